This is an optimization exercise on Yosys and OpenROAD, whose aim is small area, a short achievable clock period and few clock cycles per item, not a production implementation.
Where RTL was checked, it was by simulation tests only, not by an equivalence proof against the original.
Runs are listed by start time; runs that overlapped did not see each other's results, and the first one shown may already differ from the original design.
The series may have gaps, and a smaller design here may also do less where the tests do not look.
No functional check of the RTL was part of runs 2 and 3.
Power figures rest on the tool's default switching activity, not on a simulated workload.

==> constraint.sdc <==
create_clock -name core_clock -period 12.0 [get_ports {clk}]
set_input_delay 2.4000 -clock core_clock [delete_from_list [all_inputs] [get_ports {clk}]]
set_output_delay 2.4000 -clock core_clock [all_outputs]
set_load 0.01 [all_outputs]
==> run.sh <==
#!/bin/bash
# synth_recipe.tcl (not shown) runs the flow's synth.tcl, then flattens the netlist and writes it again
# the make line also repeats each setting of config.mk as NAME=value (left out here)
make -C /OpenROAD-flow-scripts/flow DESIGN_CONFIG=/design/flow/config.mk WORK_HOME=/design/flow/orfs CLKGATE_MAP_FILE= SYNTH_SCRIPT=/design/flow/synth_recipe.tcl finish
==> config.mk <==
export PLATFORM = sky130hd
export DESIGN_NAME = svf_multichannel
export DESIGN_NICKNAME = svf_multichannel
export VERILOG_FILES = /design/flow/design.v
export SDC_FILE = /design/flow/constraint.sdc
export NUM_CORES = 4
export LEC_CHECK = 0
export CAP_MARGIN = 20
export CORE_MARGIN = 2
export CORE_UTILIZATION = 40
export SLEW_MARGIN = 20
==> design.v <==
module svf_multichannel #(
  parameter int SAMPLE_BITS = 16,
  parameter int CHANNELS    = 4,
  parameter int COEF_BITS   = 18
) (
  input  logic                            clk,
  input  logic                            rst,
  input  logic                            sample_clk,
  input  logic [CHANNELS*SAMPLE_BITS-1:0] in_data,
  input  logic [CHANNELS*COEF_BITS-1:0]   F,
  input  logic [CHANNELS*COEF_BITS-1:0]   Q1,
  input  logic [CHANNELS*2-1:0]           mode,
  input  logic [CHANNELS-1:0]             clear,
  output logic [CHANNELS*SAMPLE_BITS-1:0] out_data,
  output logic                            out_valid,
  output logic                            busy,
  output logic                            overrun
);
  localparam int W  = SAMPLE_BITS + 3;
  localparam int PW = W + COEF_BITS;
  localparam int CW = (CHANNELS > 1) ? $clog2(CHANNELS) : 1;
  localparam logic [CW-1:0]       LAST_CH = CW'(CHANNELS - 1);
  localparam logic signed [W-1:0] OUT_MAX = W'((2 ** (SAMPLE_BITS - 1)) - 1);
  localparam logic signed [W-1:0] OUT_MIN = ~OUT_MAX;
  typedef enum logic [2:0] {IDLE, P0, P1, P2, P3} state_t;
  state_t          state_reg, state_next;
  logic [CW-1:0]   ch_reg, ch_next;
  logic            sc_hist_reg, busy_reg, out_valid_reg, overrun_reg;
  logic            edge_seen, start;
  logic signed [SAMPLE_BITS-1:0] in_ch [CHANNELS];
  logic signed [COEF_BITS-1:0]   f_ch [CHANNELS];
  logic signed [COEF_BITS-1:0]   q1_ch [CHANNELS];
  logic [1:0]                    mode_ch [CHANNELS];
  logic signed [SAMPLE_BITS-1:0] in_frm_reg [CHANNELS];
  logic signed [COEF_BITS-1:0]   f_frm_reg [CHANNELS];
  logic signed [COEF_BITS-1:0]   q1_frm_reg [CHANNELS];
  logic [1:0]                    mode_frm_reg [CHANNELS];
  logic [CHANNELS-1:0]           clear_frm_reg;
  logic signed [W-1:0]           lp_mem [CHANNELS];
  logic signed [W-1:0]           bp_mem [CHANNELS];
  logic signed [SAMPLE_BITS-1:0] out_reg [CHANNELS];
  logic signed [W-1:0] q_reg, lp_new_reg, hp_reg, bp_new_reg, notch_reg;
  logic signed [W-1:0] lp_cur, bp_cur, in_sext, prod_f, lp_new, hp, bp_new, sel;
  logic signed [W-1:0] mul_a;
  logic signed [COEF_BITS-1:0] mul_b;
  logic signed [PW-1:0] product;
  function automatic logic signed [W-1:0] add_state(input logic signed [W-1:0] a,
                                                    input logic signed [W-1:0] b);
    add_state = a + b;
  endfunction
  function automatic logic signed [SAMPLE_BITS-1:0] clamp_out(input logic signed [W-1:0] v);
    if (v > OUT_MAX)      clamp_out = OUT_MAX[SAMPLE_BITS-1:0];
    else if (v < OUT_MIN) clamp_out = OUT_MIN[SAMPLE_BITS-1:0];
    else                  clamp_out = v[SAMPLE_BITS-1:0];
  endfunction
  generate
    for (genvar gi = 0; gi < CHANNELS; gi++) begin : g_ch
      assign in_ch[gi]   = in_data[gi*SAMPLE_BITS +: SAMPLE_BITS];
      assign f_ch[gi]    = F[gi*COEF_BITS +: COEF_BITS];
      assign q1_ch[gi]   = Q1[gi*COEF_BITS +: COEF_BITS];
      assign mode_ch[gi] = mode[gi*2 +: 2];
      assign out_data[gi*SAMPLE_BITS +: SAMPLE_BITS] = out_reg[gi];
    end
  endgenerate
  assign edge_seen     = sample_clk & ~sc_hist_reg;
  assign start         = edge_seen & ~busy_reg;
  assign busy      = busy_reg;
  assign out_valid = out_valid_reg;
  assign overrun   = overrun_reg;
  assign lp_cur  = clear_frm_reg[ch_reg] ? '0 : lp_mem[ch_reg];
  assign bp_cur  = clear_frm_reg[ch_reg] ? '0 : bp_mem[ch_reg];
  assign in_sext = W'(in_frm_reg[ch_reg]);
  always_comb begin
    mul_a = bp_cur;
    mul_b = q1_frm_reg[ch_reg];
    case (state_reg)
      P1:      mul_b = f_frm_reg[ch_reg];
      P2:      begin mul_a = hp_reg; mul_b = f_frm_reg[ch_reg]; end
      default: ;
    endcase
  end
  assign product = mul_a * mul_b;
  assign prod_f  = W'(product >>> (COEF_BITS - 1));
  assign lp_new  = add_state(lp_cur, prod_f);
  assign hp      = in_sext - lp_new - q_reg;
  assign bp_new  = add_state(bp_cur, prod_f);
  always_comb begin
    sel = lp_new_reg;
    case (mode_frm_reg[ch_reg])
      2'b01:   sel = hp_reg;
      2'b10:   sel = bp_new_reg;
      2'b11:   sel = notch_reg;
      default: sel = lp_new_reg;
    endcase
  end
  always_comb begin
    state_next = state_reg;
    ch_next    = ch_reg;
    case (state_reg)
      IDLE: if (start) begin state_next = P0; ch_next = '0; end
      P0:   state_next = P1;
      P1:   state_next = P2;
      P2:   state_next = P3;
      P3: begin
        if (ch_reg == LAST_CH) state_next = IDLE;
        else begin state_next = P0; ch_next = ch_reg + CW'(1); end
      end
      default: state_next = IDLE;
    endcase
  end
  always_ff @(posedge clk) begin
    if (rst) begin
      state_reg <= IDLE;
      ch_reg    <= '0;
    end else begin
      state_reg <= state_next;
      ch_reg    <= ch_next;
    end
  end
  always_ff @(posedge clk) begin
    if (rst) begin
      sc_hist_reg   <= 1'b0;
      busy_reg      <= 1'b0;
      out_valid_reg <= 1'b0;
      overrun_reg   <= 1'b0;
      clear_frm_reg <= '0;
      q_reg         <= '0;
      lp_new_reg    <= '0;
      hp_reg        <= '0;
      bp_new_reg    <= '0;
      notch_reg     <= '0;
      for (int i = 0; i < CHANNELS; i++) begin
        in_frm_reg[i]   <= '0;
        f_frm_reg[i]    <= '0;
        q1_frm_reg[i]   <= '0;
        mode_frm_reg[i] <= '0;
        lp_mem[i]       <= '0;
        bp_mem[i]       <= '0;
        out_reg[i]      <= '0;
      end
    end else begin
      sc_hist_reg   <= sample_clk;
      out_valid_reg <= 1'b0;
      overrun_reg   <= edge_seen & busy_reg;
      if (start) begin
        busy_reg      <= 1'b1;
        clear_frm_reg <= clear;
        for (int i = 0; i < CHANNELS; i++) begin
          in_frm_reg[i]   <= in_ch[i];
          f_frm_reg[i]    <= f_ch[i];
          q1_frm_reg[i]   <= q1_ch[i];
          mode_frm_reg[i] <= mode_ch[i];
        end
      end
      case (state_reg)
        P0: q_reg <= W'(product >>> (COEF_BITS - 2));
        P1: begin lp_new_reg <= lp_new; hp_reg <= hp; end
        P2: begin bp_new_reg <= bp_new; notch_reg <= hp_reg + lp_new_reg; end
        P3: begin
          lp_mem[ch_reg]  <= lp_new_reg;
          bp_mem[ch_reg]  <= bp_new_reg;
          out_reg[ch_reg] <= clamp_out(sel);
          if (ch_reg == LAST_CH) begin
            busy_reg      <= 1'b0;
            out_valid_reg <= 1'b1;
          end
        end
        default: ;
      endcase
    end
  end
endmodule
==> flow_summary.toml, run 1 <==
[status]
status = "complete, no violations"

[logic_synthesis]
synth-simple-area-share_pct = 17.6
synth.area.top_cells = "fa_1, dfxtp_1, edfxtp_1"
synth_compound_area_share_pct = 10.4
netlist_instances = 4060
synth_seq_cells = 542
synthAdderAreaFrac_pct = 24.6
synth.avg_cell_area_um2 = 9.27
async_reset_ff_share_pct = 0
yosys.area_share.xor_xnor_pct = 2.15
synth_edf_count = 216
synth_common_cells = "nand2_1, inv_1, a21oi_1"
synth_top_cell_area_share_pct = 19.2
yosys.cell_count.top_type = "nand2_1"
synth-warning-count = 9
synthMuxAreaShare_pct = 4.17
yosysSeqAreaShare_pct = 34.6
synth_top_area_cell = "fa_1"
ys.flop_type = "dfxtp_1"
synth_area_um2 = 37600
ys_types = 70
synth_comb_area_leader = "adder cells"

[drt]
route.detailed.drc = 0
drt-wirelength-per-cell_um = 21.0
via_count = 30300
viasPerCell = 5.27
wl_um = 120000
drt_iter0_markers = 3090
ant_nets = 0
drtPass1Iterations = 9

[cts]
clk_path_buf_depth = 3
clk_pin_slew_ps = 70
tritoncts = "done"
cts.sinks = 542
clkLatencyLatePin_ps = 670
cts_max_level = 2
numCtsBuffers = 58
clockRootBuffer = "clkbuf_16"

[grt]
antenna_found_initial = 2
overflow = 0
grt_pass1_wl_um = 182000
grt_pass1_vias = 29700
track_usage_pct = 24.5
grt_max_degree = 221

[flow_run]
maxCapViolations = 0

[placed_design]
dp_hpwl_um = 90200
routabilityCongestion = 0.956
portBuffers = 289
placed_cell_area_um2 = 43200

[final_layout]
final_cell_area_um2 = 45400
fin_util_pct = 48.7
area_growth_pct = 20.8
nNetsFinal = 5185
antenna_cells = 0
drive_gt1_share_pct = 9.90

[power]
cellPowerDensity_nw_per_um2 = 208
p_total_mw = 9.44
ir_drop_v = 0.000344
leakage_nw = 19.1

[worst_setup_path]
critical_path_class = "flop to flop"
critPathRequiredTime_ps = 12540
startpoint_type = "flop"
cpPeakStageDelay_ps = 560
cp_data_arrival_time_ps = 12010
rr_startpoint = "ch_reg[0]$_SDFFE_PP0P_"
critPathMostFrequentCell = "fa_1"
critPathTopFamily = "adder cells"
cpMaxStageDelayCell = "fa_1"
r2r-end = "hp_reg[18]$_SDFFE_PP0P_"
end_kind = "flop"
regToRegSetupSlack_ps = 530
path_buf_inv = 6
rr_worst_depth = 42
cp_max_fo = 17

[floorplan]
core_um2 = 93300
die_h_um = 311
num_rows = 112
dieArea_um2 = 96500
fp.dieW_um = 311
initial_utilization_pct = 40.3
ios = 290

[sta]
timing.fmax_ghz = 0.0872
clock_skew_ps = 48.0
whs_ps = 453
finalSetupViolCount = 0
worst_slew_pin_slew_ps = 1090
min_period_over_period_pct = 95.6
final_hold_viol_count = 0
slew_viol_final = 0
period_needed_ps = 11470
relSlewSlack_pct = 27.3

[hold_path]
min_to = "in_frm_reg[0][0]$_SDFFE_PP0P_"
hold_path.class = "flop to flop"
holdCritStartpoint = "in_frm_reg[0][0]$_SDFFE_PP0P_"
worstHoldPathCells = 2
## worst max path at each step
stage	startpoint	endpoint	cells after the start
after floorplan	flop	hp_reg[18]$_SDFFE_PP0P_	45
after global placement	ch_reg[0]$_SDFFE_PP0P_	hp_reg[18]$_SDFFE_PP0P_	45
after detailed placement	ch_reg[0]$_SDFFE_PP0P_	hp_reg[18]$_SDFFE_PP0P_	41
after CTS	ch_reg[0]$_SDFFE_PP0P_	hp_reg[18]$_SDFFE_PP0P_	41
after global routing	ch_reg[0]$_SDFFE_PP0P_	hp_reg[18]$_SDFFE_PP0P_	52
final	ch_reg[0]$_SDFFE_PP0P_	hp_reg[18]$_SDFFE_PP0P_	42
## through the flow
step                setup TNS (ps)  setup WS (ps)  instances
CTS                              0           42.6       5724
detailed placement               0           90.0       5617
global route                -0.198         -0.198       5739
floorplan                        0            545       4060
global placement                 0            171       5617
finish                           0            533       5739
## kinds of logic (layout without fill, tap and decap cells)
family	Yosys count	count (layout)
and+or+nand+nor	1528	1528
buffers and inverters	645	1070
AOI/OAI and AO/OA	643	643
DFF	542	542
adders and majority gates	524	524
xor gates and xnor gates	89	89
muxes	89	89
## layout by cell type (no fill, tap or decap), types with 67 or more instances in the layout
| cell | n |
|---|---|
| nand2_1 | 833 |
| fa_1 | 360 |
| nor2_1 | 316 |
| xnor2_1 | 67 |
| a21oi_1 | 381 |
| and2_1 | 171 |
| clkdlybuf4s50_1 | 288 |
| dfxtp_1 | 322 |
| ha_1 | 161 |
| buf_4 | 226 |
| inv_1 | 430 |
| edfxtp_1 | 216 |
## worst min-delay path: stages, from the launching register on
cell and delay [ps]:
dfxtp_1 310, nand2_1 50, a21oi_1 50
## power breakdown
group	leakage, nW	internal, mW	switching [mW]
clock	0.936	1.05	0.790
sequential	4.89	2.02	0.115
combinational	13.2	2.56	2.90
## timing repair
action,CTS,global route
setup buffers,0,15
gates resized for setup,0,38
hold endpoints to repair,0,0
hold buffers,0,0
setup endpoints to repair,0,9
## area by class of cell
class                           instances  area (um2)
Fill cell                            8957       47900
Multi-Input combinational cell       2873       22500
Sequential cell                       542       13000
Timing Repair Buffer                  529        4820
Inverter                              434        1630
Tap cell                             1254        1570
Clock buffer                           78        1570
Clock inverter                         29         367
## layer usage
metal	up-vias	GRT usage (%)	part of all wire, %
li1	14000	-	-
met1	14800	34.9	43
met2	1247	38.7	46
met3	174	4.07	8.4
met4	2	6.18	2.7
met5	-	0	0.010
Testbench counts, summed over its fixed seeds: cycles 54,408, frames 3,200.
==> run 2: changes to the inputs <==
==> design.v (replaced) <==
module svf_multichannel #(
  parameter int SAMPLE_BITS = 16,
  parameter int CHANNELS    = 4,
  parameter int COEF_BITS   = 18
) (
  input  logic                            clk,
  input  logic                            rst,
  input  logic                            sample_clk,
  input  logic [CHANNELS*SAMPLE_BITS-1:0] in_data,
  input  logic [CHANNELS*COEF_BITS-1:0]   F,
  input  logic [CHANNELS*COEF_BITS-1:0]   Q1,
  input  logic [CHANNELS*2-1:0]           mode,
  input  logic [CHANNELS-1:0]             clear,
  output logic [CHANNELS*SAMPLE_BITS-1:0] out_data,
  output logic                            out_valid,
  output logic                            busy,
  output logic                            overrun
);
  localparam int W = 19;
  function automatic logic [15:0] clamp16(input logic [W-1:0] v);
    if (v[18:15] == 4'b0000 || v[18:15] == 4'b1111) clamp16 = v[15:0];
    else clamp16 = v[18] ? 16'h8000 : 16'h7fff;
  endfunction
  logic       sc_hist_reg, busy_reg, out_valid_reg, overrun_reg, zero_reg;
  logic [2:0] ph_reg;
  logic       edge_seen, start;
  assign edge_seen = sample_clk & ~sc_hist_reg;
  assign start     = edge_seen & ~busy_reg;
  assign busy      = busy_reg;
  assign out_valid = out_valid_reg;
  assign overrun   = overrun_reg;
  always_ff @(posedge clk) begin
    if (rst) begin
      sc_hist_reg   <= 1'b0;
      busy_reg      <= 1'b0;
      out_valid_reg <= 1'b0;
      overrun_reg   <= 1'b0;
      zero_reg      <= 1'b1;
      ph_reg        <= 3'd0;
    end else begin
      sc_hist_reg   <= sample_clk;
      overrun_reg   <= edge_seen & busy_reg;
      out_valid_reg <= 1'b0;
      if (start) begin
        busy_reg <= 1'b1;
        ph_reg   <= 3'd1;
      end else if (busy_reg) begin
        ph_reg <= ph_reg + 3'd1;
        if (ph_reg == 3'd6) begin
          busy_reg      <= 1'b0;
          out_valid_reg <= 1'b1;
        end
        if (ph_reg == 3'd4) zero_reg <= 1'b0;
      end
    end
  end
  wire lp_shift = busy_reg & ~ph_reg[2] | busy_reg & (ph_reg == 3'd4);   
  wire bp_shift = busy_reg;                                            
  logic [15:0] fx_reg [4];
  logic [17:0] ff_reg [4];
  logic [17:0] fq_reg [4];
  logic [1:0]  fm_reg [4];
  logic        fc_reg [4];
  always_ff @(posedge clk) begin
    for (int i = 0; i < 3; i++) begin
      if (busy_reg) begin
        fx_reg[i] <= fx_reg[i+1];
        ff_reg[i] <= ff_reg[i+1];
        fq_reg[i] <= fq_reg[i+1];
        fm_reg[i] <= fm_reg[i+1];
        fc_reg[i] <= fc_reg[i+1];
      end else begin
        fx_reg[i] <= in_data[16*i +: 16];
        ff_reg[i] <= F[18*i +: 18];
        fq_reg[i] <= Q1[18*i +: 18];
        fm_reg[i] <= mode[2*i +: 2];
        fc_reg[i] <= clear[i];
      end
    end
    fx_reg[3] <= in_data[48 +: 16];
    ff_reg[3] <= F[54 +: 18];
    fq_reg[3] <= Q1[54 +: 18];
    fm_reg[3] <= mode[6 +: 2];
    fc_reg[3] <= clear[3];
  end
  logic [W-1:0] lp_reg [4];
  logic [W-1:0] bp_reg [4];
  logic [W-1:0] lpn, bpn;
  always_ff @(posedge clk) begin
    if (lp_shift) begin
      for (int i = 0; i < 3; i++) lp_reg[i] <= lp_reg[i+1];
      lp_reg[3] <= lpn;
    end
    if (bp_shift) begin
      for (int i = 0; i < 3; i++) bp_reg[i] <= bp_reg[i+1];
      bp_reg[3] <= bpn;
    end
  end
  logic         clr1;
  logic [W-1:0] lp1, q1v;
  logic [8:0]   f_one, f_two, f_neg, q_one, q_two, q_neg;
  assign clr1 = fc_reg[0] | zero_reg;
  assign lp1  = clr1 ? '0 : lp_reg[0];
  svf_benc u_encf (.b(ff_reg[0]), .en(~clr1), .one(f_one), .two(f_two), .neg(f_neg));
  svf_benc u_encq (.b(fq_reg[0]), .en(~clr1), .one(q_one), .two(q_two), .neg(q_neg));
  svf_mac_f u_macf (.a(bp_reg[0]), .one(f_one), .two(f_two), .neg(f_neg), .c(lp1), .y(lpn));
  svf_mac_q u_macq (.a(bp_reg[0]), .one(q_one), .two(q_two), .neg(q_neg), .y(q1v));
  logic [W-1:0] lp2_reg, q2_reg, bp2_reg;
  logic [15:0]  x2_reg;
  logic [17:0]  f2_reg;
  logic [1:0]   m2_reg;
  always_ff @(posedge clk) begin
    lp2_reg <= lpn;
    q2_reg  <= q1v;
    bp2_reg <= clr1 ? '0 : bp_reg[0];
    x2_reg  <= fx_reg[0];
    f2_reg  <= ff_reg[0];
    m2_reg  <= fm_reg[0];
  end
  logic [W-1:0] x2, hp2, notch2, cs_s, cs_c;
  logic [19:0]  hp_sum, notch_sum;
  logic [15:0]  sel2;
  assign x2 = {{3{x2_reg[15]}}, x2_reg};
  assign cs_s = x2 ^ ~lp2_reg ^ ~q2_reg;
  assign cs_c = (x2 & ~lp2_reg) | (x2 & ~q2_reg) | (~lp2_reg & ~q2_reg);
  assign hp_sum    = {cs_s, 1'b1} + {cs_c[17:0], 1'b1, 1'b1};
  assign hp2       = hp_sum[19:1];
  assign notch_sum = {x2, 1'b1} + {~q2_reg, 1'b1};
  assign notch2    = notch_sum[19:1];
  always_comb begin
    case (m2_reg)
      2'b01:   sel2 = clamp16(hp2);
      2'b11:   sel2 = clamp16(notch2);
      default: sel2 = clamp16(lp2_reg);
    endcase
  end
  logic [W-1:0] hp3_reg, bp3_reg;
  logic [17:0]  f3_reg;
  logic [15:0]  sel3_reg;
  logic         isbp3_reg;
  always_ff @(posedge clk) begin
    hp3_reg   <= hp2;
    bp3_reg   <= bp2_reg;
    f3_reg    <= f2_reg;
    sel3_reg  <= sel2;
    isbp3_reg <= (m2_reg == 2'b10);
  end
  logic [8:0] g_one, g_two, g_neg;
  svf_benc u_encg (.b(f3_reg), .en(1'b1), .one(g_one), .two(g_two), .neg(g_neg));
  svf_mac_f u_macb (.a(hp3_reg), .one(g_one), .two(g_two), .neg(g_neg), .c(bp3_reg), .y(bpn));
  logic [15:0] out_reg [4];
  always_ff @(posedge clk) begin
    for (int i = 0; i < 3; i++) out_reg[i] <= out_reg[i+1];
    out_reg[3] <= isbp3_reg ? clamp16(bpn) : sel3_reg;
  end
  generate
    for (genvar gi = 0; gi < CHANNELS; gi++) begin : g_out
      assign out_data[gi*SAMPLE_BITS +: SAMPLE_BITS] = out_reg[gi];
    end
  endgenerate
endmodule
module svf_benc (
  input  logic [17:0] b,
  input  logic        en,
  output logic [8:0]  one,
  output logic [8:0]  two,
  output logic [8:0]  neg
);
  always_comb begin
    for (int i = 0; i < 9; i++) begin
      logic b2, b1, b0;
      b2 = b[2*i+1];
      b1 = b[2*i];
      b0 = (i == 0) ? 1'b0 : b[2*i-1];
      one[i] = en & (b1 ^ b0);
      two[i] = en & ((b2 & ~b1 & ~b0) | (~b2 & b1 & b0));
      neg[i] = en & b2;
    end
  end
endmodule
module svf_mac_f (input logic [18:0] a, input logic [8:0] one, two, neg, input logic [18:0] c, output logic [18:0] y);
  wire [20:0] ae = {{2{a[18]}}, a};
  wire p0_0 = (one[0] & ae[0]) ^ neg[0];
  wire p0_1 = ((one[0] & ae[1]) | (two[0] & ae[0])) ^ neg[0];
  wire p0_2 = ((one[0] & ae[2]) | (two[0] & ae[1])) ^ neg[0];
  wire p0_3 = ((one[0] & ae[3]) | (two[0] & ae[2])) ^ neg[0];
  wire p0_4 = ((one[0] & ae[4]) | (two[0] & ae[3])) ^ neg[0];
  wire p0_5 = ((one[0] & ae[5]) | (two[0] & ae[4])) ^ neg[0];
  wire p0_6 = ((one[0] & ae[6]) | (two[0] & ae[5])) ^ neg[0];
  wire p0_7 = ((one[0] & ae[7]) | (two[0] & ae[6])) ^ neg[0];
  wire p0_8 = ((one[0] & ae[8]) | (two[0] & ae[7])) ^ neg[0];
  wire p0_9 = ((one[0] & ae[9]) | (two[0] & ae[8])) ^ neg[0];
  wire p0_10 = ((one[0] & ae[10]) | (two[0] & ae[9])) ^ neg[0];
  wire p0_11 = ((one[0] & ae[11]) | (two[0] & ae[10])) ^ neg[0];
  wire p0_12 = ((one[0] & ae[12]) | (two[0] & ae[11])) ^ neg[0];
  wire p0_13 = ((one[0] & ae[13]) | (two[0] & ae[12])) ^ neg[0];
  wire p0_14 = ((one[0] & ae[14]) | (two[0] & ae[13])) ^ neg[0];
  wire p0_15 = ((one[0] & ae[15]) | (two[0] & ae[14])) ^ neg[0];
  wire p0_16 = ((one[0] & ae[16]) | (two[0] & ae[15])) ^ neg[0];
  wire p0_17 = ((one[0] & ae[17]) | (two[0] & ae[16])) ^ neg[0];
  wire p0_18 = ((one[0] & ae[18]) | (two[0] & ae[17])) ^ neg[0];
  wire p0_19 = ((one[0] & ae[19]) | (two[0] & ae[18])) ^ neg[0];
  wire p0_20 = ((one[0] & ae[20]) | (two[0] & ae[19])) ^ neg[0];
  wire p1_0 = (one[1] & ae[0]) ^ neg[1];
  wire p1_1 = ((one[1] & ae[1]) | (two[1] & ae[0])) ^ neg[1];
  wire p1_2 = ((one[1] & ae[2]) | (two[1] & ae[1])) ^ neg[1];
  wire p1_3 = ((one[1] & ae[3]) | (two[1] & ae[2])) ^ neg[1];
  wire p1_4 = ((one[1] & ae[4]) | (two[1] & ae[3])) ^ neg[1];
  wire p1_5 = ((one[1] & ae[5]) | (two[1] & ae[4])) ^ neg[1];
  wire p1_6 = ((one[1] & ae[6]) | (two[1] & ae[5])) ^ neg[1];
  wire p1_7 = ((one[1] & ae[7]) | (two[1] & ae[6])) ^ neg[1];
  wire p1_8 = ((one[1] & ae[8]) | (two[1] & ae[7])) ^ neg[1];
  wire p1_9 = ((one[1] & ae[9]) | (two[1] & ae[8])) ^ neg[1];
  wire p1_10 = ((one[1] & ae[10]) | (two[1] & ae[9])) ^ neg[1];
  wire p1_11 = ((one[1] & ae[11]) | (two[1] & ae[10])) ^ neg[1];
  wire p1_12 = ((one[1] & ae[12]) | (two[1] & ae[11])) ^ neg[1];
  wire p1_13 = ((one[1] & ae[13]) | (two[1] & ae[12])) ^ neg[1];
  wire p1_14 = ((one[1] & ae[14]) | (two[1] & ae[13])) ^ neg[1];
  wire p1_15 = ((one[1] & ae[15]) | (two[1] & ae[14])) ^ neg[1];
  wire p1_16 = ((one[1] & ae[16]) | (two[1] & ae[15])) ^ neg[1];
  wire p1_17 = ((one[1] & ae[17]) | (two[1] & ae[16])) ^ neg[1];
  wire p1_18 = ((one[1] & ae[18]) | (two[1] & ae[17])) ^ neg[1];
  wire p1_19 = ((one[1] & ae[19]) | (two[1] & ae[18])) ^ neg[1];
  wire p1_20 = ((one[1] & ae[20]) | (two[1] & ae[19])) ^ neg[1];
  wire p2_0 = (one[2] & ae[0]) ^ neg[2];
  wire p2_1 = ((one[2] & ae[1]) | (two[2] & ae[0])) ^ neg[2];
  wire p2_2 = ((one[2] & ae[2]) | (two[2] & ae[1])) ^ neg[2];
  wire p2_3 = ((one[2] & ae[3]) | (two[2] & ae[2])) ^ neg[2];
  wire p2_4 = ((one[2] & ae[4]) | (two[2] & ae[3])) ^ neg[2];
  wire p2_5 = ((one[2] & ae[5]) | (two[2] & ae[4])) ^ neg[2];
  wire p2_6 = ((one[2] & ae[6]) | (two[2] & ae[5])) ^ neg[2];
  wire p2_7 = ((one[2] & ae[7]) | (two[2] & ae[6])) ^ neg[2];
  wire p2_8 = ((one[2] & ae[8]) | (two[2] & ae[7])) ^ neg[2];
  wire p2_9 = ((one[2] & ae[9]) | (two[2] & ae[8])) ^ neg[2];
  wire p2_10 = ((one[2] & ae[10]) | (two[2] & ae[9])) ^ neg[2];
  wire p2_11 = ((one[2] & ae[11]) | (two[2] & ae[10])) ^ neg[2];
  wire p2_12 = ((one[2] & ae[12]) | (two[2] & ae[11])) ^ neg[2];
  wire p2_13 = ((one[2] & ae[13]) | (two[2] & ae[12])) ^ neg[2];
  wire p2_14 = ((one[2] & ae[14]) | (two[2] & ae[13])) ^ neg[2];
  wire p2_15 = ((one[2] & ae[15]) | (two[2] & ae[14])) ^ neg[2];
  wire p2_16 = ((one[2] & ae[16]) | (two[2] & ae[15])) ^ neg[2];
  wire p2_17 = ((one[2] & ae[17]) | (two[2] & ae[16])) ^ neg[2];
  wire p2_18 = ((one[2] & ae[18]) | (two[2] & ae[17])) ^ neg[2];
  wire p2_19 = ((one[2] & ae[19]) | (two[2] & ae[18])) ^ neg[2];
  wire p2_20 = ((one[2] & ae[20]) | (two[2] & ae[19])) ^ neg[2];
  wire p3_0 = (one[3] & ae[0]) ^ neg[3];
  wire p3_1 = ((one[3] & ae[1]) | (two[3] & ae[0])) ^ neg[3];
  wire p3_2 = ((one[3] & ae[2]) | (two[3] & ae[1])) ^ neg[3];
  wire p3_3 = ((one[3] & ae[3]) | (two[3] & ae[2])) ^ neg[3];
  wire p3_4 = ((one[3] & ae[4]) | (two[3] & ae[3])) ^ neg[3];
  wire p3_5 = ((one[3] & ae[5]) | (two[3] & ae[4])) ^ neg[3];
  wire p3_6 = ((one[3] & ae[6]) | (two[3] & ae[5])) ^ neg[3];
  wire p3_7 = ((one[3] & ae[7]) | (two[3] & ae[6])) ^ neg[3];
  wire p3_8 = ((one[3] & ae[8]) | (two[3] & ae[7])) ^ neg[3];
  wire p3_9 = ((one[3] & ae[9]) | (two[3] & ae[8])) ^ neg[3];
  wire p3_10 = ((one[3] & ae[10]) | (two[3] & ae[9])) ^ neg[3];
  wire p3_11 = ((one[3] & ae[11]) | (two[3] & ae[10])) ^ neg[3];
  wire p3_12 = ((one[3] & ae[12]) | (two[3] & ae[11])) ^ neg[3];
  wire p3_13 = ((one[3] & ae[13]) | (two[3] & ae[12])) ^ neg[3];
  wire p3_14 = ((one[3] & ae[14]) | (two[3] & ae[13])) ^ neg[3];
  wire p3_15 = ((one[3] & ae[15]) | (two[3] & ae[14])) ^ neg[3];
  wire p3_16 = ((one[3] & ae[16]) | (two[3] & ae[15])) ^ neg[3];
  wire p3_17 = ((one[3] & ae[17]) | (two[3] & ae[16])) ^ neg[3];
  wire p3_18 = ((one[3] & ae[18]) | (two[3] & ae[17])) ^ neg[3];
  wire p3_19 = ((one[3] & ae[19]) | (two[3] & ae[18])) ^ neg[3];
  wire p3_20 = ((one[3] & ae[20]) | (two[3] & ae[19])) ^ neg[3];
  wire p4_0 = (one[4] & ae[0]) ^ neg[4];
  wire p4_1 = ((one[4] & ae[1]) | (two[4] & ae[0])) ^ neg[4];
  wire p4_2 = ((one[4] & ae[2]) | (two[4] & ae[1])) ^ neg[4];
  wire p4_3 = ((one[4] & ae[3]) | (two[4] & ae[2])) ^ neg[4];
  wire p4_4 = ((one[4] & ae[4]) | (two[4] & ae[3])) ^ neg[4];
  wire p4_5 = ((one[4] & ae[5]) | (two[4] & ae[4])) ^ neg[4];
  wire p4_6 = ((one[4] & ae[6]) | (two[4] & ae[5])) ^ neg[4];
  wire p4_7 = ((one[4] & ae[7]) | (two[4] & ae[6])) ^ neg[4];
  wire p4_8 = ((one[4] & ae[8]) | (two[4] & ae[7])) ^ neg[4];
  wire p4_9 = ((one[4] & ae[9]) | (two[4] & ae[8])) ^ neg[4];
  wire p4_10 = ((one[4] & ae[10]) | (two[4] & ae[9])) ^ neg[4];
  wire p4_11 = ((one[4] & ae[11]) | (two[4] & ae[10])) ^ neg[4];
  wire p4_12 = ((one[4] & ae[12]) | (two[4] & ae[11])) ^ neg[4];
  wire p4_13 = ((one[4] & ae[13]) | (two[4] & ae[12])) ^ neg[4];
  wire p4_14 = ((one[4] & ae[14]) | (two[4] & ae[13])) ^ neg[4];
  wire p4_15 = ((one[4] & ae[15]) | (two[4] & ae[14])) ^ neg[4];
  wire p4_16 = ((one[4] & ae[16]) | (two[4] & ae[15])) ^ neg[4];
  wire p4_17 = ((one[4] & ae[17]) | (two[4] & ae[16])) ^ neg[4];
  wire p4_18 = ((one[4] & ae[18]) | (two[4] & ae[17])) ^ neg[4];
  wire p4_19 = ((one[4] & ae[19]) | (two[4] & ae[18])) ^ neg[4];
  wire p4_20 = ((one[4] & ae[20]) | (two[4] & ae[19])) ^ neg[4];
  wire p5_0 = (one[5] & ae[0]) ^ neg[5];
  wire p5_1 = ((one[5] & ae[1]) | (two[5] & ae[0])) ^ neg[5];
  wire p5_2 = ((one[5] & ae[2]) | (two[5] & ae[1])) ^ neg[5];
  wire p5_3 = ((one[5] & ae[3]) | (two[5] & ae[2])) ^ neg[5];
  wire p5_4 = ((one[5] & ae[4]) | (two[5] & ae[3])) ^ neg[5];
  wire p5_5 = ((one[5] & ae[5]) | (two[5] & ae[4])) ^ neg[5];
  wire p5_6 = ((one[5] & ae[6]) | (two[5] & ae[5])) ^ neg[5];
  wire p5_7 = ((one[5] & ae[7]) | (two[5] & ae[6])) ^ neg[5];
  wire p5_8 = ((one[5] & ae[8]) | (two[5] & ae[7])) ^ neg[5];
  wire p5_9 = ((one[5] & ae[9]) | (two[5] & ae[8])) ^ neg[5];
  wire p5_10 = ((one[5] & ae[10]) | (two[5] & ae[9])) ^ neg[5];
  wire p5_11 = ((one[5] & ae[11]) | (two[5] & ae[10])) ^ neg[5];
  wire p5_12 = ((one[5] & ae[12]) | (two[5] & ae[11])) ^ neg[5];
  wire p5_13 = ((one[5] & ae[13]) | (two[5] & ae[12])) ^ neg[5];
  wire p5_14 = ((one[5] & ae[14]) | (two[5] & ae[13])) ^ neg[5];
  wire p5_15 = ((one[5] & ae[15]) | (two[5] & ae[14])) ^ neg[5];
  wire p5_16 = ((one[5] & ae[16]) | (two[5] & ae[15])) ^ neg[5];
  wire p5_17 = ((one[5] & ae[17]) | (two[5] & ae[16])) ^ neg[5];
  wire p5_18 = ((one[5] & ae[18]) | (two[5] & ae[17])) ^ neg[5];
  wire p5_19 = ((one[5] & ae[19]) | (two[5] & ae[18])) ^ neg[5];
  wire p5_20 = ((one[5] & ae[20]) | (two[5] & ae[19])) ^ neg[5];
  wire p6_0 = (one[6] & ae[0]) ^ neg[6];
  wire p6_1 = ((one[6] & ae[1]) | (two[6] & ae[0])) ^ neg[6];
  wire p6_2 = ((one[6] & ae[2]) | (two[6] & ae[1])) ^ neg[6];
  wire p6_3 = ((one[6] & ae[3]) | (two[6] & ae[2])) ^ neg[6];
  wire p6_4 = ((one[6] & ae[4]) | (two[6] & ae[3])) ^ neg[6];
  wire p6_5 = ((one[6] & ae[5]) | (two[6] & ae[4])) ^ neg[6];
  wire p6_6 = ((one[6] & ae[6]) | (two[6] & ae[5])) ^ neg[6];
  wire p6_7 = ((one[6] & ae[7]) | (two[6] & ae[6])) ^ neg[6];
  wire p6_8 = ((one[6] & ae[8]) | (two[6] & ae[7])) ^ neg[6];
  wire p6_9 = ((one[6] & ae[9]) | (two[6] & ae[8])) ^ neg[6];
  wire p6_10 = ((one[6] & ae[10]) | (two[6] & ae[9])) ^ neg[6];
  wire p6_11 = ((one[6] & ae[11]) | (two[6] & ae[10])) ^ neg[6];
  wire p6_12 = ((one[6] & ae[12]) | (two[6] & ae[11])) ^ neg[6];
  wire p6_13 = ((one[6] & ae[13]) | (two[6] & ae[12])) ^ neg[6];
  wire p6_14 = ((one[6] & ae[14]) | (two[6] & ae[13])) ^ neg[6];
  wire p6_15 = ((one[6] & ae[15]) | (two[6] & ae[14])) ^ neg[6];
  wire p6_16 = ((one[6] & ae[16]) | (two[6] & ae[15])) ^ neg[6];
  wire p6_17 = ((one[6] & ae[17]) | (two[6] & ae[16])) ^ neg[6];
  wire p6_18 = ((one[6] & ae[18]) | (two[6] & ae[17])) ^ neg[6];
  wire p6_19 = ((one[6] & ae[19]) | (two[6] & ae[18])) ^ neg[6];
  wire p6_20 = ((one[6] & ae[20]) | (two[6] & ae[19])) ^ neg[6];
  wire p7_0 = (one[7] & ae[0]) ^ neg[7];
  wire p7_1 = ((one[7] & ae[1]) | (two[7] & ae[0])) ^ neg[7];
  wire p7_2 = ((one[7] & ae[2]) | (two[7] & ae[1])) ^ neg[7];
  wire p7_3 = ((one[7] & ae[3]) | (two[7] & ae[2])) ^ neg[7];
  wire p7_4 = ((one[7] & ae[4]) | (two[7] & ae[3])) ^ neg[7];
  wire p7_5 = ((one[7] & ae[5]) | (two[7] & ae[4])) ^ neg[7];
  wire p7_6 = ((one[7] & ae[6]) | (two[7] & ae[5])) ^ neg[7];
  wire p7_7 = ((one[7] & ae[7]) | (two[7] & ae[6])) ^ neg[7];
  wire p7_8 = ((one[7] & ae[8]) | (two[7] & ae[7])) ^ neg[7];
  wire p7_9 = ((one[7] & ae[9]) | (two[7] & ae[8])) ^ neg[7];
  wire p7_10 = ((one[7] & ae[10]) | (two[7] & ae[9])) ^ neg[7];
  wire p7_11 = ((one[7] & ae[11]) | (two[7] & ae[10])) ^ neg[7];
  wire p7_12 = ((one[7] & ae[12]) | (two[7] & ae[11])) ^ neg[7];
  wire p7_13 = ((one[7] & ae[13]) | (two[7] & ae[12])) ^ neg[7];
  wire p7_14 = ((one[7] & ae[14]) | (two[7] & ae[13])) ^ neg[7];
  wire p7_15 = ((one[7] & ae[15]) | (two[7] & ae[14])) ^ neg[7];
  wire p7_16 = ((one[7] & ae[16]) | (two[7] & ae[15])) ^ neg[7];
  wire p7_17 = ((one[7] & ae[17]) | (two[7] & ae[16])) ^ neg[7];
  wire p7_18 = ((one[7] & ae[18]) | (two[7] & ae[17])) ^ neg[7];
  wire p7_19 = ((one[7] & ae[19]) | (two[7] & ae[18])) ^ neg[7];
  wire p7_20 = ((one[7] & ae[20]) | (two[7] & ae[19])) ^ neg[7];
  wire p8_0 = (one[8] & ae[0]) ^ neg[8];
  wire p8_1 = ((one[8] & ae[1]) | (two[8] & ae[0])) ^ neg[8];
  wire p8_2 = ((one[8] & ae[2]) | (two[8] & ae[1])) ^ neg[8];
  wire p8_3 = ((one[8] & ae[3]) | (two[8] & ae[2])) ^ neg[8];
  wire p8_4 = ((one[8] & ae[4]) | (two[8] & ae[3])) ^ neg[8];
  wire p8_5 = ((one[8] & ae[5]) | (two[8] & ae[4])) ^ neg[8];
  wire p8_6 = ((one[8] & ae[6]) | (two[8] & ae[5])) ^ neg[8];
  wire p8_7 = ((one[8] & ae[7]) | (two[8] & ae[6])) ^ neg[8];
  wire p8_8 = ((one[8] & ae[8]) | (two[8] & ae[7])) ^ neg[8];
  wire p8_9 = ((one[8] & ae[9]) | (two[8] & ae[8])) ^ neg[8];
  wire p8_10 = ((one[8] & ae[10]) | (two[8] & ae[9])) ^ neg[8];
  wire p8_11 = ((one[8] & ae[11]) | (two[8] & ae[10])) ^ neg[8];
  wire p8_12 = ((one[8] & ae[12]) | (two[8] & ae[11])) ^ neg[8];
  wire p8_13 = ((one[8] & ae[13]) | (two[8] & ae[12])) ^ neg[8];
  wire p8_14 = ((one[8] & ae[14]) | (two[8] & ae[13])) ^ neg[8];
  wire p8_15 = ((one[8] & ae[15]) | (two[8] & ae[14])) ^ neg[8];
  wire p8_16 = ((one[8] & ae[16]) | (two[8] & ae[15])) ^ neg[8];
  wire p8_17 = ((one[8] & ae[17]) | (two[8] & ae[16])) ^ neg[8];
  wire p8_18 = ((one[8] & ae[18]) | (two[8] & ae[17])) ^ neg[8];
  wire p8_19 = ((one[8] & ae[19]) | (two[8] & ae[18])) ^ neg[8];
  wire p8_20 = ((one[8] & ae[20]) | (two[8] & ae[19])) ^ neg[8];
  wire t1 = p0_16 ^ p1_14;
  wire t2 = p0_16 & p1_14;
  wire t3 = p0_17 ^ p1_15 ^ p2_13;
  wire t4 = (p0_17 & p1_15) | (p0_17 & p2_13) | (p1_15 & p2_13);
  wire t5 = p0_18 ^ p1_16 ^ p2_14;
  wire t6 = (p0_18 & p1_16) | (p0_18 & p2_14) | (p1_16 & p2_14);
  wire t7 = p0_19 ^ p1_17 ^ p2_15;
  wire t8 = (p0_19 & p1_17) | (p0_19 & p2_15) | (p1_17 & p2_15);
  wire t9 = ~p0_20 ^ p1_18 ^ p2_16;
  wire t10 = (~p0_20 & p1_18) | (~p0_20 & p2_16) | (p1_18 & p2_16);
  wire t11 = p3_14 ^ p4_12;
  wire t12 = p3_14 & p4_12;
  wire t13 = p1_19 ^ p2_17 ^ p3_15;
  wire t14 = (p1_19 & p2_17) | (p1_19 & p3_15) | (p2_17 & p3_15);
  wire t15 = p4_13 ^ p5_11;
  wire t16 = p4_13 & p5_11;
  wire t17 = ~p1_20 ^ p2_18 ^ p3_16;
  wire t18 = (~p1_20 & p2_18) | (~p1_20 & p3_16) | (p2_18 & p3_16);
  wire t19 = p2_19 ^ p3_17;
  wire t20 = p2_19 & p3_17;
  wire t21 = p0_10 ^ p1_8;
  wire t22 = p0_10 & p1_8;
  wire t23 = p0_11 ^ p1_9;
  wire t24 = p0_11 & p1_9;
  wire t25 = p0_12 ^ p1_10 ^ p2_8;
  wire t26 = (p0_12 & p1_10) | (p0_12 & p2_8) | (p1_10 & p2_8);
  wire t27 = p3_6 ^ p4_4;
  wire t28 = p3_6 & p4_4;
  wire t29 = p0_13 ^ p1_11 ^ p2_9;
  wire t30 = (p0_13 & p1_11) | (p0_13 & p2_9) | (p1_11 & p2_9);
  wire t31 = p3_7 ^ p4_5;
  wire t32 = p3_7 & p4_5;
  wire t33 = p0_14 ^ p1_12 ^ p2_10;
  wire t34 = (p0_14 & p1_12) | (p0_14 & p2_10) | (p1_12 & p2_10);
  wire t35 = p3_8 ^ p4_6 ^ p5_4;
  wire t36 = (p3_8 & p4_6) | (p3_8 & p5_4) | (p4_6 & p5_4);
  wire t37 = p6_2 ^ p7_0;
  wire t38 = p6_2 & p7_0;
  wire t39 = p0_15 ^ p1_13 ^ p2_11;
  wire t40 = (p0_15 & p1_13) | (p0_15 & p2_11) | (p1_13 & p2_11);
  wire t41 = p3_9 ^ p4_7 ^ p5_5;
  wire t42 = (p3_9 & p4_7) | (p3_9 & p5_5) | (p4_7 & p5_5);
  wire t43 = p6_3 ^ p7_1;
  wire t44 = p6_3 & p7_1;
  wire t45 = t1 ^ p2_12 ^ p3_10;
  wire t46 = (t1 & p2_12) | (t1 & p3_10) | (p2_12 & p3_10);
  wire t47 = p4_8 ^ p5_6 ^ p6_4;
  wire t48 = (p4_8 & p5_6) | (p4_8 & p6_4) | (p5_6 & p6_4);
  wire t49 = p7_2 ^ p8_0 ^ neg[8];
  wire t50 = (p7_2 & p8_0) | (p7_2 & neg[8]) | (p8_0 & neg[8]);
  wire t51 = t2 ^ t3 ^ p3_11;
  wire t52 = (t2 & t3) | (t2 & p3_11) | (t3 & p3_11);
  wire t53 = p4_9 ^ p5_7 ^ p6_5;
  wire t54 = (p4_9 & p5_7) | (p4_9 & p6_5) | (p5_7 & p6_5);
  wire t55 = p7_3 ^ p8_1 ^ c[0];
  wire t56 = (p7_3 & p8_1) | (p7_3 & c[0]) | (p8_1 & c[0]);
  wire t57 = t4 ^ t5 ^ p3_12;
  wire t58 = (t4 & t5) | (t4 & p3_12) | (t5 & p3_12);
  wire t59 = p4_10 ^ p5_8 ^ p6_6;
  wire t60 = (p4_10 & p5_8) | (p4_10 & p6_6) | (p5_8 & p6_6);
  wire t61 = p7_4 ^ p8_2 ^ c[1];
  wire t62 = (p7_4 & p8_2) | (p7_4 & c[1]) | (p8_2 & c[1]);
  wire t63 = t6 ^ t7 ^ p3_13;
  wire t64 = (t6 & t7) | (t6 & p3_13) | (t7 & p3_13);
  wire t65 = p4_11 ^ p5_9 ^ p6_7;
  wire t66 = (p4_11 & p5_9) | (p4_11 & p6_7) | (p5_9 & p6_7);
  wire t67 = p7_5 ^ p8_3 ^ c[2];
  wire t68 = (p7_5 & p8_3) | (p7_5 & c[2]) | (p8_3 & c[2]);
  wire t69 = t8 ^ t9 ^ t11;
  wire t70 = (t8 & t9) | (t8 & t11) | (t9 & t11);
  wire t71 = p5_10 ^ p6_8 ^ p7_6;
  wire t72 = (p5_10 & p6_8) | (p5_10 & p7_6) | (p6_8 & p7_6);
  wire t73 = p8_4 ^ c[3] ^ 1'b1;
  wire t74 = (p8_4 & c[3]) | (p8_4 & 1'b1) | (c[3] & 1'b1);
  wire t75 = t10 ^ t12 ^ t13;
  wire t76 = (t10 & t12) | (t10 & t13) | (t12 & t13);
  wire t77 = t15 ^ p6_9 ^ p7_7;
  wire t78 = (t15 & p6_9) | (t15 & p7_7) | (p6_9 & p7_7);
  wire t79 = p8_5 ^ c[4] ^ 1'b1;
  wire t80 = (p8_5 & c[4]) | (p8_5 & 1'b1) | (c[4] & 1'b1);
  wire t81 = t14 ^ t16 ^ t17;
  wire t82 = (t14 & t16) | (t14 & t17) | (t16 & t17);
  wire t83 = p4_14 ^ p5_12 ^ p6_10;
  wire t84 = (p4_14 & p5_12) | (p4_14 & p6_10) | (p5_12 & p6_10);
  wire t85 = p7_8 ^ p8_6 ^ c[5];
  wire t86 = (p7_8 & p8_6) | (p7_8 & c[5]) | (p8_6 & c[5]);
  wire t87 = t18 ^ t19 ^ p4_15;
  wire t88 = (t18 & t19) | (t18 & p4_15) | (t19 & p4_15);
  wire t89 = p5_13 ^ p6_11 ^ p7_9;
  wire t90 = (p5_13 & p6_11) | (p5_13 & p7_9) | (p6_11 & p7_9);
  wire t91 = p8_7 ^ c[6] ^ 1'b1;
  wire t92 = (p8_7 & c[6]) | (p8_7 & 1'b1) | (c[6] & 1'b1);
  wire t93 = t20 ^ ~p2_20 ^ p3_18;
  wire t94 = (t20 & ~p2_20) | (t20 & p3_18) | (~p2_20 & p3_18);
  wire t95 = p4_16 ^ p5_14 ^ p6_12;
  wire t96 = (p4_16 & p5_14) | (p4_16 & p6_12) | (p5_14 & p6_12);
  wire t97 = p7_10 ^ p8_8 ^ c[7];
  wire t98 = (p7_10 & p8_8) | (p7_10 & c[7]) | (p8_8 & c[7]);
  wire t99 = p3_19 ^ p4_17 ^ p5_15;
  wire t100 = (p3_19 & p4_17) | (p3_19 & p5_15) | (p4_17 & p5_15);
  wire t101 = p6_13 ^ p7_11 ^ p8_9;
  wire t102 = (p6_13 & p7_11) | (p6_13 & p8_9) | (p7_11 & p8_9);
  wire t103 = c[8] ^ 1'b1;
  wire t104 = c[8] & 1'b1;
  wire t105 = ~p3_20 ^ p4_18 ^ p5_16;
  wire t106 = (~p3_20 & p4_18) | (~p3_20 & p5_16) | (p4_18 & p5_16);
  wire t107 = p6_14 ^ p7_12 ^ p8_10;
  wire t108 = (p6_14 & p7_12) | (p6_14 & p8_10) | (p7_12 & p8_10);
  wire t109 = p4_19 ^ p5_17 ^ p6_15;
  wire t110 = (p4_19 & p5_17) | (p4_19 & p6_15) | (p5_17 & p6_15);
  wire t111 = p7_13 ^ p8_11;
  wire t112 = p7_13 & p8_11;
  wire t113 = ~p4_20 ^ p5_18 ^ p6_16;
  wire t114 = (~p4_20 & p5_18) | (~p4_20 & p6_16) | (p5_18 & p6_16);
  wire t115 = p5_19 ^ p6_17;
  wire t116 = p5_19 & p6_17;
  wire t117 = p0_6 ^ p1_4;
  wire t118 = p0_6 & p1_4;
  wire t119 = p0_7 ^ p1_5;
  wire t120 = p0_7 & p1_5;
  wire t121 = p0_8 ^ p1_6 ^ p2_4;
  wire t122 = (p0_8 & p1_6) | (p0_8 & p2_4) | (p1_6 & p2_4);
  wire t123 = p3_2 ^ p4_0;
  wire t124 = p3_2 & p4_0;
  wire t125 = p0_9 ^ p1_7 ^ p2_5;
  wire t126 = (p0_9 & p1_7) | (p0_9 & p2_5) | (p1_7 & p2_5);
  wire t127 = p3_3 ^ p4_1;
  wire t128 = p3_3 & p4_1;
  wire t129 = t21 ^ p2_6 ^ p3_4;
  wire t130 = (t21 & p2_6) | (t21 & p3_4) | (p2_6 & p3_4);
  wire t131 = p4_2 ^ p5_0 ^ neg[5];
  wire t132 = (p4_2 & p5_0) | (p4_2 & neg[5]) | (p5_0 & neg[5]);
  wire t133 = t22 ^ t23 ^ p2_7;
  wire t134 = (t22 & t23) | (t22 & p2_7) | (t23 & p2_7);
  wire t135 = p3_5 ^ p4_3 ^ p5_1;
  wire t136 = (p3_5 & p4_3) | (p3_5 & p5_1) | (p4_3 & p5_1);
  wire t137 = t24 ^ t25 ^ t27;
  wire t138 = (t24 & t25) | (t24 & t27) | (t25 & t27);
  wire t139 = p5_2 ^ p6_0 ^ neg[6];
  wire t140 = (p5_2 & p6_0) | (p5_2 & neg[6]) | (p6_0 & neg[6]);
  wire t141 = t26 ^ t28 ^ t29;
  wire t142 = (t26 & t28) | (t26 & t29) | (t28 & t29);
  wire t143 = t31 ^ p5_3 ^ p6_1;
  wire t144 = (t31 & p5_3) | (t31 & p6_1) | (p5_3 & p6_1);
  wire t145 = t30 ^ t32 ^ t33;
  wire t146 = (t30 & t32) | (t30 & t33) | (t32 & t33);
  wire t147 = t35 ^ t37 ^ neg[7];
  wire t148 = (t35 & t37) | (t35 & neg[7]) | (t37 & neg[7]);
  wire t149 = t34 ^ t36 ^ t38;
  wire t150 = (t34 & t36) | (t34 & t38) | (t36 & t38);
  wire t151 = t39 ^ t41 ^ t43;
  wire t152 = (t39 & t41) | (t39 & t43) | (t41 & t43);
  wire t153 = t40 ^ t42 ^ t44;
  wire t154 = (t40 & t42) | (t40 & t44) | (t42 & t44);
  wire t155 = t45 ^ t47 ^ t49;
  wire t156 = (t45 & t47) | (t45 & t49) | (t47 & t49);
  wire t157 = t46 ^ t48 ^ t50;
  wire t158 = (t46 & t48) | (t46 & t50) | (t48 & t50);
  wire t159 = t51 ^ t53 ^ t55;
  wire t160 = (t51 & t53) | (t51 & t55) | (t53 & t55);
  wire t161 = t52 ^ t54 ^ t56;
  wire t162 = (t52 & t54) | (t52 & t56) | (t54 & t56);
  wire t163 = t57 ^ t59 ^ t61;
  wire t164 = (t57 & t59) | (t57 & t61) | (t59 & t61);
  wire t165 = t58 ^ t60 ^ t62;
  wire t166 = (t58 & t60) | (t58 & t62) | (t60 & t62);
  wire t167 = t63 ^ t65 ^ t67;
  wire t168 = (t63 & t65) | (t63 & t67) | (t65 & t67);
  wire t169 = t64 ^ t66 ^ t68;
  wire t170 = (t64 & t66) | (t64 & t68) | (t66 & t68);
  wire t171 = t69 ^ t71 ^ t73;
  wire t172 = (t69 & t71) | (t69 & t73) | (t71 & t73);
  wire t173 = t70 ^ t72 ^ t74;
  wire t174 = (t70 & t72) | (t70 & t74) | (t72 & t74);
  wire t175 = t75 ^ t77 ^ t79;
  wire t176 = (t75 & t77) | (t75 & t79) | (t77 & t79);
  wire t177 = t76 ^ t78 ^ t80;
  wire t178 = (t76 & t78) | (t76 & t80) | (t78 & t80);
  wire t179 = t81 ^ t83 ^ t85;
  wire t180 = (t81 & t83) | (t81 & t85) | (t83 & t85);
  wire t181 = t82 ^ t84 ^ t86;
  wire t182 = (t82 & t84) | (t82 & t86) | (t84 & t86);
  wire t183 = t87 ^ t89 ^ t91;
  wire t184 = (t87 & t89) | (t87 & t91) | (t89 & t91);
  wire t185 = t88 ^ t90 ^ t92;
  wire t186 = (t88 & t90) | (t88 & t92) | (t90 & t92);
  wire t187 = t93 ^ t95 ^ t97;
  wire t188 = (t93 & t95) | (t93 & t97) | (t95 & t97);
  wire t189 = t94 ^ t96 ^ t98;
  wire t190 = (t94 & t96) | (t94 & t98) | (t96 & t98);
  wire t191 = t99 ^ t101 ^ t103;
  wire t192 = (t99 & t101) | (t99 & t103) | (t101 & t103);
  wire t193 = t100 ^ t102 ^ t104;
  wire t194 = (t100 & t102) | (t100 & t104) | (t102 & t104);
  wire t195 = t105 ^ t107 ^ c[9];
  wire t196 = (t105 & t107) | (t105 & c[9]) | (t107 & c[9]);
  wire t197 = t106 ^ t108 ^ t109;
  wire t198 = (t106 & t108) | (t106 & t109) | (t108 & t109);
  wire t199 = t111 ^ c[10] ^ 1'b1;
  wire t200 = (t111 & c[10]) | (t111 & 1'b1) | (c[10] & 1'b1);
  wire t201 = t110 ^ t112 ^ t113;
  wire t202 = (t110 & t112) | (t110 & t113) | (t112 & t113);
  wire t203 = p7_14 ^ p8_12 ^ c[11];
  wire t204 = (p7_14 & p8_12) | (p7_14 & c[11]) | (p8_12 & c[11]);
  wire t205 = t114 ^ t115 ^ p7_15;
  wire t206 = (t114 & t115) | (t114 & p7_15) | (t115 & p7_15);
  wire t207 = p8_13 ^ c[12] ^ 1'b1;
  wire t208 = (p8_13 & c[12]) | (p8_13 & 1'b1) | (c[12] & 1'b1);
  wire t209 = t116 ^ ~p5_20 ^ p6_18;
  wire t210 = (t116 & ~p5_20) | (t116 & p6_18) | (~p5_20 & p6_18);
  wire t211 = p7_16 ^ p8_14 ^ c[13];
  wire t212 = (p7_16 & p8_14) | (p7_16 & c[13]) | (p8_14 & c[13]);
  wire t213 = p6_19 ^ p7_17 ^ p8_15;
  wire t214 = (p6_19 & p7_17) | (p6_19 & p8_15) | (p7_17 & p8_15);
  wire t215 = c[14] ^ 1'b1;
  wire t216 = c[14] & 1'b1;
  wire t217 = ~p6_20 ^ p7_18 ^ p8_16;
  wire t218 = (~p6_20 & p7_18) | (~p6_20 & p8_16) | (p7_18 & p8_16);
  wire t219 = p7_19 ^ p8_17;
  wire t220 = p7_19 & p8_17;
  wire t221 = p0_4 ^ p1_2;
  wire t222 = p0_4 & p1_2;
  wire t223 = p0_5 ^ p1_3;
  wire t224 = p0_5 & p1_3;
  wire t225 = t117 ^ p2_2 ^ p3_0;
  wire t226 = (t117 & p2_2) | (t117 & p3_0) | (p2_2 & p3_0);
  wire t227 = t118 ^ t119 ^ p2_3;
  wire t228 = (t118 & t119) | (t118 & p2_3) | (t119 & p2_3);
  wire t229 = t120 ^ t121 ^ t123;
  wire t230 = (t120 & t121) | (t120 & t123) | (t121 & t123);
  wire t231 = t122 ^ t124 ^ t125;
  wire t232 = (t122 & t124) | (t122 & t125) | (t124 & t125);
  wire t233 = t126 ^ t128 ^ t129;
  wire t234 = (t126 & t128) | (t126 & t129) | (t128 & t129);
  wire t235 = t130 ^ t132 ^ t133;
  wire t236 = (t130 & t132) | (t130 & t133) | (t132 & t133);
  wire t237 = t134 ^ t136 ^ t137;
  wire t238 = (t134 & t136) | (t134 & t137) | (t136 & t137);
  wire t239 = t138 ^ t140 ^ t141;
  wire t240 = (t138 & t140) | (t138 & t141) | (t140 & t141);
  wire t241 = t142 ^ t144 ^ t145;
  wire t242 = (t142 & t144) | (t142 & t145) | (t144 & t145);
  wire t243 = t146 ^ t148 ^ t149;
  wire t244 = (t146 & t148) | (t146 & t149) | (t148 & t149);
  wire t245 = t150 ^ t152 ^ t153;
  wire t246 = (t150 & t152) | (t150 & t153) | (t152 & t153);
  wire t247 = t154 ^ t156 ^ t157;
  wire t248 = (t154 & t156) | (t154 & t157) | (t156 & t157);
  wire t249 = t158 ^ t160 ^ t161;
  wire t250 = (t158 & t160) | (t158 & t161) | (t160 & t161);
  wire t251 = t162 ^ t164 ^ t165;
  wire t252 = (t162 & t164) | (t162 & t165) | (t164 & t165);
  wire t253 = t166 ^ t168 ^ t169;
  wire t254 = (t166 & t168) | (t166 & t169) | (t168 & t169);
  wire t255 = t170 ^ t172 ^ t173;
  wire t256 = (t170 & t172) | (t170 & t173) | (t172 & t173);
  wire t257 = t174 ^ t176 ^ t177;
  wire t258 = (t174 & t176) | (t174 & t177) | (t176 & t177);
  wire t259 = t178 ^ t180 ^ t181;
  wire t260 = (t178 & t180) | (t178 & t181) | (t180 & t181);
  wire t261 = t182 ^ t184 ^ t185;
  wire t262 = (t182 & t184) | (t182 & t185) | (t184 & t185);
  wire t263 = t186 ^ t188 ^ t189;
  wire t264 = (t186 & t188) | (t186 & t189) | (t188 & t189);
  wire t265 = t190 ^ t192 ^ t193;
  wire t266 = (t190 & t192) | (t190 & t193) | (t192 & t193);
  wire t267 = t194 ^ t196 ^ t197;
  wire t268 = (t194 & t196) | (t194 & t197) | (t196 & t197);
  wire t269 = t198 ^ t200 ^ t201;
  wire t270 = (t198 & t200) | (t198 & t201) | (t200 & t201);
  wire t271 = t202 ^ t204 ^ t205;
  wire t272 = (t202 & t204) | (t202 & t205) | (t204 & t205);
  wire t273 = t206 ^ t208 ^ t209;
  wire t274 = (t206 & t208) | (t206 & t209) | (t208 & t209);
  wire t275 = t210 ^ t212 ^ t213;
  wire t276 = (t210 & t212) | (t210 & t213) | (t212 & t213);
  wire t277 = t214 ^ t216 ^ t217;
  wire t278 = (t214 & t216) | (t214 & t217) | (t216 & t217);
  wire t279 = t218 ^ t219 ^ c[16];
  wire t280 = (t218 & t219) | (t218 & c[16]) | (t219 & c[16]);
  wire t281 = t220 ^ ~p7_20 ^ p8_18;
  wire t282 = (t220 & ~p7_20) | (t220 & p8_18) | (~p7_20 & p8_18);
  wire t283 = p8_19 ^ c[18];
  wire t284 = p8_19 & c[18];
  wire t285 = p0_2 ^ p1_0;
  wire t286 = p0_2 & p1_0;
  wire t287 = p0_3 ^ p1_1;
  wire t288 = p0_3 & p1_1;
  wire t289 = t221 ^ p2_0 ^ neg[2];
  wire t290 = (t221 & p2_0) | (t221 & neg[2]) | (p2_0 & neg[2]);
  wire t291 = t222 ^ t223 ^ p2_1;
  wire t292 = (t222 & t223) | (t222 & p2_1) | (t223 & p2_1);
  wire t293 = t224 ^ t225 ^ neg[3];
  wire t294 = (t224 & t225) | (t224 & neg[3]) | (t225 & neg[3]);
  wire t295 = t226 ^ t227 ^ p3_1;
  wire t296 = (t226 & t227) | (t226 & p3_1) | (t227 & p3_1);
  wire t297 = t228 ^ t229 ^ neg[4];
  wire t298 = (t228 & t229) | (t228 & neg[4]) | (t229 & neg[4]);
  wire t299 = t230 ^ t231 ^ t127;
  wire t300 = (t230 & t231) | (t230 & t127) | (t231 & t127);
  wire t301 = t232 ^ t233 ^ t131;
  wire t302 = (t232 & t233) | (t232 & t131) | (t233 & t131);
  wire t303 = t234 ^ t235 ^ t135;
  wire t304 = (t234 & t235) | (t234 & t135) | (t235 & t135);
  wire t305 = t236 ^ t237 ^ t139;
  wire t306 = (t236 & t237) | (t236 & t139) | (t237 & t139);
  wire t307 = t238 ^ t239 ^ t143;
  wire t308 = (t238 & t239) | (t238 & t143) | (t239 & t143);
  wire t309 = t240 ^ t241 ^ t147;
  wire t310 = (t240 & t241) | (t240 & t147) | (t241 & t147);
  wire t311 = t242 ^ t243 ^ t151;
  wire t312 = (t242 & t243) | (t242 & t151) | (t243 & t151);
  wire t313 = t244 ^ t245 ^ t155;
  wire t314 = (t244 & t245) | (t244 & t155) | (t245 & t155);
  wire t315 = t246 ^ t247 ^ t159;
  wire t316 = (t246 & t247) | (t246 & t159) | (t247 & t159);
  wire t317 = t248 ^ t249 ^ t163;
  wire t318 = (t248 & t249) | (t248 & t163) | (t249 & t163);
  wire t319 = t250 ^ t251 ^ t167;
  wire t320 = (t250 & t251) | (t250 & t167) | (t251 & t167);
  wire t321 = t252 ^ t253 ^ t171;
  wire t322 = (t252 & t253) | (t252 & t171) | (t253 & t171);
  wire t323 = t254 ^ t255 ^ t175;
  wire t324 = (t254 & t255) | (t254 & t175) | (t255 & t175);
  wire t325 = t256 ^ t257 ^ t179;
  wire t326 = (t256 & t257) | (t256 & t179) | (t257 & t179);
  wire t327 = t258 ^ t259 ^ t183;
  wire t328 = (t258 & t259) | (t258 & t183) | (t259 & t183);
  wire t329 = t260 ^ t261 ^ t187;
  wire t330 = (t260 & t261) | (t260 & t187) | (t261 & t187);
  wire t331 = t262 ^ t263 ^ t191;
  wire t332 = (t262 & t263) | (t262 & t191) | (t263 & t191);
  wire t333 = t264 ^ t265 ^ t195;
  wire t334 = (t264 & t265) | (t264 & t195) | (t265 & t195);
  wire t335 = t266 ^ t267 ^ t199;
  wire t336 = (t266 & t267) | (t266 & t199) | (t267 & t199);
  wire t337 = t268 ^ t269 ^ t203;
  wire t338 = (t268 & t269) | (t268 & t203) | (t269 & t203);
  wire t339 = t270 ^ t271 ^ t207;
  wire t340 = (t270 & t271) | (t270 & t207) | (t271 & t207);
  wire t341 = t272 ^ t273 ^ t211;
  wire t342 = (t272 & t273) | (t272 & t211) | (t273 & t211);
  wire t343 = t274 ^ t275 ^ t215;
  wire t344 = (t274 & t275) | (t274 & t215) | (t275 & t215);
  wire t345 = t276 ^ t277 ^ c[15];
  wire t346 = (t276 & t277) | (t276 & c[15]) | (t277 & c[15]);
  wire t347 = t278 ^ t279 ^ 1'b1;
  wire t348 = (t278 & t279) | (t278 & 1'b1) | (t279 & 1'b1);
  wire t349 = t280 ^ t281 ^ c[17];
  wire t350 = (t280 & t281) | (t280 & c[17]) | (t281 & c[17]);
  wire t351 = t282 ^ t283 ^ 1'b1;
  wire t352 = (t282 & t283) | (t282 & 1'b1) | (t283 & 1'b1);
  wire [35:0] ra = {t350, t348, t346, t344, t342, t340, t338, t336, t334, t332, t330, t328, t326, t324, t322, t320, t318, t316, t314, t312, t310, t308, t306, t304, t302, t300, t298, t296, t294, t292, t290, t288, t286, t285, p0_1, p0_0};
  wire [35:0] rb = {t351, t349, t347, t345, t343, t341, t339, t337, t335, t333, t331, t329, t327, t325, t323, t321, t319, t317, t315, t313, t311, t309, t307, t305, t303, t301, t299, t297, t295, t293, t291, t289, t287, neg[1], 1'b0, neg[0]};
  wire [35:0] s = ra + rb;
  assign y = s[35:17];
endmodule
module svf_mac_q (input logic [18:0] a, input logic [8:0] one, two, neg, output logic [18:0] y);
  wire [20:0] ae = {{2{a[18]}}, a};
  wire p0_0 = (one[0] & ae[0]) ^ neg[0];
  wire p0_1 = ((one[0] & ae[1]) | (two[0] & ae[0])) ^ neg[0];
  wire p0_2 = ((one[0] & ae[2]) | (two[0] & ae[1])) ^ neg[0];
  wire p0_3 = ((one[0] & ae[3]) | (two[0] & ae[2])) ^ neg[0];
  wire p0_4 = ((one[0] & ae[4]) | (two[0] & ae[3])) ^ neg[0];
  wire p0_5 = ((one[0] & ae[5]) | (two[0] & ae[4])) ^ neg[0];
  wire p0_6 = ((one[0] & ae[6]) | (two[0] & ae[5])) ^ neg[0];
  wire p0_7 = ((one[0] & ae[7]) | (two[0] & ae[6])) ^ neg[0];
  wire p0_8 = ((one[0] & ae[8]) | (two[0] & ae[7])) ^ neg[0];
  wire p0_9 = ((one[0] & ae[9]) | (two[0] & ae[8])) ^ neg[0];
  wire p0_10 = ((one[0] & ae[10]) | (two[0] & ae[9])) ^ neg[0];
  wire p0_11 = ((one[0] & ae[11]) | (two[0] & ae[10])) ^ neg[0];
  wire p0_12 = ((one[0] & ae[12]) | (two[0] & ae[11])) ^ neg[0];
  wire p0_13 = ((one[0] & ae[13]) | (two[0] & ae[12])) ^ neg[0];
  wire p0_14 = ((one[0] & ae[14]) | (two[0] & ae[13])) ^ neg[0];
  wire p0_15 = ((one[0] & ae[15]) | (two[0] & ae[14])) ^ neg[0];
  wire p0_16 = ((one[0] & ae[16]) | (two[0] & ae[15])) ^ neg[0];
  wire p0_17 = ((one[0] & ae[17]) | (two[0] & ae[16])) ^ neg[0];
  wire p0_18 = ((one[0] & ae[18]) | (two[0] & ae[17])) ^ neg[0];
  wire p0_19 = ((one[0] & ae[19]) | (two[0] & ae[18])) ^ neg[0];
  wire p0_20 = ((one[0] & ae[20]) | (two[0] & ae[19])) ^ neg[0];
  wire p1_0 = (one[1] & ae[0]) ^ neg[1];
  wire p1_1 = ((one[1] & ae[1]) | (two[1] & ae[0])) ^ neg[1];
  wire p1_2 = ((one[1] & ae[2]) | (two[1] & ae[1])) ^ neg[1];
  wire p1_3 = ((one[1] & ae[3]) | (two[1] & ae[2])) ^ neg[1];
  wire p1_4 = ((one[1] & ae[4]) | (two[1] & ae[3])) ^ neg[1];
  wire p1_5 = ((one[1] & ae[5]) | (two[1] & ae[4])) ^ neg[1];
  wire p1_6 = ((one[1] & ae[6]) | (two[1] & ae[5])) ^ neg[1];
  wire p1_7 = ((one[1] & ae[7]) | (two[1] & ae[6])) ^ neg[1];
  wire p1_8 = ((one[1] & ae[8]) | (two[1] & ae[7])) ^ neg[1];
  wire p1_9 = ((one[1] & ae[9]) | (two[1] & ae[8])) ^ neg[1];
  wire p1_10 = ((one[1] & ae[10]) | (two[1] & ae[9])) ^ neg[1];
  wire p1_11 = ((one[1] & ae[11]) | (two[1] & ae[10])) ^ neg[1];
  wire p1_12 = ((one[1] & ae[12]) | (two[1] & ae[11])) ^ neg[1];
  wire p1_13 = ((one[1] & ae[13]) | (two[1] & ae[12])) ^ neg[1];
  wire p1_14 = ((one[1] & ae[14]) | (two[1] & ae[13])) ^ neg[1];
  wire p1_15 = ((one[1] & ae[15]) | (two[1] & ae[14])) ^ neg[1];
  wire p1_16 = ((one[1] & ae[16]) | (two[1] & ae[15])) ^ neg[1];
  wire p1_17 = ((one[1] & ae[17]) | (two[1] & ae[16])) ^ neg[1];
  wire p1_18 = ((one[1] & ae[18]) | (two[1] & ae[17])) ^ neg[1];
  wire p1_19 = ((one[1] & ae[19]) | (two[1] & ae[18])) ^ neg[1];
  wire p1_20 = ((one[1] & ae[20]) | (two[1] & ae[19])) ^ neg[1];
  wire p2_0 = (one[2] & ae[0]) ^ neg[2];
  wire p2_1 = ((one[2] & ae[1]) | (two[2] & ae[0])) ^ neg[2];
  wire p2_2 = ((one[2] & ae[2]) | (two[2] & ae[1])) ^ neg[2];
  wire p2_3 = ((one[2] & ae[3]) | (two[2] & ae[2])) ^ neg[2];
  wire p2_4 = ((one[2] & ae[4]) | (two[2] & ae[3])) ^ neg[2];
  wire p2_5 = ((one[2] & ae[5]) | (two[2] & ae[4])) ^ neg[2];
  wire p2_6 = ((one[2] & ae[6]) | (two[2] & ae[5])) ^ neg[2];
  wire p2_7 = ((one[2] & ae[7]) | (two[2] & ae[6])) ^ neg[2];
  wire p2_8 = ((one[2] & ae[8]) | (two[2] & ae[7])) ^ neg[2];
  wire p2_9 = ((one[2] & ae[9]) | (two[2] & ae[8])) ^ neg[2];
  wire p2_10 = ((one[2] & ae[10]) | (two[2] & ae[9])) ^ neg[2];
  wire p2_11 = ((one[2] & ae[11]) | (two[2] & ae[10])) ^ neg[2];
  wire p2_12 = ((one[2] & ae[12]) | (two[2] & ae[11])) ^ neg[2];
  wire p2_13 = ((one[2] & ae[13]) | (two[2] & ae[12])) ^ neg[2];
  wire p2_14 = ((one[2] & ae[14]) | (two[2] & ae[13])) ^ neg[2];
  wire p2_15 = ((one[2] & ae[15]) | (two[2] & ae[14])) ^ neg[2];
  wire p2_16 = ((one[2] & ae[16]) | (two[2] & ae[15])) ^ neg[2];
  wire p2_17 = ((one[2] & ae[17]) | (two[2] & ae[16])) ^ neg[2];
  wire p2_18 = ((one[2] & ae[18]) | (two[2] & ae[17])) ^ neg[2];
  wire p2_19 = ((one[2] & ae[19]) | (two[2] & ae[18])) ^ neg[2];
  wire p2_20 = ((one[2] & ae[20]) | (two[2] & ae[19])) ^ neg[2];
  wire p3_0 = (one[3] & ae[0]) ^ neg[3];
  wire p3_1 = ((one[3] & ae[1]) | (two[3] & ae[0])) ^ neg[3];
  wire p3_2 = ((one[3] & ae[2]) | (two[3] & ae[1])) ^ neg[3];
  wire p3_3 = ((one[3] & ae[3]) | (two[3] & ae[2])) ^ neg[3];
  wire p3_4 = ((one[3] & ae[4]) | (two[3] & ae[3])) ^ neg[3];
  wire p3_5 = ((one[3] & ae[5]) | (two[3] & ae[4])) ^ neg[3];
  wire p3_6 = ((one[3] & ae[6]) | (two[3] & ae[5])) ^ neg[3];
  wire p3_7 = ((one[3] & ae[7]) | (two[3] & ae[6])) ^ neg[3];
  wire p3_8 = ((one[3] & ae[8]) | (two[3] & ae[7])) ^ neg[3];
  wire p3_9 = ((one[3] & ae[9]) | (two[3] & ae[8])) ^ neg[3];
  wire p3_10 = ((one[3] & ae[10]) | (two[3] & ae[9])) ^ neg[3];
  wire p3_11 = ((one[3] & ae[11]) | (two[3] & ae[10])) ^ neg[3];
  wire p3_12 = ((one[3] & ae[12]) | (two[3] & ae[11])) ^ neg[3];
  wire p3_13 = ((one[3] & ae[13]) | (two[3] & ae[12])) ^ neg[3];
  wire p3_14 = ((one[3] & ae[14]) | (two[3] & ae[13])) ^ neg[3];
  wire p3_15 = ((one[3] & ae[15]) | (two[3] & ae[14])) ^ neg[3];
  wire p3_16 = ((one[3] & ae[16]) | (two[3] & ae[15])) ^ neg[3];
  wire p3_17 = ((one[3] & ae[17]) | (two[3] & ae[16])) ^ neg[3];
  wire p3_18 = ((one[3] & ae[18]) | (two[3] & ae[17])) ^ neg[3];
  wire p3_19 = ((one[3] & ae[19]) | (two[3] & ae[18])) ^ neg[3];
  wire p3_20 = ((one[3] & ae[20]) | (two[3] & ae[19])) ^ neg[3];
  wire p4_0 = (one[4] & ae[0]) ^ neg[4];
  wire p4_1 = ((one[4] & ae[1]) | (two[4] & ae[0])) ^ neg[4];
  wire p4_2 = ((one[4] & ae[2]) | (two[4] & ae[1])) ^ neg[4];
  wire p4_3 = ((one[4] & ae[3]) | (two[4] & ae[2])) ^ neg[4];
  wire p4_4 = ((one[4] & ae[4]) | (two[4] & ae[3])) ^ neg[4];
  wire p4_5 = ((one[4] & ae[5]) | (two[4] & ae[4])) ^ neg[4];
  wire p4_6 = ((one[4] & ae[6]) | (two[4] & ae[5])) ^ neg[4];
  wire p4_7 = ((one[4] & ae[7]) | (two[4] & ae[6])) ^ neg[4];
  wire p4_8 = ((one[4] & ae[8]) | (two[4] & ae[7])) ^ neg[4];
  wire p4_9 = ((one[4] & ae[9]) | (two[4] & ae[8])) ^ neg[4];
  wire p4_10 = ((one[4] & ae[10]) | (two[4] & ae[9])) ^ neg[4];
  wire p4_11 = ((one[4] & ae[11]) | (two[4] & ae[10])) ^ neg[4];
  wire p4_12 = ((one[4] & ae[12]) | (two[4] & ae[11])) ^ neg[4];
  wire p4_13 = ((one[4] & ae[13]) | (two[4] & ae[12])) ^ neg[4];
  wire p4_14 = ((one[4] & ae[14]) | (two[4] & ae[13])) ^ neg[4];
  wire p4_15 = ((one[4] & ae[15]) | (two[4] & ae[14])) ^ neg[4];
  wire p4_16 = ((one[4] & ae[16]) | (two[4] & ae[15])) ^ neg[4];
  wire p4_17 = ((one[4] & ae[17]) | (two[4] & ae[16])) ^ neg[4];
  wire p4_18 = ((one[4] & ae[18]) | (two[4] & ae[17])) ^ neg[4];
  wire p4_19 = ((one[4] & ae[19]) | (two[4] & ae[18])) ^ neg[4];
  wire p4_20 = ((one[4] & ae[20]) | (two[4] & ae[19])) ^ neg[4];
  wire p5_0 = (one[5] & ae[0]) ^ neg[5];
  wire p5_1 = ((one[5] & ae[1]) | (two[5] & ae[0])) ^ neg[5];
  wire p5_2 = ((one[5] & ae[2]) | (two[5] & ae[1])) ^ neg[5];
  wire p5_3 = ((one[5] & ae[3]) | (two[5] & ae[2])) ^ neg[5];
  wire p5_4 = ((one[5] & ae[4]) | (two[5] & ae[3])) ^ neg[5];
  wire p5_5 = ((one[5] & ae[5]) | (two[5] & ae[4])) ^ neg[5];
  wire p5_6 = ((one[5] & ae[6]) | (two[5] & ae[5])) ^ neg[5];
  wire p5_7 = ((one[5] & ae[7]) | (two[5] & ae[6])) ^ neg[5];
  wire p5_8 = ((one[5] & ae[8]) | (two[5] & ae[7])) ^ neg[5];
  wire p5_9 = ((one[5] & ae[9]) | (two[5] & ae[8])) ^ neg[5];
  wire p5_10 = ((one[5] & ae[10]) | (two[5] & ae[9])) ^ neg[5];
  wire p5_11 = ((one[5] & ae[11]) | (two[5] & ae[10])) ^ neg[5];
  wire p5_12 = ((one[5] & ae[12]) | (two[5] & ae[11])) ^ neg[5];
  wire p5_13 = ((one[5] & ae[13]) | (two[5] & ae[12])) ^ neg[5];
  wire p5_14 = ((one[5] & ae[14]) | (two[5] & ae[13])) ^ neg[5];
  wire p5_15 = ((one[5] & ae[15]) | (two[5] & ae[14])) ^ neg[5];
  wire p5_16 = ((one[5] & ae[16]) | (two[5] & ae[15])) ^ neg[5];
  wire p5_17 = ((one[5] & ae[17]) | (two[5] & ae[16])) ^ neg[5];
  wire p5_18 = ((one[5] & ae[18]) | (two[5] & ae[17])) ^ neg[5];
  wire p5_19 = ((one[5] & ae[19]) | (two[5] & ae[18])) ^ neg[5];
  wire p5_20 = ((one[5] & ae[20]) | (two[5] & ae[19])) ^ neg[5];
  wire p6_0 = (one[6] & ae[0]) ^ neg[6];
  wire p6_1 = ((one[6] & ae[1]) | (two[6] & ae[0])) ^ neg[6];
  wire p6_2 = ((one[6] & ae[2]) | (two[6] & ae[1])) ^ neg[6];
  wire p6_3 = ((one[6] & ae[3]) | (two[6] & ae[2])) ^ neg[6];
  wire p6_4 = ((one[6] & ae[4]) | (two[6] & ae[3])) ^ neg[6];
  wire p6_5 = ((one[6] & ae[5]) | (two[6] & ae[4])) ^ neg[6];
  wire p6_6 = ((one[6] & ae[6]) | (two[6] & ae[5])) ^ neg[6];
  wire p6_7 = ((one[6] & ae[7]) | (two[6] & ae[6])) ^ neg[6];
  wire p6_8 = ((one[6] & ae[8]) | (two[6] & ae[7])) ^ neg[6];
  wire p6_9 = ((one[6] & ae[9]) | (two[6] & ae[8])) ^ neg[6];
  wire p6_10 = ((one[6] & ae[10]) | (two[6] & ae[9])) ^ neg[6];
  wire p6_11 = ((one[6] & ae[11]) | (two[6] & ae[10])) ^ neg[6];
  wire p6_12 = ((one[6] & ae[12]) | (two[6] & ae[11])) ^ neg[6];
  wire p6_13 = ((one[6] & ae[13]) | (two[6] & ae[12])) ^ neg[6];
  wire p6_14 = ((one[6] & ae[14]) | (two[6] & ae[13])) ^ neg[6];
  wire p6_15 = ((one[6] & ae[15]) | (two[6] & ae[14])) ^ neg[6];
  wire p6_16 = ((one[6] & ae[16]) | (two[6] & ae[15])) ^ neg[6];
  wire p6_17 = ((one[6] & ae[17]) | (two[6] & ae[16])) ^ neg[6];
  wire p6_18 = ((one[6] & ae[18]) | (two[6] & ae[17])) ^ neg[6];
  wire p6_19 = ((one[6] & ae[19]) | (two[6] & ae[18])) ^ neg[6];
  wire p6_20 = ((one[6] & ae[20]) | (two[6] & ae[19])) ^ neg[6];
  wire p7_0 = (one[7] & ae[0]) ^ neg[7];
  wire p7_1 = ((one[7] & ae[1]) | (two[7] & ae[0])) ^ neg[7];
  wire p7_2 = ((one[7] & ae[2]) | (two[7] & ae[1])) ^ neg[7];
  wire p7_3 = ((one[7] & ae[3]) | (two[7] & ae[2])) ^ neg[7];
  wire p7_4 = ((one[7] & ae[4]) | (two[7] & ae[3])) ^ neg[7];
  wire p7_5 = ((one[7] & ae[5]) | (two[7] & ae[4])) ^ neg[7];
  wire p7_6 = ((one[7] & ae[6]) | (two[7] & ae[5])) ^ neg[7];
  wire p7_7 = ((one[7] & ae[7]) | (two[7] & ae[6])) ^ neg[7];
  wire p7_8 = ((one[7] & ae[8]) | (two[7] & ae[7])) ^ neg[7];
  wire p7_9 = ((one[7] & ae[9]) | (two[7] & ae[8])) ^ neg[7];
  wire p7_10 = ((one[7] & ae[10]) | (two[7] & ae[9])) ^ neg[7];
  wire p7_11 = ((one[7] & ae[11]) | (two[7] & ae[10])) ^ neg[7];
  wire p7_12 = ((one[7] & ae[12]) | (two[7] & ae[11])) ^ neg[7];
  wire p7_13 = ((one[7] & ae[13]) | (two[7] & ae[12])) ^ neg[7];
  wire p7_14 = ((one[7] & ae[14]) | (two[7] & ae[13])) ^ neg[7];
  wire p7_15 = ((one[7] & ae[15]) | (two[7] & ae[14])) ^ neg[7];
  wire p7_16 = ((one[7] & ae[16]) | (two[7] & ae[15])) ^ neg[7];
  wire p7_17 = ((one[7] & ae[17]) | (two[7] & ae[16])) ^ neg[7];
  wire p7_18 = ((one[7] & ae[18]) | (two[7] & ae[17])) ^ neg[7];
  wire p7_19 = ((one[7] & ae[19]) | (two[7] & ae[18])) ^ neg[7];
  wire p7_20 = ((one[7] & ae[20]) | (two[7] & ae[19])) ^ neg[7];
  wire p8_0 = (one[8] & ae[0]) ^ neg[8];
  wire p8_1 = ((one[8] & ae[1]) | (two[8] & ae[0])) ^ neg[8];
  wire p8_2 = ((one[8] & ae[2]) | (two[8] & ae[1])) ^ neg[8];
  wire p8_3 = ((one[8] & ae[3]) | (two[8] & ae[2])) ^ neg[8];
  wire p8_4 = ((one[8] & ae[4]) | (two[8] & ae[3])) ^ neg[8];
  wire p8_5 = ((one[8] & ae[5]) | (two[8] & ae[4])) ^ neg[8];
  wire p8_6 = ((one[8] & ae[6]) | (two[8] & ae[5])) ^ neg[8];
  wire p8_7 = ((one[8] & ae[7]) | (two[8] & ae[6])) ^ neg[8];
  wire p8_8 = ((one[8] & ae[8]) | (two[8] & ae[7])) ^ neg[8];
  wire p8_9 = ((one[8] & ae[9]) | (two[8] & ae[8])) ^ neg[8];
  wire p8_10 = ((one[8] & ae[10]) | (two[8] & ae[9])) ^ neg[8];
  wire p8_11 = ((one[8] & ae[11]) | (two[8] & ae[10])) ^ neg[8];
  wire p8_12 = ((one[8] & ae[12]) | (two[8] & ae[11])) ^ neg[8];
  wire p8_13 = ((one[8] & ae[13]) | (two[8] & ae[12])) ^ neg[8];
  wire p8_14 = ((one[8] & ae[14]) | (two[8] & ae[13])) ^ neg[8];
  wire p8_15 = ((one[8] & ae[15]) | (two[8] & ae[14])) ^ neg[8];
  wire p8_16 = ((one[8] & ae[16]) | (two[8] & ae[15])) ^ neg[8];
  wire p8_17 = ((one[8] & ae[17]) | (two[8] & ae[16])) ^ neg[8];
  wire p8_18 = ((one[8] & ae[18]) | (two[8] & ae[17])) ^ neg[8];
  wire p8_19 = ((one[8] & ae[19]) | (two[8] & ae[18])) ^ neg[8];
  wire p8_20 = ((one[8] & ae[20]) | (two[8] & ae[19])) ^ neg[8];
  wire t1 = p0_16 ^ p1_14;
  wire t2 = p0_16 & p1_14;
  wire t3 = p0_17 ^ p1_15;
  wire t4 = p0_17 & p1_15;
  wire t5 = p0_18 ^ p1_16;
  wire t6 = p0_18 & p1_16;
  wire t7 = p0_19 ^ p1_17;
  wire t8 = p0_19 & p1_17;
  wire t9 = ~p0_20 ^ p1_18 ^ p2_16;
  wire t10 = (~p0_20 & p1_18) | (~p0_20 & p2_16) | (p1_18 & p2_16);
  wire t11 = p1_19 ^ p2_17;
  wire t12 = p1_19 & p2_17;
  wire t13 = p0_10 ^ p1_8;
  wire t14 = p0_10 & p1_8;
  wire t15 = p0_11 ^ p1_9;
  wire t16 = p0_11 & p1_9;
  wire t17 = p0_12 ^ p1_10 ^ p2_8;
  wire t18 = (p0_12 & p1_10) | (p0_12 & p2_8) | (p1_10 & p2_8);
  wire t19 = p3_6 ^ p4_4;
  wire t20 = p3_6 & p4_4;
  wire t21 = p0_13 ^ p1_11 ^ p2_9;
  wire t22 = (p0_13 & p1_11) | (p0_13 & p2_9) | (p1_11 & p2_9);
  wire t23 = p3_7 ^ p4_5;
  wire t24 = p3_7 & p4_5;
  wire t25 = p0_14 ^ p1_12 ^ p2_10;
  wire t26 = (p0_14 & p1_12) | (p0_14 & p2_10) | (p1_12 & p2_10);
  wire t27 = p3_8 ^ p4_6 ^ p5_4;
  wire t28 = (p3_8 & p4_6) | (p3_8 & p5_4) | (p4_6 & p5_4);
  wire t29 = p6_2 ^ p7_0;
  wire t30 = p6_2 & p7_0;
  wire t31 = p0_15 ^ p1_13 ^ p2_11;
  wire t32 = (p0_15 & p1_13) | (p0_15 & p2_11) | (p1_13 & p2_11);
  wire t33 = p3_9 ^ p4_7 ^ p5_5;
  wire t34 = (p3_9 & p4_7) | (p3_9 & p5_5) | (p4_7 & p5_5);
  wire t35 = p6_3 ^ p7_1;
  wire t36 = p6_3 & p7_1;
  wire t37 = t1 ^ p2_12 ^ p3_10;
  wire t38 = (t1 & p2_12) | (t1 & p3_10) | (p2_12 & p3_10);
  wire t39 = p4_8 ^ p5_6 ^ p6_4;
  wire t40 = (p4_8 & p5_6) | (p4_8 & p6_4) | (p5_6 & p6_4);
  wire t41 = p7_2 ^ p8_0 ^ neg[8];
  wire t42 = (p7_2 & p8_0) | (p7_2 & neg[8]) | (p8_0 & neg[8]);
  wire t43 = t2 ^ t3 ^ p2_13;
  wire t44 = (t2 & t3) | (t2 & p2_13) | (t3 & p2_13);
  wire t45 = p3_11 ^ p4_9 ^ p5_7;
  wire t46 = (p3_11 & p4_9) | (p3_11 & p5_7) | (p4_9 & p5_7);
  wire t47 = p6_5 ^ p7_3 ^ p8_1;
  wire t48 = (p6_5 & p7_3) | (p6_5 & p8_1) | (p7_3 & p8_1);
  wire t49 = t4 ^ t5 ^ p2_14;
  wire t50 = (t4 & t5) | (t4 & p2_14) | (t5 & p2_14);
  wire t51 = p3_12 ^ p4_10 ^ p5_8;
  wire t52 = (p3_12 & p4_10) | (p3_12 & p5_8) | (p4_10 & p5_8);
  wire t53 = p6_6 ^ p7_4 ^ p8_2;
  wire t54 = (p6_6 & p7_4) | (p6_6 & p8_2) | (p7_4 & p8_2);
  wire t55 = t6 ^ t7 ^ p2_15;
  wire t56 = (t6 & t7) | (t6 & p2_15) | (t7 & p2_15);
  wire t57 = p3_13 ^ p4_11 ^ p5_9;
  wire t58 = (p3_13 & p4_11) | (p3_13 & p5_9) | (p4_11 & p5_9);
  wire t59 = p6_7 ^ p7_5 ^ p8_3;
  wire t60 = (p6_7 & p7_5) | (p6_7 & p8_3) | (p7_5 & p8_3);
  wire t61 = t8 ^ t9 ^ p3_14;
  wire t62 = (t8 & t9) | (t8 & p3_14) | (t9 & p3_14);
  wire t63 = p4_12 ^ p5_10 ^ p6_8;
  wire t64 = (p4_12 & p5_10) | (p4_12 & p6_8) | (p5_10 & p6_8);
  wire t65 = p7_6 ^ p8_4 ^ 1'b1;
  wire t66 = (p7_6 & p8_4) | (p7_6 & 1'b1) | (p8_4 & 1'b1);
  wire t67 = t10 ^ t11 ^ p3_15;
  wire t68 = (t10 & t11) | (t10 & p3_15) | (t11 & p3_15);
  wire t69 = p4_13 ^ p5_11 ^ p6_9;
  wire t70 = (p4_13 & p5_11) | (p4_13 & p6_9) | (p5_11 & p6_9);
  wire t71 = p7_7 ^ p8_5 ^ 1'b1;
  wire t72 = (p7_7 & p8_5) | (p7_7 & 1'b1) | (p8_5 & 1'b1);
  wire t73 = t12 ^ ~p1_20 ^ p2_18;
  wire t74 = (t12 & ~p1_20) | (t12 & p2_18) | (~p1_20 & p2_18);
  wire t75 = p3_16 ^ p4_14 ^ p5_12;
  wire t76 = (p3_16 & p4_14) | (p3_16 & p5_12) | (p4_14 & p5_12);
  wire t77 = p6_10 ^ p7_8 ^ p8_6;
  wire t78 = (p6_10 & p7_8) | (p6_10 & p8_6) | (p7_8 & p8_6);
  wire t79 = p2_19 ^ p3_17 ^ p4_15;
  wire t80 = (p2_19 & p3_17) | (p2_19 & p4_15) | (p3_17 & p4_15);
  wire t81 = p5_13 ^ p6_11 ^ p7_9;
  wire t82 = (p5_13 & p6_11) | (p5_13 & p7_9) | (p6_11 & p7_9);
  wire t83 = p8_7 ^ 1'b1;
  wire t84 = p8_7 & 1'b1;
  wire t85 = ~p2_20 ^ p3_18 ^ p4_16;
  wire t86 = (~p2_20 & p3_18) | (~p2_20 & p4_16) | (p3_18 & p4_16);
  wire t87 = p5_14 ^ p6_12 ^ p7_10;
  wire t88 = (p5_14 & p6_12) | (p5_14 & p7_10) | (p6_12 & p7_10);
  wire t89 = p3_19 ^ p4_17 ^ p5_15;
  wire t90 = (p3_19 & p4_17) | (p3_19 & p5_15) | (p4_17 & p5_15);
  wire t91 = p6_13 ^ p7_11;
  wire t92 = p6_13 & p7_11;
  wire t93 = ~p3_20 ^ p4_18 ^ p5_16;
  wire t94 = (~p3_20 & p4_18) | (~p3_20 & p5_16) | (p4_18 & p5_16);
  wire t95 = p4_19 ^ p5_17;
  wire t96 = p4_19 & p5_17;
  wire t97 = p0_6 ^ p1_4;
  wire t98 = p0_6 & p1_4;
  wire t99 = p0_7 ^ p1_5;
  wire t100 = p0_7 & p1_5;
  wire t101 = p0_8 ^ p1_6 ^ p2_4;
  wire t102 = (p0_8 & p1_6) | (p0_8 & p2_4) | (p1_6 & p2_4);
  wire t103 = p3_2 ^ p4_0;
  wire t104 = p3_2 & p4_0;
  wire t105 = p0_9 ^ p1_7 ^ p2_5;
  wire t106 = (p0_9 & p1_7) | (p0_9 & p2_5) | (p1_7 & p2_5);
  wire t107 = p3_3 ^ p4_1;
  wire t108 = p3_3 & p4_1;
  wire t109 = t13 ^ p2_6 ^ p3_4;
  wire t110 = (t13 & p2_6) | (t13 & p3_4) | (p2_6 & p3_4);
  wire t111 = p4_2 ^ p5_0 ^ neg[5];
  wire t112 = (p4_2 & p5_0) | (p4_2 & neg[5]) | (p5_0 & neg[5]);
  wire t113 = t14 ^ t15 ^ p2_7;
  wire t114 = (t14 & t15) | (t14 & p2_7) | (t15 & p2_7);
  wire t115 = p3_5 ^ p4_3 ^ p5_1;
  wire t116 = (p3_5 & p4_3) | (p3_5 & p5_1) | (p4_3 & p5_1);
  wire t117 = t16 ^ t17 ^ t19;
  wire t118 = (t16 & t17) | (t16 & t19) | (t17 & t19);
  wire t119 = p5_2 ^ p6_0 ^ neg[6];
  wire t120 = (p5_2 & p6_0) | (p5_2 & neg[6]) | (p6_0 & neg[6]);
  wire t121 = t18 ^ t20 ^ t21;
  wire t122 = (t18 & t20) | (t18 & t21) | (t20 & t21);
  wire t123 = t23 ^ p5_3 ^ p6_1;
  wire t124 = (t23 & p5_3) | (t23 & p6_1) | (p5_3 & p6_1);
  wire t125 = t22 ^ t24 ^ t25;
  wire t126 = (t22 & t24) | (t22 & t25) | (t24 & t25);
  wire t127 = t27 ^ t29 ^ neg[7];
  wire t128 = (t27 & t29) | (t27 & neg[7]) | (t29 & neg[7]);
  wire t129 = t26 ^ t28 ^ t30;
  wire t130 = (t26 & t28) | (t26 & t30) | (t28 & t30);
  wire t131 = t31 ^ t33 ^ t35;
  wire t132 = (t31 & t33) | (t31 & t35) | (t33 & t35);
  wire t133 = t32 ^ t34 ^ t36;
  wire t134 = (t32 & t34) | (t32 & t36) | (t34 & t36);
  wire t135 = t37 ^ t39 ^ t41;
  wire t136 = (t37 & t39) | (t37 & t41) | (t39 & t41);
  wire t137 = t38 ^ t40 ^ t42;
  wire t138 = (t38 & t40) | (t38 & t42) | (t40 & t42);
  wire t139 = t43 ^ t45 ^ t47;
  wire t140 = (t43 & t45) | (t43 & t47) | (t45 & t47);
  wire t141 = t44 ^ t46 ^ t48;
  wire t142 = (t44 & t46) | (t44 & t48) | (t46 & t48);
  wire t143 = t49 ^ t51 ^ t53;
  wire t144 = (t49 & t51) | (t49 & t53) | (t51 & t53);
  wire t145 = t50 ^ t52 ^ t54;
  wire t146 = (t50 & t52) | (t50 & t54) | (t52 & t54);
  wire t147 = t55 ^ t57 ^ t59;
  wire t148 = (t55 & t57) | (t55 & t59) | (t57 & t59);
  wire t149 = t56 ^ t58 ^ t60;
  wire t150 = (t56 & t58) | (t56 & t60) | (t58 & t60);
  wire t151 = t61 ^ t63 ^ t65;
  wire t152 = (t61 & t63) | (t61 & t65) | (t63 & t65);
  wire t153 = t62 ^ t64 ^ t66;
  wire t154 = (t62 & t64) | (t62 & t66) | (t64 & t66);
  wire t155 = t67 ^ t69 ^ t71;
  wire t156 = (t67 & t69) | (t67 & t71) | (t69 & t71);
  wire t157 = t68 ^ t70 ^ t72;
  wire t158 = (t68 & t70) | (t68 & t72) | (t70 & t72);
  wire t159 = t73 ^ t75 ^ t77;
  wire t160 = (t73 & t75) | (t73 & t77) | (t75 & t77);
  wire t161 = t74 ^ t76 ^ t78;
  wire t162 = (t74 & t76) | (t74 & t78) | (t76 & t78);
  wire t163 = t79 ^ t81 ^ t83;
  wire t164 = (t79 & t81) | (t79 & t83) | (t81 & t83);
  wire t165 = t80 ^ t82 ^ t84;
  wire t166 = (t80 & t82) | (t80 & t84) | (t82 & t84);
  wire t167 = t85 ^ t87 ^ p8_8;
  wire t168 = (t85 & t87) | (t85 & p8_8) | (t87 & p8_8);
  wire t169 = t86 ^ t88 ^ t89;
  wire t170 = (t86 & t88) | (t86 & t89) | (t88 & t89);
  wire t171 = t91 ^ p8_9 ^ 1'b1;
  wire t172 = (t91 & p8_9) | (t91 & 1'b1) | (p8_9 & 1'b1);
  wire t173 = t90 ^ t92 ^ t93;
  wire t174 = (t90 & t92) | (t90 & t93) | (t92 & t93);
  wire t175 = p6_14 ^ p7_12 ^ p8_10;
  wire t176 = (p6_14 & p7_12) | (p6_14 & p8_10) | (p7_12 & p8_10);
  wire t177 = t94 ^ t95 ^ p6_15;
  wire t178 = (t94 & t95) | (t94 & p6_15) | (t95 & p6_15);
  wire t179 = p7_13 ^ p8_11 ^ 1'b1;
  wire t180 = (p7_13 & p8_11) | (p7_13 & 1'b1) | (p8_11 & 1'b1);
  wire t181 = t96 ^ ~p4_20 ^ p5_18;
  wire t182 = (t96 & ~p4_20) | (t96 & p5_18) | (~p4_20 & p5_18);
  wire t183 = p6_16 ^ p7_14 ^ p8_12;
  wire t184 = (p6_16 & p7_14) | (p6_16 & p8_12) | (p7_14 & p8_12);
  wire t185 = p5_19 ^ p6_17 ^ p7_15;
  wire t186 = (p5_19 & p6_17) | (p5_19 & p7_15) | (p6_17 & p7_15);
  wire t187 = p8_13 ^ 1'b1;
  wire t188 = p8_13 & 1'b1;
  wire t189 = ~p5_20 ^ p6_18 ^ p7_16;
  wire t190 = (~p5_20 & p6_18) | (~p5_20 & p7_16) | (p6_18 & p7_16);
  wire t191 = p6_19 ^ p7_17;
  wire t192 = p6_19 & p7_17;
  wire t193 = p0_4 ^ p1_2;
  wire t194 = p0_4 & p1_2;
  wire t195 = p0_5 ^ p1_3;
  wire t196 = p0_5 & p1_3;
  wire t197 = t97 ^ p2_2 ^ p3_0;
  wire t198 = (t97 & p2_2) | (t97 & p3_0) | (p2_2 & p3_0);
  wire t199 = t98 ^ t99 ^ p2_3;
  wire t200 = (t98 & t99) | (t98 & p2_3) | (t99 & p2_3);
  wire t201 = t100 ^ t101 ^ t103;
  wire t202 = (t100 & t101) | (t100 & t103) | (t101 & t103);
  wire t203 = t102 ^ t104 ^ t105;
  wire t204 = (t102 & t104) | (t102 & t105) | (t104 & t105);
  wire t205 = t106 ^ t108 ^ t109;
  wire t206 = (t106 & t108) | (t106 & t109) | (t108 & t109);
  wire t207 = t110 ^ t112 ^ t113;
  wire t208 = (t110 & t112) | (t110 & t113) | (t112 & t113);
  wire t209 = t114 ^ t116 ^ t117;
  wire t210 = (t114 & t116) | (t114 & t117) | (t116 & t117);
  wire t211 = t118 ^ t120 ^ t121;
  wire t212 = (t118 & t120) | (t118 & t121) | (t120 & t121);
  wire t213 = t122 ^ t124 ^ t125;
  wire t214 = (t122 & t124) | (t122 & t125) | (t124 & t125);
  wire t215 = t126 ^ t128 ^ t129;
  wire t216 = (t126 & t128) | (t126 & t129) | (t128 & t129);
  wire t217 = t130 ^ t132 ^ t133;
  wire t218 = (t130 & t132) | (t130 & t133) | (t132 & t133);
  wire t219 = t134 ^ t136 ^ t137;
  wire t220 = (t134 & t136) | (t134 & t137) | (t136 & t137);
  wire t221 = t138 ^ t140 ^ t141;
  wire t222 = (t138 & t140) | (t138 & t141) | (t140 & t141);
  wire t223 = t142 ^ t144 ^ t145;
  wire t224 = (t142 & t144) | (t142 & t145) | (t144 & t145);
  wire t225 = t146 ^ t148 ^ t149;
  wire t226 = (t146 & t148) | (t146 & t149) | (t148 & t149);
  wire t227 = t150 ^ t152 ^ t153;
  wire t228 = (t150 & t152) | (t150 & t153) | (t152 & t153);
  wire t229 = t154 ^ t156 ^ t157;
  wire t230 = (t154 & t156) | (t154 & t157) | (t156 & t157);
  wire t231 = t158 ^ t160 ^ t161;
  wire t232 = (t158 & t160) | (t158 & t161) | (t160 & t161);
  wire t233 = t162 ^ t164 ^ t165;
  wire t234 = (t162 & t164) | (t162 & t165) | (t164 & t165);
  wire t235 = t166 ^ t168 ^ t169;
  wire t236 = (t166 & t168) | (t166 & t169) | (t168 & t169);
  wire t237 = t170 ^ t172 ^ t173;
  wire t238 = (t170 & t172) | (t170 & t173) | (t172 & t173);
  wire t239 = t174 ^ t176 ^ t177;
  wire t240 = (t174 & t176) | (t174 & t177) | (t176 & t177);
  wire t241 = t178 ^ t180 ^ t181;
  wire t242 = (t178 & t180) | (t178 & t181) | (t180 & t181);
  wire t243 = t182 ^ t184 ^ t185;
  wire t244 = (t182 & t184) | (t182 & t185) | (t184 & t185);
  wire t245 = t186 ^ t188 ^ t189;
  wire t246 = (t186 & t188) | (t186 & t189) | (t188 & t189);
  wire t247 = t190 ^ t191 ^ p8_15;
  wire t248 = (t190 & t191) | (t190 & p8_15) | (t191 & p8_15);
  wire t249 = t192 ^ ~p6_20 ^ p7_18;
  wire t250 = (t192 & ~p6_20) | (t192 & p7_18) | (~p6_20 & p7_18);
  wire t251 = p7_19 ^ p8_17;
  wire t252 = p7_19 & p8_17;
  wire t253 = p0_2 ^ p1_0;
  wire t254 = p0_2 & p1_0;
  wire t255 = p0_3 ^ p1_1;
  wire t256 = p0_3 & p1_1;
  wire t257 = t193 ^ p2_0 ^ neg[2];
  wire t258 = (t193 & p2_0) | (t193 & neg[2]) | (p2_0 & neg[2]);
  wire t259 = t194 ^ t195 ^ p2_1;
  wire t260 = (t194 & t195) | (t194 & p2_1) | (t195 & p2_1);
  wire t261 = t196 ^ t197 ^ neg[3];
  wire t262 = (t196 & t197) | (t196 & neg[3]) | (t197 & neg[3]);
  wire t263 = t198 ^ t199 ^ p3_1;
  wire t264 = (t198 & t199) | (t198 & p3_1) | (t199 & p3_1);
  wire t265 = t200 ^ t201 ^ neg[4];
  wire t266 = (t200 & t201) | (t200 & neg[4]) | (t201 & neg[4]);
  wire t267 = t202 ^ t203 ^ t107;
  wire t268 = (t202 & t203) | (t202 & t107) | (t203 & t107);
  wire t269 = t204 ^ t205 ^ t111;
  wire t270 = (t204 & t205) | (t204 & t111) | (t205 & t111);
  wire t271 = t206 ^ t207 ^ t115;
  wire t272 = (t206 & t207) | (t206 & t115) | (t207 & t115);
  wire t273 = t208 ^ t209 ^ t119;
  wire t274 = (t208 & t209) | (t208 & t119) | (t209 & t119);
  wire t275 = t210 ^ t211 ^ t123;
  wire t276 = (t210 & t211) | (t210 & t123) | (t211 & t123);
  wire t277 = t212 ^ t213 ^ t127;
  wire t278 = (t212 & t213) | (t212 & t127) | (t213 & t127);
  wire t279 = t214 ^ t215 ^ t131;
  wire t280 = (t214 & t215) | (t214 & t131) | (t215 & t131);
  wire t281 = t216 ^ t217 ^ t135;
  wire t282 = (t216 & t217) | (t216 & t135) | (t217 & t135);
  wire t283 = t218 ^ t219 ^ t139;
  wire t284 = (t218 & t219) | (t218 & t139) | (t219 & t139);
  wire t285 = t220 ^ t221 ^ t143;
  wire t286 = (t220 & t221) | (t220 & t143) | (t221 & t143);
  wire t287 = t222 ^ t223 ^ t147;
  wire t288 = (t222 & t223) | (t222 & t147) | (t223 & t147);
  wire t289 = t224 ^ t225 ^ t151;
  wire t290 = (t224 & t225) | (t224 & t151) | (t225 & t151);
  wire t291 = t226 ^ t227 ^ t155;
  wire t292 = (t226 & t227) | (t226 & t155) | (t227 & t155);
  wire t293 = t228 ^ t229 ^ t159;
  wire t294 = (t228 & t229) | (t228 & t159) | (t229 & t159);
  wire t295 = t230 ^ t231 ^ t163;
  wire t296 = (t230 & t231) | (t230 & t163) | (t231 & t163);
  wire t297 = t232 ^ t233 ^ t167;
  wire t298 = (t232 & t233) | (t232 & t167) | (t233 & t167);
  wire t299 = t234 ^ t235 ^ t171;
  wire t300 = (t234 & t235) | (t234 & t171) | (t235 & t171);
  wire t301 = t236 ^ t237 ^ t175;
  wire t302 = (t236 & t237) | (t236 & t175) | (t237 & t175);
  wire t303 = t238 ^ t239 ^ t179;
  wire t304 = (t238 & t239) | (t238 & t179) | (t239 & t179);
  wire t305 = t240 ^ t241 ^ t183;
  wire t306 = (t240 & t241) | (t240 & t183) | (t241 & t183);
  wire t307 = t242 ^ t243 ^ t187;
  wire t308 = (t242 & t243) | (t242 & t187) | (t243 & t187);
  wire t309 = t244 ^ t245 ^ p8_14;
  wire t310 = (t244 & t245) | (t244 & p8_14) | (t245 & p8_14);
  wire t311 = t246 ^ t247 ^ 1'b1;
  wire t312 = (t246 & t247) | (t246 & 1'b1) | (t247 & 1'b1);
  wire t313 = t248 ^ t249 ^ p8_16;
  wire t314 = (t248 & t249) | (t248 & p8_16) | (t249 & p8_16);
  wire t315 = t250 ^ t251 ^ 1'b1;
  wire t316 = (t250 & t251) | (t250 & 1'b1) | (t251 & 1'b1);
  wire t317 = t252 ^ ~p7_20 ^ p8_18;
  wire t318 = (t252 & ~p7_20) | (t252 & p8_18) | (~p7_20 & p8_18);
  wire [34:0] ra = {t316, t314, t312, t310, t308, t306, t304, t302, t300, t298, t296, t294, t292, t290, t288, t286, t284, t282, t280, t278, t276, t274, t272, t270, t268, t266, t264, t262, t260, t258, t256, t254, t253, p0_1, p0_0};
  wire [34:0] rb = {t317, t315, t313, t311, t309, t307, t305, t303, t301, t299, t297, t295, t293, t291, t289, t287, t285, t283, t281, t279, t277, t275, t273, t271, t269, t267, t265, t263, t261, t259, t257, t255, neg[1], 1'b0, neg[0]};
  wire [34:0] s = ra + rb;
  assign y = s[34:16];
endmodule
==> run 2 against run 1 <==
  * Still clean on timing, DRC and antenna
  * Clock-buffer cell count is 19 higher
  * First-iteration DRC count is 66% higher
  * Design area is 27% higher
  * Critical path depth is 23 lower
  * Setup slack better by 4000 ps
  * Synthesized area is 37% higher
  * Fmax is 53% higher
  * Utilization is 3.5 points lower
  * Global-route usage is 0.41 points higher
  * Non-clock buffer count is 106 lower
  * Cell count is 36% higher
  * Register-to-register slack better by 4000 ps
  * Critical endpoint is now lp_reg[3][12]$_DFFE_PP_
==> flow_summary.toml, run 2 <==
[final_layout]
final_cell_area_um2 = 57800
final_common_cell = "nor2_1"
drive_gt1_share_pct = 7.67
area_growth_pct = 11.8
nNetsFinal = 6941
antenna_cells = 0
layout_common_cells = "nor2_1, o21ai_0, inv_1, nand2_1, dfxtp_1"

[cts]
cts_max_level = 3
cts-resized-gates = 0
clk_path_buf_depth = 3
cts_hold_buf = 0
clockRootBuffer = "clkbuf_16"
clkLatencyLatePin_ps = 690
tritoncts = "done"
numCtsBuffers = 69
post-cts-setup-buffers = 0
cts.sinks = 610
clk_pin_slew_ps = 60

[worst_setup_path]
cp_data_arrival_time_ps = 7870
path_cells = "and2_1, a22oi_1, nand2_1, nand2_1, fa_1, fa_1, fa_1, inv_1, fa_1, ha_1, a2111oi_0, o211ai_1, a211oi_1, a31oi_1, a211oi_1, o21ai_0, a31oi_1, o21ai_1, xor2_1"
critical_path_class = "flop to flop"
cpPeakStageDelay_ps = 990
end_kind = "flop"
cp_max_fo = 32
startpoint_type = "flop"
critPathMostFrequentCell = "fa_1"
cpMaxStageDelayCell = "dfxtp_1"
critPathRequiredTime_ps = 12400

[sta]
worst_slew_pin_slew_ps = 1160
period_needed_ps = 7470
clock_skew_ps = 39.7
final_hold_viol_count = 0
finalSetupViolCount = 0
min_period_over_period_pct = 62.3
timing.fmax_ghz = 0.134
setup_slack_ps = 4530
relSlewSlack_pct = 22.0
rsz0062_at_grt = "false"
fin_tns_setup_ps = 0
slew_viol_final = 0

[grt]
grt_pass1_wl_um = 258000
overflow = 0
antenna_found_initial = 2
grt_pass1_vias = 43300
grt_max_degree = 139
track_usage_pct = 24.9

[drt]
wl_um = 166000
route.detailed.drc = 0
via_count = 45200
ant_nets = 0
drt_iter0_markers = 5119
viasPerCell = 5.80
drtPass1Iterations = 7
drt-wirelength-per-cell_um = 21.3

[floorplan]
fp.dieW_um = 363
num_rows = 131
dieArea_um2 = 132000
die_h_um = 363
ios = 290
initial_utilization_pct = 40.4
core_um2 = 128000

[logic_synthesis]
yosysSeqAreaShare_pct = 26.6
synth.area.top_cells = "dfxtp_1, fa_1, edfxtp_1"
synth_top_cell_area_share_pct = 17.7
yosys.cell_count.top_type = "nor2_1"
synth_top_area_cell = "dfxtp_1"
netlist_instances = 6210
ys.flop_type = "dfxtp_1"
synth_seq_cells = 610
synth.avg_cell_area_um2 = 8.32
synth_common_cells = "nor2_1, o21ai_0, clkbuf_1"
async_reset_ff_share_pct = 0
ys_types = 81
synth_edf_count = 152
synth-warning-count = 18
synth_area_um2 = 51700

[placed_design]
dp_hpwl_um = 116000
placed_cell_area_um2 = 55400
portBuffers = 289
place_ws_ps = 4500
routabilityCongestion = 0.936

[flow_run]
maxCapViolations = 0

[hold_path]
hold_path.class = "flop to flop"

[status]
status = "complete, no violations"
==> run 2: per-stage QoR <==
stage / std cells / utilization [%] / hold slack [ps]
after floorplan: 6210 / - / 310
after detailed placement: 7666 / 43.3 / 312
final: 7793 / 45.2 / 324
after global routing: 7793 / 45.2 / 327
after CTS: 7793 / 45.2 / 324
after global placement: 7666 / 43.3 / 311
==> run 2: cells by family after synthesis <==
| kind of cell | after synthesis | synth area share [%] |
|---|---|---|
| AOI/OAI and AO/OA | 1819 | 22.2 |
| and+or+nand+nor | 1554 | 12.9 |
| buffers and inverters | 1163 | 8.48 |
| adders and majority gates | 692 | 22.5 |
| DFF | 610 | 26.6 |
| muxes | 229 | 4.85 |
| xor gates and xnor gates | 143 | 2.42 |
==> run 2: area by class of cell <==
class,count,area (um2)
clock buffers,97,1970
inverters,534,2000
well taps,1662,2080
repair buffers,423,3940
flip-flops and latches,610,13800
clock inverters,30,429
fillers,12500,70100
multi-input cells,4437,33600
==> run 2: final timing paths <==
check | start | endpoint | slack (ps) | cells after the start
worst max-delay path | ff_reg[0][3]$_DFF_P_ | lp_reg[3][12]$_DFFE_PP_ | 4530 | 19
worst max register to register | ff_reg[0][3]$_DFF_P_ | lp_reg[3][12]$_DFFE_PP_ | 4530 | 19
worst min-delay path | f2_reg[14]$_DFF_P_ | f3_reg[14]$_DFF_P_ | 320 | 0
worst min register to register | f2_reg[14]$_DFF_P_ | f3_reg[14]$_DFF_P_ | 320 | 0
==> run 2: critical path: cells and delay by family (launching register included) <==
family	cells	cell delay (ps)
compound gates	9	2670
fa+ha+maj	5	2440
flops	1	990
simple gates	3	850
xor+xnor	1	170
buf+inv	1	60
==> run 2: layer usage <==
metal	vias up	global-route usage [%]	share of wire, %
met2	2189	38.8	45
met3	344	3.81	8.3
met4	0	10.5	4.4
met5	-	0	0
met1	21700	34.3	43
li1	21000	-	-
Power of run 2 is not shown: the default activity estimate is doubtful for this run.
==> run 3: changes to the inputs <==
--- a/config.mk
+++ b/config.mk
@@ -10,2 +10,3 @@
 export CORE_UTILIZATION = 40
+export SETUP_SLACK_MARGIN = 5
 export SLEW_MARGIN = 20
==> run 3 against run 2 <==
  * Clock-buffer cell count decreased by 6
  * First-iteration DRC count rose by 7.3%
  * Utilization increased by 0.16 points
  * Critical path depth up 3
  * Worst hold slack got worse by 7.3 ps
  * Cell count about the same
  * Clock skew increased by 23 ps
  * Still clean
  * Register-to-register slack improved by 720 ps
  * Synthesized cell count unchanged
  * Synthesized area unchanged
==> flow_summary.toml, run 3 <==
[status]
status = "complete, no violations"

[worst_setup_path]
critPathRequiredTime_ps = 12390
cp_data_arrival_time_ps = 7150
cp_max_fo = 19
startpoint_type = "flop"
critical_path_class = "flop to flop"
end_kind = "flop"

[sta]
timing.fmax_ghz = 0.148
setup_slack_ps = 5240
relSlewSlack_pct = 21.1
min_period_over_period_pct = 56.3
finalSetupViolCount = 0
final_hold_viol_count = 0
whs_ps = 316
fin_tns_setup_ps = 0
clock_skew_ps = 63.0
worst_slew_pin_slew_ps = 1180
rsz0062_at_grt = "true"
slew_viol_final = 0
period_needed_ps = 6760

[logic_synthesis]
synth.avg_cell_area_um2 = 8.32
synth.area.top_cells = "dfxtp_1, fa_1, edfxtp_1"
synth_comb_area_leader = "adder cells"
yosysSeqAreaShare_pct = 26.6
ys_types = 81
synth_area_um2 = 51700
synth_top_cell_area_share_pct = 17.7
synth-warning-count = 18
ys.flop_type = "dfxtp_1"
yosys.area_share.xor_xnor_pct = 2.42
yosys.cell_count.top_type = "nor2_1"
synth_compound_area_share_pct = 22.2
synthAdderAreaFrac_pct = 22.5
netlist_instances = 6210
synthMuxAreaShare_pct = 4.85
synth_common_cells = "nor2_1, o21ai_0, clkbuf_1"
synth-simple-area-share_pct = 12.9
synth_seq_cells = 610
synth_edf_count = 152
synth_top_area_cell = "dfxtp_1"
async_reset_ff_share_pct = 0

[floorplan]
core_um2 = 128000
dieArea_um2 = 132000
num_rows = 131
fp.dieW_um = 363
die_h_um = 363
initial_utilization_pct = 40.4
ios = 290

[placed_design]
placed_cells = 7668
routabilityCongestion = 0.935
place_ws_ps = 4410
portBuffers = 289
dp_hpwl_um = 116000

[drt]
drtPass1Iterations = 12
wl_um = 166000
via_count = 45300
drt_iter0_markers = 5495
drt-wirelength-per-cell_um = 21.3
viasPerCell = 5.81
ant_nets = 0
route.detailed.drc = 0

[grt]
grt_pass1_vias = 43000
antenna_found_initial = 5
grt_max_degree = 91
overflow = 0
grt_pass1_wl_um = 256000
track_usage_pct = 24.7

[cts]
clk_path_buf_depth = 3
clk_pin_slew_ps = 60
numCtsBuffers = 69
cts_hold_buf = 0
cts_max_level = 3
cts.sinks = 610
clockRootBuffer = "clkbuf_16"
tritoncts = "done"
clkLatencyLatePin_ps = 690

[final_layout]
fin_cells = 7798
area_growth_pct = 12.2
drive_gt1_share_pct = 8.36
nNetsFinal = 6947
layout_common_cells = "nor2_1, o21ai_0, inv_1, nand2_1, dfxtp_1"
antenna_cells = 0
final_common_cell = "nor2_1"

[flow_run]
maxCapViolations = 0

[hold_path]
hold_path.class = "flop to flop"
run 3: final cells by class:
cell class	instances	area [um2]
Clock buffer	91	1950
Clock inverter	35	420
Fill cell	12400	69800
Inverter	534	2010
Multi-Input combinational cell	4439	33800
Sequential cell	610	13800
Tap cell	1662	2080
Timing Repair Buffer	427	4030
run 3: cell families (layout without fill, tap and decap cells):
group           after synthesis  after routing
buf+inv                    1163           1087
compound gates             1819           1819
fa+ha+maj                   692            692
flops                       610            610
xor+xnor                    143            143
simple gates               1554           1556
mux                         229            229
run 3: worst paths after layout:
| check | from | endpoint | slack, ps | depth (start not counted) |
|---|---|---|---|---|
| min reg2reg | f2_reg[14]$_DFF_P_ | f3_reg[14]$_DFF_P_ | 320 | 0 |
| max reg2reg | bp_reg[0][12]$_DFFE_PP_ | lp_reg[3][12]$_DFFE_PP_ | 5240 | 22 |
| max | bp_reg[0][12]$_DFFE_PP_ | lp_reg[3][12]$_DFFE_PP_ | 5240 | 22 |
| min | f2_reg[14]$_DFF_P_ | f3_reg[14]$_DFF_P_ | 320 | 0 |
run 3: worst max-delay path: stages (launching register included):
cell and delay, ps:
edfxtp_1 320, buf_4 270, inv_1 320, buf_4 280
maj3_1 330, a22oi_1 180, o21ai_0 180, nand2_1 140
fa_1 480, fa_1 520, fa_1 540, inv_1 50
fa_1 450, ha_1 230, a2111oi_1 300, o211ai_1 180
a211oi_2 330, a31oi_4 230, a211oi_4 370, o21ai_0 160
a31oi_1 290, o21ai_1 120, xor2_1 170
run 3: metal layers:
layer | vias up | global-route usage (%) | share of wire (%)
li1 | 21000 | - | -
met1 | 21700 | 34.1 | 42
met2 | 2237 | 38.7 | 45
met3 | 337 | 3.73 | 8.9
met4 | 2 | 10.2 | 4.3
met5 | - | 0 | 0.0078
run 3: per-stage QoR:
stage,instance area [um2],utilization (%)
final,58000,45.4
after global routing,58000,45.4
after CTS,57800,45.2
after detailed placement,55400,43.3
after global placement,55400,43.3
after floorplan,51700,-
run 3: timing repair:
action | 4_1_cts | 5_1_grt
pin swaps | 2 | 2
gates resized for setup | 17 | 52
hold endpoints to repair | 0 | 0
setup buffers | 1 | 1
endpoints found under the setup margin | 50 | 49
cloned | 0 | 2
Power of run 3 is not shown: the default activity estimate is doubtful for this run.
==> run 4: changes to the inputs <==
==> design.v (replaced) <==
module svf_multichannel #(
  parameter int SAMPLE_BITS = 16,
  parameter int CHANNELS    = 4,
  parameter int COEF_BITS   = 18
) (
  input  logic                            clk,
  input  logic                            rst,
  input  logic                            sample_clk,
  input  logic [CHANNELS*SAMPLE_BITS-1:0] in_data,
  input  logic [CHANNELS*COEF_BITS-1:0]   F,
  input  logic [CHANNELS*COEF_BITS-1:0]   Q1,
  input  logic [CHANNELS*2-1:0]           mode,
  input  logic [CHANNELS-1:0]             clear,
  output logic [CHANNELS*SAMPLE_BITS-1:0] out_data,
  output logic                            out_valid,
  output logic                            busy,
  output logic                            overrun
);
  localparam int W = 19;
  function automatic logic [15:0] clamp16(input logic [W-1:0] v);
    if (v[18:15] == 4'b0000 || v[18:15] == 4'b1111) clamp16 = v[15:0];
    else clamp16 = v[18] ? 16'h8000 : 16'h7fff;
  endfunction
  logic       sc_hist_reg, busy_reg, out_valid_reg, overrun_reg, zero_reg;
  logic [2:0] ph_reg;
  logic       edge_seen, start;
  assign edge_seen = sample_clk & ~sc_hist_reg;
  assign start     = edge_seen & ~busy_reg;
  assign busy      = busy_reg;
  assign out_valid = out_valid_reg;
  assign overrun   = overrun_reg;
  always_ff @(posedge clk) begin
    if (rst) begin
      sc_hist_reg   <= 1'b0;
      busy_reg      <= 1'b0;
      out_valid_reg <= 1'b0;
      overrun_reg   <= 1'b0;
      zero_reg      <= 1'b1;
      ph_reg        <= 3'd0;
    end else begin
      sc_hist_reg   <= sample_clk;
      overrun_reg   <= edge_seen & busy_reg;
      out_valid_reg <= 1'b0;
      if (start) begin
        busy_reg <= 1'b1;
        ph_reg   <= 3'd1;
      end else if (busy_reg) begin
        ph_reg <= ph_reg + 3'd1;
        if (ph_reg == 3'd6) begin
          busy_reg      <= 1'b0;
          out_valid_reg <= 1'b1;
        end
        if (ph_reg == 3'd4) zero_reg <= 1'b0;
      end
    end
  end
  wire lp_shift = busy_reg & ~ph_reg[2] | busy_reg & (ph_reg == 3'd4);   
  wire bp_shift = busy_reg;                                            
  logic [15:0] fx_reg [4];
  logic [17:0] ff_reg [1:3];
  logic [17:0] fq_reg [1:3];
  logic [1:0]  fm_reg [4];
  logic        fc_reg [4];
  logic [26:0] fd_reg, qd_reg;
  logic [26:0] fd_next, qd_next;
  svf_benc u_encf (.b(busy_reg ? ff_reg[1] : F[17:0]), .d(fd_next));
  svf_benc u_encq (.b(busy_reg ? fq_reg[1] : Q1[17:0]), .d(qd_next));
  always_ff @(posedge clk) begin
    fd_reg <= fd_next;
    qd_reg <= qd_next;
    for (int i = 0; i < 3; i++) begin
      if (busy_reg) begin
        fx_reg[i] <= fx_reg[i+1];
        fm_reg[i] <= fm_reg[i+1];
        fc_reg[i] <= fc_reg[i+1];
      end else begin
        fx_reg[i] <= in_data[16*i +: 16];
        fm_reg[i] <= mode[2*i +: 2];
        fc_reg[i] <= clear[i];
      end
    end
    for (int i = 1; i < 3; i++) begin
      if (busy_reg) begin
        ff_reg[i] <= ff_reg[i+1];
        fq_reg[i] <= fq_reg[i+1];
      end else begin
        ff_reg[i] <= F[18*i +: 18];
        fq_reg[i] <= Q1[18*i +: 18];
      end
    end
    fx_reg[3] <= in_data[48 +: 16];
    ff_reg[3] <= F[54 +: 18];
    fq_reg[3] <= Q1[54 +: 18];
    fm_reg[3] <= mode[6 +: 2];
    fc_reg[3] <= clear[3];
  end
  logic [W-1:0] lp_reg [4];
  logic [W-1:0] bp_reg [4];
  logic [W-1:0] lpn, bpn;
  logic         zero_head, head_in;
  assign head_in   = busy_reg & ~ph_reg[2];                
  assign zero_head = zero_reg | (busy_reg ? fc_reg[1] : clear[0]);
  always_ff @(posedge clk) begin
    if (lp_shift | start) begin
      if (start) lp_reg[0] <= zero_head ? '0 : lp_reg[0];
      else       lp_reg[0] <= (head_in & zero_head) ? '0 : lp_reg[1];
    end
    if (lp_shift) begin
      for (int i = 1; i < 3; i++) lp_reg[i] <= lp_reg[i+1];
      lp_reg[3] <= lpn;
    end
    if (bp_shift | start) begin
      if (start) bp_reg[0] <= zero_head ? '0 : bp_reg[0];
      else       bp_reg[0] <= (head_in & zero_head) ? '0 : bp_reg[1];
    end
    if (bp_shift) begin
      for (int i = 1; i < 3; i++) bp_reg[i] <= bp_reg[i+1];
      bp_reg[3] <= bpn;
    end
  end
  logic [W-1:0] q1v;
  svf_mac_f u_macf (.a(bp_reg[0]), .one(fd_reg[8:0]), .two(fd_reg[17:9]), .neg(fd_reg[26:18]),
                    .c(lp_reg[0]), .y(lpn));
  svf_mac_q u_macq (.a(bp_reg[0]), .one(qd_reg[8:0]), .two(qd_reg[17:9]), .neg(qd_reg[26:18]),
                    .y(q1v));
  logic [W-1:0] q2_reg, bp2_reg;
  logic [15:0]  x2_reg;
  logic [26:0]  fd2_reg;
  logic [1:0]   m2_reg;
  always_ff @(posedge clk) begin
    q2_reg  <= q1v;
    bp2_reg <= bp_reg[0];
    x2_reg  <= fx_reg[0];
    fd2_reg <= fd_reg;
    m2_reg  <= fm_reg[0];
  end
  wire [W-1:0] lp2_reg = lp_reg[3];
  logic [W-1:0] x2, hp2, notch2, cs_s, cs_c;
  logic [19:0]  hp_sum, notch_sum;
  logic [15:0]  sel2;
  assign x2 = {{3{x2_reg[15]}}, x2_reg};
  assign cs_s = x2 ^ ~lp2_reg ^ ~q2_reg;
  assign cs_c = (x2 & ~lp2_reg) | (x2 & ~q2_reg) | (~lp2_reg & ~q2_reg);
  assign hp_sum    = {cs_s, 1'b1} + {cs_c[17:0], 1'b1, 1'b1};
  assign hp2       = hp_sum[19:1];
  assign notch_sum = {x2, 1'b1} + {~q2_reg, 1'b1};
  assign notch2    = notch_sum[19:1];
  always_comb begin
    case (m2_reg)
      2'b01:   sel2 = clamp16(hp2);
      2'b11:   sel2 = clamp16(notch2);
      default: sel2 = clamp16(lp2_reg);
    endcase
  end
  logic [W-1:0] hp3_reg, bp3_reg;
  logic [26:0]  fd3_reg;
  logic [15:0]  sel3_reg;
  logic         isbp3_reg;
  always_ff @(posedge clk) begin
    hp3_reg   <= hp2;
    bp3_reg   <= bp2_reg;
    fd3_reg   <= fd2_reg;
    sel3_reg  <= sel2;
    isbp3_reg <= (m2_reg == 2'b10);
  end
  svf_mac_f u_macb (.a(hp3_reg), .one(fd3_reg[8:0]), .two(fd3_reg[17:9]), .neg(fd3_reg[26:18]),
                    .c(bp3_reg), .y(bpn));
  logic [15:0] out_reg [3];
  logic [15:0] osel_reg, out3;
  logic        obp_reg;
  assign out3 = obp_reg ? clamp16(bp_reg[3]) : osel_reg;
  always_ff @(posedge clk) begin
    for (int i = 0; i < 2; i++) out_reg[i] <= out_reg[i+1];
    out_reg[2] <= out3;
    osel_reg   <= sel3_reg;
    obp_reg    <= isbp3_reg;
  end
  generate
    for (genvar gi = 0; gi < 3; gi++) begin : g_out
      assign out_data[gi*SAMPLE_BITS +: SAMPLE_BITS] = out_reg[gi];
    end
  endgenerate
  assign out_data[3*SAMPLE_BITS +: SAMPLE_BITS] = out3;
endmodule
module svf_benc (
  input  logic [17:0] b,
  output logic [26:0] d
);
  always_comb begin
    for (int i = 0; i < 9; i++) begin
      logic b2, b1, b0;
      b2 = b[2*i+1];
      b1 = b[2*i];
      b0 = (i == 0) ? 1'b0 : b[2*i-1];
      d[i]      = b1 ^ b0;
      d[9 + i]  = (b2 & ~b1 & ~b0) | (~b2 & b1 & b0);
      d[18 + i] = b2;
    end
  end
endmodule
module svf_fa (input logic a, input logic b, input logic c, output logic s, output logic co);
  assign s  = a ^ b ^ c;
  assign co = (a & b) | (a & c) | (b & c);
endmodule
module svf_ha (input logic a, input logic b, output logic s, output logic co);
  assign s  = a ^ b;
  assign co = a & b;
endmodule
module svf_mac_f (input logic [18:0] a, input logic [8:0] one, two, neg, input logic [18:0] c, output logic [18:0] y);
  wire [20:0] ae = {{2{a[18]}}, a};
  wire p0_0 = (one[0] & ae[0]) ^ neg[0];
  wire p0_1 = ((one[0] & ae[1]) | (two[0] & ae[0])) ^ neg[0];
  wire p0_2 = ((one[0] & ae[2]) | (two[0] & ae[1])) ^ neg[0];
  wire p0_3 = ((one[0] & ae[3]) | (two[0] & ae[2])) ^ neg[0];
  wire p0_4 = ((one[0] & ae[4]) | (two[0] & ae[3])) ^ neg[0];
  wire p0_5 = ((one[0] & ae[5]) | (two[0] & ae[4])) ^ neg[0];
  wire p0_6 = ((one[0] & ae[6]) | (two[0] & ae[5])) ^ neg[0];
  wire p0_7 = ((one[0] & ae[7]) | (two[0] & ae[6])) ^ neg[0];
  wire p0_8 = ((one[0] & ae[8]) | (two[0] & ae[7])) ^ neg[0];
  wire p0_9 = ((one[0] & ae[9]) | (two[0] & ae[8])) ^ neg[0];
  wire p0_10 = ((one[0] & ae[10]) | (two[0] & ae[9])) ^ neg[0];
  wire p0_11 = ((one[0] & ae[11]) | (two[0] & ae[10])) ^ neg[0];
  wire p0_12 = ((one[0] & ae[12]) | (two[0] & ae[11])) ^ neg[0];
  wire p0_13 = ((one[0] & ae[13]) | (two[0] & ae[12])) ^ neg[0];
  wire p0_14 = ((one[0] & ae[14]) | (two[0] & ae[13])) ^ neg[0];
  wire p0_15 = ((one[0] & ae[15]) | (two[0] & ae[14])) ^ neg[0];
  wire p0_16 = ((one[0] & ae[16]) | (two[0] & ae[15])) ^ neg[0];
  wire p0_17 = ((one[0] & ae[17]) | (two[0] & ae[16])) ^ neg[0];
  wire p0_18 = ((one[0] & ae[18]) | (two[0] & ae[17])) ^ neg[0];
  wire p0_19 = ((one[0] & ae[19]) | (two[0] & ae[18])) ^ neg[0];
  wire p0_20 = ((one[0] & ae[20]) | (two[0] & ae[19])) ^ neg[0];
  wire p1_0 = (one[1] & ae[0]) ^ neg[1];
  wire p1_1 = ((one[1] & ae[1]) | (two[1] & ae[0])) ^ neg[1];
  wire p1_2 = ((one[1] & ae[2]) | (two[1] & ae[1])) ^ neg[1];
  wire p1_3 = ((one[1] & ae[3]) | (two[1] & ae[2])) ^ neg[1];
  wire p1_4 = ((one[1] & ae[4]) | (two[1] & ae[3])) ^ neg[1];
  wire p1_5 = ((one[1] & ae[5]) | (two[1] & ae[4])) ^ neg[1];
  wire p1_6 = ((one[1] & ae[6]) | (two[1] & ae[5])) ^ neg[1];
  wire p1_7 = ((one[1] & ae[7]) | (two[1] & ae[6])) ^ neg[1];
  wire p1_8 = ((one[1] & ae[8]) | (two[1] & ae[7])) ^ neg[1];
  wire p1_9 = ((one[1] & ae[9]) | (two[1] & ae[8])) ^ neg[1];
  wire p1_10 = ((one[1] & ae[10]) | (two[1] & ae[9])) ^ neg[1];
  wire p1_11 = ((one[1] & ae[11]) | (two[1] & ae[10])) ^ neg[1];
  wire p1_12 = ((one[1] & ae[12]) | (two[1] & ae[11])) ^ neg[1];
  wire p1_13 = ((one[1] & ae[13]) | (two[1] & ae[12])) ^ neg[1];
  wire p1_14 = ((one[1] & ae[14]) | (two[1] & ae[13])) ^ neg[1];
  wire p1_15 = ((one[1] & ae[15]) | (two[1] & ae[14])) ^ neg[1];
  wire p1_16 = ((one[1] & ae[16]) | (two[1] & ae[15])) ^ neg[1];
  wire p1_17 = ((one[1] & ae[17]) | (two[1] & ae[16])) ^ neg[1];
  wire p1_18 = ((one[1] & ae[18]) | (two[1] & ae[17])) ^ neg[1];
  wire p1_19 = ((one[1] & ae[19]) | (two[1] & ae[18])) ^ neg[1];
  wire p1_20 = ((one[1] & ae[20]) | (two[1] & ae[19])) ^ neg[1];
  wire p2_0 = (one[2] & ae[0]) ^ neg[2];
  wire p2_1 = ((one[2] & ae[1]) | (two[2] & ae[0])) ^ neg[2];
  wire p2_2 = ((one[2] & ae[2]) | (two[2] & ae[1])) ^ neg[2];
  wire p2_3 = ((one[2] & ae[3]) | (two[2] & ae[2])) ^ neg[2];
  wire p2_4 = ((one[2] & ae[4]) | (two[2] & ae[3])) ^ neg[2];
  wire p2_5 = ((one[2] & ae[5]) | (two[2] & ae[4])) ^ neg[2];
  wire p2_6 = ((one[2] & ae[6]) | (two[2] & ae[5])) ^ neg[2];
  wire p2_7 = ((one[2] & ae[7]) | (two[2] & ae[6])) ^ neg[2];
  wire p2_8 = ((one[2] & ae[8]) | (two[2] & ae[7])) ^ neg[2];
  wire p2_9 = ((one[2] & ae[9]) | (two[2] & ae[8])) ^ neg[2];
  wire p2_10 = ((one[2] & ae[10]) | (two[2] & ae[9])) ^ neg[2];
  wire p2_11 = ((one[2] & ae[11]) | (two[2] & ae[10])) ^ neg[2];
  wire p2_12 = ((one[2] & ae[12]) | (two[2] & ae[11])) ^ neg[2];
  wire p2_13 = ((one[2] & ae[13]) | (two[2] & ae[12])) ^ neg[2];
  wire p2_14 = ((one[2] & ae[14]) | (two[2] & ae[13])) ^ neg[2];
  wire p2_15 = ((one[2] & ae[15]) | (two[2] & ae[14])) ^ neg[2];
  wire p2_16 = ((one[2] & ae[16]) | (two[2] & ae[15])) ^ neg[2];
  wire p2_17 = ((one[2] & ae[17]) | (two[2] & ae[16])) ^ neg[2];
  wire p2_18 = ((one[2] & ae[18]) | (two[2] & ae[17])) ^ neg[2];
  wire p2_19 = ((one[2] & ae[19]) | (two[2] & ae[18])) ^ neg[2];
  wire p2_20 = ((one[2] & ae[20]) | (two[2] & ae[19])) ^ neg[2];
  wire p3_0 = (one[3] & ae[0]) ^ neg[3];
  wire p3_1 = ((one[3] & ae[1]) | (two[3] & ae[0])) ^ neg[3];
  wire p3_2 = ((one[3] & ae[2]) | (two[3] & ae[1])) ^ neg[3];
  wire p3_3 = ((one[3] & ae[3]) | (two[3] & ae[2])) ^ neg[3];
  wire p3_4 = ((one[3] & ae[4]) | (two[3] & ae[3])) ^ neg[3];
  wire p3_5 = ((one[3] & ae[5]) | (two[3] & ae[4])) ^ neg[3];
  wire p3_6 = ((one[3] & ae[6]) | (two[3] & ae[5])) ^ neg[3];
  wire p3_7 = ((one[3] & ae[7]) | (two[3] & ae[6])) ^ neg[3];
  wire p3_8 = ((one[3] & ae[8]) | (two[3] & ae[7])) ^ neg[3];
  wire p3_9 = ((one[3] & ae[9]) | (two[3] & ae[8])) ^ neg[3];
  wire p3_10 = ((one[3] & ae[10]) | (two[3] & ae[9])) ^ neg[3];
  wire p3_11 = ((one[3] & ae[11]) | (two[3] & ae[10])) ^ neg[3];
  wire p3_12 = ((one[3] & ae[12]) | (two[3] & ae[11])) ^ neg[3];
  wire p3_13 = ((one[3] & ae[13]) | (two[3] & ae[12])) ^ neg[3];
  wire p3_14 = ((one[3] & ae[14]) | (two[3] & ae[13])) ^ neg[3];
  wire p3_15 = ((one[3] & ae[15]) | (two[3] & ae[14])) ^ neg[3];
  wire p3_16 = ((one[3] & ae[16]) | (two[3] & ae[15])) ^ neg[3];
  wire p3_17 = ((one[3] & ae[17]) | (two[3] & ae[16])) ^ neg[3];
  wire p3_18 = ((one[3] & ae[18]) | (two[3] & ae[17])) ^ neg[3];
  wire p3_19 = ((one[3] & ae[19]) | (two[3] & ae[18])) ^ neg[3];
  wire p3_20 = ((one[3] & ae[20]) | (two[3] & ae[19])) ^ neg[3];
  wire p4_0 = (one[4] & ae[0]) ^ neg[4];
  wire p4_1 = ((one[4] & ae[1]) | (two[4] & ae[0])) ^ neg[4];
  wire p4_2 = ((one[4] & ae[2]) | (two[4] & ae[1])) ^ neg[4];
  wire p4_3 = ((one[4] & ae[3]) | (two[4] & ae[2])) ^ neg[4];
  wire p4_4 = ((one[4] & ae[4]) | (two[4] & ae[3])) ^ neg[4];
  wire p4_5 = ((one[4] & ae[5]) | (two[4] & ae[4])) ^ neg[4];
  wire p4_6 = ((one[4] & ae[6]) | (two[4] & ae[5])) ^ neg[4];
  wire p4_7 = ((one[4] & ae[7]) | (two[4] & ae[6])) ^ neg[4];
  wire p4_8 = ((one[4] & ae[8]) | (two[4] & ae[7])) ^ neg[4];
  wire p4_9 = ((one[4] & ae[9]) | (two[4] & ae[8])) ^ neg[4];
  wire p4_10 = ((one[4] & ae[10]) | (two[4] & ae[9])) ^ neg[4];
  wire p4_11 = ((one[4] & ae[11]) | (two[4] & ae[10])) ^ neg[4];
  wire p4_12 = ((one[4] & ae[12]) | (two[4] & ae[11])) ^ neg[4];
  wire p4_13 = ((one[4] & ae[13]) | (two[4] & ae[12])) ^ neg[4];
  wire p4_14 = ((one[4] & ae[14]) | (two[4] & ae[13])) ^ neg[4];
  wire p4_15 = ((one[4] & ae[15]) | (two[4] & ae[14])) ^ neg[4];
  wire p4_16 = ((one[4] & ae[16]) | (two[4] & ae[15])) ^ neg[4];
  wire p4_17 = ((one[4] & ae[17]) | (two[4] & ae[16])) ^ neg[4];
  wire p4_18 = ((one[4] & ae[18]) | (two[4] & ae[17])) ^ neg[4];
  wire p4_19 = ((one[4] & ae[19]) | (two[4] & ae[18])) ^ neg[4];
  wire p4_20 = ((one[4] & ae[20]) | (two[4] & ae[19])) ^ neg[4];
  wire p5_0 = (one[5] & ae[0]) ^ neg[5];
  wire p5_1 = ((one[5] & ae[1]) | (two[5] & ae[0])) ^ neg[5];
  wire p5_2 = ((one[5] & ae[2]) | (two[5] & ae[1])) ^ neg[5];
  wire p5_3 = ((one[5] & ae[3]) | (two[5] & ae[2])) ^ neg[5];
  wire p5_4 = ((one[5] & ae[4]) | (two[5] & ae[3])) ^ neg[5];
  wire p5_5 = ((one[5] & ae[5]) | (two[5] & ae[4])) ^ neg[5];
  wire p5_6 = ((one[5] & ae[6]) | (two[5] & ae[5])) ^ neg[5];
  wire p5_7 = ((one[5] & ae[7]) | (two[5] & ae[6])) ^ neg[5];
  wire p5_8 = ((one[5] & ae[8]) | (two[5] & ae[7])) ^ neg[5];
  wire p5_9 = ((one[5] & ae[9]) | (two[5] & ae[8])) ^ neg[5];
  wire p5_10 = ((one[5] & ae[10]) | (two[5] & ae[9])) ^ neg[5];
  wire p5_11 = ((one[5] & ae[11]) | (two[5] & ae[10])) ^ neg[5];
  wire p5_12 = ((one[5] & ae[12]) | (two[5] & ae[11])) ^ neg[5];
  wire p5_13 = ((one[5] & ae[13]) | (two[5] & ae[12])) ^ neg[5];
  wire p5_14 = ((one[5] & ae[14]) | (two[5] & ae[13])) ^ neg[5];
  wire p5_15 = ((one[5] & ae[15]) | (two[5] & ae[14])) ^ neg[5];
  wire p5_16 = ((one[5] & ae[16]) | (two[5] & ae[15])) ^ neg[5];
  wire p5_17 = ((one[5] & ae[17]) | (two[5] & ae[16])) ^ neg[5];
  wire p5_18 = ((one[5] & ae[18]) | (two[5] & ae[17])) ^ neg[5];
  wire p5_19 = ((one[5] & ae[19]) | (two[5] & ae[18])) ^ neg[5];
  wire p5_20 = ((one[5] & ae[20]) | (two[5] & ae[19])) ^ neg[5];
  wire p6_0 = (one[6] & ae[0]) ^ neg[6];
  wire p6_1 = ((one[6] & ae[1]) | (two[6] & ae[0])) ^ neg[6];
  wire p6_2 = ((one[6] & ae[2]) | (two[6] & ae[1])) ^ neg[6];
  wire p6_3 = ((one[6] & ae[3]) | (two[6] & ae[2])) ^ neg[6];
  wire p6_4 = ((one[6] & ae[4]) | (two[6] & ae[3])) ^ neg[6];
  wire p6_5 = ((one[6] & ae[5]) | (two[6] & ae[4])) ^ neg[6];
  wire p6_6 = ((one[6] & ae[6]) | (two[6] & ae[5])) ^ neg[6];
  wire p6_7 = ((one[6] & ae[7]) | (two[6] & ae[6])) ^ neg[6];
  wire p6_8 = ((one[6] & ae[8]) | (two[6] & ae[7])) ^ neg[6];
  wire p6_9 = ((one[6] & ae[9]) | (two[6] & ae[8])) ^ neg[6];
  wire p6_10 = ((one[6] & ae[10]) | (two[6] & ae[9])) ^ neg[6];
  wire p6_11 = ((one[6] & ae[11]) | (two[6] & ae[10])) ^ neg[6];
  wire p6_12 = ((one[6] & ae[12]) | (two[6] & ae[11])) ^ neg[6];
  wire p6_13 = ((one[6] & ae[13]) | (two[6] & ae[12])) ^ neg[6];
  wire p6_14 = ((one[6] & ae[14]) | (two[6] & ae[13])) ^ neg[6];
  wire p6_15 = ((one[6] & ae[15]) | (two[6] & ae[14])) ^ neg[6];
  wire p6_16 = ((one[6] & ae[16]) | (two[6] & ae[15])) ^ neg[6];
  wire p6_17 = ((one[6] & ae[17]) | (two[6] & ae[16])) ^ neg[6];
  wire p6_18 = ((one[6] & ae[18]) | (two[6] & ae[17])) ^ neg[6];
  wire p6_19 = ((one[6] & ae[19]) | (two[6] & ae[18])) ^ neg[6];
  wire p6_20 = ((one[6] & ae[20]) | (two[6] & ae[19])) ^ neg[6];
  wire p7_0 = (one[7] & ae[0]) ^ neg[7];
  wire p7_1 = ((one[7] & ae[1]) | (two[7] & ae[0])) ^ neg[7];
  wire p7_2 = ((one[7] & ae[2]) | (two[7] & ae[1])) ^ neg[7];
  wire p7_3 = ((one[7] & ae[3]) | (two[7] & ae[2])) ^ neg[7];
  wire p7_4 = ((one[7] & ae[4]) | (two[7] & ae[3])) ^ neg[7];
  wire p7_5 = ((one[7] & ae[5]) | (two[7] & ae[4])) ^ neg[7];
  wire p7_6 = ((one[7] & ae[6]) | (two[7] & ae[5])) ^ neg[7];
  wire p7_7 = ((one[7] & ae[7]) | (two[7] & ae[6])) ^ neg[7];
  wire p7_8 = ((one[7] & ae[8]) | (two[7] & ae[7])) ^ neg[7];
  wire p7_9 = ((one[7] & ae[9]) | (two[7] & ae[8])) ^ neg[7];
  wire p7_10 = ((one[7] & ae[10]) | (two[7] & ae[9])) ^ neg[7];
  wire p7_11 = ((one[7] & ae[11]) | (two[7] & ae[10])) ^ neg[7];
  wire p7_12 = ((one[7] & ae[12]) | (two[7] & ae[11])) ^ neg[7];
  wire p7_13 = ((one[7] & ae[13]) | (two[7] & ae[12])) ^ neg[7];
  wire p7_14 = ((one[7] & ae[14]) | (two[7] & ae[13])) ^ neg[7];
  wire p7_15 = ((one[7] & ae[15]) | (two[7] & ae[14])) ^ neg[7];
  wire p7_16 = ((one[7] & ae[16]) | (two[7] & ae[15])) ^ neg[7];
  wire p7_17 = ((one[7] & ae[17]) | (two[7] & ae[16])) ^ neg[7];
  wire p7_18 = ((one[7] & ae[18]) | (two[7] & ae[17])) ^ neg[7];
  wire p7_19 = ((one[7] & ae[19]) | (two[7] & ae[18])) ^ neg[7];
  wire p7_20 = ((one[7] & ae[20]) | (two[7] & ae[19])) ^ neg[7];
  wire p8_0 = (one[8] & ae[0]) ^ neg[8];
  wire p8_1 = ((one[8] & ae[1]) | (two[8] & ae[0])) ^ neg[8];
  wire p8_2 = ((one[8] & ae[2]) | (two[8] & ae[1])) ^ neg[8];
  wire p8_3 = ((one[8] & ae[3]) | (two[8] & ae[2])) ^ neg[8];
  wire p8_4 = ((one[8] & ae[4]) | (two[8] & ae[3])) ^ neg[8];
  wire p8_5 = ((one[8] & ae[5]) | (two[8] & ae[4])) ^ neg[8];
  wire p8_6 = ((one[8] & ae[6]) | (two[8] & ae[5])) ^ neg[8];
  wire p8_7 = ((one[8] & ae[7]) | (two[8] & ae[6])) ^ neg[8];
  wire p8_8 = ((one[8] & ae[8]) | (two[8] & ae[7])) ^ neg[8];
  wire p8_9 = ((one[8] & ae[9]) | (two[8] & ae[8])) ^ neg[8];
  wire p8_10 = ((one[8] & ae[10]) | (two[8] & ae[9])) ^ neg[8];
  wire p8_11 = ((one[8] & ae[11]) | (two[8] & ae[10])) ^ neg[8];
  wire p8_12 = ((one[8] & ae[12]) | (two[8] & ae[11])) ^ neg[8];
  wire p8_13 = ((one[8] & ae[13]) | (two[8] & ae[12])) ^ neg[8];
  wire p8_14 = ((one[8] & ae[14]) | (two[8] & ae[13])) ^ neg[8];
  wire p8_15 = ((one[8] & ae[15]) | (two[8] & ae[14])) ^ neg[8];
  wire p8_16 = ((one[8] & ae[16]) | (two[8] & ae[15])) ^ neg[8];
  wire p8_17 = ((one[8] & ae[17]) | (two[8] & ae[16])) ^ neg[8];
  wire p8_18 = ((one[8] & ae[18]) | (two[8] & ae[17])) ^ neg[8];
  wire p8_19 = ((one[8] & ae[19]) | (two[8] & ae[18])) ^ neg[8];
  wire p8_20 = ((one[8] & ae[20]) | (two[8] & ae[19])) ^ neg[8];
  wire t1, t2;
  svf_ha u_t1 (.a(p0_16), .b(p1_14), .s(t1), .co(t2));
  wire t3, t4;
  svf_fa u_t3 (.a(p0_17), .b(p1_15), .c(p2_13), .s(t3), .co(t4));
  wire t5, t6;
  svf_fa u_t5 (.a(p0_18), .b(p1_16), .c(p2_14), .s(t5), .co(t6));
  wire t7, t8;
  svf_fa u_t7 (.a(p0_19), .b(p1_17), .c(p2_15), .s(t7), .co(t8));
  wire t9, t10;
  svf_fa u_t9 (.a(~p0_20), .b(p1_18), .c(p2_16), .s(t9), .co(t10));
  wire t11, t12;
  svf_ha u_t11 (.a(p3_14), .b(p4_12), .s(t11), .co(t12));
  wire t13, t14;
  svf_fa u_t13 (.a(p1_19), .b(p2_17), .c(p3_15), .s(t13), .co(t14));
  wire t15, t16;
  svf_ha u_t15 (.a(p4_13), .b(p5_11), .s(t15), .co(t16));
  wire t17, t18;
  svf_fa u_t17 (.a(~p1_20), .b(p2_18), .c(p3_16), .s(t17), .co(t18));
  wire t19, t20;
  svf_ha u_t19 (.a(p2_19), .b(p3_17), .s(t19), .co(t20));
  wire t21, t22;
  svf_ha u_t21 (.a(p0_10), .b(p1_8), .s(t21), .co(t22));
  wire t23, t24;
  svf_ha u_t23 (.a(p0_11), .b(p1_9), .s(t23), .co(t24));
  wire t25, t26;
  svf_fa u_t25 (.a(p0_12), .b(p1_10), .c(p2_8), .s(t25), .co(t26));
  wire t27, t28;
  svf_ha u_t27 (.a(p3_6), .b(p4_4), .s(t27), .co(t28));
  wire t29, t30;
  svf_fa u_t29 (.a(p0_13), .b(p1_11), .c(p2_9), .s(t29), .co(t30));
  wire t31, t32;
  svf_ha u_t31 (.a(p3_7), .b(p4_5), .s(t31), .co(t32));
  wire t33, t34;
  svf_fa u_t33 (.a(p0_14), .b(p1_12), .c(p2_10), .s(t33), .co(t34));
  wire t35, t36;
  svf_fa u_t35 (.a(p3_8), .b(p4_6), .c(p5_4), .s(t35), .co(t36));
  wire t37, t38;
  svf_ha u_t37 (.a(p6_2), .b(p7_0), .s(t37), .co(t38));
  wire t39, t40;
  svf_fa u_t39 (.a(p0_15), .b(p1_13), .c(p2_11), .s(t39), .co(t40));
  wire t41, t42;
  svf_fa u_t41 (.a(p3_9), .b(p4_7), .c(p5_5), .s(t41), .co(t42));
  wire t43, t44;
  svf_ha u_t43 (.a(p6_3), .b(p7_1), .s(t43), .co(t44));
  wire t45, t46;
  svf_fa u_t45 (.a(t1), .b(p2_12), .c(p3_10), .s(t45), .co(t46));
  wire t47, t48;
  svf_fa u_t47 (.a(p4_8), .b(p5_6), .c(p6_4), .s(t47), .co(t48));
  wire t49, t50;
  svf_fa u_t49 (.a(p7_2), .b(p8_0), .c(neg[8]), .s(t49), .co(t50));
  wire t51, t52;
  svf_fa u_t51 (.a(t2), .b(t3), .c(p3_11), .s(t51), .co(t52));
  wire t53, t54;
  svf_fa u_t53 (.a(p4_9), .b(p5_7), .c(p6_5), .s(t53), .co(t54));
  wire t55, t56;
  svf_fa u_t55 (.a(p7_3), .b(p8_1), .c(c[0]), .s(t55), .co(t56));
  wire t57, t58;
  svf_fa u_t57 (.a(t4), .b(t5), .c(p3_12), .s(t57), .co(t58));
  wire t59, t60;
  svf_fa u_t59 (.a(p4_10), .b(p5_8), .c(p6_6), .s(t59), .co(t60));
  wire t61, t62;
  svf_fa u_t61 (.a(p7_4), .b(p8_2), .c(c[1]), .s(t61), .co(t62));
  wire t63, t64;
  svf_fa u_t63 (.a(t6), .b(t7), .c(p3_13), .s(t63), .co(t64));
  wire t65, t66;
  svf_fa u_t65 (.a(p4_11), .b(p5_9), .c(p6_7), .s(t65), .co(t66));
  wire t67, t68;
  svf_fa u_t67 (.a(p7_5), .b(p8_3), .c(c[2]), .s(t67), .co(t68));
  wire t69, t70;
  svf_fa u_t69 (.a(t8), .b(t9), .c(t11), .s(t69), .co(t70));
  wire t71, t72;
  svf_fa u_t71 (.a(p5_10), .b(p6_8), .c(p7_6), .s(t71), .co(t72));
  wire t73, t74;
  svf_fa u_t73 (.a(p8_4), .b(c[3]), .c(1'b1), .s(t73), .co(t74));
  wire t75, t76;
  svf_fa u_t75 (.a(t10), .b(t12), .c(t13), .s(t75), .co(t76));
  wire t77, t78;
  svf_fa u_t77 (.a(t15), .b(p6_9), .c(p7_7), .s(t77), .co(t78));
  wire t79, t80;
  svf_fa u_t79 (.a(p8_5), .b(c[4]), .c(1'b1), .s(t79), .co(t80));
  wire t81, t82;
  svf_fa u_t81 (.a(t14), .b(t16), .c(t17), .s(t81), .co(t82));
  wire t83, t84;
  svf_fa u_t83 (.a(p4_14), .b(p5_12), .c(p6_10), .s(t83), .co(t84));
  wire t85, t86;
  svf_fa u_t85 (.a(p7_8), .b(p8_6), .c(c[5]), .s(t85), .co(t86));
  wire t87, t88;
  svf_fa u_t87 (.a(t18), .b(t19), .c(p4_15), .s(t87), .co(t88));
  wire t89, t90;
  svf_fa u_t89 (.a(p5_13), .b(p6_11), .c(p7_9), .s(t89), .co(t90));
  wire t91, t92;
  svf_fa u_t91 (.a(p8_7), .b(c[6]), .c(1'b1), .s(t91), .co(t92));
  wire t93, t94;
  svf_fa u_t93 (.a(t20), .b(~p2_20), .c(p3_18), .s(t93), .co(t94));
  wire t95, t96;
  svf_fa u_t95 (.a(p4_16), .b(p5_14), .c(p6_12), .s(t95), .co(t96));
  wire t97, t98;
  svf_fa u_t97 (.a(p7_10), .b(p8_8), .c(c[7]), .s(t97), .co(t98));
  wire t99, t100;
  svf_fa u_t99 (.a(p3_19), .b(p4_17), .c(p5_15), .s(t99), .co(t100));
  wire t101, t102;
  svf_fa u_t101 (.a(p6_13), .b(p7_11), .c(p8_9), .s(t101), .co(t102));
  wire t103, t104;
  svf_ha u_t103 (.a(c[8]), .b(1'b1), .s(t103), .co(t104));
  wire t105, t106;
  svf_fa u_t105 (.a(~p3_20), .b(p4_18), .c(p5_16), .s(t105), .co(t106));
  wire t107, t108;
  svf_fa u_t107 (.a(p6_14), .b(p7_12), .c(p8_10), .s(t107), .co(t108));
  wire t109, t110;
  svf_fa u_t109 (.a(p4_19), .b(p5_17), .c(p6_15), .s(t109), .co(t110));
  wire t111, t112;
  svf_ha u_t111 (.a(p7_13), .b(p8_11), .s(t111), .co(t112));
  wire t113, t114;
  svf_fa u_t113 (.a(~p4_20), .b(p5_18), .c(p6_16), .s(t113), .co(t114));
  wire t115, t116;
  svf_ha u_t115 (.a(p5_19), .b(p6_17), .s(t115), .co(t116));
  wire t117, t118;
  svf_ha u_t117 (.a(p0_6), .b(p1_4), .s(t117), .co(t118));
  wire t119, t120;
  svf_ha u_t119 (.a(p0_7), .b(p1_5), .s(t119), .co(t120));
  wire t121, t122;
  svf_fa u_t121 (.a(p0_8), .b(p1_6), .c(p2_4), .s(t121), .co(t122));
  wire t123, t124;
  svf_ha u_t123 (.a(p3_2), .b(p4_0), .s(t123), .co(t124));
  wire t125, t126;
  svf_fa u_t125 (.a(p0_9), .b(p1_7), .c(p2_5), .s(t125), .co(t126));
  wire t127, t128;
  svf_ha u_t127 (.a(p3_3), .b(p4_1), .s(t127), .co(t128));
  wire t129, t130;
  svf_fa u_t129 (.a(t21), .b(p2_6), .c(p3_4), .s(t129), .co(t130));
  wire t131, t132;
  svf_fa u_t131 (.a(p4_2), .b(p5_0), .c(neg[5]), .s(t131), .co(t132));
  wire t133, t134;
  svf_fa u_t133 (.a(t22), .b(t23), .c(p2_7), .s(t133), .co(t134));
  wire t135, t136;
  svf_fa u_t135 (.a(p3_5), .b(p4_3), .c(p5_1), .s(t135), .co(t136));
  wire t137, t138;
  svf_fa u_t137 (.a(t24), .b(t25), .c(t27), .s(t137), .co(t138));
  wire t139, t140;
  svf_fa u_t139 (.a(p5_2), .b(p6_0), .c(neg[6]), .s(t139), .co(t140));
  wire t141, t142;
  svf_fa u_t141 (.a(t26), .b(t28), .c(t29), .s(t141), .co(t142));
  wire t143, t144;
  svf_fa u_t143 (.a(t31), .b(p5_3), .c(p6_1), .s(t143), .co(t144));
  wire t145, t146;
  svf_fa u_t145 (.a(t30), .b(t32), .c(t33), .s(t145), .co(t146));
  wire t147, t148;
  svf_fa u_t147 (.a(t35), .b(t37), .c(neg[7]), .s(t147), .co(t148));
  wire t149, t150;
  svf_fa u_t149 (.a(t34), .b(t36), .c(t38), .s(t149), .co(t150));
  wire t151, t152;
  svf_fa u_t151 (.a(t39), .b(t41), .c(t43), .s(t151), .co(t152));
  wire t153, t154;
  svf_fa u_t153 (.a(t40), .b(t42), .c(t44), .s(t153), .co(t154));
  wire t155, t156;
  svf_fa u_t155 (.a(t45), .b(t47), .c(t49), .s(t155), .co(t156));
  wire t157, t158;
  svf_fa u_t157 (.a(t46), .b(t48), .c(t50), .s(t157), .co(t158));
  wire t159, t160;
  svf_fa u_t159 (.a(t51), .b(t53), .c(t55), .s(t159), .co(t160));
  wire t161, t162;
  svf_fa u_t161 (.a(t52), .b(t54), .c(t56), .s(t161), .co(t162));
  wire t163, t164;
  svf_fa u_t163 (.a(t57), .b(t59), .c(t61), .s(t163), .co(t164));
  wire t165, t166;
  svf_fa u_t165 (.a(t58), .b(t60), .c(t62), .s(t165), .co(t166));
  wire t167, t168;
  svf_fa u_t167 (.a(t63), .b(t65), .c(t67), .s(t167), .co(t168));
  wire t169, t170;
  svf_fa u_t169 (.a(t64), .b(t66), .c(t68), .s(t169), .co(t170));
  wire t171, t172;
  svf_fa u_t171 (.a(t69), .b(t71), .c(t73), .s(t171), .co(t172));
  wire t173, t174;
  svf_fa u_t173 (.a(t70), .b(t72), .c(t74), .s(t173), .co(t174));
  wire t175, t176;
  svf_fa u_t175 (.a(t75), .b(t77), .c(t79), .s(t175), .co(t176));
  wire t177, t178;
  svf_fa u_t177 (.a(t76), .b(t78), .c(t80), .s(t177), .co(t178));
  wire t179, t180;
  svf_fa u_t179 (.a(t81), .b(t83), .c(t85), .s(t179), .co(t180));
  wire t181, t182;
  svf_fa u_t181 (.a(t82), .b(t84), .c(t86), .s(t181), .co(t182));
  wire t183, t184;
  svf_fa u_t183 (.a(t87), .b(t89), .c(t91), .s(t183), .co(t184));
  wire t185, t186;
  svf_fa u_t185 (.a(t88), .b(t90), .c(t92), .s(t185), .co(t186));
  wire t187, t188;
  svf_fa u_t187 (.a(t93), .b(t95), .c(t97), .s(t187), .co(t188));
  wire t189, t190;
  svf_fa u_t189 (.a(t94), .b(t96), .c(t98), .s(t189), .co(t190));
  wire t191, t192;
  svf_fa u_t191 (.a(t99), .b(t101), .c(t103), .s(t191), .co(t192));
  wire t193, t194;
  svf_fa u_t193 (.a(t100), .b(t102), .c(t104), .s(t193), .co(t194));
  wire t195, t196;
  svf_fa u_t195 (.a(t105), .b(t107), .c(c[9]), .s(t195), .co(t196));
  wire t197, t198;
  svf_fa u_t197 (.a(t106), .b(t108), .c(t109), .s(t197), .co(t198));
  wire t199, t200;
  svf_fa u_t199 (.a(t111), .b(c[10]), .c(1'b1), .s(t199), .co(t200));
  wire t201, t202;
  svf_fa u_t201 (.a(t110), .b(t112), .c(t113), .s(t201), .co(t202));
  wire t203, t204;
  svf_fa u_t203 (.a(p7_14), .b(p8_12), .c(c[11]), .s(t203), .co(t204));
  wire t205, t206;
  svf_fa u_t205 (.a(t114), .b(t115), .c(p7_15), .s(t205), .co(t206));
  wire t207, t208;
  svf_fa u_t207 (.a(p8_13), .b(c[12]), .c(1'b1), .s(t207), .co(t208));
  wire t209, t210;
  svf_fa u_t209 (.a(t116), .b(~p5_20), .c(p6_18), .s(t209), .co(t210));
  wire t211, t212;
  svf_fa u_t211 (.a(p7_16), .b(p8_14), .c(c[13]), .s(t211), .co(t212));
  wire t213, t214;
  svf_fa u_t213 (.a(p6_19), .b(p7_17), .c(p8_15), .s(t213), .co(t214));
  wire t215, t216;
  svf_ha u_t215 (.a(c[14]), .b(1'b1), .s(t215), .co(t216));
  wire t217, t218;
  svf_fa u_t217 (.a(~p6_20), .b(p7_18), .c(p8_16), .s(t217), .co(t218));
  wire t219, t220;
  svf_ha u_t219 (.a(p7_19), .b(p8_17), .s(t219), .co(t220));
  wire t221, t222;
  svf_ha u_t221 (.a(p0_4), .b(p1_2), .s(t221), .co(t222));
  wire t223, t224;
  svf_ha u_t223 (.a(p0_5), .b(p1_3), .s(t223), .co(t224));
  wire t225, t226;
  svf_fa u_t225 (.a(t117), .b(p2_2), .c(p3_0), .s(t225), .co(t226));
  wire t227, t228;
  svf_fa u_t227 (.a(t118), .b(t119), .c(p2_3), .s(t227), .co(t228));
  wire t229, t230;
  svf_fa u_t229 (.a(t120), .b(t121), .c(t123), .s(t229), .co(t230));
  wire t231, t232;
  svf_fa u_t231 (.a(t122), .b(t124), .c(t125), .s(t231), .co(t232));
  wire t233, t234;
  svf_fa u_t233 (.a(t126), .b(t128), .c(t129), .s(t233), .co(t234));
  wire t235, t236;
  svf_fa u_t235 (.a(t130), .b(t132), .c(t133), .s(t235), .co(t236));
  wire t237, t238;
  svf_fa u_t237 (.a(t134), .b(t136), .c(t137), .s(t237), .co(t238));
  wire t239, t240;
  svf_fa u_t239 (.a(t138), .b(t140), .c(t141), .s(t239), .co(t240));
  wire t241, t242;
  svf_fa u_t241 (.a(t142), .b(t144), .c(t145), .s(t241), .co(t242));
  wire t243, t244;
  svf_fa u_t243 (.a(t146), .b(t148), .c(t149), .s(t243), .co(t244));
  wire t245, t246;
  svf_fa u_t245 (.a(t150), .b(t152), .c(t153), .s(t245), .co(t246));
  wire t247, t248;
  svf_fa u_t247 (.a(t154), .b(t156), .c(t157), .s(t247), .co(t248));
  wire t249, t250;
  svf_fa u_t249 (.a(t158), .b(t160), .c(t161), .s(t249), .co(t250));
  wire t251, t252;
  svf_fa u_t251 (.a(t162), .b(t164), .c(t165), .s(t251), .co(t252));
  wire t253, t254;
  svf_fa u_t253 (.a(t166), .b(t168), .c(t169), .s(t253), .co(t254));
  wire t255, t256;
  svf_fa u_t255 (.a(t170), .b(t172), .c(t173), .s(t255), .co(t256));
  wire t257, t258;
  svf_fa u_t257 (.a(t174), .b(t176), .c(t177), .s(t257), .co(t258));
  wire t259, t260;
  svf_fa u_t259 (.a(t178), .b(t180), .c(t181), .s(t259), .co(t260));
  wire t261, t262;
  svf_fa u_t261 (.a(t182), .b(t184), .c(t185), .s(t261), .co(t262));
  wire t263, t264;
  svf_fa u_t263 (.a(t186), .b(t188), .c(t189), .s(t263), .co(t264));
  wire t265, t266;
  svf_fa u_t265 (.a(t190), .b(t192), .c(t193), .s(t265), .co(t266));
  wire t267, t268;
  svf_fa u_t267 (.a(t194), .b(t196), .c(t197), .s(t267), .co(t268));
  wire t269, t270;
  svf_fa u_t269 (.a(t198), .b(t200), .c(t201), .s(t269), .co(t270));
  wire t271, t272;
  svf_fa u_t271 (.a(t202), .b(t204), .c(t205), .s(t271), .co(t272));
  wire t273, t274;
  svf_fa u_t273 (.a(t206), .b(t208), .c(t209), .s(t273), .co(t274));
  wire t275, t276;
  svf_fa u_t275 (.a(t210), .b(t212), .c(t213), .s(t275), .co(t276));
  wire t277, t278;
  svf_fa u_t277 (.a(t214), .b(t216), .c(t217), .s(t277), .co(t278));
  wire t279, t280;
  svf_fa u_t279 (.a(t218), .b(t219), .c(c[16]), .s(t279), .co(t280));
  wire t281, t282;
  svf_fa u_t281 (.a(t220), .b(~p7_20), .c(p8_18), .s(t281), .co(t282));
  wire t283, t284;
  svf_ha u_t283 (.a(p8_19), .b(c[18]), .s(t283), .co(t284));
  wire t285, t286;
  svf_ha u_t285 (.a(p0_2), .b(p1_0), .s(t285), .co(t286));
  wire t287, t288;
  svf_ha u_t287 (.a(p0_3), .b(p1_1), .s(t287), .co(t288));
  wire t289, t290;
  svf_fa u_t289 (.a(t221), .b(p2_0), .c(neg[2]), .s(t289), .co(t290));
  wire t291, t292;
  svf_fa u_t291 (.a(t222), .b(t223), .c(p2_1), .s(t291), .co(t292));
  wire t293, t294;
  svf_fa u_t293 (.a(t224), .b(t225), .c(neg[3]), .s(t293), .co(t294));
  wire t295, t296;
  svf_fa u_t295 (.a(t226), .b(t227), .c(p3_1), .s(t295), .co(t296));
  wire t297, t298;
  svf_fa u_t297 (.a(t228), .b(t229), .c(neg[4]), .s(t297), .co(t298));
  wire t299, t300;
  svf_fa u_t299 (.a(t230), .b(t231), .c(t127), .s(t299), .co(t300));
  wire t301, t302;
  svf_fa u_t301 (.a(t232), .b(t233), .c(t131), .s(t301), .co(t302));
  wire t303, t304;
  svf_fa u_t303 (.a(t234), .b(t235), .c(t135), .s(t303), .co(t304));
  wire t305, t306;
  svf_fa u_t305 (.a(t236), .b(t237), .c(t139), .s(t305), .co(t306));
  wire t307, t308;
  svf_fa u_t307 (.a(t238), .b(t239), .c(t143), .s(t307), .co(t308));
  wire t309, t310;
  svf_fa u_t309 (.a(t240), .b(t241), .c(t147), .s(t309), .co(t310));
  wire t311, t312;
  svf_fa u_t311 (.a(t242), .b(t243), .c(t151), .s(t311), .co(t312));
  wire t313, t314;
  svf_fa u_t313 (.a(t244), .b(t245), .c(t155), .s(t313), .co(t314));
  wire t315, t316;
  svf_fa u_t315 (.a(t246), .b(t247), .c(t159), .s(t315), .co(t316));
  wire t317, t318;
  svf_fa u_t317 (.a(t248), .b(t249), .c(t163), .s(t317), .co(t318));
  wire t319, t320;
  svf_fa u_t319 (.a(t250), .b(t251), .c(t167), .s(t319), .co(t320));
  wire t321, t322;
  svf_fa u_t321 (.a(t252), .b(t253), .c(t171), .s(t321), .co(t322));
  wire t323, t324;
  svf_fa u_t323 (.a(t254), .b(t255), .c(t175), .s(t323), .co(t324));
  wire t325, t326;
  svf_fa u_t325 (.a(t256), .b(t257), .c(t179), .s(t325), .co(t326));
  wire t327, t328;
  svf_fa u_t327 (.a(t258), .b(t259), .c(t183), .s(t327), .co(t328));
  wire t329, t330;
  svf_fa u_t329 (.a(t260), .b(t261), .c(t187), .s(t329), .co(t330));
  wire t331, t332;
  svf_fa u_t331 (.a(t262), .b(t263), .c(t191), .s(t331), .co(t332));
  wire t333, t334;
  svf_fa u_t333 (.a(t264), .b(t265), .c(t195), .s(t333), .co(t334));
  wire t335, t336;
  svf_fa u_t335 (.a(t266), .b(t267), .c(t199), .s(t335), .co(t336));
  wire t337, t338;
  svf_fa u_t337 (.a(t268), .b(t269), .c(t203), .s(t337), .co(t338));
  wire t339, t340;
  svf_fa u_t339 (.a(t270), .b(t271), .c(t207), .s(t339), .co(t340));
  wire t341, t342;
  svf_fa u_t341 (.a(t272), .b(t273), .c(t211), .s(t341), .co(t342));
  wire t343, t344;
  svf_fa u_t343 (.a(t274), .b(t275), .c(t215), .s(t343), .co(t344));
  wire t345, t346;
  svf_fa u_t345 (.a(t276), .b(t277), .c(c[15]), .s(t345), .co(t346));
  wire t347, t348;
  svf_fa u_t347 (.a(t278), .b(t279), .c(1'b1), .s(t347), .co(t348));
  wire t349, t350;
  svf_fa u_t349 (.a(t280), .b(t281), .c(c[17]), .s(t349), .co(t350));
  wire t351, t352;
  svf_fa u_t351 (.a(t282), .b(t283), .c(1'b1), .s(t351), .co(t352));
  wire [35:0] ra = {t350, t348, t346, t344, t342, t340, t338, t336, t334, t332, t330, t328, t326, t324, t322, t320, t318, t316, t314, t312, t310, t308, t306, t304, t302, t300, t298, t296, t294, t292, t290, t288, t286, t285, p0_1, p0_0};
  wire [35:0] rb = {t351, t349, t347, t345, t343, t341, t339, t337, t335, t333, t331, t329, t327, t325, t323, t321, t319, t317, t315, t313, t311, t309, t307, t305, t303, t301, t299, t297, t295, t293, t291, t289, t287, neg[1], 1'b0, neg[0]};
  wire [35:0] s = ra + rb;
  assign y = s[35:17];
endmodule
module svf_mac_q (input logic [18:0] a, input logic [8:0] one, two, neg, output logic [18:0] y);
  wire [20:0] ae = {{2{a[18]}}, a};
  wire p0_0 = (one[0] & ae[0]) ^ neg[0];
  wire p0_1 = ((one[0] & ae[1]) | (two[0] & ae[0])) ^ neg[0];
  wire p0_2 = ((one[0] & ae[2]) | (two[0] & ae[1])) ^ neg[0];
  wire p0_3 = ((one[0] & ae[3]) | (two[0] & ae[2])) ^ neg[0];
  wire p0_4 = ((one[0] & ae[4]) | (two[0] & ae[3])) ^ neg[0];
  wire p0_5 = ((one[0] & ae[5]) | (two[0] & ae[4])) ^ neg[0];
  wire p0_6 = ((one[0] & ae[6]) | (two[0] & ae[5])) ^ neg[0];
  wire p0_7 = ((one[0] & ae[7]) | (two[0] & ae[6])) ^ neg[0];
  wire p0_8 = ((one[0] & ae[8]) | (two[0] & ae[7])) ^ neg[0];
  wire p0_9 = ((one[0] & ae[9]) | (two[0] & ae[8])) ^ neg[0];
  wire p0_10 = ((one[0] & ae[10]) | (two[0] & ae[9])) ^ neg[0];
  wire p0_11 = ((one[0] & ae[11]) | (two[0] & ae[10])) ^ neg[0];
  wire p0_12 = ((one[0] & ae[12]) | (two[0] & ae[11])) ^ neg[0];
  wire p0_13 = ((one[0] & ae[13]) | (two[0] & ae[12])) ^ neg[0];
  wire p0_14 = ((one[0] & ae[14]) | (two[0] & ae[13])) ^ neg[0];
  wire p0_15 = ((one[0] & ae[15]) | (two[0] & ae[14])) ^ neg[0];
  wire p0_16 = ((one[0] & ae[16]) | (two[0] & ae[15])) ^ neg[0];
  wire p0_17 = ((one[0] & ae[17]) | (two[0] & ae[16])) ^ neg[0];
  wire p0_18 = ((one[0] & ae[18]) | (two[0] & ae[17])) ^ neg[0];
  wire p0_19 = ((one[0] & ae[19]) | (two[0] & ae[18])) ^ neg[0];
  wire p0_20 = ((one[0] & ae[20]) | (two[0] & ae[19])) ^ neg[0];
  wire p1_0 = (one[1] & ae[0]) ^ neg[1];
  wire p1_1 = ((one[1] & ae[1]) | (two[1] & ae[0])) ^ neg[1];
  wire p1_2 = ((one[1] & ae[2]) | (two[1] & ae[1])) ^ neg[1];
  wire p1_3 = ((one[1] & ae[3]) | (two[1] & ae[2])) ^ neg[1];
  wire p1_4 = ((one[1] & ae[4]) | (two[1] & ae[3])) ^ neg[1];
  wire p1_5 = ((one[1] & ae[5]) | (two[1] & ae[4])) ^ neg[1];
  wire p1_6 = ((one[1] & ae[6]) | (two[1] & ae[5])) ^ neg[1];
  wire p1_7 = ((one[1] & ae[7]) | (two[1] & ae[6])) ^ neg[1];
  wire p1_8 = ((one[1] & ae[8]) | (two[1] & ae[7])) ^ neg[1];
  wire p1_9 = ((one[1] & ae[9]) | (two[1] & ae[8])) ^ neg[1];
  wire p1_10 = ((one[1] & ae[10]) | (two[1] & ae[9])) ^ neg[1];
  wire p1_11 = ((one[1] & ae[11]) | (two[1] & ae[10])) ^ neg[1];
  wire p1_12 = ((one[1] & ae[12]) | (two[1] & ae[11])) ^ neg[1];
  wire p1_13 = ((one[1] & ae[13]) | (two[1] & ae[12])) ^ neg[1];
  wire p1_14 = ((one[1] & ae[14]) | (two[1] & ae[13])) ^ neg[1];
  wire p1_15 = ((one[1] & ae[15]) | (two[1] & ae[14])) ^ neg[1];
  wire p1_16 = ((one[1] & ae[16]) | (two[1] & ae[15])) ^ neg[1];
  wire p1_17 = ((one[1] & ae[17]) | (two[1] & ae[16])) ^ neg[1];
  wire p1_18 = ((one[1] & ae[18]) | (two[1] & ae[17])) ^ neg[1];
  wire p1_19 = ((one[1] & ae[19]) | (two[1] & ae[18])) ^ neg[1];
  wire p1_20 = ((one[1] & ae[20]) | (two[1] & ae[19])) ^ neg[1];
  wire p2_0 = (one[2] & ae[0]) ^ neg[2];
  wire p2_1 = ((one[2] & ae[1]) | (two[2] & ae[0])) ^ neg[2];
  wire p2_2 = ((one[2] & ae[2]) | (two[2] & ae[1])) ^ neg[2];
  wire p2_3 = ((one[2] & ae[3]) | (two[2] & ae[2])) ^ neg[2];
  wire p2_4 = ((one[2] & ae[4]) | (two[2] & ae[3])) ^ neg[2];
  wire p2_5 = ((one[2] & ae[5]) | (two[2] & ae[4])) ^ neg[2];
  wire p2_6 = ((one[2] & ae[6]) | (two[2] & ae[5])) ^ neg[2];
  wire p2_7 = ((one[2] & ae[7]) | (two[2] & ae[6])) ^ neg[2];
  wire p2_8 = ((one[2] & ae[8]) | (two[2] & ae[7])) ^ neg[2];
  wire p2_9 = ((one[2] & ae[9]) | (two[2] & ae[8])) ^ neg[2];
  wire p2_10 = ((one[2] & ae[10]) | (two[2] & ae[9])) ^ neg[2];
  wire p2_11 = ((one[2] & ae[11]) | (two[2] & ae[10])) ^ neg[2];
  wire p2_12 = ((one[2] & ae[12]) | (two[2] & ae[11])) ^ neg[2];
  wire p2_13 = ((one[2] & ae[13]) | (two[2] & ae[12])) ^ neg[2];
  wire p2_14 = ((one[2] & ae[14]) | (two[2] & ae[13])) ^ neg[2];
  wire p2_15 = ((one[2] & ae[15]) | (two[2] & ae[14])) ^ neg[2];
  wire p2_16 = ((one[2] & ae[16]) | (two[2] & ae[15])) ^ neg[2];
  wire p2_17 = ((one[2] & ae[17]) | (two[2] & ae[16])) ^ neg[2];
  wire p2_18 = ((one[2] & ae[18]) | (two[2] & ae[17])) ^ neg[2];
  wire p2_19 = ((one[2] & ae[19]) | (two[2] & ae[18])) ^ neg[2];
  wire p2_20 = ((one[2] & ae[20]) | (two[2] & ae[19])) ^ neg[2];
  wire p3_0 = (one[3] & ae[0]) ^ neg[3];
  wire p3_1 = ((one[3] & ae[1]) | (two[3] & ae[0])) ^ neg[3];
  wire p3_2 = ((one[3] & ae[2]) | (two[3] & ae[1])) ^ neg[3];
  wire p3_3 = ((one[3] & ae[3]) | (two[3] & ae[2])) ^ neg[3];
  wire p3_4 = ((one[3] & ae[4]) | (two[3] & ae[3])) ^ neg[3];
  wire p3_5 = ((one[3] & ae[5]) | (two[3] & ae[4])) ^ neg[3];
  wire p3_6 = ((one[3] & ae[6]) | (two[3] & ae[5])) ^ neg[3];
  wire p3_7 = ((one[3] & ae[7]) | (two[3] & ae[6])) ^ neg[3];
  wire p3_8 = ((one[3] & ae[8]) | (two[3] & ae[7])) ^ neg[3];
  wire p3_9 = ((one[3] & ae[9]) | (two[3] & ae[8])) ^ neg[3];
  wire p3_10 = ((one[3] & ae[10]) | (two[3] & ae[9])) ^ neg[3];
  wire p3_11 = ((one[3] & ae[11]) | (two[3] & ae[10])) ^ neg[3];
  wire p3_12 = ((one[3] & ae[12]) | (two[3] & ae[11])) ^ neg[3];
  wire p3_13 = ((one[3] & ae[13]) | (two[3] & ae[12])) ^ neg[3];
  wire p3_14 = ((one[3] & ae[14]) | (two[3] & ae[13])) ^ neg[3];
  wire p3_15 = ((one[3] & ae[15]) | (two[3] & ae[14])) ^ neg[3];
  wire p3_16 = ((one[3] & ae[16]) | (two[3] & ae[15])) ^ neg[3];
  wire p3_17 = ((one[3] & ae[17]) | (two[3] & ae[16])) ^ neg[3];
  wire p3_18 = ((one[3] & ae[18]) | (two[3] & ae[17])) ^ neg[3];
  wire p3_19 = ((one[3] & ae[19]) | (two[3] & ae[18])) ^ neg[3];
  wire p3_20 = ((one[3] & ae[20]) | (two[3] & ae[19])) ^ neg[3];
  wire p4_0 = (one[4] & ae[0]) ^ neg[4];
  wire p4_1 = ((one[4] & ae[1]) | (two[4] & ae[0])) ^ neg[4];
  wire p4_2 = ((one[4] & ae[2]) | (two[4] & ae[1])) ^ neg[4];
  wire p4_3 = ((one[4] & ae[3]) | (two[4] & ae[2])) ^ neg[4];
  wire p4_4 = ((one[4] & ae[4]) | (two[4] & ae[3])) ^ neg[4];
  wire p4_5 = ((one[4] & ae[5]) | (two[4] & ae[4])) ^ neg[4];
  wire p4_6 = ((one[4] & ae[6]) | (two[4] & ae[5])) ^ neg[4];
  wire p4_7 = ((one[4] & ae[7]) | (two[4] & ae[6])) ^ neg[4];
  wire p4_8 = ((one[4] & ae[8]) | (two[4] & ae[7])) ^ neg[4];
  wire p4_9 = ((one[4] & ae[9]) | (two[4] & ae[8])) ^ neg[4];
  wire p4_10 = ((one[4] & ae[10]) | (two[4] & ae[9])) ^ neg[4];
  wire p4_11 = ((one[4] & ae[11]) | (two[4] & ae[10])) ^ neg[4];
  wire p4_12 = ((one[4] & ae[12]) | (two[4] & ae[11])) ^ neg[4];
  wire p4_13 = ((one[4] & ae[13]) | (two[4] & ae[12])) ^ neg[4];
  wire p4_14 = ((one[4] & ae[14]) | (two[4] & ae[13])) ^ neg[4];
  wire p4_15 = ((one[4] & ae[15]) | (two[4] & ae[14])) ^ neg[4];
  wire p4_16 = ((one[4] & ae[16]) | (two[4] & ae[15])) ^ neg[4];
  wire p4_17 = ((one[4] & ae[17]) | (two[4] & ae[16])) ^ neg[4];
  wire p4_18 = ((one[4] & ae[18]) | (two[4] & ae[17])) ^ neg[4];
  wire p4_19 = ((one[4] & ae[19]) | (two[4] & ae[18])) ^ neg[4];
  wire p4_20 = ((one[4] & ae[20]) | (two[4] & ae[19])) ^ neg[4];
  wire p5_0 = (one[5] & ae[0]) ^ neg[5];
  wire p5_1 = ((one[5] & ae[1]) | (two[5] & ae[0])) ^ neg[5];
  wire p5_2 = ((one[5] & ae[2]) | (two[5] & ae[1])) ^ neg[5];
  wire p5_3 = ((one[5] & ae[3]) | (two[5] & ae[2])) ^ neg[5];
  wire p5_4 = ((one[5] & ae[4]) | (two[5] & ae[3])) ^ neg[5];
  wire p5_5 = ((one[5] & ae[5]) | (two[5] & ae[4])) ^ neg[5];
  wire p5_6 = ((one[5] & ae[6]) | (two[5] & ae[5])) ^ neg[5];
  wire p5_7 = ((one[5] & ae[7]) | (two[5] & ae[6])) ^ neg[5];
  wire p5_8 = ((one[5] & ae[8]) | (two[5] & ae[7])) ^ neg[5];
  wire p5_9 = ((one[5] & ae[9]) | (two[5] & ae[8])) ^ neg[5];
  wire p5_10 = ((one[5] & ae[10]) | (two[5] & ae[9])) ^ neg[5];
  wire p5_11 = ((one[5] & ae[11]) | (two[5] & ae[10])) ^ neg[5];
  wire p5_12 = ((one[5] & ae[12]) | (two[5] & ae[11])) ^ neg[5];
  wire p5_13 = ((one[5] & ae[13]) | (two[5] & ae[12])) ^ neg[5];
  wire p5_14 = ((one[5] & ae[14]) | (two[5] & ae[13])) ^ neg[5];
  wire p5_15 = ((one[5] & ae[15]) | (two[5] & ae[14])) ^ neg[5];
  wire p5_16 = ((one[5] & ae[16]) | (two[5] & ae[15])) ^ neg[5];
  wire p5_17 = ((one[5] & ae[17]) | (two[5] & ae[16])) ^ neg[5];
  wire p5_18 = ((one[5] & ae[18]) | (two[5] & ae[17])) ^ neg[5];
  wire p5_19 = ((one[5] & ae[19]) | (two[5] & ae[18])) ^ neg[5];
  wire p5_20 = ((one[5] & ae[20]) | (two[5] & ae[19])) ^ neg[5];
  wire p6_0 = (one[6] & ae[0]) ^ neg[6];
  wire p6_1 = ((one[6] & ae[1]) | (two[6] & ae[0])) ^ neg[6];
  wire p6_2 = ((one[6] & ae[2]) | (two[6] & ae[1])) ^ neg[6];
  wire p6_3 = ((one[6] & ae[3]) | (two[6] & ae[2])) ^ neg[6];
  wire p6_4 = ((one[6] & ae[4]) | (two[6] & ae[3])) ^ neg[6];
  wire p6_5 = ((one[6] & ae[5]) | (two[6] & ae[4])) ^ neg[6];
  wire p6_6 = ((one[6] & ae[6]) | (two[6] & ae[5])) ^ neg[6];
  wire p6_7 = ((one[6] & ae[7]) | (two[6] & ae[6])) ^ neg[6];
  wire p6_8 = ((one[6] & ae[8]) | (two[6] & ae[7])) ^ neg[6];
  wire p6_9 = ((one[6] & ae[9]) | (two[6] & ae[8])) ^ neg[6];
  wire p6_10 = ((one[6] & ae[10]) | (two[6] & ae[9])) ^ neg[6];
  wire p6_11 = ((one[6] & ae[11]) | (two[6] & ae[10])) ^ neg[6];
  wire p6_12 = ((one[6] & ae[12]) | (two[6] & ae[11])) ^ neg[6];
  wire p6_13 = ((one[6] & ae[13]) | (two[6] & ae[12])) ^ neg[6];
  wire p6_14 = ((one[6] & ae[14]) | (two[6] & ae[13])) ^ neg[6];
  wire p6_15 = ((one[6] & ae[15]) | (two[6] & ae[14])) ^ neg[6];
  wire p6_16 = ((one[6] & ae[16]) | (two[6] & ae[15])) ^ neg[6];
  wire p6_17 = ((one[6] & ae[17]) | (two[6] & ae[16])) ^ neg[6];
  wire p6_18 = ((one[6] & ae[18]) | (two[6] & ae[17])) ^ neg[6];
  wire p6_19 = ((one[6] & ae[19]) | (two[6] & ae[18])) ^ neg[6];
  wire p6_20 = ((one[6] & ae[20]) | (two[6] & ae[19])) ^ neg[6];
  wire p7_0 = (one[7] & ae[0]) ^ neg[7];
  wire p7_1 = ((one[7] & ae[1]) | (two[7] & ae[0])) ^ neg[7];
  wire p7_2 = ((one[7] & ae[2]) | (two[7] & ae[1])) ^ neg[7];
  wire p7_3 = ((one[7] & ae[3]) | (two[7] & ae[2])) ^ neg[7];
  wire p7_4 = ((one[7] & ae[4]) | (two[7] & ae[3])) ^ neg[7];
  wire p7_5 = ((one[7] & ae[5]) | (two[7] & ae[4])) ^ neg[7];
  wire p7_6 = ((one[7] & ae[6]) | (two[7] & ae[5])) ^ neg[7];
  wire p7_7 = ((one[7] & ae[7]) | (two[7] & ae[6])) ^ neg[7];
  wire p7_8 = ((one[7] & ae[8]) | (two[7] & ae[7])) ^ neg[7];
  wire p7_9 = ((one[7] & ae[9]) | (two[7] & ae[8])) ^ neg[7];
  wire p7_10 = ((one[7] & ae[10]) | (two[7] & ae[9])) ^ neg[7];
  wire p7_11 = ((one[7] & ae[11]) | (two[7] & ae[10])) ^ neg[7];
  wire p7_12 = ((one[7] & ae[12]) | (two[7] & ae[11])) ^ neg[7];
  wire p7_13 = ((one[7] & ae[13]) | (two[7] & ae[12])) ^ neg[7];
  wire p7_14 = ((one[7] & ae[14]) | (two[7] & ae[13])) ^ neg[7];
  wire p7_15 = ((one[7] & ae[15]) | (two[7] & ae[14])) ^ neg[7];
  wire p7_16 = ((one[7] & ae[16]) | (two[7] & ae[15])) ^ neg[7];
  wire p7_17 = ((one[7] & ae[17]) | (two[7] & ae[16])) ^ neg[7];
  wire p7_18 = ((one[7] & ae[18]) | (two[7] & ae[17])) ^ neg[7];
  wire p7_19 = ((one[7] & ae[19]) | (two[7] & ae[18])) ^ neg[7];
  wire p7_20 = ((one[7] & ae[20]) | (two[7] & ae[19])) ^ neg[7];
  wire p8_0 = (one[8] & ae[0]) ^ neg[8];
  wire p8_1 = ((one[8] & ae[1]) | (two[8] & ae[0])) ^ neg[8];
  wire p8_2 = ((one[8] & ae[2]) | (two[8] & ae[1])) ^ neg[8];
  wire p8_3 = ((one[8] & ae[3]) | (two[8] & ae[2])) ^ neg[8];
  wire p8_4 = ((one[8] & ae[4]) | (two[8] & ae[3])) ^ neg[8];
  wire p8_5 = ((one[8] & ae[5]) | (two[8] & ae[4])) ^ neg[8];
  wire p8_6 = ((one[8] & ae[6]) | (two[8] & ae[5])) ^ neg[8];
  wire p8_7 = ((one[8] & ae[7]) | (two[8] & ae[6])) ^ neg[8];
  wire p8_8 = ((one[8] & ae[8]) | (two[8] & ae[7])) ^ neg[8];
  wire p8_9 = ((one[8] & ae[9]) | (two[8] & ae[8])) ^ neg[8];
  wire p8_10 = ((one[8] & ae[10]) | (two[8] & ae[9])) ^ neg[8];
  wire p8_11 = ((one[8] & ae[11]) | (two[8] & ae[10])) ^ neg[8];
  wire p8_12 = ((one[8] & ae[12]) | (two[8] & ae[11])) ^ neg[8];
  wire p8_13 = ((one[8] & ae[13]) | (two[8] & ae[12])) ^ neg[8];
  wire p8_14 = ((one[8] & ae[14]) | (two[8] & ae[13])) ^ neg[8];
  wire p8_15 = ((one[8] & ae[15]) | (two[8] & ae[14])) ^ neg[8];
  wire p8_16 = ((one[8] & ae[16]) | (two[8] & ae[15])) ^ neg[8];
  wire p8_17 = ((one[8] & ae[17]) | (two[8] & ae[16])) ^ neg[8];
  wire p8_18 = ((one[8] & ae[18]) | (two[8] & ae[17])) ^ neg[8];
  wire p8_19 = ((one[8] & ae[19]) | (two[8] & ae[18])) ^ neg[8];
  wire p8_20 = ((one[8] & ae[20]) | (two[8] & ae[19])) ^ neg[8];
  wire t1, t2;
  svf_ha u_t1 (.a(p0_16), .b(p1_14), .s(t1), .co(t2));
  wire t3, t4;
  svf_ha u_t3 (.a(p0_17), .b(p1_15), .s(t3), .co(t4));
  wire t5, t6;
  svf_ha u_t5 (.a(p0_18), .b(p1_16), .s(t5), .co(t6));
  wire t7, t8;
  svf_ha u_t7 (.a(p0_19), .b(p1_17), .s(t7), .co(t8));
  wire t9, t10;
  svf_fa u_t9 (.a(~p0_20), .b(p1_18), .c(p2_16), .s(t9), .co(t10));
  wire t11, t12;
  svf_ha u_t11 (.a(p1_19), .b(p2_17), .s(t11), .co(t12));
  wire t13, t14;
  svf_ha u_t13 (.a(p0_10), .b(p1_8), .s(t13), .co(t14));
  wire t15, t16;
  svf_ha u_t15 (.a(p0_11), .b(p1_9), .s(t15), .co(t16));
  wire t17, t18;
  svf_fa u_t17 (.a(p0_12), .b(p1_10), .c(p2_8), .s(t17), .co(t18));
  wire t19, t20;
  svf_ha u_t19 (.a(p3_6), .b(p4_4), .s(t19), .co(t20));
  wire t21, t22;
  svf_fa u_t21 (.a(p0_13), .b(p1_11), .c(p2_9), .s(t21), .co(t22));
  wire t23, t24;
  svf_ha u_t23 (.a(p3_7), .b(p4_5), .s(t23), .co(t24));
  wire t25, t26;
  svf_fa u_t25 (.a(p0_14), .b(p1_12), .c(p2_10), .s(t25), .co(t26));
  wire t27, t28;
  svf_fa u_t27 (.a(p3_8), .b(p4_6), .c(p5_4), .s(t27), .co(t28));
  wire t29, t30;
  svf_ha u_t29 (.a(p6_2), .b(p7_0), .s(t29), .co(t30));
  wire t31, t32;
  svf_fa u_t31 (.a(p0_15), .b(p1_13), .c(p2_11), .s(t31), .co(t32));
  wire t33, t34;
  svf_fa u_t33 (.a(p3_9), .b(p4_7), .c(p5_5), .s(t33), .co(t34));
  wire t35, t36;
  svf_ha u_t35 (.a(p6_3), .b(p7_1), .s(t35), .co(t36));
  wire t37, t38;
  svf_fa u_t37 (.a(t1), .b(p2_12), .c(p3_10), .s(t37), .co(t38));
  wire t39, t40;
  svf_fa u_t39 (.a(p4_8), .b(p5_6), .c(p6_4), .s(t39), .co(t40));
  wire t41, t42;
  svf_fa u_t41 (.a(p7_2), .b(p8_0), .c(neg[8]), .s(t41), .co(t42));
  wire t43, t44;
  svf_fa u_t43 (.a(t2), .b(t3), .c(p2_13), .s(t43), .co(t44));
  wire t45, t46;
  svf_fa u_t45 (.a(p3_11), .b(p4_9), .c(p5_7), .s(t45), .co(t46));
  wire t47, t48;
  svf_fa u_t47 (.a(p6_5), .b(p7_3), .c(p8_1), .s(t47), .co(t48));
  wire t49, t50;
  svf_fa u_t49 (.a(t4), .b(t5), .c(p2_14), .s(t49), .co(t50));
  wire t51, t52;
  svf_fa u_t51 (.a(p3_12), .b(p4_10), .c(p5_8), .s(t51), .co(t52));
  wire t53, t54;
  svf_fa u_t53 (.a(p6_6), .b(p7_4), .c(p8_2), .s(t53), .co(t54));
  wire t55, t56;
  svf_fa u_t55 (.a(t6), .b(t7), .c(p2_15), .s(t55), .co(t56));
  wire t57, t58;
  svf_fa u_t57 (.a(p3_13), .b(p4_11), .c(p5_9), .s(t57), .co(t58));
  wire t59, t60;
  svf_fa u_t59 (.a(p6_7), .b(p7_5), .c(p8_3), .s(t59), .co(t60));
  wire t61, t62;
  svf_fa u_t61 (.a(t8), .b(t9), .c(p3_14), .s(t61), .co(t62));
  wire t63, t64;
  svf_fa u_t63 (.a(p4_12), .b(p5_10), .c(p6_8), .s(t63), .co(t64));
  wire t65, t66;
  svf_fa u_t65 (.a(p7_6), .b(p8_4), .c(1'b1), .s(t65), .co(t66));
  wire t67, t68;
  svf_fa u_t67 (.a(t10), .b(t11), .c(p3_15), .s(t67), .co(t68));
  wire t69, t70;
  svf_fa u_t69 (.a(p4_13), .b(p5_11), .c(p6_9), .s(t69), .co(t70));
  wire t71, t72;
  svf_fa u_t71 (.a(p7_7), .b(p8_5), .c(1'b1), .s(t71), .co(t72));
  wire t73, t74;
  svf_fa u_t73 (.a(t12), .b(~p1_20), .c(p2_18), .s(t73), .co(t74));
  wire t75, t76;
  svf_fa u_t75 (.a(p3_16), .b(p4_14), .c(p5_12), .s(t75), .co(t76));
  wire t77, t78;
  svf_fa u_t77 (.a(p6_10), .b(p7_8), .c(p8_6), .s(t77), .co(t78));
  wire t79, t80;
  svf_fa u_t79 (.a(p2_19), .b(p3_17), .c(p4_15), .s(t79), .co(t80));
  wire t81, t82;
  svf_fa u_t81 (.a(p5_13), .b(p6_11), .c(p7_9), .s(t81), .co(t82));
  wire t83, t84;
  svf_ha u_t83 (.a(p8_7), .b(1'b1), .s(t83), .co(t84));
  wire t85, t86;
  svf_fa u_t85 (.a(~p2_20), .b(p3_18), .c(p4_16), .s(t85), .co(t86));
  wire t87, t88;
  svf_fa u_t87 (.a(p5_14), .b(p6_12), .c(p7_10), .s(t87), .co(t88));
  wire t89, t90;
  svf_fa u_t89 (.a(p3_19), .b(p4_17), .c(p5_15), .s(t89), .co(t90));
  wire t91, t92;
  svf_ha u_t91 (.a(p6_13), .b(p7_11), .s(t91), .co(t92));
  wire t93, t94;
  svf_fa u_t93 (.a(~p3_20), .b(p4_18), .c(p5_16), .s(t93), .co(t94));
  wire t95, t96;
  svf_ha u_t95 (.a(p4_19), .b(p5_17), .s(t95), .co(t96));
  wire t97, t98;
  svf_ha u_t97 (.a(p0_6), .b(p1_4), .s(t97), .co(t98));
  wire t99, t100;
  svf_ha u_t99 (.a(p0_7), .b(p1_5), .s(t99), .co(t100));
  wire t101, t102;
  svf_fa u_t101 (.a(p0_8), .b(p1_6), .c(p2_4), .s(t101), .co(t102));
  wire t103, t104;
  svf_ha u_t103 (.a(p3_2), .b(p4_0), .s(t103), .co(t104));
  wire t105, t106;
  svf_fa u_t105 (.a(p0_9), .b(p1_7), .c(p2_5), .s(t105), .co(t106));
  wire t107, t108;
  svf_ha u_t107 (.a(p3_3), .b(p4_1), .s(t107), .co(t108));
  wire t109, t110;
  svf_fa u_t109 (.a(t13), .b(p2_6), .c(p3_4), .s(t109), .co(t110));
  wire t111, t112;
  svf_fa u_t111 (.a(p4_2), .b(p5_0), .c(neg[5]), .s(t111), .co(t112));
  wire t113, t114;
  svf_fa u_t113 (.a(t14), .b(t15), .c(p2_7), .s(t113), .co(t114));
  wire t115, t116;
  svf_fa u_t115 (.a(p3_5), .b(p4_3), .c(p5_1), .s(t115), .co(t116));
  wire t117, t118;
  svf_fa u_t117 (.a(t16), .b(t17), .c(t19), .s(t117), .co(t118));
  wire t119, t120;
  svf_fa u_t119 (.a(p5_2), .b(p6_0), .c(neg[6]), .s(t119), .co(t120));
  wire t121, t122;
  svf_fa u_t121 (.a(t18), .b(t20), .c(t21), .s(t121), .co(t122));
  wire t123, t124;
  svf_fa u_t123 (.a(t23), .b(p5_3), .c(p6_1), .s(t123), .co(t124));
  wire t125, t126;
  svf_fa u_t125 (.a(t22), .b(t24), .c(t25), .s(t125), .co(t126));
  wire t127, t128;
  svf_fa u_t127 (.a(t27), .b(t29), .c(neg[7]), .s(t127), .co(t128));
  wire t129, t130;
  svf_fa u_t129 (.a(t26), .b(t28), .c(t30), .s(t129), .co(t130));
  wire t131, t132;
  svf_fa u_t131 (.a(t31), .b(t33), .c(t35), .s(t131), .co(t132));
  wire t133, t134;
  svf_fa u_t133 (.a(t32), .b(t34), .c(t36), .s(t133), .co(t134));
  wire t135, t136;
  svf_fa u_t135 (.a(t37), .b(t39), .c(t41), .s(t135), .co(t136));
  wire t137, t138;
  svf_fa u_t137 (.a(t38), .b(t40), .c(t42), .s(t137), .co(t138));
  wire t139, t140;
  svf_fa u_t139 (.a(t43), .b(t45), .c(t47), .s(t139), .co(t140));
  wire t141, t142;
  svf_fa u_t141 (.a(t44), .b(t46), .c(t48), .s(t141), .co(t142));
  wire t143, t144;
  svf_fa u_t143 (.a(t49), .b(t51), .c(t53), .s(t143), .co(t144));
  wire t145, t146;
  svf_fa u_t145 (.a(t50), .b(t52), .c(t54), .s(t145), .co(t146));
  wire t147, t148;
  svf_fa u_t147 (.a(t55), .b(t57), .c(t59), .s(t147), .co(t148));
  wire t149, t150;
  svf_fa u_t149 (.a(t56), .b(t58), .c(t60), .s(t149), .co(t150));
  wire t151, t152;
  svf_fa u_t151 (.a(t61), .b(t63), .c(t65), .s(t151), .co(t152));
  wire t153, t154;
  svf_fa u_t153 (.a(t62), .b(t64), .c(t66), .s(t153), .co(t154));
  wire t155, t156;
  svf_fa u_t155 (.a(t67), .b(t69), .c(t71), .s(t155), .co(t156));
  wire t157, t158;
  svf_fa u_t157 (.a(t68), .b(t70), .c(t72), .s(t157), .co(t158));
  wire t159, t160;
  svf_fa u_t159 (.a(t73), .b(t75), .c(t77), .s(t159), .co(t160));
  wire t161, t162;
  svf_fa u_t161 (.a(t74), .b(t76), .c(t78), .s(t161), .co(t162));
  wire t163, t164;
  svf_fa u_t163 (.a(t79), .b(t81), .c(t83), .s(t163), .co(t164));
  wire t165, t166;
  svf_fa u_t165 (.a(t80), .b(t82), .c(t84), .s(t165), .co(t166));
  wire t167, t168;
  svf_fa u_t167 (.a(t85), .b(t87), .c(p8_8), .s(t167), .co(t168));
  wire t169, t170;
  svf_fa u_t169 (.a(t86), .b(t88), .c(t89), .s(t169), .co(t170));
  wire t171, t172;
  svf_fa u_t171 (.a(t91), .b(p8_9), .c(1'b1), .s(t171), .co(t172));
  wire t173, t174;
  svf_fa u_t173 (.a(t90), .b(t92), .c(t93), .s(t173), .co(t174));
  wire t175, t176;
  svf_fa u_t175 (.a(p6_14), .b(p7_12), .c(p8_10), .s(t175), .co(t176));
  wire t177, t178;
  svf_fa u_t177 (.a(t94), .b(t95), .c(p6_15), .s(t177), .co(t178));
  wire t179, t180;
  svf_fa u_t179 (.a(p7_13), .b(p8_11), .c(1'b1), .s(t179), .co(t180));
  wire t181, t182;
  svf_fa u_t181 (.a(t96), .b(~p4_20), .c(p5_18), .s(t181), .co(t182));
  wire t183, t184;
  svf_fa u_t183 (.a(p6_16), .b(p7_14), .c(p8_12), .s(t183), .co(t184));
  wire t185, t186;
  svf_fa u_t185 (.a(p5_19), .b(p6_17), .c(p7_15), .s(t185), .co(t186));
  wire t187, t188;
  svf_ha u_t187 (.a(p8_13), .b(1'b1), .s(t187), .co(t188));
  wire t189, t190;
  svf_fa u_t189 (.a(~p5_20), .b(p6_18), .c(p7_16), .s(t189), .co(t190));
  wire t191, t192;
  svf_ha u_t191 (.a(p6_19), .b(p7_17), .s(t191), .co(t192));
  wire t193, t194;
  svf_ha u_t193 (.a(p0_4), .b(p1_2), .s(t193), .co(t194));
  wire t195, t196;
  svf_ha u_t195 (.a(p0_5), .b(p1_3), .s(t195), .co(t196));
  wire t197, t198;
  svf_fa u_t197 (.a(t97), .b(p2_2), .c(p3_0), .s(t197), .co(t198));
  wire t199, t200;
  svf_fa u_t199 (.a(t98), .b(t99), .c(p2_3), .s(t199), .co(t200));
  wire t201, t202;
  svf_fa u_t201 (.a(t100), .b(t101), .c(t103), .s(t201), .co(t202));
  wire t203, t204;
  svf_fa u_t203 (.a(t102), .b(t104), .c(t105), .s(t203), .co(t204));
  wire t205, t206;
  svf_fa u_t205 (.a(t106), .b(t108), .c(t109), .s(t205), .co(t206));
  wire t207, t208;
  svf_fa u_t207 (.a(t110), .b(t112), .c(t113), .s(t207), .co(t208));
  wire t209, t210;
  svf_fa u_t209 (.a(t114), .b(t116), .c(t117), .s(t209), .co(t210));
  wire t211, t212;
  svf_fa u_t211 (.a(t118), .b(t120), .c(t121), .s(t211), .co(t212));
  wire t213, t214;
  svf_fa u_t213 (.a(t122), .b(t124), .c(t125), .s(t213), .co(t214));
  wire t215, t216;
  svf_fa u_t215 (.a(t126), .b(t128), .c(t129), .s(t215), .co(t216));
  wire t217, t218;
  svf_fa u_t217 (.a(t130), .b(t132), .c(t133), .s(t217), .co(t218));
  wire t219, t220;
  svf_fa u_t219 (.a(t134), .b(t136), .c(t137), .s(t219), .co(t220));
  wire t221, t222;
  svf_fa u_t221 (.a(t138), .b(t140), .c(t141), .s(t221), .co(t222));
  wire t223, t224;
  svf_fa u_t223 (.a(t142), .b(t144), .c(t145), .s(t223), .co(t224));
  wire t225, t226;
  svf_fa u_t225 (.a(t146), .b(t148), .c(t149), .s(t225), .co(t226));
  wire t227, t228;
  svf_fa u_t227 (.a(t150), .b(t152), .c(t153), .s(t227), .co(t228));
  wire t229, t230;
  svf_fa u_t229 (.a(t154), .b(t156), .c(t157), .s(t229), .co(t230));
  wire t231, t232;
  svf_fa u_t231 (.a(t158), .b(t160), .c(t161), .s(t231), .co(t232));
  wire t233, t234;
  svf_fa u_t233 (.a(t162), .b(t164), .c(t165), .s(t233), .co(t234));
  wire t235, t236;
  svf_fa u_t235 (.a(t166), .b(t168), .c(t169), .s(t235), .co(t236));
  wire t237, t238;
  svf_fa u_t237 (.a(t170), .b(t172), .c(t173), .s(t237), .co(t238));
  wire t239, t240;
  svf_fa u_t239 (.a(t174), .b(t176), .c(t177), .s(t239), .co(t240));
  wire t241, t242;
  svf_fa u_t241 (.a(t178), .b(t180), .c(t181), .s(t241), .co(t242));
  wire t243, t244;
  svf_fa u_t243 (.a(t182), .b(t184), .c(t185), .s(t243), .co(t244));
  wire t245, t246;
  svf_fa u_t245 (.a(t186), .b(t188), .c(t189), .s(t245), .co(t246));
  wire t247, t248;
  svf_fa u_t247 (.a(t190), .b(t191), .c(p8_15), .s(t247), .co(t248));
  wire t249, t250;
  svf_fa u_t249 (.a(t192), .b(~p6_20), .c(p7_18), .s(t249), .co(t250));
  wire t251, t252;
  svf_ha u_t251 (.a(p7_19), .b(p8_17), .s(t251), .co(t252));
  wire t253, t254;
  svf_ha u_t253 (.a(p0_2), .b(p1_0), .s(t253), .co(t254));
  wire t255, t256;
  svf_ha u_t255 (.a(p0_3), .b(p1_1), .s(t255), .co(t256));
  wire t257, t258;
  svf_fa u_t257 (.a(t193), .b(p2_0), .c(neg[2]), .s(t257), .co(t258));
  wire t259, t260;
  svf_fa u_t259 (.a(t194), .b(t195), .c(p2_1), .s(t259), .co(t260));
  wire t261, t262;
  svf_fa u_t261 (.a(t196), .b(t197), .c(neg[3]), .s(t261), .co(t262));
  wire t263, t264;
  svf_fa u_t263 (.a(t198), .b(t199), .c(p3_1), .s(t263), .co(t264));
  wire t265, t266;
  svf_fa u_t265 (.a(t200), .b(t201), .c(neg[4]), .s(t265), .co(t266));
  wire t267, t268;
  svf_fa u_t267 (.a(t202), .b(t203), .c(t107), .s(t267), .co(t268));
  wire t269, t270;
  svf_fa u_t269 (.a(t204), .b(t205), .c(t111), .s(t269), .co(t270));
  wire t271, t272;
  svf_fa u_t271 (.a(t206), .b(t207), .c(t115), .s(t271), .co(t272));
  wire t273, t274;
  svf_fa u_t273 (.a(t208), .b(t209), .c(t119), .s(t273), .co(t274));
  wire t275, t276;
  svf_fa u_t275 (.a(t210), .b(t211), .c(t123), .s(t275), .co(t276));
  wire t277, t278;
  svf_fa u_t277 (.a(t212), .b(t213), .c(t127), .s(t277), .co(t278));
  wire t279, t280;
  svf_fa u_t279 (.a(t214), .b(t215), .c(t131), .s(t279), .co(t280));
  wire t281, t282;
  svf_fa u_t281 (.a(t216), .b(t217), .c(t135), .s(t281), .co(t282));
  wire t283, t284;
  svf_fa u_t283 (.a(t218), .b(t219), .c(t139), .s(t283), .co(t284));
  wire t285, t286;
  svf_fa u_t285 (.a(t220), .b(t221), .c(t143), .s(t285), .co(t286));
  wire t287, t288;
  svf_fa u_t287 (.a(t222), .b(t223), .c(t147), .s(t287), .co(t288));
  wire t289, t290;
  svf_fa u_t289 (.a(t224), .b(t225), .c(t151), .s(t289), .co(t290));
  wire t291, t292;
  svf_fa u_t291 (.a(t226), .b(t227), .c(t155), .s(t291), .co(t292));
  wire t293, t294;
  svf_fa u_t293 (.a(t228), .b(t229), .c(t159), .s(t293), .co(t294));
  wire t295, t296;
  svf_fa u_t295 (.a(t230), .b(t231), .c(t163), .s(t295), .co(t296));
  wire t297, t298;
  svf_fa u_t297 (.a(t232), .b(t233), .c(t167), .s(t297), .co(t298));
  wire t299, t300;
  svf_fa u_t299 (.a(t234), .b(t235), .c(t171), .s(t299), .co(t300));
  wire t301, t302;
  svf_fa u_t301 (.a(t236), .b(t237), .c(t175), .s(t301), .co(t302));
  wire t303, t304;
  svf_fa u_t303 (.a(t238), .b(t239), .c(t179), .s(t303), .co(t304));
  wire t305, t306;
  svf_fa u_t305 (.a(t240), .b(t241), .c(t183), .s(t305), .co(t306));
  wire t307, t308;
  svf_fa u_t307 (.a(t242), .b(t243), .c(t187), .s(t307), .co(t308));
  wire t309, t310;
  svf_fa u_t309 (.a(t244), .b(t245), .c(p8_14), .s(t309), .co(t310));
  wire t311, t312;
  svf_fa u_t311 (.a(t246), .b(t247), .c(1'b1), .s(t311), .co(t312));
  wire t313, t314;
  svf_fa u_t313 (.a(t248), .b(t249), .c(p8_16), .s(t313), .co(t314));
  wire t315, t316;
  svf_fa u_t315 (.a(t250), .b(t251), .c(1'b1), .s(t315), .co(t316));
  wire t317, t318;
  svf_fa u_t317 (.a(t252), .b(~p7_20), .c(p8_18), .s(t317), .co(t318));
  wire [34:0] ra = {t316, t314, t312, t310, t308, t306, t304, t302, t300, t298, t296, t294, t292, t290, t288, t286, t284, t282, t280, t278, t276, t274, t272, t270, t268, t266, t264, t262, t260, t258, t256, t254, t253, p0_1, p0_0};
  wire [34:0] rb = {t317, t315, t313, t311, t309, t307, t305, t303, t301, t299, t297, t295, t293, t291, t289, t287, t285, t283, t281, t279, t277, t275, t273, t271, t269, t267, t265, t263, t261, t259, t257, t255, neg[1], 1'b0, neg[0]};
  wire [34:0] s = ra + rb;
  assign y = s[34:16];
endmodule
==> flow/run.sh (new file) <==
#!/bin/bash
# The standard layout (standard synthesis included), with timing repair asked to
# leave more setup slack than the default, so that paths end up shorter than the period.
set -euo pipefail
bash standard.sh SETUP_SLACK_MARGIN=7.5 finish > standard_flow.log 2>&1
==> standard.sh (new file) <==
#!/bin/bash
# synth_recipe.tcl (not shown) runs the flow's synth.tcl, then flattens the netlist and writes it again
# the make line also repeats each setting of config.mk as NAME=value (left out here)
make -C /OpenROAD-flow-scripts/flow DESIGN_CONFIG=/design/flow/config.mk WORK_HOME=/design/flow/orfs CLKGATE_MAP_FILE= SYNTH_SCRIPT=/design/flow/synth_recipe.tcl "${@:-finish}"
--- a/config.mk
+++ b/config.mk
@@ -10,3 +10,3 @@
 export CORE_UTILIZATION = 40
-export SETUP_SLACK_MARGIN = 5
 export SLEW_MARGIN = 20
+export SYNTH_HIERARCHICAL = 1
removed: run.sh
==> run 4 against run 3 <==
  * Critical path depth decreased by 4
  * Still clean on timing, DRC and antenna
  * Clock-buffer cell count decreased by 1
  * Critical path type unchanged
  * Cell count decreased by 25%
  * Flip-flop and latch count increased by 17
  * Design area decreased by 2.0%
  * Worst hold slack got worse by 0.66 ps
  * Wire length decreased by 16%
  * Via count decreased by 27%
  * Fmax increased by 30%
  * Die area decreased by 14%
  * Synthesized cell count decreased by 36%
==> flow_summary.toml, run 4 <==
[worst_setup_path]
startpoint_type = "flop"
cp_max_fo = 8
critPathRequiredTime_ps = 12380
cp_data_arrival_time_ps = 5600
critical_path_class = "flop to flop"
end_kind = "flop"

[logic_synthesis]
yosys.cell_count.top_type = "xnor2_1"
synth-warning-count = 24
synth.area.top_cells = "dfxtp_1, fa_1, xnor2_1"
yosysSeqAreaShare_pct = 31.6
synth_edf_count = 152
synth_top_cell_area_share_pct = 21.3
synth.avg_cell_area_um2 = 11.2
ys_types = 88
synth_top_area_cell = "dfxtp_1"
synth_seq_cells = 627
netlist_instances = 3998
ys.flop_type = "dfxtp_1"
async_reset_ff_share_pct = 0
synth_common_cells = "xnor2_1, a22oi_1, dfxtp_1"
synth_area_um2 = 44600

[final_layout]
drive_gt1_share_pct = 26.8
layout_common_cells = "xnor2_1, a22oi_1, dfxtp_1, fa_1, clkdlybuf4s50_1"
final_common_cell = "xnor2_1"
nNetsFinal = 5226
multiInputGateArea_um2 = 31800
fin_cells = 5876
area_growth_pct = 27.5
seq_area_um2 = 14300
nFillCells = 9668

[drt]
wl_um = 139000
drt_iter0_markers = 2817
via_count = 32900
viasPerCell = 5.60
route.detailed.drc = 0
ant_nets = 0
drt-wirelength-per-cell_um = 23.6
drtPass1Iterations = 6

[grt]
antenna_found_initial = 2
grt_max_degree = 60
grt_pass1_wl_um = 208000
grt_pass1_vias = 33800
overflow = 0
track_usage_pct = 23.9

[cts]
numCtsBuffers = 67
clkLatencyLatePin_ps = 640
clk_path_buf_depth = 3
tritoncts = "done"
cts_max_level = 3
cts_hold_buf = 0
clockRootBuffer = "clkbuf_16"
clk_pin_slew_ps = 70
cts.sinks = 627

[sta]
timing.fmax_ghz = 0.192
rsz0062_at_grt = "true"
relSlewSlack_pct = 32.8
min_period_over_period_pct = 43.5
clock_skew_ps = 30.9
finalSetupViolCount = 0
period_needed_ps = 5220
fin_tns_setup_ps = 0
slew_viol_final = 0
final_hold_viol_count = 0
worst_slew_pin_slew_ps = 1000

[floorplan]
ios = 290
dieArea_um2 = 114000
initial_utilization_pct = 40.3
die_h_um = 338
core_um2 = 111000
num_rows = 122
fp.dieW_um = 338

[placed_design]
portBuffers = 289
dp_hpwl_um = 91000
routabilityCongestion = 0.911
placed_cells = 5511

[hold_path]
hold_path.class = "flop to flop"

[status]
status = "complete, no violations"

[flow_run]
maxCapViolations = 0
## run 4: changes by cell type after synthesis, sizes merged, moves of 81 or more
| cell | before | now |
|---|---|---|
| nor2 | 686 | 96 |
| a21oi | 381 | 132 |
| a22oi | 241 | 483 |
| clkbuf | 542 | 252 |
| o21ai | 654 | 131 |
| nand2 | 511 | 130 |
| a222oi | 118 | 0 |
| inv | 531 | 92 |
| xnor2 | 88 | 585 |
| nand2b | 111 | 30 |
## run 4: cell families after synthesis
group	after synthesis	synth area share [%]
mux	168	4.24
simple gates	467	5.33
flops	627	31.6
xor+xnor	639	12.6
buf+inv	444	4.12
other cells	3	0.0253
compound gates	982	15.7
fa+ha+maj	668	26.5
## run 4: worst paths after layout
check	start	endpoint	slack [ps]	cells after the start
worst min-delay path	bp2_reg[11]$_DFF_P_	bp3_reg[11]$_DFF_P_	320	0
worst max-delay path	bp_reg[0][14]$_SDFFCE_PP0P_	lp_reg[3][8]$_DFFE_PP_	6780	18
worst max register to register	bp_reg[0][14]$_SDFFCE_PP0P_	lp_reg[3][8]$_DFFE_PP_	6780	18
worst min register to register	bp2_reg[11]$_DFF_P_	bp3_reg[11]$_DFF_P_	320	0
## run 4: cell type report
cell class | instances | area share [%]
Antenna cell | 1 | 0.00440
Clock inverter | 31 | 0.693
Inverter | 92 | 0.607
Sequential cell | 627 | 25.1
Timing Repair Buffer | 596 | 10.9
Clock buffer | 90 | 3.42
Tap cell | 1488 | 3.28
Multi-Input combinational cell | 2951 | 56.0
## run 4: metrics by stage
step | utilization, % | hold slack (ps) | instance area, um2 | worst slack [ps]
finish | 51.4 | 316 | 56800 | 6780
global route | 51.4 | 330 | 56800 | 6640
CTS | 49.6 | 317 | 54900 | 6770
detailed placement | 44.5 | 312 | 49300 | 6230
global placement | 44.5 | 310 | 49200 | 6330
floorplan | - | 310 | 45900 | 6930
## run 4: routing by layer
metal / GRT usage [%] / vias to the layer above / wire, um
li1: - / 14700 / -
met1: 31.2 / 16800 / 57400
met2: 39.3 / 1202 / 66300
met3: 4.03 / 241 / 9070
met4: 9.94 / 0 / 5840
met5: 0 / - / 0
## run 4: modules after synthesis, one instance, submodules excluded
| module | cells | times used | area [um2] | flip-flops and latches |
|---|---|---|---|---|
| svf_mac_q | 633 | 1 | 4610 | 0 |
| svf_fa | 1 | 438 | 20.0 | 0 |
| svf_mac_f | 693 | 2 | 4900 | 0 |
| svf_benc | 43 | 2 | 299 | 0 |
| svf_ha | 1 | 73 | 12.5 | 0 |
| svf_multichannel | 1382 | 1 | 19900 | 627 |
## run 4: what timing repair did
action | 4_1_cts | 5_1_grt
pin swaps | 166 | 215
setup buffers | 146 | 82
gates cloned | 12 | 3
gates resized for setup | 479 | 254
setup endpoints to repair | 92 | 73
## run 4: critical path: stages, from the launching register on
cell      delay [ps]
edfxtp_1         430
buf_12           170
buf_4            130
a22oi_2          120
xnor2_1          140
ha_1             270
fa_2             400
fa_1             560
fa_1             430
fa_1             520
ha_2             350
a21o_1           220
a211o_1          350
a21oi_2          150
o21ai_2           90
nor3_4           220
buf_12           150
o31ai_4           60
xor2_1           170
Testbench counts for the RTL of run 4, summed over its fixed seeds: cycles 22,408, frames 3,200.
Power of run 4 is left out: the tool's default activity adds up to more than one toggle a clock period on the data nets, which glitch-free logic cannot reach.
==> run 5: changes to the inputs <==
--- a/design.v
+++ b/design.v
@@ -18,3 +18,4 @@
 );
-  localparam int W = 19;
+  localparam int W  = 19;
+  localparam int SP = 15;   
   function automatic logic [15:0] clamp16(input logic [W-1:0] v);
@@ -48,3 +49,3 @@
         ph_reg <= ph_reg + 3'd1;
-        if (ph_reg == 3'd6) begin
+        if (ph_reg == 3'd7) begin
           busy_reg      <= 1'b0;
@@ -56,4 +57,4 @@
   end
-  wire lp_shift = busy_reg & ~ph_reg[2] | busy_reg & (ph_reg == 3'd4);   
-  wire bp_shift = busy_reg;                                            
+  wire lp_shift = busy_reg & ~(ph_reg[2] & ph_reg[1]);   
+  wire bp_shift = busy_reg;                               
   logic [15:0] fx_reg [4];
@@ -120,13 +121,23 @@
   end
-  logic [W-1:0] q1v;
+  logic [35-SP:0] fs1, fc1;
+  logic [34-SP:0] qs1, qc1;
+  logic           fl1, ql1;
   svf_mac_f u_macf (.a(bp_reg[0]), .one(fd_reg[8:0]), .two(fd_reg[17:9]), .neg(fd_reg[26:18]),
-                    .c(lp_reg[0]), .y(lpn));
+                    .c(lp_reg[0]), .ys(fs1), .yc(fc1), .cl(fl1));
   svf_mac_q u_macq (.a(bp_reg[0]), .one(qd_reg[8:0]), .two(qd_reg[17:9]), .neg(qd_reg[26:18]),
-                    .y(q1v));
-  logic [W-1:0] q2_reg, bp2_reg;
-  logic [15:0]  x2_reg;
-  logic [26:0]  fd2_reg;
-  logic [1:0]   m2_reg;
+                    .ys(qs1), .yc(qc1), .cl(ql1));
+  logic [35-SP:0] fs2_reg, fc2_reg;
+  logic [34-SP:0] qs2_reg, qc2_reg;
+  logic           fl2_reg, ql2_reg;
+  logic [W-1:0]   bp2_reg;
+  logic [15:0]    x2_reg;
+  logic [26:0]    fd2_reg;
+  logic [1:0]     m2_reg;
   always_ff @(posedge clk) begin
-    q2_reg  <= q1v;
+    fs2_reg <= fs1;
+    fc2_reg <= fc1;
+    fl2_reg <= fl1;
+    qs2_reg <= qs1;
+    qc2_reg <= qc1;
+    ql2_reg <= ql1;
     bp2_reg <= bp_reg[0];
@@ -136,18 +147,11 @@
   end
-  wire [W-1:0] lp2_reg = lp_reg[3];
-  logic [W-1:0] x2, hp2, notch2, cs_s, cs_c;
-  logic [19:0]  hp_sum, notch_sum;
-  logic [15:0]  sel2;
+  logic [W-1:0] x2, hp2, notch2, sel2;
   assign x2 = {{3{x2_reg[15]}}, x2_reg};
-  assign cs_s = x2 ^ ~lp2_reg ^ ~q2_reg;
-  assign cs_c = (x2 & ~lp2_reg) | (x2 & ~q2_reg) | (~lp2_reg & ~q2_reg);
-  assign hp_sum    = {cs_s, 1'b1} + {cs_c[17:0], 1'b1, 1'b1};
-  assign hp2       = hp_sum[19:1];
-  assign notch_sum = {x2, 1'b1} + {~q2_reg, 1'b1};
-  assign notch2    = notch_sum[19:1];
+  svf_s2 u_s2 (.fs(fs2_reg), .fc(fc2_reg), .fl(fl2_reg), .qs(qs2_reg), .qc(qc2_reg),
+               .ql(ql2_reg), .x(x2), .lpn(lpn), .hp(hp2), .notch(notch2));
   always_comb begin
     case (m2_reg)
-      2'b01:   sel2 = clamp16(hp2);
-      2'b11:   sel2 = clamp16(notch2);
-      default: sel2 = clamp16(lp2_reg);
+      2'b01:   sel2 = hp2;
+      2'b11:   sel2 = notch2;
+      default: sel2 = lpn;
     endcase
@@ -156,3 +160,3 @@
   logic [26:0]  fd3_reg;
-  logic [15:0]  sel3_reg;
+  logic [W-1:0] sel3_reg;
   logic         isbp3_reg;
@@ -165,16 +169,27 @@
   end
+  logic [35-SP:0] bs3, bc3;
+  logic           bl3;
   svf_mac_f u_macb (.a(hp3_reg), .one(fd3_reg[8:0]), .two(fd3_reg[17:9]), .neg(fd3_reg[26:18]),
-                    .c(bp3_reg), .y(bpn));
-  logic [15:0] out_reg [3];
-  logic [15:0] osel_reg, out3;
-  logic        obp_reg;
-  assign out3 = obp_reg ? clamp16(bp_reg[3]) : osel_reg;
+                    .c(bp3_reg), .ys(bs3), .yc(bc3), .cl(bl3));
+  logic [35-SP:0] bs4_reg, bc4_reg;
+  logic           bl4_reg;
+  logic [15:0]    sel4_reg;
+  logic           isbp4_reg;
   always_ff @(posedge clk) begin
-    for (int i = 0; i < 2; i++) out_reg[i] <= out_reg[i+1];
-    out_reg[2] <= out3;
-    osel_reg   <= sel3_reg;
-    obp_reg    <= isbp3_reg;
+    bs4_reg   <= bs3;
+    bc4_reg   <= bc3;
+    bl4_reg   <= bl3;
+    sel4_reg  <= clamp16(sel3_reg);
+    isbp4_reg <= isbp3_reg;
+  end
+  logic [35-SP:0] bp_sum;
+  assign bp_sum = bs4_reg + bc4_reg + (36-SP)'(bl4_reg);
+  assign bpn    = bp_sum[35-SP:17-SP];
+  logic [15:0] out_reg [4];
+  always_ff @(posedge clk) begin
+    for (int i = 0; i < 3; i++) out_reg[i] <= out_reg[i+1];
+    out_reg[3] <= isbp4_reg ? clamp16(bpn) : sel4_reg;
   end
   generate
-    for (genvar gi = 0; gi < 3; gi++) begin : g_out
+    for (genvar gi = 0; gi < CHANNELS; gi++) begin : g_out
       assign out_data[gi*SAMPLE_BITS +: SAMPLE_BITS] = out_reg[gi];
@@ -182,3 +197,2 @@
   endgenerate
-  assign out_data[3*SAMPLE_BITS +: SAMPLE_BITS] = out3;
 endmodule
@@ -208,3 +222,3 @@
 endmodule
-module svf_mac_f (input logic [18:0] a, input logic [8:0] one, two, neg, input logic [18:0] c, output logic [18:0] y);
+module svf_mac_f (input logic [18:0] a, input logic [8:0] one, two, neg, input logic [18:0] c, output logic [20:0] ys, yc, output logic cl);
   wire [20:0] ae = {{2{a[18]}}, a};
@@ -753,6 +767,8 @@
   wire [35:0] rb = {t351, t349, t347, t345, t343, t341, t339, t337, t335, t333, t331, t329, t327, t325, t323, t321, t319, t317, t315, t313, t311, t309, t307, t305, t303, t301, t299, t297, t295, t293, t291, t289, t287, neg[1], 1'b0, neg[0]};
-  wire [35:0] s = ra + rb;
-  assign y = s[35:17];
+  wire [15:0] sl = {1'b0, ra[14:0]} + {1'b0, rb[14:0]};
+  assign cl = sl[15];
+  assign ys = ra[35:15];
+  assign yc = rb[35:15];
 endmodule
-module svf_mac_q (input logic [18:0] a, input logic [8:0] one, two, neg, output logic [18:0] y);
+module svf_mac_q (input logic [18:0] a, input logic [8:0] one, two, neg, output logic [19:0] ys, yc, output logic cl);
   wire [20:0] ae = {{2{a[18]}}, a};
@@ -1267,4 +1283,257 @@
   wire [34:0] rb = {t317, t315, t313, t311, t309, t307, t305, t303, t301, t299, t297, t295, t293, t291, t289, t287, t285, t283, t281, t279, t277, t275, t273, t271, t269, t267, t265, t263, t261, t259, t257, t255, neg[1], 1'b0, neg[0]};
-  wire [34:0] s = ra + rb;
-  assign y = s[34:16];
+  wire [15:0] sl = {1'b0, ra[14:0]} + {1'b0, rb[14:0]};
+  assign cl = sl[15];
+  assign ys = ra[34:15];
+  assign yc = rb[34:15];
+endmodule
+module svf_s2 (input logic [20:0] fs, fc, input logic fl,
+               input logic [19:0] qs, qc, input logic ql,
+               input logic [18:0] x, output logic [18:0] lpn, hp, notch);
+  wire [2:0] fl_sum = {1'b0, fs[1:0]} + {1'b0, fc[1:0]} + 3'(fl);
+  wire c1 = fl_sum[2];
+  wire [1:0] ql_sum = {1'b0, qs[0:0]} + {1'b0, qc[0:0]} + 2'(ql);
+  wire c2 = ql_sum[1];
+  wire [18:0] fsh = fs[20:2], fch = fc[20:2];
+  wire [18:0] qsh = qs[19:1], qch = qc[19:1];
+  wire [19:0] lp_sum = {fsh, c1} + {fch, c1};
+  assign lpn = lp_sum[19:1];
+  wire [18:0] nfs = ~fsh, nfc = ~fch, nqs = ~qsh, nqc = ~qch;
+  wire h1, h2;
+  svf_ha u_h1 (.a(x[0]), .b(nfs[0]), .s(h1), .co(h2));
+  wire h3, h4;
+  svf_ha u_h3 (.a(x[1]), .b(nfs[1]), .s(h3), .co(h4));
+  wire h5, h6;
+  svf_fa u_h5 (.a(h1), .b(nfc[0]), .c(nqs[0]), .s(h5), .co(h6));
+  wire h7, h8;
+  svf_fa u_h7 (.a(h2), .b(h3), .c(nfc[1]), .s(h7), .co(h8));
+  wire h9, h10;
+  svf_ha u_h9 (.a(nqs[1]), .b(nqc[1]), .s(h9), .co(h10));
+  wire h11, h12;
+  svf_fa u_h11 (.a(h4), .b(x[2]), .c(nfs[2]), .s(h11), .co(h12));
+  wire h13, h14;
+  svf_fa u_h13 (.a(nfc[2]), .b(nqs[2]), .c(nqc[2]), .s(h13), .co(h14));
+  wire h15, h16;
+  svf_fa u_h15 (.a(x[3]), .b(nfs[3]), .c(nfc[3]), .s(h15), .co(h16));
+  wire h17, h18;
+  svf_ha u_h17 (.a(nqs[3]), .b(nqc[3]), .s(h17), .co(h18));
+  wire h19, h20;
+  svf_fa u_h19 (.a(x[4]), .b(nfs[4]), .c(nfc[4]), .s(h19), .co(h20));
+  wire h21, h22;
+  svf_ha u_h21 (.a(nqs[4]), .b(nqc[4]), .s(h21), .co(h22));
+  wire h23, h24;
+  svf_fa u_h23 (.a(x[5]), .b(nfs[5]), .c(nfc[5]), .s(h23), .co(h24));
+  wire h25, h26;
+  svf_ha u_h25 (.a(nqs[5]), .b(nqc[5]), .s(h25), .co(h26));
+  wire h27, h28;
+  svf_fa u_h27 (.a(x[6]), .b(nfs[6]), .c(nfc[6]), .s(h27), .co(h28));
+  wire h29, h30;
+  svf_ha u_h29 (.a(nqs[6]), .b(nqc[6]), .s(h29), .co(h30));
+  wire h31, h32;
+  svf_fa u_h31 (.a(x[7]), .b(nfs[7]), .c(nfc[7]), .s(h31), .co(h32));
+  wire h33, h34;
+  svf_ha u_h33 (.a(nqs[7]), .b(nqc[7]), .s(h33), .co(h34));
+  wire h35, h36;
+  svf_fa u_h35 (.a(x[8]), .b(nfs[8]), .c(nfc[8]), .s(h35), .co(h36));
+  wire h37, h38;
+  svf_ha u_h37 (.a(nqs[8]), .b(nqc[8]), .s(h37), .co(h38));
+  wire h39, h40;
+  svf_fa u_h39 (.a(x[9]), .b(nfs[9]), .c(nfc[9]), .s(h39), .co(h40));
+  wire h41, h42;
+  svf_ha u_h41 (.a(nqs[9]), .b(nqc[9]), .s(h41), .co(h42));
+  wire h43, h44;
+  svf_fa u_h43 (.a(x[10]), .b(nfs[10]), .c(nfc[10]), .s(h43), .co(h44));
+  wire h45, h46;
+  svf_ha u_h45 (.a(nqs[10]), .b(nqc[10]), .s(h45), .co(h46));
+  wire h47, h48;
+  svf_fa u_h47 (.a(x[11]), .b(nfs[11]), .c(nfc[11]), .s(h47), .co(h48));
+  wire h49, h50;
+  svf_ha u_h49 (.a(nqs[11]), .b(nqc[11]), .s(h49), .co(h50));
+  wire h51, h52;
+  svf_fa u_h51 (.a(x[12]), .b(nfs[12]), .c(nfc[12]), .s(h51), .co(h52));
+  wire h53, h54;
+  svf_ha u_h53 (.a(nqs[12]), .b(nqc[12]), .s(h53), .co(h54));
+  wire h55, h56;
+  svf_fa u_h55 (.a(x[13]), .b(nfs[13]), .c(nfc[13]), .s(h55), .co(h56));
+  wire h57, h58;
+  svf_ha u_h57 (.a(nqs[13]), .b(nqc[13]), .s(h57), .co(h58));
+  wire h59, h60;
+  svf_fa u_h59 (.a(x[14]), .b(nfs[14]), .c(nfc[14]), .s(h59), .co(h60));
+  wire h61, h62;
+  svf_ha u_h61 (.a(nqs[14]), .b(nqc[14]), .s(h61), .co(h62));
+  wire h63, h64;
+  svf_fa u_h63 (.a(x[15]), .b(nfs[15]), .c(nfc[15]), .s(h63), .co(h64));
+  wire h65, h66;
+  svf_ha u_h65 (.a(nqs[15]), .b(nqc[15]), .s(h65), .co(h66));
+  wire h67, h68;
+  svf_fa u_h67 (.a(x[16]), .b(nfs[16]), .c(nfc[16]), .s(h67), .co(h68));
+  wire h69, h70;
+  svf_ha u_h69 (.a(nqs[16]), .b(nqc[16]), .s(h69), .co(h70));
+  wire h71, h72;
+  svf_fa u_h71 (.a(x[17]), .b(nfs[17]), .c(nfc[17]), .s(h71), .co(h72));
+  wire h73, h74;
+  svf_ha u_h73 (.a(nqs[17]), .b(nqc[17]), .s(h73), .co(h74));
+  wire h75, h76;
+  svf_fa u_h75 (.a(x[18]), .b(nfs[18]), .c(nfc[18]), .s(h75), .co(h76));
+  wire h77, h78;
+  svf_ha u_h77 (.a(nqs[18]), .b(nqc[18]), .s(h77), .co(h78));
+  wire h79, h80;
+  svf_ha u_h79 (.a(h5), .b(nqc[0]), .s(h79), .co(h80));
+  wire h81, h82;
+  svf_fa u_h81 (.a(h6), .b(h7), .c(h9), .s(h81), .co(h82));
+  wire h83, h84;
+  svf_fa u_h83 (.a(h8), .b(h10), .c(h11), .s(h83), .co(h84));
+  wire h85, h86;
+  svf_fa u_h85 (.a(h12), .b(h14), .c(h15), .s(h85), .co(h86));
+  wire h87, h88;
+  svf_fa u_h87 (.a(h16), .b(h18), .c(h19), .s(h87), .co(h88));
+  wire h89, h90;
+  svf_fa u_h89 (.a(h20), .b(h22), .c(h23), .s(h89), .co(h90));
+  wire h91, h92;
+  svf_fa u_h91 (.a(h24), .b(h26), .c(h27), .s(h91), .co(h92));
+  wire h93, h94;
+  svf_fa u_h93 (.a(h28), .b(h30), .c(h31), .s(h93), .co(h94));
+  wire h95, h96;
+  svf_fa u_h95 (.a(h32), .b(h34), .c(h35), .s(h95), .co(h96));
+  wire h97, h98;
+  svf_fa u_h97 (.a(h36), .b(h38), .c(h39), .s(h97), .co(h98));
+  wire h99, h100;
+  svf_fa u_h99 (.a(h40), .b(h42), .c(h43), .s(h99), .co(h100));
+  wire h101, h102;
+  svf_fa u_h101 (.a(h44), .b(h46), .c(h47), .s(h101), .co(h102));
+  wire h103, h104;
+  svf_fa u_h103 (.a(h48), .b(h50), .c(h51), .s(h103), .co(h104));
+  wire h105, h106;
+  svf_fa u_h105 (.a(h52), .b(h54), .c(h55), .s(h105), .co(h106));
+  wire h107, h108;
+  svf_fa u_h107 (.a(h56), .b(h58), .c(h59), .s(h107), .co(h108));
+  wire h109, h110;
+  svf_fa u_h109 (.a(h60), .b(h62), .c(h63), .s(h109), .co(h110));
+  wire h111, h112;
+  svf_fa u_h111 (.a(h64), .b(h66), .c(h67), .s(h111), .co(h112));
+  wire h113, h114;
+  svf_fa u_h113 (.a(h68), .b(h70), .c(h71), .s(h113), .co(h114));
+  wire h115, h116;
+  svf_fa u_h115 (.a(h72), .b(h74), .c(h75), .s(h115), .co(h116));
+  wire h117, h118;
+  svf_ha u_h117 (.a(h79), .b(~c1), .s(h117), .co(h118));
+  wire h119, h120;
+  svf_fa u_h119 (.a(h80), .b(h81), .c(1'b1), .s(h119), .co(h120));
+  wire h121, h122;
+  svf_fa u_h121 (.a(h82), .b(h83), .c(h13), .s(h121), .co(h122));
+  wire h123, h124;
+  svf_fa u_h123 (.a(h84), .b(h85), .c(h17), .s(h123), .co(h124));
+  wire h125, h126;
+  svf_fa u_h125 (.a(h86), .b(h87), .c(h21), .s(h125), .co(h126));
+  wire h127, h128;
+  svf_fa u_h127 (.a(h88), .b(h89), .c(h25), .s(h127), .co(h128));
+  wire h129, h130;
+  svf_fa u_h129 (.a(h90), .b(h91), .c(h29), .s(h129), .co(h130));
+  wire h131, h132;
+  svf_fa u_h131 (.a(h92), .b(h93), .c(h33), .s(h131), .co(h132));
+  wire h133, h134;
+  svf_fa u_h133 (.a(h94), .b(h95), .c(h37), .s(h133), .co(h134));
+  wire h135, h136;
+  svf_fa u_h135 (.a(h96), .b(h97), .c(h41), .s(h135), .co(h136));
+  wire h137, h138;
+  svf_fa u_h137 (.a(h98), .b(h99), .c(h45), .s(h137), .co(h138));
+  wire h139, h140;
+  svf_fa u_h139 (.a(h100), .b(h101), .c(h49), .s(h139), .co(h140));
+  wire h141, h142;
+  svf_fa u_h141 (.a(h102), .b(h103), .c(h53), .s(h141), .co(h142));
+  wire h143, h144;
+  svf_fa u_h143 (.a(h104), .b(h105), .c(h57), .s(h143), .co(h144));
+  wire h145, h146;
+  svf_fa u_h145 (.a(h106), .b(h107), .c(h61), .s(h145), .co(h146));
+  wire h147, h148;
+  svf_fa u_h147 (.a(h108), .b(h109), .c(h65), .s(h147), .co(h148));
+  wire h149, h150;
+  svf_fa u_h149 (.a(h110), .b(h111), .c(h69), .s(h149), .co(h150));
+  wire h151, h152;
+  svf_fa u_h151 (.a(h112), .b(h113), .c(h73), .s(h151), .co(h152));
+  wire h153, h154;
+  svf_fa u_h153 (.a(h114), .b(h115), .c(h77), .s(h153), .co(h154));
+  wire [18:0] hra = {h152, h150, h148, h146, h144, h142, h140, h138, h136, h134, h132, h130, h128, h126, h124, h122, h120, h118, h117};
+  wire [18:0] hrb = {h153, h151, h149, h147, h145, h143, h141, h139, h137, h135, h133, h131, h129, h127, h125, h123, h121, h119, ~c2};
+  assign hp = hra + hrb;
+  wire n1, n2;
+  svf_ha u_n1 (.a(x[0]), .b(nqs[0]), .s(n1), .co(n2));
+  wire n3, n4;
+  svf_ha u_n3 (.a(n1), .b(nqc[0]), .s(n3), .co(n4));
+  wire n5, n6;
+  svf_fa u_n5 (.a(n2), .b(x[1]), .c(nqs[1]), .s(n5), .co(n6));
+  wire n7, n8;
+  svf_ha u_n7 (.a(x[2]), .b(nqs[2]), .s(n7), .co(n8));
+  wire n9, n10;
+  svf_ha u_n9 (.a(x[3]), .b(nqs[3]), .s(n9), .co(n10));
+  wire n11, n12;
+  svf_ha u_n11 (.a(x[4]), .b(nqs[4]), .s(n11), .co(n12));
+  wire n13, n14;
+  svf_ha u_n13 (.a(x[5]), .b(nqs[5]), .s(n13), .co(n14));
+  wire n15, n16;
+  svf_ha u_n15 (.a(x[6]), .b(nqs[6]), .s(n15), .co(n16));
+  wire n17, n18;
+  svf_ha u_n17 (.a(x[7]), .b(nqs[7]), .s(n17), .co(n18));
+  wire n19, n20;
+  svf_ha u_n19 (.a(x[8]), .b(nqs[8]), .s(n19), .co(n20));
+  wire n21, n22;
+  svf_ha u_n21 (.a(x[9]), .b(nqs[9]), .s(n21), .co(n22));
+  wire n23, n24;
+  svf_ha u_n23 (.a(x[10]), .b(nqs[10]), .s(n23), .co(n24));
+  wire n25, n26;
+  svf_ha u_n25 (.a(x[11]), .b(nqs[11]), .s(n25), .co(n26));
+  wire n27, n28;
+  svf_ha u_n27 (.a(x[12]), .b(nqs[12]), .s(n27), .co(n28));
+  wire n29, n30;
+  svf_ha u_n29 (.a(x[13]), .b(nqs[13]), .s(n29), .co(n30));
+  wire n31, n32;
+  svf_ha u_n31 (.a(x[14]), .b(nqs[14]), .s(n31), .co(n32));
+  wire n33, n34;
+  svf_ha u_n33 (.a(x[15]), .b(nqs[15]), .s(n33), .co(n34));
+  wire n35, n36;
+  svf_ha u_n35 (.a(x[16]), .b(nqs[16]), .s(n35), .co(n36));
+  wire n37, n38;
+  svf_ha u_n37 (.a(x[17]), .b(nqs[17]), .s(n37), .co(n38));
+  wire n39, n40;
+  svf_ha u_n39 (.a(x[18]), .b(nqs[18]), .s(n39), .co(n40));
+  wire n41, n42;
+  svf_ha u_n41 (.a(n3), .b(~c2), .s(n41), .co(n42));
+  wire n43, n44;
+  svf_fa u_n43 (.a(n4), .b(n5), .c(nqc[1]), .s(n43), .co(n44));
+  wire n45, n46;
+  svf_fa u_n45 (.a(n6), .b(n7), .c(nqc[2]), .s(n45), .co(n46));
+  wire n47, n48;
+  svf_fa u_n47 (.a(n8), .b(n9), .c(nqc[3]), .s(n47), .co(n48));
+  wire n49, n50;
+  svf_fa u_n49 (.a(n10), .b(n11), .c(nqc[4]), .s(n49), .co(n50));
+  wire n51, n52;
+  svf_fa u_n51 (.a(n12), .b(n13), .c(nqc[5]), .s(n51), .co(n52));
+  wire n53, n54;
+  svf_fa u_n53 (.a(n14), .b(n15), .c(nqc[6]), .s(n53), .co(n54));
+  wire n55, n56;
+  svf_fa u_n55 (.a(n16), .b(n17), .c(nqc[7]), .s(n55), .co(n56));
+  wire n57, n58;
+  svf_fa u_n57 (.a(n18), .b(n19), .c(nqc[8]), .s(n57), .co(n58));
+  wire n59, n60;
+  svf_fa u_n59 (.a(n20), .b(n21), .c(nqc[9]), .s(n59), .co(n60));
+  wire n61, n62;
+  svf_fa u_n61 (.a(n22), .b(n23), .c(nqc[10]), .s(n61), .co(n62));
+  wire n63, n64;
+  svf_fa u_n63 (.a(n24), .b(n25), .c(nqc[11]), .s(n63), .co(n64));
+  wire n65, n66;
+  svf_fa u_n65 (.a(n26), .b(n27), .c(nqc[12]), .s(n65), .co(n66));
+  wire n67, n68;
+  svf_fa u_n67 (.a(n28), .b(n29), .c(nqc[13]), .s(n67), .co(n68));
+  wire n69, n70;
+  svf_fa u_n69 (.a(n30), .b(n31), .c(nqc[14]), .s(n69), .co(n70));
+  wire n71, n72;
+  svf_fa u_n71 (.a(n32), .b(n33), .c(nqc[15]), .s(n71), .co(n72));
+  wire n73, n74;
+  svf_fa u_n73 (.a(n34), .b(n35), .c(nqc[16]), .s(n73), .co(n74));
+  wire n75, n76;
+  svf_fa u_n75 (.a(n36), .b(n37), .c(nqc[17]), .s(n75), .co(n76));
+  wire n77, n78;
+  svf_fa u_n77 (.a(n38), .b(n39), .c(nqc[18]), .s(n77), .co(n78));
+  wire [18:0] nra = {n76, n74, n72, n70, n68, n66, n64, n62, n60, n58, n56, n54, n52, n50, n48, n46, n44, n42, n41};
+  wire [18:0] nrb = {n77, n75, n73, n71, n69, n67, n65, n63, n61, n59, n57, n55, n53, n51, n49, n47, n45, n43, 1'b1};
+  assign notch = nra + nrb;
 endmodule
==> flow/run.sh (replaced) <==
#!/bin/bash
# The standard layout (standard synthesis included), with two changes to how the
# layout is made: timing repair is asked to leave more setup slack than the default,
# so that paths end up well inside the period, and the port buffers are buf_1 cells.
set -euo pipefail
bash standard.sh SETUP_SLACK_MARGIN=8 "BUFFER_PORTS_ARGS=-buffer_cell sky130_fd_sc_hd__buf_1" finish > standard_flow.log 2>&1
==> run 5 against run 4 <==
  * Worst hold slack improved by 4.0 ps
  * Flip-flop and latch count increased by 127
  * First-iteration DRC count decreased by 17%
  * Wire length decreased by 5.9%
  * Clock-buffer cell count increased by 22
  * Utilization decreased by 7.5 points
  * Highest routed layer unchanged
==> flow_summary.toml, run 5 <==
[sta]
finalSetupViolCount = 0
clock_skew_ps = 70.3
relSlewSlack_pct = 25.7
fin_tns_setup_ps = 0
min_period_over_period_pct = 34.7
period_needed_ps = 4170
slew_viol_final = 0
timing.fmax_ghz = 0.240
final_hold_viol_count = 0
rsz0062_at_grt = "true"
worst_slew_pin_slew_ps = 1100

[floorplan]
num_rows = 128
initial_utilization_pct = 40.4
core_um2 = 122000
dieArea_um2 = 126000
fp.dieW_um = 355
die_h_um = 355
ios = 290

[logic_synthesis]
yosysSeqAreaShare_pct = 33.7
synth_edf_count = 152
synth-warning-count = 24
synth_top_cell_area_share_pct = 24.4
async_reset_ff_share_pct = 0
synth.avg_cell_area_um2 = 12.0
synth_area_um2 = 49400
synth_common_cells = "dfxtp_1, xnor2_1, fa_1"
synth_top_area_cell = "dfxtp_1"
netlist_instances = 4102
ys.flop_type = "dfxtp_1"
ys_types = 73
synth.area.top_cells = "dfxtp_1, fa_1, xnor2_1"
yosys.cell_count.top_type = "dfxtp_1"
synth_seq_cells = 754

[grt]
grt_pass1_vias = 33500
grt_max_degree = 177
grt_pass1_wl_um = 200000
track_usage_pct = 20.5
antenna_found_initial = 5
overflow = 0

[worst_setup_path]
critPathRequiredTime_ps = 12570
end_kind = "flop"
cp_max_fo = 5
cp_data_arrival_time_ps = 4740
critPathTopFamily = "adder cells"
cpPeakStageDelay_ps = 580
critical_path_class = "flop to flop"
path_buf_inv = 4
cpMaxStageDelayCell = "fa_1"
path_cells = "inv_1, fa_1, fa_1, fa_1, ha_2, a21o_1, a21oi_1, o21bai_1, a21o_1, a31oi_4, buf_6, nor4b_4, or3_1, buf_4, buf_6"
critPathMostFrequentCell = "fa_1"
startpoint_type = "flop"

[placed_design]
placed_cell_area_um2 = 49800
placed_cells = 5676
routabilityCongestion = 0.871
portBuffers = 289
dp_hpwl_um = 90500

[final_layout]
area_growth_pct = 8.71
nNetsFinal = 5146
fin_cells = 5871
final_cell_area_um2 = 53700
layout_common_cells = "dfxtp_1, xnor2_1, fa_1, a22oi_1, buf_1"
nFillCells = 11400
final_common_cell = "dfxtp_1"
drive_gt1_share_pct = 14.6

[hold_path]
hold_path.class = "flop to flop"

[drt]
drtPass1Iterations = 6
viasPerCell = 5.35
drt_iter0_markers = 2326
route.detailed.drc = 0
via_count = 31400
ant_nets = 0
wl_um = 130000
drt-wirelength-per-cell_um = 22.2

[cts]
numCtsBuffers = 82
tritoncts = "done"
clkLatencyLatePin_ps = 680
cts_max_level = 3
clk_pin_slew_ps = 60
cts.sinks = 754
clk_path_buf_depth = 3
clockRootBuffer = "clkbuf_16"

[status]
status = "complete, no violations"

[flow_run]
maxCapViolations = 0
run 5: changes by cell type in the layout (fill, tap and decap cells not counted), sizes merged, moves of 21 or more:
cell | before | now
clkdlybuf4s50 | 274 | 0
dfxtp | 475 | 602
xor2 | 54 | 33
buf | 309 | 423
clkbuf | 94 | 116
o21ai | 131 | 105
a21oi | 132 | 102
fa | 458 | 516
inv | 97 | 142
ha | 210 | 232
run 5: logic make-up after synthesis:
family	count (synthesis)	share of synthesized area, %
buffers and inverters	593	8.18
AO/OA/AOI/OAI	818	12.3
flip-flops	754	33.7
other	4	0.0304
AND/OR/NAND/NOR	395	4.08
multiplexers	185	4.17
XOR/XNOR	605	10.7
adder cells (fa/ha/maj)	748	26.8
run 5: final timing paths:
check                                          start                  end  slack [ps]  cells past startpoint
worst max register to register   fs2_reg[10]$_DFF_P_  hp3_reg[16]$_DFF_P_        7830                     15
worst min register to register  fx_reg[0][0]$_DFF_P_    x2_reg[0]$_DFF_P_         320                      0
worst max-delay path             fs2_reg[10]$_DFF_P_  hp3_reg[16]$_DFF_P_        7830                     15
worst min-delay path            fx_reg[0][0]$_DFF_P_    x2_reg[0]$_DFF_P_         320                      0
run 5: routing by layer:
layer  global-route usage, %  vias up  share of wire [%]
met5                       0        -                  0
met4                    5.87        0                2.4
met3                    3.93      205                7.1
met2                    33.6     1255                 47
met1                    27.6    15900                 43
li1                        -    14100                  -
run 5: Yosys stat by module, one instance, submodules excluded:
module / cells inside / cell area, um2
svf_benc: 43 / 299
svf_fa: 1 / 20.0
svf_ha: 1 / 12.5
svf_mac_f: 536 / 4330
svf_mac_q: 532 / 4370
svf_multichannel: 1336 / 21100
svf_s2: 449 / 3000
run 5: cell type report:
type | instances | area [um2] | share of cell area [%]
Timing Repair Buffer | 427 | 2430 | 4.53
Sequential cell | 754 | 16700 | 31.1
Clock inverter | 39 | 425 | 0.793
Clock buffer | 112 | 2350 | 4.38
Inverter | 132 | 495 | 0.923
Antenna cell | 4 | 10.0 | 0.0187
Multi-Input combinational cell | 2778 | 29200 | 54.5
Tap cell | 1625 | 2030 | 3.79
run 5: through the flow:
stage,hold slack (ps),util (%),worst slack [ps]
finish,320,43.9,7830
global route,315,43.9,7680
CTS,316,43.3,7790
detailed placement,312,40.8,7560
global placement,311,40.8,7580
floorplan,310,-,8030
run 5: timing repair:
action | CTS | global route
hold buffers | 0 | 0
resized for setup | 75 | 102
pin swaps | 27 | 37
setup buffers | 15 | 21
cloned | 0 | 4
endpoints found under the setup margin | 51 | 49
Testbench counts for the RTL of run 5, summed over its fixed seeds: cycles 25,608, frames 3,200.
Power of run 5 is left out for the same reason.
==> run 6: changes to the inputs <==
--- a/design.v
+++ b/design.v
@@ -147,23 +147,23 @@
   end
-  logic [W-1:0] x2, hp2, notch2, sel2;
+  logic [W-1:0] x2, hp2;
   assign x2 = {{3{x2_reg[15]}}, x2_reg};
   svf_s2 u_s2 (.fs(fs2_reg), .fc(fc2_reg), .fl(fl2_reg), .qs(qs2_reg), .qc(qc2_reg),
-               .ql(ql2_reg), .x(x2), .lpn(lpn), .hp(hp2), .notch(notch2));
-  always_comb begin
-    case (m2_reg)
-      2'b01:   sel2 = hp2;
-      2'b11:   sel2 = notch2;
-      default: sel2 = lpn;
-    endcase
-  end
+               .ql(ql2_reg), .x(x2), .lpn(lpn), .hp(hp2));
   logic [W-1:0] hp3_reg, bp3_reg;
   logic [26:0]  fd3_reg;
-  logic [W-1:0] sel3_reg;
-  logic         isbp3_reg;
+  logic [1:0]   m3_reg;
   always_ff @(posedge clk) begin
-    hp3_reg   <= hp2;
-    bp3_reg   <= bp2_reg;
-    fd3_reg   <= fd2_reg;
-    sel3_reg  <= sel2;
-    isbp3_reg <= (m2_reg == 2'b10);
+    hp3_reg <= hp2;
+    bp3_reg <= bp2_reg;
+    fd3_reg <= fd2_reg;
+    m3_reg  <= m2_reg;
+  end
+  logic [W-1:0] notch3, sel3;
+  assign notch3 = hp3_reg + lp_reg[3];
+  always_comb begin
+    case (m3_reg)
+      2'b01:   sel3 = hp3_reg;
+      2'b11:   sel3 = notch3;
+      default: sel3 = lp_reg[3];
+    endcase
   end
@@ -181,4 +181,4 @@
     bl4_reg   <= bl3;
-    sel4_reg  <= clamp16(sel3_reg);
-    isbp4_reg <= isbp3_reg;
+    sel4_reg  <= clamp16(sel3);
+    isbp4_reg <= (m3_reg == 2'b10);
   end
@@ -1290,3 +1290,3 @@
                input logic [19:0] qs, qc, input logic ql,
-               input logic [18:0] x, output logic [18:0] lpn, hp, notch);
+               input logic [18:0] x, output logic [18:0] lpn, hp);
   wire [2:0] fl_sum = {1'b0, fs[1:0]} + {1'b0, fc[1:0]} + 3'(fl);
@@ -1457,83 +1457,2 @@
   assign hp = hra + hrb;
-  wire n1, n2;
-  svf_ha u_n1 (.a(x[0]), .b(nqs[0]), .s(n1), .co(n2));
-  wire n3, n4;
-  svf_ha u_n3 (.a(n1), .b(nqc[0]), .s(n3), .co(n4));
-  wire n5, n6;
-  svf_fa u_n5 (.a(n2), .b(x[1]), .c(nqs[1]), .s(n5), .co(n6));
-  wire n7, n8;
-  svf_ha u_n7 (.a(x[2]), .b(nqs[2]), .s(n7), .co(n8));
-  wire n9, n10;
-  svf_ha u_n9 (.a(x[3]), .b(nqs[3]), .s(n9), .co(n10));
-  wire n11, n12;
-  svf_ha u_n11 (.a(x[4]), .b(nqs[4]), .s(n11), .co(n12));
-  wire n13, n14;
-  svf_ha u_n13 (.a(x[5]), .b(nqs[5]), .s(n13), .co(n14));
-  wire n15, n16;
-  svf_ha u_n15 (.a(x[6]), .b(nqs[6]), .s(n15), .co(n16));
-  wire n17, n18;
-  svf_ha u_n17 (.a(x[7]), .b(nqs[7]), .s(n17), .co(n18));
-  wire n19, n20;
-  svf_ha u_n19 (.a(x[8]), .b(nqs[8]), .s(n19), .co(n20));
-  wire n21, n22;
-  svf_ha u_n21 (.a(x[9]), .b(nqs[9]), .s(n21), .co(n22));
-  wire n23, n24;
-  svf_ha u_n23 (.a(x[10]), .b(nqs[10]), .s(n23), .co(n24));
-  wire n25, n26;
-  svf_ha u_n25 (.a(x[11]), .b(nqs[11]), .s(n25), .co(n26));
-  wire n27, n28;
-  svf_ha u_n27 (.a(x[12]), .b(nqs[12]), .s(n27), .co(n28));
-  wire n29, n30;
-  svf_ha u_n29 (.a(x[13]), .b(nqs[13]), .s(n29), .co(n30));
-  wire n31, n32;
-  svf_ha u_n31 (.a(x[14]), .b(nqs[14]), .s(n31), .co(n32));
-  wire n33, n34;
-  svf_ha u_n33 (.a(x[15]), .b(nqs[15]), .s(n33), .co(n34));
-  wire n35, n36;
-  svf_ha u_n35 (.a(x[16]), .b(nqs[16]), .s(n35), .co(n36));
-  wire n37, n38;
-  svf_ha u_n37 (.a(x[17]), .b(nqs[17]), .s(n37), .co(n38));
-  wire n39, n40;
-  svf_ha u_n39 (.a(x[18]), .b(nqs[18]), .s(n39), .co(n40));
-  wire n41, n42;
-  svf_ha u_n41 (.a(n3), .b(~c2), .s(n41), .co(n42));
-  wire n43, n44;
-  svf_fa u_n43 (.a(n4), .b(n5), .c(nqc[1]), .s(n43), .co(n44));
-  wire n45, n46;
-  svf_fa u_n45 (.a(n6), .b(n7), .c(nqc[2]), .s(n45), .co(n46));
-  wire n47, n48;
-  svf_fa u_n47 (.a(n8), .b(n9), .c(nqc[3]), .s(n47), .co(n48));
-  wire n49, n50;
-  svf_fa u_n49 (.a(n10), .b(n11), .c(nqc[4]), .s(n49), .co(n50));
-  wire n51, n52;
-  svf_fa u_n51 (.a(n12), .b(n13), .c(nqc[5]), .s(n51), .co(n52));
-  wire n53, n54;
-  svf_fa u_n53 (.a(n14), .b(n15), .c(nqc[6]), .s(n53), .co(n54));
-  wire n55, n56;
-  svf_fa u_n55 (.a(n16), .b(n17), .c(nqc[7]), .s(n55), .co(n56));
-  wire n57, n58;
-  svf_fa u_n57 (.a(n18), .b(n19), .c(nqc[8]), .s(n57), .co(n58));
-  wire n59, n60;
-  svf_fa u_n59 (.a(n20), .b(n21), .c(nqc[9]), .s(n59), .co(n60));
-  wire n61, n62;
-  svf_fa u_n61 (.a(n22), .b(n23), .c(nqc[10]), .s(n61), .co(n62));
-  wire n63, n64;
-  svf_fa u_n63 (.a(n24), .b(n25), .c(nqc[11]), .s(n63), .co(n64));
-  wire n65, n66;
-  svf_fa u_n65 (.a(n26), .b(n27), .c(nqc[12]), .s(n65), .co(n66));
-  wire n67, n68;
-  svf_fa u_n67 (.a(n28), .b(n29), .c(nqc[13]), .s(n67), .co(n68));
-  wire n69, n70;
-  svf_fa u_n69 (.a(n30), .b(n31), .c(nqc[14]), .s(n69), .co(n70));
-  wire n71, n72;
-  svf_fa u_n71 (.a(n32), .b(n33), .c(nqc[15]), .s(n71), .co(n72));
-  wire n73, n74;
-  svf_fa u_n73 (.a(n34), .b(n35), .c(nqc[16]), .s(n73), .co(n74));
-  wire n75, n76;
-  svf_fa u_n75 (.a(n36), .b(n37), .c(nqc[17]), .s(n75), .co(n76));
-  wire n77, n78;
-  svf_fa u_n77 (.a(n38), .b(n39), .c(nqc[18]), .s(n77), .co(n78));
-  wire [18:0] nra = {n76, n74, n72, n70, n68, n66, n64, n62, n60, n58, n56, n54, n52, n50, n48, n46, n44, n42, n41};
-  wire [18:0] nrb = {n77, n75, n73, n71, n69, n67, n65, n63, n61, n59, n57, n55, n53, n51, n49, n47, n45, n43, 1'b1};
-  assign notch = nra + nrb;
 endmodule
==> run 6 against run 5 <==
  * Cell count down 1.3%
  * Synthesized area down 1.4%
  * Via count shrank 0.47%
  * Sequential share of layout area down 0.15 points
  * Highest routed layer is now met5
  * Wire length increased by 2.1%
  * Clock-buffer cell count down 9
  * First-iteration DRC count increased by 10%
  * Synthesized cell count fell by 1.5%
  * Non-clock buffer count is 5 lower
  * Clock skew decreased by 10 ps
==> flow_summary.toml, run 6 <==
[logic_synthesis]
synth_top_cell_area_share_pct = 24.0
yosys.cell_count.top_type = "dfxtp_1"
synth.area.top_cells = "dfxtp_1, fa_1, xnor2_1"
ys_types = 92
ys.flop_type = "dfxtp_1"
synth-warning-count = 24
synth_seq_cells = 736
synth_top_area_cell = "dfxtp_1"
synth.avg_cell_area_um2 = 12.0
yosysSeqAreaShare_pct = 33.4
async_reset_ff_share_pct = 0
synth_edf_count = 152
synth_area_um2 = 48700
synth_common_cells = "dfxtp_1, xnor2_1, fa_1"
netlist_instances = 4041

[sta]
finalSetupViolCount = 0
period_needed_ps = 3920
timing.fmax_ghz = 0.255
relSlewSlack_pct = 23.8
rsz0062_at_grt = "true"
fin_tns_setup_ps = 0
final_hold_viol_count = 0
clock_skew_ps = 60.3
worst_slew_pin_slew_ps = 1140
min_period_over_period_pct = 32.7
slew_viol_final = 0

[drt]
drt-wirelength-per-cell_um = 23.0
wl_um = 133000
ant_nets = 0
drtPass1Iterations = 6
route.detailed.drc = 0
via_count = 31300
viasPerCell = 5.39
drt_iter0_markers = 2561

[worst_setup_path]
cp_data_arrival_time_ps = 4480
cp_max_fo = 7
cpMaxStageDelayCell = "fa_1"
path_cells = "inv_1, fa_1, fa_1, fa_1, ha_1, nand4_1, o211ai_1, or3_1, o221ai_2, nand2b_1, xor2_1"
startpoint_type = "flop"
critPathMostFrequentCell = "fa_1"
critPathRequiredTime_ps = 12560
cpPeakStageDelay_ps = 530
end_kind = "flop"
critical_path_class = "flop to flop"

[cts]
cts.sinks = 736
clk_path_buf_depth = 3
numCtsBuffers = 80
clk_pin_slew_ps = 70
cts_hold_buf = 0
cts_max_level = 3
tritoncts = "done"
clkLatencyLatePin_ps = 700
clockRootBuffer = "clkbuf_16"

[floorplan]
die_h_um = 353
dieArea_um2 = 125000
fp.dieW_um = 353
core_um2 = 121000
ios = 290
num_rows = 128
initial_utilization_pct = 40.2

[grt]
antenna_found_initial = 7
grt_max_degree = 177
overflow = 0
track_usage_pct = 20.9
grt_pass1_wl_um = 200000
grt_pass1_vias = 32400

[placed_design]
routabilityCongestion = 0.860
dp_hpwl_um = 90800
portBuffers = 289

[final_layout]
nFillCells = 11300
nNetsFinal = 5038
area_growth_pct = 8.30
drive_gt1_share_pct = 14.8
layout_common_cells = "xnor2_1, dfxtp_1, fa_1, a22oi_1, buf_1"
final_common_cell = "xnor2_1"

[status]
status = "complete, no violations"

[flow_run]
maxCapViolations = 0

[hold_path]
hold_path.class = "flop to flop"
[run 6: timing repair]
item | 4_1_cts | 5_1_grt
gates resized for setup | 37 | 80
setup buffers | 3 | 29
pin swaps | 2 | 21
cloned | 0 | 8
endpoints found under the setup margin | 36 | 33
[run 6: Yosys stat by module, one instance, submodules excluded]
module / cells inside / times used / area [um2]
svf_multichannel: 1405 / 1 / 21700
svf_mac_q: 532 / 1 / 4370
svf_mac_f: 536 / 2 / 4330
svf_s2: 358 / 1 / 2320
svf_benc: 43 / 2 / 299
svf_fa: 1 / 494 / 20.0
svf_ha: 1 / 94 / 12.5
[run 6: final cells by class]
| type | count | area (um2) | area share [%] |
|---|---|---|---|
| tap | 1625 | 2030 | 3.86 |
| sequential | 736 | 16300 | 31.0 |
| clock buffer | 103 | 2210 | 4.20 |
| timing repair buffer | 422 | 2460 | 4.66 |
| clock inverter | 45 | 594 | 1.13 |
| inverter | 153 | 577 | 1.09 |
| multi-input combinational | 2712 | 28500 | 54.1 |
| antenna | 1 | 2.50 | 0.00475 |
[run 6: stage by stage]
step / util (%) / std cells / setup WS, ps / hold WS (ps) / cell area, um2
after global routing: 43.5 / 5797 / 7920 / 316 / 52700
after floorplan: - / 4064 / 8270 / 310 / 48800
final: 43.5 / 5797 / 8080 / 317 / 52700
after CTS: 42.9 / 5757 / 7980 / 317 / 52000
after detailed placement: 40.5 / 5606 / 7640 / 312 / 49000
after global placement: 40.5 / 5606 / 7630 / 310 / 49000
[run 6: path summary, 6_finish.rpt]
| path | start | endpoint | slack, ps | cells after the start |
|---|---|---|---|---|
| worst max-delay path | fc2_reg[10]$_DFF_P_ | hp3_reg[13]$_DFF_P_ | 8080 | 11 |
| worst min-delay path | bp2_reg[4]$_DFF_P_ | bp3_reg[4]$_DFF_P_ | 320 | 0 |
| worst max register to register | fc2_reg[10]$_DFF_P_ | hp3_reg[13]$_DFF_P_ | 8080 | 11 |
| worst min register to register | bp2_reg[4]$_DFF_P_ | bp3_reg[4]$_DFF_P_ | 320 | 0 |
[run 6: cells by family after synthesis]
| family | Yosys count | synth area share, % |
|---|---|---|
| AOI/OAI and AO/OA | 847 | 13.6 |
| xor gates and xnor gates | 606 | 10.9 |
| adders and majority gates | 710 | 25.9 |
| buffers and inverters | 616 | 8.51 |
| DFF | 736 | 33.4 |
| muxes | 177 | 4.07 |
| other | 4 | 0.0308 |
| and+or+nand+nor | 345 | 3.60 |
[run 6: worst max-delay path, delay by kind of cell (launching register included)]
family | cells | cell delay [ps]
AO/OA/AOI/OAI | 2 | 400
XOR/XNOR | 1 | 280
adder cells (fa/ha/maj) | 4 | 1910
buffers and inverters | 1 | 90
flip-flops | 1 | 420
AND/OR/NAND/NOR | 3 | 670
[run 6: layer usage]
layer / wire [um] / GRT usage, % / share of wire (%)
met1: 57700 / 28.8 / 43
met2: 61300 / 33.2 / 46
met3: 10800 / 4.67 / 8.1
met4: 3450 / 5.03 / 2.6
met5: 25 / 0 / 0.019
Testbench counts for the RTL of run 6, summed over its fixed seeds: cycles 25,608, frames 3,200.
Power of run 6 is left out for the same reason.
==> run 7: changes to the inputs <==
--- a/design.v
+++ b/design.v
@@ -67,3 +67,5 @@
   svf_benc u_encf (.b(busy_reg ? ff_reg[1] : F[17:0]), .d(fd_next));
-  svf_benc u_encq (.b(busy_reg ? fq_reg[1] : Q1[17:0]), .d(qd_next));
+  logic [26:0] qd_enc;
+  svf_benc u_encq (.b(busy_reg ? fq_reg[1] : Q1[17:0]), .d(qd_enc));
+  assign qd_next = {~qd_enc[26:18], qd_enc[17:0]};   
   always_ff @(posedge clk) begin
@@ -127,3 +129,3 @@
   svf_mac_q u_macq (.a(bp_reg[0]), .one(qd_reg[8:0]), .two(qd_reg[17:9]), .neg(qd_reg[26:18]),
-                    .ys(qs1), .yc(qc1), .cl(ql1));
+                    .c({{3{fx_reg[0][15]}}, fx_reg[0]}), .ys(qs1), .yc(qc1), .cl(ql1));
   logic [35-SP:0] fs2_reg, fc2_reg;
@@ -132,3 +134,2 @@
   logic [W-1:0]   bp2_reg;
-  logic [15:0]    x2_reg;
   logic [26:0]    fd2_reg;
@@ -143,3 +144,2 @@
     bp2_reg <= bp_reg[0];
-    x2_reg  <= fx_reg[0];
     fd2_reg <= fd_reg;
@@ -147,6 +147,5 @@
   end
-  logic [W-1:0] x2, hp2;
-  assign x2 = {{3{x2_reg[15]}}, x2_reg};
+  logic [W-1:0] hp2;
   svf_s2 u_s2 (.fs(fs2_reg), .fc(fc2_reg), .fl(fl2_reg), .qs(qs2_reg), .qc(qc2_reg),
-               .ql(ql2_reg), .x(x2), .lpn(lpn), .hp(hp2));
+               .ql(ql2_reg), .lpn(lpn), .hp(hp2));
   logic [W-1:0] hp3_reg, bp3_reg;
@@ -772,3 +771,3 @@
 endmodule
-module svf_mac_q (input logic [18:0] a, input logic [8:0] one, two, neg, output logic [19:0] ys, yc, output logic cl);
+module svf_mac_q (input logic [18:0] a, input logic [8:0] one, two, neg, input logic [18:0] c, output logic [19:0] ys, yc, output logic cl);
   wire [20:0] ae = {{2{a[18]}}, a};
@@ -964,251 +963,251 @@
   wire t1, t2;
-  svf_ha u_t1 (.a(p0_16), .b(p1_14), .s(t1), .co(t2));
+  svf_ha u_t1 (.a(p0_14), .b(p1_12), .s(t1), .co(t2));
   wire t3, t4;
-  svf_ha u_t3 (.a(p0_17), .b(p1_15), .s(t3), .co(t4));
+  svf_ha u_t3 (.a(p0_15), .b(p1_13), .s(t3), .co(t4));
   wire t5, t6;
-  svf_ha u_t5 (.a(p0_18), .b(p1_16), .s(t5), .co(t6));
+  svf_fa u_t5 (.a(p0_16), .b(p1_14), .c(p2_12), .s(t5), .co(t6));
   wire t7, t8;
-  svf_ha u_t7 (.a(p0_19), .b(p1_17), .s(t7), .co(t8));
+  svf_ha u_t7 (.a(p3_10), .b(p4_8), .s(t7), .co(t8));
   wire t9, t10;
-  svf_fa u_t9 (.a(~p0_20), .b(p1_18), .c(p2_16), .s(t9), .co(t10));
+  svf_fa u_t9 (.a(p0_17), .b(p1_15), .c(p2_13), .s(t9), .co(t10));
   wire t11, t12;
-  svf_ha u_t11 (.a(p1_19), .b(p2_17), .s(t11), .co(t12));
+  svf_ha u_t11 (.a(p3_11), .b(p4_9), .s(t11), .co(t12));
   wire t13, t14;
-  svf_ha u_t13 (.a(p0_10), .b(p1_8), .s(t13), .co(t14));
+  svf_fa u_t13 (.a(p0_18), .b(p1_16), .c(p2_14), .s(t13), .co(t14));
   wire t15, t16;
-  svf_ha u_t15 (.a(p0_11), .b(p1_9), .s(t15), .co(t16));
+  svf_ha u_t15 (.a(p3_12), .b(p4_10), .s(t15), .co(t16));
   wire t17, t18;
-  svf_fa u_t17 (.a(p0_12), .b(p1_10), .c(p2_8), .s(t17), .co(t18));
+  svf_fa u_t17 (.a(p0_19), .b(p1_17), .c(p2_15), .s(t17), .co(t18));
   wire t19, t20;
-  svf_ha u_t19 (.a(p3_6), .b(p4_4), .s(t19), .co(t20));
+  svf_ha u_t19 (.a(p3_13), .b(p4_11), .s(t19), .co(t20));
   wire t21, t22;
-  svf_fa u_t21 (.a(p0_13), .b(p1_11), .c(p2_9), .s(t21), .co(t22));
+  svf_fa u_t21 (.a(~p0_20), .b(p1_18), .c(p2_16), .s(t21), .co(t22));
   wire t23, t24;
-  svf_ha u_t23 (.a(p3_7), .b(p4_5), .s(t23), .co(t24));
+  svf_fa u_t23 (.a(p3_14), .b(p4_12), .c(p5_10), .s(t23), .co(t24));
   wire t25, t26;
-  svf_fa u_t25 (.a(p0_14), .b(p1_12), .c(p2_10), .s(t25), .co(t26));
+  svf_fa u_t25 (.a(p1_19), .b(p2_17), .c(p3_15), .s(t25), .co(t26));
   wire t27, t28;
-  svf_fa u_t27 (.a(p3_8), .b(p4_6), .c(p5_4), .s(t27), .co(t28));
+  svf_ha u_t27 (.a(p4_13), .b(p5_11), .s(t27), .co(t28));
   wire t29, t30;
-  svf_ha u_t29 (.a(p6_2), .b(p7_0), .s(t29), .co(t30));
+  svf_fa u_t29 (.a(~p1_20), .b(p2_18), .c(p3_16), .s(t29), .co(t30));
   wire t31, t32;
-  svf_fa u_t31 (.a(p0_15), .b(p1_13), .c(p2_11), .s(t31), .co(t32));
+  svf_ha u_t31 (.a(p2_19), .b(p3_17), .s(t31), .co(t32));
   wire t33, t34;
-  svf_fa u_t33 (.a(p3_9), .b(p4_7), .c(p5_5), .s(t33), .co(t34));
+  svf_ha u_t33 (.a(p0_8), .b(p1_6), .s(t33), .co(t34));
   wire t35, t36;
-  svf_ha u_t35 (.a(p6_3), .b(p7_1), .s(t35), .co(t36));
+  svf_ha u_t35 (.a(p0_9), .b(p1_7), .s(t35), .co(t36));
   wire t37, t38;
-  svf_fa u_t37 (.a(t1), .b(p2_12), .c(p3_10), .s(t37), .co(t38));
+  svf_fa u_t37 (.a(p0_10), .b(p1_8), .c(p2_6), .s(t37), .co(t38));
   wire t39, t40;
-  svf_fa u_t39 (.a(p4_8), .b(p5_6), .c(p6_4), .s(t39), .co(t40));
+  svf_ha u_t39 (.a(p3_4), .b(p4_2), .s(t39), .co(t40));
   wire t41, t42;
-  svf_fa u_t41 (.a(p7_2), .b(p8_0), .c(neg[8]), .s(t41), .co(t42));
+  svf_fa u_t41 (.a(p0_11), .b(p1_9), .c(p2_7), .s(t41), .co(t42));
   wire t43, t44;
-  svf_fa u_t43 (.a(t2), .b(t3), .c(p2_13), .s(t43), .co(t44));
+  svf_ha u_t43 (.a(p3_5), .b(p4_3), .s(t43), .co(t44));
   wire t45, t46;
-  svf_fa u_t45 (.a(p3_11), .b(p4_9), .c(p5_7), .s(t45), .co(t46));
+  svf_fa u_t45 (.a(p0_12), .b(p1_10), .c(p2_8), .s(t45), .co(t46));
   wire t47, t48;
-  svf_fa u_t47 (.a(p6_5), .b(p7_3), .c(p8_1), .s(t47), .co(t48));
+  svf_fa u_t47 (.a(p3_6), .b(p4_4), .c(p5_2), .s(t47), .co(t48));
   wire t49, t50;
-  svf_fa u_t49 (.a(t4), .b(t5), .c(p2_14), .s(t49), .co(t50));
+  svf_ha u_t49 (.a(p6_0), .b(neg[6]), .s(t49), .co(t50));
   wire t51, t52;
-  svf_fa u_t51 (.a(p3_12), .b(p4_10), .c(p5_8), .s(t51), .co(t52));
+  svf_fa u_t51 (.a(p0_13), .b(p1_11), .c(p2_9), .s(t51), .co(t52));
   wire t53, t54;
-  svf_fa u_t53 (.a(p6_6), .b(p7_4), .c(p8_2), .s(t53), .co(t54));
+  svf_fa u_t53 (.a(p3_7), .b(p4_5), .c(p5_3), .s(t53), .co(t54));
   wire t55, t56;
-  svf_fa u_t55 (.a(t6), .b(t7), .c(p2_15), .s(t55), .co(t56));
+  svf_ha u_t55 (.a(p6_1), .b(1'b1), .s(t55), .co(t56));
   wire t57, t58;
-  svf_fa u_t57 (.a(p3_13), .b(p4_11), .c(p5_9), .s(t57), .co(t58));
+  svf_fa u_t57 (.a(t1), .b(p2_10), .c(p3_8), .s(t57), .co(t58));
   wire t59, t60;
-  svf_fa u_t59 (.a(p6_7), .b(p7_5), .c(p8_3), .s(t59), .co(t60));
+  svf_fa u_t59 (.a(p4_6), .b(p5_4), .c(p6_2), .s(t59), .co(t60));
   wire t61, t62;
-  svf_fa u_t61 (.a(t8), .b(t9), .c(p3_14), .s(t61), .co(t62));
+  svf_fa u_t61 (.a(p7_0), .b(neg[7]), .c(1'b1), .s(t61), .co(t62));
   wire t63, t64;
-  svf_fa u_t63 (.a(p4_12), .b(p5_10), .c(p6_8), .s(t63), .co(t64));
+  svf_fa u_t63 (.a(t2), .b(t3), .c(p2_11), .s(t63), .co(t64));
   wire t65, t66;
-  svf_fa u_t65 (.a(p7_6), .b(p8_4), .c(1'b1), .s(t65), .co(t66));
+  svf_fa u_t65 (.a(p3_9), .b(p4_7), .c(p5_5), .s(t65), .co(t66));
   wire t67, t68;
-  svf_fa u_t67 (.a(t10), .b(t11), .c(p3_15), .s(t67), .co(t68));
+  svf_fa u_t67 (.a(p6_3), .b(p7_1), .c(1'b1), .s(t67), .co(t68));
   wire t69, t70;
-  svf_fa u_t69 (.a(p4_13), .b(p5_11), .c(p6_9), .s(t69), .co(t70));
+  svf_fa u_t69 (.a(t4), .b(t5), .c(t7), .s(t69), .co(t70));
   wire t71, t72;
-  svf_fa u_t71 (.a(p7_7), .b(p8_5), .c(1'b1), .s(t71), .co(t72));
+  svf_fa u_t71 (.a(p5_6), .b(p6_4), .c(p7_2), .s(t71), .co(t72));
   wire t73, t74;
-  svf_fa u_t73 (.a(t12), .b(~p1_20), .c(p2_18), .s(t73), .co(t74));
+  svf_fa u_t73 (.a(p8_0), .b(neg[8]), .c(c[0]), .s(t73), .co(t74));
   wire t75, t76;
-  svf_fa u_t75 (.a(p3_16), .b(p4_14), .c(p5_12), .s(t75), .co(t76));
+  svf_fa u_t75 (.a(t6), .b(t8), .c(t9), .s(t75), .co(t76));
   wire t77, t78;
-  svf_fa u_t77 (.a(p6_10), .b(p7_8), .c(p8_6), .s(t77), .co(t78));
+  svf_fa u_t77 (.a(t11), .b(p5_7), .c(p6_5), .s(t77), .co(t78));
   wire t79, t80;
-  svf_fa u_t79 (.a(p2_19), .b(p3_17), .c(p4_15), .s(t79), .co(t80));
+  svf_fa u_t79 (.a(p7_3), .b(p8_1), .c(c[1]), .s(t79), .co(t80));
   wire t81, t82;
-  svf_fa u_t81 (.a(p5_13), .b(p6_11), .c(p7_9), .s(t81), .co(t82));
+  svf_fa u_t81 (.a(t10), .b(t12), .c(t13), .s(t81), .co(t82));
   wire t83, t84;
-  svf_ha u_t83 (.a(p8_7), .b(1'b1), .s(t83), .co(t84));
+  svf_fa u_t83 (.a(t15), .b(p5_8), .c(p6_6), .s(t83), .co(t84));
   wire t85, t86;
-  svf_fa u_t85 (.a(~p2_20), .b(p3_18), .c(p4_16), .s(t85), .co(t86));
+  svf_fa u_t85 (.a(p7_4), .b(p8_2), .c(c[2]), .s(t85), .co(t86));
   wire t87, t88;
-  svf_fa u_t87 (.a(p5_14), .b(p6_12), .c(p7_10), .s(t87), .co(t88));
+  svf_fa u_t87 (.a(t14), .b(t16), .c(t17), .s(t87), .co(t88));
   wire t89, t90;
-  svf_fa u_t89 (.a(p3_19), .b(p4_17), .c(p5_15), .s(t89), .co(t90));
+  svf_fa u_t89 (.a(t19), .b(p5_9), .c(p6_7), .s(t89), .co(t90));
   wire t91, t92;
-  svf_ha u_t91 (.a(p6_13), .b(p7_11), .s(t91), .co(t92));
+  svf_fa u_t91 (.a(p7_5), .b(p8_3), .c(c[3]), .s(t91), .co(t92));
   wire t93, t94;
-  svf_fa u_t93 (.a(~p3_20), .b(p4_18), .c(p5_16), .s(t93), .co(t94));
+  svf_fa u_t93 (.a(t18), .b(t20), .c(t21), .s(t93), .co(t94));
   wire t95, t96;
-  svf_ha u_t95 (.a(p4_19), .b(p5_17), .s(t95), .co(t96));
+  svf_fa u_t95 (.a(t23), .b(p6_8), .c(p7_6), .s(t95), .co(t96));
   wire t97, t98;
-  svf_ha u_t97 (.a(p0_6), .b(p1_4), .s(t97), .co(t98));
+  svf_fa u_t97 (.a(p8_4), .b(c[4]), .c(1'b1), .s(t97), .co(t98));
   wire t99, t100;
-  svf_ha u_t99 (.a(p0_7), .b(p1_5), .s(t99), .co(t100));
+  svf_fa u_t99 (.a(t22), .b(t24), .c(t25), .s(t99), .co(t100));
   wire t101, t102;
-  svf_fa u_t101 (.a(p0_8), .b(p1_6), .c(p2_4), .s(t101), .co(t102));
+  svf_fa u_t101 (.a(t27), .b(p6_9), .c(p7_7), .s(t101), .co(t102));
   wire t103, t104;
-  svf_ha u_t103 (.a(p3_2), .b(p4_0), .s(t103), .co(t104));
+  svf_fa u_t103 (.a(p8_5), .b(c[5]), .c(1'b1), .s(t103), .co(t104));
   wire t105, t106;
-  svf_fa u_t105 (.a(p0_9), .b(p1_7), .c(p2_5), .s(t105), .co(t106));
+  svf_fa u_t105 (.a(t26), .b(t28), .c(t29), .s(t105), .co(t106));
   wire t107, t108;
-  svf_ha u_t107 (.a(p3_3), .b(p4_1), .s(t107), .co(t108));
+  svf_fa u_t107 (.a(p4_14), .b(p5_12), .c(p6_10), .s(t107), .co(t108));
   wire t109, t110;
-  svf_fa u_t109 (.a(t13), .b(p2_6), .c(p3_4), .s(t109), .co(t110));
+  svf_fa u_t109 (.a(p7_8), .b(p8_6), .c(c[6]), .s(t109), .co(t110));
   wire t111, t112;
-  svf_fa u_t111 (.a(p4_2), .b(p5_0), .c(neg[5]), .s(t111), .co(t112));
+  svf_fa u_t111 (.a(t30), .b(t31), .c(p4_15), .s(t111), .co(t112));
   wire t113, t114;
-  svf_fa u_t113 (.a(t14), .b(t15), .c(p2_7), .s(t113), .co(t114));
+  svf_fa u_t113 (.a(p5_13), .b(p6_11), .c(p7_9), .s(t113), .co(t114));
   wire t115, t116;
-  svf_fa u_t115 (.a(p3_5), .b(p4_3), .c(p5_1), .s(t115), .co(t116));
+  svf_fa u_t115 (.a(p8_7), .b(c[7]), .c(1'b1), .s(t115), .co(t116));
   wire t117, t118;
-  svf_fa u_t117 (.a(t16), .b(t17), .c(t19), .s(t117), .co(t118));
+  svf_fa u_t117 (.a(t32), .b(~p2_20), .c(p3_18), .s(t117), .co(t118));
   wire t119, t120;
-  svf_fa u_t119 (.a(p5_2), .b(p6_0), .c(neg[6]), .s(t119), .co(t120));
+  svf_fa u_t119 (.a(p4_16), .b(p5_14), .c(p6_12), .s(t119), .co(t120));
   wire t121, t122;
-  svf_fa u_t121 (.a(t18), .b(t20), .c(t21), .s(t121), .co(t122));
+  svf_fa u_t121 (.a(p7_10), .b(p8_8), .c(c[8]), .s(t121), .co(t122));
   wire t123, t124;
-  svf_fa u_t123 (.a(t23), .b(p5_3), .c(p6_1), .s(t123), .co(t124));
+  svf_fa u_t123 (.a(p3_19), .b(p4_17), .c(p5_15), .s(t123), .co(t124));
   wire t125, t126;
-  svf_fa u_t125 (.a(t22), .b(t24), .c(t25), .s(t125), .co(t126));
+  svf_fa u_t125 (.a(p6_13), .b(p7_11), .c(p8_9), .s(t125), .co(t126));
   wire t127, t128;
-  svf_fa u_t127 (.a(t27), .b(t29), .c(neg[7]), .s(t127), .co(t128));
+  svf_ha u_t127 (.a(c[9]), .b(1'b1), .s(t127), .co(t128));
   wire t129, t130;
-  svf_fa u_t129 (.a(t26), .b(t28), .c(t30), .s(t129), .co(t130));
+  svf_fa u_t129 (.a(~p3_20), .b(p4_18), .c(p5_16), .s(t129), .co(t130));
   wire t131, t132;
-  svf_fa u_t131 (.a(t31), .b(t33), .c(t35), .s(t131), .co(t132));
+  svf_fa u_t131 (.a(p6_14), .b(p7_12), .c(p8_10), .s(t131), .co(t132));
   wire t133, t134;
-  svf_fa u_t133 (.a(t32), .b(t34), .c(t36), .s(t133), .co(t134));
+  svf_fa u_t133 (.a(p4_19), .b(p5_17), .c(p6_15), .s(t133), .co(t134));
   wire t135, t136;
-  svf_fa u_t135 (.a(t37), .b(t39), .c(t41), .s(t135), .co(t136));
+  svf_ha u_t135 (.a(p7_13), .b(p8_11), .s(t135), .co(t136));
   wire t137, t138;
-  svf_fa u_t137 (.a(t38), .b(t40), .c(t42), .s(t137), .co(t138));
+  svf_fa u_t137 (.a(~p4_20), .b(p5_18), .c(p6_16), .s(t137), .co(t138));
   wire t139, t140;
-  svf_fa u_t139 (.a(t43), .b(t45), .c(t47), .s(t139), .co(t140));
+  svf_ha u_t139 (.a(p5_19), .b(p6_17), .s(t139), .co(t140));
   wire t141, t142;
-  svf_fa u_t141 (.a(t44), .b(t46), .c(t48), .s(t141), .co(t142));
+  svf_ha u_t141 (.a(p0_4), .b(p1_2), .s(t141), .co(t142));
   wire t143, t144;
-  svf_fa u_t143 (.a(t49), .b(t51), .c(t53), .s(t143), .co(t144));
+  svf_ha u_t143 (.a(p0_5), .b(p1_3), .s(t143), .co(t144));
   wire t145, t146;
-  svf_fa u_t145 (.a(t50), .b(t52), .c(t54), .s(t145), .co(t146));
+  svf_fa u_t145 (.a(p0_6), .b(p1_4), .c(p2_2), .s(t145), .co(t146));
   wire t147, t148;
-  svf_fa u_t147 (.a(t55), .b(t57), .c(t59), .s(t147), .co(t148));
+  svf_ha u_t147 (.a(p3_0), .b(neg[3]), .s(t147), .co(t148));
   wire t149, t150;
-  svf_fa u_t149 (.a(t56), .b(t58), .c(t60), .s(t149), .co(t150));
+  svf_fa u_t149 (.a(p0_7), .b(p1_5), .c(p2_3), .s(t149), .co(t150));
   wire t151, t152;
-  svf_fa u_t151 (.a(t61), .b(t63), .c(t65), .s(t151), .co(t152));
+  svf_ha u_t151 (.a(p3_1), .b(1'b1), .s(t151), .co(t152));
   wire t153, t154;
-  svf_fa u_t153 (.a(t62), .b(t64), .c(t66), .s(t153), .co(t154));
+  svf_fa u_t153 (.a(t33), .b(p2_4), .c(p3_2), .s(t153), .co(t154));
   wire t155, t156;
-  svf_fa u_t155 (.a(t67), .b(t69), .c(t71), .s(t155), .co(t156));
+  svf_fa u_t155 (.a(p4_0), .b(neg[4]), .c(1'b1), .s(t155), .co(t156));
   wire t157, t158;
-  svf_fa u_t157 (.a(t68), .b(t70), .c(t72), .s(t157), .co(t158));
+  svf_fa u_t157 (.a(t34), .b(t35), .c(p2_5), .s(t157), .co(t158));
   wire t159, t160;
-  svf_fa u_t159 (.a(t73), .b(t75), .c(t77), .s(t159), .co(t160));
+  svf_fa u_t159 (.a(p3_3), .b(p4_1), .c(1'b1), .s(t159), .co(t160));
   wire t161, t162;
-  svf_fa u_t161 (.a(t74), .b(t76), .c(t78), .s(t161), .co(t162));
+  svf_fa u_t161 (.a(t36), .b(t37), .c(t39), .s(t161), .co(t162));
   wire t163, t164;
-  svf_fa u_t163 (.a(t79), .b(t81), .c(t83), .s(t163), .co(t164));
+  svf_fa u_t163 (.a(p5_0), .b(neg[5]), .c(1'b1), .s(t163), .co(t164));
   wire t165, t166;
-  svf_fa u_t165 (.a(t80), .b(t82), .c(t84), .s(t165), .co(t166));
+  svf_fa u_t165 (.a(t38), .b(t40), .c(t41), .s(t165), .co(t166));
   wire t167, t168;
-  svf_fa u_t167 (.a(t85), .b(t87), .c(p8_8), .s(t167), .co(t168));
+  svf_fa u_t167 (.a(t43), .b(p5_1), .c(1'b1), .s(t167), .co(t168));
   wire t169, t170;
-  svf_fa u_t169 (.a(t86), .b(t88), .c(t89), .s(t169), .co(t170));
+  svf_fa u_t169 (.a(t42), .b(t44), .c(t45), .s(t169), .co(t170));
   wire t171, t172;
-  svf_fa u_t171 (.a(t91), .b(p8_9), .c(1'b1), .s(t171), .co(t172));
+  svf_fa u_t171 (.a(t47), .b(t49), .c(1'b1), .s(t171), .co(t172));
   wire t173, t174;
-  svf_fa u_t173 (.a(t90), .b(t92), .c(t93), .s(t173), .co(t174));
+  svf_fa u_t173 (.a(t46), .b(t48), .c(t50), .s(t173), .co(t174));
   wire t175, t176;
-  svf_fa u_t175 (.a(p6_14), .b(p7_12), .c(p8_10), .s(t175), .co(t176));
+  svf_fa u_t175 (.a(t51), .b(t53), .c(t55), .s(t175), .co(t176));
   wire t177, t178;
-  svf_fa u_t177 (.a(t94), .b(t95), .c(p6_15), .s(t177), .co(t178));
+  svf_fa u_t177 (.a(t52), .b(t54), .c(t56), .s(t177), .co(t178));
   wire t179, t180;
-  svf_fa u_t179 (.a(p7_13), .b(p8_11), .c(1'b1), .s(t179), .co(t180));
+  svf_fa u_t179 (.a(t57), .b(t59), .c(t61), .s(t179), .co(t180));
   wire t181, t182;
-  svf_fa u_t181 (.a(t96), .b(~p4_20), .c(p5_18), .s(t181), .co(t182));
+  svf_fa u_t181 (.a(t58), .b(t60), .c(t62), .s(t181), .co(t182));
   wire t183, t184;
-  svf_fa u_t183 (.a(p6_16), .b(p7_14), .c(p8_12), .s(t183), .co(t184));
+  svf_fa u_t183 (.a(t63), .b(t65), .c(t67), .s(t183), .co(t184));
   wire t185, t186;
-  svf_fa u_t185 (.a(p5_19), .b(p6_17), .c(p7_15), .s(t185), .co(t186));
+  svf_fa u_t185 (.a(t64), .b(t66), .c(t68), .s(t185), .co(t186));
   wire t187, t188;
-  svf_ha u_t187 (.a(p8_13), .b(1'b1), .s(t187), .co(t188));
+  svf_fa u_t187 (.a(t69), .b(t71), .c(t73), .s(t187), .co(t188));
   wire t189, t190;
-  svf_fa u_t189 (.a(~p5_20), .b(p6_18), .c(p7_16), .s(t189), .co(t190));
+  svf_fa u_t189 (.a(t70), .b(t72), .c(t74), .s(t189), .co(t190));
   wire t191, t192;
-  svf_ha u_t191 (.a(p6_19), .b(p7_17), .s(t191), .co(t192));
+  svf_fa u_t191 (.a(t75), .b(t77), .c(t79), .s(t191), .co(t192));
   wire t193, t194;
-  svf_ha u_t193 (.a(p0_4), .b(p1_2), .s(t193), .co(t194));
+  svf_fa u_t193 (.a(t76), .b(t78), .c(t80), .s(t193), .co(t194));
   wire t195, t196;
-  svf_ha u_t195 (.a(p0_5), .b(p1_3), .s(t195), .co(t196));
+  svf_fa u_t195 (.a(t81), .b(t83), .c(t85), .s(t195), .co(t196));
   wire t197, t198;
-  svf_fa u_t197 (.a(t97), .b(p2_2), .c(p3_0), .s(t197), .co(t198));
+  svf_fa u_t197 (.a(t82), .b(t84), .c(t86), .s(t197), .co(t198));
   wire t199, t200;
-  svf_fa u_t199 (.a(t98), .b(t99), .c(p2_3), .s(t199), .co(t200));
+  svf_fa u_t199 (.a(t87), .b(t89), .c(t91), .s(t199), .co(t200));
   wire t201, t202;
-  svf_fa u_t201 (.a(t100), .b(t101), .c(t103), .s(t201), .co(t202));
+  svf_fa u_t201 (.a(t88), .b(t90), .c(t92), .s(t201), .co(t202));
   wire t203, t204;
-  svf_fa u_t203 (.a(t102), .b(t104), .c(t105), .s(t203), .co(t204));
+  svf_fa u_t203 (.a(t93), .b(t95), .c(t97), .s(t203), .co(t204));
   wire t205, t206;
-  svf_fa u_t205 (.a(t106), .b(t108), .c(t109), .s(t205), .co(t206));
+  svf_fa u_t205 (.a(t94), .b(t96), .c(t98), .s(t205), .co(t206));
   wire t207, t208;
-  svf_fa u_t207 (.a(t110), .b(t112), .c(t113), .s(t207), .co(t208));
+  svf_fa u_t207 (.a(t99), .b(t101), .c(t103), .s(t207), .co(t208));
   wire t209, t210;
-  svf_fa u_t209 (.a(t114), .b(t116), .c(t117), .s(t209), .co(t210));
+  svf_fa u_t209 (.a(t100), .b(t102), .c(t104), .s(t209), .co(t210));
   wire t211, t212;
-  svf_fa u_t211 (.a(t118), .b(t120), .c(t121), .s(t211), .co(t212));
+  svf_fa u_t211 (.a(t105), .b(t107), .c(t109), .s(t211), .co(t212));
   wire t213, t214;
-  svf_fa u_t213 (.a(t122), .b(t124), .c(t125), .s(t213), .co(t214));
+  svf_fa u_t213 (.a(t106), .b(t108), .c(t110), .s(t213), .co(t214));
   wire t215, t216;
-  svf_fa u_t215 (.a(t126), .b(t128), .c(t129), .s(t215), .co(t216));
+  svf_fa u_t215 (.a(t111), .b(t113), .c(t115), .s(t215), .co(t216));
   wire t217, t218;
-  svf_fa u_t217 (.a(t130), .b(t132), .c(t133), .s(t217), .co(t218));
+  svf_fa u_t217 (.a(t112), .b(t114), .c(t116), .s(t217), .co(t218));
   wire t219, t220;
-  svf_fa u_t219 (.a(t134), .b(t136), .c(t137), .s(t219), .co(t220));
+  svf_fa u_t219 (.a(t117), .b(t119), .c(t121), .s(t219), .co(t220));
   wire t221, t222;
-  svf_fa u_t221 (.a(t138), .b(t140), .c(t141), .s(t221), .co(t222));
+  svf_fa u_t221 (.a(t118), .b(t120), .c(t122), .s(t221), .co(t222));
   wire t223, t224;
-  svf_fa u_t223 (.a(t142), .b(t144), .c(t145), .s(t223), .co(t224));
+  svf_fa u_t223 (.a(t123), .b(t125), .c(t127), .s(t223), .co(t224));
   wire t225, t226;
-  svf_fa u_t225 (.a(t146), .b(t148), .c(t149), .s(t225), .co(t226));
+  svf_fa u_t225 (.a(t124), .b(t126), .c(t128), .s(t225), .co(t226));
   wire t227, t228;
-  svf_fa u_t227 (.a(t150), .b(t152), .c(t153), .s(t227), .co(t228));
+  svf_fa u_t227 (.a(t129), .b(t131), .c(c[10]), .s(t227), .co(t228));
   wire t229, t230;
-  svf_fa u_t229 (.a(t154), .b(t156), .c(t157), .s(t229), .co(t230));
+  svf_fa u_t229 (.a(t130), .b(t132), .c(t133), .s(t229), .co(t230));
   wire t231, t232;
-  svf_fa u_t231 (.a(t158), .b(t160), .c(t161), .s(t231), .co(t232));
+  svf_fa u_t231 (.a(t135), .b(c[11]), .c(1'b1), .s(t231), .co(t232));
   wire t233, t234;
-  svf_fa u_t233 (.a(t162), .b(t164), .c(t165), .s(t233), .co(t234));
+  svf_fa u_t233 (.a(t134), .b(t136), .c(t137), .s(t233), .co(t234));
   wire t235, t236;
-  svf_fa u_t235 (.a(t166), .b(t168), .c(t169), .s(t235), .co(t236));
+  svf_fa u_t235 (.a(p7_14), .b(p8_12), .c(c[12]), .s(t235), .co(t236));
   wire t237, t238;
-  svf_fa u_t237 (.a(t170), .b(t172), .c(t173), .s(t237), .co(t238));
+  svf_fa u_t237 (.a(t138), .b(t139), .c(p7_15), .s(t237), .co(t238));
   wire t239, t240;
-  svf_fa u_t239 (.a(t174), .b(t176), .c(t177), .s(t239), .co(t240));
+  svf_fa u_t239 (.a(p8_13), .b(c[13]), .c(1'b1), .s(t239), .co(t240));
   wire t241, t242;
-  svf_fa u_t241 (.a(t178), .b(t180), .c(t181), .s(t241), .co(t242));
+  svf_fa u_t241 (.a(t140), .b(~p5_20), .c(p6_18), .s(t241), .co(t242));
   wire t243, t244;
-  svf_fa u_t243 (.a(t182), .b(t184), .c(t185), .s(t243), .co(t244));
+  svf_fa u_t243 (.a(p7_16), .b(p8_14), .c(c[14]), .s(t243), .co(t244));
   wire t245, t246;
-  svf_fa u_t245 (.a(t186), .b(t188), .c(t189), .s(t245), .co(t246));
+  svf_fa u_t245 (.a(p6_19), .b(p7_17), .c(p8_15), .s(t245), .co(t246));
   wire t247, t248;
-  svf_fa u_t247 (.a(t190), .b(t191), .c(p8_15), .s(t247), .co(t248));
+  svf_ha u_t247 (.a(c[15]), .b(1'b1), .s(t247), .co(t248));
   wire t249, t250;
-  svf_fa u_t249 (.a(t192), .b(~p6_20), .c(p7_18), .s(t249), .co(t250));
+  svf_fa u_t249 (.a(~p6_20), .b(p7_18), .c(p8_16), .s(t249), .co(t250));
   wire t251, t252;
@@ -1220,65 +1219,135 @@
   wire t257, t258;
-  svf_fa u_t257 (.a(t193), .b(p2_0), .c(neg[2]), .s(t257), .co(t258));
+  svf_fa u_t257 (.a(t141), .b(p2_0), .c(neg[2]), .s(t257), .co(t258));
   wire t259, t260;
-  svf_fa u_t259 (.a(t194), .b(t195), .c(p2_1), .s(t259), .co(t260));
+  svf_fa u_t259 (.a(t142), .b(t143), .c(p2_1), .s(t259), .co(t260));
   wire t261, t262;
-  svf_fa u_t261 (.a(t196), .b(t197), .c(neg[3]), .s(t261), .co(t262));
+  svf_fa u_t261 (.a(t144), .b(t145), .c(t147), .s(t261), .co(t262));
   wire t263, t264;
-  svf_fa u_t263 (.a(t198), .b(t199), .c(p3_1), .s(t263), .co(t264));
+  svf_fa u_t263 (.a(t146), .b(t148), .c(t149), .s(t263), .co(t264));
   wire t265, t266;
-  svf_fa u_t265 (.a(t200), .b(t201), .c(neg[4]), .s(t265), .co(t266));
+  svf_fa u_t265 (.a(t150), .b(t152), .c(t153), .s(t265), .co(t266));
   wire t267, t268;
-  svf_fa u_t267 (.a(t202), .b(t203), .c(t107), .s(t267), .co(t268));
+  svf_fa u_t267 (.a(t154), .b(t156), .c(t157), .s(t267), .co(t268));
   wire t269, t270;
-  svf_fa u_t269 (.a(t204), .b(t205), .c(t111), .s(t269), .co(t270));
+  svf_fa u_t269 (.a(t158), .b(t160), .c(t161), .s(t269), .co(t270));
   wire t271, t272;
-  svf_fa u_t271 (.a(t206), .b(t207), .c(t115), .s(t271), .co(t272));
+  svf_fa u_t271 (.a(t162), .b(t164), .c(t165), .s(t271), .co(t272));
   wire t273, t274;
-  svf_fa u_t273 (.a(t208), .b(t209), .c(t119), .s(t273), .co(t274));
+  svf_fa u_t273 (.a(t166), .b(t168), .c(t169), .s(t273), .co(t274));
   wire t275, t276;
-  svf_fa u_t275 (.a(t210), .b(t211), .c(t123), .s(t275), .co(t276));
+  svf_fa u_t275 (.a(t170), .b(t172), .c(t173), .s(t275), .co(t276));
   wire t277, t278;
-  svf_fa u_t277 (.a(t212), .b(t213), .c(t127), .s(t277), .co(t278));
+  svf_fa u_t277 (.a(t174), .b(t176), .c(t177), .s(t277), .co(t278));
   wire t279, t280;
-  svf_fa u_t279 (.a(t214), .b(t215), .c(t131), .s(t279), .co(t280));
+  svf_fa u_t279 (.a(t178), .b(t180), .c(t181), .s(t279), .co(t280));
   wire t281, t282;
-  svf_fa u_t281 (.a(t216), .b(t217), .c(t135), .s(t281), .co(t282));
+  svf_fa u_t281 (.a(t182), .b(t184), .c(t185), .s(t281), .co(t282));
   wire t283, t284;
-  svf_fa u_t283 (.a(t218), .b(t219), .c(t139), .s(t283), .co(t284));
+  svf_fa u_t283 (.a(t186), .b(t188), .c(t189), .s(t283), .co(t284));
   wire t285, t286;
-  svf_fa u_t285 (.a(t220), .b(t221), .c(t143), .s(t285), .co(t286));
+  svf_fa u_t285 (.a(t190), .b(t192), .c(t193), .s(t285), .co(t286));
   wire t287, t288;
-  svf_fa u_t287 (.a(t222), .b(t223), .c(t147), .s(t287), .co(t288));
+  svf_fa u_t287 (.a(t194), .b(t196), .c(t197), .s(t287), .co(t288));
   wire t289, t290;
-  svf_fa u_t289 (.a(t224), .b(t225), .c(t151), .s(t289), .co(t290));
+  svf_fa u_t289 (.a(t198), .b(t200), .c(t201), .s(t289), .co(t290));
   wire t291, t292;
-  svf_fa u_t291 (.a(t226), .b(t227), .c(t155), .s(t291), .co(t292));
+  svf_fa u_t291 (.a(t202), .b(t204), .c(t205), .s(t291), .co(t292));
   wire t293, t294;
-  svf_fa u_t293 (.a(t228), .b(t229), .c(t159), .s(t293), .co(t294));
+  svf_fa u_t293 (.a(t206), .b(t208), .c(t209), .s(t293), .co(t294));
   wire t295, t296;
-  svf_fa u_t295 (.a(t230), .b(t231), .c(t163), .s(t295), .co(t296));
+  svf_fa u_t295 (.a(t210), .b(t212), .c(t213), .s(t295), .co(t296));
   wire t297, t298;
-  svf_fa u_t297 (.a(t232), .b(t233), .c(t167), .s(t297), .co(t298));
+  svf_fa u_t297 (.a(t214), .b(t216), .c(t217), .s(t297), .co(t298));
   wire t299, t300;
-  svf_fa u_t299 (.a(t234), .b(t235), .c(t171), .s(t299), .co(t300));
+  svf_fa u_t299 (.a(t218), .b(t220), .c(t221), .s(t299), .co(t300));
   wire t301, t302;
-  svf_fa u_t301 (.a(t236), .b(t237), .c(t175), .s(t301), .co(t302));
+  svf_fa u_t301 (.a(t222), .b(t224), .c(t225), .s(t301), .co(t302));
   wire t303, t304;
-  svf_fa u_t303 (.a(t238), .b(t239), .c(t179), .s(t303), .co(t304));
+  svf_fa u_t303 (.a(t226), .b(t228), .c(t229), .s(t303), .co(t304));
   wire t305, t306;
-  svf_fa u_t305 (.a(t240), .b(t241), .c(t183), .s(t305), .co(t306));
+  svf_fa u_t305 (.a(t230), .b(t232), .c(t233), .s(t305), .co(t306));
   wire t307, t308;
-  svf_fa u_t307 (.a(t242), .b(t243), .c(t187), .s(t307), .co(t308));
+  svf_fa u_t307 (.a(t234), .b(t236), .c(t237), .s(t307), .co(t308));
   wire t309, t310;
-  svf_fa u_t309 (.a(t244), .b(t245), .c(p8_14), .s(t309), .co(t310));
+  svf_fa u_t309 (.a(t238), .b(t240), .c(t241), .s(t309), .co(t310));
   wire t311, t312;
-  svf_fa u_t311 (.a(t246), .b(t247), .c(1'b1), .s(t311), .co(t312));
+  svf_fa u_t311 (.a(t242), .b(t244), .c(t245), .s(t311), .co(t312));
   wire t313, t314;
-  svf_fa u_t313 (.a(t248), .b(t249), .c(p8_16), .s(t313), .co(t314));
+  svf_fa u_t313 (.a(t246), .b(t248), .c(t249), .s(t313), .co(t314));
   wire t315, t316;
-  svf_fa u_t315 (.a(t250), .b(t251), .c(1'b1), .s(t315), .co(t316));
+  svf_fa u_t315 (.a(t250), .b(t251), .c(c[17]), .s(t315), .co(t316));
   wire t317, t318;
   svf_fa u_t317 (.a(t252), .b(~p7_20), .c(p8_18), .s(t317), .co(t318));
-  wire [34:0] ra = {t316, t314, t312, t310, t308, t306, t304, t302, t300, t298, t296, t294, t292, t290, t288, t286, t284, t282, t280, t278, t276, t274, t272, t270, t268, t266, t264, t262, t260, t258, t256, t254, t253, p0_1, p0_0};
-  wire [34:0] rb = {t317, t315, t313, t311, t309, t307, t305, t303, t301, t299, t297, t295, t293, t291, t289, t287, t285, t283, t281, t279, t277, t275, t273, t271, t269, t267, t265, t263, t261, t259, t257, t255, neg[1], 1'b0, neg[0]};
+  wire t319, t320;
+  svf_ha u_t319 (.a(p0_0), .b(neg[0]), .s(t319), .co(t320));
+  wire t321, t322;
+  svf_ha u_t321 (.a(p0_1), .b(1'b1), .s(t321), .co(t322));
+  wire t323, t324;
+  svf_fa u_t323 (.a(t253), .b(neg[1]), .c(1'b1), .s(t323), .co(t324));
+  wire t325, t326;
+  svf_fa u_t325 (.a(t254), .b(t255), .c(1'b1), .s(t325), .co(t326));
+  wire t327, t328;
+  svf_fa u_t327 (.a(t256), .b(t257), .c(1'b1), .s(t327), .co(t328));
+  wire t329, t330;
+  svf_fa u_t329 (.a(t258), .b(t259), .c(1'b1), .s(t329), .co(t330));
+  wire t331, t332;
+  svf_fa u_t331 (.a(t260), .b(t261), .c(1'b1), .s(t331), .co(t332));
+  wire t333, t334;
+  svf_fa u_t333 (.a(t262), .b(t263), .c(t151), .s(t333), .co(t334));
+  wire t335, t336;
+  svf_fa u_t335 (.a(t264), .b(t265), .c(t155), .s(t335), .co(t336));
+  wire t337, t338;
+  svf_fa u_t337 (.a(t266), .b(t267), .c(t159), .s(t337), .co(t338));
+  wire t339, t340;
+  svf_fa u_t339 (.a(t268), .b(t269), .c(t163), .s(t339), .co(t340));
+  wire t341, t342;
+  svf_fa u_t341 (.a(t270), .b(t271), .c(t167), .s(t341), .co(t342));
+  wire t343, t344;
+  svf_fa u_t343 (.a(t272), .b(t273), .c(t171), .s(t343), .co(t344));
+  wire t345, t346;
+  svf_fa u_t345 (.a(t274), .b(t275), .c(t175), .s(t345), .co(t346));
+  wire t347, t348;
+  svf_fa u_t347 (.a(t276), .b(t277), .c(t179), .s(t347), .co(t348));
+  wire t349, t350;
+  svf_fa u_t349 (.a(t278), .b(t279), .c(t183), .s(t349), .co(t350));
+  wire t351, t352;
+  svf_fa u_t351 (.a(t280), .b(t281), .c(t187), .s(t351), .co(t352));
+  wire t353, t354;
+  svf_fa u_t353 (.a(t282), .b(t283), .c(t191), .s(t353), .co(t354));
+  wire t355, t356;
+  svf_fa u_t355 (.a(t284), .b(t285), .c(t195), .s(t355), .co(t356));
+  wire t357, t358;
+  svf_fa u_t357 (.a(t286), .b(t287), .c(t199), .s(t357), .co(t358));
+  wire t359, t360;
+  svf_fa u_t359 (.a(t288), .b(t289), .c(t203), .s(t359), .co(t360));
+  wire t361, t362;
+  svf_fa u_t361 (.a(t290), .b(t291), .c(t207), .s(t361), .co(t362));
+  wire t363, t364;
+  svf_fa u_t363 (.a(t292), .b(t293), .c(t211), .s(t363), .co(t364));
+  wire t365, t366;
+  svf_fa u_t365 (.a(t294), .b(t295), .c(t215), .s(t365), .co(t366));
+  wire t367, t368;
+  svf_fa u_t367 (.a(t296), .b(t297), .c(t219), .s(t367), .co(t368));
+  wire t369, t370;
+  svf_fa u_t369 (.a(t298), .b(t299), .c(t223), .s(t369), .co(t370));
+  wire t371, t372;
+  svf_fa u_t371 (.a(t300), .b(t301), .c(t227), .s(t371), .co(t372));
+  wire t373, t374;
+  svf_fa u_t373 (.a(t302), .b(t303), .c(t231), .s(t373), .co(t374));
+  wire t375, t376;
+  svf_fa u_t375 (.a(t304), .b(t305), .c(t235), .s(t375), .co(t376));
+  wire t377, t378;
+  svf_fa u_t377 (.a(t306), .b(t307), .c(t239), .s(t377), .co(t378));
+  wire t379, t380;
+  svf_fa u_t379 (.a(t308), .b(t309), .c(t243), .s(t379), .co(t380));
+  wire t381, t382;
+  svf_fa u_t381 (.a(t310), .b(t311), .c(t247), .s(t381), .co(t382));
+  wire t383, t384;
+  svf_fa u_t383 (.a(t312), .b(t313), .c(c[16]), .s(t383), .co(t384));
+  wire t385, t386;
+  svf_fa u_t385 (.a(t314), .b(t315), .c(1'b1), .s(t385), .co(t386));
+  wire t387, t388;
+  svf_fa u_t387 (.a(t316), .b(t317), .c(c[18]), .s(t387), .co(t388));
+  wire [34:0] ra = {t386, t384, t382, t380, t378, t376, t374, t372, t370, t368, t366, t364, t362, t360, t358, t356, t354, t352, t350, t348, t346, t344, t342, t340, t338, t336, t334, t332, t330, t328, t326, t324, t322, t320, t319};
+  wire [34:0] rb = {t387, t385, t383, t381, t379, t377, t375, t373, t371, t369, t367, t365, t363, t361, t359, t357, t355, t353, t351, t349, t347, t345, t343, t341, t339, t337, t335, t333, t331, t329, t327, t325, t323, t321, 1'b1};
   wire [15:0] sl = {1'b0, ra[14:0]} + {1'b0, rb[14:0]};
@@ -1290,3 +1359,3 @@
                input logic [19:0] qs, qc, input logic ql,
-               input logic [18:0] x, output logic [18:0] lpn, hp);
+               output logic [18:0] lpn, hp);
   wire [2:0] fl_sum = {1'b0, fs[1:0]} + {1'b0, fc[1:0]} + 3'(fl);
@@ -1299,159 +1368,121 @@
   assign lpn = lp_sum[19:1];
-  wire [18:0] nfs = ~fsh, nfc = ~fch, nqs = ~qsh, nqc = ~qch;
+  wire [18:0] nfs = ~fsh, nfc = ~fch;
   wire h1, h2;
-  svf_ha u_h1 (.a(x[0]), .b(nfs[0]), .s(h1), .co(h2));
+  svf_ha u_h1 (.a(qsh[0]), .b(qch[0]), .s(h1), .co(h2));
   wire h3, h4;
-  svf_ha u_h3 (.a(x[1]), .b(nfs[1]), .s(h3), .co(h4));
+  svf_fa u_h3 (.a(h1), .b(nfs[0]), .c(nfc[0]), .s(h3), .co(h4));
   wire h5, h6;
-  svf_fa u_h5 (.a(h1), .b(nfc[0]), .c(nqs[0]), .s(h5), .co(h6));
+  svf_fa u_h5 (.a(h2), .b(qsh[1]), .c(qch[1]), .s(h5), .co(h6));
   wire h7, h8;
-  svf_fa u_h7 (.a(h2), .b(h3), .c(nfc[1]), .s(h7), .co(h8));
+  svf_ha u_h7 (.a(qsh[2]), .b(qch[2]), .s(h7), .co(h8));
   wire h9, h10;
-  svf_ha u_h9 (.a(nqs[1]), .b(nqc[1]), .s(h9), .co(h10));
+  svf_ha u_h9 (.a(qsh[3]), .b(qch[3]), .s(h9), .co(h10));
   wire h11, h12;
-  svf_fa u_h11 (.a(h4), .b(x[2]), .c(nfs[2]), .s(h11), .co(h12));
+  svf_ha u_h11 (.a(qsh[4]), .b(qch[4]), .s(h11), .co(h12));
   wire h13, h14;
-  svf_fa u_h13 (.a(nfc[2]), .b(nqs[2]), .c(nqc[2]), .s(h13), .co(h14));
+  svf_ha u_h13 (.a(qsh[5]), .b(qch[5]), .s(h13), .co(h14));
   wire h15, h16;
-  svf_fa u_h15 (.a(x[3]), .b(nfs[3]), .c(nfc[3]), .s(h15), .co(h16));
+  svf_ha u_h15 (.a(qsh[6]), .b(qch[6]), .s(h15), .co(h16));
   wire h17, h18;
-  svf_ha u_h17 (.a(nqs[3]), .b(nqc[3]), .s(h17), .co(h18));
+  svf_ha u_h17 (.a(qsh[7]), .b(qch[7]), .s(h17), .co(h18));
   wire h19, h20;
-  svf_fa u_h19 (.a(x[4]), .b(nfs[4]), .c(nfc[4]), .s(h19), .co(h20));
+  svf_ha u_h19 (.a(qsh[8]), .b(qch[8]), .s(h19), .co(h20));
   wire h21, h22;
-  svf_ha u_h21 (.a(nqs[4]), .b(nqc[4]), .s(h21), .co(h22));
+  svf_ha u_h21 (.a(qsh[9]), .b(qch[9]), .s(h21), .co(h22));
   wire h23, h24;
-  svf_fa u_h23 (.a(x[5]), .b(nfs[5]), .c(nfc[5]), .s(h23), .co(h24));
+  svf_ha u_h23 (.a(qsh[10]), .b(qch[10]), .s(h23), .co(h24));
   wire h25, h26;
-  svf_ha u_h25 (.a(nqs[5]), .b(nqc[5]), .s(h25), .co(h26));
+  svf_ha u_h25 (.a(qsh[11]), .b(qch[11]), .s(h25), .co(h26));
   wire h27, h28;
-  svf_fa u_h27 (.a(x[6]), .b(nfs[6]), .c(nfc[6]), .s(h27), .co(h28));
+  svf_ha u_h27 (.a(qsh[12]), .b(qch[12]), .s(h27), .co(h28));
   wire h29, h30;
-  svf_ha u_h29 (.a(nqs[6]), .b(nqc[6]), .s(h29), .co(h30));
+  svf_ha u_h29 (.a(qsh[13]), .b(qch[13]), .s(h29), .co(h30));
   wire h31, h32;
-  svf_fa u_h31 (.a(x[7]), .b(nfs[7]), .c(nfc[7]), .s(h31), .co(h32));
+  svf_ha u_h31 (.a(qsh[14]), .b(qch[14]), .s(h31), .co(h32));
   wire h33, h34;
-  svf_ha u_h33 (.a(nqs[7]), .b(nqc[7]), .s(h33), .co(h34));
+  svf_ha u_h33 (.a(qsh[15]), .b(qch[15]), .s(h33), .co(h34));
   wire h35, h36;
-  svf_fa u_h35 (.a(x[8]), .b(nfs[8]), .c(nfc[8]), .s(h35), .co(h36));
+  svf_ha u_h35 (.a(qsh[16]), .b(qch[16]), .s(h35), .co(h36));
   wire h37, h38;
-  svf_ha u_h37 (.a(nqs[8]), .b(nqc[8]), .s(h37), .co(h38));
+  svf_ha u_h37 (.a(qsh[17]), .b(qch[17]), .s(h37), .co(h38));
   wire h39, h40;
-  svf_fa u_h39 (.a(x[9]), .b(nfs[9]), .c(nfc[9]), .s(h39), .co(h40));
+  svf_ha u_h39 (.a(qsh[18]), .b(qch[18]), .s(h39), .co(h40));
   wire h41, h42;
-  svf_ha u_h41 (.a(nqs[9]), .b(nqc[9]), .s(h41), .co(h42));
+  svf_ha u_h41 (.a(h3), .b(c2), .s(h41), .co(h42));
   wire h43, h44;
-  svf_fa u_h43 (.a(x[10]), .b(nfs[10]), .c(nfc[10]), .s(h43), .co(h44));
+  svf_fa u_h43 (.a(h4), .b(h5), .c(nfs[1]), .s(h43), .co(h44));
   wire h45, h46;
-  svf_ha u_h45 (.a(nqs[10]), .b(nqc[10]), .s(h45), .co(h46));
+  svf_fa u_h45 (.a(h6), .b(h7), .c(nfs[2]), .s(h45), .co(h46));
   wire h47, h48;
-  svf_fa u_h47 (.a(x[11]), .b(nfs[11]), .c(nfc[11]), .s(h47), .co(h48));
+  svf_fa u_h47 (.a(h8), .b(h9), .c(nfs[3]), .s(h47), .co(h48));
   wire h49, h50;
-  svf_ha u_h49 (.a(nqs[11]), .b(nqc[11]), .s(h49), .co(h50));
+  svf_fa u_h49 (.a(h10), .b(h11), .c(nfs[4]), .s(h49), .co(h50));
   wire h51, h52;
-  svf_fa u_h51 (.a(x[12]), .b(nfs[12]), .c(nfc[12]), .s(h51), .co(h52));
+  svf_fa u_h51 (.a(h12), .b(h13), .c(nfs[5]), .s(h51), .co(h52));
   wire h53, h54;
-  svf_ha u_h53 (.a(nqs[12]), .b(nqc[12]), .s(h53), .co(h54));
+  svf_fa u_h53 (.a(h14), .b(h15), .c(nfs[6]), .s(h53), .co(h54));
   wire h55, h56;
-  svf_fa u_h55 (.a(x[13]), .b(nfs[13]), .c(nfc[13]), .s(h55), .co(h56));
+  svf_fa u_h55 (.a(h16), .b(h17), .c(nfs[7]), .s(h55), .co(h56));
   wire h57, h58;
-  svf_ha u_h57 (.a(nqs[13]), .b(nqc[13]), .s(h57), .co(h58));
+  svf_fa u_h57 (.a(h18), .b(h19), .c(nfs[8]), .s(h57), .co(h58));
   wire h59, h60;
-  svf_fa u_h59 (.a(x[14]), .b(nfs[14]), .c(nfc[14]), .s(h59), .co(h60));
+  svf_fa u_h59 (.a(h20), .b(h21), .c(nfs[9]), .s(h59), .co(h60));
   wire h61, h62;
-  svf_ha u_h61 (.a(nqs[14]), .b(nqc[14]), .s(h61), .co(h62));
+  svf_fa u_h61 (.a(h22), .b(h23), .c(nfs[10]), .s(h61), .co(h62));
   wire h63, h64;
-  svf_fa u_h63 (.a(x[15]), .b(nfs[15]), .c(nfc[15]), .s(h63), .co(h64));
+  svf_fa u_h63 (.a(h24), .b(h25), .c(nfs[11]), .s(h63), .co(h64));
   wire h65, h66;
-  svf_ha u_h65 (.a(nqs[15]), .b(nqc[15]), .s(h65), .co(h66));
+  svf_fa u_h65 (.a(h26), .b(h27), .c(nfs[12]), .s(h65), .co(h66));
   wire h67, h68;
-  svf_fa u_h67 (.a(x[16]), .b(nfs[16]), .c(nfc[16]), .s(h67), .co(h68));
+  svf_fa u_h67 (.a(h28), .b(h29), .c(nfs[13]), .s(h67), .co(h68));
   wire h69, h70;
-  svf_ha u_h69 (.a(nqs[16]), .b(nqc[16]), .s(h69), .co(h70));
+  svf_fa u_h69 (.a(h30), .b(h31), .c(nfs[14]), .s(h69), .co(h70));
   wire h71, h72;
-  svf_fa u_h71 (.a(x[17]), .b(nfs[17]), .c(nfc[17]), .s(h71), .co(h72));
+  svf_fa u_h71 (.a(h32), .b(h33), .c(nfs[15]), .s(h71), .co(h72));
   wire h73, h74;
-  svf_ha u_h73 (.a(nqs[17]), .b(nqc[17]), .s(h73), .co(h74));
+  svf_fa u_h73 (.a(h34), .b(h35), .c(nfs[16]), .s(h73), .co(h74));
   wire h75, h76;
-  svf_fa u_h75 (.a(x[18]), .b(nfs[18]), .c(nfc[18]), .s(h75), .co(h76));
+  svf_fa u_h75 (.a(h36), .b(h37), .c(nfs[17]), .s(h75), .co(h76));
   wire h77, h78;
-  svf_ha u_h77 (.a(nqs[18]), .b(nqc[18]), .s(h77), .co(h78));
+  svf_fa u_h77 (.a(h38), .b(h39), .c(nfs[18]), .s(h77), .co(h78));
   wire h79, h80;
-  svf_ha u_h79 (.a(h5), .b(nqc[0]), .s(h79), .co(h80));
+  svf_ha u_h79 (.a(h41), .b(~c1), .s(h79), .co(h80));
   wire h81, h82;
-  svf_fa u_h81 (.a(h6), .b(h7), .c(h9), .s(h81), .co(h82));
+  svf_fa u_h81 (.a(h42), .b(h43), .c(nfc[1]), .s(h81), .co(h82));
   wire h83, h84;
-  svf_fa u_h83 (.a(h8), .b(h10), .c(h11), .s(h83), .co(h84));
+  svf_fa u_h83 (.a(h44), .b(h45), .c(nfc[2]), .s(h83), .co(h84));
   wire h85, h86;
-  svf_fa u_h85 (.a(h12), .b(h14), .c(h15), .s(h85), .co(h86));
+  svf_fa u_h85 (.a(h46), .b(h47), .c(nfc[3]), .s(h85), .co(h86));
   wire h87, h88;
-  svf_fa u_h87 (.a(h16), .b(h18), .c(h19), .s(h87), .co(h88));
+  svf_fa u_h87 (.a(h48), .b(h49), .c(nfc[4]), .s(h87), .co(h88));
   wire h89, h90;
-  svf_fa u_h89 (.a(h20), .b(h22), .c(h23), .s(h89), .co(h90));
+  svf_fa u_h89 (.a(h50), .b(h51), .c(nfc[5]), .s(h89), .co(h90));
   wire h91, h92;
-  svf_fa u_h91 (.a(h24), .b(h26), .c(h27), .s(h91), .co(h92));
+  svf_fa u_h91 (.a(h52), .b(h53), .c(nfc[6]), .s(h91), .co(h92));
   wire h93, h94;
-  svf_fa u_h93 (.a(h28), .b(h30), .c(h31), .s(h93), .co(h94));
+  svf_fa u_h93 (.a(h54), .b(h55), .c(nfc[7]), .s(h93), .co(h94));
   wire h95, h96;
-  svf_fa u_h95 (.a(h32), .b(h34), .c(h35), .s(h95), .co(h96));
+  svf_fa u_h95 (.a(h56), .b(h57), .c(nfc[8]), .s(h95), .co(h96));
   wire h97, h98;
-  svf_fa u_h97 (.a(h36), .b(h38), .c(h39), .s(h97), .co(h98));
+  svf_fa u_h97 (.a(h58), .b(h59), .c(nfc[9]), .s(h97), .co(h98));
   wire h99, h100;
-  svf_fa u_h99 (.a(h40), .b(h42), .c(h43), .s(h99), .co(h100));
+  svf_fa u_h99 (.a(h60), .b(h61), .c(nfc[10]), .s(h99), .co(h100));
   wire h101, h102;
-  svf_fa u_h101 (.a(h44), .b(h46), .c(h47), .s(h101), .co(h102));
+  svf_fa u_h101 (.a(h62), .b(h63), .c(nfc[11]), .s(h101), .co(h102));
   wire h103, h104;
-  svf_fa u_h103 (.a(h48), .b(h50), .c(h51), .s(h103), .co(h104));
+  svf_fa u_h103 (.a(h64), .b(h65), .c(nfc[12]), .s(h103), .co(h104));
   wire h105, h106;
-  svf_fa u_h105 (.a(h52), .b(h54), .c(h55), .s(h105), .co(h106));
+  svf_fa u_h105 (.a(h66), .b(h67), .c(nfc[13]), .s(h105), .co(h106));
   wire h107, h108;
-  svf_fa u_h107 (.a(h56), .b(h58), .c(h59), .s(h107), .co(h108));
+  svf_fa u_h107 (.a(h68), .b(h69), .c(nfc[14]), .s(h107), .co(h108));
   wire h109, h110;
-  svf_fa u_h109 (.a(h60), .b(h62), .c(h63), .s(h109), .co(h110));
+  svf_fa u_h109 (.a(h70), .b(h71), .c(nfc[15]), .s(h109), .co(h110));
   wire h111, h112;
-  svf_fa u_h111 (.a(h64), .b(h66), .c(h67), .s(h111), .co(h112));
+  svf_fa u_h111 (.a(h72), .b(h73), .c(nfc[16]), .s(h111), .co(h112));
   wire h113, h114;
-  svf_fa u_h113 (.a(h68), .b(h70), .c(h71), .s(h113), .co(h114));
+  svf_fa u_h113 (.a(h74), .b(h75), .c(nfc[17]), .s(h113), .co(h114));
   wire h115, h116;
-  svf_fa u_h115 (.a(h72), .b(h74), .c(h75), .s(h115), .co(h116));
-  wire h117, h118;
-  svf_ha u_h117 (.a(h79), .b(~c1), .s(h117), .co(h118));
-  wire h119, h120;
-  svf_fa u_h119 (.a(h80), .b(h81), .c(1'b1), .s(h119), .co(h120));
-  wire h121, h122;
-  svf_fa u_h121 (.a(h82), .b(h83), .c(h13), .s(h121), .co(h122));
-  wire h123, h124;
-  svf_fa u_h123 (.a(h84), .b(h85), .c(h17), .s(h123), .co(h124));
-  wire h125, h126;
-  svf_fa u_h125 (.a(h86), .b(h87), .c(h21), .s(h125), .co(h126));
-  wire h127, h128;
-  svf_fa u_h127 (.a(h88), .b(h89), .c(h25), .s(h127), .co(h128));
-  wire h129, h130;
-  svf_fa u_h129 (.a(h90), .b(h91), .c(h29), .s(h129), .co(h130));
-  wire h131, h132;
-  svf_fa u_h131 (.a(h92), .b(h93), .c(h33), .s(h131), .co(h132));
-  wire h133, h134;
-  svf_fa u_h133 (.a(h94), .b(h95), .c(h37), .s(h133), .co(h134));
-  wire h135, h136;
-  svf_fa u_h135 (.a(h96), .b(h97), .c(h41), .s(h135), .co(h136));
-  wire h137, h138;
-  svf_fa u_h137 (.a(h98), .b(h99), .c(h45), .s(h137), .co(h138));
-  wire h139, h140;
-  svf_fa u_h139 (.a(h100), .b(h101), .c(h49), .s(h139), .co(h140));
-  wire h141, h142;
-  svf_fa u_h141 (.a(h102), .b(h103), .c(h53), .s(h141), .co(h142));
-  wire h143, h144;
-  svf_fa u_h143 (.a(h104), .b(h105), .c(h57), .s(h143), .co(h144));
-  wire h145, h146;
-  svf_fa u_h145 (.a(h106), .b(h107), .c(h61), .s(h145), .co(h146));
-  wire h147, h148;
-  svf_fa u_h147 (.a(h108), .b(h109), .c(h65), .s(h147), .co(h148));
-  wire h149, h150;
-  svf_fa u_h149 (.a(h110), .b(h111), .c(h69), .s(h149), .co(h150));
-  wire h151, h152;
-  svf_fa u_h151 (.a(h112), .b(h113), .c(h73), .s(h151), .co(h152));
-  wire h153, h154;
-  svf_fa u_h153 (.a(h114), .b(h115), .c(h77), .s(h153), .co(h154));
-  wire [18:0] hra = {h152, h150, h148, h146, h144, h142, h140, h138, h136, h134, h132, h130, h128, h126, h124, h122, h120, h118, h117};
-  wire [18:0] hrb = {h153, h151, h149, h147, h145, h143, h141, h139, h137, h135, h133, h131, h129, h127, h125, h123, h121, h119, ~c2};
+  svf_fa u_h115 (.a(h76), .b(h77), .c(nfc[18]), .s(h115), .co(h116));
+  wire [18:0] hra = {h114, h112, h110, h108, h106, h104, h102, h100, h98, h96, h94, h92, h90, h88, h86, h84, h82, h80, h79};
+  wire [18:0] hrb = {h115, h113, h111, h109, h107, h105, h103, h101, h99, h97, h95, h93, h91, h89, h87, h85, h83, h81, 1'b1};
   assign hp = hra + hrb;
--- a/config.mk
+++ b/config.mk
@@ -10,2 +10,5 @@
 export CORE_UTILIZATION = 40
+export CTS_BUF_LIST = sky130_fd_sc_hd__clkbuf_8 sky130_fd_sc_hd__clkbuf_16
+export CTS_CLUSTER_DIAMETER = 80
+export CTS_CLUSTER_SIZE = 40
 export SLEW_MARGIN = 20
==> run 7 against run 6 <==
  * Highest routed layer unchanged
  * Setup slack worse by 33 ps
  * Clock skew grew 8.2 ps
  * Register-to-register slack worse by 30 ps
  * Design area down 2.8%
  * Synthesized area is 1.2% lower
  * Non-clock buffer count shrank 7
==> flow_summary.toml, run 7 <==
[flow_run]
maxCapViolations = 0

[cts]
clockRootBuffer = "clkbuf_16"
numCtsBuffers = 41
clk_path_buf_depth = 3
cts_max_level = 2
cts_hold_buf = 0
clkLatencyLatePin_ps = 680
cts.sinks = 720
clk_pin_slew_ps = 110
tritoncts = "done"

[logic_synthesis]
yosys.cell_count.top_type = "xnor2_1"
netlist_instances = 3995
synth_top_cell_area_share_pct = 23.6
synth.area.top_cells = "dfxtp_1, fa_1, xnor2_1"
synth.avg_cell_area_um2 = 12.0
ys_types = 77
synth_edf_count = 152
ys.flop_type = "dfxtp_1"
async_reset_ff_share_pct = 0
synth_area_um2 = 48100
yosysSeqAreaShare_pct = 33.1
synth_seq_cells = 720
synth-warning-count = 24
synth_top_area_cell = "dfxtp_1"
synth_common_cells = "xnor2_1, dfxtp_1, fa_1"

[placed_design]
dp_hpwl_um = 83700
portBuffers = 289
routabilityCongestion = 0.871
place_ws_ps = 7450

[worst_setup_path]
path_cells = "buf_12, buf_16, a22oi_2, xnor2_2, fa_2, fa_2, fa_2, fa_2, ha_1, nand2_1, o21ai_0, a21oi_1, o21ai_1"
cpMaxStageDelayCell = "fa_2"
critical_path_class = "flop to flop"
critPathTopFamily = "adder cells"
end_kind = "flop"
cp_max_fo = 7
rr_worst_depth = 13
critPathRequiredTime_ps = 12510
path_buf_inv = 2
cpPeakStageDelay_ps = 560
critPathMostFrequentCell = "fa_2"
path_depth = 13
startpoint_type = "flop"
cp_data_arrival_time_ps = 4470

[floorplan]
num_rows = 127
ios = 290
dieArea_um2 = 123000
initial_utilization_pct = 40.2
die_h_um = 351
fp.dieW_um = 351
core_um2 = 120000

[sta]
finalSetupViolCount = 0
setup_slack_ps = 8040
slew_viol_final = 0
final_hold_viol_count = 0
period_needed_ps = 3960
worst_slew_pin_slew_ps = 1160
timing.fmax_ghz = 0.253
clock_skew_ps = 68.6
relSlewSlack_pct = 22.7
min_period_over_period_pct = 33.0
fin_tns_setup_ps = 0
rsz0062_at_grt = "true"

[final_layout]
area_growth_pct = 6.57
layout_common_cells = "xnor2_1, dfxtp_1, fa_1, a22oi_1, buf_1"
final_common_cell = "xnor2_1"
drive_gt1_share_pct = 13.0
nNetsFinal = 4970

[grt]
use_met3_pct = 3.51
use_met2_pct = 31.8
grt_pass1_vias = 31200
antenna_found_initial = 4
grt_util_met1_pct = 26.2
overflow = 0
grt_busiest_layer = "met2"
track_usage_pct = 19.5
grt_pass1_wl_um = 185000
grt_max_degree = 76

[hold_path]
worstHoldPathCells = 0
hold_path.class = "flop to flop"

[drt]
drtPass1Iterations = 6
drt-wirelength-per-cell_um = 21.8
via_count = 30400
wl_um = 124000
route.detailed.drc = 0
drt_iter0_markers = 2277
viasPerCell = 5.36
ant_nets = 0

[status]
status = "complete, no violations"
[run 7: cell types whose count changed in the layout (fill, tap and decap cells not counted), sizes merged, moves of 6 or more]
cell    before  now
conb        27   41
nor2        63   85
nand4       15    8
fa         497  512
bufinv       9    2
clkinv      27   17
xnor2      572  578
clkbuf     113   51
inv        160  108
o221ai      16    0
dfxtp      584  568
a21oi       96  103
[run 7: worst reg2reg max path, delay by kind of cell, from the launching register on]
kind,cells,cell delay [ps]
xor gates and xnor gates,1,150
AOI/OAI and AO/OA,4,490
adders and majority gates,5,2240
DFF,1,460
buffers and inverters,2,370
and+or+nand+nor,1,100
[run 7: per-module statistics from Yosys (local to each module, per instance)]
| module | flip-flops and latches | area [um2] | times used |
|---|---|---|---|
| svf_fa | 0 | 20.0 | 509 |
| svf_ha | 0 | 12.5 | 95 |
| svf_benc | 0 | 299 | 2 |
| svf_multichannel | 720 | 21200 | 1 |
| svf_s2 | 0 | 1990 | 1 |
| svf_mac_f | 0 | 4330 | 2 |
| svf_mac_q | 0 | 4310 | 1 |
[run 7: repair_timing]
item                       CTS  global route
resized for setup           69            77
setup endpoints to repair   37            56
gates cloned                 0             8
pin swaps                    1            29
setup buffers                2            31
[run 7: final timing paths]
path / start / end / slack, ps
worst min-delay path: fd2_reg[13]$_DFF_P_ / fd3_reg[13]$_DFF_P_ / 330
worst min register to register: fd2_reg[13]$_DFF_P_ / fd3_reg[13]$_DFF_P_ / 330
worst max-delay path: bp_reg[0][10]$_SDFFCE_PP0P_ / fl2_reg$_DFF_P_ / 8040
worst max register to register: bp_reg[0][10]$_SDFFCE_PP0P_ / fl2_reg$_DFF_P_ / 8040
[run 7: area by class of cell]
type	instances	area, um2
Antenna cell	4	10.0
Clock buffer	43	1060
Clock inverter	33	718
Multi-Input combinational cell	2748	28600
Inverter	95	357
Fill cell	11200	68400
Timing Repair Buffer	415	2490
Tap cell	1612	2020
Sequential cell	720	16000
[run 7: through the flow]
| stage | utilization [%] | hold WS [ps] | cell area, um2 | cells |
|---|---|---|---|---|
| after CTS | 42.2 | 330 | 50500 | 5625 |
| after floorplan | - | 310 | 48200 | 4033 |
| final | 42.8 | 330 | 51200 | 5670 |
| after global routing | 42.8 | 336 | 51200 | 5666 |
| after detailed placement | 40.5 | 312 | 48400 | 5547 |
| after global placement | 40.5 | 310 | 48400 | 5547 |
[run 7: cells by family (layout without fill, tap and decap cells)]
family	after synthesis	count (layout)	share of synthesized area (%)
other	3	45	0.0234
DFF	720	720	33.1
muxes	179	179	4.16
and+or+nand+nor	354	354	3.62
xor gates and xnor gates	613	613	11.2
AOI/OAI and AO/OA	835	835	12.9
buffers and inverters	565	586	8.13
adders and majority gates	726	726	26.9
[run 7: metal layers]
metal | routed length, um | up-vias
li1 | - | 13600
met3 | 9480 | 228
met1 | 53400 | 15300
met4 | 3420 | 4
met5 | 27 | -
met2 | 57400 | 1239
Testbench counts for the RTL of run 7, summed over its fixed seeds: cycles 25,608, frames 3,200.
Power of run 7 is left out for the same reason.
==> run 8: changes to the inputs <==
--- a/design.v
+++ b/design.v
@@ -58,3 +58,2 @@
   wire lp_shift = busy_reg & ~(ph_reg[2] & ph_reg[1]);   
-  wire bp_shift = busy_reg;                               
   logic [15:0] fx_reg [4];
@@ -114,9 +113,6 @@
     end
-    if (bp_shift | start) begin
-      if (start) bp_reg[0] <= zero_head ? '0 : bp_reg[0];
-      else       bp_reg[0] <= (head_in & zero_head) ? '0 : bp_reg[1];
-    end
-    if (bp_shift) begin
-      for (int i = 1; i < 3; i++) bp_reg[i] <= bp_reg[i+1];
-      bp_reg[3] <= bpn;
+    if (start | busy_reg) begin
+      for (int i = 0; i < 3; i++) bp_reg[i] <= bp_reg[i+1];
+      if (ph_reg[2]) bp_reg[3] <= bpn;                     
+      else           bp_reg[3] <= zero_head ? '0 : bp_reg[0];
     end
@@ -126,5 +122,5 @@
   logic           fl1, ql1;
-  svf_mac_f u_macf (.a(bp_reg[0]), .one(fd_reg[8:0]), .two(fd_reg[17:9]), .neg(fd_reg[26:18]),
+  svf_mac_f u_macf (.a(bp_reg[3]), .one(fd_reg[8:0]), .two(fd_reg[17:9]), .neg(fd_reg[26:18]),
                     .c(lp_reg[0]), .ys(fs1), .yc(fc1), .cl(fl1));
-  svf_mac_q u_macq (.a(bp_reg[0]), .one(qd_reg[8:0]), .two(qd_reg[17:9]), .neg(qd_reg[26:18]),
+  svf_mac_q u_macq (.a(bp_reg[3]), .one(qd_reg[8:0]), .two(qd_reg[17:9]), .neg(qd_reg[26:18]),
                     .c({{3{fx_reg[0][15]}}, fx_reg[0]}), .ys(qs1), .yc(qc1), .cl(ql1));
@@ -133,3 +129,2 @@
   logic           fl2_reg, ql2_reg;
-  logic [W-1:0]   bp2_reg;
   logic [26:0]    fd2_reg;
@@ -143,3 +138,2 @@
     ql2_reg <= ql1;
-    bp2_reg <= bp_reg[0];
     fd2_reg <= fd_reg;
@@ -150,3 +144,3 @@
                .ql(ql2_reg), .lpn(lpn), .hp(hp2));
-  logic [W-1:0] hp3_reg, bp3_reg;
+  logic [W-1:0] hp3_reg;
   logic [26:0]  fd3_reg;
@@ -155,3 +149,2 @@
     hp3_reg <= hp2;
-    bp3_reg <= bp2_reg;
     fd3_reg <= fd2_reg;
@@ -171,3 +164,3 @@
   svf_mac_f u_macb (.a(hp3_reg), .one(fd3_reg[8:0]), .two(fd3_reg[17:9]), .neg(fd3_reg[26:18]),
-                    .c(bp3_reg), .ys(bs3), .yc(bc3), .cl(bl3));
+                    .c(bp_reg[1]), .ys(bs3), .yc(bc3), .cl(bl3));
   logic [35-SP:0] bs4_reg, bc4_reg;
--- a/config.mk
+++ b/config.mk
@@ -10,5 +10,2 @@
 export CORE_UTILIZATION = 40
-export CTS_BUF_LIST = sky130_fd_sc_hd__clkbuf_8 sky130_fd_sc_hd__clkbuf_16
-export CTS_CLUSTER_DIAMETER = 80
-export CTS_CLUSTER_SIZE = 40
 export SLEW_MARGIN = 20
==> run 8 against run 7 <==
  * Worst hold slack lost 11 ps
  * Clock skew is 27 ps lower
  * Largest cell class unchanged
  * Global-route usage is 1.0 points higher
==> flow_summary.toml, run 8 <==
[floorplan]
dieArea_um2 = 121000
core_um2 = 117000
fp.dieW_um = 347
die_h_um = 347
initial_utilization_pct = 40.4
num_rows = 125
ios = 290

[final_layout]
layout_common_cells = "xnor2_1, fa_1, dfxtp_1, a22oi_1, buf_1"
nFillCells = 10800
fin_util_pct = 43.7
drive_gt1_share_pct = 14.3
nNetsFinal = 4870
area_growth_pct = 8.12
multiInputGateArea_um2 = 28300
seq_area_um2 = 15300
fin_cells = 5512
final_common_cell = "xnor2_1"

[drt]
drt-wirelength-per-cell_um = 22.9
drt_iter0_markers = 2334
viasPerCell = 5.46
drtPass1Iterations = 5
route.detailed.drc = 0
wl_um = 126000
ant_nets = 0
via_count = 30100

[grt]
grt_pass1_wl_um = 191000
overflow = 0
grt_max_degree = 69
track_usage_pct = 20.5
antenna_found_initial = 5
grt_pass1_vias = 32100

[sta]
rsz0062_at_grt = "true"
relSlewSlack_pct = 21.7
slew_viol_final = 0
timing.fmax_ghz = 0.249
min_period_over_period_pct = 33.5
final_hold_viol_count = 0
worst_slew_pin_slew_ps = 1170
finalSetupViolCount = 0
fin_tns_setup_ps = 0
clock_skew_ps = 41.9
period_needed_ps = 4020

[worst_setup_path]
path_cells = "buf_12, a22oi_1, xnor2_1, fa_1, fa_1, fa_1, fa_1, ha_1, nand3_1, nor3_2, o31ai_1, o211ai_1"
critPathTopFamily = "adder cells"
end_kind = "flop"
startpoint_type = "flop"
cp_max_fo = 37
path_buf_inv = 1
critical_path_class = "flop to flop"
critPathRequiredTime_ps = 12590
cpMaxStageDelayCell = "fa_1"
cpPeakStageDelay_ps = 550
cp_data_arrival_time_ps = 4610
critPathMostFrequentCell = "fa_1"

[logic_synthesis]
netlist_instances = 3873
async_reset_ff_share_pct = 0
synth_edf_count = 152
synth.avg_cell_area_um2 = 12.2
ys.flop_type = "dfxtp_1"
synth_seq_cells = 682
ys_types = 86
synth-warning-count = 24
synth_top_area_cell = "dfxtp_1"
yosysSeqAreaShare_pct = 32.2
yosys.cell_count.top_type = "xnor2_1"
synth_top_cell_area_share_pct = 22.5
synth_common_cells = "xnor2_1, dfxtp_1, fa_1"
synth_area_um2 = 47100
synth.area.top_cells = "dfxtp_1, fa_1, xnor2_1"

[flow_run]
maxCapViolations = 0

[placed_design]
portBuffers = 289
routabilityCongestion = 0.874
dp_hpwl_um = 85000
placed_cells = 5344

[cts]
numCtsBuffers = 81
clk_path_buf_depth = 3
clk_pin_slew_ps = 60
cts_max_level = 3
tritoncts = "done"
clockRootBuffer = "clkbuf_16"
clkLatencyLatePin_ps = 670
cts_hold_buf = 0
cts.sinks = 682

[hold_path]
hold_path.class = "flop to flop"

[status]
status = "complete, no violations"
-- run 8: cell types whose count changed after synthesis, moves of 6 or more --
| cell | before | now |
|---|---|---|
| a31oi_1 | 7 | 13 |
| dfxtp_1 | 568 | 530 |
| clkbuf_1 | 40 | 33 |
| nor2_1 | 85 | 53 |
| a22o_1 | 0 | 16 |
| nand3_1 | 21 | 14 |
| and2_1 | 44 | 19 |
| o21ai_0 | 79 | 66 |
| nand2_1 | 105 | 81 |
| a221o_1 | 1 | 10 |
-- run 8: layout make-up --
type / count / area share, %
sequential: 682 / 29.9
multi-input combinational: 2664 / 55.6
timing repair buffer: 392 / 4.35
clock buffer: 108 / 4.52
tap: 1524 / 3.74
inverter: 100 / 0.737
clock inverter: 41 / 1.09
antenna: 1 / 0.00491
-- run 8: timing repair --
item / in CTS / in global routing
gates resized for setup: 45 / 94
endpoints found under the setup margin: 55 / 60
pin swaps: 1 / 14
setup buffers: 1 / 11
cloned: 0 / 6
hold endpoints to repair: 0 / 0
-- run 8: final timing paths --
check,slack [ps],endpoint,cells past startpoint,startpoint
worst max register to register,7980,ql2_reg$_DFF_P_,12,bp_reg[3][6]$_DFFE_PP_
worst min register to register,320,fd3_reg[23]$_DFF_P_,0,fd2_reg[23]$_DFF_P_
worst min-delay path,320,fd3_reg[23]$_DFF_P_,0,fd2_reg[23]$_DFF_P_
worst max-delay path,7980,ql2_reg$_DFF_P_,12,bp_reg[3][6]$_DFFE_PP_
-- run 8: cells by family (layout without fill, tap and decap cells) --
family,count (synthesis),in the layout,share of synthesized area [%]
compound gates,854,854,13.8
xor+xnor,614,614,11.4
fa+ha+maj,726,726,27.4
buf+inv,565,641,8.33
flops,682,682,32.2
mux,173,173,4.11
other cells,3,42,0.0239
simple gates,256,256,2.69
-- run 8: through the flow --
stage               worst slack, ps  hold slack, ps  area, um2
CTS                            7910             321      50400
detailed placement             7600             312      47400
finish                         7980             319      51000
global placement               7720             310      47400
global route                   7790             332      51000
floorplan                      8120             310      47300
-- run 8: layer usage --
layer | vias up | global-route usage (%) | share of wire [%]
li1 | 13400 | - | -
met1 | 15300 | 26.6 | 42
met2 | 1181 | 33.9 | 48
met3 | 233 | 3.91 | 6.5
met4 | 4 | 8.09 | 3.2
met5 | - | 0 | 0.021
-- run 8: Yosys stat by module, one instance, submodules excluded --
module / cell area [um2] / copies in the design / cells inside
svf_mac_f: 4330 / 2 / 536
svf_fa: 20.0 / 509 / 1
svf_ha: 12.5 / 95 / 1
svf_mac_q: 4310 / 1 / 531
svf_s2: 1990 / 1 / 287
svf_multichannel: 20200 / 1 / 1293
svf_benc: 299 / 2 / 43
Testbench counts for the RTL of run 8, summed over its fixed seeds: cycles 25,608, frames 3,200.
Power of run 8 is left out for the same reason.
==> run 9: changes to the inputs <==
--- a/config.mk
+++ b/config.mk
@@ -10,2 +10,5 @@
 export CORE_UTILIZATION = 40
+export CTS_BUF_LIST = sky130_fd_sc_hd__clkbuf_8
+export CTS_CLUSTER_DIAMETER = 50
+export CTS_CLUSTER_SIZE = 20
 export SLEW_MARGIN = 20
==> run 9 against run 8 <==
  * Clock skew grew 7.8 ps
  * Via count decreased by 0.47%
  * Fmax decreased by 0.39%
  * Setup slack got worse by 16 ps
  * Die area unchanged
  * First-iteration DRC count fell by 4.9%
  * Critical path type unchanged
  * Critical endpoint unchanged
==> flow_summary.toml, run 9 <==
[status]
status = "complete, no violations"

[sta]
rsz0062_at_grt = "true"
fin_tns_setup_ps = 0
period_needed_ps = 4040
finalSetupViolCount = 0
clock_skew_ps = 49.6
relSlewSlack_pct = 22.4
min_period_over_period_pct = 33.6
slew_viol_final = 0
worst_slew_pin_slew_ps = 1160
final_hold_viol_count = 0
timing.fmax_ghz = 0.248

[floorplan]
die_h_um = 347
initial_utilization_pct = 40.4
core_um2 = 117000
ios = 290
num_rows = 125
dieArea_um2 = 121000
fp.dieW_um = 347

[grt]
grt_pass1_vias = 31900
antenna_found_initial = 6
grt_max_degree = 69
grt_pass1_wl_um = 190000
track_usage_pct = 20.5
overflow = 0

[cts]
cts.sinks = 682
clkLatencyLatePin_ps = 760
clk_path_buf_depth = 3
tritoncts = "done"
cts_max_level = 3
clk_pin_slew_ps = 110
cts_hold_buf = 0
clockRootBuffer = "clkbuf_8"
numCtsBuffers = 79

[placed_design]
dp_hpwl_um = 85000
portBuffers = 289
routabilityCongestion = 0.874

[logic_synthesis]
async_reset_ff_share_pct = 0
synth_edf_count = 152
synth_top_cell_area_share_pct = 22.5
yosys.cell_count.top_type = "xnor2_1"
synth_area_um2 = 47100
yosysSeqAreaShare_pct = 32.2
netlist_instances = 3873
synth-warning-count = 24
synth_seq_cells = 682
synth.area.top_cells = "dfxtp_1, fa_1, xnor2_1"
ys_types = 86
ys.flop_type = "dfxtp_1"
synth.avg_cell_area_um2 = 12.2
synth_top_area_cell = "dfxtp_1"
synth_common_cells = "xnor2_1, dfxtp_1, fa_1"

[drt]
wl_met2_um = 60100
viasPerCell = 5.44
highest_layer = "met5"
drtPass1Iterations = 7
route.detailed.drc = 0
wl_um = 125000
m1WireLength_um = 52600
ant_nets = 0
wl_met3_um = 8430
drt-wirelength-per-cell_um = 22.6
via_count = 30000
drt_iter0_markers = 2220

[final_layout]
nNetsFinal = 4866
nFillCells = 10900
multiInputGateArea_um2 = 28300
layout_common_cells = "xnor2_1, fa_1, dfxtp_1, a22oi_1, buf_1"
area_growth_pct = 5.76
final_common_cell = "xnor2_1"
drive_gt1_share_pct = 14.1
seq_area_um2 = 15200

[worst_setup_path]
cp_data_arrival_time_ps = 4700
startpoint_type = "flop"
rr_worst_depth = 12
critical_path_class = "flop to flop"
end_kind = "flop"
critPathRequiredTime_ps = 12670
cp_max_fo = 37

[flow_run]
maxCapViolations = 0

[hold_path]
hold_path.class = "flop to flop"
worstHoldPathCells = 0
run 9: cell count changes in the layout (fill, tap and decap cells not counted), sizes merged, moves of 4 or more:
cell	delta
inv	+26
bufinv	-5
clkbuf	-26
clkinv	+5
clkinvlp	-4
run 9: cell families after synthesis:
| group | count (synthesis) | share of synthesized area, % |
|---|---|---|
| buffers and inverters | 565 | 8.33 |
| flip-flops | 682 | 32.2 |
| XOR/XNOR | 614 | 11.4 |
| AND/OR/NAND/NOR | 256 | 2.69 |
| adder cells (fa/ha/maj) | 726 | 27.4 |
| other | 3 | 0.0239 |
| AO/OA/AOI/OAI | 854 | 13.8 |
| multiplexers | 173 | 4.11 |
run 9: critical path, stage by stage (launching register included):
cell,delay [ps]
edfxtp_1,430
buf_12,220
a22oi_1,280
xnor2_1,150
fa_1,520
fa_1,480
fa_1,550
fa_1,430
ha_1,320
nand3_1,110
nor3_2,210
o31ai_1,110
o211ai_1,100
run 9: repair_timing:
action | in CTS | in global routing
setup endpoints to repair | 54 | 59
gates resized for setup | 60 | 51
setup buffers | 2 | 10
cloned | 1 | 3
pin swaps | 0 | 15
run 9: layer usage:
metal / track usage (%) / up-vias
met1: 26.5 / 15200
met2: 33.8 / 1158
met5: 0 / -
met3: 3.99 / 245
met4: 7.69 / 4
li1: - / 13300
run 9: cell type report:
cell class / instances / area share (%)
clock buffer: 84 / 2.32
antenna: 2 / 0.0100
multi-input combinational: 2664 / 56.8
timing repair buffer: 390 / 4.33
inverter: 100 / 0.753
tap: 1524 / 3.83
sequential: 682 / 30.6
clock inverter: 63 / 1.40
run 9: worst paths after layout:
check                         startpoint                   to  slack [ps]
setup / recovery  bp_reg[3][5]$_DFFE_PP_      ql2_reg$_DFF_P_        7960
hold / removal       fd2_reg[13]$_DFF_P_  fd3_reg[13]$_DFF_P_         330
setup reg to reg  bp_reg[3][5]$_DFFE_PP_      ql2_reg$_DFF_P_        7960
hold reg to reg      fd2_reg[13]$_DFF_P_  fd3_reg[13]$_DFF_P_         330
run 9: through the flow:
| step | instance area, um2 | hold slack [ps] | utilization [%] | std cells | setup slack [ps] |
|---|---|---|---|---|---|
| 3_3_place_gp | 47400 | 310 | 40.7 | 5344 | 7720 |
| 4_1_cts | 49500 | 330 | 42.4 | 5494 | 7960 |
| 6_report | 49800 | 329 | 42.8 | 5509 | 7960 |
| 5_1_grt | 49800 | 334 | 42.8 | 5509 | 7780 |
| 3_5_place_dp | 47400 | 312 | 40.7 | 5344 | 7600 |
| 2_1_floorplan | 47300 | 310 | - | 3911 | 8120 |
run 9: modules after synthesis (local to each module, per instance):
module	cell area (um2)	cells
svf_multichannel	20200	1293
svf_mac_f	4330	536
svf_mac_q	4310	531
svf_s2	1990	287
svf_benc	299	43
svf_fa	20.0	1
svf_ha	12.5	1
Power of run 9 is left out for the same reason.
==> run 10: changes to the inputs <==
--- a/config.mk
+++ b/config.mk
@@ -9,6 +9,3 @@
 export CORE_MARGIN = 2
-export CORE_UTILIZATION = 40
-export CTS_BUF_LIST = sky130_fd_sc_hd__clkbuf_8
-export CTS_CLUSTER_DIAMETER = 50
-export CTS_CLUSTER_SIZE = 20
+export CORE_UTILIZATION = 55
 export SLEW_MARGIN = 20
==> run 10 against run 9 <==
  * Global-route usage grew 6.2 points
  * Critical path depth shrank 1
  * Fmax rose by 3.3%
  * Design area up 0.15%
  * Die area shrank 27%
  * Cell count is 7.3% lower
  * Setup slack better by 130 ps
  * Clock-buffer cell count rose by 16
  * Utilization is 16 points higher
  * Worst hold slack worse by 8.5 ps
  * Critical endpoint unchanged
==> flow_summary.toml, run 10 <==
[status]
status = "complete, no violations"

[floorplan]
core_um2 = 85000
die_h_um = 297
initial_utilization_pct = 55.4
fp.dieW_um = 297
dieArea_um2 = 88000
ios = 290
num_rows = 107

[worst_setup_path]
startpoint_type = "flop"
regToRegSetupSlack_ps = 8090
critical_path_class = "flop to flop"
end_kind = "flop"
rr_startpoint = "bp_reg[3][3]$_DFFE_PP_"
r2r-end = "ql2_reg$_DFF_P_"
endpoint = "ql2_reg$_DFF_P_"
critPathRequiredTime_ps = 12500
cp_max_fo = 37
rr_worst_depth = 11
cp_data_arrival_time_ps = 4410
crit_start = "bp_reg[3][3]$_DFFE_PP_"

[grt]
track_usage_pct = 26.7
grt_max_degree = 132
overflow = 0
grt_pass1_vias = 31000
antenna_found_initial = 0
grt_pass1_wl_um = 182000

[logic_synthesis]
synth_area_um2 = 47100
synth_edf_count = 152
synth_top_area_cell = "dfxtp_1"
synth.avg_cell_area_um2 = 12.2
synth-warning-count = 24
yosysSeqAreaShare_pct = 32.2
synth_common_cells = "xnor2_1, dfxtp_1, fa_1"
yosys.cell_count.top_type = "xnor2_1"
synth_top_cell_area_share_pct = 22.5
async_reset_ff_share_pct = 0
ys_types = 86
synth_seq_cells = 682
netlist_instances = 3873
ys.flop_type = "dfxtp_1"
synth.area.top_cells = "dfxtp_1, fa_1, xnor2_1"

[drt]
drt_iter0_markers = 2372
drt-wirelength-per-cell_um = 23.1
viasPerCell = 5.76
via_count = 29400
ant_nets = 0
wl_um = 118000
route.detailed.drc = 0
drtPass1Iterations = 6

[sta]
clock_skew_ps = 40.0
slew_viol_final = 0
relSlewSlack_pct = 22.5
worst_slew_pin_slew_ps = 1160
finalSetupViolCount = 0
period_needed_ps = 3910
fin_tns_setup_ps = 0
rsz0062_at_grt = "true"
min_period_over_period_pct = 32.6
final_hold_viol_count = 0
timing.fmax_ghz = 0.256

[hold_path]
hold_path.class = "flop to flop"

[cts]
cts.sinks = 682
clkLatencyLatePin_ps = 640
numCtsBuffers = 77
cts_max_level = 3
tritoncts = "done"
clockRootBuffer = "clkbuf_16"
cts_hold_buf = 0
clk_pin_slew_ps = 60
clk_path_buf_depth = 3

[final_layout]
drive_gt1_share_pct = 13.4
final_common_cell = "xnor2_1"
antenna_cells = 0
fin_cells = 5105
layout_common_cells = "xnor2_1, fa_1, dfxtp_1, a22oi_1, buf_1"
nNetsFinal = 4850
area_growth_pct = 5.92
nFillCells = 7178

[placed_design]
dp_hpwl_um = 82200
portBuffers = 289
placed_cells = 4960
routabilityCongestion = 0.877

[flow_run]
maxCapViolations = 0
run 10: worst max-delay path, stage by stage, from the launching register on:
cell and delay [ps]:
edfxtp_1 420, buf_12 200, a22oi_1 260, xnor2_1 180
fa_1 490, fa_1 470, fa_1 550, fa_1 430
ha_1 300, a21o_1 180, a21oi_1 160, o211ai_1 100
run 10: stage by stage:
| step | cell area, um2 | hold WS (ps) | worst slack [ps] | util, % |
|---|---|---|---|---|
| 2_1_floorplan | 47300 | 310 | 8120 | - |
| 3_3_place_gp | 46900 | 310 | 7820 | 55.2 |
| 3_5_place_dp | 46900 | 312 | 7720 | 55.2 |
| 4_1_cts | 49600 | 319 | 8000 | 58.4 |
| 5_1_grt | 49900 | 326 | 7940 | 58.7 |
| 6_report | 49900 | 321 | 8090 | 58.7 |
run 10: area by class of cell:
| type | instances | area, um2 | share of cell area [%] |
|---|---|---|---|
| inverter | 100 | 375 | 0.752 |
| multi-input combinational | 2664 | 28300 | 56.7 |
| clock inverter | 39 | 448 | 0.897 |
| timing repair buffer | 376 | 2010 | 4.03 |
| clock buffer | 100 | 2120 | 4.25 |
| tap | 1144 | 1430 | 2.87 |
| sequential | 682 | 15200 | 30.5 |
run 10: per-layer routing:
layer	part of all wire (%)	track usage, %	vias to the layer above	wire [um]
met4	2.8	9.74	0	3340
met1	43	35.8	14800	50400
met3	6.5	4.24	210	7700
li1	-	-	13300	-
met5	0	0	-	0
met2	48	43.9	1072	56600
run 10: repair_timing:
action                                  4_1_cts  5_1_grt
resized for setup                            45       70
setup buffers                                 2        3
gates cloned                                  0        1
pin swaps                                     1        6
endpoints found under the setup margin       59       31
run 10: worst min path at each step:
stage,startpoint,to,slack (ps),depth (start not counted)
final,fd2_reg[24]$_DFF_P_,fd3_reg[24]$_DFF_P_,320,0
after global routing,fd2_reg[21]$_DFF_P_,fd3_reg[21]$_DFF_P_,330,0
after CTS,fd2_reg[24]$_DFF_P_,fd3_reg[24]$_DFF_P_,320,0
after detailed placement,fd2_reg[12]$_DFF_P_,fd3_reg[12]$_DFF_P_,310,0
after global placement,fd2_reg[25]$_DFF_P_,fd3_reg[25]$_DFF_P_,310,0
after floorplan,fd2_reg[0]$_DFF_P_,fd3_reg[0]$_DFF_P_,310,0
run 10: cells by family after synthesis:
group                    after synthesis  synth area share [%]
other                                  3                0.0239
AO/OA/AOI/OAI                        854                  13.8
flip-flops                           682                  32.2
multiplexers                         173                  4.11
XOR/XNOR                             614                  11.4
AND/OR/NAND/NOR                      256                  2.69
adder cells (fa/ha/maj)              726                  27.4
buffers and inverters                565                  8.33
run 10: modules after synthesis (local to each module, per instance):
module	flip-flops and latches	cells	copies in the design
svf_benc	0	43	2
svf_fa	0	1	509
svf_ha	0	1	95
svf_mac_f	0	536	2
svf_mac_q	0	531	1
svf_multichannel	682	1293	1
svf_s2	0	287	1
Power of run 10 is left out for the same reason.
==> run 11: changes to the inputs <==
--- a/design.v
+++ b/design.v
@@ -478,3 +478,4 @@
   wire t73, t74;
-  svf_fa u_t73 (.a(p8_4), .b(c[3]), .c(1'b1), .s(t73), .co(t74));
+  assign t73 = ~(p8_4 ^ c[3]);
+  assign t74 = p8_4 | c[3];
   wire t75, t76;
@@ -484,3 +485,4 @@
   wire t79, t80;
-  svf_fa u_t79 (.a(p8_5), .b(c[4]), .c(1'b1), .s(t79), .co(t80));
+  assign t79 = ~(p8_5 ^ c[4]);
+  assign t80 = p8_5 | c[4];
   wire t81, t82;
@@ -496,3 +498,4 @@
   wire t91, t92;
-  svf_fa u_t91 (.a(p8_7), .b(c[6]), .c(1'b1), .s(t91), .co(t92));
+  assign t91 = ~(p8_7 ^ c[6]);
+  assign t92 = p8_7 | c[6];
   wire t93, t94;
@@ -508,3 +511,4 @@
   wire t103, t104;
-  svf_ha u_t103 (.a(c[8]), .b(1'b1), .s(t103), .co(t104));
+  assign t103 = ~c[8];
+  assign t104 = c[8];
   wire t105, t106;
@@ -604,3 +608,4 @@
   wire t199, t200;
-  svf_fa u_t199 (.a(t111), .b(c[10]), .c(1'b1), .s(t199), .co(t200));
+  assign t199 = ~(t111 ^ c[10]);
+  assign t200 = t111 | c[10];
   wire t201, t202;
@@ -612,3 +617,4 @@
   wire t207, t208;
-  svf_fa u_t207 (.a(p8_13), .b(c[12]), .c(1'b1), .s(t207), .co(t208));
+  assign t207 = ~(p8_13 ^ c[12]);
+  assign t208 = p8_13 | c[12];
   wire t209, t210;
@@ -620,3 +626,4 @@
   wire t215, t216;
-  svf_ha u_t215 (.a(c[14]), .b(1'b1), .s(t215), .co(t216));
+  assign t215 = ~c[14];
+  assign t216 = c[14];
   wire t217, t218;
@@ -752,3 +759,4 @@
   wire t347, t348;
-  svf_fa u_t347 (.a(t278), .b(t279), .c(1'b1), .s(t347), .co(t348));
+  assign t347 = ~(t278 ^ t279);
+  assign t348 = t278 | t279;
   wire t349, t350;
@@ -756,3 +764,4 @@
   wire t351, t352;
-  svf_fa u_t351 (.a(t282), .b(t283), .c(1'b1), .s(t351), .co(t352));
+  assign t351 = ~(t282 ^ t283);
+  assign t352 = t282 | t283;
   wire [35:0] ra = {t350, t348, t346, t344, t342, t340, t338, t336, t334, t332, t330, t328, t326, t324, t322, t320, t318, t316, t314, t312, t310, t308, t306, t304, t302, t300, t298, t296, t294, t292, t290, t288, t286, t285, p0_1, p0_0};
@@ -1010,3 +1019,4 @@
   wire t55, t56;
-  svf_ha u_t55 (.a(p6_1), .b(1'b1), .s(t55), .co(t56));
+  assign t55 = ~p6_1;
+  assign t56 = p6_1;
   wire t57, t58;
@@ -1016,3 +1026,4 @@
   wire t61, t62;
-  svf_fa u_t61 (.a(p7_0), .b(neg[7]), .c(1'b1), .s(t61), .co(t62));
+  assign t61 = ~(p7_0 ^ neg[7]);
+  assign t62 = p7_0 | neg[7];
   wire t63, t64;
@@ -1022,3 +1033,4 @@
   wire t67, t68;
-  svf_fa u_t67 (.a(p6_3), .b(p7_1), .c(1'b1), .s(t67), .co(t68));
+  assign t67 = ~(p6_3 ^ p7_1);
+  assign t68 = p6_3 | p7_1;
   wire t69, t70;
@@ -1052,3 +1064,4 @@
   wire t97, t98;
-  svf_fa u_t97 (.a(p8_4), .b(c[4]), .c(1'b1), .s(t97), .co(t98));
+  assign t97 = ~(p8_4 ^ c[4]);
+  assign t98 = p8_4 | c[4];
   wire t99, t100;
@@ -1058,3 +1071,4 @@
   wire t103, t104;
-  svf_fa u_t103 (.a(p8_5), .b(c[5]), .c(1'b1), .s(t103), .co(t104));
+  assign t103 = ~(p8_5 ^ c[5]);
+  assign t104 = p8_5 | c[5];
   wire t105, t106;
@@ -1070,3 +1084,4 @@
   wire t115, t116;
-  svf_fa u_t115 (.a(p8_7), .b(c[7]), .c(1'b1), .s(t115), .co(t116));
+  assign t115 = ~(p8_7 ^ c[7]);
+  assign t116 = p8_7 | c[7];
   wire t117, t118;
@@ -1082,3 +1097,4 @@
   wire t127, t128;
-  svf_ha u_t127 (.a(c[9]), .b(1'b1), .s(t127), .co(t128));
+  assign t127 = ~c[9];
+  assign t128 = c[9];
   wire t129, t130;
@@ -1106,3 +1122,4 @@
   wire t151, t152;
-  svf_ha u_t151 (.a(p3_1), .b(1'b1), .s(t151), .co(t152));
+  assign t151 = ~p3_1;
+  assign t152 = p3_1;
   wire t153, t154;
@@ -1110,3 +1127,4 @@
   wire t155, t156;
-  svf_fa u_t155 (.a(p4_0), .b(neg[4]), .c(1'b1), .s(t155), .co(t156));
+  assign t155 = ~(p4_0 ^ neg[4]);
+  assign t156 = p4_0 | neg[4];
   wire t157, t158;
@@ -1114,3 +1132,4 @@
   wire t159, t160;
-  svf_fa u_t159 (.a(p3_3), .b(p4_1), .c(1'b1), .s(t159), .co(t160));
+  assign t159 = ~(p3_3 ^ p4_1);
+  assign t160 = p3_3 | p4_1;
   wire t161, t162;
@@ -1118,3 +1137,4 @@
   wire t163, t164;
-  svf_fa u_t163 (.a(p5_0), .b(neg[5]), .c(1'b1), .s(t163), .co(t164));
+  assign t163 = ~(p5_0 ^ neg[5]);
+  assign t164 = p5_0 | neg[5];
   wire t165, t166;
@@ -1122,3 +1142,4 @@
   wire t167, t168;
-  svf_fa u_t167 (.a(t43), .b(p5_1), .c(1'b1), .s(t167), .co(t168));
+  assign t167 = ~(t43 ^ p5_1);
+  assign t168 = t43 | p5_1;
   wire t169, t170;
@@ -1126,3 +1147,4 @@
   wire t171, t172;
-  svf_fa u_t171 (.a(t47), .b(t49), .c(1'b1), .s(t171), .co(t172));
+  assign t171 = ~(t47 ^ t49);
+  assign t172 = t47 | t49;
   wire t173, t174;
@@ -1186,3 +1208,4 @@
   wire t231, t232;
-  svf_fa u_t231 (.a(t135), .b(c[11]), .c(1'b1), .s(t231), .co(t232));
+  assign t231 = ~(t135 ^ c[11]);
+  assign t232 = t135 | c[11];
   wire t233, t234;
@@ -1194,3 +1217,4 @@
   wire t239, t240;
-  svf_fa u_t239 (.a(p8_13), .b(c[13]), .c(1'b1), .s(t239), .co(t240));
+  assign t239 = ~(p8_13 ^ c[13]);
+  assign t240 = p8_13 | c[13];
   wire t241, t242;
@@ -1202,3 +1226,4 @@
   wire t247, t248;
-  svf_ha u_t247 (.a(c[15]), .b(1'b1), .s(t247), .co(t248));
+  assign t247 = ~c[15];
+  assign t248 = c[15];
   wire t249, t250;
@@ -1276,13 +1301,19 @@
   wire t321, t322;
-  svf_ha u_t321 (.a(p0_1), .b(1'b1), .s(t321), .co(t322));
+  assign t321 = ~p0_1;
+  assign t322 = p0_1;
   wire t323, t324;
-  svf_fa u_t323 (.a(t253), .b(neg[1]), .c(1'b1), .s(t323), .co(t324));
+  assign t323 = ~(t253 ^ neg[1]);
+  assign t324 = t253 | neg[1];
   wire t325, t326;
-  svf_fa u_t325 (.a(t254), .b(t255), .c(1'b1), .s(t325), .co(t326));
+  assign t325 = ~(t254 ^ t255);
+  assign t326 = t254 | t255;
   wire t327, t328;
-  svf_fa u_t327 (.a(t256), .b(t257), .c(1'b1), .s(t327), .co(t328));
+  assign t327 = ~(t256 ^ t257);
+  assign t328 = t256 | t257;
   wire t329, t330;
-  svf_fa u_t329 (.a(t258), .b(t259), .c(1'b1), .s(t329), .co(t330));
+  assign t329 = ~(t258 ^ t259);
+  assign t330 = t258 | t259;
   wire t331, t332;
-  svf_fa u_t331 (.a(t260), .b(t261), .c(1'b1), .s(t331), .co(t332));
+  assign t331 = ~(t260 ^ t261);
+  assign t332 = t260 | t261;
   wire t333, t334;
@@ -1340,3 +1371,4 @@
   wire t385, t386;
-  svf_fa u_t385 (.a(t314), .b(t315), .c(1'b1), .s(t385), .co(t386));
+  assign t385 = ~(t314 ^ t315);
+  assign t386 = t314 | t315;
   wire t387, t388;
==> run 11 against run 10 <==
  * Still clean
  * Synthesized cell count grew 2.3%
  * Setup slack lost 16 ps
  * Wire length grew 2.3%
  * Sequential share of layout area grew 0.20 points
  * First-iteration DRC count grew 5.1%
  * Via count grew 1.5%
  * Critical path depth grew 1
  * Largest cell class unchanged
==> flow_summary.toml, run 11 <==
[status]
status = "complete, no violations"

[logic_synthesis]
synth.area.top_cells = "dfxtp_1, fa_1, xnor2_1"
synth_area_um2 = 46600
ys.flop_type = "dfxtp_1"
async_reset_ff_share_pct = 0
yosysSeqAreaShare_pct = 32.6
synth_seq_cells = 682
synth_common_cells = "xnor2_1, dfxtp_1, fa_1"
synth_top_cell_area_share_pct = 22.8
synth_edf_count = 152
synth.avg_cell_area_um2 = 11.8
netlist_instances = 3963
synth_top_area_cell = "dfxtp_1"
ys_types = 85
synth-warning-count = 24
yosys.cell_count.top_type = "xnor2_1"

[worst_setup_path]
critPathRequiredTime_ps = 12530
cpMaxStageDelayCell = "fa_1"
path_cells = "buf_6, a22oi_1, xnor2_1, fa_1, fa_1, fa_1, fa_1, ha_1, a21oi_1, o21ai_0, a21oi_1, o21ai_1"
critPathTopFamily = "adder cells"
cp_data_arrival_time_ps = 4450
end_kind = "flop"
path_buf_inv = 1
cp_max_fo = 37
startpoint_type = "flop"
critPathMostFrequentCell = "fa_1"
critical_path_class = "flop to flop"
cpPeakStageDelay_ps = 540

[grt]
track_usage_pct = 27.9
grt_pass1_wl_um = 185000
antenna_found_initial = 1
overflow = 0
grt_pass1_vias = 31200
grt_max_degree = 78

[cts]
clockRootBuffer = "clkbuf_16"
numCtsBuffers = 76
clk_pin_slew_ps = 70
cts.sinks = 682
cts_max_level = 3
clk_path_buf_depth = 3
clkLatencyLatePin_ps = 650
tritoncts = "done"
cts_hold_buf = 0

[sta]
min_period_over_period_pct = 32.7
period_needed_ps = 3930
rsz0062_at_grt = "true"
setup_slack_ps = 8070
relSlewSlack_pct = 18.4
fin_tns_setup_ps = 0
final_hold_viol_count = 0
worst_slew_pin_slew_ps = 1220
clock_skew_ps = 53.5
slew_viol_final = 0
finalSetupViolCount = 0
timing.fmax_ghz = 0.255

[placed_design]
routabilityCongestion = 0.894
placed_cell_area_um2 = 46500
place_ws_ps = 7710
portBuffers = 289
dp_hpwl_um = 83300

[floorplan]
die_h_um = 295
fp.dieW_um = 295
dieArea_um2 = 87100
core_um2 = 83800
ios = 290
initial_utilization_pct = 55.6
num_rows = 106

[flow_run]
maxCapViolations = 0

[drt]
ant_nets = 0
route.detailed.drc = 0
drt_iter0_markers = 2492
drtPass1Iterations = 7
via_count = 29900
drt-wirelength-per-cell_um = 23.4
viasPerCell = 5.79
wl_um = 121000

[final_layout]
nNetsFinal = 4894
final_cell_area_um2 = 49600
area_growth_pct = 6.47
layout_common_cells = "xnor2_1, dfxtp_1, fa_1, a22oi_1, buf_1"
final_common_cell = "xnor2_1"
drive_gt1_share_pct = 12.4

[hold_path]
hold_path.class = "flop to flop"
==> run 11: worst paths after layout <==
kind,startpoint,endpoint,slack [ps],depth (start not counted)
worst max register to register,bp_reg[3][2]$_DFFE_PP_,ql2_reg$_DFF_P_,8070,12
worst min register to register,fd2_reg[11]$_DFF_P_,fd3_reg[11]$_DFF_P_,310,0
worst max-delay path,bp_reg[3][2]$_DFFE_PP_,ql2_reg$_DFF_P_,8070,12
worst min-delay path,fd2_reg[11]$_DFF_P_,fd3_reg[11]$_DFF_P_,310,0
==> run 11: repair_timing <==
| item | 4_1_cts | 5_1_grt |
|---|---|---|
| setup endpoints to repair | 50 | 41 |
| cloned | 0 | 3 |
| gates resized for setup | 40 | 64 |
| pin swaps | 1 | 9 |
| setup buffers | 2 | 8 |
==> run 11: logic make-up after synthesis <==
family	share of synthesized area (%)
XOR/XNOR	11.5
AND/OR/NAND/NOR	2.80
multiplexers	4.16
buffers and inverters	8.53
adder cells (fa/ha/maj)	26.9
AO/OA/AOI/OAI	13.5
flip-flops	32.6
==> run 11: worst register-to-register path: stages (launching register included) <==
cell      delay [ps]
edfxtp_1         350
buf_6            370
a22oi_1          200
xnor2_1          210
fa_1             480
fa_1             430
fa_1             540
fa_1             440
ha_1             310
a21oi_1          170
o21ai_0          120
a21oi_1          120
o21ai_1           80
==> run 11: metal layers <==
metal	vias up	track usage, %	share of wire, %
met4	0	8.56	2.6
li1	13500	-	-
met5	-	0	0
met3	205	4.70	6.7
met1	15100	36.8	42
met2	1139	47.2	49
==> run 11: through the flow <==
step	hold slack (ps)	cells	utilization [%]
floorplan	310	3963	-
global placement	310	5002	55.5
detailed placement	312	5002	55.5
CTS	294	5144	58.8
global route	306	5156	59.2
finish	307	5158	59.2
==> run 11: cell type report <==
| class | instances | area, um2 |
|---|---|---|
| repair buffers | 384 | 2050 |
| flip-flops and latches | 682 | 15200 |
| fillers | 7080 | 34200 |
| diodes | 3 | 7.51 |
| clock buffers | 105 | 2170 |
| multi-input cells | 2615 | 27600 |
| inverters | 200 | 751 |
| clock inverters | 35 | 402 |
| well taps | 1134 | 1420 |
==> run 11: Yosys stat by module, one instance, submodules excluded <==
module | copies in the design | flip-flops and latches
svf_benc | 2 | 0
svf_mac_q | 1 | 0
svf_multichannel | 1 | 682
svf_fa | 477 | 0
svf_s2 | 1 | 0
svf_ha | 86 | 0
svf_mac_f | 2 | 0
Testbench counts for the RTL of run 11, summed over its fixed seeds: cycles 25,608, frames 3,200.
Power of run 11 is left out for the same reason.
==> run 12: changes to the inputs <==
--- a/config.mk
+++ b/config.mk
@@ -9,3 +9,6 @@
 export CORE_MARGIN = 2
-export CORE_UTILIZATION = 55
+export CORE_UTILIZATION = 60
+export CTS_BUF_LIST = sky130_fd_sc_hd__clkbuf_8
+export CTS_CLUSTER_DIAMETER = 50
+export CTS_CLUSTER_SIZE = 20
 export SLEW_MARGIN = 20
==> run 12 against run 11 <==
  * Still clean
  * Synthesized cell count is the same
  * Fmax shrank 2.5%
  * Utilization grew 4.7 points
  * Wire length grew 6.0%
  * Via count grew 3.4%
==> flow_summary.toml, run 12 <==
[status]
status = "complete, no violations"

[drt]
viasPerCell = 6.06
via_count = 30900
drt_iter0_markers = 2537
ant_nets = 0
drt-wirelength-per-cell_um = 25.1
drtPass1Iterations = 6
wl_um = 128000
route.detailed.drc = 0

[final_layout]
final_common_cell = "xnor2_1"
layout_common_cells = "xnor2_1, dfxtp_1, fa_1, a22oi_1, buf_1"
seq_area_um2 = 15200
multiInputGateArea_um2 = 27700
nFillCells = 6165
final_cell_area_um2 = 49300
area_growth_pct = 5.81
nNetsFinal = 4925
drive_gt1_share_pct = 14.0

[logic_synthesis]
synthMuxAreaShare_pct = 4.16
synth-warning-count = 24
async_reset_ff_share_pct = 0
synth_top_cell_area_share_pct = 22.8
synth.area.top_cells = "dfxtp_1, fa_1, xnor2_1"
synth-simple-area-share_pct = 2.80
synth_common_cells = "xnor2_1, dfxtp_1, fa_1"
synth_area_um2 = 46600
yosysSeqAreaShare_pct = 32.6
netlist_instances = 3963
synth_top_area_cell = "dfxtp_1"
synthAdderAreaFrac_pct = 26.9
synth_compound_area_share_pct = 13.5
ys.flop_type = "dfxtp_1"
ys_types = 85
yosys.cell_count.top_type = "xnor2_1"
synth_seq_cells = 682
synth.avg_cell_area_um2 = 11.8
synth_comb_area_leader = "adder cells"
yosys.area_share.xor_xnor_pct = 11.5
synth_edf_count = 152

[floorplan]
initial_utilization_pct = 60.3
num_rows = 102
ios = 290
die_h_um = 283
dieArea_um2 = 79900
fp.dieW_um = 283
core_um2 = 77200

[cts]
numCtsBuffers = 75
clk_path_buf_depth = 3
tritoncts = "done"
clkLatencyLatePin_ps = 710
cts_max_level = 3
clk_pin_slew_ps = 90
clockRootBuffer = "clkbuf_8"
cts_hold_buf = 0
cts.sinks = 682

[sta]
setup_slack_ps = 7970
rsz0062_at_grt = "true"
min_period_over_period_pct = 33.5
slew_viol_final = 0
finalSetupViolCount = 0
timing.fmax_ghz = 0.248
period_needed_ps = 4030
final_hold_viol_count = 0
clock_skew_ps = 55.1
worst_slew_pin_slew_ps = 1200
relSlewSlack_pct = 20.1
fin_tns_setup_ps = 0

[grt]
grt_pass1_vias = 32400
grt_pass1_wl_um = 190000
grt_max_degree = 167
track_usage_pct = 31.4
antenna_found_initial = 4
overflow = 0

[hold_path]
hold_path.class = "flop to flop"
worstHoldPathCells = 0

[placed_design]
portBuffers = 289
placed_cell_area_um2 = 46500
routabilityCongestion = 0.964
place_ws_ps = 7620
dp_hpwl_um = 88900

[worst_setup_path]
cp_data_arrival_time_ps = 4560
critPathRequiredTime_ps = 12530
startpoint_type = "flop"
end_kind = "flop"
critical_path_class = "flop to flop"
rr_worst_depth = 12
cp_max_fo = 6

[flow_run]
maxCapViolations = 0
-- run 12: timing repair --
action                     4_1_cts  5_1_grt
gates resized for setup         48       95
pin swaps                        2       39
setup endpoints to repair       66       47
setup buffers                    3       29
cloned                           0        8
-- run 12: cell type report --
cell class                 count  share of cell area (%)
tap                         1040                    2.64
clock inverter                59                    1.59
antenna                        4                  0.0203
timing repair buffer         416                    4.92
clock buffer                  79                    2.21
multi-input combinational   2615                    56.2
inverter                     200                    1.52
sequential                   682                    30.9
-- run 12: final timing paths --
path	from	to	slack (ps)
worst max-delay path	bp_reg[3][9]$_DFFE_PP_	ql2_reg$_DFF_P_	7970
worst min-delay path	fd2_reg[0]$_DFF_P_	fd3_reg[0]$_DFF_P_	330
worst max register to register	bp_reg[3][9]$_DFFE_PP_	ql2_reg$_DFF_P_	7970
worst min register to register	fd2_reg[0]$_DFF_P_	fd3_reg[0]$_DFF_P_	330
-- run 12: layer usage --
layer / part of all wire, % / track usage, % / up-vias
met1: 40 / 40.2 / 15400
met2: 48 / 52.2 / 1669
met4: 4.0 / 13.9 / 4
li1: - / - / 13500
met5: 0.022 / 0 / -
met3: 8.4 / 5.62 / 303
-- run 12: cell families after synthesis --
kind of cell | count (synthesis)
AOI/OAI and AO/OA | 853
adders and majority gates | 712
DFF | 682
buffers and inverters | 666
xor gates and xnor gates | 613
and+or+nand+nor | 264
muxes | 173
-- run 12: per-module statistics from Yosys (local to each module, per instance), a selection --
module,cells inside,area [um2]
svf_benc,43,299
svf_fa,1,20.0
svf_mac_f,564,4430
svf_mac_q,606,4320
svf_multichannel,1293,20200
svf_s2,287,1990
-- run 12: through the flow --
step	hold WS (ps)	cells	utilization, %
after floorplan	310	3963	-
after global placement	310	4913	60.2
after detailed placement	312	4913	60.2
after CTS	325	5054	62.8
after global routing	333	5094	63.8
final	327	5095	63.8
-- run 12: critical path, stage by stage, from the launching register on --
cell      delay [ps]
edfxtp_1         520
buf_12           210
a22oi_1          240
xnor2_1          190
fa_2             490
fa_1             530
fa_1             450
fa_1             440
ha_1             330
a21oi_1          180
o21ai_1          100
a21oi_1          110
o21ai_1           80
Power of run 12 is left out for the same reason.
==> run 13: changes to the inputs <==
--- a/design.v
+++ b/design.v
@@ -19,3 +19,3 @@
   localparam int W  = 19;
-  localparam int SP = 15;   
+  localparam int SP = 12;   
   function automatic logic [15:0] clamp16(input logic [W-1:0] v);
@@ -214,3 +214,3 @@
 endmodule
-module svf_mac_f (input logic [18:0] a, input logic [8:0] one, two, neg, input logic [18:0] c, output logic [20:0] ys, yc, output logic cl);
+module svf_mac_f (input logic [18:0] a, input logic [8:0] one, two, neg, input logic [18:0] c, output logic [23:0] ys, yc, output logic cl);
   wire [20:0] ae = {{2{a[18]}}, a};
@@ -768,8 +768,8 @@
   wire [35:0] rb = {t351, t349, t347, t345, t343, t341, t339, t337, t335, t333, t331, t329, t327, t325, t323, t321, t319, t317, t315, t313, t311, t309, t307, t305, t303, t301, t299, t297, t295, t293, t291, t289, t287, neg[1], 1'b0, neg[0]};
-  wire [15:0] sl = {1'b0, ra[14:0]} + {1'b0, rb[14:0]};
-  assign cl = sl[15];
-  assign ys = ra[35:15];
-  assign yc = rb[35:15];
+  wire [12:0] sl = {1'b0, ra[11:0]} + {1'b0, rb[11:0]};
+  assign cl = sl[12];
+  assign ys = ra[35:12];
+  assign yc = rb[35:12];
 endmodule
-module svf_mac_q (input logic [18:0] a, input logic [8:0] one, two, neg, input logic [18:0] c, output logic [19:0] ys, yc, output logic cl);
+module svf_mac_q (input logic [18:0] a, input logic [8:0] one, two, neg, input logic [18:0] c, output logic [22:0] ys, yc, output logic cl);
   wire [20:0] ae = {{2{a[18]}}, a};
@@ -1377,16 +1377,16 @@
   wire [34:0] rb = {t387, t385, t383, t381, t379, t377, t375, t373, t371, t369, t367, t365, t363, t361, t359, t357, t355, t353, t351, t349, t347, t345, t343, t341, t339, t337, t335, t333, t331, t329, t327, t325, t323, t321, 1'b1};
-  wire [15:0] sl = {1'b0, ra[14:0]} + {1'b0, rb[14:0]};
-  assign cl = sl[15];
-  assign ys = ra[34:15];
-  assign yc = rb[34:15];
+  wire [12:0] sl = {1'b0, ra[11:0]} + {1'b0, rb[11:0]};
+  assign cl = sl[12];
+  assign ys = ra[34:12];
+  assign yc = rb[34:12];
 endmodule
-module svf_s2 (input logic [20:0] fs, fc, input logic fl,
-               input logic [19:0] qs, qc, input logic ql,
+module svf_s2 (input logic [23:0] fs, fc, input logic fl,
+               input logic [22:0] qs, qc, input logic ql,
                output logic [18:0] lpn, hp);
-  wire [2:0] fl_sum = {1'b0, fs[1:0]} + {1'b0, fc[1:0]} + 3'(fl);
-  wire c1 = fl_sum[2];
-  wire [1:0] ql_sum = {1'b0, qs[0:0]} + {1'b0, qc[0:0]} + 2'(ql);
-  wire c2 = ql_sum[1];
-  wire [18:0] fsh = fs[20:2], fch = fc[20:2];
-  wire [18:0] qsh = qs[19:1], qch = qc[19:1];
+  wire [5:0] fl_sum = {1'b0, fs[4:0]} + {1'b0, fc[4:0]} + 6'(fl);
+  wire c1 = fl_sum[5];
+  wire [4:0] ql_sum = {1'b0, qs[3:0]} + {1'b0, qc[3:0]} + 5'(ql);
+  wire c2 = ql_sum[4];
+  wire [18:0] fsh = fs[23:5], fch = fc[23:5];
+  wire [18:0] qsh = qs[22:4], qch = qc[22:4];
   wire [19:0] lp_sum = {fsh, c1} + {fch, c1};
--- a/config.mk
+++ b/config.mk
@@ -9,6 +9,3 @@
 export CORE_MARGIN = 2
-export CORE_UTILIZATION = 60
-export CTS_BUF_LIST = sky130_fd_sc_hd__clkbuf_8
-export CTS_CLUSTER_DIAMETER = 50
-export CTS_CLUSTER_SIZE = 20
+export CORE_UTILIZATION = 55
 export SLEW_MARGIN = 20
==> run 13 against run 12 <==
  * Still clean
  * Clock-buffer cell count grew 21
  * Via count shrank 0.95%
  * Clock skew shrank 38 ps
  * Die area grew 11%
  * Setup slack gained 100 ps
  * Utilization shrank 4.8 points
  * Register-to-register slack gained 160 ps
  * Non-clock buffer count shrank 24
  * Sequential share of layout area shrank 0.061 points
  * Critical path depth shrank 11
  * Design area grew 2.3%
  * Cell count grew 3.2%
  * Critical endpoint is now busy
  * Critical path type is now flop to output pin
==> flow_summary.toml, run 13 <==
[status]
status = "complete, no violations"

[grt]
antenna_found_initial = 1
track_usage_pct = 27.9
grt_pass1_vias = 31700
overflow = 0
grt_max_degree = 78
grt_pass1_wl_um = 191000

[logic_synthesis]
ys.flop_type = "dfxtp_1"
synth_common_cells = "xnor2_1, dfxtp_1, fa_1"
synth_seq_cells = 700
yosysSeqAreaShare_pct = 32.7
netlist_instances = 4064
synth_edf_count = 152
synth.area.top_cells = "dfxtp_1, fa_1, xnor2_1"
async_reset_ff_share_pct = 0
ys_types = 78
synth_top_area_cell = "dfxtp_1"
synth.avg_cell_area_um2 = 11.7
synth_area_um2 = 47500
yosys.cell_count.top_type = "xnor2_1"
synth_top_cell_area_share_pct = 23.1
synth-warning-count = 24

[floorplan]
num_rows = 107
initial_utilization_pct = 55.6
ios = 290
core_um2 = 85400
die_h_um = 298
dieArea_um2 = 88700
fp.dieW_um = 298

[worst_setup_path]
cpPeakStageDelay_ps = 570
critPathRequiredTime_ps = 9600
regToRegSetupSlack_ps = 8130
critPathTopFamily = "flip-flops"
cpMaxStageDelayCell = "dfxtp_4"
r2r-end = "qc2_reg[5]$_DFF_P_"
rr_startpoint = "bp_reg[3][15]$_DFFE_PP_"
path_buf_inv = 1
startpoint_type = "flop"
cp_data_arrival_time_ps = 1520
rr_worst_depth = 8
cp_max_fo = 13
critical_path_class = "flop to output pin"
end_kind = "output pin"
path_cells = "buf_1"

[sta]
worst_slew_pin_slew_ps = 1190
period_needed_ps = 3920
timing.fmax_ghz = 0.255
fin_tns_setup_ps = 0
slew_viol_final = 0
relSlewSlack_pct = 20.9
finalSetupViolCount = 0
clock_skew_ps = 17.2
min_period_over_period_pct = 32.7
final_hold_viol_count = 0
rsz0062_at_grt = "true"

[final_layout]
fin_util_pct = 59.0
area_growth_pct = 6.18
fin_cells = 5258
drive_gt1_share_pct = 11.8
final_common_cell = "xnor2_1"
layout_common_cells = "xnor2_1, dfxtp_1, fa_1, a22oi_1, buf_1"
antenna_cells = 0
final_cell_area_um2 = 50400
nNetsFinal = 4985
nFillCells = 7299

[drt]
drt_iter0_markers = 2339
drt-wirelength-per-cell_um = 23.7
route.detailed.drc = 0
via_count = 30600
viasPerCell = 5.82
wl_um = 125000
ant_nets = 0
drtPass1Iterations = 6

[hold_path]
hold_path.class = "flop to flop"
worstHoldPathCells = 0
min_to = "fd3_reg[13]$_DFF_P_"
holdCritStartpoint = "fd2_reg[13]$_DFF_P_"

[placed_design]
placed_cell_area_um2 = 47300
dp_hpwl_um = 87600
routabilityCongestion = 0.889
portBuffers = 289
placed_cells = 5108

[cts]
clk_pin_slew_ps = 60
numCtsBuffers = 77
tritoncts = "done"
clkLatencyLatePin_ps = 650
cts.sinks = 700
clockRootBuffer = "clkbuf_16"
cts_max_level = 3
clk_path_buf_depth = 3

[flow_run]
maxCapViolations = 0
## run 13: cell count changes after synthesis, sizes merged, moves of 9 or more
cell,change
a221o,-14
dfxtp,+18
a22oi,+12
o211ai,+10
xnor2,+9
o21ai,+9
a211oi,+10
buf,+17
xor2,-9
## run 13: layout make-up
class                           count  area (um2)  area share [%]
Multi-Input combinational cell   2678       27900            55.3
Sequential cell                   700       15600            30.9
Clock buffer                      100        2150            4.26
Timing Repair Buffer              392        2020            4.01
Tap cell                         1144        1430            2.84
Inverter                          203         762            1.51
Clock inverter                     41         631            1.25
## run 13: modules after synthesis, one instance, submodules excluded
module	times used	cell area, um2
svf_benc	2	299
svf_fa	477	20.0
svf_mac_f	2	4250
svf_multichannel	1	20900
svf_s2	1	2100
svf_ha	86	12.5
svf_mac_q	1	4780
## run 13: worst max-delay path by stage
stage                        startpoint                endpoint  slack [ps]  depth (start not counted)
floorplan                    sample_clk  bp_reg[0][0]$_DFFE_PP_        8120                          2
global placement      qd_reg[0]$_DFF_P_      qc2_reg[9]$_DFF_P_        7790                          8
detailed placement    qd_reg[0]$_DFF_P_      qc2_reg[9]$_DFF_P_        7720                          8
CTS                  fd_reg[10]$_DFF_P_     fc2_reg[13]$_DFF_P_        8000                          8
global route         qs2_reg[4]$_DFF_P_     hp3_reg[12]$_DFF_P_        8000                         13
finish              busy_reg$_SDFF_PP0_                    busy        8080                          1
## run 13: logic make-up after synthesis
| group | count (synthesis) | share of synthesized area (%) |
|---|---|---|
| AND/OR/NAND/NOR | 290 | 3.04 |
| buffers and inverters | 686 | 8.87 |
| XOR/XNOR | 613 | 11.3 |
| adder cells (fa/ha/maj) | 710 | 26.3 |
| AO/OA/AOI/OAI | 884 | 13.5 |
| flip-flops | 700 | 32.7 |
| multiplexers | 181 | 4.26 |
## run 13: routing by layer
layer | global-route usage [%] | wire (um)
met1 | 37.8 | 53700
met2 | 46.0 | 59100
met3 | 4.67 | 8550
met4 | 8.59 | 3400
met5 | 0 | 10
## run 13: timing repair
item	CTS	global route
hold buffers	0	0
resized for setup	19	44
endpoints found under the hold margin	0	0
pin swaps	1	4
gates cloned	0	2
setup endpoints to repair	30	55
setup buffers	4	3
## run 13: stage by stage
stage	setup slack, ps	hold WS (ps)
floorplan	8120	310
CTS	8000	322
global route	8000	329
global placement	7790	310
detailed placement	7720	312
finish	8080	322
Testbench counts for the RTL of run 13, summed over its fixed seeds: cycles 25,608, frames 3,200.
Power of run 13 is left out for the same reason.
==> run 14: changes to the inputs <==
--- a/flow/run.sh
+++ b/flow/run.sh
@@ -5,2 +5,2 @@
 set -euo pipefail
-bash standard.sh SETUP_SLACK_MARGIN=8 "BUFFER_PORTS_ARGS=-buffer_cell sky130_fd_sc_hd__buf_1" finish > standard_flow.log 2>&1
+bash standard.sh SETUP_SLACK_MARGIN=8.2 "BUFFER_PORTS_ARGS=-buffer_cell sky130_fd_sc_hd__buf_1" finish > standard_flow.log 2>&1
==> run 14 against run 13 <==
  * Setup slack improved by 66 ps
  * Utilization rose by 0.45 points
  * Critical path depth rose by 11
  * Cell count is 0.55% higher
  * Wire length increased by 0.49%
  * Worst hold slack got worse by 6.3 ps
  * Sequential share of layout area shrank 0.17 points
  * Die area is the same
  * Clock skew up 21 ps
  * Highest routed layer unchanged
==> flow_summary.toml, run 14 <==
[status]
status = "complete, no violations"

[drt]
wl_um = 125000
viasPerCell = 5.81
drtPass1Iterations = 5
via_count = 30700
ant_nets = 0
drt_iter0_markers = 2316
drt-wirelength-per-cell_um = 23.7
route.detailed.drc = 0

[logic_synthesis]
yosys.cell_count.top_type = "xnor2_1"
netlist_instances = 4064
synth.avg_cell_area_um2 = 11.7
synth_top_cell_area_share_pct = 23.1
synth.area.top_cells = "dfxtp_1, fa_1, xnor2_1"
synth_area_um2 = 47500
synth-warning-count = 24
yosysSeqAreaShare_pct = 32.7
synth_top_area_cell = "dfxtp_1"
ys.flop_type = "dfxtp_1"
synth_common_cells = "xnor2_1, dfxtp_1, fa_1"
synth_edf_count = 152
synth_seq_cells = 700
ys_types = 78
async_reset_ff_share_pct = 0

[worst_setup_path]
regToRegSetupSlack_ps = 8140
rr_startpoint = "bp_reg[3][11]$_DFFE_PP_"
cp_data_arrival_time_ps = 4420
critical_path_class = "flop to flop"
critPathRequiredTime_ps = 12560
startpoint_type = "flop"
rr_worst_depth = 12
r2r-end = "ql2_reg$_DFF_P_"
cp_max_fo = 37
end_kind = "flop"

[floorplan]
die_h_um = 298
initial_utilization_pct = 55.6
ios = 290
core_um2 = 85400
dieArea_um2 = 88700
fp.dieW_um = 298
num_rows = 107

[grt]
antenna_found_initial = 6
grt_pass1_vias = 32000
grt_max_degree = 78
grt_pass1_wl_um = 192000
track_usage_pct = 28.0
overflow = 0

[cts]
clkLatencyLatePin_ps = 650
numCtsBuffers = 77
cts_max_level = 3
clockRootBuffer = "clkbuf_16"
tritoncts = "done"
clk_path_buf_depth = 3
cts.sinks = 700
clk_pin_slew_ps = 70

[sta]
relSlewSlack_pct = 21.3
timing.fmax_ghz = 0.259
slew_viol_final = 0
clock_skew_ps = 38.0
finalSetupViolCount = 0
fin_tns_setup_ps = 0
whs_ps = 316
rsz0062_at_grt = "true"
final_hold_viol_count = 0
worst_slew_pin_slew_ps = 1180
min_period_over_period_pct = 32.2
period_needed_ps = 3860

[final_layout]
antenna_cells = 0
nNetsFinal = 5012
drive_gt1_share_pct = 13.2
seq_area_um2 = 15600
final_common_cell = "xnor2_1"
area_growth_pct = 6.98
nFillCells = 7259
layout_common_cells = "xnor2_1, dfxtp_1, fa_1, a22oi_1, buf_1"
multiInputGateArea_um2 = 28000
fin_util_pct = 59.5

[flow_run]
maxCapViolations = 0

[hold_path]
holdCritStartpoint = "fd2_reg[26]$_DFF_P_"
hold_path.class = "flop to flop"
worstHoldPathCells = 0
min_to = "fd3_reg[26]$_DFF_P_"

[placed_design]
dp_hpwl_um = 87900
routabilityCongestion = 0.899
portBuffers = 289
-- run 14: cell counts after synthesis --
Identical to the previous run, type by type.
-- run 14: what timing repair did --
action | in CTS | in global routing
setup endpoints to repair | 74 | 75
setup buffers | 8 | 21
gates cloned | 1 | 5
resized for setup | 49 | 100
pin swaps | 6 | 40
hold buffers | 0 | 0
-- run 14: area by class of cell --
type	instances	share of cell area, %
multi-input cells	2678	55.2
flip-flops and latches	700	30.7
clock buffers	106	4.29
repair buffers	419	4.70
clock inverters	37	0.808
well taps	1144	2.82
inverters	203	1.50
-- run 14: routing by layer --
layer	share of wire, %	global-route usage [%]	vias up
li1	-	-	13900
met2	48	46.1	1262
met1	42	37.0	15400
met4	3.0	10.0	8
met3	7.4	5.37	226
met5	0.042	0	-
-- run 14: logic make-up (layout without fill, tap and decap cells) --
logic type | Yosys count | count (layout) | synth area share, %
AOI/OAI and AO/OA | 884 | 884 | 13.5
xor gates and xnor gates | 613 | 613 | 11.3
adders and majority gates | 710 | 710 | 26.3
buffers and inverters | 686 | 765 | 8.87
DFF | 700 | 700 | 32.7
muxes | 181 | 181 | 4.26
and+or+nand+nor | 290 | 290 | 3.04
-- run 14: how the worst max path moves through the flow --
stage | from | to | slack (ps) | cells after the start
5_1_grt | bp_reg[3][8]$_DFFE_PP_ | ql2_reg$_DFF_P_ | 7980 | 12
3_5_place_dp | bp_reg[3][8]$_DFFE_PP_ | ql2_reg$_DFF_P_ | 7600 | 12
2_1_floorplan | bp_reg[3][7]$_DFFE_PP_ | ql2_reg$_DFF_P_ | 8280 | 13
3_3_place_gp | bp_reg[3][8]$_DFFE_PP_ | ql2_reg$_DFF_P_ | 7680 | 12
4_1_cts | bp_reg[3][9]$_DFFE_PP_ | ql2_reg$_DFF_P_ | 7960 | 13
6_report | bp_reg[3][11]$_DFFE_PP_ | ql2_reg$_DFF_P_ | 8140 | 12
-- run 14: per-module statistics from Yosys, one instance, submodules excluded --
module	times used	cells inside	flip-flops and latches	cell area (um2)
svf_multichannel	1	1397	700	20900
svf_mac_q	1	600	0	4780
svf_mac_f	2	559	0	4250
svf_s2	1	300	0	2100
svf_benc	2	43	0	299
svf_fa	477	1	0	20.0
svf_ha	86	1	0	12.5
-- run 14: critical path: stages, from the launching register on --
cell and delay (ps):
edfxtp_1 390, clkbuf_8 280, a22oi_2 200, xnor2_1 110
fa_1 590, fa_1 450, fa_1 530, fa_1 430
ha_1 320, nand4_1 130, nor2b_1 120, nand4_1 90
o211ai_1 90
-- run 14: metrics by stage --
| step | cells | area [um2] | worst slack [ps] |
|---|---|---|---|
| 4_1_cts | 5261 | 50200 | 7960 |
| 3_3_place_gp | 5109 | 47300 | 7680 |
| 6_report | 5287 | 50800 | 8140 |
| 2_1_floorplan | 4064 | 47500 | 8280 |
| 5_1_grt | 5287 | 50800 | 7980 |
| 3_5_place_dp | 5109 | 47300 | 7600 |
Power of run 14 is left out for the same reason.

[separate check: timing with driven ports]
Ports are ideal in the flow. The routed layouts listed here were re-timed in OpenROAD.
Step 1: set_driving_cell puts a clkbuf_16 on clk and a buf_2 on each other input, an assumption about the parent block.
Step 2 adds t to the input delays and takes it off the output delays; t is the mean of the earliest and latest rising clock arrival at the registers after step 1. Input paths then give back, and output paths get back, about the clock's delay inside the block.
a / b / c = ideal ports / drivers / drivers and shift; a / b = the first two.
run	shift t [ns]	setup slack, ns	worst setup path at the end	clock arrival spread, ns	cell pins on the clock port's net
run 1	0.715	0.533 / 0.533 / 0.533	register to register	0.049 / 0.048	1
run 2	0.744	4.525 / 4.525 / 4.525	register to register	0.040 / 0.041	1
run 3	0.730	5.242 / 5.242 / 5.242	register to register	0.065 / 0.065	1
run 4	0.695	6.784 / 6.784 / 6.784	register to register	0.032 / 0.032	1
run 5	0.716	7.831 / 7.831 / 7.748	input to register	0.071 / 0.071	1
run 6	0.730	8.076 / 8.076 / 7.974	input to register	0.064 / 0.064	1
run 7	0.711	8.043 / 8.043 / 7.484	input to register	0.073 / 0.073	1
run 8	0.724	7.979 / 7.979 / 7.718	input to register	0.042 / 0.043	1
run 9	0.807	7.963 / 7.963 / 7.717	input to register	0.059 / 0.058	1
run 10	0.686	8.091 / 8.070 / 7.858	input to register	0.042 / 0.042	1
run 11	0.685	8.075 / 8.047 / 7.680	input to register	0.057 / 0.057	1
run 12	0.752	7.974 / 7.974 / 7.801	input to register	0.058 / 0.058	1
run 13	0.708	8.075 / 8.006 / 8.039	input to register	0.018 / 0.018	1
run 14	0.699	8.141 / 8.141 / 8.074	input to register	0.038 / 0.038	1
After both steps every run listed still meets setup and hold. The setup slack of run 7, which loses most, moves by 0.000 ns with the drivers and by -0.559 ns with both steps.
